What follows belongs to an exercise in optimizing a design on an open flow for small area, a short achievable clock period and few clock cycles; a production flow would make more cautious choices. RTL that was checked went through simulation tests only; none was proved equivalent to the original. The runs stand in the order in which they began. Some may have run side by side, so a run need not build on the results above it, and the first need not be the original design. The series may have gaps, and a smaller design here may also do less where the tests do not look. Function not checked in runs 9 and 10: the RTL went through the layout flow alone.

[design/flow/config.mk]
export PLATFORM = sky130hd
export DESIGN_NAME = snn_conv_quant
export DESIGN_NICKNAME = snn_conv_quant
export VERILOG_FILES = /design/flow/design.v
export SDC_FILE = /design/flow/constraint.sdc
export NUM_CORES = 4
export LEC_CHECK = 0
export CAP_MARGIN = 20
export CORE_MARGIN = 2
export CORE_UTILIZATION = 40
export SLEW_MARGIN = 20
[design/flow/constraint.sdc]
create_clock -name core_clock -period 25.0 [get_ports {clk}]
set_input_delay 5.0000 -clock core_clock [delete_from_list [all_inputs] [get_ports {clk}]]
set_output_delay 5.0000 -clock core_clock [all_outputs]
set_load 0.01 [all_outputs]
[design/flow/design.v]
module snn_conv_quant #(
    parameter int IMG_W  = 6,
    parameter int DATA_W = 8,
    parameter int QDIV   = 2295
) (
    input  logic              clk,
    input  logic              rst_n,
    input  logic              in_valid,
    input  logic [DATA_W-1:0] img,
    input  logic [DATA_W-1:0] ker,
    input  logic              mode,
    output logic              out_valid,
    output logic [DATA_W-1:0] out_data
);
    localparam int NPIX   = IMG_W * IMG_W;
    localparam int IDX_W  = $clog2(NPIX);
    localparam int POS_W  = $clog2(IMG_W);
    localparam int PROD_W = 2 * DATA_W;
    localparam int SUM_W  = 2 * DATA_W + 4;
    localparam int DIV_W  = (SUM_W > 32) ? SUM_W : 32;
    localparam logic [DIV_W-1:0] MAXV = {{(DIV_W-DATA_W){1'b0}}, {DATA_W{1'b1}}};
    typedef enum logic [1:0] {S_IDLE, S_LOAD, S_CALC, S_OUT} state_t;
    state_t                      r_state, w_next;
    logic [IDX_W-1:0]            r_cnt;
    logic [IDX_W-1:0]            w_waddr;
    logic                        w_wr;
    logic                        r_mode;
    logic                        r_ov;
    logic [DATA_W-1:0]           r_od;
    logic [POS_W-1:0]            r_orow, r_ocol;
    logic [POS_W-1:0]            w_cr, w_cc, w_nm1;
    logic                        w_last;
    logic [NPIX-1:0][DATA_W-1:0] r_img;
    logic [8:0][DATA_W-1:0]      r_ker;
    logic [8:0][PROD_W-1:0]      w_prod;
    logic [SUM_W-1:0]            w_sum;
    logic [DIV_W-1:0]            w_quot;
    logic [DATA_W-1:0]           w_q;
    function automatic integer clampi(input integer v);
        if (v < 0) clampi = 0;
        else if (v > IMG_W - 1) clampi = IMG_W - 1;
        else clampi = v;
    endfunction
    assign w_wr    = in_valid && (r_state == S_IDLE || r_state == S_LOAD);
    assign w_waddr = (r_state == S_IDLE) ? '0 : r_cnt;
    always_ff @(posedge clk) begin
        if (w_wr) begin
            r_img[w_waddr] <= img;
            if (w_waddr < IDX_W'(9))
                r_ker[4'(w_waddr)] <= ker;
        end
    end
    assign w_nm1  = r_mode ? POS_W'(IMG_W - 1) : POS_W'(IMG_W - 3);
    assign w_last = (r_orow == w_nm1) && (r_ocol == w_nm1);
    always_comb begin
        w_cr = r_orow;
        w_cc = r_ocol + 1'b1;
        if (r_state == S_CALC) begin
            w_cr = '0;
            w_cc = '0;
        end else if (r_ocol == w_nm1) begin
            w_cr = r_orow + 1'b1;
            w_cc = '0;
        end
    end
    for (genvar ti = 0; ti < 3; ti++) begin : g_row
        for (genvar tj = 0; tj < 3; tj++) begin : g_col
            localparam int K = ti * 3 + tj;
            logic [IDX_W-1:0] w_addr;
            assign w_addr = IDX_W'(clampi(int'(w_cr) + ti - int'(r_mode)) * IMG_W
                                 + clampi(int'(w_cc) + tj - int'(r_mode)));
            assign w_prod[K] = PROD_W'(r_ker[K]) * PROD_W'(r_img[w_addr]);
        end
    end
    always_comb begin
        w_sum = '0;
        for (int k = 0; k < 9; k++)
            w_sum = w_sum + SUM_W'(w_prod[k]);
    end
    assign w_quot = DIV_W'(w_sum) / DIV_W'(QDIV);
    assign w_q    = (w_quot > MAXV) ? {DATA_W{1'b1}} : w_quot[DATA_W-1:0];
    always_comb begin
        w_next = r_state;
        case (r_state)
            S_IDLE: if (in_valid) w_next = S_LOAD;
            S_LOAD: begin
                if (!in_valid)
                    w_next = S_IDLE;
                else if (r_cnt == IDX_W'(NPIX - 1))
                    w_next = S_CALC;
            end
            S_CALC: w_next = S_OUT;
            S_OUT:  if (w_last) w_next = S_IDLE;
            default: w_next = S_IDLE;
        endcase
    end
    always_ff @(posedge clk or negedge rst_n) begin
        if (!rst_n) begin
            r_state <= S_IDLE;
            r_cnt   <= '0;
            r_mode  <= 1'b0;
            r_ov    <= 1'b0;
            r_od    <= '0;
            r_orow  <= '0;
            r_ocol  <= '0;
        end else begin
            r_state <= w_next;
            case (r_state)
                S_IDLE: begin
                    if (in_valid) begin
                        r_mode <= mode;
                        r_cnt  <= IDX_W'(1);
                    end
                end
                S_LOAD: begin
                    if (in_valid && r_cnt != IDX_W'(NPIX - 1))
                        r_cnt <= r_cnt + 1'b1;
                    else
                        r_cnt <= '0;
                end
                S_CALC: begin
                    r_ov   <= 1'b1;
                    r_od   <= w_q;
                    r_orow <= '0;
                    r_ocol <= '0;
                end
                S_OUT: begin
                    if (w_last) begin
                        r_ov <= 1'b0;
                        r_od <= '0;
                    end else begin
                        r_od   <= w_q;
                        r_orow <= w_cr;
                        r_ocol <= w_cc;
                    end
                end
                default: ;
            endcase
        end
    end
    assign out_valid = r_ov;
    assign out_data  = r_od;
endmodule
[design/flow/run.sh]
#!/bin/bash
# synth_recipe.tcl (not shown) runs the flow's synth.tcl, then flattens the netlist and writes it again
# the make line also repeats each setting of config.mk as NAME=value (left out here)
make -C /OpenROAD-flow-scripts/flow DESIGN_CONFIG=/design/flow/config.mk WORK_HOME=/design/flow/orfs CLKGATE_MAP_FILE= SYNTH_SCRIPT=/design/flow/synth_recipe.tcl finish
==> results.yml, run 1 <==
outcome:
  run_status: "timing/DRC/antenna clean"
placement:
  gp_congestion: 0.989
  numPortBuffers: 28
  hpwl_um: 152000
synth:
  synth_ff_type: "edfxtp_1"
  synth.area.top_cells: "fa_1 (19%), edfxtp_1 (19%), mux4_2 (14%)"
  syn_inst: 5142
  synth_commonest_cells: "inv_1 (723), fa_1 (550), mux2i_1 (417)"
  ys_types: 131
  synth_area_sq_mm: 0.0574
  synth.yosys.warnings: 1
  synth_edf_count: 360
  syn_avg_cell_area_sq_um: 11.2
  synth_async_sr_flop_share: 0.0625
  synth-seq-cells: 384
  yosysTopAreaCell: "fa_1"
  synth-seq-area-share: 0.199
  synth_top_area_share: 0.192
  yosysMostFrequentCell: "inv_1"
  syn_nets: 6029
min_path:
  min_from: "r_od[5]"
  holdPathEnd: "r_od[5]"
  min_path_type: "reg -> reg"
  whs_path_depth: 1
setup_path:
  r2r_start: "r_mode"
  cpMostUsedCell: "fa_1"
  critPathLaunchType: "register"
  arrival_ps: 24130
  critPathMaxFanout: 21
  r2r-end: "r_od[0]"
  r2r_cells: 73
  reg2reg_slack_ps: 1420
  cp.required_ps: 25550
  crit_path_end_kind: "register"
  cp_slowest_cell: "o22ai_1"
  slowest_delay_ps: 950
  crit_type: "reg -> reg"
sta:
  fin_crit_sh: 0.943
  fmax_mhz: 42.4
  layout_min_cycle_time_ps: 23580
  hold_violations: 0
  maxSlewViolCount: 0
  setup_tns_ps: 0
  rsz0062_at_grt: "false"
  slew_headroom: 0.148
  worstMarginPinSlew_ps: 1280
  finalSetupViolCount: 0
  final.setup_skew_ps: 60.6
final_layout:
  nFillCells: 13400
  drive_gt1_frac: 0.206
  areaGrowthSynthToFinish_pct: 8.29
  fin_nets: 6007
clocking:
  cts-htree-levels: 2
  post-cts-setup-buffer-count: 0
  cts.reportedPaths.clkPinSlew_ps: 60
  clk_path_buf_depth: 3
  worstSkewPairLatency_ps: 670
  root_buffer: "clkbuf_16"
  numCtsBuffers: 51
  ctsHoldBuffers: 0
  clkSinkCount: 384
  tritoncts: "built"
die:
  start_util: 0.404
  rows: 138
  die_h_um: 383
  dieArea_sq_mm: 0.146
  ios: 29
  die_w_um: 383
  fp.coreArea_sq_mm: 0.142
route:
  post-route-drc-count: 0
  vias: 43400
  wire_per_inst_um: 28.6
  drt_wl_total_um: 202000
  viasPerCell: 6.15
  drtIter0Drc: 4649
  ant_nets: 0
  drt-pass1-iter-count: 6
global_route:
  grt_max_degree: 85
  grt_pass1_wl_um: 298000
  gr-total-overflow: 0
  grt_usage: 0.275
  antenna_found_initial: 10
  grt_pass1_vias: 43600
job:
  maxCapViolCount: 0
[flip-flops by register name, summed over array words and instances (netlist names), named ones only]
signal   flops
r_ker       72
r_od         8
r_state      1
r_mode       1
r_img      288
r_cnt        6
r_orow       3
r_ocol       3
r_ov         1
[worst max-delay path, delay by kind of cell, from the launching register on]
kind / cells / cell delay (ps)
AOI/OAI and AO/OA: 24 / 7960
xor gates and xnor gates: 2 / 830
adders and majority gates: 18 / 7730
buffers and inverters: 9 / 970
DFF: 1 / 450
muxes: 5 / 1760
and+or+nand+nor: 15 / 3680
[placed cells by master, fill, tap and decap left out, types with 52 or more instances in the layout]
master,instances
xnor2_1,52
nand2_1,407
a21oi_1,103
mux4_2,360
inv_1,723
o22ai_1,53
fa_1,549
mux2i_1,417
ha_1,309
mux2_2,369
edfxtp_1,360
nor2_1,119
o21ai_0,107
buf_4,105
and2_1,416
[kinds of logic after synthesis]
family,count (synthesis),synth area share
muxes,1154,0.289
AOI/OAI and AO/OA,551,0.0693
adders and majority gates,871,0.262
DFF,384,0.199
buffers and inverters,940,0.0630
and+or+nand+nor,1149,0.103
xor gates and xnor gates,93,0.0157
[how the worst max path moves through the flow]
stage | start | end | slack, ps | depth (start not counted)
finish | r_mode | r_od[0] | 1420 | 73
global route | r_mode | r_od[0] | 50 | 75
CTS | r_mode | r_od[0] | 1440 | 71
detailed placement | r_mode | r_od[0] | 1430 | 71
global placement | r_mode | r_od[0] | 1900 | 71
floorplan | in_valid | r_ker[0] | 3240 | 3
[per-layer routing]
metal  track usage  wire length, um
met2         0.428            91600
met5             0               50
met3        0.0702            20500
met1         0.351            77200
met4         0.148            12500
[cell type report]
cell class	count	area, sq um	area share
Multi-Input combinational cell	3818	42700	0.687
Sequential cell	384	11400	0.184
Inverter	724	2720	0.0437
Tap cell	1890	2360	0.0381
Clock buffer	58	1300	0.0210
Timing Repair Buffer	141	1230	0.0198
Clock inverter	31	369	0.00594
Antenna cell	9	22.5	0.000363
[repair_timing]
action                                  4_1_cts  5_1_grt
gates resized for setup                       0        3
endpoints found under the setup margin        0        1
endpoints found under the hold margin         0        0
[per-stage QoR]
step	cells	setup WS [ps]	cell area [sq um]	utilization	hold slack, ps
after CTS	7043	1440	62000	0.437	490
final	7055	1420	62100	0.438	482
after floorplan	5142	3240	57400	-	476
after detailed placement	6954	1430	60300	0.425	477
after global routing	7048	50.9	62100	0.438	494
after global placement	6952	1900	60300	0.425	469
Testbench counts, summed over its fixed seeds: cycles 12,816.
Power of run 1 is not shown: default switching activity piles up to over one toggle a cycle in this logic, so the estimate is an artifact.
==> run 2, diff against run 1 <==
==> design/flow/design.v (replaced) <==
module snn_fa (
    input  logic a,
    input  logic b,
    input  logic c,
    output logic s,
    output logic co
);
    assign s  = a ^ b ^ c;
    assign co = (a & b) | (a & c) | (b & c);
endmodule
module snn_conv_quant (
    input  logic       clk,
    input  logic       rst_n,
    input  logic       in_valid,
    input  logic [7:0] img,
    input  logic [7:0] ker,
    input  logic       mode,
    output logic       out_valid,
    output logic [7:0] out_data
);
    localparam int L = 2;           
    localparam int C = 35 - L;      
    logic [5:0] r_cnt;      
    logic       r_busy;     
    logic       r_mode;
    logic       w_done;     
    assign w_done = in_valid && !r_busy && (r_cnt == 6'd35);
    always_ff @(posedge clk or negedge rst_n) begin
        if (!rst_n)
            r_cnt <= '0;
        else if (in_valid && !r_busy && r_cnt != 6'd35)
            r_cnt <= r_cnt + 1'b1;
        else
            r_cnt <= '0;
    end
    always_ff @(posedge clk) begin
        if (!r_busy && r_cnt == 6'd0)
            r_mode <= mode;
    end
    logic [35:0][7:0] r_img;    
    logic [8:0][7:0]  r_ker;
    logic             w_kload, w_kshift;
    assign w_kload  = (r_cnt < 6'd9);
    assign w_kshift = !r_busy && (w_kload || (!r_mode && r_cnt < 6'd15));
    always_ff @(posedge clk) begin
        r_img[0] <= r_busy ? r_img[35] : img;
        for (int i = 1; i < 36; i++)
            r_img[i] <= r_img[i-1];
        if (w_kshift) begin
            r_ker[8] <= w_kload ? ker : r_ker[0];
            for (int i = 0; i < 8; i++)
                r_ker[i] <= r_ker[i+1];
        end
    end
    logic [5:0] r_rr, r_rc;
    always_ff @(posedge clk) begin
        if (!r_busy && r_cnt == 6'(C)) begin
            r_rr <= 6'b000001;
            r_rc <= 6'b000001;
        end else begin
            r_rc <= {r_rc[4:0], r_rc[5]};
            if (r_rc[5])
                r_rr <= {r_rr[4:0], r_rr[5]};
        end
    end
    logic w_v0, w_last0;
    assign w_v0    = r_mode || (!r_rr[4] && !r_rr[5] && !r_rc[0] && !r_rc[5]);
    assign w_last0 = r_mode ? (r_rr[5] && r_rc[5]) : (r_rr[3] && r_rc[4]);
    function automatic logic [7:0] px(input int a, input int b);
        px = r_img[(C - 6*a - b + 36) % 36];
    endfunction
    logic       w_r0;
    logic [7:0] h[3][3];
    logic [8:0][7:0] w_x;
    logic [8:0][7:0] w_k;
    assign w_r0 = r_mode && r_rr[0];
    always_comb begin
        for (int a = -1; a <= 1; a++) begin
            h[a+1][0] = r_rc[0] ? px(a, 0) : px(a, -1);
            h[a+1][1] = px(a, 0);
            h[a+1][2] = r_rc[5] ? px(a, 0) : px(a, 1);
        end
        for (int b = 0; b < 3; b++) begin
            w_x[b]     = !r_mode ? px(2, b - 1) : (w_r0 ? h[1][b] : h[0][b]);
            w_x[3 + b] = h[1][b];
            w_x[6 + b] = r_rr[5] ? h[1][b] : h[2][b];
        end
    end
    assign w_k = r_ker;
    logic [19:0]       w_na, w_nb;
    logic [19:0]       r_na, r_nb;      
    logic              r_v1, r_last1;
    logic [19:0]       w_s, w_ns;
    logic [22-1:0] w_qa, w_qb, w_qy;
    logic [63:0] w_pp0;
    for (genvar g = 0; g < 64; g++) begin : g_pp0
        assign w_pp0[g] = ~(w_k[0][g / 8] & w_x[0][g % 8]);
    end
    logic [63:0] w_pp1;
    for (genvar g = 0; g < 64; g++) begin : g_pp1
        assign w_pp1[g] = ~(w_k[1][g / 8] & w_x[1][g % 8]);
    end
    logic [63:0] w_pp2;
    for (genvar g = 0; g < 64; g++) begin : g_pp2
        assign w_pp2[g] = ~(w_k[2][g / 8] & w_x[2][g % 8]);
    end
    logic [63:0] w_pp3;
    for (genvar g = 0; g < 64; g++) begin : g_pp3
        assign w_pp3[g] = ~(w_k[3][g / 8] & w_x[3][g % 8]);
    end
    logic [63:0] w_pp4;
    for (genvar g = 0; g < 64; g++) begin : g_pp4
        assign w_pp4[g] = ~(w_k[4][g / 8] & w_x[4][g % 8]);
    end
    logic [63:0] w_pp5;
    for (genvar g = 0; g < 64; g++) begin : g_pp5
        assign w_pp5[g] = ~(w_k[5][g / 8] & w_x[5][g % 8]);
    end
    logic [63:0] w_pp6;
    for (genvar g = 0; g < 64; g++) begin : g_pp6
        assign w_pp6[g] = ~(w_k[6][g / 8] & w_x[6][g % 8]);
    end
    logic [63:0] w_pp7;
    for (genvar g = 0; g < 64; g++) begin : g_pp7
        assign w_pp7[g] = ~(w_k[7][g / 8] & w_x[7][g % 8]);
    end
    logic [63:0] w_pp8;
    for (genvar g = 0; g < 64; g++) begin : g_pp8
        assign w_pp8[g] = ~(w_k[8][g / 8] & w_x[8][g % 8]);
    end
    logic m1, m2;
    snn_fa u_m1 (.a(w_pp0[7]), .b(w_pp0[14]), .c(w_pp0[21]), .s(m1), .co(m2));
    logic m3, m4;
    snn_fa u_m3 (.a(w_pp0[28]), .b(w_pp0[35]), .c(w_pp0[42]), .s(m3), .co(m4));
    logic m5, m6;
    snn_fa u_m5 (.a(w_pp0[49]), .b(w_pp0[56]), .c(w_pp1[7]), .s(m5), .co(m6));
    logic m7, m8;
    snn_fa u_m7 (.a(w_pp1[14]), .b(w_pp1[21]), .c(w_pp1[28]), .s(m7), .co(m8));
    logic m9, m10;
    assign m9 = ~(w_pp1[35] ^ w_pp1[42]);
    assign m10 = w_pp1[35] | w_pp1[42];
    logic m11, m12;
    snn_fa u_m11 (.a(w_pp0[15]), .b(w_pp0[22]), .c(w_pp0[29]), .s(m11), .co(m12));
    logic m13, m14;
    snn_fa u_m13 (.a(w_pp0[36]), .b(w_pp0[43]), .c(w_pp0[50]), .s(m13), .co(m14));
    logic m15, m16;
    assign m15 = ~(w_pp0[57] ^ w_pp1[15]);
    assign m16 = w_pp0[57] | w_pp1[15];
    logic m17, m18;
    snn_fa u_m17 (.a(w_pp0[4]), .b(w_pp0[11]), .c(w_pp0[18]), .s(m17), .co(m18));
    logic m19, m20;
    assign m19 = ~(w_pp0[25] ^ w_pp0[32]);
    assign m20 = w_pp0[25] | w_pp0[32];
    logic m21, m22;
    snn_fa u_m21 (.a(w_pp0[5]), .b(w_pp0[12]), .c(w_pp0[19]), .s(m21), .co(m22));
    logic m23, m24;
    snn_fa u_m23 (.a(w_pp0[26]), .b(w_pp0[33]), .c(w_pp0[40]), .s(m23), .co(m24));
    logic m25, m26;
    snn_fa u_m25 (.a(w_pp1[5]), .b(w_pp1[12]), .c(w_pp1[19]), .s(m25), .co(m26));
    logic m27, m28;
    snn_fa u_m27 (.a(w_pp1[26]), .b(w_pp1[33]), .c(w_pp1[40]), .s(m27), .co(m28));
    logic m29, m30;
    snn_fa u_m29 (.a(w_pp2[5]), .b(w_pp2[12]), .c(w_pp2[19]), .s(m29), .co(m30));
    logic m31, m32;
    snn_fa u_m31 (.a(w_pp2[26]), .b(w_pp2[33]), .c(w_pp2[40]), .s(m31), .co(m32));
    logic m33, m34;
    snn_fa u_m33 (.a(w_pp3[5]), .b(w_pp3[12]), .c(w_pp3[19]), .s(m33), .co(m34));
    logic m35, m36;
    snn_fa u_m35 (.a(w_pp0[6]), .b(w_pp0[13]), .c(w_pp0[20]), .s(m35), .co(m36));
    logic m37, m38;
    snn_fa u_m37 (.a(w_pp0[27]), .b(w_pp0[34]), .c(w_pp0[41]), .s(m37), .co(m38));
    logic m39, m40;
    snn_fa u_m39 (.a(w_pp0[48]), .b(w_pp1[6]), .c(w_pp1[13]), .s(m39), .co(m40));
    logic m41, m42;
    snn_fa u_m41 (.a(w_pp1[20]), .b(w_pp1[27]), .c(w_pp1[34]), .s(m41), .co(m42));
    logic m43, m44;
    snn_fa u_m43 (.a(w_pp1[41]), .b(w_pp1[48]), .c(w_pp2[6]), .s(m43), .co(m44));
    logic m45, m46;
    snn_fa u_m45 (.a(w_pp2[13]), .b(w_pp2[20]), .c(w_pp2[27]), .s(m45), .co(m46));
    logic m47, m48;
    snn_fa u_m47 (.a(w_pp2[34]), .b(w_pp2[41]), .c(w_pp2[48]), .s(m47), .co(m48));
    logic m49, m50;
    snn_fa u_m49 (.a(w_pp3[6]), .b(w_pp3[13]), .c(w_pp3[20]), .s(m49), .co(m50));
    logic m51, m52;
    snn_fa u_m51 (.a(w_pp3[27]), .b(w_pp3[34]), .c(w_pp3[41]), .s(m51), .co(m52));
    logic m53, m54;
    snn_fa u_m53 (.a(w_pp3[48]), .b(w_pp4[6]), .c(w_pp4[13]), .s(m53), .co(m54));
    logic m55, m56;
    snn_fa u_m55 (.a(w_pp4[20]), .b(w_pp4[27]), .c(w_pp4[34]), .s(m55), .co(m56));
    logic m57, m58;
    snn_fa u_m57 (.a(w_pp4[41]), .b(w_pp4[48]), .c(w_pp5[6]), .s(m57), .co(m58));
    logic m59, m60;
    snn_fa u_m59 (.a(w_pp5[13]), .b(w_pp5[20]), .c(w_pp5[27]), .s(m59), .co(m60));
    logic m61, m62;
    snn_fa u_m61 (.a(w_pp5[34]), .b(w_pp5[41]), .c(w_pp5[48]), .s(m61), .co(m62));
    logic m63, m64;
    snn_fa u_m63 (.a(w_pp1[49]), .b(w_pp1[56]), .c(w_pp2[7]), .s(m63), .co(m64));
    logic m65, m66;
    snn_fa u_m65 (.a(w_pp2[14]), .b(w_pp2[21]), .c(w_pp2[28]), .s(m65), .co(m66));
    logic m67, m68;
    snn_fa u_m67 (.a(w_pp2[35]), .b(w_pp2[42]), .c(w_pp2[49]), .s(m67), .co(m68));
    logic m69, m70;
    snn_fa u_m69 (.a(w_pp2[56]), .b(w_pp3[7]), .c(w_pp3[14]), .s(m69), .co(m70));
    logic m71, m72;
    snn_fa u_m71 (.a(w_pp3[21]), .b(w_pp3[28]), .c(w_pp3[35]), .s(m71), .co(m72));
    logic m73, m74;
    snn_fa u_m73 (.a(w_pp3[42]), .b(w_pp3[49]), .c(w_pp3[56]), .s(m73), .co(m74));
    logic m75, m76;
    snn_fa u_m75 (.a(w_pp4[7]), .b(w_pp4[14]), .c(w_pp4[21]), .s(m75), .co(m76));
    logic m77, m78;
    snn_fa u_m77 (.a(w_pp4[28]), .b(w_pp4[35]), .c(w_pp4[42]), .s(m77), .co(m78));
    logic m79, m80;
    snn_fa u_m79 (.a(w_pp4[49]), .b(w_pp4[56]), .c(w_pp5[7]), .s(m79), .co(m80));
    logic m81, m82;
    snn_fa u_m81 (.a(w_pp5[14]), .b(w_pp5[21]), .c(w_pp5[28]), .s(m81), .co(m82));
    logic m83, m84;
    snn_fa u_m83 (.a(w_pp5[35]), .b(w_pp5[42]), .c(w_pp5[49]), .s(m83), .co(m84));
    logic m85, m86;
    snn_fa u_m85 (.a(w_pp5[56]), .b(w_pp6[7]), .c(w_pp6[14]), .s(m85), .co(m86));
    logic m87, m88;
    snn_fa u_m87 (.a(w_pp6[21]), .b(w_pp6[28]), .c(w_pp6[35]), .s(m87), .co(m88));
    logic m89, m90;
    snn_fa u_m89 (.a(w_pp6[42]), .b(w_pp6[49]), .c(w_pp6[56]), .s(m89), .co(m90));
    logic m91, m92;
    snn_fa u_m91 (.a(w_pp7[7]), .b(w_pp7[14]), .c(w_pp7[21]), .s(m91), .co(m92));
    logic m93, m94;
    snn_fa u_m93 (.a(w_pp7[28]), .b(w_pp7[35]), .c(w_pp7[42]), .s(m93), .co(m94));
    logic m95, m96;
    snn_fa u_m95 (.a(w_pp7[49]), .b(w_pp7[56]), .c(w_pp8[7]), .s(m95), .co(m96));
    logic m97, m98;
    assign m97 = ~(w_pp8[14] ^ w_pp8[21]);
    assign m98 = w_pp8[14] | w_pp8[21];
    logic m99, m100;
    snn_fa u_m99 (.a(w_pp1[22]), .b(w_pp1[29]), .c(w_pp1[36]), .s(m99), .co(m100));
    logic m101, m102;
    snn_fa u_m101 (.a(w_pp1[43]), .b(w_pp1[50]), .c(w_pp1[57]), .s(m101), .co(m102));
    logic m103, m104;
    snn_fa u_m103 (.a(w_pp2[15]), .b(w_pp2[22]), .c(w_pp2[29]), .s(m103), .co(m104));
    logic m105, m106;
    snn_fa u_m105 (.a(w_pp2[36]), .b(w_pp2[43]), .c(w_pp2[50]), .s(m105), .co(m106));
    logic m107, m108;
    snn_fa u_m107 (.a(w_pp2[57]), .b(w_pp3[15]), .c(w_pp3[22]), .s(m107), .co(m108));
    logic m109, m110;
    snn_fa u_m109 (.a(w_pp3[29]), .b(w_pp3[36]), .c(w_pp3[43]), .s(m109), .co(m110));
    logic m111, m112;
    snn_fa u_m111 (.a(w_pp3[50]), .b(w_pp3[57]), .c(w_pp4[15]), .s(m111), .co(m112));
    logic m113, m114;
    snn_fa u_m113 (.a(w_pp4[22]), .b(w_pp4[29]), .c(w_pp4[36]), .s(m113), .co(m114));
    logic m115, m116;
    snn_fa u_m115 (.a(w_pp4[43]), .b(w_pp4[50]), .c(w_pp4[57]), .s(m115), .co(m116));
    logic m117, m118;
    snn_fa u_m117 (.a(w_pp5[15]), .b(w_pp5[22]), .c(w_pp5[29]), .s(m117), .co(m118));
    logic m119, m120;
    snn_fa u_m119 (.a(w_pp5[36]), .b(w_pp5[43]), .c(w_pp5[50]), .s(m119), .co(m120));
    logic m121, m122;
    snn_fa u_m121 (.a(w_pp5[57]), .b(w_pp6[15]), .c(w_pp6[22]), .s(m121), .co(m122));
    logic m123, m124;
    snn_fa u_m123 (.a(w_pp6[29]), .b(w_pp6[36]), .c(w_pp6[43]), .s(m123), .co(m124));
    logic m125, m126;
    snn_fa u_m125 (.a(w_pp6[50]), .b(w_pp6[57]), .c(w_pp7[15]), .s(m125), .co(m126));
    logic m127, m128;
    snn_fa u_m127 (.a(w_pp7[22]), .b(w_pp7[29]), .c(w_pp7[36]), .s(m127), .co(m128));
    logic m129, m130;
    snn_fa u_m129 (.a(w_pp7[43]), .b(w_pp7[50]), .c(w_pp7[57]), .s(m129), .co(m130));
    logic m131, m132;
    snn_fa u_m131 (.a(w_pp8[15]), .b(w_pp8[22]), .c(w_pp8[29]), .s(m131), .co(m132));
    logic m133, m134;
    snn_fa u_m133 (.a(w_pp8[36]), .b(w_pp8[43]), .c(w_pp8[50]), .s(m133), .co(m134));
    logic m135, m136;
    snn_fa u_m135 (.a(w_pp8[57]), .b(m2), .c(m4), .s(m135), .co(m136));
    logic m137, m138;
    assign m137 = ~(m6 ^ m8);
    assign m138 = m6 | m8;
    logic m139, m140;
    snn_fa u_m139 (.a(w_pp0[23]), .b(w_pp0[30]), .c(w_pp0[37]), .s(m139), .co(m140));
    logic m141, m142;
    snn_fa u_m141 (.a(w_pp0[44]), .b(w_pp0[51]), .c(w_pp0[58]), .s(m141), .co(m142));
    logic m143, m144;
    snn_fa u_m143 (.a(w_pp1[23]), .b(w_pp1[30]), .c(w_pp1[37]), .s(m143), .co(m144));
    logic m145, m146;
    snn_fa u_m145 (.a(w_pp1[44]), .b(w_pp1[51]), .c(w_pp1[58]), .s(m145), .co(m146));
    logic m147, m148;
    snn_fa u_m147 (.a(w_pp2[23]), .b(w_pp2[30]), .c(w_pp2[37]), .s(m147), .co(m148));
    logic m149, m150;
    snn_fa u_m149 (.a(w_pp2[44]), .b(w_pp2[51]), .c(w_pp2[58]), .s(m149), .co(m150));
    logic m151, m152;
    snn_fa u_m151 (.a(w_pp3[23]), .b(w_pp3[30]), .c(w_pp3[37]), .s(m151), .co(m152));
    logic m153, m154;
    snn_fa u_m153 (.a(w_pp3[44]), .b(w_pp3[51]), .c(w_pp3[58]), .s(m153), .co(m154));
    logic m155, m156;
    snn_fa u_m155 (.a(w_pp4[23]), .b(w_pp4[30]), .c(w_pp4[37]), .s(m155), .co(m156));
    logic m157, m158;
    snn_fa u_m157 (.a(w_pp4[44]), .b(w_pp4[51]), .c(w_pp4[58]), .s(m157), .co(m158));
    logic m159, m160;
    snn_fa u_m159 (.a(w_pp5[23]), .b(w_pp5[30]), .c(w_pp5[37]), .s(m159), .co(m160));
    logic m161, m162;
    snn_fa u_m161 (.a(w_pp5[44]), .b(w_pp5[51]), .c(w_pp5[58]), .s(m161), .co(m162));
    logic m163, m164;
    snn_fa u_m163 (.a(w_pp6[23]), .b(w_pp6[30]), .c(w_pp6[37]), .s(m163), .co(m164));
    logic m165, m166;
    snn_fa u_m165 (.a(w_pp6[44]), .b(w_pp6[51]), .c(w_pp6[58]), .s(m165), .co(m166));
    logic m167, m168;
    snn_fa u_m167 (.a(w_pp7[23]), .b(w_pp7[30]), .c(w_pp7[37]), .s(m167), .co(m168));
    logic m169, m170;
    snn_fa u_m169 (.a(w_pp7[44]), .b(w_pp7[51]), .c(w_pp7[58]), .s(m169), .co(m170));
    logic m171, m172;
    snn_fa u_m171 (.a(w_pp8[23]), .b(w_pp8[30]), .c(w_pp8[37]), .s(m171), .co(m172));
    logic m173, m174;
    assign m173 = ~(w_pp8[44] ^ w_pp8[51]);
    assign m174 = w_pp8[44] | w_pp8[51];
    logic m175, m176;
    snn_fa u_m175 (.a(w_pp0[31]), .b(w_pp0[38]), .c(w_pp0[45]), .s(m175), .co(m176));
    logic m177, m178;
    snn_fa u_m177 (.a(w_pp0[52]), .b(w_pp0[59]), .c(w_pp1[31]), .s(m177), .co(m178));
    logic m179, m180;
    snn_fa u_m179 (.a(w_pp1[38]), .b(w_pp1[45]), .c(w_pp1[52]), .s(m179), .co(m180));
    logic m181, m182;
    snn_fa u_m181 (.a(w_pp1[59]), .b(w_pp2[31]), .c(w_pp2[38]), .s(m181), .co(m182));
    logic m183, m184;
    snn_fa u_m183 (.a(w_pp2[45]), .b(w_pp2[52]), .c(w_pp2[59]), .s(m183), .co(m184));
    logic m185, m186;
    snn_fa u_m185 (.a(w_pp3[31]), .b(w_pp3[38]), .c(w_pp3[45]), .s(m185), .co(m186));
    logic m187, m188;
    snn_fa u_m187 (.a(w_pp3[52]), .b(w_pp3[59]), .c(w_pp4[31]), .s(m187), .co(m188));
    logic m189, m190;
    snn_fa u_m189 (.a(w_pp4[38]), .b(w_pp4[45]), .c(w_pp4[52]), .s(m189), .co(m190));
    logic m191, m192;
    snn_fa u_m191 (.a(w_pp4[59]), .b(w_pp5[31]), .c(w_pp5[38]), .s(m191), .co(m192));
    logic m193, m194;
    snn_fa u_m193 (.a(w_pp5[45]), .b(w_pp5[52]), .c(w_pp5[59]), .s(m193), .co(m194));
    logic m195, m196;
    assign m195 = ~(w_pp6[31] ^ w_pp6[38]);
    assign m196 = w_pp6[31] | w_pp6[38];
    logic m197, m198;
    snn_fa u_m197 (.a(w_pp0[39]), .b(w_pp0[46]), .c(w_pp0[53]), .s(m197), .co(m198));
    logic m199, m200;
    snn_fa u_m199 (.a(w_pp0[60]), .b(w_pp1[39]), .c(w_pp1[46]), .s(m199), .co(m200));
    logic m201, m202;
    assign m201 = ~(w_pp1[53] ^ w_pp1[60]);
    assign m202 = w_pp1[53] | w_pp1[60];
    logic m203, m204;
    snn_fa u_m203 (.a(w_pp0[3]), .b(w_pp0[10]), .c(w_pp0[17]), .s(m203), .co(m204));
    logic m205, m206;
    snn_fa u_m205 (.a(w_pp0[24]), .b(w_pp1[3]), .c(w_pp1[10]), .s(m205), .co(m206));
    logic m207, m208;
    snn_fa u_m207 (.a(w_pp1[17]), .b(w_pp1[24]), .c(w_pp2[3]), .s(m207), .co(m208));
    logic m209, m210;
    snn_fa u_m209 (.a(w_pp2[10]), .b(w_pp2[17]), .c(w_pp2[24]), .s(m209), .co(m210));
    logic m211, m212;
    snn_fa u_m211 (.a(w_pp1[4]), .b(w_pp1[11]), .c(w_pp1[18]), .s(m211), .co(m212));
    logic m213, m214;
    snn_fa u_m213 (.a(w_pp1[25]), .b(w_pp1[32]), .c(w_pp2[4]), .s(m213), .co(m214));
    logic m215, m216;
    snn_fa u_m215 (.a(w_pp2[11]), .b(w_pp2[18]), .c(w_pp2[25]), .s(m215), .co(m216));
    logic m217, m218;
    snn_fa u_m217 (.a(w_pp2[32]), .b(w_pp3[4]), .c(w_pp3[11]), .s(m217), .co(m218));
    logic m219, m220;
    snn_fa u_m219 (.a(w_pp3[18]), .b(w_pp3[25]), .c(w_pp3[32]), .s(m219), .co(m220));
    logic m221, m222;
    snn_fa u_m221 (.a(w_pp4[4]), .b(w_pp4[11]), .c(w_pp4[18]), .s(m221), .co(m222));
    logic m223, m224;
    snn_fa u_m223 (.a(w_pp4[25]), .b(w_pp4[32]), .c(w_pp5[4]), .s(m223), .co(m224));
    logic m225, m226;
    snn_fa u_m225 (.a(w_pp5[11]), .b(w_pp5[18]), .c(w_pp5[25]), .s(m225), .co(m226));
    logic m227, m228;
    snn_fa u_m227 (.a(w_pp5[32]), .b(w_pp6[4]), .c(w_pp6[11]), .s(m227), .co(m228));
    logic m229, m230;
    snn_fa u_m229 (.a(w_pp3[26]), .b(w_pp3[33]), .c(w_pp3[40]), .s(m229), .co(m230));
    logic m231, m232;
    snn_fa u_m231 (.a(w_pp4[5]), .b(w_pp4[12]), .c(w_pp4[19]), .s(m231), .co(m232));
    logic m233, m234;
    snn_fa u_m233 (.a(w_pp4[26]), .b(w_pp4[33]), .c(w_pp4[40]), .s(m233), .co(m234));
    logic m235, m236;
    snn_fa u_m235 (.a(w_pp5[5]), .b(w_pp5[12]), .c(w_pp5[19]), .s(m235), .co(m236));
    logic m237, m238;
    snn_fa u_m237 (.a(w_pp5[26]), .b(w_pp5[33]), .c(w_pp5[40]), .s(m237), .co(m238));
    logic m239, m240;
    snn_fa u_m239 (.a(w_pp6[5]), .b(w_pp6[12]), .c(w_pp6[19]), .s(m239), .co(m240));
    logic m241, m242;
    snn_fa u_m241 (.a(w_pp6[26]), .b(w_pp6[33]), .c(w_pp6[40]), .s(m241), .co(m242));
    logic m243, m244;
    snn_fa u_m243 (.a(w_pp7[5]), .b(w_pp7[12]), .c(w_pp7[19]), .s(m243), .co(m244));
    logic m245, m246;
    snn_fa u_m245 (.a(w_pp7[26]), .b(w_pp7[33]), .c(w_pp7[40]), .s(m245), .co(m246));
    logic m247, m248;
    snn_fa u_m247 (.a(w_pp8[5]), .b(w_pp8[12]), .c(w_pp8[19]), .s(m247), .co(m248));
    logic m249, m250;
    snn_fa u_m249 (.a(w_pp8[26]), .b(w_pp8[33]), .c(w_pp8[40]), .s(m249), .co(m250));
    logic m251, m252;
    assign m251 = ~(m18 ^ m20);
    assign m252 = m18 | m20;
    logic m253, m254;
    snn_fa u_m253 (.a(w_pp6[6]), .b(w_pp6[13]), .c(w_pp6[20]), .s(m253), .co(m254));
    logic m255, m256;
    snn_fa u_m255 (.a(w_pp6[27]), .b(w_pp6[34]), .c(w_pp6[41]), .s(m255), .co(m256));
    logic m257, m258;
    snn_fa u_m257 (.a(w_pp6[48]), .b(w_pp7[6]), .c(w_pp7[13]), .s(m257), .co(m258));
    logic m259, m260;
    snn_fa u_m259 (.a(w_pp7[20]), .b(w_pp7[27]), .c(w_pp7[34]), .s(m259), .co(m260));
    logic m261, m262;
    snn_fa u_m261 (.a(w_pp7[41]), .b(w_pp7[48]), .c(w_pp8[6]), .s(m261), .co(m262));
    logic m263, m264;
    snn_fa u_m263 (.a(w_pp8[13]), .b(w_pp8[20]), .c(w_pp8[27]), .s(m263), .co(m264));
    logic m265, m266;
    snn_fa u_m265 (.a(w_pp8[34]), .b(w_pp8[41]), .c(w_pp8[48]), .s(m265), .co(m266));
    logic m267, m268;
    snn_fa u_m267 (.a(m22), .b(m24), .c(m26), .s(m267), .co(m268));
    logic m269, m270;
    snn_fa u_m269 (.a(m28), .b(m30), .c(m32), .s(m269), .co(m270));
    logic m271, m272;
    snn_fa u_m271 (.a(m34), .b(m35), .c(m37), .s(m271), .co(m272));
    logic m273, m274;
    snn_fa u_m273 (.a(m39), .b(m41), .c(m43), .s(m273), .co(m274));
    logic m275, m276;
    snn_fa u_m275 (.a(m45), .b(m47), .c(m49), .s(m275), .co(m276));
    logic m277, m278;
    snn_fa u_m277 (.a(m51), .b(m53), .c(m55), .s(m277), .co(m278));
    logic m279, m280;
    snn_fa u_m279 (.a(w_pp8[28]), .b(w_pp8[35]), .c(w_pp8[42]), .s(m279), .co(m280));
    logic m281, m282;
    snn_fa u_m281 (.a(w_pp8[49]), .b(w_pp8[56]), .c(m1), .s(m281), .co(m282));
    logic m283, m284;
    snn_fa u_m283 (.a(m3), .b(m5), .c(m7), .s(m283), .co(m284));
    logic m285, m286;
    snn_fa u_m285 (.a(m9), .b(m36), .c(m38), .s(m285), .co(m286));
    logic m287, m288;
    snn_fa u_m287 (.a(m40), .b(m42), .c(m44), .s(m287), .co(m288));
    logic m289, m290;
    snn_fa u_m289 (.a(m46), .b(m48), .c(m50), .s(m289), .co(m290));
    logic m291, m292;
    snn_fa u_m291 (.a(m52), .b(m54), .c(m56), .s(m291), .co(m292));
    logic m293, m294;
    snn_fa u_m293 (.a(m58), .b(m60), .c(m62), .s(m293), .co(m294));
    logic m295, m296;
    snn_fa u_m295 (.a(m63), .b(m65), .c(m67), .s(m295), .co(m296));
    logic m297, m298;
    snn_fa u_m297 (.a(m69), .b(m71), .c(m73), .s(m297), .co(m298));
    logic m299, m300;
    snn_fa u_m299 (.a(m75), .b(m77), .c(m79), .s(m299), .co(m300));
    logic m301, m302;
    snn_fa u_m301 (.a(m81), .b(m83), .c(m85), .s(m301), .co(m302));
    logic m303, m304;
    snn_fa u_m303 (.a(m87), .b(m89), .c(m91), .s(m303), .co(m304));
    logic m305, m306;
    assign m305 = ~(m93 ^ m95);
    assign m306 = m93 | m95;
    logic m307, m308;
    snn_fa u_m307 (.a(m10), .b(m11), .c(m13), .s(m307), .co(m308));
    logic m309, m310;
    snn_fa u_m309 (.a(m15), .b(m64), .c(m66), .s(m309), .co(m310));
    logic m311, m312;
    snn_fa u_m311 (.a(m68), .b(m70), .c(m72), .s(m311), .co(m312));
    logic m313, m314;
    snn_fa u_m313 (.a(m74), .b(m76), .c(m78), .s(m313), .co(m314));
    logic m315, m316;
    snn_fa u_m315 (.a(m80), .b(m82), .c(m84), .s(m315), .co(m316));
    logic m317, m318;
    snn_fa u_m317 (.a(m86), .b(m88), .c(m90), .s(m317), .co(m318));
    logic m319, m320;
    snn_fa u_m319 (.a(m92), .b(m94), .c(m96), .s(m319), .co(m320));
    logic m321, m322;
    snn_fa u_m321 (.a(m98), .b(m99), .c(m101), .s(m321), .co(m322));
    logic m323, m324;
    snn_fa u_m323 (.a(m103), .b(m105), .c(m107), .s(m323), .co(m324));
    logic m325, m326;
    snn_fa u_m325 (.a(m109), .b(m111), .c(m113), .s(m325), .co(m326));
    logic m327, m328;
    snn_fa u_m327 (.a(m115), .b(m117), .c(m119), .s(m327), .co(m328));
    logic m329, m330;
    snn_fa u_m329 (.a(m121), .b(m123), .c(m125), .s(m329), .co(m330));
    logic m331, m332;
    snn_fa u_m331 (.a(m127), .b(m129), .c(m131), .s(m331), .co(m332));
    logic m333, m334;
    snn_fa u_m333 (.a(m133), .b(m135), .c(m137), .s(m333), .co(m334));
    logic m335, m336;
    snn_fa u_m335 (.a(w_pp8[58]), .b(m12), .c(m14), .s(m335), .co(m336));
    logic m337, m338;
    snn_fa u_m337 (.a(m16), .b(m100), .c(m102), .s(m337), .co(m338));
    logic m339, m340;
    snn_fa u_m339 (.a(m104), .b(m106), .c(m108), .s(m339), .co(m340));
    logic m341, m342;
    snn_fa u_m341 (.a(m110), .b(m112), .c(m114), .s(m341), .co(m342));
    logic m343, m344;
    snn_fa u_m343 (.a(m116), .b(m118), .c(m120), .s(m343), .co(m344));
    logic m345, m346;
    snn_fa u_m345 (.a(m122), .b(m124), .c(m126), .s(m345), .co(m346));
    logic m347, m348;
    snn_fa u_m347 (.a(m128), .b(m130), .c(m132), .s(m347), .co(m348));
    logic m349, m350;
    snn_fa u_m349 (.a(m134), .b(m136), .c(m138), .s(m349), .co(m350));
    logic m351, m352;
    snn_fa u_m351 (.a(m139), .b(m141), .c(m143), .s(m351), .co(m352));
    logic m353, m354;
    snn_fa u_m353 (.a(m145), .b(m147), .c(m149), .s(m353), .co(m354));
    logic m355, m356;
    snn_fa u_m355 (.a(m151), .b(m153), .c(m155), .s(m355), .co(m356));
    logic m357, m358;
    snn_fa u_m357 (.a(m157), .b(m159), .c(m161), .s(m357), .co(m358));
    logic m359, m360;
    snn_fa u_m359 (.a(m163), .b(m165), .c(m167), .s(m359), .co(m360));
    logic m361, m362;
    snn_fa u_m361 (.a(m169), .b(m171), .c(m173), .s(m361), .co(m362));
    logic m363, m364;
    snn_fa u_m363 (.a(w_pp6[45]), .b(w_pp6[52]), .c(w_pp6[59]), .s(m363), .co(m364));
    logic m365, m366;
    snn_fa u_m365 (.a(w_pp7[31]), .b(w_pp7[38]), .c(w_pp7[45]), .s(m365), .co(m366));
    logic m367, m368;
    snn_fa u_m367 (.a(w_pp7[52]), .b(w_pp7[59]), .c(w_pp8[31]), .s(m367), .co(m368));
    logic m369, m370;
    snn_fa u_m369 (.a(w_pp8[38]), .b(w_pp8[45]), .c(w_pp8[52]), .s(m369), .co(m370));
    logic m371, m372;
    snn_fa u_m371 (.a(w_pp8[59]), .b(m140), .c(m142), .s(m371), .co(m372));
    logic m373, m374;
    snn_fa u_m373 (.a(m144), .b(m146), .c(m148), .s(m373), .co(m374));
    logic m375, m376;
    snn_fa u_m375 (.a(m150), .b(m152), .c(m154), .s(m375), .co(m376));
    logic m377, m378;
    snn_fa u_m377 (.a(m156), .b(m158), .c(m160), .s(m377), .co(m378));
    logic m379, m380;
    snn_fa u_m379 (.a(m162), .b(m164), .c(m166), .s(m379), .co(m380));
    logic m381, m382;
    snn_fa u_m381 (.a(m168), .b(m170), .c(m172), .s(m381), .co(m382));
    logic m383, m384;
    snn_fa u_m383 (.a(m174), .b(m175), .c(m177), .s(m383), .co(m384));
    logic m385, m386;
    snn_fa u_m385 (.a(m179), .b(m181), .c(m183), .s(m385), .co(m386));
    logic m387, m388;
    snn_fa u_m387 (.a(m185), .b(m187), .c(m189), .s(m387), .co(m388));
    logic m389, m390;
    snn_fa u_m389 (.a(m191), .b(m193), .c(m195), .s(m389), .co(m390));
    logic m391, m392;
    snn_fa u_m391 (.a(w_pp2[39]), .b(w_pp2[46]), .c(w_pp2[53]), .s(m391), .co(m392));
    logic m393, m394;
    snn_fa u_m393 (.a(w_pp2[60]), .b(w_pp3[39]), .c(w_pp3[46]), .s(m393), .co(m394));
    logic m395, m396;
    snn_fa u_m395 (.a(w_pp3[53]), .b(w_pp3[60]), .c(w_pp4[39]), .s(m395), .co(m396));
    logic m397, m398;
    snn_fa u_m397 (.a(w_pp4[46]), .b(w_pp4[53]), .c(w_pp4[60]), .s(m397), .co(m398));
    logic m399, m400;
    snn_fa u_m399 (.a(w_pp5[39]), .b(w_pp5[46]), .c(w_pp5[53]), .s(m399), .co(m400));
    logic m401, m402;
    snn_fa u_m401 (.a(w_pp5[60]), .b(w_pp6[39]), .c(w_pp6[46]), .s(m401), .co(m402));
    logic m403, m404;
    snn_fa u_m403 (.a(w_pp6[53]), .b(w_pp6[60]), .c(w_pp7[39]), .s(m403), .co(m404));
    logic m405, m406;
    snn_fa u_m405 (.a(w_pp7[46]), .b(w_pp7[53]), .c(w_pp7[60]), .s(m405), .co(m406));
    logic m407, m408;
    snn_fa u_m407 (.a(w_pp8[39]), .b(w_pp8[46]), .c(w_pp8[53]), .s(m407), .co(m408));
    logic m409, m410;
    snn_fa u_m409 (.a(w_pp8[60]), .b(m176), .c(m178), .s(m409), .co(m410));
    logic m411, m412;
    snn_fa u_m411 (.a(m180), .b(m182), .c(m184), .s(m411), .co(m412));
    logic m413, m414;
    snn_fa u_m413 (.a(m186), .b(m188), .c(m190), .s(m413), .co(m414));
    logic m415, m416;
    snn_fa u_m415 (.a(m192), .b(m194), .c(m196), .s(m415), .co(m416));
    logic m417, m418;
    snn_fa u_m417 (.a(m197), .b(m199), .c(m201), .s(m417), .co(m418));
    logic m419, m420;
    snn_fa u_m419 (.a(w_pp0[47]), .b(w_pp0[54]), .c(w_pp0[61]), .s(m419), .co(m420));
    logic m421, m422;
    snn_fa u_m421 (.a(w_pp1[47]), .b(w_pp1[54]), .c(w_pp1[61]), .s(m421), .co(m422));
    logic m423, m424;
    snn_fa u_m423 (.a(w_pp2[47]), .b(w_pp2[54]), .c(w_pp2[61]), .s(m423), .co(m424));
    logic m425, m426;
    snn_fa u_m425 (.a(w_pp3[47]), .b(w_pp3[54]), .c(w_pp3[61]), .s(m425), .co(m426));
    logic m427, m428;
    snn_fa u_m427 (.a(w_pp4[47]), .b(w_pp4[54]), .c(w_pp4[61]), .s(m427), .co(m428));
    logic m429, m430;
    snn_fa u_m429 (.a(w_pp5[47]), .b(w_pp5[54]), .c(w_pp5[61]), .s(m429), .co(m430));
    logic m431, m432;
    snn_fa u_m431 (.a(w_pp6[47]), .b(w_pp6[54]), .c(w_pp6[61]), .s(m431), .co(m432));
    logic m433, m434;
    snn_fa u_m433 (.a(w_pp7[47]), .b(w_pp7[54]), .c(w_pp7[61]), .s(m433), .co(m434));
    logic m435, m436;
    snn_fa u_m435 (.a(w_pp0[2]), .b(w_pp0[9]), .c(w_pp0[16]), .s(m435), .co(m436));
    logic m437, m438;
    snn_fa u_m437 (.a(w_pp1[2]), .b(w_pp1[9]), .c(w_pp1[16]), .s(m437), .co(m438));
    logic m439, m440;
    snn_fa u_m439 (.a(w_pp2[2]), .b(w_pp2[9]), .c(w_pp2[16]), .s(m439), .co(m440));
    logic m441, m442;
    snn_fa u_m441 (.a(w_pp3[2]), .b(w_pp3[9]), .c(w_pp3[16]), .s(m441), .co(m442));
    logic m443, m444;
    snn_fa u_m443 (.a(w_pp3[3]), .b(w_pp3[10]), .c(w_pp3[17]), .s(m443), .co(m444));
    logic m445, m446;
    snn_fa u_m445 (.a(w_pp3[24]), .b(w_pp4[3]), .c(w_pp4[10]), .s(m445), .co(m446));
    logic m447, m448;
    snn_fa u_m447 (.a(w_pp4[17]), .b(w_pp4[24]), .c(w_pp5[3]), .s(m447), .co(m448));
    logic m449, m450;
    snn_fa u_m449 (.a(w_pp5[10]), .b(w_pp5[17]), .c(w_pp5[24]), .s(m449), .co(m450));
    logic m451, m452;
    snn_fa u_m451 (.a(w_pp6[3]), .b(w_pp6[10]), .c(w_pp6[17]), .s(m451), .co(m452));
    logic m453, m454;
    snn_fa u_m453 (.a(w_pp6[24]), .b(w_pp7[3]), .c(w_pp7[10]), .s(m453), .co(m454));
    logic m455, m456;
    assign m455 = ~(w_pp7[17] ^ w_pp7[24]);
    assign m456 = w_pp7[17] | w_pp7[24];
    logic m457, m458;
    snn_fa u_m457 (.a(w_pp6[18]), .b(w_pp6[25]), .c(w_pp6[32]), .s(m457), .co(m458));
    logic m459, m460;
    snn_fa u_m459 (.a(w_pp7[4]), .b(w_pp7[11]), .c(w_pp7[18]), .s(m459), .co(m460));
    logic m461, m462;
    snn_fa u_m461 (.a(w_pp7[25]), .b(w_pp7[32]), .c(w_pp8[4]), .s(m461), .co(m462));
    logic m463, m464;
    snn_fa u_m463 (.a(w_pp8[11]), .b(w_pp8[18]), .c(w_pp8[25]), .s(m463), .co(m464));
    logic m465, m466;
    snn_fa u_m465 (.a(w_pp8[32]), .b(m17), .c(m19), .s(m465), .co(m466));
    logic m467, m468;
    snn_fa u_m467 (.a(m204), .b(m206), .c(m208), .s(m467), .co(m468));
    logic m469, m470;
    snn_fa u_m469 (.a(m210), .b(m211), .c(m213), .s(m469), .co(m470));
    logic m471, m472;
    snn_fa u_m471 (.a(m215), .b(m217), .c(m219), .s(m471), .co(m472));
    logic m473, m474;
    snn_fa u_m473 (.a(m21), .b(m23), .c(m25), .s(m473), .co(m474));
    logic m475, m476;
    snn_fa u_m475 (.a(m27), .b(m29), .c(m31), .s(m475), .co(m476));
    logic m477, m478;
    snn_fa u_m477 (.a(m33), .b(m212), .c(m214), .s(m477), .co(m478));
    logic m479, m480;
    snn_fa u_m479 (.a(m216), .b(m218), .c(m220), .s(m479), .co(m480));
    logic m481, m482;
    snn_fa u_m481 (.a(m222), .b(m224), .c(m226), .s(m481), .co(m482));
    logic m483, m484;
    snn_fa u_m483 (.a(m228), .b(m229), .c(m231), .s(m483), .co(m484));
    logic m485, m486;
    snn_fa u_m485 (.a(m233), .b(m235), .c(m237), .s(m485), .co(m486));
    logic m487, m488;
    snn_fa u_m487 (.a(m239), .b(m241), .c(m243), .s(m487), .co(m488));
    logic m489, m490;
    assign m489 = ~(m245 ^ m247);
    assign m490 = m245 | m247;
    logic m491, m492;
    snn_fa u_m491 (.a(m57), .b(m59), .c(m61), .s(m491), .co(m492));
    logic m493, m494;
    snn_fa u_m493 (.a(m230), .b(m232), .c(m234), .s(m493), .co(m494));
    logic m495, m496;
    snn_fa u_m495 (.a(m236), .b(m238), .c(m240), .s(m495), .co(m496));
    logic m497, m498;
    snn_fa u_m497 (.a(m242), .b(m244), .c(m246), .s(m497), .co(m498));
    logic m499, m500;
    snn_fa u_m499 (.a(m248), .b(m250), .c(m252), .s(m499), .co(m500));
    logic m501, m502;
    snn_fa u_m501 (.a(m253), .b(m255), .c(m257), .s(m501), .co(m502));
    logic m503, m504;
    snn_fa u_m503 (.a(m259), .b(m261), .c(m263), .s(m503), .co(m504));
    logic m505, m506;
    snn_fa u_m505 (.a(m265), .b(m267), .c(m269), .s(m505), .co(m506));
    logic m507, m508;
    snn_fa u_m507 (.a(m271), .b(m273), .c(m275), .s(m507), .co(m508));
    logic m509, m510;
    snn_fa u_m509 (.a(m97), .b(m254), .c(m256), .s(m509), .co(m510));
    logic m511, m512;
    snn_fa u_m511 (.a(m258), .b(m260), .c(m262), .s(m511), .co(m512));
    logic m513, m514;
    snn_fa u_m513 (.a(m264), .b(m266), .c(m268), .s(m513), .co(m514));
    logic m515, m516;
    snn_fa u_m515 (.a(m270), .b(m272), .c(m274), .s(m515), .co(m516));
    logic m517, m518;
    snn_fa u_m517 (.a(m276), .b(m278), .c(m279), .s(m517), .co(m518));
    logic m519, m520;
    snn_fa u_m519 (.a(m281), .b(m283), .c(m285), .s(m519), .co(m520));
    logic m521, m522;
    snn_fa u_m521 (.a(m287), .b(m289), .c(m291), .s(m521), .co(m522));
    logic m523, m524;
    snn_fa u_m523 (.a(m293), .b(m295), .c(m297), .s(m523), .co(m524));
    logic m525, m526;
    snn_fa u_m525 (.a(m299), .b(m301), .c(m303), .s(m525), .co(m526));
    logic m527, m528;
    snn_fa u_m527 (.a(m280), .b(m282), .c(m284), .s(m527), .co(m528));
    logic m529, m530;
    snn_fa u_m529 (.a(m286), .b(m288), .c(m290), .s(m529), .co(m530));
    logic m531, m532;
    snn_fa u_m531 (.a(m292), .b(m294), .c(m296), .s(m531), .co(m532));
    logic m533, m534;
    snn_fa u_m533 (.a(m298), .b(m300), .c(m302), .s(m533), .co(m534));
    logic m535, m536;
    snn_fa u_m535 (.a(m304), .b(m306), .c(m307), .s(m535), .co(m536));
    logic m537, m538;
    snn_fa u_m537 (.a(m309), .b(m311), .c(m313), .s(m537), .co(m538));
    logic m539, m540;
    snn_fa u_m539 (.a(m315), .b(m317), .c(m319), .s(m539), .co(m540));
    logic m541, m542;
    snn_fa u_m541 (.a(m321), .b(m323), .c(m325), .s(m541), .co(m542));
    logic m543, m544;
    snn_fa u_m543 (.a(m327), .b(m329), .c(m331), .s(m543), .co(m544));
    logic m545, m546;
    snn_fa u_m545 (.a(m308), .b(m310), .c(m312), .s(m545), .co(m546));
    logic m547, m548;
    snn_fa u_m547 (.a(m314), .b(m316), .c(m318), .s(m547), .co(m548));
    logic m549, m550;
    snn_fa u_m549 (.a(m320), .b(m322), .c(m324), .s(m549), .co(m550));
    logic m551, m552;
    snn_fa u_m551 (.a(m326), .b(m328), .c(m330), .s(m551), .co(m552));
    logic m553, m554;
    snn_fa u_m553 (.a(m332), .b(m334), .c(m335), .s(m553), .co(m554));
    logic m555, m556;
    snn_fa u_m555 (.a(m337), .b(m339), .c(m341), .s(m555), .co(m556));
    logic m557, m558;
    snn_fa u_m557 (.a(m343), .b(m345), .c(m347), .s(m557), .co(m558));
    logic m559, m560;
    snn_fa u_m559 (.a(m349), .b(m351), .c(m353), .s(m559), .co(m560));
    logic m561, m562;
    snn_fa u_m561 (.a(m355), .b(m357), .c(m359), .s(m561), .co(m562));
    logic m563, m564;
    snn_fa u_m563 (.a(m336), .b(m338), .c(m340), .s(m563), .co(m564));
    logic m565, m566;
    snn_fa u_m565 (.a(m342), .b(m344), .c(m346), .s(m565), .co(m566));
    logic m567, m568;
    snn_fa u_m567 (.a(m348), .b(m350), .c(m352), .s(m567), .co(m568));
    logic m569, m570;
    snn_fa u_m569 (.a(m354), .b(m356), .c(m358), .s(m569), .co(m570));
    logic m571, m572;
    snn_fa u_m571 (.a(m360), .b(m362), .c(m363), .s(m571), .co(m572));
    logic m573, m574;
    snn_fa u_m573 (.a(m365), .b(m367), .c(m369), .s(m573), .co(m574));
    logic m575, m576;
    snn_fa u_m575 (.a(m371), .b(m373), .c(m375), .s(m575), .co(m576));
    logic m577, m578;
    snn_fa u_m577 (.a(m377), .b(m379), .c(m381), .s(m577), .co(m578));
    logic m579, m580;
    snn_fa u_m579 (.a(m383), .b(m385), .c(m387), .s(m579), .co(m580));
    logic m581, m582;
    snn_fa u_m581 (.a(m364), .b(m366), .c(m368), .s(m581), .co(m582));
    logic m583, m584;
    snn_fa u_m583 (.a(m370), .b(m372), .c(m374), .s(m583), .co(m584));
    logic m585, m586;
    snn_fa u_m585 (.a(m376), .b(m378), .c(m380), .s(m585), .co(m586));
    logic m587, m588;
    snn_fa u_m587 (.a(m382), .b(m384), .c(m386), .s(m587), .co(m588));
    logic m589, m590;
    snn_fa u_m589 (.a(m388), .b(m390), .c(m391), .s(m589), .co(m590));
    logic m591, m592;
    snn_fa u_m591 (.a(m393), .b(m395), .c(m397), .s(m591), .co(m592));
    logic m593, m594;
    snn_fa u_m593 (.a(m399), .b(m401), .c(m403), .s(m593), .co(m594));
    logic m595, m596;
    snn_fa u_m595 (.a(m405), .b(m407), .c(m409), .s(m595), .co(m596));
    logic m597, m598;
    snn_fa u_m597 (.a(m411), .b(m413), .c(m415), .s(m597), .co(m598));
    logic m599, m600;
    snn_fa u_m599 (.a(w_pp8[47]), .b(w_pp8[54]), .c(w_pp8[61]), .s(m599), .co(m600));
    logic m601, m602;
    snn_fa u_m601 (.a(m198), .b(m200), .c(m202), .s(m601), .co(m602));
    logic m603, m604;
    snn_fa u_m603 (.a(m392), .b(m394), .c(m396), .s(m603), .co(m604));
    logic m605, m606;
    snn_fa u_m605 (.a(m398), .b(m400), .c(m402), .s(m605), .co(m606));
    logic m607, m608;
    snn_fa u_m607 (.a(m404), .b(m406), .c(m408), .s(m607), .co(m608));
    logic m609, m610;
    snn_fa u_m609 (.a(m410), .b(m412), .c(m414), .s(m609), .co(m610));
    logic m611, m612;
    snn_fa u_m611 (.a(m416), .b(m418), .c(m419), .s(m611), .co(m612));
    logic m613, m614;
    snn_fa u_m613 (.a(m421), .b(m423), .c(m425), .s(m613), .co(m614));
    logic m615, m616;
    snn_fa u_m615 (.a(m427), .b(m429), .c(m431), .s(m615), .co(m616));
    logic m617, m618;
    snn_fa u_m617 (.a(w_pp0[55]), .b(w_pp0[62]), .c(w_pp1[55]), .s(m617), .co(m618));
    logic m619, m620;
    snn_fa u_m619 (.a(w_pp1[62]), .b(w_pp2[55]), .c(w_pp2[62]), .s(m619), .co(m620));
    logic m621, m622;
    snn_fa u_m621 (.a(w_pp3[55]), .b(w_pp3[62]), .c(w_pp4[55]), .s(m621), .co(m622));
    logic m623, m624;
    snn_fa u_m623 (.a(w_pp4[62]), .b(w_pp5[55]), .c(w_pp5[62]), .s(m623), .co(m624));
    logic m625, m626;
    snn_fa u_m625 (.a(w_pp6[55]), .b(w_pp6[62]), .c(w_pp7[55]), .s(m625), .co(m626));
    logic m627, m628;
    snn_fa u_m627 (.a(w_pp7[62]), .b(w_pp8[55]), .c(w_pp8[62]), .s(m627), .co(m628));
    logic m629, m630;
    snn_fa u_m629 (.a(m420), .b(m422), .c(m424), .s(m629), .co(m630));
    logic m631, m632;
    snn_fa u_m631 (.a(m426), .b(m428), .c(m430), .s(m631), .co(m632));
    logic m633, m634;
    snn_fa u_m633 (.a(w_pp0[1]), .b(w_pp0[8]), .c(w_pp1[1]), .s(m633), .co(m634));
    logic m635, m636;
    snn_fa u_m635 (.a(w_pp1[8]), .b(w_pp2[1]), .c(w_pp2[8]), .s(m635), .co(m636));
    logic m637, m638;
    assign m637 = ~(w_pp3[1] ^ w_pp3[8]);
    assign m638 = w_pp3[1] | w_pp3[8];
    logic m639, m640;
    snn_fa u_m639 (.a(w_pp4[2]), .b(w_pp4[9]), .c(w_pp4[16]), .s(m639), .co(m640));
    logic m641, m642;
    snn_fa u_m641 (.a(w_pp5[2]), .b(w_pp5[9]), .c(w_pp5[16]), .s(m641), .co(m642));
    logic m643, m644;
    snn_fa u_m643 (.a(w_pp6[2]), .b(w_pp6[9]), .c(w_pp6[16]), .s(m643), .co(m644));
    logic m645, m646;
    snn_fa u_m645 (.a(w_pp7[2]), .b(w_pp7[9]), .c(w_pp7[16]), .s(m645), .co(m646));
    logic m647, m648;
    assign m647 = ~(w_pp8[2] ^ w_pp8[9]);
    assign m648 = w_pp8[2] | w_pp8[9];
    logic m649, m650;
    snn_fa u_m649 (.a(w_pp8[3]), .b(w_pp8[10]), .c(w_pp8[17]), .s(m649), .co(m650));
    logic m651, m652;
    snn_fa u_m651 (.a(w_pp8[24]), .b(m203), .c(m205), .s(m651), .co(m652));
    logic m653, m654;
    snn_fa u_m653 (.a(m207), .b(m209), .c(m436), .s(m653), .co(m654));
    logic m655, m656;
    snn_fa u_m655 (.a(m438), .b(m440), .c(m442), .s(m655), .co(m656));
    logic m657, m658;
    snn_fa u_m657 (.a(m443), .b(m445), .c(m447), .s(m657), .co(m658));
    logic m659, m660;
    assign m659 = ~(m449 ^ m451);
    assign m660 = m449 | m451;
    logic m661, m662;
    snn_fa u_m661 (.a(m221), .b(m223), .c(m225), .s(m661), .co(m662));
    logic m663, m664;
    snn_fa u_m663 (.a(m227), .b(m444), .c(m446), .s(m663), .co(m664));
    logic m665, m666;
    snn_fa u_m665 (.a(m448), .b(m450), .c(m452), .s(m665), .co(m666));
    logic m667, m668;
    snn_fa u_m667 (.a(m454), .b(m456), .c(m457), .s(m667), .co(m668));
    logic m669, m670;
    snn_fa u_m669 (.a(m459), .b(m461), .c(m463), .s(m669), .co(m670));
    logic m671, m672;
    snn_fa u_m671 (.a(m465), .b(m467), .c(m469), .s(m671), .co(m672));
    logic m673, m674;
    snn_fa u_m673 (.a(m249), .b(m251), .c(m458), .s(m673), .co(m674));
    logic m675, m676;
    snn_fa u_m675 (.a(m460), .b(m462), .c(m464), .s(m675), .co(m676));
    logic m677, m678;
    snn_fa u_m677 (.a(m466), .b(m468), .c(m470), .s(m677), .co(m678));
    logic m679, m680;
    snn_fa u_m679 (.a(m472), .b(m473), .c(m475), .s(m679), .co(m680));
    logic m681, m682;
    snn_fa u_m681 (.a(m477), .b(m479), .c(m481), .s(m681), .co(m682));
    logic m683, m684;
    snn_fa u_m683 (.a(m483), .b(m485), .c(m487), .s(m683), .co(m684));
    logic m685, m686;
    snn_fa u_m685 (.a(m277), .b(m474), .c(m476), .s(m685), .co(m686));
    logic m687, m688;
    snn_fa u_m687 (.a(m478), .b(m480), .c(m482), .s(m687), .co(m688));
    logic m689, m690;
    snn_fa u_m689 (.a(m484), .b(m486), .c(m488), .s(m689), .co(m690));
    logic m691, m692;
    snn_fa u_m691 (.a(m490), .b(m491), .c(m493), .s(m691), .co(m692));
    logic m693, m694;
    snn_fa u_m693 (.a(m495), .b(m497), .c(m499), .s(m693), .co(m694));
    logic m695, m696;
    snn_fa u_m695 (.a(m501), .b(m503), .c(m505), .s(m695), .co(m696));
    logic m697, m698;
    snn_fa u_m697 (.a(m305), .b(m492), .c(m494), .s(m697), .co(m698));
    logic m699, m700;
    snn_fa u_m699 (.a(m496), .b(m498), .c(m500), .s(m699), .co(m700));
    logic m701, m702;
    snn_fa u_m701 (.a(m502), .b(m504), .c(m506), .s(m701), .co(m702));
    logic m703, m704;
    snn_fa u_m703 (.a(m508), .b(m509), .c(m511), .s(m703), .co(m704));
    logic m705, m706;
    snn_fa u_m705 (.a(m513), .b(m515), .c(m517), .s(m705), .co(m706));
    logic m707, m708;
    snn_fa u_m707 (.a(m519), .b(m521), .c(m523), .s(m707), .co(m708));
    logic m709, m710;
    snn_fa u_m709 (.a(m333), .b(m510), .c(m512), .s(m709), .co(m710));
    logic m711, m712;
    snn_fa u_m711 (.a(m514), .b(m516), .c(m518), .s(m711), .co(m712));
    logic m713, m714;
    snn_fa u_m713 (.a(m520), .b(m522), .c(m524), .s(m713), .co(m714));
    logic m715, m716;
    snn_fa u_m715 (.a(m526), .b(m527), .c(m529), .s(m715), .co(m716));
    logic m717, m718;
    snn_fa u_m717 (.a(m531), .b(m533), .c(m535), .s(m717), .co(m718));
    logic m719, m720;
    snn_fa u_m719 (.a(m537), .b(m539), .c(m541), .s(m719), .co(m720));
    logic m721, m722;
    snn_fa u_m721 (.a(m361), .b(m528), .c(m530), .s(m721), .co(m722));
    logic m723, m724;
    snn_fa u_m723 (.a(m532), .b(m534), .c(m536), .s(m723), .co(m724));
    logic m725, m726;
    snn_fa u_m725 (.a(m538), .b(m540), .c(m542), .s(m725), .co(m726));
    logic m727, m728;
    snn_fa u_m727 (.a(m544), .b(m545), .c(m547), .s(m727), .co(m728));
    logic m729, m730;
    snn_fa u_m729 (.a(m549), .b(m551), .c(m553), .s(m729), .co(m730));
    logic m731, m732;
    snn_fa u_m731 (.a(m555), .b(m557), .c(m559), .s(m731), .co(m732));
    logic m733, m734;
    snn_fa u_m733 (.a(m389), .b(m546), .c(m548), .s(m733), .co(m734));
    logic m735, m736;
    snn_fa u_m735 (.a(m550), .b(m552), .c(m554), .s(m735), .co(m736));
    logic m737, m738;
    snn_fa u_m737 (.a(m556), .b(m558), .c(m560), .s(m737), .co(m738));
    logic m739, m740;
    snn_fa u_m739 (.a(m562), .b(m563), .c(m565), .s(m739), .co(m740));
    logic m741, m742;
    snn_fa u_m741 (.a(m567), .b(m569), .c(m571), .s(m741), .co(m742));
    logic m743, m744;
    snn_fa u_m743 (.a(m573), .b(m575), .c(m577), .s(m743), .co(m744));
    logic m745, m746;
    snn_fa u_m745 (.a(m417), .b(m564), .c(m566), .s(m745), .co(m746));
    logic m747, m748;
    snn_fa u_m747 (.a(m568), .b(m570), .c(m572), .s(m747), .co(m748));
    logic m749, m750;
    snn_fa u_m749 (.a(m574), .b(m576), .c(m578), .s(m749), .co(m750));
    logic m751, m752;
    snn_fa u_m751 (.a(m580), .b(m581), .c(m583), .s(m751), .co(m752));
    logic m753, m754;
    snn_fa u_m753 (.a(m585), .b(m587), .c(m589), .s(m753), .co(m754));
    logic m755, m756;
    snn_fa u_m755 (.a(m591), .b(m593), .c(m595), .s(m755), .co(m756));
    logic m757, m758;
    snn_fa u_m757 (.a(m433), .b(m582), .c(m584), .s(m757), .co(m758));
    logic m759, m760;
    snn_fa u_m759 (.a(m586), .b(m588), .c(m590), .s(m759), .co(m760));
    logic m761, m762;
    snn_fa u_m761 (.a(m592), .b(m594), .c(m596), .s(m761), .co(m762));
    logic m763, m764;
    snn_fa u_m763 (.a(m598), .b(m599), .c(m601), .s(m763), .co(m764));
    logic m765, m766;
    snn_fa u_m765 (.a(m603), .b(m605), .c(m607), .s(m765), .co(m766));
    logic m767, m768;
    snn_fa u_m767 (.a(m609), .b(m611), .c(m613), .s(m767), .co(m768));
    logic m769, m770;
    snn_fa u_m769 (.a(m432), .b(m434), .c(m600), .s(m769), .co(m770));
    logic m771, m772;
    snn_fa u_m771 (.a(m602), .b(m604), .c(m606), .s(m771), .co(m772));
    logic m773, m774;
    snn_fa u_m773 (.a(m608), .b(m610), .c(m612), .s(m773), .co(m774));
    logic m775, m776;
    snn_fa u_m775 (.a(m614), .b(m616), .c(m617), .s(m775), .co(m776));
    logic m777, m778;
    snn_fa u_m777 (.a(m619), .b(m621), .c(m623), .s(m777), .co(m778));
    logic m779, m780;
    snn_fa u_m779 (.a(m625), .b(m627), .c(m629), .s(m779), .co(m780));
    logic m781, m782;
    snn_fa u_m781 (.a(w_pp0[63]), .b(w_pp1[63]), .c(w_pp2[63]), .s(m781), .co(m782));
    logic m783, m784;
    snn_fa u_m783 (.a(w_pp3[63]), .b(w_pp4[63]), .c(w_pp5[63]), .s(m783), .co(m784));
    logic m785, m786;
    snn_fa u_m785 (.a(w_pp6[63]), .b(w_pp7[63]), .c(w_pp8[63]), .s(m785), .co(m786));
    logic m787, m788;
    snn_fa u_m787 (.a(m618), .b(m620), .c(m622), .s(m787), .co(m788));
    logic m789, m790;
    snn_fa u_m789 (.a(m624), .b(m626), .c(m628), .s(m789), .co(m790));
    logic m791, m792;
    snn_fa u_m791 (.a(w_pp4[1]), .b(w_pp4[8]), .c(w_pp5[1]), .s(m791), .co(m792));
    logic m793, m794;
    snn_fa u_m793 (.a(w_pp5[8]), .b(w_pp6[1]), .c(w_pp6[8]), .s(m793), .co(m794));
    logic m795, m796;
    snn_fa u_m795 (.a(w_pp8[16]), .b(m435), .c(m437), .s(m795), .co(m796));
    logic m797, m798;
    snn_fa u_m797 (.a(m439), .b(m441), .c(m634), .s(m797), .co(m798));
    logic m799, m800;
    snn_fa u_m799 (.a(m636), .b(m638), .c(m639), .s(m799), .co(m800));
    logic m801, m802;
    snn_fa u_m801 (.a(m453), .b(m455), .c(m640), .s(m801), .co(m802));
    logic m803, m804;
    snn_fa u_m803 (.a(m642), .b(m644), .c(m646), .s(m803), .co(m804));
    logic m805, m806;
    snn_fa u_m805 (.a(m648), .b(m649), .c(m651), .s(m805), .co(m806));
    logic m807, m808;
    assign m807 = ~(m653 ^ m655);
    assign m808 = m653 | m655;
    logic m809, m810;
    snn_fa u_m809 (.a(m471), .b(m650), .c(m652), .s(m809), .co(m810));
    logic m811, m812;
    snn_fa u_m811 (.a(m654), .b(m656), .c(m658), .s(m811), .co(m812));
    logic m813, m814;
    snn_fa u_m813 (.a(m660), .b(m661), .c(m663), .s(m813), .co(m814));
    logic m815, m816;
    snn_fa u_m815 (.a(m665), .b(m667), .c(m669), .s(m815), .co(m816));
    logic m817, m818;
    snn_fa u_m817 (.a(m489), .b(m662), .c(m664), .s(m817), .co(m818));
    logic m819, m820;
    snn_fa u_m819 (.a(m666), .b(m668), .c(m670), .s(m819), .co(m820));
    logic m821, m822;
    snn_fa u_m821 (.a(m672), .b(m673), .c(m675), .s(m821), .co(m822));
    logic m823, m824;
    snn_fa u_m823 (.a(m677), .b(m679), .c(m681), .s(m823), .co(m824));
    logic m825, m826;
    snn_fa u_m825 (.a(m507), .b(m674), .c(m676), .s(m825), .co(m826));
    logic m827, m828;
    snn_fa u_m827 (.a(m678), .b(m680), .c(m682), .s(m827), .co(m828));
    logic m829, m830;
    snn_fa u_m829 (.a(m684), .b(m685), .c(m687), .s(m829), .co(m830));
    logic m831, m832;
    snn_fa u_m831 (.a(m689), .b(m691), .c(m693), .s(m831), .co(m832));
    logic m833, m834;
    snn_fa u_m833 (.a(m525), .b(m686), .c(m688), .s(m833), .co(m834));
    logic m835, m836;
    snn_fa u_m835 (.a(m690), .b(m692), .c(m694), .s(m835), .co(m836));
    logic m837, m838;
    snn_fa u_m837 (.a(m696), .b(m697), .c(m699), .s(m837), .co(m838));
    logic m839, m840;
    snn_fa u_m839 (.a(m701), .b(m703), .c(m705), .s(m839), .co(m840));
    logic m841, m842;
    snn_fa u_m841 (.a(m543), .b(m698), .c(m700), .s(m841), .co(m842));
    logic m843, m844;
    snn_fa u_m843 (.a(m702), .b(m704), .c(m706), .s(m843), .co(m844));
    logic m845, m846;
    snn_fa u_m845 (.a(m708), .b(m709), .c(m711), .s(m845), .co(m846));
    logic m847, m848;
    snn_fa u_m847 (.a(m713), .b(m715), .c(m717), .s(m847), .co(m848));
    logic m849, m850;
    snn_fa u_m849 (.a(m561), .b(m710), .c(m712), .s(m849), .co(m850));
    logic m851, m852;
    snn_fa u_m851 (.a(m714), .b(m716), .c(m718), .s(m851), .co(m852));
    logic m853, m854;
    snn_fa u_m853 (.a(m720), .b(m721), .c(m723), .s(m853), .co(m854));
    logic m855, m856;
    snn_fa u_m855 (.a(m725), .b(m727), .c(m729), .s(m855), .co(m856));
    logic m857, m858;
    snn_fa u_m857 (.a(m579), .b(m722), .c(m724), .s(m857), .co(m858));
    logic m859, m860;
    snn_fa u_m859 (.a(m726), .b(m728), .c(m730), .s(m859), .co(m860));
    logic m861, m862;
    snn_fa u_m861 (.a(m732), .b(m733), .c(m735), .s(m861), .co(m862));
    logic m863, m864;
    snn_fa u_m863 (.a(m737), .b(m739), .c(m741), .s(m863), .co(m864));
    logic m865, m866;
    snn_fa u_m865 (.a(m597), .b(m734), .c(m736), .s(m865), .co(m866));
    logic m867, m868;
    snn_fa u_m867 (.a(m738), .b(m740), .c(m742), .s(m867), .co(m868));
    logic m869, m870;
    snn_fa u_m869 (.a(m744), .b(m745), .c(m747), .s(m869), .co(m870));
    logic m871, m872;
    snn_fa u_m871 (.a(m749), .b(m751), .c(m753), .s(m871), .co(m872));
    logic m873, m874;
    snn_fa u_m873 (.a(m615), .b(m746), .c(m748), .s(m873), .co(m874));
    logic m875, m876;
    snn_fa u_m875 (.a(m750), .b(m752), .c(m754), .s(m875), .co(m876));
    logic m877, m878;
    snn_fa u_m877 (.a(m756), .b(m757), .c(m759), .s(m877), .co(m878));
    logic m879, m880;
    snn_fa u_m879 (.a(m761), .b(m763), .c(m765), .s(m879), .co(m880));
    logic m881, m882;
    snn_fa u_m881 (.a(m631), .b(m758), .c(m760), .s(m881), .co(m882));
    logic m883, m884;
    snn_fa u_m883 (.a(m762), .b(m764), .c(m766), .s(m883), .co(m884));
    logic m885, m886;
    snn_fa u_m885 (.a(m768), .b(m769), .c(m771), .s(m885), .co(m886));
    logic m887, m888;
    snn_fa u_m887 (.a(m773), .b(m775), .c(m777), .s(m887), .co(m888));
    logic m889, m890;
    snn_fa u_m889 (.a(m630), .b(m632), .c(m770), .s(m889), .co(m890));
    logic m891, m892;
    snn_fa u_m891 (.a(m772), .b(m774), .c(m776), .s(m891), .co(m892));
    logic m893, m894;
    snn_fa u_m893 (.a(m778), .b(m780), .c(m781), .s(m893), .co(m894));
    logic m895, m896;
    snn_fa u_m895 (.a(m783), .b(m785), .c(m787), .s(m895), .co(m896));
    logic m897, m898;
    snn_fa u_m897 (.a(w_pp0[0]), .b(w_pp1[0]), .c(w_pp2[0]), .s(m897), .co(m898));
    logic m899, m900;
    assign m899 = ~(w_pp3[0] ^ w_pp4[0]);
    assign m900 = w_pp3[0] | w_pp4[0];
    logic m901, m902;
    snn_fa u_m901 (.a(w_pp7[1]), .b(w_pp7[8]), .c(w_pp8[1]), .s(m901), .co(m902));
    logic m903, m904;
    snn_fa u_m903 (.a(w_pp8[8]), .b(m633), .c(m635), .s(m903), .co(m904));
    logic m905, m906;
    assign m905 = ~(m637 ^ m791);
    assign m906 = m637 | m791;
    logic m907, m908;
    snn_fa u_m907 (.a(m641), .b(m643), .c(m645), .s(m907), .co(m908));
    logic m909, m910;
    snn_fa u_m909 (.a(m647), .b(m792), .c(m794), .s(m909), .co(m910));
    logic m911, m912;
    snn_fa u_m911 (.a(m795), .b(m797), .c(m799), .s(m911), .co(m912));
    logic m913, m914;
    snn_fa u_m913 (.a(m657), .b(m659), .c(m796), .s(m913), .co(m914));
    logic m915, m916;
    snn_fa u_m915 (.a(m798), .b(m800), .c(m801), .s(m915), .co(m916));
    logic m917, m918;
    snn_fa u_m917 (.a(m803), .b(m805), .c(m807), .s(m917), .co(m918));
    logic m919, m920;
    snn_fa u_m919 (.a(m671), .b(m802), .c(m804), .s(m919), .co(m920));
    logic m921, m922;
    snn_fa u_m921 (.a(m806), .b(m808), .c(m809), .s(m921), .co(m922));
    logic m923, m924;
    snn_fa u_m923 (.a(m811), .b(m813), .c(m815), .s(m923), .co(m924));
    logic m925, m926;
    snn_fa u_m925 (.a(m683), .b(m810), .c(m812), .s(m925), .co(m926));
    logic m927, m928;
    snn_fa u_m927 (.a(m814), .b(m816), .c(m817), .s(m927), .co(m928));
    logic m929, m930;
    snn_fa u_m929 (.a(m819), .b(m821), .c(m823), .s(m929), .co(m930));
    logic m931, m932;
    snn_fa u_m931 (.a(m695), .b(m818), .c(m820), .s(m931), .co(m932));
    logic m933, m934;
    snn_fa u_m933 (.a(m822), .b(m824), .c(m825), .s(m933), .co(m934));
    logic m935, m936;
    snn_fa u_m935 (.a(m827), .b(m829), .c(m831), .s(m935), .co(m936));
    logic m937, m938;
    snn_fa u_m937 (.a(m707), .b(m826), .c(m828), .s(m937), .co(m938));
    logic m939, m940;
    snn_fa u_m939 (.a(m830), .b(m832), .c(m833), .s(m939), .co(m940));
    logic m941, m942;
    snn_fa u_m941 (.a(m835), .b(m837), .c(m839), .s(m941), .co(m942));
    logic m943, m944;
    snn_fa u_m943 (.a(m719), .b(m834), .c(m836), .s(m943), .co(m944));
    logic m945, m946;
    snn_fa u_m945 (.a(m838), .b(m840), .c(m841), .s(m945), .co(m946));
    logic m947, m948;
    snn_fa u_m947 (.a(m843), .b(m845), .c(m847), .s(m947), .co(m948));
    logic m949, m950;
    snn_fa u_m949 (.a(m731), .b(m842), .c(m844), .s(m949), .co(m950));
    logic m951, m952;
    snn_fa u_m951 (.a(m846), .b(m848), .c(m849), .s(m951), .co(m952));
    logic m953, m954;
    snn_fa u_m953 (.a(m851), .b(m853), .c(m855), .s(m953), .co(m954));
    logic m955, m956;
    snn_fa u_m955 (.a(m743), .b(m850), .c(m852), .s(m955), .co(m956));
    logic m957, m958;
    snn_fa u_m957 (.a(m854), .b(m856), .c(m857), .s(m957), .co(m958));
    logic m959, m960;
    snn_fa u_m959 (.a(m859), .b(m861), .c(m863), .s(m959), .co(m960));
    logic m961, m962;
    snn_fa u_m961 (.a(m755), .b(m858), .c(m860), .s(m961), .co(m962));
    logic m963, m964;
    snn_fa u_m963 (.a(m862), .b(m864), .c(m865), .s(m963), .co(m964));
    logic m965, m966;
    snn_fa u_m965 (.a(m867), .b(m869), .c(m871), .s(m965), .co(m966));
    logic m967, m968;
    snn_fa u_m967 (.a(m767), .b(m866), .c(m868), .s(m967), .co(m968));
    logic m969, m970;
    snn_fa u_m969 (.a(m870), .b(m872), .c(m873), .s(m969), .co(m970));
    logic m971, m972;
    snn_fa u_m971 (.a(m875), .b(m877), .c(m879), .s(m971), .co(m972));
    logic m973, m974;
    snn_fa u_m973 (.a(m779), .b(m874), .c(m876), .s(m973), .co(m974));
    logic m975, m976;
    snn_fa u_m975 (.a(m878), .b(m880), .c(m881), .s(m975), .co(m976));
    logic m977, m978;
    snn_fa u_m977 (.a(m883), .b(m885), .c(m887), .s(m977), .co(m978));
    logic m979, m980;
    snn_fa u_m979 (.a(m789), .b(m882), .c(m884), .s(m979), .co(m980));
    logic m981, m982;
    snn_fa u_m981 (.a(m886), .b(m888), .c(m889), .s(m981), .co(m982));
    logic m983, m984;
    snn_fa u_m983 (.a(m891), .b(m893), .c(m895), .s(m983), .co(m984));
    logic m985, m986;
    snn_fa u_m985 (.a(m782), .b(m784), .c(m786), .s(m985), .co(m986));
    logic m987, m988;
    snn_fa u_m987 (.a(m788), .b(m790), .c(m890), .s(m987), .co(m988));
    logic m989, m990;
    snn_fa u_m989 (.a(m892), .b(m894), .c(m896), .s(m989), .co(m990));
    logic m991, m992;
    snn_fa u_m991 (.a(w_pp5[0]), .b(w_pp6[0]), .c(w_pp7[0]), .s(m991), .co(m992));
    logic m993, m994;
    snn_fa u_m993 (.a(m793), .b(m898), .c(m900), .s(m993), .co(m994));
    logic m995, m996;
    assign m995 = ~(m901 ^ m903);
    assign m996 = m901 | m903;
    logic m997, m998;
    snn_fa u_m997 (.a(m902), .b(m904), .c(m906), .s(m997), .co(m998));
    logic m999, m1000;
    snn_fa u_m999 (.a(m907), .b(m909), .c(m911), .s(m999), .co(m1000));
    logic m1001, m1002;
    snn_fa u_m1001 (.a(m908), .b(m910), .c(m912), .s(m1001), .co(m1002));
    logic m1003, m1004;
    snn_fa u_m1003 (.a(m913), .b(m915), .c(m917), .s(m1003), .co(m1004));
    logic m1005, m1006;
    snn_fa u_m1005 (.a(m914), .b(m916), .c(m918), .s(m1005), .co(m1006));
    logic m1007, m1008;
    snn_fa u_m1007 (.a(m919), .b(m921), .c(m923), .s(m1007), .co(m1008));
    logic m1009, m1010;
    snn_fa u_m1009 (.a(m920), .b(m922), .c(m924), .s(m1009), .co(m1010));
    logic m1011, m1012;
    snn_fa u_m1011 (.a(m925), .b(m927), .c(m929), .s(m1011), .co(m1012));
    logic m1013, m1014;
    snn_fa u_m1013 (.a(m926), .b(m928), .c(m930), .s(m1013), .co(m1014));
    logic m1015, m1016;
    snn_fa u_m1015 (.a(m931), .b(m933), .c(m935), .s(m1015), .co(m1016));
    logic m1017, m1018;
    snn_fa u_m1017 (.a(m932), .b(m934), .c(m936), .s(m1017), .co(m1018));
    logic m1019, m1020;
    snn_fa u_m1019 (.a(m937), .b(m939), .c(m941), .s(m1019), .co(m1020));
    logic m1021, m1022;
    snn_fa u_m1021 (.a(m938), .b(m940), .c(m942), .s(m1021), .co(m1022));
    logic m1023, m1024;
    snn_fa u_m1023 (.a(m943), .b(m945), .c(m947), .s(m1023), .co(m1024));
    logic m1025, m1026;
    snn_fa u_m1025 (.a(m944), .b(m946), .c(m948), .s(m1025), .co(m1026));
    logic m1027, m1028;
    snn_fa u_m1027 (.a(m949), .b(m951), .c(m953), .s(m1027), .co(m1028));
    logic m1029, m1030;
    snn_fa u_m1029 (.a(m950), .b(m952), .c(m954), .s(m1029), .co(m1030));
    logic m1031, m1032;
    snn_fa u_m1031 (.a(m955), .b(m957), .c(m959), .s(m1031), .co(m1032));
    logic m1033, m1034;
    snn_fa u_m1033 (.a(m956), .b(m958), .c(m960), .s(m1033), .co(m1034));
    logic m1035, m1036;
    snn_fa u_m1035 (.a(m961), .b(m963), .c(m965), .s(m1035), .co(m1036));
    logic m1037, m1038;
    snn_fa u_m1037 (.a(m962), .b(m964), .c(m966), .s(m1037), .co(m1038));
    logic m1039, m1040;
    snn_fa u_m1039 (.a(m967), .b(m969), .c(m971), .s(m1039), .co(m1040));
    logic m1041, m1042;
    snn_fa u_m1041 (.a(m968), .b(m970), .c(m972), .s(m1041), .co(m1042));
    logic m1043, m1044;
    snn_fa u_m1043 (.a(m973), .b(m975), .c(m977), .s(m1043), .co(m1044));
    logic m1045, m1046;
    snn_fa u_m1045 (.a(m974), .b(m976), .c(m978), .s(m1045), .co(m1046));
    logic m1047, m1048;
    snn_fa u_m1047 (.a(m979), .b(m981), .c(m983), .s(m1047), .co(m1048));
    logic m1049, m1050;
    snn_fa u_m1049 (.a(m980), .b(m982), .c(m984), .s(m1049), .co(m1050));
    logic m1051, m1052;
    snn_fa u_m1051 (.a(m985), .b(m987), .c(m989), .s(m1051), .co(m1052));
    logic m1053, m1054;
    assign m1053 = ~(m986 ^ m988);
    assign m1054 = m986 | m988;
    logic m1055, m1056;
    assign m1055 = ~(w_pp8[0] ^ m897);
    assign m1056 = w_pp8[0] | m897;
    logic m1057, m1058;
    snn_fa u_m1057 (.a(m905), .b(m992), .c(m993), .s(m1057), .co(m1058));
    logic m1059, m1060;
    snn_fa u_m1059 (.a(m994), .b(m996), .c(m997), .s(m1059), .co(m1060));
    logic m1061, m1062;
    snn_fa u_m1061 (.a(m998), .b(m1000), .c(m1001), .s(m1061), .co(m1062));
    logic m1063, m1064;
    snn_fa u_m1063 (.a(m1002), .b(m1004), .c(m1005), .s(m1063), .co(m1064));
    logic m1065, m1066;
    snn_fa u_m1065 (.a(m1006), .b(m1008), .c(m1009), .s(m1065), .co(m1066));
    logic m1067, m1068;
    snn_fa u_m1067 (.a(m1010), .b(m1012), .c(m1013), .s(m1067), .co(m1068));
    logic m1069, m1070;
    snn_fa u_m1069 (.a(m1014), .b(m1016), .c(m1017), .s(m1069), .co(m1070));
    logic m1071, m1072;
    snn_fa u_m1071 (.a(m1018), .b(m1020), .c(m1021), .s(m1071), .co(m1072));
    logic m1073, m1074;
    snn_fa u_m1073 (.a(m1022), .b(m1024), .c(m1025), .s(m1073), .co(m1074));
    logic m1075, m1076;
    snn_fa u_m1075 (.a(m1026), .b(m1028), .c(m1029), .s(m1075), .co(m1076));
    logic m1077, m1078;
    snn_fa u_m1077 (.a(m1030), .b(m1032), .c(m1033), .s(m1077), .co(m1078));
    logic m1079, m1080;
    snn_fa u_m1079 (.a(m1034), .b(m1036), .c(m1037), .s(m1079), .co(m1080));
    logic m1081, m1082;
    snn_fa u_m1081 (.a(m1038), .b(m1040), .c(m1041), .s(m1081), .co(m1082));
    logic m1083, m1084;
    snn_fa u_m1083 (.a(m1042), .b(m1044), .c(m1045), .s(m1083), .co(m1084));
    logic m1085, m1086;
    snn_fa u_m1085 (.a(m1046), .b(m1048), .c(m1049), .s(m1085), .co(m1086));
    logic m1087, m1088;
    snn_fa u_m1087 (.a(m990), .b(m1050), .c(m1052), .s(m1087), .co(m1088));
    logic m1089, m1090;
    assign m1089 = ~(m899 ^ m991);
    assign m1090 = m899 | m991;
    logic m1091, m1092;
    snn_fa u_m1091 (.a(m995), .b(m1056), .c(m1057), .s(m1091), .co(m1092));
    logic m1093, m1094;
    snn_fa u_m1093 (.a(m999), .b(m1058), .c(m1059), .s(m1093), .co(m1094));
    logic m1095, m1096;
    snn_fa u_m1095 (.a(m1003), .b(m1060), .c(m1061), .s(m1095), .co(m1096));
    logic m1097, m1098;
    snn_fa u_m1097 (.a(m1007), .b(m1062), .c(m1063), .s(m1097), .co(m1098));
    logic m1099, m1100;
    snn_fa u_m1099 (.a(m1011), .b(m1064), .c(m1065), .s(m1099), .co(m1100));
    logic m1101, m1102;
    snn_fa u_m1101 (.a(m1015), .b(m1066), .c(m1067), .s(m1101), .co(m1102));
    logic m1103, m1104;
    snn_fa u_m1103 (.a(m1019), .b(m1068), .c(m1069), .s(m1103), .co(m1104));
    logic m1105, m1106;
    snn_fa u_m1105 (.a(m1023), .b(m1070), .c(m1071), .s(m1105), .co(m1106));
    logic m1107, m1108;
    snn_fa u_m1107 (.a(m1027), .b(m1072), .c(m1073), .s(m1107), .co(m1108));
    logic m1109, m1110;
    snn_fa u_m1109 (.a(m1031), .b(m1074), .c(m1075), .s(m1109), .co(m1110));
    logic m1111, m1112;
    snn_fa u_m1111 (.a(m1035), .b(m1076), .c(m1077), .s(m1111), .co(m1112));
    logic m1113, m1114;
    snn_fa u_m1113 (.a(m1039), .b(m1078), .c(m1079), .s(m1113), .co(m1114));
    logic m1115, m1116;
    snn_fa u_m1115 (.a(m1043), .b(m1080), .c(m1081), .s(m1115), .co(m1116));
    logic m1117, m1118;
    snn_fa u_m1117 (.a(m1047), .b(m1082), .c(m1083), .s(m1117), .co(m1118));
    logic m1119, m1120;
    snn_fa u_m1119 (.a(m1051), .b(m1084), .c(m1085), .s(m1119), .co(m1120));
    logic m1121, m1122;
    snn_fa u_m1121 (.a(m1053), .b(m1086), .c(m1087), .s(m1121), .co(m1122));
    logic m1123, m1124;
    assign m1123 = ~(m1054 ^ m1088);
    assign m1124 = m1054 | m1088;
    assign w_na = {1'b1, m1124, m1122, m1120, m1118, m1116, m1114, m1112, m1110, m1108, m1106, m1104, m1102, m1100, m1098, m1096, m1094, m1092, m1090, m1055};
    assign w_nb = {1'b1, 1'b1, m1123, m1121, m1119, m1117, m1115, m1113, m1111, m1109, m1107, m1105, m1103, m1101, m1099, m1097, m1095, m1093, m1091, m1089};
    logic d1, d2;
    snn_fa u_d1 (.a(w_ns[18]), .b(w_ns[15]), .c(w_ns[13]), .s(d1), .co(d2));
    logic d3, d4;
    snn_fa u_d3 (.a(w_ns[19]), .b(w_ns[16]), .c(w_ns[14]), .s(d3), .co(d4));
    logic d5, d6;
    snn_fa u_d5 (.a(w_s[12]), .b(w_ns[10]), .c(w_s[7]), .s(d5), .co(d6));
    logic d7, d8;
    snn_fa u_d7 (.a(w_ns[17]), .b(w_ns[15]), .c(w_s[13]), .s(d7), .co(d8));
    logic d9, d10;
    assign d9 = w_ns[11] ^ w_s[8];
    assign d10 = w_ns[11] & w_s[8];
    logic d11, d12;
    snn_fa u_d11 (.a(w_ns[18]), .b(w_ns[16]), .c(w_s[14]), .s(d11), .co(d12));
    logic d13, d14;
    snn_fa u_d13 (.a(w_ns[12]), .b(w_s[9]), .c(w_s[6]), .s(d13), .co(d14));
    logic d15, d16;
    snn_fa u_d15 (.a(w_ns[19]), .b(w_ns[17]), .c(w_s[15]), .s(d15), .co(d16));
    logic d17, d18;
    snn_fa u_d17 (.a(w_ns[13]), .b(w_s[10]), .c(w_s[7]), .s(d17), .co(d18));
    logic d19, d20;
    snn_fa u_d19 (.a(w_ns[18]), .b(w_s[16]), .c(w_ns[14]), .s(d19), .co(d20));
    logic d21, d22;
    snn_fa u_d21 (.a(w_s[11]), .b(w_s[8]), .c(w_ns[5]), .s(d21), .co(d22));
    logic d23, d24;
    snn_fa u_d23 (.a(w_ns[19]), .b(w_s[17]), .c(w_ns[15]), .s(d23), .co(d24));
    logic d25, d26;
    snn_fa u_d25 (.a(w_s[12]), .b(w_s[9]), .c(w_ns[6]), .s(d25), .co(d26));
    logic d27, d28;
    snn_fa u_d27 (.a(w_s[18]), .b(w_ns[16]), .c(w_s[13]), .s(d27), .co(d28));
    logic d29, d30;
    snn_fa u_d29 (.a(w_s[19]), .b(w_ns[17]), .c(w_s[14]), .s(d29), .co(d30));
    logic d31, d32;
    assign d31 = w_ns[18] ^ w_s[15];
    assign d32 = w_ns[18] & w_s[15];
    logic d33, d34;
    assign d33 = w_ns[19] ^ w_s[16];
    assign d34 = w_ns[19] & w_s[16];
    logic d35, d36;
    snn_fa u_d35 (.a(w_s[11]), .b(w_ns[9]), .c(w_s[6]), .s(d35), .co(d36));
    logic d37, d38;
    assign d37 = ~(w_s[4] ^ w_ns[1]);
    assign d38 = w_s[4] | w_ns[1];
    logic d39, d40;
    assign d39 = d2 ^ d3;
    assign d40 = d2 & d3;
    logic d41, d42;
    snn_fa u_d41 (.a(w_s[5]), .b(w_ns[2]), .c(d4), .s(d41), .co(d42));
    logic d43, d44;
    snn_fa u_d43 (.a(d6), .b(d7), .c(d9), .s(d43), .co(d44));
    logic d45, d46;
    snn_fa u_d45 (.a(w_ns[3]), .b(w_s[0]), .c(d8), .s(d45), .co(d46));
    logic d47, d48;
    snn_fa u_d47 (.a(d10), .b(d11), .c(d13), .s(d47), .co(d48));
    logic d49, d50;
    snn_fa u_d49 (.a(w_ns[4]), .b(w_s[1]), .c(d12), .s(d49), .co(d50));
    logic d51, d52;
    snn_fa u_d51 (.a(d14), .b(d15), .c(d17), .s(d51), .co(d52));
    logic d53, d54;
    assign d53 = ~(w_s[2] ^ d16);
    assign d54 = w_s[2] | d16;
    logic d55, d56;
    snn_fa u_d55 (.a(d18), .b(d19), .c(d21), .s(d55), .co(d56));
    logic d57, d58;
    assign d57 = ~(w_s[3] ^ d20);
    assign d58 = w_s[3] | d20;
    logic d59, d60;
    snn_fa u_d59 (.a(d22), .b(d23), .c(d25), .s(d59), .co(d60));
    logic d61, d62;
    snn_fa u_d61 (.a(w_s[10]), .b(w_ns[7]), .c(w_s[4]), .s(d61), .co(d62));
    logic d63, d64;
    snn_fa u_d63 (.a(d24), .b(d26), .c(d27), .s(d63), .co(d64));
    logic d65, d66;
    snn_fa u_d65 (.a(w_s[11]), .b(w_ns[8]), .c(w_s[5]), .s(d65), .co(d66));
    logic d67, d68;
    assign d67 = ~(d28 ^ d29);
    assign d68 = d28 | d29;
    logic d69, d70;
    snn_fa u_d69 (.a(w_s[12]), .b(w_ns[9]), .c(w_s[6]), .s(d69), .co(d70));
    logic d71, d72;
    assign d71 = ~(d30 ^ d31);
    assign d72 = d30 | d31;
    logic d73, d74;
    snn_fa u_d73 (.a(w_s[13]), .b(w_ns[10]), .c(w_s[7]), .s(d73), .co(d74));
    logic d75, d76;
    assign d75 = ~(d32 ^ d33);
    assign d76 = d32 | d33;
    logic d77, d78;
    snn_fa u_d77 (.a(w_s[17]), .b(w_s[14]), .c(w_ns[11]), .s(d77), .co(d78));
    logic d79, d80;
    assign d79 = w_s[8] ^ d34;
    assign d80 = w_s[8] & d34;
    logic d81, d82;
    snn_fa u_d81 (.a(w_s[18]), .b(w_s[15]), .c(w_ns[12]), .s(d81), .co(d82));
    logic d83, d84;
    assign d83 = w_s[9] ^ 1'b1;
    assign d84 = w_s[9] & 1'b1;
    logic d85, d86;
    snn_fa u_d85 (.a(w_s[19]), .b(w_s[16]), .c(w_ns[13]), .s(d85), .co(d86));
    logic d87, d88;
    assign d87 = w_s[10] ^ 1'b1;
    assign d88 = w_s[10] & 1'b1;
    logic d89, d90;
    snn_fa u_d89 (.a(w_s[17]), .b(w_ns[14]), .c(w_s[11]), .s(d89), .co(d90));
    logic d91, d92;
    assign d91 = w_s[18] ^ w_ns[15];
    assign d92 = w_s[18] & w_ns[15];
    logic d93, d94;
    assign d93 = w_s[19] ^ w_ns[16];
    assign d94 = w_s[19] & w_ns[16];
    logic d95, d96;
    assign d95 = w_s[3] ^ w_ns[0];
    assign d96 = w_s[3] & w_ns[0];
    logic d97, d98;
    snn_fa u_d97 (.a(d5), .b(d36), .c(d37), .s(d97), .co(d98));
    logic d99, d100;
    snn_fa u_d99 (.a(d38), .b(d40), .c(d41), .s(d99), .co(d100));
    logic d101, d102;
    snn_fa u_d101 (.a(d42), .b(d44), .c(d45), .s(d101), .co(d102));
    logic d103, d104;
    snn_fa u_d103 (.a(d46), .b(d48), .c(d49), .s(d103), .co(d104));
    logic d105, d106;
    snn_fa u_d105 (.a(d50), .b(d52), .c(d53), .s(d105), .co(d106));
    logic d107, d108;
    snn_fa u_d107 (.a(d54), .b(d56), .c(d57), .s(d107), .co(d108));
    logic d109, d110;
    snn_fa u_d109 (.a(d58), .b(d60), .c(d61), .s(d109), .co(d110));
    logic d111, d112;
    snn_fa u_d111 (.a(d62), .b(d64), .c(d65), .s(d111), .co(d112));
    logic d113, d114;
    snn_fa u_d113 (.a(d66), .b(d68), .c(d69), .s(d113), .co(d114));
    logic d115, d116;
    snn_fa u_d115 (.a(d70), .b(d72), .c(d73), .s(d115), .co(d116));
    logic d117, d118;
    snn_fa u_d117 (.a(d74), .b(d76), .c(d77), .s(d117), .co(d118));
    logic d119, d120;
    snn_fa u_d119 (.a(d78), .b(d80), .c(d81), .s(d119), .co(d120));
    logic d121, d122;
    snn_fa u_d121 (.a(d82), .b(d84), .c(d85), .s(d121), .co(d122));
    logic d123, d124;
    assign d123 = ~(d86 ^ d88);
    assign d124 = d86 | d88;
    logic d125, d126;
    assign d125 = ~(w_s[12] ^ d90);
    assign d126 = w_s[12] | d90;
    logic d127, d128;
    assign d127 = ~(w_s[13] ^ d92);
    assign d128 = w_s[13] | d92;
    logic d129, d130;
    assign d129 = ~(w_ns[17] ^ w_s[14]);
    assign d130 = w_ns[17] | w_s[14];
    logic d131, d132;
    assign d131 = w_ns[18] ^ w_s[15];
    assign d132 = w_ns[18] & w_s[15];
    logic d133, d134;
    assign d133 = w_ns[19] ^ w_s[16];
    assign d134 = w_ns[19] & w_s[16];
    logic d135, d136;
    assign d135 = d1 ^ d35;
    assign d136 = d1 & d35;
    logic d137, d138;
    snn_fa u_d137 (.a(d39), .b(d96), .c(d97), .s(d137), .co(d138));
    logic d139, d140;
    snn_fa u_d139 (.a(d43), .b(d98), .c(d99), .s(d139), .co(d140));
    logic d141, d142;
    snn_fa u_d141 (.a(d47), .b(d100), .c(d101), .s(d141), .co(d142));
    logic d143, d144;
    snn_fa u_d143 (.a(d51), .b(d102), .c(d103), .s(d143), .co(d144));
    logic d145, d146;
    snn_fa u_d145 (.a(d55), .b(d104), .c(d105), .s(d145), .co(d146));
    logic d147, d148;
    snn_fa u_d147 (.a(d59), .b(d106), .c(d107), .s(d147), .co(d148));
    logic d149, d150;
    snn_fa u_d149 (.a(d63), .b(d108), .c(d109), .s(d149), .co(d150));
    logic d151, d152;
    snn_fa u_d151 (.a(d67), .b(d110), .c(d111), .s(d151), .co(d152));
    logic d153, d154;
    snn_fa u_d153 (.a(d71), .b(d112), .c(d113), .s(d153), .co(d154));
    logic d155, d156;
    snn_fa u_d155 (.a(d75), .b(d114), .c(d115), .s(d155), .co(d156));
    logic d157, d158;
    snn_fa u_d157 (.a(d79), .b(d116), .c(d117), .s(d157), .co(d158));
    logic d159, d160;
    snn_fa u_d159 (.a(d83), .b(d118), .c(d119), .s(d159), .co(d160));
    logic d161, d162;
    snn_fa u_d161 (.a(d87), .b(d120), .c(d121), .s(d161), .co(d162));
    logic d163, d164;
    snn_fa u_d163 (.a(d89), .b(d122), .c(d123), .s(d163), .co(d164));
    logic d165, d166;
    snn_fa u_d165 (.a(d91), .b(d124), .c(d125), .s(d165), .co(d166));
    logic d167, d168;
    snn_fa u_d167 (.a(d93), .b(d126), .c(d127), .s(d167), .co(d168));
    logic d169, d170;
    snn_fa u_d169 (.a(d94), .b(d128), .c(d129), .s(d169), .co(d170));
    logic d171, d172;
    assign d171 = ~(d130 ^ d131);
    assign d172 = d130 | d131;
    logic d173, d174;
    assign d173 = ~(d132 ^ d133);
    assign d174 = d132 | d133;
    logic d175, d176;
    assign d175 = w_s[17] ^ d134;
    assign d176 = w_s[17] & d134;
    logic d177, d178;
    assign d177 = w_s[18] ^ 1'b1;
    assign d178 = w_s[18] & 1'b1;
    assign w_qa = {d176, d174, d172, d170, d168, d166, d164, d162, d160, d158, d156, d154, d152, d150, d148, d146, d144, d142, d140, d138, d136, d95};
    assign w_qb = {d177, d175, d173, d171, d169, d167, d165, d163, d161, d159, d157, d155, d153, d151, d149, d147, d145, d143, d141, d139, d137, d135};
    always_ff @(posedge clk) begin
        r_na    <= w_na;
        r_nb    <= w_nb;
        r_v1    <= w_v0;
        r_last1 <= w_last0;
    end
    assign w_ns = r_na + r_nb + 20'd1;
    assign w_s  = ~w_ns;
    assign w_qy = w_qa + w_qb;
    always_ff @(posedge clk or negedge rst_n) begin
        if (!rst_n) begin
            r_busy    <= 1'b0;
            out_valid <= 1'b0;
        end else begin
            out_valid <= r_v1 && (r_busy || w_done);
            if (w_done)
                r_busy <= 1'b1;
            else if (r_busy && r_last1)
                r_busy <= 1'b0;
        end
    end
    always_ff @(posedge clk)
        out_data <= w_qy[14+7:14];
endmodule
--- a/design/flow/config.mk
+++ b/design/flow/config.mk
@@ -6,6 +6,8 @@
 export NUM_CORES = 4
 export LEC_CHECK = 0
+export ABC_CLOCK_PERIOD_IN_PS = 5000
 export CAP_MARGIN = 20
 export CORE_MARGIN = 2
-export CORE_UTILIZATION = 40
+export CORE_UTILIZATION = 60
 export SLEW_MARGIN = 20
+export SYNTH_HIERARCHICAL = 1
==> run 2 against run 1 <==
Against the previous run:
- final area fell by 51%
- global-route usage rose by 8.2 points
- die area fell by 67%
- clock-buffer cell count rose by 5
- sequential share of layout area rose by 12 points
- critical path type unchanged
==> results.yml, run 2 <==
sta:
  layout_min_cycle_time_ps: 6800
  final.setup_skew_ps: 34.1
  slew_headroom: 0.208
  hold_violations: 0
  setup_tns_ps: 0
  setup_slack_ps: 18200
  rsz0062_at_grt: "false"
  maxSlewViolCount: 0
  fin_crit_sh: 0.272
  worstMarginPinSlew_ps: 1190
  fmax_mhz: 147
  finalSetupViolCount: 0
min_path:
  min_path_type: "reg -> reg"
setup_path:
  cp-endpoint: "r_nb[11]"
  crit_type: "reg -> reg"
  arrival_ps: 7290
  crit_start: "r_img[270]"
  crit_path_end_kind: "register"
  reg2reg_slack_ps: 18200
  cp.required_ps: 25490
  critPathLaunchType: "register"
  critPathMaxFanout: 13
  r2r_start: "r_img[270]"
  r2r-end: "r_nb[11]"
  r2r_cells: 15
clocking:
  cts-htree-levels: 2
  numCtsBuffers: 45
  cts-resized-gates: 0
  worstSkewPairLatency_ps: 610
  ctsHoldBuffers: 0
  root_buffer: "clkbuf_16"
  clk_path_buf_depth: 3
  cts.reportedPaths.clkPinSlew_ps: 70
  tritoncts: "built"
  clkSinkCount: 428
  post-cts-setup-buffer-count: 0
global_route:
  grt_pass1_vias: 19900
  antenna_found_initial: 0
  grt_max_degree: 44
  gr-total-overflow: 0
  grt_usage: 0.357
  grt_pass1_wl_um: 126000
final_layout:
  largest-register: "r_img"
  fin_area_sq_mm: 0.0306
  final_common_cell: "fa_1"
  layout_common_cells: "fa_1 (602), nand2_1 (600), dfxtp_1 (346)"
  stdcell_count: 2938
  n_antenna_cell: 0
  areaGrowthSynthToFinish_pct: 8.29
  fin_nets: 3001
  reg_top3: "r_img x288, r_ker x72, r_na x19"
  drive_gt1_frac: 0.0746
  largest_register_ffs: 288
synth:
  synth-seq-area-share: 0.330
  synth_top_area_share: 0.426
  ys_types: 52
  syn_nets: 3004
  syn_inst: 2298
  syn_avg_cell_area_sq_um: 12.3
  synth_commonest_cells: "fa_1 (602), nand2_1 (600), dfxtp_1 (347)"
  synth-seq-cells: 428
  synth_async_sr_flop_share: 0.0187
  synth.area.top_cells: "fa_1 (43%), dfxtp_1 (25%), nand2_1 (8.0%)"
  yosysTopAreaCell: "fa_1"
  synth_ff_type: "dfxtp_1"
  yosysMostFrequentCell: "fa_1"
  synth_edf_count: 73
  synth_area_sq_mm: 0.0283
  synth.yosys.warnings: 8
route:
  drt_wl_total_um: 83400
  vias: 17700
  post-route-drc-count: 0
  drt-pass1-iter-count: 7
  wire_per_inst_um: 28.4
  ant_nets: 0
  drtIter0Drc: 1649
  viasPerCell: 6.02
job:
  maxCapViolCount: 0
placement:
  gp_congestion: 1.04
  dpl.cell_count: 2855
  numPortBuffers: 28
  hpwl_um: 66300
  pre_cts_ws_ps: 18230
  dpl-instance-area_sq_mm: 0.0291
die:
  die_w_um: 221
  start_util: 0.607
  fp.coreArea_sq_mm: 0.0466
  die_h_um: 221
  rows: 79
  dieArea_sq_mm: 0.0489
  ios: 29
outcome:
  run_status: "timing/DRC/antenna clean"
[run 2: changes by cell type after synthesis, sizes merged, moves of 93 or more]
cell    delta
inv      -607
and2     -396
mux2i    -375
mux4     -360
dfxtp    +347
mux2     -317
edfxtp   -287
ha       -233
nand2    +191
clkbuf   -113
nor2      -93
[run 2: critical path: stages, from the launching register on]
cell	delay (ps)
dfxtp_1	770
mux2_2	510
nand2_1	80
o21ai_0	80
mux2_2	320
nand2_1	110
fa_1	480
fa_1	440
fa_1	480
fa_1	510
fa_1	590
fa_1	450
fa_1	490
fa_1	430
fa_1	540
fa_1	400
[run 2: cells by family (layout without fill, tap and decap cells)]
family / Yosys count / in the layout / synth area share
muxes: 102 / 102 / 0.0386
adders and majority gates: 686 / 686 / 0.464
AOI/OAI and AO/OA: 126 / 126 / 0.0272
xor gates and xnor gates: 35 / 35 / 0.0123
DFF: 428 / 428 / 0.330
buffers and inverters: 222 / 255 / 0.0300
and+or+nand+nor: 699 / 699 / 0.0981
[run 2: how the worst min path moves through the flow]
stage                    start         end  slack [ps]  cells after the start
global placement     r_img[66]   r_img[74]         310                      0
global route         r_img[58]   r_img[66]         320                      0
finish              r_img[245]  r_img[253]         320                      0
CTS                 r_img[201]  r_img[209]         320                      0
detailed placement  r_img[141]  r_img[149]         310                      0
floorplan            r_img[92]  r_img[100]         310                      0
[run 2: final cells by class]
| type | instances | area [sq um] |
|---|---|---|
| sequential | 428 | 9340 |
| multi-input combinational | 1648 | 18100 |
| fill | 3541 | 15900 |
| clock inverter | 20 | 189 |
| clock buffer | 63 | 1290 |
| timing repair buffer | 56 | 490 |
| inverter | 116 | 435 |
| tap | 607 | 759 |
[run 2: per-module statistics from Yosys, one instance, submodules excluded]
| module | flip-flops and latches | cell area [sq um] |
|---|---|---|
| snn_conv_quant | 428 | 16200 |
| snn_fa | 0 | 20.0 |
[run 2: per-layer routing]
metal	global-route usage	vias to the layer above	wire length, um
met5	0	-	0
met3	0.0850	331	8220
met2	0.551	1087	37900
met4	0.237	0	6740
met1	0.453	9087	30600
li1	-	7179	-
[run 2: stage by stage]
step	util	hold WS [ps]
after floorplan	-	310
after global placement	0.626	309
after detailed placement	0.626	312
after CTS	0.657	322
after global routing	0.658	324
final	0.658	319
Testbench counts for the RTL of run 2, summed over its fixed seeds: cycles 13,044.
Power of run 2 is left out for the same reason.
==> run 3: too many edits to list; what changed since run 2 <==
design/flow/design.v: 1510 -> 1578 lines; modules unchanged: 1
  snn_conv_quant: edited, 1500 -> 1568 lines, shown in part
==> module snn_conv_quant, changes in run 3, first 57 of 2123 lines <==
@@ -43,15 +43,18 @@
         end
     end
-    logic [5:0] r_rr, r_rc;
-    always_ff @(posedge clk) begin
+    logic [5:0] r_rr, r_rc, w_rr_n, w_rc_n;
+    always_comb begin
         if (!r_busy && r_cnt == 6'(C)) begin
-            r_rr <= 6'b000001;
-            r_rc <= 6'b000001;
+            w_rr_n = 6'b000001;
+            w_rc_n = 6'b000001;
         end else begin
-            r_rc <= {r_rc[4:0], r_rc[5]};
-            if (r_rc[5])
-                r_rr <= {r_rr[4:0], r_rr[5]};
+            w_rc_n = {r_rc[4:0], r_rc[5]};
+            w_rr_n = r_rc[5] ? {r_rr[4:0], r_rr[5]} : r_rr;
         end
     end
+    always_ff @(posedge clk) begin
+        r_rr <= w_rr_n;
+        r_rc <= w_rc_n;
+    end
     logic w_v0, w_last0;
     assign w_v0    = r_mode || (!r_rr[4] && !r_rr[5] && !r_rc[0] && !r_rc[5]);
@@ -60,21 +63,6 @@
         px = r_img[(C - 6*a - b + 36) % 36];
     endfunction
-    logic       w_r0;
-    logic [7:0] h[3][3];
     logic [8:0][7:0] w_x;
     logic [8:0][7:0] w_k;
-    assign w_r0 = r_mode && r_rr[0];
-    always_comb begin
-        for (int a = -1; a <= 1; a++) begin
-            h[a+1][0] = r_rc[0] ? px(a, 0) : px(a, -1);
-            h[a+1][1] = px(a, 0);
-            h[a+1][2] = r_rc[5] ? px(a, 0) : px(a, 1);
-        end
-        for (int b = 0; b < 3; b++) begin
-            w_x[b]     = !r_mode ? px(2, b - 1) : (w_r0 ? h[1][b] : h[0][b]);
-            w_x[3 + b] = h[1][b];
-            w_x[6 + b] = r_rr[5] ? h[1][b] : h[2][b];
-        end
-    end
     assign w_k = r_ker;
     logic [19:0]       w_na, w_nb;
@@ -83,4 +71,88 @@
     logic [19:0]       w_s, w_ns;
     logic [22-1:0] w_qa, w_qb, w_qy;
+    logic r_sel0_0;
+    logic r_sel0_1;
+    logic r_sel0_2;
+    logic r_sel0_3;
+    logic r_sel0_4;
+    logic r_sel1_0;
removed: design/flow/run.sh
==> design/flow/flow/run.sh (new file) <==
#!/bin/bash
set -euo pipefail
export BUFFER_PORTS_ARGS="-buffer_cell sky130_fd_sc_hd__buf_4"
export SETUP_SLACK_MARGIN=18.8
export SKIP_GATE_CLONING=1
bash standard.sh > standard.log 2>&1
==> design/flow/standard.sh (new file) <==
#!/bin/bash
# synth_recipe.tcl (not shown) runs the flow's synth.tcl, then flattens the netlist and writes it again
# the make line also repeats each setting of config.mk as NAME=value (left out here)
make -C /OpenROAD-flow-scripts/flow DESIGN_CONFIG=/design/flow/config.mk WORK_HOME=/design/flow/orfs CLKGATE_MAP_FILE= SYNTH_SCRIPT=/design/flow/synth_recipe.tcl "${@:-finish}"
==> run 3 against run 2 <==
Against the previous run:
- still clean
- final area grew 2.0%
- routed wire length is 2.7% higher
- register-to-register slack gained 650 ps
- fmax up 11%
- synthesized cell count grew 3.0%
- sequential share of layout area grew 0.82 points
- worst setup slack gained 650 ps
- non-clock buffer count shrank 11
- critical path type unchanged
- critical endpoint unchanged
- largest cell class unchanged
==> results.yml, run 3 <==
sta:
  worstMarginPinSlew_ps: 916
  layout_min_cycle_time_ps: 6150
  fin_crit_sh: 0.246
  fmax_mhz: 163
  finalSetupViolCount: 0
  setup_tns_ps: 0
  maxSlewViolCount: 0
  slew_headroom: 0.384
  final.setup_skew_ps: 18.0
  rsz0062_at_grt: "false"
  hold_violations: 0
synth:
  synth-seq-area-share: 0.340
  synth_commonest_cells: "nand2_1 (631), fa_1 (606), dfxtp_1 (369)"
  synth_compound_area_frac: 0.0498
  ys_types: 58
  syn_avg_cell_area_sq_um: 12.2
  synth_area_sq_mm: 0.0288
  synth_edf_count: 73
  synth_comb_area_leader: "adder cells"
  synth-seq-cells: 450
  syn_inst: 2367
  synthMuxAreaShare: 0.00957
  synth_ff_type: "dfxtp_1"
  synth_simple_gate_area_frac: 0.106
  synth.yosys.warnings: 7
  synth.area.top_cells: "fa_1 (42%), dfxtp_1 (26%), nand2_1 (8.2%)"
  synth_top_area_share: 0.422
  syn_nets: 3074
  yosysMostFrequentCell: "nand2_1"
  synthAdderAreaFrac: 0.457
  synth_xor_area_frac: 0.00731
  yosysTopAreaCell: "fa_1"
  synth_async_sr_flop_share: 0.0178
placement:
  gp_congestion: 1.08
  hpwl_um: 67500
  numPortBuffers: 28
clocking:
  numCtsBuffers: 46
  cts.reportedPaths.clkPinSlew_ps: 60
  clkSinkCount: 450
  worstSkewPairLatency_ps: 590
  ctsHoldBuffers: 0
  cts-htree-levels: 2
  tritoncts: "built"
  root_buffer: "clkbuf_16"
  clk_path_buf_depth: 3
setup_path:
  crit_type: "reg -> reg"
  crit_path_end_kind: "register"
  cp_slowest_cell: "a222oi_1"
  reg2reg_slack_ps: 18850
  arrival_ps: 6620
  cpMostUsedCell: "fa_1"
  cp.required_ps: 25470
  r2r_start: "r_sel0_0"
  critPathBufInv: 0
  crit_family: "adder cells"
  critPathMaxFanout: 8
  crit_chain: "a222oi_1, nand2_2, nand2_1, fa_1, fa_1, fa_1, fa_1, fa_1, fa_1, fa_1, fa_1, fa_1"
  slowest_delay_ps: 680
  critPathLaunchType: "register"
  r2r_cells: 12
  r2r-end: "r_nb[11]"
route:
  drt-pass1-iter-count: 8
  vias: 18700
  ant_nets: 0
  viasPerCell: 6.24
  wire_per_inst_um: 28.6
  drt_wl_total_um: 85700
  drtIter0Drc: 2149
  post-route-drc-count: 0
global_route:
  grt_max_degree: 53
  grt_pass1_vias: 20700
  gr-total-overflow: 0
  grt_usage: 0.362
  grt_pass1_wl_um: 129000
  antenna_found_initial: 0
final_layout:
  largest-register: "r_img"
  drive_gt1_frac: 0.0777
  reg_top3: "r_img x288, r_ker x72, r_na x19"
  largest_register_ffs: 288
  areaGrowthSynthToFinish_pct: 8.57
  final_common_cell: "nand2_1"
  layout_common_cells: "nand2_1 (623), fa_1 (606), dfxtp_1 (363)"
  fin_nets: 3049
min_path:
  holdPathEnd: "r_img[240]"
  min_from: "r_img[232]"
  min_path_type: "reg -> reg"
  whs_path_depth: 0
die:
  rows: 80
  start_util: 0.605
  ios: 29
  die_w_um: 223
  dieArea_sq_mm: 0.0497
  die_h_um: 223
  fp.coreArea_sq_mm: 0.0475
job:
  maxCapViolCount: 0
outcome:
  run_status: "timing/DRC/antenna clean"
-- run 3: cell types whose count changed after synthesis, sizes merged, moves of 16 or more --
cell,change
a22oi,+56
mux2,-39
mux2i,-38
o21ai,-33
nand2,+31
a22o,+24
dfxtp,+22
nor2,+18
a222oi,+16
-- run 3: worst max path at each step --
stage | depth (start not counted) | startpoint | end | slack, ps
2_1_floorplan | 13 | r_img[267] | r_nb[11] | 19380
3_3_place_gp | 12 | r_sel2_4 | r_nb[10] | 18570
3_5_place_dp | 12 | r_sel2_4 | r_nb[11] | 18460
4_1_cts | 12 | r_sel2_4 | r_nb[11] | 18820
5_1_grt | 20 | r_na[6] | out_data[6] | 18810
6_report | 12 | r_sel0_0 | r_nb[11] | 18850
-- run 3: kinds of logic after synthesis --
logic type | count (synthesis)
buffers and inverters | 227
flip-flops | 450
multiplexers | 25
XOR/XNOR | 24
adder cells (fa/ha/maj) | 687
AND/OR/NAND/NOR | 766
AO/OA/AOI/OAI | 188
-- run 3: repair_timing --
item | CTS | global route
setup endpoints to repair | 16 | 16
setup buffers | 5 | 1
pin swaps | 5 | 4
resized for setup | 12 | 22
-- run 3: layer usage --
layer	vias to the layer above	track usage	routed length, um
met3	379	0.0940	9110
met1	9595	0.456	30500
met5	-	0	0
met2	1257	0.555	38900
met4	0	0.248	7190
li1	7471	-	-
-- run 3: per-module statistics from Yosys (local to each module, per instance) --
| module | flip-flops and latches | area, sq um |
|---|---|---|
| snn_fa | 0 | 20.0 |
| snn_conv_quant | 450 | 16700 |
-- run 3: stage by stage --
stage                util  hold slack (ps)  area (sq um)  instances  worst slack (ps)
finish              0.657              322         31200       2996             18850
global route        0.657              326         31200       2995             18810
CTS                 0.655              325         31200       2994             18820
detailed placement  0.618              312         29400       2903             18460
global placement    0.618              311         29400       2903             18570
floorplan               -              310         28800       2367             19380
-- run 3: cell type report --
type | instances | area, sq um
Inverter | 109 | 409
Sequential cell | 450 | 9790
Multi-Input combinational cell | 1690 | 18200
Timing Repair Buffer | 45 | 363
Clock buffer | 67 | 1430
Tap cell | 615 | 769
Clock inverter | 19 | 236
Fill cell | 3597 | 16300
Antenna cell | 1 | 2.50
Testbench counts for the RTL of run 3, summed over its fixed seeds: cycles 13,044.
Power of run 3 is left out for the same reason.
==> run 4, diff against run 3 <==
==> design/flow/run.sh (new file) <==
#!/bin/bash
# synth_recipe.tcl (not shown) runs the flow's synth.tcl, then flattens the netlist and writes it again
# the make line also repeats each setting of config.mk as NAME=value (left out here)
make -C /OpenROAD-flow-scripts/flow DESIGN_CONFIG=/design/flow/config.mk WORK_HOME=/design/flow/orfs CLKGATE_MAP_FILE= SYNTH_SCRIPT=/design/flow/synth_recipe.tcl finish
removed: design/flow/flow/run.sh
removed: design/flow/standard.sh
==> run 4 against run 3 <==
Against the previous run:
- register-to-register slack got worse by 350 ps
- via count decreased by 1.7%
- first-iteration DRC count increased by 8.0%
- die area unchanged
- largest cell class unchanged
==> results.yml, run 4 <==
die:
  die_w_um: 223
  rows: 80
  dieArea_sq_mm: 0.0497
  fp.coreArea_sq_mm: 0.0475
  ios: 29
  start_util: 0.605
  die_h_um: 223
synth:
  synthAdderAreaFrac: 0.457
  syn_nets: 3074
  synth_top_area_share: 0.422
  yosysMostFrequentCell: "nand2_1"
  synthMuxAreaShare: 0.00957
  synth_comb_area_leader: "adder cells"
  synth_commonest_cells: "nand2_1 (631), fa_1 (606), dfxtp_1 (369)"
  synth.yosys.warnings: 7
  ys_types: 58
  synth_simple_gate_area_frac: 0.106
  syn_avg_cell_area_sq_um: 12.2
  synth_async_sr_flop_share: 0.0178
  synth_edf_count: 73
  synth_xor_area_frac: 0.00731
  syn_inst: 2367
  synth_area_sq_mm: 0.0288
  synth.area.top_cells: "fa_1 (42%), dfxtp_1 (26%), nand2_1 (8.2%)"
  yosysTopAreaCell: "fa_1"
  synth_compound_area_frac: 0.0498
  synth-seq-cells: 450
  synth_ff_type: "dfxtp_1"
  synth-seq-area-share: 0.340
setup_path:
  arrival_ps: 6950
  crit_chain: "a22o_1, nand2_1, fa_1, fa_1, fa_1, fa_1, fa_1, fa_1, fa_1, fa_1, fa_1"
  crit_path_end_kind: "register"
  cp_slowest_cell: "dfxtp_1"
  cp.required_ps: 25450
  crit_type: "reg -> reg"
  critPathMaxFanout: 21
  slowest_delay_ps: 880
  critPathLaunchType: "register"
  reg2reg_slack_ps: 18500
  cpMostUsedCell: "fa_1"
final_layout:
  layout_common_cells: "nand2_1 (631), fa_1 (606), dfxtp_1 (369)"
  largest_register_ffs: 288
  drive_gt1_frac: 0.0493
  reg_top3: "r_img x288, r_ker x72, r_na x19"
  largest-register: "r_img"
  fin_nets: 3043
  stdcell_count: 2989
  areaGrowthSynthToFinish_pct: 7.94
  final_common_cell: "nand2_1"
route:
  ant_nets: 0
  vias: 18400
  drt-pass1-iter-count: 8
  drtIter0Drc: 2320
  post-route-drc-count: 0
  drt_wl_total_um: 84600
  viasPerCell: 6.15
  wire_per_inst_um: 28.3
placement:
  pre_cts_ws_ps: 18530
  hpwl_um: 67900
  gp_congestion: 1.00
  dpl.cell_count: 2904
  numPortBuffers: 28
clocking:
  numCtsBuffers: 45
  cts-htree-levels: 2
  root_buffer: "clkbuf_16"
  tritoncts: "built"
  cts-resized-gates: 0
  cts.reportedPaths.clkPinSlew_ps: 60
  post-cts-setup-buffer-count: 0
  ctsHoldBuffers: 0
  clkSinkCount: 450
  worstSkewPairLatency_ps: 590
  clk_path_buf_depth: 3
global_route:
  antenna_found_initial: 0
  grt_usage: 0.359
  grt_max_degree: 70
  gr-total-overflow: 0
  grt_pass1_wl_um: 128000
  grt_pass1_vias: 20600
sta:
  layout_min_cycle_time_ps: 6500
  hold_violations: 0
  final.setup_skew_ps: 22.3
  fin_crit_sh: 0.260
  slew_headroom: 0.323
  setup_tns_ps: 0
  finalSetupViolCount: 0
  maxSlewViolCount: 0
  whs_ps: 321
  setup_slack_ps: 18500
  worstMarginPinSlew_ps: 1020
  fmax_mhz: 154
  rsz0062_at_grt: "false"
outcome:
  run_status: "timing/DRC/antenna clean"
job:
  maxCapViolCount: 0
min_path:
  min_path_type: "reg -> reg"
[run 4: cell counts after synthesis]
Identical to the previous run, type by type.
[run 4: modules after synthesis, one instance, submodules excluded]
module / cells inside / cell area, sq um
snn_conv_quant: 1762 / 16700
snn_fa: 1 / 20.0
[run 4: cell families (layout without fill, tap and decap cells)]
logic type / Yosys count / in the layout
other: 0 / 1
muxes: 25 / 25
DFF: 450 / 450
adders and majority gates: 687 / 687
AOI/OAI and AO/OA: 188 / 188
buffers and inverters: 227 / 233
xor gates and xnor gates: 24 / 24
and+or+nand+nor: 766 / 766
[run 4: metal layers]
metal  GRT usage  routed length (um)  vias up
li1            -                   -     7452
met1       0.453               30500     9462
met2       0.558               38700     1154
met3      0.0764                7940      321
met4       0.254                7340        0
met5    0.000978                   0        -
[run 4: area by class of cell]
| cell class | count | area [sq um] |
|---|---|---|
| timing repair buffer | 40 | 370 |
| clock inverter | 24 | 314 |
| clock buffer | 60 | 1270 |
| tap | 615 | 769 |
| multi-input combinational | 1690 | 18100 |
| fill | 3575 | 16500 |
| sequential | 450 | 9780 |
| inverter | 109 | 409 |
| antenna | 1 | 2.50 |
[run 4: worst max-delay path: cells and delay by family, from the launching register on]
kind	cells	cell delay, ps
AND/OR/NAND/NOR	1	150
flip-flops	1	880
adder cells (fa/ha/maj)	9	4710
AO/OA/AOI/OAI	1	590
[run 4: final timing paths]
path | from | endpoint | depth (start not counted)
max in group asynchronous | rst_n | r_busy | 1
hold reg to reg | r_img[203] | r_img[211] | 0
min in group asynchronous | rst_n | r_cnt[5] | 1
setup / recovery | r_rc[5] | r_nb[10] | 11
setup reg to reg | r_rc[5] | r_nb[10] | 11
hold / removal | r_img[203] | r_img[211] | 0
[run 4: stage by stage]
stage	area [sq um]	utilization
final	31100	0.653
after floorplan	28800	-
after detailed placement	29500	0.620
after CTS	31000	0.653
after global routing	31000	0.653
after global placement	29500	0.620
Power of run 4 is left out for the same reason.
==> run 5, diff against run 4 <==
==> design/flow/flow/run.sh (new file) <==
#!/bin/bash
set -euo pipefail
export BUFFER_PORTS_ARGS="-buffer_cell sky130_fd_sc_hd__buf_4"
export SETUP_SLACK_MARGIN=19.0
export SKIP_GATE_CLONING=1
bash standard.sh > standard.log 2>&1
==> design/flow/standard.sh (new file) <==
#!/bin/bash
# synth_recipe.tcl (not shown) runs the flow's synth.tcl, then flattens the netlist and writes it again
# the make line also repeats each setting of config.mk as NAME=value (left out here)
make -C /OpenROAD-flow-scripts/flow DESIGN_CONFIG=/design/flow/config.mk WORK_HOME=/design/flow/orfs CLKGATE_MAP_FILE= SYNTH_SCRIPT=/design/flow/synth_recipe.tcl "${@:-finish}"
removed: design/flow/run.sh
==> run 5 against run 4 <==
Against the previous run:
- still clean on timing, DRC and antenna
- first-iteration DRC count fell by 8.6%
- critical path depth fell by 10
- register-to-register slack improved by 550 ps
- sequential cell count unchanged
- global-route usage grew 0.23 points
- worst hold slack gained 2.0 ps
- sequential share of layout area fell by 0.39 points
- clock skew is 7.4 ps lower
- fmax is 6.9% higher
- cell count rose by 0.84%
==> results.yml, run 5 <==
outcome:
  run_status: "timing/DRC/antenna clean"
sta:
  setup_tns_ps: 0
  hold_violations: 0
  worstMarginPinSlew_ps: 869
  fin_crit_sh: 0.243
  fmax_mhz: 164
  final.setup_skew_ps: 14.9
  layout_min_cycle_time_ps: 6080
  rsz0062_at_grt: "true"
  slew_headroom: 0.421
  finalSetupViolCount: 0
  maxSlewViolCount: 0
final_layout:
  fin_nets: 3067
  layout_common_cells: "nand2_1 (618), fa_1 (604), dfxtp_1 (353)"
  reg_top3: "r_img x288, r_ker x72, r_na x19"
  largest_register_ffs: 288
  final_common_cell: "nand2_1"
  drive_gt1_frac: 0.102
  fin_area_sq_mm: 0.0315
  areaGrowthSynthToFinish_pct: 9.54
  stdcell_count: 3014
  largest-register: "r_img"
setup_path:
  crit_type: "reg -> out"
  crit_chain: "buf_6"
  critPathLaunchType: "register"
  critPathBufInv: 1
  slowest_delay_ps: 370
  crit_path_end_kind: "output pin"
  crit_family: "flip-flops"
  critPathMaxFanout: 1
  arrival_ps: 1080
  cp.required_ps: 20000
  cp_slowest_cell: "dfrtp_1"
synth:
  synth-seq-cells: 450
  synth_edf_count: 73
  syn_avg_cell_area_sq_um: 12.2
  syn_inst: 2367
  yosysTopAreaCell: "fa_1"
  ys_types: 58
  synth_async_sr_flop_share: 0.0178
  synth_ff_type: "dfxtp_1"
  synth_area_sq_mm: 0.0288
  yosysMostFrequentCell: "nand2_1"
  synth.area.top_cells: "fa_1 (42%), dfxtp_1 (26%), nand2_1 (8.2%)"
  synth_commonest_cells: "nand2_1 (631), fa_1 (606), dfxtp_1 (369)"
  synth.yosys.warnings: 7
  syn_nets: 3074
  synth_top_area_share: 0.422
  synth-seq-area-share: 0.340
die:
  die_w_um: 223
  rows: 80
  start_util: 0.605
  fp.coreArea_sq_mm: 0.0475
  dieArea_sq_mm: 0.0497
  die_h_um: 223
  ios: 29
placement:
  numPortBuffers: 28
  dpl-instance-area_sq_mm: 0.0294
  hpwl_um: 67500
  gp_congestion: 1.08
  dpl.cell_count: 2903
route:
  viasPerCell: 6.21
  wire_per_inst_um: 28.4
  vias: 18700
  drt_wl_total_um: 85600
  ant_nets: 0
  drt-pass1-iter-count: 6
  drtIter0Drc: 2121
  post-route-drc-count: 0
clocking:
  numCtsBuffers: 46
  tritoncts: "built"
  root_buffer: "clkbuf_16"
  clk_path_buf_depth: 3
  worstSkewPairLatency_ps: 590
  clkSinkCount: 450
  cts.reportedPaths.clkPinSlew_ps: 60
  cts-htree-levels: 2
global_route:
  grt_pass1_wl_um: 129000
  grt_pass1_vias: 20800
  grt_usage: 0.361
  antenna_found_initial: 2
  gr-total-overflow: 0
  grt_max_degree: 53
min_path:
  min_path_type: "reg -> reg"
job:
  maxCapViolCount: 0
==> run 5: layer usage <==
layer	vias to the layer above	share of wire	global-route usage	wire length (um)
met2	1278	0.45	0.550	38800
met5	-	0	0	0
met3	370	0.11	0.0961	9310
met1	9560	0.35	0.451	30200
li1	7512	-	-	-
met4	0	0.085	0.262	7300
==> run 5: metrics by stage <==
step,hold slack (ps),util,setup WS (ps)
finish,323,0.663,18920
global route,326,0.663,18890
CTS,325,0.657,18890
detailed placement,312,0.618,18460
global placement,311,0.618,18570
floorplan,310,-,19380
==> run 5: worst paths after layout <==
path | to | depth (start not counted) | from | slack (ps)
max | out_valid | 1 | out_valid | 18920
min | r_img[150] | 0 | r_img[142] | 320
max reg2reg | r_nb[9] | 13 | r_sel0_0 | 19050
min reg2reg | r_img[150] | 0 | r_img[142] | 320
max in group asynchronous | r_cnt[5] | 1 | rst_n | 20660
min in group asynchronous | r_cnt[0] | 1 | rst_n | 4220
==> run 5: cell families after synthesis <==
kind of cell,count (synthesis),synth area share
and+or+nand+nor,766,0.106
muxes,25,0.00957
DFF,450,0.340
buffers and inverters,227,0.0300
xor gates and xnor gates,24,0.00731
AOI/OAI and AO/OA,188,0.0498
adders and majority gates,687,0.457
==> run 5: modules after synthesis (local to each module, per instance) <==
module	flip-flops and latches	area (sq um)	times used	cells inside
snn_conv_quant	450	16700	1	1762
snn_fa	0	20.0	605	1
==> run 5: final cells by class <==
type,count,area [sq um]
multi-input cells,1690,18300
fillers,3588,16000
flip-flops and latches,450,9800
clock buffers,67,1430
well taps,615,769
repair buffers,63,544
inverters,109,409
clock inverters,19,236
diodes,1,2.50
==> run 5: timing repair <==
action / CTS / global route
resized for setup: 39 / 51
pin swaps: 7 / 22
setup buffers: 6 / 18
setup endpoints to repair: 34 / 29
hold buffers: 0 / 0
Power of run 5 is left out for the same reason.
==> run 6, diff against run 5 <==
--- a/design/flow/config.mk
+++ b/design/flow/config.mk
@@ -9,5 +9,7 @@
 export CAP_MARGIN = 20
 export CORE_MARGIN = 2
-export CORE_UTILIZATION = 60
+export CORE_UTILIZATION = 70
+export CTS_CLUSTER_DIAMETER = 80
+export CTS_CLUSTER_SIZE = 25
 export SLEW_MARGIN = 20
 export SYNTH_HIERARCHICAL = 1
==> run 6 against run 5 <==
Against the previous run:
- highest routed layer is now met5
- critical path type unchanged
- sequential share of layout area grew 0.89 points
- critical path depth unchanged
- synthesized area unchanged
- critical endpoint unchanged
==> results.yml, run 6 <==
outcome:
  run_status: "timing/DRC/antenna clean"
setup_path:
  cp.required_ps: 20000
  critPathMaxFanout: 1
  cp_slowest_cell: "dfrtp_1"
  crit_type: "reg -> out"
  slowest_delay_ps: 390
  arrival_ps: 1110
  critPathLaunchType: "register"
  crit_path_end_kind: "output pin"
  crit_chain: "buf_6"
  critPathBufInv: 1
  crit_family: "flip-flops"
global_route:
  antenna_found_initial: 4
  grt_pass1_wl_um: 131000
  grt_pass1_vias: 21100
  gr-total-overflow: 0
  grt_max_degree: 73
  grt_usage: 0.435
final_layout:
  areaGrowthSynthToFinish_pct: 6.58
  fin_nets: 3046
  reg_top3: "r_img x288, r_ker x72, r_na x19"
  largest_register_ffs: 288
  drive_gt1_frac: 0.0867
  multi_input_area_sq_mm: 0.0184
  largest-register: "r_img"
  seq_area_sq_mm: 0.00981
  final_common_cell: "nand2_1"
  nFillCells: 2602
  layout_common_cells: "nand2_1 (620), fa_1 (599), dfxtp_1 (350)"
placement:
  numPortBuffers: 28
  gp_congestion: 1.11
  hpwl_um: 66800
synth:
  synth_async_sr_flop_share: 0.0178
  syn_inst: 2367
  synth_edf_count: 73
  yosysTopAreaCell: "fa_1"
  ys_types: 58
  synth_ff_type: "dfxtp_1"
  synth.yosys.warnings: 7
  synth-seq-area-share: 0.340
  syn_avg_cell_area_sq_um: 12.2
  synth-seq-cells: 450
  synth_commonest_cells: "nand2_1 (631), fa_1 (606), dfxtp_1 (369)"
  synth_area_sq_mm: 0.0288
  synth_top_area_share: 0.422
  synth.area.top_cells: "fa_1 (42%), dfxtp_1 (26%), nand2_1 (8.2%)"
  yosysMostFrequentCell: "nand2_1"
  syn_nets: 3074
sta:
  final.setup_skew_ps: 23.0
  maxSlewViolCount: 0
  setup_tns_ps: 0
  fin_crit_sh: 0.244
  hold_violations: 0
  fmax_mhz: 164
  finalSetupViolCount: 0
  slew_headroom: 0.279
  layout_min_cycle_time_ps: 6110
  worstMarginPinSlew_ps: 1080
  rsz0062_at_grt: "true"
clocking:
  root_buffer: "clkbuf_16"
  ctsHoldBuffers: 0
  tritoncts: "built"
  numCtsBuffers: 26
  cts.reportedPaths.clkPinSlew_ps: 100
  worstSkewPairLatency_ps: 600
  clkSinkCount: 450
  clk_path_buf_depth: 3
  cts-htree-levels: 1
die:
  dieArea_sq_mm: 0.0427
  fp.coreArea_sq_mm: 0.0407
  rows: 74
  die_h_um: 207
  die_w_um: 207
  ios: 29
  start_util: 0.706
route:
  ant_nets: 0
  wire_per_inst_um: 30.4
  drtIter0Drc: 2865
  drt-pass1-iter-count: 11
  vias: 19100
  drt_wl_total_um: 87600
  viasPerCell: 6.63
  post-route-drc-count: 0
min_path:
  min_path_type: "reg -> reg"
job:
  maxCapViolCount: 0
==> run 6: area by class of cell <==
| cell class | instances | share of cell area |
|---|---|---|
| well taps | 532 | 0.0217 |
| repair buffers | 62 | 0.0167 |
| multi-input cells | 1690 | 0.599 |
| clock inverters | 9 | 0.00604 |
| flip-flops and latches | 450 | 0.320 |
| clock buffers | 33 | 0.0235 |
| inverters | 109 | 0.0134 |
| diodes | 1 | 0.0000816 |
==> run 6: routing by layer <==
layer | wire length, um | part of all wire | track usage
met4 | 8740 | 0.10 | 0.324
met1 | 28700 | 0.33 | 0.535
met5 | 93 | 0.0011 | 0.00922
met3 | 12500 | 0.14 | 0.154
met2 | 37600 | 0.43 | 0.639
==> run 6: final timing paths <==
kind	slack, ps	end	cells past startpoint	startpoint
max	18890	out_valid	1	out_valid
min	320	r_img[152]	0	r_img[144]
max reg2reg	19020	r_nb[9]	14	r_sel0_0
min reg2reg	320	r_img[152]	0	r_img[144]
max in group asynchronous	20670	r_cnt[4]	1	rst_n
min in group asynchronous	4200	r_cnt[0]	1	rst_n
==> run 6: per-stage QoR <==
stage | std cells | util | setup slack (ps) | cell area (sq um) | hold WS [ps]
floorplan | 2367 | - | 19380 | 28800 | 310
global placement | 2816 | 0.718 | 18480 | 29300 | 310
detailed placement | 2816 | 0.718 | 18420 | 29300 | 312
CTS | 2873 | 0.746 | 18880 | 30400 | 327
global route | 2885 | 0.753 | 18880 | 30700 | 332
finish | 2886 | 0.753 | 18890 | 30700 | 321
==> run 6: logic make-up (layout without fill, tap and decap cells) <==
logic type / count (synthesis) / after routing / share of synthesized area
buf+inv: 227 / 213 / 0.0300
compound gates: 188 / 188 / 0.0498
xor+xnor: 24 / 24 / 0.00731
simple gates: 766 / 766 / 0.106
flops: 450 / 450 / 0.340
other cells: 0 / 1 / 0
fa+ha+maj: 687 / 687 / 0.457
mux: 25 / 25 / 0.00957
==> run 6: what timing repair did <==
action | CTS | global route
setup endpoints to repair | 34 | 29
pin swaps | 13 | 14
setup buffers | 15 | 12
gates resized for setup | 39 | 58
==> run 6: Yosys stat by module, one instance, submodules excluded <==
module	times used	flip-flops and latches	cells inside	area, sq um
snn_fa	605	0	1	20.0
snn_conv_quant	1	450	1762	16700
Power of run 6 is left out for the same reason.
==> run 7, diff against run 6 <==
--- a/design/flow/config.mk
+++ b/design/flow/config.mk
@@ -9,5 +9,5 @@
 export CAP_MARGIN = 20
 export CORE_MARGIN = 2
-export CORE_UTILIZATION = 70
+export CORE_UTILIZATION = 60
 export CTS_CLUSTER_DIAMETER = 80
 export CTS_CLUSTER_SIZE = 25
==> run 7 against run 6 <==
Against the previous run:
- final area fell by 0.11%
- clock skew rose by 26 ps
- clock-buffer cell count fell by 1
- sequential share of layout area barely moved
- largest cell class unchanged
- via count fell by 2.6%
- global-route usage decreased by 7.7 points
- critical path type unchanged
- worst hold slack lost 25 ps
==> results.yml, run 7 <==
sta:
  finalSetupViolCount: 0
  worstMarginPinSlew_ps: 894
  layout_min_cycle_time_ps: 6110
  hold_violations: 0
  setup_slack_ps: 18890
  maxSlewViolCount: 0
  slew_headroom: 0.404
  whs_ps: 295
  fin_crit_sh: 0.244
  fmax_mhz: 164
  setup_tns_ps: 0
  final.setup_skew_ps: 49.4
  rsz0062_at_grt: "true"
setup_path:
  crit_chain: "buf_6"
  reg2reg_slack_ps: 19010
  crit_path_end_kind: "output pin"
  crit_type: "reg -> out"
  critPathBufInv: 1
  arrival_ps: 1110
  cp.required_ps: 20000
  critPathLaunchType: "register"
  crit_family: "flip-flops"
  cp_slowest_cell: "dfrtp_1"
  r2r_cells: 12
  r2r_start: "r_sel0_0"
  r2r-end: "r_nb[12]"
  critPathMaxFanout: 1
  slowest_delay_ps: 380
global_route:
  grt_usage: 0.358
  grt_pass1_wl_um: 128000
  grt_max_degree: 53
  grt_pass1_vias: 20500
  antenna_found_initial: 0
  gr-total-overflow: 0
route:
  drtIter0Drc: 2172
  viasPerCell: 6.30
  drt-pass1-iter-count: 8
  post-route-drc-count: 0
  drt_wl_total_um: 85200
  wire_per_inst_um: 28.8
  vias: 18600
  ant_nets: 0
min_path:
  min_from: "r_img[152]"
  holdPathEnd: "r_img[160]"
  whs_path_depth: 0
  min_path_type: "reg -> reg"
placement:
  gp_congestion: 1.08
  numPortBuffers: 28
  hpwl_um: 67500
  pre_cts_ws_ps: 18460
die:
  fp.coreArea_sq_mm: 0.0475
  die_h_um: 223
  rows: 80
  dieArea_sq_mm: 0.0497
  ios: 29
  start_util: 0.605
  die_w_um: 223
final_layout:
  layout_common_cells: "nand2_1 (619), fa_1 (600), dfxtp_1 (351)"
  areaGrowthSynthToFinish_pct: 6.46
  multi_input_area_sq_mm: 0.0183
  reg_top3: "r_img x288, r_ker x72, r_na x19"
  drive_gt1_frac: 0.0818
  nFillCells: 3681
  seq_area_sq_mm: 0.00980
  n_antenna_cell: 0
  largest_register_ffs: 288
  final_common_cell: "nand2_1"
  fin_nets: 3039
  largest-register: "r_img"
clocking:
  clk_path_buf_depth: 3
  root_buffer: "clkbuf_16"
  cts.reportedPaths.clkPinSlew_ps: 100
  worstSkewPairLatency_ps: 620
  cts-htree-levels: 1
  ctsHoldBuffers: 0
  tritoncts: "built"
  numCtsBuffers: 26
  clkSinkCount: 450
synth:
  synth_top_area_share: 0.422
  syn_inst: 2367
  synth_commonest_cells: "nand2_1 (631), fa_1 (606), dfxtp_1 (369)"
  yosysMostFrequentCell: "nand2_1"
  synth-seq-cells: 450
  synth_ff_type: "dfxtp_1"
  synth_async_sr_flop_share: 0.0178
  synth-seq-area-share: 0.340
  syn_nets: 3074
  synth.yosys.warnings: 7
  synth_area_sq_mm: 0.0288
  ys_types: 58
  yosysTopAreaCell: "fa_1"
  syn_avg_cell_area_sq_um: 12.2
  synth.area.top_cells: "fa_1 (42%), dfxtp_1 (26%), nand2_1 (8.2%)"
  synth_edf_count: 73
job:
  maxCapViolCount: 0
outcome:
  run_status: "timing/DRC/antenna clean"
-- run 7: how the worst max path moves through the flow --
stage,start,to,depth (start not counted)
after floorplan,r_img[267],r_nb[11],13
after global placement,r_sel2_4,r_nb[10],12
after detailed placement,r_sel2_4,r_nb[11],12
after CTS,out_valid,out_valid,1
after global routing,out_valid,out_valid,1
final,out_valid,out_valid,1
-- run 7: cells by family (layout without fill, tap and decap cells) --
group / count (synthesis) / in the layout / share of synthesized area
and+or+nand+nor: 766 / 766 / 0.106
xor gates and xnor gates: 24 / 24 / 0.00731
adders and majority gates: 687 / 687 / 0.457
buffers and inverters: 227 / 206 / 0.0300
AOI/OAI and AO/OA: 188 / 188 / 0.0498
DFF: 450 / 450 / 0.340
muxes: 25 / 25 / 0.00957
-- run 7: modules after synthesis, one instance, submodules excluded --
| module | flops+latches | cells |
|---|---|---|
| snn_conv_quant | 450 | 1762 |
| snn_fa | 0 | 1 |
-- run 7: routing by layer --
metal / track usage / up-vias / wire length [um]
met5: 0 / - / 0
met2: 0.547 / 1273 / 38100
met1: 0.453 / 9543 / 30500
li1: - / 7434 / -
met3: 0.0906 / 390 / 9040
met4: 0.249 / 0 / 7500
-- run 7: final cells by class --
| cell class | instances | share of cell area |
|---|---|---|
| tap | 615 | 0.0251 |
| clock inverter | 10 | 0.00556 |
| timing repair buffer | 55 | 0.0154 |
| clock buffer | 32 | 0.0223 |
| sequential | 450 | 0.320 |
| inverter | 109 | 0.0134 |
| multi-input combinational | 1690 | 0.598 |
-- run 7: through the flow --
stage	std cells	utilization	area, sq um
after floorplan	2367	-	28800
after global placement	2903	0.618	29400
after detailed placement	2903	0.618	29400
after CTS	2951	0.640	30400
after global routing	2961	0.644	30600
final	2961	0.644	30600
-- run 7: timing repair --
action                                  CTS  global route
pin swaps                                 7            17
endpoints found under the setup margin   35            29
resized for setup                        41            47
setup buffers                             6            10
Power of run 7 is left out for the same reason.
==> run 8, diff against run 7 <==
--- a/design/flow/config.mk
+++ b/design/flow/config.mk
@@ -10,6 +10,6 @@
 export CORE_MARGIN = 2
 export CORE_UTILIZATION = 60
-export CTS_CLUSTER_DIAMETER = 80
-export CTS_CLUSTER_SIZE = 25
+export CTS_CLUSTER_DIAMETER = 100
+export CTS_CLUSTER_SIZE = 32
 export SLEW_MARGIN = 20
 export SYNTH_HIERARCHICAL = 1
==> run 8 against run 7 <==
Against the previous run:
- cell count down 0.10%
- routed wire length down 0.71%
- sequential share of layout area grew 0.14 points
- non-clock buffer count is 6 higher
- final area decreased by 0.45%
- global-route usage is 0.25 points lower
- largest cell class unchanged
==> results.yml, run 8 <==
setup_path:
  crit_family: "flip-flops"
  crit_path_end_kind: "output pin"
  cp.required_ps: 20000
  critPathBufInv: 1
  arrival_ps: 1090
  crit_chain: "buf_6"
  critPathMaxFanout: 1
  critPathLaunchType: "register"
  crit_type: "reg -> out"
  cp_slowest_cell: "dfrtp_1"
  slowest_delay_ps: 390
global_route:
  grt_usage: 0.356
  gr-total-overflow: 0
  grt_max_degree: 53
  grt_pass1_vias: 20500
  grt_pass1_wl_um: 127000
  antenna_found_initial: 1
route:
  viasPerCell: 6.26
  drtIter0Drc: 2083
  ant_nets: 0
  vias: 18500
  drt-pass1-iter-count: 6
  drt_wl_total_um: 84600
  post-route-drc-count: 0
  wire_per_inst_um: 28.6
clocking:
  worstSkewPairLatency_ps: 570
  cts.reportedPaths.clkPinSlew_ps: 110
  tritoncts: "built"
  clkSinkCount: 450
  ctsHoldBuffers: 0
  clk_path_buf_depth: 3
  root_buffer: "clkbuf_16"
  numCtsBuffers: 20
  cts-htree-levels: 1
synth:
  synth_commonest_cells: "nand2_1 (631), fa_1 (606), dfxtp_1 (369)"
  synthMuxAreaShare: 0.00957
  ys_types: 58
  syn_nets: 3074
  synth_area_sq_mm: 0.0288
  yosysMostFrequentCell: "nand2_1"
  synth_compound_area_frac: 0.0498
  syn_avg_cell_area_sq_um: 12.2
  synth.area.top_cells: "fa_1 (42%), dfxtp_1 (26%), nand2_1 (8.2%)"
  syn_inst: 2367
  synth_simple_gate_area_frac: 0.106
  synth_edf_count: 73
  synth-seq-cells: 450
  synth_comb_area_leader: "adder cells"
  synth-seq-area-share: 0.340
  yosysTopAreaCell: "fa_1"
  synth.yosys.warnings: 7
  synth_xor_area_frac: 0.00731
  synth_async_sr_flop_share: 0.0178
  synth_top_area_share: 0.422
  synthAdderAreaFrac: 0.457
  synth_ff_type: "dfxtp_1"
outcome:
  run_status: "timing/DRC/antenna clean"
die:
  die_w_um: 223
  die_h_um: 223
  fp.coreArea_sq_mm: 0.0475
  dieArea_sq_mm: 0.0497
  start_util: 0.605
  rows: 80
  ios: 29
final_layout:
  drive_gt1_frac: 0.0820
  multi_input_area_sq_mm: 0.0183
  largest_register_ffs: 288
  areaGrowthSynthToFinish_pct: 5.98
  nFillCells: 3713
  final_common_cell: "nand2_1"
  layout_common_cells: "nand2_1 (619), fa_1 (604), dfxtp_1 (353)"
  fin_nets: 3039
  seq_area_sq_mm: 0.00980
  reg_top3: "r_img x288, r_ker x72, r_na x19"
  largest-register: "r_img"
min_path:
  min_path_type: "reg -> reg"
sta:
  rsz0062_at_grt: "true"
  worstMarginPinSlew_ps: 841
  maxSlewViolCount: 0
  layout_min_cycle_time_ps: 6090
  setup_tns_ps: 0
  finalSetupViolCount: 0
  hold_violations: 0
  slew_headroom: 0.439
  final.setup_skew_ps: 33.3
  fin_crit_sh: 0.244
  fmax_mhz: 164
job:
  maxCapViolCount: 0
placement:
  gp_congestion: 1.08
  hpwl_um: 67500
  numPortBuffers: 28
[run 8: cell counts after synthesis]
Identical to the previous run, type by type.
[run 8: logic make-up (layout without fill, tap and decap cells)]
logic type      after synthesis  after routing
fa+ha+maj                   687            687
compound gates              188            188
xor+xnor                     24             24
other cells                   0              1
mux                          25             25
buf+inv                     227            202
flops                       450            450
simple gates                766            766
[run 8: routing by layer]
| layer | up-vias | share of wire | GRT usage |
|---|---|---|---|
| met4 | 2 | 0.086 | 0.246 |
| li1 | 7431 | - | - |
| met2 | 1241 | 0.45 | 0.547 |
| met3 | 372 | 0.10 | 0.0856 |
| met5 | - | 0.00017 | 0 |
| met1 | 9467 | 0.36 | 0.450 |
[run 8: final timing paths]
check,depth (start not counted),end,slack [ps],startpoint
worst max-delay path,1,out_valid,18910,out_valid
min in group asynchronous,1,r_cnt[0],4210,rst_n
worst max register to register,13,r_nb[10],19030,r_sel2_1
worst min-delay path,0,r_img[51],320,r_img[43]
worst min register to register,0,r_img[51],320,r_img[43]
max in group asynchronous,1,r_busy,20670,rst_n
[run 8: layout make-up]
type	instances	area share
clock inverters	7	0.00394
well taps	615	0.0252
multi-input cells	1690	0.601
diodes	1	0.0000821
inverters	109	0.0136
clock buffers	25	0.0172
repair buffers	61	0.0169
flip-flops and latches	450	0.322
[run 8: per-stage QoR]
stage | utilization | instance area [sq um] | hold WS (ps) | instances | setup WS [ps]
floorplan | - | 28800 | 310 | 2367 | 19380
finish | 0.641 | 30500 | 322 | 2958 | 18910
global route | 0.641 | 30500 | 323 | 2957 | 18880
detailed placement | 0.618 | 29400 | 312 | 2903 | 18460
global placement | 0.618 | 29400 | 311 | 2903 | 18570
CTS | 0.635 | 30200 | 333 | 2941 | 18900
[run 8: modules after synthesis, one instance, submodules excluded]
module | area (sq um) | flip-flops and latches | copies in the design
snn_conv_quant | 16700 | 450 | 1
snn_fa | 20.0 | 0 | 605
[run 8: what timing repair did]
| action | CTS | global route |
|---|---|---|
| setup endpoints to repair | 33 | 28 |
| setup buffers | 6 | 16 |
| gates resized for setup | 35 | 59 |
| pin swaps | 9 | 19 |
Power of run 8 is left out for the same reason.
==> run 9, diff against run 8 <==
==> design/flow/design.v (replaced) <==
module snn_fa (
    input  logic a,
    input  logic b,
    input  logic c,
    output logic s,
    output logic co
);
    assign s  = a ^ b ^ c;
    assign co = (a & b) | (a & c) | (b & c);
endmodule
module snn_xnor (
    input  logic a,
    input  logic b,
    output logic y
);
    assign y = ~(a ^ b);
endmodule
module snn_conv_quant (
    input  logic       clk,
    input  logic       rst_n,
    input  logic       in_valid,
    input  logic [7:0] img,
    input  logic [7:0] ker,
    input  logic       mode,
    output logic       out_valid,
    output logic [7:0] out_data
);
    localparam int L = 2;           
    localparam int C = 35 - L;      
    logic [5:0] r_cnt;      
    logic       r_busy;     
    logic       r_mode;
    logic       w_done;     
    assign w_done = in_valid && !r_busy && (r_cnt == 6'd35);
    always_ff @(posedge clk or negedge rst_n) begin
        if (!rst_n)
            r_cnt <= '0;
        else if (in_valid && !r_busy && r_cnt != 6'd35)
            r_cnt <= r_cnt + 1'b1;
        else
            r_cnt <= '0;
    end
    always_ff @(posedge clk) begin
        if (!r_busy && r_cnt == 6'd0)
            r_mode <= mode;
    end
    logic [35:0][7:0] r_img;    
    logic [8:0][7:0]  r_ker;
    logic             w_kload, w_kshift;
    assign w_kload  = (r_cnt < 6'd9);
    assign w_kshift = !r_busy && (w_kload || (!r_mode && r_cnt < 6'd15));
    always_ff @(posedge clk) begin
        r_img[0] <= r_busy ? r_img[35] : img;
        for (int i = 1; i < 36; i++)
            r_img[i] <= r_img[i-1];
        if (w_kshift) begin
            r_ker[8] <= w_kload ? ker : r_ker[0];
            for (int i = 0; i < 8; i++)
                r_ker[i] <= r_ker[i+1];
        end
    end
    logic [5:0] r_rr, r_rc, w_rr_n, w_rc_n;
    always_comb begin
        if (!r_busy && r_cnt == 6'(C)) begin
            w_rr_n = 6'b000001;
            w_rc_n = 6'b000001;
        end else begin
            w_rc_n = {r_rc[4:0], r_rc[5]};
            w_rr_n = r_rc[5] ? {r_rr[4:0], r_rr[5]} : r_rr;
        end
    end
    always_ff @(posedge clk) begin
        r_rr <= w_rr_n;
        r_rc <= w_rc_n;
    end
    logic w_v0, w_last0;
    assign w_v0    = r_mode || (!r_rr[4] && !r_rr[5] && !r_rc[0] && !r_rc[5]);
    assign w_last0 = r_mode ? (r_rr[5] && r_rc[5]) : (r_rr[3] && r_rc[4]);
    function automatic logic [7:0] px(input int a, input int b);
        px = r_img[(C - 6*a - b + 36) % 36];
    endfunction
    logic [8:0][7:0] w_x;
    logic [8:0][7:0] w_k;
    assign w_k = r_ker;
    logic [19:0]       w_na, w_nb;
    logic [19:0]       r_na, r_nb;      
    logic              r_v1, r_last1;
    logic [19:0]       w_s, w_ns;
    logic [22-1:0] w_qa, w_qb, w_qy;
    logic r_c0;
    logic r_nc0;
    logic r_c5;
    logic r_nc5;
    logic r_t0;
    logic r_nt0;
    logic r_m0;
    logic r_b5;
    logic r_nb5;
    always_ff @(posedge clk) begin
        r_c0 <= w_rc_n[0];
        r_nc0 <= !w_rc_n[0];
        r_c5 <= w_rc_n[5];
        r_nc5 <= !w_rc_n[5];
        r_t0 <= r_mode && w_rr_n[0];
        r_nt0 <= r_mode && !w_rr_n[0];
        r_m0 <= !r_mode;
        r_b5 <= w_rr_n[5];
        r_nb5 <= !w_rr_n[5];
    end
    logic [7:0] w_h[3][3];    
    assign w_h[0][0] = ({8{r_c0}} & px(-1, 0)) | ({8{r_nc0}} & px(-1, -1));
    assign w_h[0][1] = px(-1, 0);
    assign w_h[0][2] = ({8{r_c5}} & px(-1, 0)) | ({8{r_nc5}} & px(-1, 1));
    assign w_h[1][0] = ({8{r_c0}} & px(0, 0)) | ({8{r_nc0}} & px(0, -1));
    assign w_h[1][1] = px(0, 0);
    assign w_h[1][2] = ({8{r_c5}} & px(0, 0)) | ({8{r_nc5}} & px(0, 1));
    assign w_h[2][0] = ({8{r_c0}} & px(1, 0)) | ({8{r_nc0}} & px(1, -1));
    assign w_h[2][1] = px(1, 0);
    assign w_h[2][2] = ({8{r_c5}} & px(1, 0)) | ({8{r_nc5}} & px(1, 1));
    assign w_x[0] = ({8{r_t0}} & w_h[1][0]) | ({8{r_nt0}} & w_h[0][0]) | ({8{r_m0}} & px(2, -1));
    assign w_x[3] = w_h[1][0];
    assign w_x[6] = ({8{r_b5}} & w_h[1][0]) | ({8{r_nb5}} & w_h[2][0]);
    assign w_x[1] = ({8{r_t0}} & w_h[1][1]) | ({8{r_nt0}} & w_h[0][1]) | ({8{r_m0}} & px(2, 0));
    assign w_x[4] = w_h[1][1];
    assign w_x[7] = ({8{r_b5}} & w_h[1][1]) | ({8{r_nb5}} & w_h[2][1]);
    assign w_x[2] = ({8{r_t0}} & w_h[1][2]) | ({8{r_nt0}} & w_h[0][2]) | ({8{r_m0}} & px(2, 1));
    assign w_x[5] = w_h[1][2];
    assign w_x[8] = ({8{r_b5}} & w_h[1][2]) | ({8{r_nb5}} & w_h[2][2]);
    logic [63:0] w_pp0;
    for (genvar g = 0; g < 64; g++) begin : g_pp0
        assign w_pp0[g] = ~(w_k[0][g / 8] & w_x[0][g % 8]);
    end
    logic [63:0] w_pp1;
    for (genvar g = 0; g < 64; g++) begin : g_pp1
        assign w_pp1[g] = ~(w_k[1][g / 8] & w_x[1][g % 8]);
    end
    logic [63:0] w_pp2;
    for (genvar g = 0; g < 64; g++) begin : g_pp2
        assign w_pp2[g] = ~(w_k[2][g / 8] & w_x[2][g % 8]);
    end
    logic [63:0] w_pp3;
    for (genvar g = 0; g < 64; g++) begin : g_pp3
        assign w_pp3[g] = ~(w_k[3][g / 8] & w_x[3][g % 8]);
    end
    logic [63:0] w_pp4;
    for (genvar g = 0; g < 64; g++) begin : g_pp4
        assign w_pp4[g] = ~(w_k[4][g / 8] & w_x[4][g % 8]);
    end
    logic [63:0] w_pp5;
    for (genvar g = 0; g < 64; g++) begin : g_pp5
        assign w_pp5[g] = ~(w_k[5][g / 8] & w_x[5][g % 8]);
    end
    logic [63:0] w_pp6;
    for (genvar g = 0; g < 64; g++) begin : g_pp6
        assign w_pp6[g] = ~(w_k[6][g / 8] & w_x[6][g % 8]);
    end
    logic [63:0] w_pp7;
    for (genvar g = 0; g < 64; g++) begin : g_pp7
        assign w_pp7[g] = ~(w_k[7][g / 8] & w_x[7][g % 8]);
    end
    logic [63:0] w_pp8;
    for (genvar g = 0; g < 64; g++) begin : g_pp8
        assign w_pp8[g] = ~(w_k[8][g / 8] & w_x[8][g % 8]);
    end
    logic m1, m2;
    snn_fa u_m1 (.a(w_pp4[14]), .b(w_pp4[21]), .c(w_pp4[28]), .s(m1), .co(m2));
    logic m3, m4;
    snn_fa u_m3 (.a(w_pp4[35]), .b(w_pp4[42]), .c(w_pp4[49]), .s(m3), .co(m4));
    logic m5, m6;
    snn_fa u_m5 (.a(w_pp4[56]), .b(w_pp4[7]), .c(w_pp1[14]), .s(m5), .co(m6));
    logic m7, m8;
    snn_fa u_m7 (.a(w_pp1[21]), .b(w_pp1[28]), .c(w_pp1[35]), .s(m7), .co(m8));
    logic m9, m10;
    snn_xnor u_m9 (.a(w_pp1[42]), .b(w_pp1[49]), .y(m9));
    assign m10 = w_pp1[42] | w_pp1[49];
    logic m11, m12;
    snn_fa u_m11 (.a(w_pp4[15]), .b(w_pp4[22]), .c(w_pp4[29]), .s(m11), .co(m12));
    logic m13, m14;
    snn_fa u_m13 (.a(w_pp4[36]), .b(w_pp4[43]), .c(w_pp4[50]), .s(m13), .co(m14));
    logic m15, m16;
    snn_xnor u_m15 (.a(w_pp4[57]), .b(w_pp1[15]), .y(m15));
    assign m16 = w_pp4[57] | w_pp1[15];
    logic m17, m18;
    snn_fa u_m17 (.a(w_pp4[11]), .b(w_pp4[18]), .c(w_pp4[25]), .s(m17), .co(m18));
    logic m19, m20;
    snn_xnor u_m19 (.a(w_pp4[32]), .b(w_pp4[4]), .y(m19));
    assign m20 = w_pp4[32] | w_pp4[4];
    logic m21, m22;
    snn_fa u_m21 (.a(w_pp4[12]), .b(w_pp4[19]), .c(w_pp4[26]), .s(m21), .co(m22));
    logic m23, m24;
    snn_fa u_m23 (.a(w_pp4[33]), .b(w_pp4[40]), .c(w_pp4[5]), .s(m23), .co(m24));
    logic m25, m26;
    snn_fa u_m25 (.a(w_pp1[12]), .b(w_pp1[19]), .c(w_pp1[26]), .s(m25), .co(m26));
    logic m27, m28;
    snn_fa u_m27 (.a(w_pp1[33]), .b(w_pp1[40]), .c(w_pp1[5]), .s(m27), .co(m28));
    logic m29, m30;
    snn_fa u_m29 (.a(w_pp3[12]), .b(w_pp3[19]), .c(w_pp3[26]), .s(m29), .co(m30));
    logic m31, m32;
    snn_fa u_m31 (.a(w_pp3[33]), .b(w_pp3[40]), .c(w_pp3[5]), .s(m31), .co(m32));
    logic m33, m34;
    snn_fa u_m33 (.a(w_pp5[12]), .b(w_pp5[19]), .c(w_pp5[26]), .s(m33), .co(m34));
    logic m35, m36;
    snn_fa u_m35 (.a(w_pp4[13]), .b(w_pp4[20]), .c(w_pp4[27]), .s(m35), .co(m36));
    logic m37, m38;
    snn_fa u_m37 (.a(w_pp4[34]), .b(w_pp4[41]), .c(w_pp4[48]), .s(m37), .co(m38));
    logic m39, m40;
    snn_fa u_m39 (.a(w_pp4[6]), .b(w_pp1[13]), .c(w_pp1[20]), .s(m39), .co(m40));
    logic m41, m42;
    snn_fa u_m41 (.a(w_pp1[27]), .b(w_pp1[34]), .c(w_pp1[41]), .s(m41), .co(m42));
    logic m43, m44;
    snn_fa u_m43 (.a(w_pp1[48]), .b(w_pp1[6]), .c(w_pp3[13]), .s(m43), .co(m44));
    logic m45, m46;
    snn_fa u_m45 (.a(w_pp3[20]), .b(w_pp3[27]), .c(w_pp3[34]), .s(m45), .co(m46));
    logic m47, m48;
    snn_fa u_m47 (.a(w_pp3[41]), .b(w_pp3[48]), .c(w_pp3[6]), .s(m47), .co(m48));
    logic m49, m50;
    snn_fa u_m49 (.a(w_pp5[13]), .b(w_pp5[20]), .c(w_pp5[27]), .s(m49), .co(m50));
    logic m51, m52;
    snn_fa u_m51 (.a(w_pp5[34]), .b(w_pp5[41]), .c(w_pp5[48]), .s(m51), .co(m52));
    logic m53, m54;
    snn_fa u_m53 (.a(w_pp5[6]), .b(w_pp7[13]), .c(w_pp7[20]), .s(m53), .co(m54));
    logic m55, m56;
    snn_fa u_m55 (.a(w_pp7[27]), .b(w_pp7[34]), .c(w_pp7[41]), .s(m55), .co(m56));
    logic m57, m58;
    snn_fa u_m57 (.a(w_pp7[48]), .b(w_pp7[6]), .c(w_pp0[13]), .s(m57), .co(m58));
    logic m59, m60;
    snn_fa u_m59 (.a(w_pp0[20]), .b(w_pp0[27]), .c(w_pp0[34]), .s(m59), .co(m60));
    logic m61, m62;
    snn_fa u_m61 (.a(w_pp0[41]), .b(w_pp0[48]), .c(w_pp0[6]), .s(m61), .co(m62));
    logic m63, m64;
    snn_fa u_m63 (.a(w_pp1[56]), .b(w_pp1[7]), .c(w_pp3[14]), .s(m63), .co(m64));
    logic m65, m66;
    snn_fa u_m65 (.a(w_pp3[21]), .b(w_pp3[28]), .c(w_pp3[35]), .s(m65), .co(m66));
    logic m67, m68;
    snn_fa u_m67 (.a(w_pp3[42]), .b(w_pp3[49]), .c(w_pp3[56]), .s(m67), .co(m68));
    logic m69, m70;
    snn_fa u_m69 (.a(w_pp3[7]), .b(w_pp5[14]), .c(w_pp5[21]), .s(m69), .co(m70));
    logic m71, m72;
    snn_fa u_m71 (.a(w_pp5[28]), .b(w_pp5[35]), .c(w_pp5[42]), .s(m71), .co(m72));
    logic m73, m74;
    snn_fa u_m73 (.a(w_pp5[49]), .b(w_pp5[56]), .c(w_pp5[7]), .s(m73), .co(m74));
    logic m75, m76;
    snn_fa u_m75 (.a(w_pp7[14]), .b(w_pp7[21]), .c(w_pp7[28]), .s(m75), .co(m76));
    logic m77, m78;
    snn_fa u_m77 (.a(w_pp7[35]), .b(w_pp7[42]), .c(w_pp7[49]), .s(m77), .co(m78));
    logic m79, m80;
    snn_fa u_m79 (.a(w_pp7[56]), .b(w_pp7[7]), .c(m1), .s(m79), .co(m80));
    logic m81, m82;
    snn_fa u_m81 (.a(m3), .b(w_pp0[14]), .c(w_pp0[21]), .s(m81), .co(m82));
    logic m83, m84;
    snn_fa u_m83 (.a(w_pp0[28]), .b(w_pp0[35]), .c(w_pp0[42]), .s(m83), .co(m84));
    logic m85, m86;
    snn_fa u_m85 (.a(w_pp0[49]), .b(w_pp0[56]), .c(w_pp0[7]), .s(m85), .co(m86));
    logic m87, m88;
    snn_fa u_m87 (.a(w_pp2[14]), .b(w_pp2[21]), .c(w_pp2[28]), .s(m87), .co(m88));
    logic m89, m90;
    snn_fa u_m89 (.a(w_pp2[35]), .b(w_pp2[42]), .c(w_pp2[49]), .s(m89), .co(m90));
    logic m91, m92;
    snn_fa u_m91 (.a(w_pp2[56]), .b(w_pp2[7]), .c(w_pp6[14]), .s(m91), .co(m92));
    logic m93, m94;
    snn_fa u_m93 (.a(w_pp6[21]), .b(w_pp6[28]), .c(w_pp6[35]), .s(m93), .co(m94));
    logic m95, m96;
    snn_fa u_m95 (.a(w_pp6[42]), .b(w_pp6[49]), .c(w_pp6[56]), .s(m95), .co(m96));
    logic m97, m98;
    snn_xnor u_m97 (.a(w_pp6[7]), .b(w_pp8[14]), .y(m97));
    assign m98 = w_pp6[7] | w_pp8[14];
    logic m99, m100;
    snn_fa u_m99 (.a(w_pp1[22]), .b(w_pp1[29]), .c(w_pp1[36]), .s(m99), .co(m100));
    logic m101, m102;
    snn_fa u_m101 (.a(w_pp1[43]), .b(w_pp1[50]), .c(w_pp1[57]), .s(m101), .co(m102));
    logic m103, m104;
    snn_fa u_m103 (.a(w_pp3[15]), .b(w_pp3[22]), .c(w_pp3[29]), .s(m103), .co(m104));
    logic m105, m106;
    snn_fa u_m105 (.a(w_pp3[36]), .b(w_pp3[43]), .c(w_pp3[50]), .s(m105), .co(m106));
    logic m107, m108;
    snn_fa u_m107 (.a(w_pp3[57]), .b(w_pp5[15]), .c(w_pp5[22]), .s(m107), .co(m108));
    logic m109, m110;
    snn_fa u_m109 (.a(w_pp5[29]), .b(w_pp5[36]), .c(w_pp5[43]), .s(m109), .co(m110));
    logic m111, m112;
    snn_fa u_m111 (.a(w_pp5[50]), .b(w_pp5[57]), .c(w_pp7[15]), .s(m111), .co(m112));
    logic m113, m114;
    snn_fa u_m113 (.a(w_pp7[22]), .b(w_pp7[29]), .c(w_pp7[36]), .s(m113), .co(m114));
    logic m115, m116;
    snn_fa u_m115 (.a(w_pp7[43]), .b(w_pp7[50]), .c(w_pp7[57]), .s(m115), .co(m116));
    logic m117, m118;
    snn_fa u_m117 (.a(m2), .b(m4), .c(m11), .s(m117), .co(m118));
    logic m119, m120;
    snn_fa u_m119 (.a(m13), .b(w_pp0[15]), .c(w_pp0[22]), .s(m119), .co(m120));
    logic m121, m122;
    snn_fa u_m121 (.a(w_pp0[29]), .b(w_pp0[36]), .c(w_pp0[43]), .s(m121), .co(m122));
    logic m123, m124;
    snn_fa u_m123 (.a(w_pp0[50]), .b(w_pp0[57]), .c(w_pp2[15]), .s(m123), .co(m124));
    logic m125, m126;
    snn_fa u_m125 (.a(w_pp2[22]), .b(w_pp2[29]), .c(w_pp2[36]), .s(m125), .co(m126));
    logic m127, m128;
    snn_fa u_m127 (.a(w_pp2[43]), .b(w_pp2[50]), .c(w_pp2[57]), .s(m127), .co(m128));
    logic m129, m130;
    snn_fa u_m129 (.a(w_pp6[15]), .b(w_pp6[22]), .c(w_pp6[29]), .s(m129), .co(m130));
    logic m131, m132;
    snn_fa u_m131 (.a(w_pp6[36]), .b(w_pp6[43]), .c(w_pp6[50]), .s(m131), .co(m132));
    logic m133, m134;
    snn_fa u_m133 (.a(w_pp6[57]), .b(w_pp8[15]), .c(w_pp8[22]), .s(m133), .co(m134));
    logic m135, m136;
    snn_fa u_m135 (.a(w_pp8[29]), .b(w_pp8[36]), .c(w_pp8[43]), .s(m135), .co(m136));
    logic m137, m138;
    snn_xnor u_m137 (.a(w_pp8[50]), .b(w_pp8[57]), .y(m137));
    assign m138 = w_pp8[50] | w_pp8[57];
    logic m139, m140;
    snn_fa u_m139 (.a(w_pp4[23]), .b(w_pp4[30]), .c(w_pp4[37]), .s(m139), .co(m140));
    logic m141, m142;
    snn_fa u_m141 (.a(w_pp4[44]), .b(w_pp4[51]), .c(w_pp4[58]), .s(m141), .co(m142));
    logic m143, m144;
    snn_fa u_m143 (.a(w_pp1[23]), .b(w_pp1[30]), .c(w_pp1[37]), .s(m143), .co(m144));
    logic m145, m146;
    snn_fa u_m145 (.a(w_pp1[44]), .b(w_pp1[51]), .c(w_pp1[58]), .s(m145), .co(m146));
    logic m147, m148;
    snn_fa u_m147 (.a(w_pp3[23]), .b(w_pp3[30]), .c(w_pp3[37]), .s(m147), .co(m148));
    logic m149, m150;
    snn_fa u_m149 (.a(w_pp3[44]), .b(w_pp3[51]), .c(w_pp3[58]), .s(m149), .co(m150));
    logic m151, m152;
    snn_fa u_m151 (.a(w_pp5[23]), .b(w_pp5[30]), .c(w_pp5[37]), .s(m151), .co(m152));
    logic m153, m154;
    snn_fa u_m153 (.a(w_pp5[44]), .b(w_pp5[51]), .c(w_pp5[58]), .s(m153), .co(m154));
    logic m155, m156;
    snn_fa u_m155 (.a(w_pp7[23]), .b(w_pp7[30]), .c(w_pp7[37]), .s(m155), .co(m156));
    logic m157, m158;
    snn_fa u_m157 (.a(w_pp7[44]), .b(w_pp7[51]), .c(w_pp7[58]), .s(m157), .co(m158));
    logic m159, m160;
    snn_fa u_m159 (.a(m12), .b(m14), .c(w_pp0[23]), .s(m159), .co(m160));
    logic m161, m162;
    snn_fa u_m161 (.a(w_pp0[30]), .b(w_pp0[37]), .c(w_pp0[44]), .s(m161), .co(m162));
    logic m163, m164;
    snn_fa u_m163 (.a(w_pp0[51]), .b(w_pp0[58]), .c(w_pp2[23]), .s(m163), .co(m164));
    logic m165, m166;
    snn_fa u_m165 (.a(w_pp2[30]), .b(w_pp2[37]), .c(w_pp2[44]), .s(m165), .co(m166));
    logic m167, m168;
    snn_fa u_m167 (.a(w_pp2[51]), .b(w_pp2[58]), .c(w_pp6[23]), .s(m167), .co(m168));
    logic m169, m170;
    snn_fa u_m169 (.a(w_pp6[30]), .b(w_pp6[37]), .c(w_pp6[44]), .s(m169), .co(m170));
    logic m171, m172;
    snn_fa u_m171 (.a(w_pp6[51]), .b(w_pp6[58]), .c(w_pp8[23]), .s(m171), .co(m172));
    logic m173, m174;
    snn_xnor u_m173 (.a(w_pp8[30]), .b(w_pp8[37]), .y(m173));
    assign m174 = w_pp8[30] | w_pp8[37];
    logic m175, m176;
    snn_fa u_m175 (.a(w_pp4[31]), .b(w_pp4[38]), .c(w_pp4[45]), .s(m175), .co(m176));
    logic m177, m178;
    snn_fa u_m177 (.a(w_pp4[52]), .b(w_pp4[59]), .c(w_pp1[31]), .s(m177), .co(m178));
    logic m179, m180;
    snn_fa u_m179 (.a(w_pp1[38]), .b(w_pp1[45]), .c(w_pp1[52]), .s(m179), .co(m180));
    logic m181, m182;
    snn_fa u_m181 (.a(w_pp1[59]), .b(w_pp3[31]), .c(w_pp3[38]), .s(m181), .co(m182));
    logic m183, m184;
    snn_fa u_m183 (.a(w_pp3[45]), .b(w_pp3[52]), .c(w_pp3[59]), .s(m183), .co(m184));
    logic m185, m186;
    snn_fa u_m185 (.a(w_pp5[31]), .b(w_pp5[38]), .c(w_pp5[45]), .s(m185), .co(m186));
    logic m187, m188;
    snn_fa u_m187 (.a(w_pp5[52]), .b(w_pp5[59]), .c(w_pp7[31]), .s(m187), .co(m188));
    logic m189, m190;
    snn_fa u_m189 (.a(w_pp7[38]), .b(w_pp7[45]), .c(w_pp7[52]), .s(m189), .co(m190));
    logic m191, m192;
    snn_fa u_m191 (.a(w_pp7[59]), .b(w_pp0[31]), .c(w_pp0[38]), .s(m191), .co(m192));
    logic m193, m194;
    snn_fa u_m193 (.a(w_pp0[45]), .b(w_pp0[52]), .c(w_pp0[59]), .s(m193), .co(m194));
    logic m195, m196;
    snn_xnor u_m195 (.a(w_pp2[31]), .b(w_pp2[38]), .y(m195));
    assign m196 = w_pp2[31] | w_pp2[38];
    logic m197, m198;
    snn_fa u_m197 (.a(w_pp4[39]), .b(w_pp4[46]), .c(w_pp4[53]), .s(m197), .co(m198));
    logic m199, m200;
    snn_fa u_m199 (.a(w_pp4[60]), .b(w_pp1[39]), .c(w_pp1[46]), .s(m199), .co(m200));
    logic m201, m202;
    snn_xnor u_m201 (.a(w_pp1[53]), .b(w_pp1[60]), .y(m201));
    assign m202 = w_pp1[53] | w_pp1[60];
    logic m203, m204;
    snn_fa u_m203 (.a(w_pp4[10]), .b(w_pp4[17]), .c(w_pp4[24]), .s(m203), .co(m204));
    logic m205, m206;
    snn_fa u_m205 (.a(w_pp4[3]), .b(w_pp1[10]), .c(w_pp1[17]), .s(m205), .co(m206));
    logic m207, m208;
    snn_fa u_m207 (.a(w_pp1[24]), .b(w_pp1[3]), .c(w_pp3[10]), .s(m207), .co(m208));
    logic m209, m210;
    snn_fa u_m209 (.a(w_pp3[17]), .b(w_pp3[24]), .c(w_pp3[3]), .s(m209), .co(m210));
    logic m211, m212;
    snn_fa u_m211 (.a(m19), .b(w_pp1[11]), .c(w_pp1[18]), .s(m211), .co(m212));
    logic m213, m214;
    snn_fa u_m213 (.a(w_pp1[25]), .b(w_pp1[32]), .c(w_pp1[4]), .s(m213), .co(m214));
    logic m215, m216;
    snn_fa u_m215 (.a(w_pp3[11]), .b(w_pp3[18]), .c(w_pp3[25]), .s(m215), .co(m216));
    logic m217, m218;
    snn_fa u_m217 (.a(w_pp3[32]), .b(w_pp3[4]), .c(w_pp5[11]), .s(m217), .co(m218));
    logic m219, m220;
    snn_fa u_m219 (.a(w_pp5[18]), .b(w_pp5[25]), .c(w_pp5[32]), .s(m219), .co(m220));
    logic m221, m222;
    snn_fa u_m221 (.a(w_pp5[4]), .b(w_pp7[11]), .c(w_pp7[18]), .s(m221), .co(m222));
    logic m223, m224;
    snn_fa u_m223 (.a(w_pp7[25]), .b(w_pp7[32]), .c(w_pp7[4]), .s(m223), .co(m224));
    logic m225, m226;
    snn_fa u_m225 (.a(m17), .b(w_pp0[11]), .c(w_pp0[18]), .s(m225), .co(m226));
    logic m227, m228;
    snn_fa u_m227 (.a(w_pp0[25]), .b(w_pp0[32]), .c(w_pp0[4]), .s(m227), .co(m228));
    logic m229, m230;
    snn_fa u_m229 (.a(m20), .b(w_pp5[33]), .c(w_pp5[40]), .s(m229), .co(m230));
    logic m231, m232;
    snn_fa u_m231 (.a(w_pp5[5]), .b(w_pp7[12]), .c(w_pp7[19]), .s(m231), .co(m232));
    logic m233, m234;
    snn_fa u_m233 (.a(w_pp7[26]), .b(w_pp7[33]), .c(w_pp7[40]), .s(m233), .co(m234));
    logic m235, m236;
    snn_fa u_m235 (.a(w_pp7[5]), .b(m18), .c(m21), .s(m235), .co(m236));
    logic m237, m238;
    snn_fa u_m237 (.a(m23), .b(w_pp0[12]), .c(w_pp0[19]), .s(m237), .co(m238));
    logic m239, m240;
    snn_fa u_m239 (.a(w_pp0[26]), .b(w_pp0[33]), .c(w_pp0[40]), .s(m239), .co(m240));
    logic m241, m242;
    snn_fa u_m241 (.a(w_pp0[5]), .b(w_pp2[12]), .c(w_pp2[19]), .s(m241), .co(m242));
    logic m243, m244;
    snn_fa u_m243 (.a(w_pp2[26]), .b(w_pp2[33]), .c(w_pp2[40]), .s(m243), .co(m244));
    logic m245, m246;
    snn_fa u_m245 (.a(w_pp2[5]), .b(w_pp6[12]), .c(w_pp6[19]), .s(m245), .co(m246));
    logic m247, m248;
    snn_fa u_m247 (.a(w_pp6[26]), .b(w_pp6[33]), .c(w_pp6[40]), .s(m247), .co(m248));
    logic m249, m250;
    snn_fa u_m249 (.a(w_pp6[5]), .b(w_pp8[12]), .c(w_pp8[19]), .s(m249), .co(m250));
    logic m251, m252;
    snn_xnor u_m251 (.a(w_pp8[26]), .b(w_pp8[33]), .y(m251));
    assign m252 = w_pp8[26] | w_pp8[33];
    logic m253, m254;
    snn_fa u_m253 (.a(m22), .b(m24), .c(m35), .s(m253), .co(m254));
    logic m255, m256;
    snn_fa u_m255 (.a(m37), .b(w_pp2[13]), .c(w_pp2[20]), .s(m255), .co(m256));
    logic m257, m258;
    snn_fa u_m257 (.a(w_pp2[27]), .b(w_pp2[34]), .c(w_pp2[41]), .s(m257), .co(m258));
    logic m259, m260;
    snn_fa u_m259 (.a(w_pp2[48]), .b(w_pp2[6]), .c(w_pp6[13]), .s(m259), .co(m260));
    logic m261, m262;
    snn_fa u_m261 (.a(w_pp6[20]), .b(w_pp6[27]), .c(w_pp6[34]), .s(m261), .co(m262));
    logic m263, m264;
    snn_fa u_m263 (.a(w_pp6[41]), .b(w_pp6[48]), .c(w_pp6[6]), .s(m263), .co(m264));
    logic m265, m266;
    snn_fa u_m265 (.a(w_pp8[13]), .b(w_pp8[20]), .c(w_pp8[27]), .s(m265), .co(m266));
    logic m267, m268;
    snn_fa u_m267 (.a(w_pp8[34]), .b(w_pp8[41]), .c(w_pp8[48]), .s(m267), .co(m268));
    logic m269, m270;
    snn_fa u_m269 (.a(w_pp8[6]), .b(m26), .c(m28), .s(m269), .co(m270));
    logic m271, m272;
    snn_fa u_m271 (.a(m30), .b(m32), .c(m34), .s(m271), .co(m272));
    logic m273, m274;
    snn_fa u_m273 (.a(m39), .b(m41), .c(m43), .s(m273), .co(m274));
    logic m275, m276;
    snn_fa u_m275 (.a(m45), .b(m47), .c(m49), .s(m275), .co(m276));
    logic m277, m278;
    snn_fa u_m277 (.a(m51), .b(m53), .c(m55), .s(m277), .co(m278));
    logic m279, m280;
    snn_fa u_m279 (.a(m36), .b(m38), .c(w_pp8[21]), .s(m279), .co(m280));
    logic m281, m282;
    snn_fa u_m281 (.a(w_pp8[28]), .b(w_pp8[35]), .c(w_pp8[42]), .s(m281), .co(m282));
    logic m283, m284;
    snn_fa u_m283 (.a(w_pp8[49]), .b(w_pp8[56]), .c(w_pp8[7]), .s(m283), .co(m284));
    logic m285, m286;
    snn_fa u_m285 (.a(m9), .b(m5), .c(m40), .s(m285), .co(m286));
    logic m287, m288;
    snn_fa u_m287 (.a(m42), .b(m44), .c(m46), .s(m287), .co(m288));
    logic m289, m290;
    snn_fa u_m289 (.a(m48), .b(m50), .c(m52), .s(m289), .co(m290));
    logic m291, m292;
    snn_fa u_m291 (.a(m54), .b(m56), .c(m63), .s(m291), .co(m292));
    logic m293, m294;
    snn_fa u_m293 (.a(m65), .b(m67), .c(m69), .s(m293), .co(m294));
    logic m295, m296;
    snn_fa u_m295 (.a(m7), .b(m71), .c(m73), .s(m295), .co(m296));
    logic m297, m298;
    snn_fa u_m297 (.a(m75), .b(m77), .c(m97), .s(m297), .co(m298));
    logic m299, m300;
    snn_fa u_m299 (.a(m79), .b(m58), .c(m60), .s(m299), .co(m300));
    logic m301, m302;
    snn_fa u_m301 (.a(m62), .b(m81), .c(m83), .s(m301), .co(m302));
    logic m303, m304;
    snn_fa u_m303 (.a(m85), .b(m87), .c(m89), .s(m303), .co(m304));
    logic m305, m306;
    snn_xnor u_m305 (.a(m91), .b(m93), .y(m305));
    assign m306 = m91 | m93;
    logic m307, m308;
    snn_fa u_m307 (.a(m10), .b(m15), .c(m6), .s(m307), .co(m308));
    logic m309, m310;
    snn_fa u_m309 (.a(m64), .b(m66), .c(m68), .s(m309), .co(m310));
    logic m311, m312;
    snn_fa u_m311 (.a(m70), .b(m72), .c(m74), .s(m311), .co(m312));
    logic m313, m314;
    snn_fa u_m313 (.a(m76), .b(m78), .c(m8), .s(m313), .co(m314));
    logic m315, m316;
    snn_fa u_m315 (.a(m101), .b(m103), .c(m105), .s(m315), .co(m316));
    logic m317, m318;
    snn_fa u_m317 (.a(m107), .b(m109), .c(m111), .s(m317), .co(m318));
    logic m319, m320;
    snn_fa u_m319 (.a(m113), .b(m115), .c(m99), .s(m319), .co(m320));
    logic m321, m322;
    snn_fa u_m321 (.a(m137), .b(m98), .c(m80), .s(m321), .co(m322));
    logic m323, m324;
    snn_fa u_m323 (.a(m117), .b(m82), .c(m84), .s(m323), .co(m324));
    logic m325, m326;
    snn_fa u_m325 (.a(m86), .b(m88), .c(m90), .s(m325), .co(m326));
    logic m327, m328;
    snn_fa u_m327 (.a(m92), .b(m94), .c(m96), .s(m327), .co(m328));
    logic m329, m330;
    snn_fa u_m329 (.a(m119), .b(m121), .c(m123), .s(m329), .co(m330));
    logic m331, m332;
    snn_fa u_m331 (.a(m125), .b(m127), .c(m129), .s(m331), .co(m332));
    logic m333, m334;
    snn_fa u_m333 (.a(m131), .b(m133), .c(m135), .s(m333), .co(m334));
    logic m335, m336;
    snn_fa u_m335 (.a(m139), .b(m141), .c(w_pp8[44]), .s(m335), .co(m336));
    logic m337, m338;
    snn_fa u_m337 (.a(w_pp8[51]), .b(w_pp8[58]), .c(m16), .s(m337), .co(m338));
    logic m339, m340;
    snn_fa u_m339 (.a(m100), .b(m102), .c(m104), .s(m339), .co(m340));
    logic m341, m342;
    snn_fa u_m341 (.a(m106), .b(m108), .c(m110), .s(m341), .co(m342));
    logic m343, m344;
    snn_fa u_m343 (.a(m112), .b(m114), .c(m116), .s(m343), .co(m344));
    logic m345, m346;
    snn_fa u_m345 (.a(m143), .b(m145), .c(m147), .s(m345), .co(m346));
    logic m347, m348;
    snn_fa u_m347 (.a(m149), .b(m151), .c(m153), .s(m347), .co(m348));
    logic m349, m350;
    snn_fa u_m349 (.a(m155), .b(m157), .c(m138), .s(m349), .co(m350));
    logic m351, m352;
    snn_fa u_m351 (.a(m173), .b(m118), .c(m159), .s(m351), .co(m352));
    logic m353, m354;
    snn_fa u_m353 (.a(m120), .b(m122), .c(m124), .s(m353), .co(m354));
    logic m355, m356;
    snn_fa u_m355 (.a(m126), .b(m128), .c(m130), .s(m355), .co(m356));
    logic m357, m358;
    snn_fa u_m357 (.a(m132), .b(m134), .c(m136), .s(m357), .co(m358));
    logic m359, m360;
    snn_fa u_m359 (.a(m161), .b(m163), .c(m165), .s(m359), .co(m360));
    logic m361, m362;
    snn_fa u_m361 (.a(m167), .b(m169), .c(m171), .s(m361), .co(m362));
    logic m363, m364;
    snn_fa u_m363 (.a(m140), .b(m142), .c(m175), .s(m363), .co(m364));
    logic m365, m366;
    snn_fa u_m365 (.a(w_pp2[45]), .b(w_pp2[52]), .c(w_pp2[59]), .s(m365), .co(m366));
    logic m367, m368;
    snn_fa u_m367 (.a(w_pp6[31]), .b(w_pp6[38]), .c(w_pp6[45]), .s(m367), .co(m368));
    logic m369, m370;
    snn_fa u_m369 (.a(w_pp6[52]), .b(w_pp6[59]), .c(w_pp8[31]), .s(m369), .co(m370));
    logic m371, m372;
    snn_fa u_m371 (.a(w_pp8[38]), .b(w_pp8[45]), .c(w_pp8[52]), .s(m371), .co(m372));
    logic m373, m374;
    snn_fa u_m373 (.a(w_pp8[59]), .b(m177), .c(m144), .s(m373), .co(m374));
    logic m375, m376;
    snn_fa u_m375 (.a(m146), .b(m148), .c(m150), .s(m375), .co(m376));
    logic m377, m378;
    snn_fa u_m377 (.a(m152), .b(m154), .c(m156), .s(m377), .co(m378));
    logic m379, m380;
    snn_fa u_m379 (.a(m158), .b(m179), .c(m181), .s(m379), .co(m380));
    logic m381, m382;
    snn_fa u_m381 (.a(m183), .b(m185), .c(m187), .s(m381), .co(m382));
    logic m383, m384;
    snn_fa u_m383 (.a(m189), .b(m174), .c(m195), .s(m383), .co(m384));
    logic m385, m386;
    snn_fa u_m385 (.a(m160), .b(m162), .c(m164), .s(m385), .co(m386));
    logic m387, m388;
    snn_fa u_m387 (.a(m166), .b(m168), .c(m170), .s(m387), .co(m388));
    logic m389, m390;
    snn_fa u_m389 (.a(m172), .b(m191), .c(m193), .s(m389), .co(m390));
    logic m391, m392;
    snn_fa u_m391 (.a(w_pp3[39]), .b(w_pp3[46]), .c(w_pp3[53]), .s(m391), .co(m392));
    logic m393, m394;
    snn_fa u_m393 (.a(w_pp3[60]), .b(w_pp5[39]), .c(w_pp5[46]), .s(m393), .co(m394));
    logic m395, m396;
    snn_fa u_m395 (.a(w_pp5[53]), .b(w_pp5[60]), .c(w_pp7[39]), .s(m395), .co(m396));
    logic m397, m398;
    snn_fa u_m397 (.a(w_pp7[46]), .b(w_pp7[53]), .c(w_pp7[60]), .s(m397), .co(m398));
    logic m399, m400;
    snn_fa u_m399 (.a(m176), .b(m197), .c(w_pp0[39]), .s(m399), .co(m400));
    logic m401, m402;
    snn_fa u_m401 (.a(w_pp0[46]), .b(w_pp0[53]), .c(w_pp0[60]), .s(m401), .co(m402));
    logic m403, m404;
    snn_fa u_m403 (.a(w_pp2[39]), .b(w_pp2[46]), .c(w_pp2[53]), .s(m403), .co(m404));
    logic m405, m406;
    snn_fa u_m405 (.a(w_pp2[60]), .b(w_pp6[39]), .c(w_pp6[46]), .s(m405), .co(m406));
    logic m407, m408;
    snn_fa u_m407 (.a(w_pp6[53]), .b(w_pp6[60]), .c(w_pp8[39]), .s(m407), .co(m408));
    logic m409, m410;
    snn_fa u_m409 (.a(w_pp8[46]), .b(w_pp8[53]), .c(w_pp8[60]), .s(m409), .co(m410));
    logic m411, m412;
    snn_fa u_m411 (.a(m201), .b(m178), .c(m180), .s(m411), .co(m412));
    logic m413, m414;
    snn_fa u_m413 (.a(m182), .b(m184), .c(m186), .s(m413), .co(m414));
    logic m415, m416;
    snn_fa u_m415 (.a(m188), .b(m190), .c(m199), .s(m415), .co(m416));
    logic m417, m418;
    snn_fa u_m417 (.a(m196), .b(m192), .c(m194), .s(m417), .co(m418));
    logic m419, m420;
    snn_fa u_m419 (.a(w_pp4[47]), .b(w_pp4[54]), .c(w_pp4[61]), .s(m419), .co(m420));
    logic m421, m422;
    snn_fa u_m421 (.a(w_pp1[47]), .b(w_pp1[54]), .c(w_pp1[61]), .s(m421), .co(m422));
    logic m423, m424;
    snn_fa u_m423 (.a(w_pp3[47]), .b(w_pp3[54]), .c(w_pp3[61]), .s(m423), .co(m424));
    logic m425, m426;
    snn_fa u_m425 (.a(w_pp5[47]), .b(w_pp5[54]), .c(w_pp5[61]), .s(m425), .co(m426));
    logic m427, m428;
    snn_fa u_m427 (.a(w_pp7[47]), .b(w_pp7[54]), .c(w_pp7[61]), .s(m427), .co(m428));
    logic m429, m430;
    snn_fa u_m429 (.a(m198), .b(w_pp0[47]), .c(w_pp0[54]), .s(m429), .co(m430));
    logic m431, m432;
    snn_fa u_m431 (.a(w_pp0[61]), .b(w_pp2[47]), .c(w_pp2[54]), .s(m431), .co(m432));
    logic m433, m434;
    snn_fa u_m433 (.a(w_pp2[61]), .b(w_pp6[47]), .c(w_pp6[54]), .s(m433), .co(m434));
    logic m435, m436;
    snn_fa u_m435 (.a(w_pp4[16]), .b(w_pp4[2]), .c(w_pp4[9]), .s(m435), .co(m436));
    logic m437, m438;
    snn_fa u_m437 (.a(w_pp1[16]), .b(w_pp1[2]), .c(w_pp1[9]), .s(m437), .co(m438));
    logic m439, m440;
    snn_fa u_m439 (.a(w_pp3[16]), .b(w_pp3[2]), .c(w_pp3[9]), .s(m439), .co(m440));
    logic m441, m442;
    snn_fa u_m441 (.a(w_pp5[16]), .b(w_pp5[2]), .c(w_pp5[9]), .s(m441), .co(m442));
    logic m443, m444;
    snn_fa u_m443 (.a(w_pp5[10]), .b(w_pp5[17]), .c(w_pp5[24]), .s(m443), .co(m444));
    logic m445, m446;
    snn_fa u_m445 (.a(w_pp5[3]), .b(w_pp7[10]), .c(w_pp7[17]), .s(m445), .co(m446));
    logic m447, m448;
    snn_fa u_m447 (.a(w_pp7[24]), .b(w_pp7[3]), .c(m203), .s(m447), .co(m448));
    logic m449, m450;
    snn_fa u_m449 (.a(w_pp0[10]), .b(w_pp0[17]), .c(w_pp0[24]), .s(m449), .co(m450));
    logic m451, m452;
    snn_fa u_m451 (.a(w_pp0[3]), .b(w_pp2[10]), .c(w_pp2[17]), .s(m451), .co(m452));
    logic m453, m454;
    snn_fa u_m453 (.a(w_pp2[24]), .b(w_pp2[3]), .c(w_pp6[10]), .s(m453), .co(m454));
    logic m455, m456;
    snn_xnor u_m455 (.a(w_pp6[17]), .b(w_pp6[24]), .y(m455));
    assign m456 = w_pp6[17] | w_pp6[24];
    logic m457, m458;
    snn_fa u_m457 (.a(m204), .b(w_pp2[11]), .c(w_pp2[18]), .s(m457), .co(m458));
    logic m459, m460;
    snn_fa u_m459 (.a(w_pp2[25]), .b(w_pp2[32]), .c(w_pp2[4]), .s(m459), .co(m460));
    logic m461, m462;
    snn_fa u_m461 (.a(w_pp6[11]), .b(w_pp6[18]), .c(w_pp6[25]), .s(m461), .co(m462));
    logic m463, m464;
    snn_fa u_m463 (.a(w_pp6[32]), .b(w_pp6[4]), .c(w_pp8[11]), .s(m463), .co(m464));
    logic m465, m466;
    snn_fa u_m465 (.a(w_pp8[18]), .b(w_pp8[25]), .c(w_pp8[32]), .s(m465), .co(m466));
    logic m467, m468;
    snn_fa u_m467 (.a(w_pp8[4]), .b(m206), .c(m208), .s(m467), .co(m468));
    logic m469, m470;
    snn_fa u_m469 (.a(m210), .b(m211), .c(m213), .s(m469), .co(m470));
    logic m471, m472;
    snn_fa u_m471 (.a(m215), .b(m217), .c(m219), .s(m471), .co(m472));
    logic m473, m474;
    snn_fa u_m473 (.a(w_pp8[40]), .b(w_pp8[5]), .c(m212), .s(m473), .co(m474));
    logic m475, m476;
    snn_fa u_m475 (.a(m214), .b(m216), .c(m218), .s(m475), .co(m476));
    logic m477, m478;
    snn_fa u_m477 (.a(m220), .b(m222), .c(m224), .s(m477), .co(m478));
    logic m479, m480;
    snn_fa u_m479 (.a(m229), .b(m231), .c(m233), .s(m479), .co(m480));
    logic m481, m482;
    snn_fa u_m481 (.a(m25), .b(m27), .c(m29), .s(m481), .co(m482));
    logic m483, m484;
    snn_fa u_m483 (.a(m31), .b(m33), .c(m251), .s(m483), .co(m484));
    logic m485, m486;
    snn_fa u_m485 (.a(m235), .b(m226), .c(m228), .s(m485), .co(m486));
    logic m487, m488;
    snn_fa u_m487 (.a(m237), .b(m239), .c(m241), .s(m487), .co(m488));
    logic m489, m490;
    snn_xnor u_m489 (.a(m243), .b(m245), .y(m489));
    assign m490 = m243 | m245;
    logic m491, m492;
    snn_fa u_m491 (.a(m230), .b(m232), .c(m234), .s(m491), .co(m492));
    logic m493, m494;
    snn_fa u_m493 (.a(m252), .b(m236), .c(m253), .s(m493), .co(m494));
    logic m495, m496;
    snn_fa u_m495 (.a(m57), .b(m238), .c(m240), .s(m495), .co(m496));
    logic m497, m498;
    snn_fa u_m497 (.a(m242), .b(m244), .c(m246), .s(m497), .co(m498));
    logic m499, m500;
    snn_fa u_m499 (.a(m248), .b(m250), .c(m255), .s(m499), .co(m500));
    logic m501, m502;
    snn_fa u_m501 (.a(m257), .b(m259), .c(m261), .s(m501), .co(m502));
    logic m503, m504;
    snn_fa u_m503 (.a(m263), .b(m265), .c(m267), .s(m503), .co(m504));
    logic m505, m506;
    snn_fa u_m505 (.a(m59), .b(m61), .c(m269), .s(m505), .co(m506));
    logic m507, m508;
    snn_fa u_m507 (.a(m271), .b(m273), .c(m275), .s(m507), .co(m508));
    logic m509, m510;
    snn_fa u_m509 (.a(m254), .b(m279), .c(m256), .s(m509), .co(m510));
    logic m511, m512;
    snn_fa u_m511 (.a(m258), .b(m260), .c(m262), .s(m511), .co(m512));
    logic m513, m514;
    snn_fa u_m513 (.a(m264), .b(m266), .c(m268), .s(m513), .co(m514));
    logic m515, m516;
    snn_fa u_m515 (.a(m281), .b(m283), .c(m95), .s(m515), .co(m516));
    logic m517, m518;
    snn_fa u_m517 (.a(m270), .b(m272), .c(m285), .s(m517), .co(m518));
    logic m519, m520;
    snn_fa u_m519 (.a(m274), .b(m276), .c(m278), .s(m519), .co(m520));
    logic m521, m522;
    snn_fa u_m521 (.a(m287), .b(m289), .c(m291), .s(m521), .co(m522));
    logic m523, m524;
    snn_fa u_m523 (.a(m293), .b(m295), .c(m297), .s(m523), .co(m524));
    logic m525, m526;
    snn_fa u_m525 (.a(m305), .b(m299), .c(m301), .s(m525), .co(m526));
    logic m527, m528;
    snn_fa u_m527 (.a(m280), .b(m282), .c(m284), .s(m527), .co(m528));
    logic m529, m530;
    snn_fa u_m529 (.a(m307), .b(m286), .c(m288), .s(m529), .co(m530));
    logic m531, m532;
    snn_fa u_m531 (.a(m290), .b(m292), .c(m294), .s(m531), .co(m532));
    logic m533, m534;
    snn_fa u_m533 (.a(m296), .b(m298), .c(m309), .s(m533), .co(m534));
    logic m535, m536;
    snn_fa u_m535 (.a(m311), .b(m313), .c(m315), .s(m535), .co(m536));
    logic m537, m538;
    snn_fa u_m537 (.a(m317), .b(m319), .c(m306), .s(m537), .co(m538));
    logic m539, m540;
    snn_fa u_m539 (.a(m321), .b(m300), .c(m302), .s(m539), .co(m540));
    logic m541, m542;
    snn_fa u_m541 (.a(m304), .b(m323), .c(m325), .s(m541), .co(m542));
    logic m543, m544;
    snn_fa u_m543 (.a(m327), .b(m329), .c(m331), .s(m543), .co(m544));
    logic m545, m546;
    snn_fa u_m545 (.a(m335), .b(m337), .c(m308), .s(m545), .co(m546));
    logic m547, m548;
    snn_fa u_m547 (.a(m310), .b(m312), .c(m314), .s(m547), .co(m548));
    logic m549, m550;
    snn_fa u_m549 (.a(m316), .b(m318), .c(m320), .s(m549), .co(m550));
    logic m551, m552;
    snn_fa u_m551 (.a(m339), .b(m341), .c(m343), .s(m551), .co(m552));
    logic m553, m554;
    snn_fa u_m553 (.a(m322), .b(m345), .c(m347), .s(m553), .co(m554));
    logic m555, m556;
    snn_fa u_m555 (.a(m349), .b(m351), .c(m324), .s(m555), .co(m556));
    logic m557, m558;
    snn_fa u_m557 (.a(m326), .b(m328), .c(m330), .s(m557), .co(m558));
    logic m559, m560;
    snn_fa u_m559 (.a(m332), .b(m334), .c(m353), .s(m559), .co(m560));
    logic m561, m562;
    snn_fa u_m561 (.a(m355), .b(m357), .c(m359), .s(m561), .co(m562));
    logic m563, m564;
    snn_fa u_m563 (.a(m336), .b(m363), .c(m338), .s(m563), .co(m564));
    logic m565, m566;
    snn_fa u_m565 (.a(m365), .b(m367), .c(m369), .s(m565), .co(m566));
    logic m567, m568;
    snn_fa u_m567 (.a(m371), .b(m340), .c(m342), .s(m567), .co(m568));
    logic m569, m570;
    snn_fa u_m569 (.a(m344), .b(m373), .c(m346), .s(m569), .co(m570));
    logic m571, m572;
    snn_fa u_m571 (.a(m348), .b(m350), .c(m375), .s(m571), .co(m572));
    logic m573, m574;
    snn_fa u_m573 (.a(m377), .b(m379), .c(m381), .s(m573), .co(m574));
    logic m575, m576;
    snn_fa u_m575 (.a(m352), .b(m383), .c(m354), .s(m575), .co(m576));
    logic m577, m578;
    snn_fa u_m577 (.a(m356), .b(m358), .c(m360), .s(m577), .co(m578));
    logic m579, m580;
    snn_fa u_m579 (.a(m362), .b(m385), .c(m387), .s(m579), .co(m580));
    logic m581, m582;
    snn_fa u_m581 (.a(m391), .b(m393), .c(m395), .s(m581), .co(m582));
    logic m583, m584;
    snn_fa u_m583 (.a(m397), .b(m364), .c(m366), .s(m583), .co(m584));
    logic m585, m586;
    snn_fa u_m585 (.a(m368), .b(m370), .c(m372), .s(m585), .co(m586));
    logic m587, m588;
    snn_fa u_m587 (.a(m399), .b(m401), .c(m403), .s(m587), .co(m588));
    logic m589, m590;
    snn_fa u_m589 (.a(m405), .b(m407), .c(m409), .s(m589), .co(m590));
    logic m591, m592;
    snn_fa u_m591 (.a(m374), .b(m411), .c(m376), .s(m591), .co(m592));
    logic m593, m594;
    snn_fa u_m593 (.a(m378), .b(m380), .c(m382), .s(m593), .co(m594));
    logic m595, m596;
    snn_fa u_m595 (.a(m413), .b(m415), .c(m384), .s(m595), .co(m596));
    logic m597, m598;
    snn_fa u_m597 (.a(m386), .b(m388), .c(m390), .s(m597), .co(m598));
    logic m599, m600;
    snn_fa u_m599 (.a(m419), .b(w_pp6[61]), .c(w_pp8[47]), .s(m599), .co(m600));
    logic m601, m602;
    snn_fa u_m601 (.a(w_pp8[54]), .b(w_pp8[61]), .c(m202), .s(m601), .co(m602));
    logic m603, m604;
    snn_fa u_m603 (.a(m200), .b(m392), .c(m394), .s(m603), .co(m604));
    logic m605, m606;
    snn_fa u_m605 (.a(m396), .b(m398), .c(m421), .s(m605), .co(m606));
    logic m607, m608;
    snn_fa u_m607 (.a(m423), .b(m425), .c(m427), .s(m607), .co(m608));
    logic m609, m610;
    snn_fa u_m609 (.a(m400), .b(m402), .c(m404), .s(m609), .co(m610));
    logic m611, m612;
    snn_fa u_m611 (.a(m406), .b(m408), .c(m410), .s(m611), .co(m612));
    logic m613, m614;
    snn_fa u_m613 (.a(m429), .b(m431), .c(m433), .s(m613), .co(m614));
    logic m615, m616;
    snn_fa u_m615 (.a(m412), .b(m414), .c(m416), .s(m615), .co(m616));
    logic m617, m618;
    snn_fa u_m617 (.a(w_pp4[55]), .b(w_pp4[62]), .c(w_pp1[55]), .s(m617), .co(m618));
    logic m619, m620;
    snn_fa u_m619 (.a(w_pp1[62]), .b(w_pp3[55]), .c(w_pp3[62]), .s(m619), .co(m620));
    logic m621, m622;
    snn_fa u_m621 (.a(w_pp5[55]), .b(w_pp5[62]), .c(w_pp7[55]), .s(m621), .co(m622));
    logic m623, m624;
    snn_fa u_m623 (.a(w_pp7[62]), .b(m420), .c(w_pp0[55]), .s(m623), .co(m624));
    logic m625, m626;
    snn_fa u_m625 (.a(w_pp0[62]), .b(w_pp2[55]), .c(w_pp2[62]), .s(m625), .co(m626));
    logic m627, m628;
    snn_fa u_m627 (.a(w_pp6[55]), .b(w_pp6[62]), .c(w_pp8[55]), .s(m627), .co(m628));
    logic m629, m630;
    snn_fa u_m629 (.a(w_pp8[62]), .b(m422), .c(m424), .s(m629), .co(m630));
    logic m631, m632;
    snn_fa u_m631 (.a(m426), .b(m428), .c(m430), .s(m631), .co(m632));
    logic m633, m634;
    snn_fa u_m633 (.a(w_pp4[1]), .b(w_pp4[8]), .c(w_pp1[1]), .s(m633), .co(m634));
    logic m635, m636;
    snn_fa u_m635 (.a(w_pp1[8]), .b(w_pp3[1]), .c(w_pp3[8]), .s(m635), .co(m636));
    logic m637, m638;
    snn_xnor u_m637 (.a(w_pp5[1]), .b(w_pp5[8]), .y(m637));
    assign m638 = w_pp5[1] | w_pp5[8];
    logic m639, m640;
    snn_fa u_m639 (.a(w_pp7[16]), .b(w_pp7[2]), .c(w_pp7[9]), .s(m639), .co(m640));
    logic m641, m642;
    snn_fa u_m641 (.a(m435), .b(w_pp0[16]), .c(w_pp0[2]), .s(m641), .co(m642));
    logic m643, m644;
    snn_fa u_m643 (.a(w_pp0[9]), .b(w_pp2[16]), .c(w_pp2[2]), .s(m643), .co(m644));
    logic m645, m646;
    snn_fa u_m645 (.a(w_pp2[9]), .b(w_pp6[16]), .c(w_pp6[2]), .s(m645), .co(m646));
    logic m647, m648;
    snn_xnor u_m647 (.a(w_pp6[9]), .b(w_pp8[16]), .y(m647));
    assign m648 = w_pp6[9] | w_pp8[16];
    logic m649, m650;
    snn_fa u_m649 (.a(m436), .b(w_pp6[3]), .c(w_pp8[10]), .s(m649), .co(m650));
    logic m651, m652;
    snn_fa u_m651 (.a(w_pp8[17]), .b(w_pp8[24]), .c(w_pp8[3]), .s(m651), .co(m652));
    logic m653, m654;
    snn_fa u_m653 (.a(m438), .b(m440), .c(m442), .s(m653), .co(m654));
    logic m655, m656;
    snn_fa u_m655 (.a(m205), .b(m207), .c(m209), .s(m655), .co(m656));
    logic m657, m658;
    snn_fa u_m657 (.a(m443), .b(m445), .c(m455), .s(m657), .co(m658));
    logic m659, m660;
    snn_xnor u_m659 (.a(m447), .b(m449), .y(m659));
    assign m660 = m447 | m449;
    logic m661, m662;
    snn_fa u_m661 (.a(m444), .b(m446), .c(m221), .s(m661), .co(m662));
    logic m663, m664;
    snn_fa u_m663 (.a(m223), .b(m456), .c(m448), .s(m663), .co(m664));
    logic m665, m666;
    snn_fa u_m665 (.a(m450), .b(m452), .c(m454), .s(m665), .co(m666));
    logic m667, m668;
    snn_fa u_m667 (.a(m225), .b(m227), .c(m457), .s(m667), .co(m668));
    logic m669, m670;
    snn_fa u_m669 (.a(m459), .b(m461), .c(m463), .s(m669), .co(m670));
    logic m671, m672;
    snn_fa u_m671 (.a(m465), .b(m467), .c(m469), .s(m671), .co(m672));
    logic m673, m674;
    snn_fa u_m673 (.a(m458), .b(m460), .c(m462), .s(m673), .co(m674));
    logic m675, m676;
    snn_fa u_m675 (.a(m464), .b(m466), .c(m247), .s(m675), .co(m676));
    logic m677, m678;
    snn_fa u_m677 (.a(m249), .b(m473), .c(m468), .s(m677), .co(m678));
    logic m679, m680;
    snn_fa u_m679 (.a(m470), .b(m472), .c(m475), .s(m679), .co(m680));
    logic m681, m682;
    snn_fa u_m681 (.a(m477), .b(m479), .c(m481), .s(m681), .co(m682));
    logic m683, m684;
    snn_fa u_m683 (.a(m483), .b(m489), .c(m485), .s(m683), .co(m684));
    logic m685, m686;
    snn_fa u_m685 (.a(m474), .b(m476), .c(m478), .s(m685), .co(m686));
    logic m687, m688;
    snn_fa u_m687 (.a(m480), .b(m482), .c(m484), .s(m687), .co(m688));
    logic m689, m690;
    snn_fa u_m689 (.a(m491), .b(m277), .c(m490), .s(m689), .co(m690));
    logic m691, m692;
    snn_fa u_m691 (.a(m493), .b(m486), .c(m488), .s(m691), .co(m692));
    logic m693, m694;
    snn_fa u_m693 (.a(m495), .b(m497), .c(m499), .s(m693), .co(m694));
    logic m695, m696;
    snn_fa u_m695 (.a(m501), .b(m503), .c(m505), .s(m695), .co(m696));
    logic m697, m698;
    snn_fa u_m697 (.a(m492), .b(m494), .c(m496), .s(m697), .co(m698));
    logic m699, m700;
    snn_fa u_m699 (.a(m498), .b(m500), .c(m509), .s(m699), .co(m700));
    logic m701, m702;
    snn_fa u_m701 (.a(m502), .b(m504), .c(m511), .s(m701), .co(m702));
    logic m703, m704;
    snn_fa u_m703 (.a(m513), .b(m303), .c(m515), .s(m703), .co(m704));
    logic m705, m706;
    snn_fa u_m705 (.a(m506), .b(m517), .c(m519), .s(m705), .co(m706));
    logic m707, m708;
    snn_fa u_m707 (.a(m508), .b(m521), .c(m523), .s(m707), .co(m708));
    logic m709, m710;
    snn_fa u_m709 (.a(m510), .b(m512), .c(m514), .s(m709), .co(m710));
    logic m711, m712;
    snn_fa u_m711 (.a(m516), .b(m527), .c(m333), .s(m711), .co(m712));
    logic m713, m714;
    snn_fa u_m713 (.a(m518), .b(m529), .c(m520), .s(m713), .co(m714));
    logic m715, m716;
    snn_fa u_m715 (.a(m531), .b(m522), .c(m533), .s(m715), .co(m716));
    logic m717, m718;
    snn_fa u_m717 (.a(m524), .b(m535), .c(m537), .s(m717), .co(m718));
    logic m719, m720;
    snn_fa u_m719 (.a(m539), .b(m526), .c(m541), .s(m719), .co(m720));
    logic m721, m722;
    snn_fa u_m721 (.a(m528), .b(m361), .c(m545), .s(m721), .co(m722));
    logic m723, m724;
    snn_fa u_m723 (.a(m530), .b(m532), .c(m534), .s(m723), .co(m724));
    logic m725, m726;
    snn_fa u_m725 (.a(m547), .b(m536), .c(m549), .s(m725), .co(m726));
    logic m727, m728;
    snn_fa u_m727 (.a(m538), .b(m551), .c(m553), .s(m727), .co(m728));
    logic m729, m730;
    snn_fa u_m729 (.a(m540), .b(m555), .c(m557), .s(m729), .co(m730));
    logic m731, m732;
    snn_fa u_m731 (.a(m542), .b(m559), .c(m544), .s(m731), .co(m732));
    logic m733, m734;
    snn_fa u_m733 (.a(m563), .b(m546), .c(m389), .s(m733), .co(m734));
    logic m735, m736;
    snn_fa u_m735 (.a(m565), .b(m548), .c(m550), .s(m735), .co(m736));
    logic m737, m738;
    snn_fa u_m737 (.a(m567), .b(m569), .c(m552), .s(m737), .co(m738));
    logic m739, m740;
    snn_fa u_m739 (.a(m571), .b(m554), .c(m573), .s(m739), .co(m740));
    logic m741, m742;
    snn_fa u_m741 (.a(m556), .b(m575), .c(m558), .s(m741), .co(m742));
    logic m743, m744;
    snn_fa u_m743 (.a(m560), .b(m577), .c(m562), .s(m743), .co(m744));
    logic m745, m746;
    snn_fa u_m745 (.a(m581), .b(m564), .c(m583), .s(m745), .co(m746));
    logic m747, m748;
    snn_fa u_m747 (.a(m566), .b(m417), .c(m585), .s(m747), .co(m748));
    logic m749, m750;
    snn_fa u_m749 (.a(m587), .b(m589), .c(m568), .s(m749), .co(m750));
    logic m751, m752;
    snn_fa u_m751 (.a(m570), .b(m591), .c(m572), .s(m751), .co(m752));
    logic m753, m754;
    snn_fa u_m753 (.a(m593), .b(m574), .c(m595), .s(m753), .co(m754));
    logic m755, m756;
    snn_fa u_m755 (.a(m576), .b(m578), .c(m597), .s(m755), .co(m756));
    logic m757, m758;
    snn_fa u_m757 (.a(m599), .b(m601), .c(m582), .s(m757), .co(m758));
    logic m759, m760;
    snn_fa u_m759 (.a(m603), .b(m605), .c(m607), .s(m759), .co(m760));
    logic m761, m762;
    snn_fa u_m761 (.a(m584), .b(m418), .c(m586), .s(m761), .co(m762));
    logic m763, m764;
    snn_fa u_m763 (.a(m588), .b(m590), .c(m609), .s(m763), .co(m764));
    logic m765, m766;
    snn_fa u_m765 (.a(m611), .b(m613), .c(m592), .s(m765), .co(m766));
    logic m767, m768;
    snn_fa u_m767 (.a(m594), .b(m615), .c(m596), .s(m767), .co(m768));
    logic m769, m770;
    snn_fa u_m769 (.a(m617), .b(m619), .c(m621), .s(m769), .co(m770));
    logic m771, m772;
    snn_fa u_m771 (.a(m623), .b(m432), .c(m434), .s(m771), .co(m772));
    logic m773, m774;
    snn_fa u_m773 (.a(m600), .b(m602), .c(m625), .s(m773), .co(m774));
    logic m775, m776;
    snn_fa u_m775 (.a(m627), .b(m604), .c(m606), .s(m775), .co(m776));
    logic m777, m778;
    snn_fa u_m777 (.a(m608), .b(m629), .c(m631), .s(m777), .co(m778));
    logic m779, m780;
    snn_fa u_m779 (.a(m610), .b(m612), .c(m614), .s(m779), .co(m780));
    logic m781, m782;
    snn_fa u_m781 (.a(w_pp4[63]), .b(w_pp1[63]), .c(w_pp3[63]), .s(m781), .co(m782));
    logic m783, m784;
    snn_fa u_m783 (.a(w_pp5[63]), .b(w_pp7[63]), .c(w_pp0[63]), .s(m783), .co(m784));
    logic m785, m786;
    snn_fa u_m785 (.a(w_pp2[63]), .b(w_pp6[63]), .c(w_pp8[63]), .s(m785), .co(m786));
    logic m787, m788;
    snn_fa u_m787 (.a(m618), .b(m620), .c(m622), .s(m787), .co(m788));
    logic m789, m790;
    snn_fa u_m789 (.a(m624), .b(m626), .c(m628), .s(m789), .co(m790));
    logic m791, m792;
    snn_fa u_m791 (.a(w_pp7[1]), .b(w_pp7[8]), .c(w_pp0[1]), .s(m791), .co(m792));
    logic m793, m794;
    snn_fa u_m793 (.a(w_pp0[8]), .b(w_pp2[1]), .c(w_pp2[8]), .s(m793), .co(m794));
    logic m795, m796;
    snn_fa u_m795 (.a(w_pp8[2]), .b(w_pp8[9]), .c(m638), .s(m795), .co(m796));
    logic m797, m798;
    snn_fa u_m797 (.a(m634), .b(m636), .c(m437), .s(m797), .co(m798));
    logic m799, m800;
    snn_fa u_m799 (.a(m439), .b(m441), .c(m639), .s(m799), .co(m800));
    logic m801, m802;
    snn_fa u_m801 (.a(m640), .b(m648), .c(m642), .s(m801), .co(m802));
    logic m803, m804;
    snn_fa u_m803 (.a(m644), .b(m646), .c(m451), .s(m803), .co(m804));
    logic m805, m806;
    snn_fa u_m805 (.a(m453), .b(m649), .c(m651), .s(m805), .co(m806));
    logic m807, m808;
    snn_xnor u_m807 (.a(m653), .b(m655), .y(m807));
    assign m808 = m653 | m655;
    logic m809, m810;
    snn_fa u_m809 (.a(m650), .b(m652), .c(m654), .s(m809), .co(m810));
    logic m811, m812;
    snn_fa u_m811 (.a(m656), .b(m658), .c(m661), .s(m811), .co(m812));
    logic m813, m814;
    snn_fa u_m813 (.a(m471), .b(m660), .c(m663), .s(m813), .co(m814));
    logic m815, m816;
    snn_fa u_m815 (.a(m665), .b(m667), .c(m669), .s(m815), .co(m816));
    logic m817, m818;
    snn_fa u_m817 (.a(m662), .b(m664), .c(m666), .s(m817), .co(m818));
    logic m819, m820;
    snn_fa u_m819 (.a(m668), .b(m670), .c(m673), .s(m819), .co(m820));
    logic m821, m822;
    snn_fa u_m821 (.a(m675), .b(m487), .c(m677), .s(m821), .co(m822));
    logic m823, m824;
    snn_fa u_m823 (.a(m672), .b(m679), .c(m681), .s(m823), .co(m824));
    logic m825, m826;
    snn_fa u_m825 (.a(m674), .b(m676), .c(m678), .s(m825), .co(m826));
    logic m827, m828;
    snn_fa u_m827 (.a(m680), .b(m685), .c(m687), .s(m827), .co(m828));
    logic m829, m830;
    snn_fa u_m829 (.a(m682), .b(m507), .c(m689), .s(m829), .co(m830));
    logic m831, m832;
    snn_fa u_m831 (.a(m684), .b(m691), .c(m693), .s(m831), .co(m832));
    logic m833, m834;
    snn_fa u_m833 (.a(m686), .b(m688), .c(m690), .s(m833), .co(m834));
    logic m835, m836;
    snn_fa u_m835 (.a(m697), .b(m692), .c(m525), .s(m835), .co(m836));
    logic m837, m838;
    snn_fa u_m837 (.a(m699), .b(m694), .c(m701), .s(m837), .co(m838));
    logic m839, m840;
    snn_fa u_m839 (.a(m696), .b(m703), .c(m705), .s(m839), .co(m840));
    logic m841, m842;
    snn_fa u_m841 (.a(m698), .b(m700), .c(m702), .s(m841), .co(m842));
    logic m843, m844;
    snn_fa u_m843 (.a(m709), .b(m704), .c(m711), .s(m843), .co(m844));
    logic m845, m846;
    snn_fa u_m845 (.a(m543), .b(m706), .c(m713), .s(m845), .co(m846));
    logic m847, m848;
    snn_fa u_m847 (.a(m708), .b(m715), .c(m717), .s(m847), .co(m848));
    logic m849, m850;
    snn_fa u_m849 (.a(m710), .b(m712), .c(m561), .s(m849), .co(m850));
    logic m851, m852;
    snn_fa u_m851 (.a(m721), .b(m714), .c(m723), .s(m851), .co(m852));
    logic m853, m854;
    snn_fa u_m853 (.a(m716), .b(m718), .c(m725), .s(m853), .co(m854));
    logic m855, m856;
    snn_fa u_m855 (.a(m727), .b(m720), .c(m729), .s(m855), .co(m856));
    logic m857, m858;
    snn_fa u_m857 (.a(m733), .b(m579), .c(m722), .s(m857), .co(m858));
    logic m859, m860;
    snn_fa u_m859 (.a(m724), .b(m735), .c(m726), .s(m859), .co(m860));
    logic m861, m862;
    snn_fa u_m861 (.a(m737), .b(m728), .c(m739), .s(m861), .co(m862));
    logic m863, m864;
    snn_fa u_m863 (.a(m730), .b(m741), .c(m732), .s(m863), .co(m864));
    logic m865, m866;
    snn_fa u_m865 (.a(m745), .b(m734), .c(m580), .s(m865), .co(m866));
    logic m867, m868;
    snn_fa u_m867 (.a(m747), .b(m749), .c(m736), .s(m867), .co(m868));
    logic m869, m870;
    snn_fa u_m869 (.a(m738), .b(m751), .c(m740), .s(m869), .co(m870));
    logic m871, m872;
    snn_fa u_m871 (.a(m753), .b(m742), .c(m744), .s(m871), .co(m872));
    logic m873, m874;
    snn_fa u_m873 (.a(m757), .b(m759), .c(m746), .s(m873), .co(m874));
    logic m875, m876;
    snn_fa u_m875 (.a(m598), .b(m761), .c(m748), .s(m875), .co(m876));
    logic m877, m878;
    snn_fa u_m877 (.a(m763), .b(m750), .c(m765), .s(m877), .co(m878));
    logic m879, m880;
    snn_fa u_m879 (.a(m752), .b(m767), .c(m754), .s(m879), .co(m880));
    logic m881, m882;
    snn_fa u_m881 (.a(m769), .b(m771), .c(m773), .s(m881), .co(m882));
    logic m883, m884;
    snn_fa u_m883 (.a(m758), .b(m616), .c(m775), .s(m883), .co(m884));
    logic m885, m886;
    snn_fa u_m885 (.a(m760), .b(m777), .c(m762), .s(m885), .co(m886));
    logic m887, m888;
    snn_fa u_m887 (.a(m764), .b(m779), .c(m766), .s(m887), .co(m888));
    logic m889, m890;
    snn_fa u_m889 (.a(m781), .b(m783), .c(m785), .s(m889), .co(m890));
    logic m891, m892;
    snn_fa u_m891 (.a(m630), .b(m770), .c(m787), .s(m891), .co(m892));
    logic m893, m894;
    snn_fa u_m893 (.a(m632), .b(m772), .c(m774), .s(m893), .co(m894));
    logic m895, m896;
    snn_fa u_m895 (.a(m789), .b(m776), .c(m778), .s(m895), .co(m896));
    logic m897, m898;
    snn_fa u_m897 (.a(w_pp4[0]), .b(w_pp1[0]), .c(w_pp3[0]), .s(m897), .co(m898));
    logic m899, m900;
    snn_xnor u_m899 (.a(w_pp5[0]), .b(w_pp7[0]), .y(m899));
    assign m900 = w_pp5[0] | w_pp7[0];
    logic m901, m902;
    snn_fa u_m901 (.a(w_pp6[1]), .b(w_pp6[8]), .c(w_pp8[1]), .s(m901), .co(m902));
    logic m903, m904;
    snn_fa u_m903 (.a(w_pp8[8]), .b(m637), .c(m633), .s(m903), .co(m904));
    logic m905, m906;
    snn_xnor u_m905 (.a(m635), .b(m791), .y(m905));
    assign m906 = m635 | m791;
    logic m907, m908;
    snn_fa u_m907 (.a(m647), .b(m792), .c(m794), .s(m907), .co(m908));
    logic m909, m910;
    snn_fa u_m909 (.a(m641), .b(m643), .c(m645), .s(m909), .co(m910));
    logic m911, m912;
    snn_fa u_m911 (.a(m795), .b(m797), .c(m799), .s(m911), .co(m912));
    logic m913, m914;
    snn_fa u_m913 (.a(m796), .b(m798), .c(m800), .s(m913), .co(m914));
    logic m915, m916;
    snn_fa u_m915 (.a(m657), .b(m659), .c(m801), .s(m915), .co(m916));
    logic m917, m918;
    snn_fa u_m917 (.a(m803), .b(m805), .c(m807), .s(m917), .co(m918));
    logic m919, m920;
    snn_fa u_m919 (.a(m802), .b(m804), .c(m806), .s(m919), .co(m920));
    logic m921, m922;
    snn_fa u_m921 (.a(m808), .b(m809), .c(m811), .s(m921), .co(m922));
    logic m923, m924;
    snn_fa u_m923 (.a(m671), .b(m813), .c(m815), .s(m923), .co(m924));
    logic m925, m926;
    snn_fa u_m925 (.a(m810), .b(m812), .c(m814), .s(m925), .co(m926));
    logic m927, m928;
    snn_fa u_m927 (.a(m817), .b(m683), .c(m819), .s(m927), .co(m928));
    logic m929, m930;
    snn_fa u_m929 (.a(m816), .b(m821), .c(m823), .s(m929), .co(m930));
    logic m931, m932;
    snn_fa u_m931 (.a(m818), .b(m820), .c(m825), .s(m931), .co(m932));
    logic m933, m934;
    snn_fa u_m933 (.a(m822), .b(m695), .c(m824), .s(m933), .co(m934));
    logic m935, m936;
    snn_fa u_m935 (.a(m827), .b(m829), .c(m831), .s(m935), .co(m936));
    logic m937, m938;
    snn_fa u_m937 (.a(m826), .b(m828), .c(m833), .s(m937), .co(m938));
    logic m939, m940;
    snn_fa u_m939 (.a(m707), .b(m830), .c(m832), .s(m939), .co(m940));
    logic m941, m942;
    snn_fa u_m941 (.a(m835), .b(m837), .c(m839), .s(m941), .co(m942));
    logic m943, m944;
    snn_fa u_m943 (.a(m834), .b(m836), .c(m841), .s(m943), .co(m944));
    logic m945, m946;
    snn_fa u_m945 (.a(m838), .b(m719), .c(m843), .s(m945), .co(m946));
    logic m947, m948;
    snn_fa u_m947 (.a(m840), .b(m845), .c(m847), .s(m947), .co(m948));
    logic m949, m950;
    snn_fa u_m949 (.a(m842), .b(m844), .c(m849), .s(m949), .co(m950));
    logic m951, m952;
    snn_fa u_m951 (.a(m731), .b(m846), .c(m851), .s(m951), .co(m952));
    logic m953, m954;
    snn_fa u_m953 (.a(m848), .b(m853), .c(m855), .s(m953), .co(m954));
    logic m955, m956;
    snn_fa u_m955 (.a(m850), .b(m743), .c(m857), .s(m955), .co(m956));
    logic m957, m958;
    snn_fa u_m957 (.a(m852), .b(m859), .c(m854), .s(m957), .co(m958));
    logic m959, m960;
    snn_fa u_m959 (.a(m861), .b(m856), .c(m863), .s(m959), .co(m960));
    logic m961, m962;
    snn_fa u_m961 (.a(m755), .b(m865), .c(m858), .s(m961), .co(m962));
    logic m963, m964;
    snn_fa u_m963 (.a(m867), .b(m860), .c(m862), .s(m963), .co(m964));
    logic m965, m966;
    snn_fa u_m965 (.a(m869), .b(m871), .c(m864), .s(m965), .co(m966));
    logic m967, m968;
    snn_fa u_m967 (.a(m873), .b(m756), .c(m866), .s(m967), .co(m968));
    logic m969, m970;
    snn_fa u_m969 (.a(m875), .b(m868), .c(m877), .s(m969), .co(m970));
    logic m971, m972;
    snn_fa u_m971 (.a(m870), .b(m879), .c(m872), .s(m971), .co(m972));
    logic m973, m974;
    snn_fa u_m973 (.a(m881), .b(m768), .c(m883), .s(m973), .co(m974));
    logic m975, m976;
    snn_fa u_m975 (.a(m874), .b(m885), .c(m876), .s(m975), .co(m976));
    logic m977, m978;
    snn_fa u_m977 (.a(m887), .b(m878), .c(m880), .s(m977), .co(m978));
    logic m979, m980;
    snn_fa u_m979 (.a(m889), .b(m891), .c(m780), .s(m979), .co(m980));
    logic m981, m982;
    snn_fa u_m981 (.a(m893), .b(m882), .c(m884), .s(m981), .co(m982));
    logic m983, m984;
    snn_fa u_m983 (.a(m895), .b(m886), .c(m888), .s(m983), .co(m984));
    logic m985, m986;
    snn_fa u_m985 (.a(m782), .b(m784), .c(m786), .s(m985), .co(m986));
    logic m987, m988;
    snn_fa u_m987 (.a(m788), .b(m890), .c(m790), .s(m987), .co(m988));
    logic m989, m990;
    snn_fa u_m989 (.a(m892), .b(m894), .c(m896), .s(m989), .co(m990));
    logic m991, m992;
    snn_fa u_m991 (.a(w_pp0[0]), .b(w_pp2[0]), .c(w_pp6[0]), .s(m991), .co(m992));
    logic m993, m994;
    snn_fa u_m993 (.a(m900), .b(m898), .c(m793), .s(m993), .co(m994));
    logic m995, m996;
    snn_xnor u_m995 (.a(m901), .b(m903), .y(m995));
    assign m996 = m901 | m903;
    logic m997, m998;
    snn_fa u_m997 (.a(m902), .b(m904), .c(m906), .s(m997), .co(m998));
    logic m999, m1000;
    snn_fa u_m999 (.a(m907), .b(m909), .c(m911), .s(m999), .co(m1000));
    logic m1001, m1002;
    snn_fa u_m1001 (.a(m908), .b(m910), .c(m913), .s(m1001), .co(m1002));
    logic m1003, m1004;
    snn_fa u_m1003 (.a(m912), .b(m915), .c(m917), .s(m1003), .co(m1004));
    logic m1005, m1006;
    snn_fa u_m1005 (.a(m914), .b(m916), .c(m919), .s(m1005), .co(m1006));
    logic m1007, m1008;
    snn_fa u_m1007 (.a(m918), .b(m921), .c(m923), .s(m1007), .co(m1008));
    logic m1009, m1010;
    snn_fa u_m1009 (.a(m920), .b(m922), .c(m925), .s(m1009), .co(m1010));
    logic m1011, m1012;
    snn_fa u_m1011 (.a(m927), .b(m924), .c(m929), .s(m1011), .co(m1012));
    logic m1013, m1014;
    snn_fa u_m1013 (.a(m926), .b(m928), .c(m931), .s(m1013), .co(m1014));
    logic m1015, m1016;
    snn_fa u_m1015 (.a(m933), .b(m930), .c(m935), .s(m1015), .co(m1016));
    logic m1017, m1018;
    snn_fa u_m1017 (.a(m932), .b(m934), .c(m937), .s(m1017), .co(m1018));
    logic m1019, m1020;
    snn_fa u_m1019 (.a(m939), .b(m936), .c(m941), .s(m1019), .co(m1020));
    logic m1021, m1022;
    snn_fa u_m1021 (.a(m938), .b(m940), .c(m943), .s(m1021), .co(m1022));
    logic m1023, m1024;
    snn_fa u_m1023 (.a(m945), .b(m942), .c(m947), .s(m1023), .co(m1024));
    logic m1025, m1026;
    snn_fa u_m1025 (.a(m944), .b(m946), .c(m949), .s(m1025), .co(m1026));
    logic m1027, m1028;
    snn_fa u_m1027 (.a(m948), .b(m951), .c(m953), .s(m1027), .co(m1028));
    logic m1029, m1030;
    snn_fa u_m1029 (.a(m950), .b(m955), .c(m952), .s(m1029), .co(m1030));
    logic m1031, m1032;
    snn_fa u_m1031 (.a(m957), .b(m954), .c(m959), .s(m1031), .co(m1032));
    logic m1033, m1034;
    snn_fa u_m1033 (.a(m956), .b(m961), .c(m958), .s(m1033), .co(m1034));
    logic m1035, m1036;
    snn_fa u_m1035 (.a(m963), .b(m960), .c(m965), .s(m1035), .co(m1036));
    logic m1037, m1038;
    snn_fa u_m1037 (.a(m967), .b(m962), .c(m969), .s(m1037), .co(m1038));
    logic m1039, m1040;
    snn_fa u_m1039 (.a(m964), .b(m971), .c(m966), .s(m1039), .co(m1040));
    logic m1041, m1042;
    snn_fa u_m1041 (.a(m973), .b(m975), .c(m968), .s(m1041), .co(m1042));
    logic m1043, m1044;
    snn_fa u_m1043 (.a(m970), .b(m977), .c(m972), .s(m1043), .co(m1044));
    logic m1045, m1046;
    snn_fa u_m1045 (.a(m979), .b(m981), .c(m974), .s(m1045), .co(m1046));
    logic m1047, m1048;
    snn_fa u_m1047 (.a(m976), .b(m983), .c(m978), .s(m1047), .co(m1048));
    logic m1049, m1050;
    snn_fa u_m1049 (.a(m985), .b(m987), .c(m980), .s(m1049), .co(m1050));
    logic m1051, m1052;
    snn_fa u_m1051 (.a(m982), .b(m989), .c(m984), .s(m1051), .co(m1052));
    logic m1053, m1054;
    snn_xnor u_m1053 (.a(m986), .b(m988), .y(m1053));
    assign m1054 = m986 | m988;
    logic m1055, m1056;
    snn_xnor u_m1055 (.a(w_pp8[0]), .b(m899), .y(m1055));
    assign m1056 = w_pp8[0] | m899;
    logic m1057, m1058;
    snn_fa u_m1057 (.a(m992), .b(m905), .c(m995), .s(m1057), .co(m1058));
    logic m1059, m1060;
    snn_fa u_m1059 (.a(m996), .b(m994), .c(m997), .s(m1059), .co(m1060));
    logic m1061, m1062;
    snn_fa u_m1061 (.a(m998), .b(m1001), .c(m1000), .s(m1061), .co(m1062));
    logic m1063, m1064;
    snn_fa u_m1063 (.a(m1002), .b(m1005), .c(m1004), .s(m1063), .co(m1064));
    logic m1065, m1066;
    snn_fa u_m1065 (.a(m1006), .b(m1009), .c(m1008), .s(m1065), .co(m1066));
    logic m1067, m1068;
    snn_fa u_m1067 (.a(m1010), .b(m1013), .c(m1012), .s(m1067), .co(m1068));
    logic m1069, m1070;
    snn_fa u_m1069 (.a(m1014), .b(m1017), .c(m1016), .s(m1069), .co(m1070));
    logic m1071, m1072;
    snn_fa u_m1071 (.a(m1018), .b(m1021), .c(m1020), .s(m1071), .co(m1072));
    logic m1073, m1074;
    snn_fa u_m1073 (.a(m1022), .b(m1025), .c(m1024), .s(m1073), .co(m1074));
    logic m1075, m1076;
    snn_fa u_m1075 (.a(m1026), .b(m1029), .c(m1028), .s(m1075), .co(m1076));
    logic m1077, m1078;
    snn_fa u_m1077 (.a(m1030), .b(m1033), .c(m1032), .s(m1077), .co(m1078));
    logic m1079, m1080;
    snn_fa u_m1079 (.a(m1037), .b(m1034), .c(m1039), .s(m1079), .co(m1080));
    logic m1081, m1082;
    snn_fa u_m1081 (.a(m1041), .b(m1038), .c(m1043), .s(m1081), .co(m1082));
    logic m1083, m1084;
    snn_fa u_m1083 (.a(m1045), .b(m1042), .c(m1047), .s(m1083), .co(m1084));
    logic m1085, m1086;
    snn_fa u_m1085 (.a(m1049), .b(m1046), .c(m1051), .s(m1085), .co(m1086));
    logic m1087, m1088;
    snn_fa u_m1087 (.a(m1053), .b(m990), .c(m1050), .s(m1087), .co(m1088));
    logic m1089, m1090;
    snn_xnor u_m1089 (.a(m897), .b(m1055), .y(m1089));
    assign m1090 = m897 | m1055;
    logic m1091, m1092;
    snn_fa u_m1091 (.a(m1056), .b(m993), .c(m1057), .s(m1091), .co(m1092));
    logic m1093, m1094;
    snn_fa u_m1093 (.a(m1058), .b(m1059), .c(m999), .s(m1093), .co(m1094));
    logic m1095, m1096;
    snn_fa u_m1095 (.a(m1060), .b(m1003), .c(m1061), .s(m1095), .co(m1096));
    logic m1097, m1098;
    snn_fa u_m1097 (.a(m1062), .b(m1007), .c(m1063), .s(m1097), .co(m1098));
    logic m1099, m1100;
    snn_fa u_m1099 (.a(m1064), .b(m1011), .c(m1065), .s(m1099), .co(m1100));
    logic m1101, m1102;
    snn_fa u_m1101 (.a(m1066), .b(m1015), .c(m1067), .s(m1101), .co(m1102));
    logic m1103, m1104;
    snn_fa u_m1103 (.a(m1019), .b(m1068), .c(m1069), .s(m1103), .co(m1104));
    logic m1105, m1106;
    snn_fa u_m1105 (.a(m1023), .b(m1070), .c(m1071), .s(m1105), .co(m1106));
    logic m1107, m1108;
    snn_fa u_m1107 (.a(m1027), .b(m1072), .c(m1073), .s(m1107), .co(m1108));
    logic m1109, m1110;
    snn_fa u_m1109 (.a(m1031), .b(m1074), .c(m1075), .s(m1109), .co(m1110));
    logic m1111, m1112;
    snn_fa u_m1111 (.a(m1035), .b(m1076), .c(m1077), .s(m1111), .co(m1112));
    logic m1113, m1114;
    snn_fa u_m1113 (.a(m1036), .b(m1078), .c(m1079), .s(m1113), .co(m1114));
    logic m1115, m1116;
    snn_fa u_m1115 (.a(m1040), .b(m1081), .c(m1080), .s(m1115), .co(m1116));
    logic m1117, m1118;
    snn_fa u_m1117 (.a(m1044), .b(m1083), .c(m1082), .s(m1117), .co(m1118));
    logic m1119, m1120;
    snn_fa u_m1119 (.a(m1048), .b(m1085), .c(m1084), .s(m1119), .co(m1120));
    logic m1121, m1122;
    snn_fa u_m1121 (.a(m1087), .b(m1052), .c(m1086), .s(m1121), .co(m1122));
    logic m1123, m1124;
    snn_xnor u_m1123 (.a(m1054), .b(m1088), .y(m1123));
    assign m1124 = m1054 | m1088;
    assign w_na = {1'b1, m1124, m1123, m1121, m1119, m1117, m1115, m1112, m1110, m1108, m1106, m1104, m1102, m1100, m1098, m1096, m1094, m1092, m1090, m991};
    assign w_nb = {1'b1, 1'b1, m1122, m1120, m1118, m1116, m1114, m1113, m1111, m1109, m1107, m1105, m1103, m1101, m1099, m1097, m1095, m1093, m1091, m1089};
    logic d1, d2;
    snn_fa u_d1 (.a(w_ns[0]), .b(w_s[3]), .c(w_s[6]), .s(d1), .co(d2));
    logic d3, d4;
    assign d3 = ~(w_ns[1] ^ w_s[4]);
    assign d4 = w_ns[1] | w_s[4];
    logic d5, d6;
    snn_fa u_d5 (.a(w_s[7]), .b(w_ns[10]), .c(w_s[12]), .s(d5), .co(d6));
    logic d7, d8;
    snn_fa u_d7 (.a(w_ns[2]), .b(w_s[5]), .c(w_s[8]), .s(d7), .co(d8));
    logic d9, d10;
    assign d9 = w_ns[11] ^ w_s[13];
    assign d10 = w_ns[11] & w_s[13];
    logic d11, d12;
    snn_fa u_d11 (.a(w_s[0]), .b(w_ns[3]), .c(w_s[6]), .s(d11), .co(d12));
    logic d13, d14;
    snn_fa u_d13 (.a(w_s[9]), .b(w_ns[12]), .c(w_s[14]), .s(d13), .co(d14));
    logic d15, d16;
    snn_fa u_d15 (.a(w_s[1]), .b(w_ns[4]), .c(w_s[7]), .s(d15), .co(d16));
    logic d17, d18;
    snn_fa u_d17 (.a(w_s[10]), .b(w_ns[13]), .c(w_s[15]), .s(d17), .co(d18));
    logic d19, d20;
    assign d19 = ~(w_s[2] ^ w_ns[5]);
    assign d20 = w_s[2] | w_ns[5];
    logic d21, d22;
    snn_fa u_d21 (.a(w_s[8]), .b(w_s[11]), .c(w_ns[14]), .s(d21), .co(d22));
    logic d23, d24;
    assign d23 = ~(w_s[3] ^ w_ns[6]);
    assign d24 = w_s[3] | w_ns[6];
    logic d25, d26;
    snn_fa u_d25 (.a(w_s[9]), .b(w_s[12]), .c(w_ns[15]), .s(d25), .co(d26));
    logic d27, d28;
    snn_fa u_d27 (.a(w_s[4]), .b(w_ns[7]), .c(w_s[10]), .s(d27), .co(d28));
    logic d29, d30;
    assign d29 = ~(w_s[5] ^ w_ns[8]);
    assign d30 = w_s[5] | w_ns[8];
    logic d31, d32;
    assign d31 = 1'b1 ^ w_s[6];
    assign d32 = 1'b1 & w_s[6];
    logic d33, d34;
    assign d33 = 1'b1 ^ w_s[7];
    assign d34 = 1'b1 & w_s[7];
    logic d35, d36;
    snn_fa u_d35 (.a(w_ns[9]), .b(w_s[11]), .c(d1), .s(d35), .co(d36));
    logic d37, d38;
    snn_fa u_d37 (.a(d3), .b(d2), .c(w_ns[14]), .s(d37), .co(d38));
    logic d39, d40;
    assign d39 = w_ns[16] ^ d5;
    assign d40 = w_ns[16] & d5;
    logic d41, d42;
    snn_fa u_d41 (.a(d4), .b(d7), .c(w_ns[15]), .s(d41), .co(d42));
    logic d43, d44;
    snn_fa u_d43 (.a(w_ns[17]), .b(d9), .c(d6), .s(d43), .co(d44));
    logic d45, d46;
    snn_fa u_d45 (.a(d11), .b(d8), .c(w_ns[16]), .s(d45), .co(d46));
    logic d47, d48;
    snn_fa u_d47 (.a(d10), .b(w_ns[18]), .c(d13), .s(d47), .co(d48));
    logic d49, d50;
    snn_fa u_d49 (.a(d12), .b(d15), .c(w_ns[17]), .s(d49), .co(d50));
    logic d51, d52;
    snn_fa u_d51 (.a(w_ns[19]), .b(d14), .c(d17), .s(d51), .co(d52));
    logic d53, d54;
    snn_fa u_d53 (.a(d19), .b(d16), .c(w_s[16]), .s(d53), .co(d54));
    logic d55, d56;
    snn_fa u_d55 (.a(w_ns[18]), .b(d21), .c(d18), .s(d55), .co(d56));
    logic d57, d58;
    snn_fa u_d57 (.a(d20), .b(d23), .c(w_s[17]), .s(d57), .co(d58));
    logic d59, d60;
    snn_fa u_d59 (.a(w_ns[19]), .b(d22), .c(d25), .s(d59), .co(d60));
    logic d61, d62;
    snn_fa u_d61 (.a(d24), .b(w_s[13]), .c(d27), .s(d61), .co(d62));
    logic d63, d64;
    snn_fa u_d63 (.a(w_ns[16]), .b(w_s[18]), .c(d26), .s(d63), .co(d64));
    logic d65, d66;
    snn_fa u_d65 (.a(w_s[11]), .b(d29), .c(w_s[14]), .s(d65), .co(d66));
    logic d67, d68;
    snn_fa u_d67 (.a(d28), .b(w_ns[17]), .c(w_s[19]), .s(d67), .co(d68));
    logic d69, d70;
    snn_fa u_d69 (.a(w_ns[9]), .b(d31), .c(d30), .s(d69), .co(d70));
    logic d71, d72;
    snn_fa u_d71 (.a(w_s[12]), .b(w_s[15]), .c(w_ns[18]), .s(d71), .co(d72));
    logic d73, d74;
    snn_fa u_d73 (.a(w_ns[10]), .b(d32), .c(d33), .s(d73), .co(d74));
    logic d75, d76;
    snn_fa u_d75 (.a(w_s[13]), .b(w_s[16]), .c(w_ns[19]), .s(d75), .co(d76));
    logic d77, d78;
    snn_fa u_d77 (.a(w_s[8]), .b(w_ns[11]), .c(d34), .s(d77), .co(d78));
    logic d79, d80;
    assign d79 = w_s[14] ^ w_s[17];
    assign d80 = w_s[14] & w_s[17];
    logic d81, d82;
    assign d81 = ~(w_s[9] ^ w_ns[12]);
    assign d82 = w_s[9] | w_ns[12];
    logic d83, d84;
    assign d83 = w_s[15] ^ w_s[18];
    assign d84 = w_s[15] & w_s[18];
    logic d85, d86;
    assign d85 = ~(w_s[10] ^ w_ns[13]);
    assign d86 = w_s[10] | w_ns[13];
    logic d87, d88;
    assign d87 = w_s[16] ^ w_s[19];
    assign d88 = w_s[16] & w_s[19];
    logic d89, d90;
    assign d89 = ~(w_s[11] ^ w_ns[14]);
    assign d90 = w_s[11] | w_ns[14];
    logic d91, d92;
    assign d91 = 1'b1 ^ w_s[12];
    assign d92 = 1'b1 & w_s[12];
    logic d93, d94;
    assign d93 = 1'b1 ^ w_s[13];
    assign d94 = 1'b1 & w_s[13];
    logic d95, d96;
    assign d95 = w_ns[13] ^ w_ns[15];
    assign d96 = w_ns[13] & w_ns[15];
    logic d97, d98;
    snn_fa u_d97 (.a(d36), .b(w_ns[19]), .c(d37), .s(d97), .co(d98));
    logic d99, d100;
    snn_fa u_d99 (.a(d38), .b(d41), .c(d40), .s(d99), .co(d100));
    logic d101, d102;
    snn_fa u_d101 (.a(d42), .b(d45), .c(d44), .s(d101), .co(d102));
    logic d103, d104;
    snn_fa u_d103 (.a(d46), .b(d49), .c(d48), .s(d103), .co(d104));
    logic d105, d106;
    snn_fa u_d105 (.a(d53), .b(d50), .c(d52), .s(d105), .co(d106));
    logic d107, d108;
    snn_fa u_d107 (.a(d54), .b(d57), .c(d56), .s(d107), .co(d108));
    logic d109, d110;
    snn_fa u_d109 (.a(d61), .b(d58), .c(d60), .s(d109), .co(d110));
    logic d111, d112;
    snn_fa u_d111 (.a(d65), .b(d62), .c(d67), .s(d111), .co(d112));
    logic d113, d114;
    snn_fa u_d113 (.a(d69), .b(d66), .c(d71), .s(d113), .co(d114));
    logic d115, d116;
    snn_fa u_d115 (.a(d70), .b(d73), .c(d72), .s(d115), .co(d116));
    logic d117, d118;
    snn_fa u_d117 (.a(d74), .b(d77), .c(d79), .s(d117), .co(d118));
    logic d119, d120;
    snn_fa u_d119 (.a(d81), .b(d78), .c(d80), .s(d119), .co(d120));
    logic d121, d122;
    snn_fa u_d121 (.a(d82), .b(d85), .c(d84), .s(d121), .co(d122));
    logic d123, d124;
    snn_fa u_d123 (.a(d86), .b(w_s[17]), .c(d89), .s(d123), .co(d124));
    logic d125, d126;
    snn_fa u_d125 (.a(w_ns[15]), .b(d91), .c(d90), .s(d125), .co(d126));
    logic d127, d128;
    snn_fa u_d127 (.a(w_ns[16]), .b(d92), .c(d93), .s(d127), .co(d128));
    logic d129, d130;
    assign d129 = ~(w_s[14] ^ w_ns[17]);
    assign d130 = w_s[14] | w_ns[17];
    logic d131, d132;
    assign d131 = 1'b1 ^ w_s[15];
    assign d132 = 1'b1 & w_s[15];
    logic d133, d134;
    assign d133 = 1'b1 ^ w_s[16];
    assign d134 = 1'b1 & w_s[16];
    logic d135, d136;
    assign d135 = w_ns[18] ^ d35;
    assign d136 = w_ns[18] & d35;
    logic d137, d138;
    snn_fa u_d137 (.a(d96), .b(d39), .c(d97), .s(d137), .co(d138));
    logic d139, d140;
    snn_fa u_d139 (.a(d43), .b(d98), .c(d99), .s(d139), .co(d140));
    logic d141, d142;
    snn_fa u_d141 (.a(d47), .b(d100), .c(d101), .s(d141), .co(d142));
    logic d143, d144;
    snn_fa u_d143 (.a(d51), .b(d102), .c(d103), .s(d143), .co(d144));
    logic d145, d146;
    snn_fa u_d145 (.a(d55), .b(d104), .c(d105), .s(d145), .co(d146));
    logic d147, d148;
    snn_fa u_d147 (.a(d59), .b(d106), .c(d107), .s(d147), .co(d148));
    logic d149, d150;
    snn_fa u_d149 (.a(d63), .b(d108), .c(d109), .s(d149), .co(d150));
    logic d151, d152;
    snn_fa u_d151 (.a(d64), .b(d111), .c(d110), .s(d151), .co(d152));
    logic d153, d154;
    snn_fa u_d153 (.a(d68), .b(d113), .c(d112), .s(d153), .co(d154));
    logic d155, d156;
    snn_fa u_d155 (.a(d75), .b(d114), .c(d115), .s(d155), .co(d156));
    logic d157, d158;
    snn_fa u_d157 (.a(d76), .b(d117), .c(d116), .s(d157), .co(d158));
    logic d159, d160;
    snn_fa u_d159 (.a(d83), .b(d118), .c(d119), .s(d159), .co(d160));
    logic d161, d162;
    snn_fa u_d161 (.a(d87), .b(d120), .c(d121), .s(d161), .co(d162));
    logic d163, d164;
    snn_fa u_d163 (.a(d88), .b(d123), .c(d122), .s(d163), .co(d164));
    logic d165, d166;
    snn_fa u_d165 (.a(w_s[18]), .b(d124), .c(d125), .s(d165), .co(d166));
    logic d167, d168;
    snn_fa u_d167 (.a(w_s[19]), .b(d126), .c(d127), .s(d167), .co(d168));
    logic d169, d170;
    snn_fa u_d169 (.a(d94), .b(d129), .c(d128), .s(d169), .co(d170));
    logic d171, d172;
    snn_fa u_d171 (.a(w_ns[18]), .b(d131), .c(d130), .s(d171), .co(d172));
    logic d173, d174;
    snn_fa u_d173 (.a(w_ns[19]), .b(d132), .c(d133), .s(d173), .co(d174));
    logic d175, d176;
    assign d175 = w_s[17] ^ d134;
    assign d176 = w_s[17] & d134;
    logic d177, d178;
    assign d177 = 1'b1 ^ w_s[18];
    assign d178 = 1'b1 & w_s[18];
    assign w_qa = {d177, d175, d172, d171, d169, d166, d165, d162, d160, d159, d157, d154, d153, d151, d148, d146, d144, d142, d140, d138, d136, d95};
    assign w_qb = {d176, d174, d173, d170, d168, d167, d164, d163, d161, d158, d156, d155, d152, d150, d149, d147, d145, d143, d141, d139, d137, d135};
    always_ff @(posedge clk) begin
        r_na    <= w_na;
        r_nb    <= w_nb;
        r_v1    <= w_v0;
        r_last1 <= w_last0;
    end
    assign w_ns = r_na + r_nb + 20'd1;
    assign w_s  = ~w_ns;
    assign w_qy = w_qa + w_qb;
    always_ff @(posedge clk or negedge rst_n) begin
        if (!rst_n) begin
            r_busy    <= 1'b0;
            out_valid <= 1'b0;
        end else begin
            out_valid <= r_v1 && (r_busy || w_done);
            if (w_done)
                r_busy <= 1'b1;
            else if (r_busy && r_last1)
                r_busy <= 1'b0;
        end
    end
    always_ff @(posedge clk)
        out_data <= w_qy[14+7:14];
endmodule
==> design/flow/flow/run.sh (replaced) <==
#!/bin/bash
set -euo pipefail
export BUFFER_PORTS_ARGS="-buffer_cell sky130_fd_sc_hd__buf_4"
export SETUP_SLACK_MARGIN=19.1
export SKIP_GATE_CLONING=1
bash standard.sh > standard.log 2>&1
==> run 9 against run 8 <==
Against the previous run:
- synthesized area shrank 3.4%
- critical path depth is the same
- via count shrank 2.6%
- first-iteration DRC count increased by 7.9%
- register-to-register slack lost 110 ps
- critical endpoint unchanged
==> results.yml, run 9 <==
clocking:
  root_buffer: "clkbuf_16"
  numCtsBuffers: 19
  clkSinkCount: 434
  tritoncts: "built"
  clk_path_buf_depth: 3
  cts.reportedPaths.clkPinSlew_ps: 120
  cts-htree-levels: 1
  worstSkewPairLatency_ps: 600
synth:
  syn_inst: 2256
  synth_xor_area_frac: 0.0163
  yosysMostFrequentCell: "nand2_1"
  synth_compound_area_frac: 0.0356
  syn_nets: 2940
  synth-seq-area-share: 0.340
  syn_avg_cell_area_sq_um: 12.3
  synthMuxAreaShare: 0.00900
  synth.area.top_cells: "fa_1 (44%), dfxtp_1 (25%), nand2_1 (9.0%)"
  synth-seq-cells: 434
  ys_types: 57
  synth_area_sq_mm: 0.0278
  synth_edf_count: 73
  synthAdderAreaFrac: 0.463
  synth.yosys.warnings: 8
  yosysTopAreaCell: "fa_1"
  synth_top_area_share: 0.436
  synth_comb_area_leader: "adder cells"
  synth_commonest_cells: "nand2_1 (669), fa_1 (606), dfxtp_1 (353)"
  synth_ff_type: "dfxtp_1"
  synth_async_sr_flop_share: 0.0184
  synth_simple_gate_area_frac: 0.113
global_route:
  antenna_found_initial: 1
  gr-total-overflow: 0
  grt_usage: 0.377
  grt_pass1_wl_um: 127000
  grt_pass1_vias: 19600
  grt_max_degree: 73
sta:
  worstMarginPinSlew_ps: 1080
  fin_crit_sh: 0.243
  final.setup_skew_ps: 35.8
  slew_headroom: 0.283
  whs_ps: 311
  hold_violations: 0
  maxSlewViolCount: 0
  finalSetupViolCount: 0
  layout_min_cycle_time_ps: 6090
  setup_slack_ps: 18910
  rsz0062_at_grt: "true"
  fmax_mhz: 164
  setup_tns_ps: 0
route:
  drt-pass1-iter-count: 8
  drt_wl_total_um: 86300
  vias: 18000
  wire_per_inst_um: 30.1
  drtIter0Drc: 2247
  viasPerCell: 6.28
  ant_nets: 0
  post-route-drc-count: 0
setup_path:
  crit_chain: "buf_6"
  cp.required_ps: 20000
  critPathBufInv: 1
  r2r_cells: 27
  critPathLaunchType: "register"
  slowest_delay_ps: 390
  critPathMaxFanout: 1
  cp_slowest_cell: "dfrtp_1"
  arrival_ps: 1090
  cp_num_cells: 1
  crit_path_end_kind: "output pin"
  crit_family: "flip-flops"
  reg2reg_slack_ps: 18920
  crit_type: "reg -> out"
final_layout:
  reg_top3: "r_img x288, r_ker x72, r_na x19"
  largest_register_ffs: 288
  nFillCells: 3432
  fin_nets: 2944
  multi_input_area_sq_mm: 0.0182
  seq_area_sq_mm: 0.00950
  final_common_cell: "nand2_1"
  drive_gt1_frac: 0.125
  largest-register: "r_img"
  layout_common_cells: "nand2_1 (628), fa_1 (599), dfxtp_1 (335)"
  areaGrowthSynthToFinish_pct: 8.72
  n_antenna_cell: 0
  fin_area_sq_mm: 0.0302
die:
  die_h_um: 219
  rows: 78
  ios: 29
  dieArea_sq_mm: 0.0481
  start_util: 0.610
  die_w_um: 219
  fp.coreArea_sq_mm: 0.0456
job:
  maxCapViolCount: 0
min_path:
  whs_path_depth: 0
  min_path_type: "reg -> reg"
placement:
  hpwl_um: 66200
  pre_cts_ws_ps: 17620
  dpl-instance-area_sq_mm: 0.0284
  numPortBuffers: 28
  gp_congestion: 1.03
outcome:
  run_status: "timing/DRC/antenna clean"
## run 9: cell count changes after synthesis, moves of 22 or more
cell	delta
a22oi_1	-48
and2_1	-22
ha_1	-23
inv_1	-61
nand2_1	+38
nor2_1	-22
xnor2_1	+22
## run 9: final timing paths
path	start	to
max	out_valid	out_valid
min in group asynchronous	rst_n	r_busy
max in group asynchronous	rst_n	r_cnt[4]
min	r_img[244]	r_img[252]
max reg2reg	r_na[0]	out_data[7]
min reg2reg	r_img[244]	r_img[252]
## run 9: per-module statistics from Yosys, one instance, submodules excluded
module | area, sq um | cells inside | times used
snn_fa | 20.0 | 1 | 605
snn_xnor | 8.76 | 1 | 23
snn_conv_quant | 15500 | 1628 | 1
## run 9: timing repair
item                                    in CTS  in global routing
pin swaps                                   35                 30
setup buffers                               31                 38
endpoints found under the setup margin      41                 30
cloned                                       0                  0
gates resized for setup                    129                 57
hold buffers                                 0                  0
## run 9: metrics by stage
stage          utilization  cells
3_3_place_gp         0.623   2770
6_report             0.663   2872
3_5_place_dp         0.623   2770
2_1_floorplan            -   2256
5_1_grt              0.663   2872
4_1_cts              0.651   2834
## run 9: layout make-up
class	instances	area share
Tap cell	600	0.0248
Timing Repair Buffer	108	0.0310
Sequential cell	434	0.314
Multi-Input combinational cell	1647	0.603
Inverter	50	0.00646
Clock buffer	27	0.0167
Clock inverter	6	0.00368
## run 9: per-layer routing
metal  global-route usage  routed length [um]  vias up
met4                0.232                6580        0
met5                    0                   0        -
met3               0.0949                9960      376
met1                0.494               31700     9213
li1                     -                   -     7123
met2                0.570               38100     1315
## run 9: cells by family after synthesis
kind of cell | count (synthesis)
mux | 23
fa+ha+maj | 664
flops | 434
xor+xnor | 51
compound gates | 125
buf+inv | 175
simple gates | 784
Power of run 9 is left out for the same reason.
==> run 10, diff against run 9 <==
==> design/flow/flow/run.sh (replaced) <==
#!/bin/bash
set -euo pipefail
export BUFFER_PORTS_ARGS="-buffer_cell sky130_fd_sc_hd__buf_4"
export SETUP_SLACK_MARGIN=19.0
export SKIP_GATE_CLONING=1
bash standard.sh > standard.log 2>&1
==> run 10 against run 9 <==
Against the previous run:
- synthesized cell count unchanged
- routed wire length down 0.75%
- critical path depth up 26
- via count down 1.1%
- utilization down 0.62 points
- sequential cell count unchanged
- cell count down 0.91%
- register-to-register slack about the same
- final area down 0.93%
==> results.yml, run 10 <==
final_layout:
  fin_area_sq_mm: 0.0299
  nFillCells: 3452
  layout_common_cells: "nand2_1 (628), fa_1 (599), dfxtp_1 (335)"
  postLayoutCoreUtil: 0.657
  reg_top3: "r_img x288, r_ker x72, r_na x19"
  drive_gt1_frac: 0.113
  final_common_cell: "nand2_1"
  largest-register: "r_img"
  areaGrowthSynthToFinish_pct: 7.71
  multi_input_area_sq_mm: 0.0181
  seq_area_sq_mm: 0.00950
  largest_register_ffs: 288
  fin_nets: 2917
route:
  post-route-drc-count: 0
  drt-pass1-iter-count: 7
  vias: 17800
  drtIter0Drc: 2120
  viasPerCell: 6.27
  wire_per_inst_um: 30.1
  ant_nets: 0
  drt_wl_total_um: 85700
sta:
  final.setup_skew_ps: 33.0
  setup_slack_ps: 18910
  fin_crit_sh: 0.244
  slew_headroom: 0.292
  fmax_mhz: 164
  rsz0062_at_grt: "true"
  maxSlewViolCount: 0
  worstMarginPinSlew_ps: 1060
  setup_tns_ps: 0
  finalSetupViolCount: 0
  layout_min_cycle_time_ps: 6090
  hold_violations: 0
setup_path:
  critPathMaxFanout: 5
  reg2reg_slack_ps: 18910
  r2r_start: "r_na[0]"
  r2r-end: "out_data[7]"
  r2r_cells: 27
  crit_path_end_kind: "register"
  arrival_ps: 6610
  crit_type: "reg -> reg"
  critPathLaunchType: "register"
  cp.required_ps: 25520
synth:
  yosysTopAreaCell: "fa_1"
  synth_edf_count: 73
  synth-seq-cells: 434
  synth_area_sq_mm: 0.0278
  synth_async_sr_flop_share: 0.0184
  syn_avg_cell_area_sq_um: 12.3
  synth_top_area_share: 0.436
  synth_commonest_cells: "nand2_1 (669), fa_1 (606), dfxtp_1 (353)"
  yosysMostFrequentCell: "nand2_1"
  synth.area.top_cells: "fa_1 (44%), dfxtp_1 (25%), nand2_1 (9.0%)"
  synth-seq-area-share: 0.340
  syn_nets: 2940
  synth_ff_type: "dfxtp_1"
  syn_inst: 2256
  synth.yosys.warnings: 8
  ys_types: 57
clocking:
  numCtsBuffers: 19
  clkSinkCount: 434
  worstSkewPairLatency_ps: 590
  ctsHoldBuffers: 0
  tritoncts: "built"
  cts-htree-levels: 1
  root_buffer: "clkbuf_16"
  clk_path_buf_depth: 3
  cts.reportedPaths.clkPinSlew_ps: 120
min_path:
  whs_path_depth: 0
  min_path_type: "reg -> reg"
  min_from: "r_img[244]"
  holdPathEnd: "r_img[252]"
outcome:
  run_status: "timing/DRC/antenna clean"
global_route:
  grt_max_degree: 73
  antenna_found_initial: 2
  gr-total-overflow: 0
  grt_pass1_wl_um: 127000
  grt_usage: 0.376
  grt_pass1_vias: 19600
job:
  maxCapViolCount: 0
placement:
  numPortBuffers: 28
  hpwl_um: 66200
  pre_cts_ws_ps: 17620
  gp_congestion: 1.03
  dpl-instance-area_sq_mm: 0.0284
die:
  ios: 29
  rows: 78
  fp.coreArea_sq_mm: 0.0456
  start_util: 0.610
  dieArea_sq_mm: 0.0481
  die_w_um: 219
  die_h_um: 219
[run 10: changes by cell type in the layout (fill, tap and decap cells not counted), moves of 2 or more]
cell | before | now
a22o_1 | 0 | 3
a22o_2 | 14 | 16
a22o_4 | 10 | 5
buf_4 | 87 | 59
nand2_2 | 30 | 39
nand2_4 | 11 | 2
[run 10: worst max-delay path: stages, from the launching register on]
cell and delay, ps:
dfxtp_1 320, inv_1 50, ha_2 180, fa_2 390
nor2b_4 150, o31ai_4 80, a32oi_2 220, buf_6 150
a41oi_4 110, a211o_4 420, o41ai_4 330, xor2_4 250
clkinvlp_4 130, buf_8 150, buf_6 110, fa_1 450
fa_1 550, fa_1 430, ha_1 290, nand4_1 150
nor2_2 50, o21ai_1 90, nand3_2 150, o211ai_1 280
a21boi_2 100, o21a_1 210, nor2_2 100, xnor2_1 110
[run 10: Yosys stat by module (local to each module, per instance)]
module          copies in the design  cells inside  flops+latches  cell area [sq um]
snn_conv_quant                     1          1628            434              15500
snn_xnor                          23             1              0               8.76
snn_fa                           605             1              0               20.0
[run 10: worst max-delay path by stage]
stage / from / to / slack [ps] / cells past startpoint
detailed placement: r_na[0] / out_data[7] / 17620 / 25
CTS: out_valid / out_valid / 18900 / 1
global route: r_nb[0] / out_data[7] / 18640 / 27
global placement: r_na[0] / out_data[7] / 17680 / 25
floorplan: r_rc[5] / r_nb[11] / 19220 / 16
finish: r_na[0] / out_data[7] / 18910 / 27
[run 10: final cells by class]
type | count | area share
repair buffers | 81 | 0.0249
multi-input cells | 1647 | 0.605
diodes | 1 | 0.0000836
clock buffers | 27 | 0.0169
clock inverters | 6 | 0.00372
well taps | 600 | 0.0251
flip-flops and latches | 434 | 0.317
inverters | 50 | 0.00652
[run 10: cell families (layout without fill, tap and decap cells)]
family	count (synthesis)	in the layout	synth area share
AND/OR/NAND/NOR	784	784	0.113
adder cells (fa/ha/maj)	664	664	0.463
XOR/XNOR	51	51	0.0163
other	0	1	0
AO/OA/AOI/OAI	125	125	0.0356
multiplexers	23	23	0.00900
flip-flops	434	434	0.340
buffers and inverters	175	164	0.0237
[run 10: routing by layer]
metal  share of wire  vias to the layer above  global-route usage  wire [um]
met5               0                        -                   0          0
met4           0.077                        0               0.230       6630
met3            0.11                      350              0.0956       9640
met2            0.44                     1306               0.569      37900
met1            0.37                     9116               0.493      31600
li1                -                     7062                   -          -
[run 10: repair_timing]
| item | CTS | global route |
|---|---|---|
| setup buffers | 24 | 18 |
| endpoints found under the setup margin | 40 | 29 |
| cloned | 0 | 0 |
| pin swaps | 31 | 16 |
| resized for setup | 114 | 53 |
[run 10: through the flow]
| stage | hold slack [ps] | std cells |
|---|---|---|
| after floorplan | 310 | 2256 |
| after global placement | 310 | 2770 |
| after detailed placement | 312 | 2770 |
| after CTS | 327 | 2827 |
| after global routing | 338 | 2845 |
| final | 314 | 2846 |
Power of run 10 is left out for the same reason.
==> run 11, diff against run 10 <==
--- a/design/flow/design.v
+++ b/design/flow/design.v
@@ -83,6 +83,4 @@
     logic [8:0][7:0] w_k;
     assign w_k = r_ker;
-    logic [19:0]       w_na, w_nb;
-    logic [19:0]       r_na, r_nb;      
     logic              r_v1, r_last1;
     logic [19:0]       w_s, w_ns;
@@ -1310,6 +1308,24 @@
     snn_xnor u_m1123 (.a(m1054), .b(m1088), .y(m1123));
     assign m1124 = m1054 | m1088;
-    assign w_na = {1'b1, m1124, m1123, m1121, m1119, m1117, m1115, m1112, m1110, m1108, m1106, m1104, m1102, m1100, m1098, m1096, m1094, m1092, m1090, m991};
-    assign w_nb = {1'b1, 1'b1, m1122, m1120, m1118, m1116, m1114, m1113, m1111, m1109, m1107, m1105, m1103, m1101, m1099, m1097, m1095, m1093, m1091, m1089};
+    logic m1125, m1126;
+    snn_xnor u_m1125 (.a(m991), .b(m1089), .y(m1125));
+    assign m1126 = m991 | m1089;
+    logic m1127, m1128;
+    snn_fa u_m1127 (.a(m1090), .b(m1126), .c(m1091), .s(m1127), .co(m1128));
+    logic m1129, m1130;
+    snn_fa u_m1129 (.a(m1092), .b(m1093), .c(m1128), .s(m1129), .co(m1130));
+    logic m1131, m1132;
+    snn_fa u_m1131 (.a(m1094), .b(m1095), .c(m1130), .s(m1131), .co(m1132));
+    logic m1133, m1134;
+    snn_fa u_m1133 (.a(m1096), .b(m1097), .c(m1132), .s(m1133), .co(m1134));
+    logic m1135, m1136;
+    snn_fa u_m1135 (.a(m1098), .b(m1099), .c(m1134), .s(m1135), .co(m1136));
+    logic [13:0] w_na, w_nb, r_na, r_nb;    
+    logic [5:0] w_nsl, r_nsl;                
+    logic w_nc, r_nc;                         
+    assign w_na = {1'b1, m1124, m1123, m1121, m1119, m1117, m1115, m1112, m1110, m1108, m1106, m1104, m1102, m1100};
+    assign w_nb = {1'b1, 1'b1, m1122, m1120, m1118, m1116, m1114, m1113, m1111, m1109, m1107, m1105, m1103, m1101};
+    assign w_nsl = {m1135, m1133, m1131, m1129, m1127, m1125};
+    assign w_nc = m1136;
     logic d1, d2;
     snn_fa u_d1 (.a(w_ns[0]), .b(w_s[3]), .c(w_s[6]), .s(d1), .co(d2));
@@ -1325,14 +1341,14 @@
     assign d10 = w_ns[11] & w_s[13];
     logic d11, d12;
-    snn_fa u_d11 (.a(w_s[0]), .b(w_ns[3]), .c(w_s[6]), .s(d11), .co(d12));
+    snn_fa u_d11 (.a(w_ns[3]), .b(w_s[0]), .c(w_s[6]), .s(d11), .co(d12));
     logic d13, d14;
     snn_fa u_d13 (.a(w_s[9]), .b(w_ns[12]), .c(w_s[14]), .s(d13), .co(d14));
     logic d15, d16;
-    snn_fa u_d15 (.a(w_s[1]), .b(w_ns[4]), .c(w_s[7]), .s(d15), .co(d16));
+    snn_fa u_d15 (.a(w_ns[4]), .b(w_s[1]), .c(w_s[7]), .s(d15), .co(d16));
     logic d17, d18;
     snn_fa u_d17 (.a(w_s[10]), .b(w_ns[13]), .c(w_s[15]), .s(d17), .co(d18));
     logic d19, d20;
-    assign d19 = ~(w_s[2] ^ w_ns[5]);
-    assign d20 = w_s[2] | w_ns[5];
+    assign d19 = ~(w_ns[5] ^ w_s[2]);
+    assign d20 = w_ns[5] | w_s[2];
     logic d21, d22;
     snn_fa u_d21 (.a(w_s[8]), .b(w_s[11]), .c(w_ns[14]), .s(d21), .co(d22));
@@ -1516,10 +1532,14 @@
     assign w_qb = {d176, d174, d173, d170, d168, d167, d164, d163, d161, d158, d156, d155, d152, d150, d149, d147, d145, d143, d141, d139, d137, d135};
     always_ff @(posedge clk) begin
-        r_na    <= w_na;
-        r_nb    <= w_nb;
         r_v1    <= w_v0;
         r_last1 <= w_last0;
     end
-    assign w_ns = r_na + r_nb + 20'd1;
+    always_ff @(posedge clk) begin
+        r_na  <= w_na;
+        r_nb  <= w_nb;
+        r_nsl <= w_nsl;
+        r_nc  <= w_nc;
+    end
+    assign w_ns = {r_na + r_nb + 14'(r_nc), r_nsl};
     assign w_s  = ~w_ns;
     assign w_qy = w_qa + w_qb;
==> design/flow/flow/run.sh (replaced) <==
#!/bin/bash
set -euo pipefail
export BUFFER_PORTS_ARGS="-buffer_cell sky130_fd_sc_hd__buf_4"
export SETUP_SLACK_MARGIN=19.1
export SKIP_GATE_CLONING=1
bash standard.sh > standard.log 2>&1
==> run 11 against run 10 <==
Against the previous run:
- still clean on timing, DRC and antenna
- critical path depth shrank 26
- final area grew 0.55%
- routed wire length grew 3.6%
- sequential cell count shrank 5
- synthesized area shrank 0.27%
- first-iteration DRC count grew 4.0%
- clock-buffer cell count is the same
- highest routed layer is now met5
==> results.yml, run 11 <==
placement:
  gp_congestion: 0.996
  hpwl_um: 67500
  numPortBuffers: 28
  dpl.cell_count: 2750
route:
  drt_wl_total_um: 88700
  wire_per_inst_um: 31.2
  drtIter0Drc: 2205
  post-route-drc-count: 0
  ant_nets: 0
  vias: 18200
  viasPerCell: 6.40
  drt-pass1-iter-count: 8
global_route:
  gr-total-overflow: 0
  antenna_found_initial: 3
  grt_pass1_wl_um: 130000
  grt_pass1_vias: 19700
  grt_usage: 0.388
  grt_max_degree: 73
job:
  maxCapViolCount: 0
setup_path:
  critPathBufInv: 1
  crit_chain: "buf_6"
  crit_path_end_kind: "output pin"
  reg2reg_slack_ps: 19080
  cp.required_ps: 20000
  arrival_ps: 1110
  critPathLaunchType: "register"
  r2r_start: "r_na[0]"
  r2r_cells: 17
  crit_family: "flip-flops"
  slowest_delay_ps: 390
  cp_slowest_cell: "dfrtp_1"
  r2r-end: "out_data[6]"
  crit_type: "reg -> out"
  critPathMaxFanout: 1
final_layout:
  largest-register: "r_img"
  final_common_cell: "nand2_1"
  postLayoutCoreUtil: 0.662
  layout_common_cells: "nand2_1 (625), fa_1 (609), dfxtp_1 (324)"
  areaGrowthSynthToFinish_pct: 8.59
  nFillCells: 3420
  fin_nets: 2913
  reg_top3: "r_img x288, r_ker x72, r_na x13"
  drive_gt1_frac: 0.124
  stdcell_count: 2844
  largest_register_ffs: 288
outcome:
  run_status: "timing/DRC/antenna clean"
sta:
  fmax_mhz: 164
  hold_violations: 0
  fin_crit_sh: 0.244
  rsz0062_at_grt: "true"
  final.setup_skew_ps: 62.6
  finalSetupViolCount: 0
  maxSlewViolCount: 0
  layout_min_cycle_time_ps: 6110
  setup_tns_ps: 0
  slew_headroom: 0.268
  worstMarginPinSlew_ps: 1100
synth:
  synth_xor_area_frac: 0.0145
  syn_inst: 2241
  synth-seq-cells: 429
  synth_commonest_cells: "nand2_1 (668), fa_1 (612), dfxtp_1 (348)"
  synth.area.top_cells: "fa_1 (44%), dfxtp_1 (25%), nand2_1 (9.0%)"
  syn_nets: 2924
  synth_edf_count: 73
  syn_avg_cell_area_sq_um: 12.4
  synth-seq-area-share: 0.338
  synth_comb_area_leader: "adder cells"
  synth_simple_gate_area_frac: 0.111
  synth_top_area_share: 0.442
  yosysMostFrequentCell: "nand2_1"
  synth.yosys.warnings: 8
  yosysTopAreaCell: "fa_1"
  synthMuxAreaShare: 0.00907
  synth_ff_type: "dfxtp_1"
  synthAdderAreaFrac: 0.465
  synth_area_sq_mm: 0.0277
  synth_async_sr_flop_share: 0.0186
  synth_compound_area_frac: 0.0393
  ys_types: 59
die:
  fp.coreArea_sq_mm: 0.0455
  start_util: 0.610
  ios: 29
  rows: 78
  die_h_um: 219
  die_w_um: 219
  dieArea_sq_mm: 0.0479
min_path:
  min_from: "r_img[198]"
  min_path_type: "reg -> reg"
  holdPathEnd: "r_img[206]"
  whs_path_depth: 0
clocking:
  cts.reportedPaths.clkPinSlew_ps: 120
  ctsHoldBuffers: 0
  cts-htree-levels: 1
  clk_path_buf_depth: 3
  worstSkewPairLatency_ps: 610
  clkSinkCount: 429
  root_buffer: "clkbuf_16"
  numCtsBuffers: 20
  tritoncts: "built"
run 11: changes by cell type after synthesis, sizes merged, moves of 5 or more:
cell	before	now
fa	606	612
nor2	32	24
ha	58	51
nand2b	9	2
buf	64	69
xor2	12	6
dfxtp	353	348
run 11: per-module statistics from Yosys (local to each module, per instance):
module          times used  cell area (sq um)  flops+latches
snn_conv_quant           1              15300            429
snn_fa                 610               20.0              0
snn_xnor                24               8.76              0
run 11: per-stage QoR:
step / cell area, sq um / hold WS, ps / setup slack, ps
final: 30100 / 317 / 18890
after global routing: 30100 / 326 / 18860
after CTS: 29400 / 323 / 18860
after detailed placement: 28300 / 312 / 18020
after global placement: 28300 / 310 / 18050
after floorplan: 27700 / 310 / 19340
run 11: layer usage:
| layer | share of wire | up-vias | GRT usage |
|---|---|---|---|
| li1 | - | 7073 | - |
| met1 | 0.37 | 9459 | 0.511 |
| met2 | 0.44 | 1300 | 0.582 |
| met3 | 0.11 | 351 | 0.102 |
| met4 | 0.074 | 6 | 0.233 |
| met5 | 0.00051 | - | 0 |
run 11: cell families (layout without fill, tap and decap cells):
kind of cell / count (synthesis) / after routing
muxes: 23 / 23
DFF: 429 / 429
adders and majority gates: 663 / 663
and+or+nand+nor: 769 / 769
AOI/OAI and AO/OA: 137 / 137
other: 0 / 2
xor gates and xnor gates: 46 / 46
buffers and inverters: 174 / 175
run 11: final cells by class:
cell class | instances | area (sq um) | share of cell area
diodes | 2 | 5.00 | 0.000166
inverters | 47 | 176 | 0.00586
well taps | 600 | 751 | 0.0249
flip-flops and latches | 429 | 9430 | 0.313
repair buffers | 94 | 842 | 0.0280
multi-input cells | 1638 | 18200 | 0.604
clock inverters | 7 | 165 | 0.00549
clock buffers | 27 | 548 | 0.0182
run 11: how the worst max path moves through the flow:
stage	from	end	depth (start not counted)
6_report	out_valid	out_valid	1
5_1_grt	out_valid	out_valid	1
4_1_cts	out_valid	out_valid	1
3_5_place_dp	r_rc[5]	r_nb[5]	13
3_3_place_gp	r_rc[5]	r_nb[5]	13
2_1_floorplan	r_rc[5]	r_nb[5]	16
run 11: repair_timing:
action	4_1_cts	5_1_grt
setup buffers	12	46
endpoints found under the hold margin	0	0
endpoints found under the setup margin	44	31
resized for setup	126	60
pin swaps	15	26
Testbench counts for the RTL of run 11, summed over its fixed seeds: cycles 13,044.
Power of run 11 is left out for the same reason.
==> run 12, diff against run 11 <==
==> design/flow/flow/run.sh (replaced) <==
#!/bin/bash
set -euo pipefail
export BUFFER_PORTS_ARGS="-buffer_cell sky130_fd_sc_hd__buf_4"
export SETUP_SLACK_MARGIN=19.0
export SKIP_GATE_CLONING=1
bash standard.sh > standard.log 2>&1
==> run 12 against run 11 <==
Against the previous run:
- critical path depth is the same
- cell count shrank 0.91%
- global-route usage shrank 0.12 points
- synthesized area is the same
- synthesized cell count is the same
- routed wire length shrank 0.52%
- clock-buffer cell count is the same
- via count shrank 1.1%
- first-iteration DRC count grew 2.7%
- utilization shrank 0.68 points
- non-clock buffer count shrank 24
- worst hold slack lost 7.3 ps
- highest routed layer unchanged
==> results.yml, run 12 <==
setup_path:
  cp.required_ps: 20000
  r2r-end: "r_nb[5]"
  cp_num_cells: 1
  reg2reg_slack_ps: 19030
  slowest_delay_ps: 390
  critPathBufInv: 1
  crit_type: "reg -> out"
  crit_path_end_kind: "output pin"
  crit_family: "flip-flops"
  crit_start: "out_valid"
  critPathLaunchType: "register"
  cp-endpoint: "out_valid"
  r2r_start: "r_nc5"
  r2r_cells: 13
  arrival_ps: 1120
  crit_chain: "buf_6"
  cp_slowest_cell: "dfrtp_1"
  critPathMaxFanout: 1
placement:
  numPortBuffers: 28
  gp_congestion: 0.996
  hpwl_um: 67500
  pre_cts_ws_ps: 18020
sta:
  layout_min_cycle_time_ps: 6120
  final.setup_skew_ps: 63.2
  maxSlewViolCount: 0
  setup_tns_ps: 0
  rsz0062_at_grt: "true"
  fin_crit_sh: 0.245
  worstMarginPinSlew_ps: 1090
  finalSetupViolCount: 0
  setup_slack_ps: 18880
  slew_headroom: 0.274
  fmax_mhz: 164
  hold_violations: 0
die:
  rows: 78
  die_h_um: 219
  dieArea_sq_mm: 0.0479
  die_w_um: 219
  ios: 29
  fp.coreArea_sq_mm: 0.0455
  start_util: 0.610
outcome:
  run_status: "timing/DRC/antenna clean"
final_layout:
  final_common_cell: "nand2_1"
  reg_top3: "r_img x288, r_ker x72, r_na x13"
  fin_nets: 2889
  drive_gt1_frac: 0.114
  largest-register: "r_img"
  largest_register_ffs: 288
  layout_common_cells: "nand2_1 (630), fa_1 (608), dfxtp_1 (323)"
  n_antenna_cell: 0
  areaGrowthSynthToFinish_pct: 7.48
job:
  maxCapViolCount: 0
synth:
  synth_async_sr_flop_share: 0.0186
  synth_commonest_cells: "nand2_1 (668), fa_1 (612), dfxtp_1 (348)"
  yosysTopAreaCell: "fa_1"
  synth_top_area_share: 0.442
  syn_avg_cell_area_sq_um: 12.4
  syn_nets: 2924
  synth_ff_type: "dfxtp_1"
  synth-seq-cells: 429
  synth_edf_count: 73
  synth.yosys.warnings: 8
  synth.area.top_cells: "fa_1 (44%), dfxtp_1 (25%), nand2_1 (9.0%)"
  syn_inst: 2241
  synth-seq-area-share: 0.338
  synth_area_sq_mm: 0.0277
  yosysMostFrequentCell: "nand2_1"
  ys_types: 59
clocking:
  cts.reportedPaths.clkPinSlew_ps: 120
  root_buffer: "clkbuf_16"
  cts-htree-levels: 1
  clk_path_buf_depth: 3
  clkSinkCount: 429
  tritoncts: "built"
  numCtsBuffers: 20
  ctsHoldBuffers: 0
  worstSkewPairLatency_ps: 610
global_route:
  grt_pass1_vias: 19600
  grt_usage: 0.386
  gr-total-overflow: 0
  grt_pass1_wl_um: 130000
  antenna_found_initial: 2
  grt_max_degree: 73
route:
  ant_nets: 0
  drt_wl_total_um: 88300
  post-route-drc-count: 0
  drt-pass1-iter-count: 6
  vias: 18000
  wire_per_inst_um: 31.3
  viasPerCell: 6.39
  drtIter0Drc: 2265
min_path:
  min_path_type: "reg -> reg"
-- run 12: layout make-up --
type	count	area [sq um]
Multi-Input combinational cell	1638	18100
Timing Repair Buffer	70	617
Fill cell	3432	15700
Inverter	47	176
Clock inverter	7	165
Tap cell	600	751
Clock buffer	27	548
Sequential cell	429	9410
-- run 12: stage by stage --
step	instance area [sq um]	util	instances	hold slack, ps
3_3_place_gp	28300	0.622	2750	310
3_5_place_dp	28300	0.622	2750	312
5_1_grt	29800	0.655	2818	326
4_1_cts	29300	0.644	2787	323
6_report	29800	0.655	2818	310
2_1_floorplan	27700	-	2241	310
-- run 12: layer usage --
layer  track usage  vias to the layer above  share of wire
met5             0                        -        0.00033
met4         0.227                        4          0.073
met3        0.0985                      343           0.12
met2         0.582                     1283           0.44
met1         0.512                     9342           0.37
li1              -                     7022              -
-- run 12: worst min-delay path by stage --
stage / from / end / slack, ps / depth (start not counted)
after floorplan: r_img[92] / r_img[100] / 310 / 0
after global placement: r_img[106] / r_img[114] / 310 / 0
after detailed placement: r_img[136] / r_img[144] / 310 / 0
after CTS: r_img[198] / r_img[206] / 320 / 0
after global routing: r_img[198] / r_img[206] / 330 / 0
final: r_img[198] / r_img[206] / 310 / 0
-- run 12: logic make-up (layout without fill, tap and decap cells) --
group	count (synthesis)	in the layout	synth area share
AND/OR/NAND/NOR	769	769	0.111
AO/OA/AOI/OAI	137	137	0.0393
flip-flops	429	429	0.338
adder cells (fa/ha/maj)	663	663	0.465
buffers and inverters	174	151	0.0237
XOR/XNOR	46	46	0.0145
multiplexers	23	23	0.00907
-- run 12: what timing repair did --
action / in CTS / in global routing
setup endpoints to repair: 44 / 30
endpoints found under the hold margin: 0 / 0
resized for setup: 112 / 52
setup buffers: 3 / 31
pin swaps: 6 / 33
-- run 12: Yosys stat by module (local to each module, per instance) --
module / copies in the design / flops+latches / cell area, sq um
snn_conv_quant: 1 / 429 / 15300
snn_fa: 610 / 0 / 20.0
snn_xnor: 24 / 0 / 8.76
Power of run 12 is left out for the same reason.
==> run 13, diff against run 12 <==
==> design/flow/flow/run.sh (replaced) <==
#!/bin/bash
set -euo pipefail
export BUFFER_PORTS_ARGS="-buffer_cell sky130_fd_sc_hd__buf_4"
export SETUP_SLACK_MARGIN=18.9
export SKIP_GATE_CLONING=1
bash standard.sh > standard.log 2>&1
==> run 13 against run 12 <==
Against the previous run:
- still clean on timing, DRC and antenna
- fmax barely moved
- first-iteration DRC count rose by 3.1%
- die area stayed put
- utilization down 0.74 points
- global-route usage is 0.086 points lower
- cell count decreased by 0.60%
- via count shrank 0.84%
- worst hold slack better by 1.4 ps
- critical path depth did not move
- synthesized cell count unchanged
- non-clock buffer count down 18
- clock skew grew 1.5 ps
==> results.yml, run 13 <==
outcome:
  run_status: "timing/DRC/antenna clean"
global_route:
  gr-total-overflow: 0
  grt_usage: 0.385
  grt_pass1_vias: 19600
  grt_max_degree: 73
  grt_pass1_wl_um: 130000
  antenna_found_initial: 1
setup_path:
  crit_chain: "buf_6"
  arrival_ps: 1110
  crit_family: "flip-flops"
  cp.required_ps: 20000
  crit_type: "reg -> out"
  critPathMaxFanout: 1
  slowest_delay_ps: 390
  cp_slowest_cell: "dfrtp_1"
  critPathBufInv: 1
  crit_path_end_kind: "output pin"
  critPathLaunchType: "register"
route:
  drt-pass1-iter-count: 6
  post-route-drc-count: 0
  vias: 17800
  drtIter0Drc: 2335
  ant_nets: 0
  viasPerCell: 6.37
  dr_wl_met2_um: 39100
  routed-wl-met3_um: 9430
  m1WireLength_um: 33100
  top_layer_used: "met5"
  wire_per_inst_um: 31.4
  drt_wl_total_um: 87900
placement:
  pre_cts_ws_ps: 18020
  hpwl_um: 67500
  numPortBuffers: 28
  dpl.cell_count: 2750
  gp_congestion: 0.996
die:
  start_util: 0.610
  ios: 29
  fp.coreArea_sq_mm: 0.0455
  die_h_um: 219
  die_w_um: 219
  rows: 78
  dieArea_sq_mm: 0.0479
synth:
  synth_ff_type: "dfxtp_1"
  synth_async_sr_flop_share: 0.0186
  syn_inst: 2241
  synth-seq-area-share: 0.338
  synth.yosys.warnings: 8
  syn_avg_cell_area_sq_um: 12.4
  synth.area.top_cells: "fa_1 (44%), dfxtp_1 (25%), nand2_1 (9.0%)"
  synth_edf_count: 73
  yosysTopAreaCell: "fa_1"
  syn_nets: 2924
  ys_types: 59
  synth_top_area_share: 0.442
  synth_area_sq_mm: 0.0277
  synth-seq-cells: 429
  synth_commonest_cells: "nand2_1 (668), fa_1 (612), dfxtp_1 (348)"
  yosysMostFrequentCell: "nand2_1"
job:
  maxCapViolCount: 0
clocking:
  root_buffer: "clkbuf_16"
  clkSinkCount: 429
  numCtsBuffers: 20
  cts-htree-levels: 1
  tritoncts: "built"
  worstSkewPairLatency_ps: 620
  cts.reportedPaths.clkPinSlew_ps: 110
  clk_path_buf_depth: 3
final_layout:
  drive_gt1_frac: 0.0964
  fin_nets: 2871
  layout_common_cells: "nand2_1 (633), fa_1 (611), dfxtp_1 (332)"
  final_common_cell: "nand2_1"
  largest-register: "r_img"
  largest_register_ffs: 288
  areaGrowthSynthToFinish_pct: 6.27
  reg_top3: "r_img x288, r_ker x72, r_na x13"
  stdcell_count: 2801
min_path:
  min_path_type: "reg -> reg"
sta:
  fmax_mhz: 164
  layout_min_cycle_time_ps: 6110
  slew_headroom: 0.266
  rsz0062_at_grt: "true"
  final.setup_skew_ps: 64.7
  finalSetupViolCount: 0
  setup_slack_ps: 18890
  fin_crit_sh: 0.245
  hold_violations: 0
  whs_ps: 311
  maxSlewViolCount: 0
  worstMarginPinSlew_ps: 1100
  setup_tns_ps: 0
run 13: cell counts after synthesis:
Identical to the previous run, type by type.
run 13: routing by layer:
metal / GRT usage / up-vias
li1: - / 6981
met1: 0.510 / 9327
met2: 0.584 / 1206
met3: 0.0980 / 326
met4: 0.224 / 2
met5: 0 / -
run 13: through the flow:
step           utilization  instance area, sq um
2_1_floorplan            -                 27700
3_3_place_gp         0.622                 28300
3_5_place_dp         0.622                 28300
4_1_cts              0.642                 29200
5_1_grt              0.648                 29500
6_report             0.648                 29500
run 13: final cells by class:
type                    count  area, sq um
well taps                 600          751
fillers                  3483        16000
inverters                  47          176
repair buffers             52          423
clock buffers              27          548
diodes                      1         2.50
multi-input cells        1638        18000
flip-flops and latches    429         9400
clock inverters             7          165
run 13: Yosys stat by module (local to each module, per instance):
module	times used	cell area [sq um]	flip-flops and latches	cells inside
snn_conv_quant	1	15300	429	1607
snn_fa	610	20.0	0	1
snn_xnor	24	8.76	0	1
run 13: cell families (layout without fill, tap and decap cells):
family	Yosys count	after routing	synth area share
flops	429	429	0.338
xor+xnor	46	46	0.0145
mux	23	23	0.00907
simple gates	769	769	0.111
fa+ha+maj	663	663	0.465
other cells	0	1	0
compound gates	137	137	0.0393
buf+inv	174	133	0.0237
run 13: repair_timing:
action	4_1_cts	5_1_grt
setup buffers	2	14
gates cloned	0	0
gates resized for setup	77	42
hold buffers	0	0
pin swaps	2	14
endpoints found under the setup margin	35	23
run 13: path summary, 6_finish.rpt:
kind,from,end,slack [ps],cells past startpoint
worst max register to register,r_nt0,r_nb[4],18940,13
worst min register to register,r_img[198],r_img[206],310,0
worst min-delay path,r_img[198],r_img[206],310,0
max in group asynchronous,rst_n,r_busy,20680,1
min in group asynchronous,rst_n,r_cnt[2],4180,1
worst max-delay path,out_valid,out_valid,18890,1
Power of run 13 is left out for the same reason.
==> run 14, diff against run 13 <==
==> design/flow/flow/run.sh (replaced) <==
#!/bin/bash
set -euo pipefail
export BUFFER_PORTS_ARGS="-buffer_cell sky130_fd_sc_hd__buf_4"
export SETUP_SLACK_MARGIN=18.7
export SKIP_GATE_CLONING=1
bash standard.sh > standard.log 2>&1
==> run 14 against run 13 <==
Against the previous run:
- still clean
- synthesized cell count is the same
- via count decreased by 0.50%
- sequential share of layout area increased by 0.23 points
- critical endpoint is now r_nb[4]
- final area down 0.83%
- highest routed layer unchanged
- first-iteration DRC count shrank 9.0%
- non-clock buffer count down 14
- global-route usage decreased by 0.19 points
- fmax fell by 1.8%
==> results.yml, run 14 <==
outcome:
  run_status: "timing/DRC/antenna clean"
placement:
  dpl-instance-area_sq_mm: 0.0283
  gp_congestion: 0.996
  hpwl_um: 67500
  numPortBuffers: 28
final_layout:
  largest-register: "r_img"
  largest_register_ffs: 288
  seq_area_sq_mm: 0.00939
  reg_top3: "r_img x288, r_ker x72, r_na x13"
  areaGrowthSynthToFinish_pct: 5.39
  fin_nets: 2857
  fin_area_sq_mm: 0.0292
  drive_gt1_frac: 0.0796
  nFillCells: 3508
  postLayoutCoreUtil: 0.642
  layout_common_cells: "nand2_1 (639), fa_1 (612), dfxtp_1 (333)"
  final_common_cell: "nand2_1"
  multi_input_area_sq_mm: 0.0179
clocking:
  cts.reportedPaths.clkPinSlew_ps: 120
  tritoncts: "built"
  numCtsBuffers: 20
  worstSkewPairLatency_ps: 610
  cts-htree-levels: 1
  clk_path_buf_depth: 3
  clkSinkCount: 429
  ctsHoldBuffers: 0
  root_buffer: "clkbuf_16"
setup_path:
  arrival_ps: 6670
  critPathLaunchType: "register"
  cp.required_ps: 25440
  crit_path_end_kind: "register"
  critPathMaxFanout: 12
  crit_type: "reg -> reg"
global_route:
  antenna_found_initial: 3
  grt_usage: 0.384
  grt_pass1_vias: 19600
  grt.met1_usage: 0.506
  grt_util_met2: 0.579
  grt_pass1_wl_um: 129000
  top_usage_layer: "met2"
  use_met3: 0.103
  grt_max_degree: 73
  gr-total-overflow: 0
synth:
  yosysMostFrequentCell: "nand2_1"
  ys_types: 59
  synth_commonest_cells: "nand2_1 (668), fa_1 (612), dfxtp_1 (348)"
  synth-seq-area-share: 0.338
  synth.area.top_cells: "fa_1 (44%), dfxtp_1 (25%), nand2_1 (9.0%)"
  synth-seq-cells: 429
  synth_top_area_share: 0.442
  synth.yosys.warnings: 8
  syn_avg_cell_area_sq_um: 12.4
  synth_edf_count: 73
  yosysTopAreaCell: "fa_1"
  syn_nets: 2924
  synth_async_sr_flop_share: 0.0186
  synth_area_sq_mm: 0.0277
  synth_ff_type: "dfxtp_1"
  syn_inst: 2241
route:
  ant_nets: 0
  drtIter0Drc: 2125
  vias: 17800
  drt-pass1-iter-count: 9
  wire_per_inst_um: 31.2
  viasPerCell: 6.37
  post-route-drc-count: 0
  drt_wl_total_um: 87100
sta:
  worstMarginPinSlew_ps: 1090
  finalSetupViolCount: 0
  rsz0062_at_grt: "true"
  slew_headroom: 0.272
  maxSlewViolCount: 0
  layout_min_cycle_time_ps: 6230
  fin_crit_sh: 0.249
  final.setup_skew_ps: 63.8
  whs_ps: 311
  fmax_mhz: 161
  setup_tns_ps: 0
  hold_violations: 0
die:
  ios: 29
  start_util: 0.610
  rows: 78
  dieArea_sq_mm: 0.0479
  fp.coreArea_sq_mm: 0.0455
  die_w_um: 219
  die_h_um: 219
min_path:
  min_path_type: "reg -> reg"
job:
  maxCapViolCount: 0
## run 14: per-layer routing
layer	part of all wire	vias to the layer above
met1	0.38	9207
met3	0.11	338
met2	0.44	1253
li1	-	6950
met5	0.00026	-
met4	0.070	4
## run 14: critical path, stage by stage, from the launching register on
cell      delay, ps
dfxtp_2         440
and2_2          340
a222oi_1        440
nand2_1         460
nand2_1         220
fa_1            470
fa_1            440
fa_1            490
fa_1            470
fa_1            530
fa_1            430
fa_1            400
fa_1            510
fa_1            420
## run 14: cell families after synthesis
logic type	count (synthesis)	synth area share
buffers and inverters	174	0.0237
multiplexers	23	0.00907
AND/OR/NAND/NOR	769	0.111
flip-flops	429	0.338
AO/OA/AOI/OAI	137	0.0393
XOR/XNOR	46	0.0145
adder cells (fa/ha/maj)	663	0.465
## run 14: per-module statistics from Yosys (local to each module, per instance)
| module | copies in the design | area, sq um |
|---|---|---|
| snn_conv_quant | 1 | 15300 |
| snn_fa | 610 | 20.0 |
| snn_xnor | 24 | 8.76 |
## run 14: through the flow
| step | std cells | setup slack (ps) |
|---|---|---|
| finish | 2788 | 18770 |
| global route | 2786 | 18670 |
| CTS | 2784 | 18700 |
| detailed placement | 2750 | 18020 |
| global placement | 2750 | 18050 |
| floorplan | 2241 | 19340 |
## run 14: repair_timing
item	CTS	global route
setup buffers	0	2
pin swaps	0	3
resized for setup	47	32
setup endpoints to repair	31	17
## run 14: area by class of cell
type,count,area share
antenna,2,0.000171
clock buffer,27,0.0188
clock inverter,7,0.00565
inverter,47,0.00604
multi-input combinational,1638,0.612
sequential,429,0.321
tap,600,0.0257
timing repair buffer,38,0.0106
## run 14: path summary, 6_finish.rpt
kind | startpoint | endpoint | slack (ps) | cells after the start
min in group asynchronous | rst_n | r_cnt[2] | 4180 | 1
max in group asynchronous | rst_n | r_busy | 20680 | 1
worst min register to register | r_img[198] | r_img[206] | 310 | 0
worst max register to register | r_nt0 | r_nb[4] | 18770 | 13
worst max-delay path | r_nt0 | r_nb[4] | 18770 | 13
worst min-delay path | r_img[198] | r_img[206] | 310 | 0
Power of run 14 is left out for the same reason.
==> run 15, diff against run 14 <==
==> design/flow/flow/run.sh (replaced) <==
#!/bin/bash
set -euo pipefail
export BUFFER_PORTS_ARGS="-buffer_cell sky130_fd_sc_hd__buf_4"
export SETUP_SLACK_MARGIN=18.8
export SKIP_GATE_CLONING=1
bash standard.sh > standard.log 2>&1
==> run 15 against run 14 <==
Against the previous run:
- still clean
- die area is the same
- cell count is the same
- routed wire length is essentially flat
- global-route usage is essentially flat
- utilization grew 0.18 points
- worst hold slack gained 1.1 ps
- sequential cell count is the same
- synthesized area is the same
- sequential share of layout area shrank 0.078 points
- non-clock buffer count grew 2
- critical path depth is the same
- largest cell class unchanged
- highest routed layer unchanged
==> results.yml, run 15 <==
outcome:
  run_status: "timing/DRC/antenna clean"
route:
  viasPerCell: 6.38
  drt-pass1-iter-count: 10
  vias: 17800
  ant_nets: 0
  drtIter0Drc: 2134
  post-route-drc-count: 0
  drt_wl_total_um: 87100
  wire_per_inst_um: 31.3
job:
  maxCapViolCount: 0
global_route:
  antenna_found_initial: 3
  gr-total-overflow: 0
  grt_pass1_wl_um: 129000
  grt_pass1_vias: 19600
  grt_usage: 0.384
  grt_max_degree: 73
synth:
  yosysMostFrequentCell: "nand2_1"
  synth_area_sq_mm: 0.0277
  syn_inst: 2241
  syn_nets: 2924
  synth_edf_count: 73
  syn_avg_cell_area_sq_um: 12.4
  synth_commonest_cells: "nand2_1 (668), fa_1 (612), dfxtp_1 (348)"
  synth-seq-area-share: 0.338
  synth.yosys.warnings: 8
  synth_ff_type: "dfxtp_1"
  ys_types: 59
  yosysTopAreaCell: "fa_1"
  synth_async_sr_flop_share: 0.0186
  synth-seq-cells: 429
  synth.area.top_cells: "fa_1 (44%), dfxtp_1 (25%), nand2_1 (9.0%)"
  synth_top_area_share: 0.442
setup_path:
  crit_type: "reg -> reg"
  arrival_ps: 6580
  r2r_start: "r_img[268]"
  r2r-end: "r_nb[5]"
  crit_chain: "a22o_2, nand2_1, nand2_2, nand2_1, fa_1, fa_1, fa_1, fa_1, fa_1, fa_1, fa_1, fa_1, fa_1"
  r2r_cells: 13
  reg2reg_slack_ps: 18860
  critPathMaxFanout: 14
  slowest_delay_ps: 670
  critPathLaunchType: "register"
  crit_family: "adder cells"
  critPathBufInv: 0
  cp.required_ps: 25440
  crit_path_end_kind: "register"
  cpMostUsedCell: "fa_1"
  cp_slowest_cell: "dfxtp_2"
sta:
  worstMarginPinSlew_ps: 1090
  rsz0062_at_grt: "true"
  hold_violations: 0
  fin_crit_sh: 0.246
  finalSetupViolCount: 0
  maxSlewViolCount: 0
  layout_min_cycle_time_ps: 6140
  whs_ps: 312
  fmax_mhz: 163
  final.setup_skew_ps: 63.3
  slew_headroom: 0.275
  setup_tns_ps: 0
die:
  die_w_um: 219
  fp.coreArea_sq_mm: 0.0455
  start_util: 0.610
  rows: 78
  dieArea_sq_mm: 0.0479
  ios: 29
  die_h_um: 219
final_layout:
  seq_area_sq_mm: 0.00939
  n_antenna_cell: 0
  layout_common_cells: "nand2_1 (635), fa_1 (611), dfxtp_1 (332)"
  drive_gt1_frac: 0.0882
  reg_top3: "r_img x288, r_ker x72, r_na x13"
  areaGrowthSynthToFinish_pct: 5.69
  largest_register_ffs: 288
  final_common_cell: "nand2_1"
  postLayoutCoreUtil: 0.644
  multi_input_area_sq_mm: 0.0179
  nFillCells: 3492
  largest-register: "r_img"
  fin_nets: 2859
min_path:
  whs_path_depth: 0
  min_from: "r_img[198]"
  holdPathEnd: "r_img[206]"
  min_path_type: "reg -> reg"
clocking:
  clkSinkCount: 429
  cts-htree-levels: 1
  tritoncts: "built"
  worstSkewPairLatency_ps: 610
  cts.reportedPaths.clkPinSlew_ps: 120
  clk_path_buf_depth: 3
  numCtsBuffers: 20
  root_buffer: "clkbuf_16"
placement:
  numPortBuffers: 28
  hpwl_um: 67500
  gp_congestion: 0.996
[run 15: stage by stage]
step,worst slack (ps),cell area [sq um],instances
after floorplan,19340,27700,2241
after global placement,18050,28300,2750
after detailed placement,18020,28300,2750
after CTS,18820,29100,2784
after global routing,18740,29300,2788
final,18860,29300,2788
[run 15: how the worst max path moves through the flow]
stage	end	cells past startpoint	start
after global placement	r_nb[5]	13	r_rc[5]
after floorplan	r_nb[5]	16	r_rc[5]
after detailed placement	r_nb[5]	13	r_rc[5]
final	r_nb[5]	13	r_img[268]
after global routing	out_data[6]	20	r_na[0]
after CTS	r_nb[5]	13	r_nc0
[run 15: per-layer routing]
metal,GRT usage,routed length (um)
met5,0,42
met4,0.216,6070
met2,0.580,38500
met3,0.105,9930
met1,0.506,32600
[run 15: cell type report]
class	count	area share
clock inverter	7	0.00564
clock buffer	27	0.0187
inverter	47	0.00602
tap	600	0.0256
multi-input combinational	1638	0.612
sequential	429	0.320
timing repair buffer	40	0.0115
[run 15: cell families after synthesis]
group | Yosys count | share of synthesized area
compound gates | 137 | 0.0393
buf+inv | 174 | 0.0237
simple gates | 769 | 0.111
flops | 429 | 0.338
fa+ha+maj | 663 | 0.465
xor+xnor | 46 | 0.0145
mux | 23 | 0.00907
[run 15: timing repair]
| item | CTS | global route |
|---|---|---|
| resized for setup | 60 | 39 |
| setup buffers | 0 | 4 |
| pin swaps | 1 | 5 |
| hold buffers | 0 | 0 |
| setup endpoints to repair | 34 | 22 |
[run 15: worst register-to-register path, cell delays in order, from the launching register on]
cell and delay (ps):
dfxtp_2 670, a22o_2 490, nand2_1 120, nand2_2 380
nand2_1 140, fa_1 540, fa_1 410, fa_1 510
fa_1 430, fa_1 510, fa_1 440, fa_1 400
fa_1 510, fa_1 400
[run 15: modules after synthesis (local to each module, per instance)]
module / flops+latches / cell area, sq um
snn_xnor: 0 / 8.76
snn_fa: 0 / 20.0
snn_conv_quant: 429 / 15300
Power of run 15 is left out for the same reason.
==> run 16, diff against run 15 <==
--- a/design/flow/config.mk
+++ b/design/flow/config.mk
@@ -9,5 +9,5 @@
 export CAP_MARGIN = 20
 export CORE_MARGIN = 2
-export CORE_UTILIZATION = 60
+export CORE_UTILIZATION = 70
 export CTS_CLUSTER_DIAMETER = 100
 export CTS_CLUSTER_SIZE = 32
==> run 16 against run 15 <==
Against the previous run:
- fmax barely moved
- still clean
- largest cell class unchanged
- register-to-register slack about the same
- sequential share of layout area grew 0.18 points
- final area down 0.57%
==> results.yml, run 16 <==
outcome:
  run_status: "timing/DRC/antenna clean"
clocking:
  worstSkewPairLatency_ps: 590
  cts.reportedPaths.clkPinSlew_ps: 120
  root_buffer: "clkbuf_16"
  cts-htree-levels: 1
  clkSinkCount: 429
  clk_path_buf_depth: 3
  tritoncts: "built"
  numCtsBuffers: 18
placement:
  gp_congestion: 1.08
  hpwl_um: 70300
  numPortBuffers: 28
synth:
  synth-seq-area-share: 0.338
  synth-seq-cells: 429
  syn_inst: 2241
  syn_nets: 2924
  yosysTopAreaCell: "fa_1"
  synth_edf_count: 73
  synth_top_area_share: 0.442
  yosysMostFrequentCell: "nand2_1"
  syn_avg_cell_area_sq_um: 12.4
  synth_ff_type: "dfxtp_1"
  ys_types: 59
  synth.area.top_cells: "fa_1 (44%), dfxtp_1 (25%), nand2_1 (9.0%)"
  synth.yosys.warnings: 8
  synth_area_sq_mm: 0.0277
  synth_commonest_cells: "nand2_1 (668), fa_1 (612), dfxtp_1 (348)"
  synth_async_sr_flop_share: 0.0186
sta:
  maxSlewViolCount: 0
  fin_crit_sh: 0.245
  finalSetupViolCount: 0
  layout_min_cycle_time_ps: 6140
  rsz0062_at_grt: "true"
  worstMarginPinSlew_ps: 1080
  fmax_mhz: 163
  final.setup_skew_ps: 20.4
  setup_tns_ps: 0
  hold_violations: 0
  slew_headroom: 0.281
route:
  drt_wl_total_um: 93300
  wire_per_inst_um: 34.3
  post-route-drc-count: 0
  vias: 18800
  drtIter0Drc: 2887
  drt-pass1-iter-count: 9
  viasPerCell: 6.92
  ant_nets: 0
die:
  die_w_um: 203
  ios: 29
  start_util: 0.714
  dieArea_sq_mm: 0.0412
  rows: 72
  fp.coreArea_sq_mm: 0.0388
  die_h_um: 203
setup_path:
  cp.required_ps: 25460
  crit_type: "reg -> reg"
  crit_path_end_kind: "register"
  critPathLaunchType: "register"
  critPathMaxFanout: 24
  arrival_ps: 6600
final_layout:
  drive_gt1_frac: 0.0838
  fin_nets: 2868
  reg_top3: "r_img x288, r_ker x72, r_na x13"
  nFillCells: 2330
  largest_register_ffs: 288
  areaGrowthSynthToFinish_pct: 5.09
  layout_common_cells: "nand2_1 (639), fa_1 (611), dfxtp_1 (335)"
  seq_area_sq_mm: 0.00939
  largest-register: "r_img"
  multi_input_area_sq_mm: 0.0179
  final_common_cell: "nand2_1"
global_route:
  grt.met1_usage: 0.574
  top_usage_layer: "met2"
  antenna_found_initial: 2
  grt_util_met2: 0.710
  use_met3: 0.176
  gr-total-overflow: 0
  grt_max_degree: 73
  grt_usage: 0.475
  grt_pass1_wl_um: 137000
  grt_pass1_vias: 20900
min_path:
  min_path_type: "reg -> reg"
job:
  maxCapViolCount: 0
-- run 16: changes by cell type in the layout (fill, tap and decap cells not counted), sizes merged --
cell / before / now
diode: 0 / 2
inv: 49 / 50
clkinv: 5 / 2
buf: 40 / 51
clkbuf: 27 / 26
bufinv: 0 / 1
-- run 16: cell families after synthesis --
family,synth area share
AOI/OAI and AO/OA,0.0393
muxes,0.00907
DFF,0.338
adders and majority gates,0.465
xor gates and xnor gates,0.0145
buffers and inverters,0.0237
and+or+nand+nor,0.111
-- run 16: worst max-delay path: stages, from the launching register on --
cell and delay, ps:
dfxtp_1 330, buf_4 310, a22oi_1 160, nand2_1 490
nand2_1 160, fa_1 490, fa_1 440, fa_1 540
fa_1 560, fa_1 440, fa_1 540, fa_1 500
fa_1 610, fa_1 440
-- run 16: final timing paths --
| path | start | end | slack (ps) | cells past startpoint |
|---|---|---|---|---|
| setup reg to reg | r_t0 | r_nb[6] | 18860 | 13 |
| setup / recovery | r_t0 | r_nb[6] | 18860 | 13 |
| max in group asynchronous | rst_n | r_cnt[1] | 20640 | 1 |
| hold reg to reg | r_img[194] | r_img[202] | 330 | 0 |
| hold / removal | r_img[194] | r_img[202] | 330 | 0 |
| min in group asynchronous | rst_n | r_cnt[2] | 4220 | 1 |
-- run 16: Yosys stat by module (local to each module, per instance) --
module	area, sq um	times used	flops+latches	cells
snn_xnor	8.76	24	0	1
snn_conv_quant	15300	1	429	1607
snn_fa	20.0	610	0	1
-- run 16: layout make-up --
type                       count  share of cell area
tap                          518              0.0222
timing repair buffer          51              0.0140
multi-input combinational   1638               0.615
antenna                        2            0.000172
inverter                      47             0.00606
clock inverter                 6             0.00352
clock buffer                  26              0.0172
sequential                   429               0.322
-- run 16: per-layer routing --
layer / vias to the layer above / wire, um
li1: 6973 / -
met5: - / 9
met2: 1858 / 40700
met1: 9334 / 30400
met3: 626 / 13400
met4: 2 / 8900
-- run 16: stage by stage --
| step | cells | setup WS [ps] | utilization | hold WS [ps] | cell area, sq um |
|---|---|---|---|---|---|
| after CTS | 2708 | 18780 | 0.746 | 336 | 29000 |
| after detailed placement | 2668 | 18100 | 0.725 | 312 | 28200 |
| after floorplan | 2241 | 19340 | - | 310 | 27700 |
| final | 2717 | 18860 | 0.750 | 333 | 29100 |
| after global placement | 2668 | 18150 | 0.725 | 310 | 28200 |
| after global routing | 2715 | 18780 | 0.750 | 339 | 29100 |
-- run 16: timing repair --
| action | in CTS | in global routing |
|---|---|---|
| setup buffers | 8 | 7 |
| pin swaps | 8 | 16 |
| hold buffers | 0 | 0 |
| setup endpoints to repair | 31 | 22 |
| resized for setup | 49 | 36 |
Power of run 16 is left out for the same reason.
==> run 17, diff against run 16 <==
--- a/design/flow/config.mk
+++ b/design/flow/config.mk
@@ -9,5 +9,5 @@
 export CAP_MARGIN = 20
 export CORE_MARGIN = 2
-export CORE_UTILIZATION = 70
+export CORE_UTILIZATION = 45
 export CTS_CLUSTER_DIAMETER = 100
 export CTS_CLUSTER_SIZE = 32
==> run 17 against run 16 <==
Against the previous run:
- still clean
- global-route usage down 18 points
- synthesized area unchanged
- sequential cell count unchanged
- cell count up 10%
- critical path depth unchanged
- die area up 54%
- final area up 2.4%
==> results.yml, run 17 <==
final_layout:
  largest_register_ffs: 288
  stdcell_count: 3001
  postLayoutCoreUtil: 0.493
  areaGrowthSynthToFinish_pct: 7.63
  layout_common_cells: "nand2_1 (638), fa_1 (612), dfxtp_1 (338)"
  n_antenna_cell: 0
  final_common_cell: "nand2_1"
  fin_nets: 2888
  drive_gt1_frac: 0.0928
  reg_top3: "r_img x288, r_ker x72, r_na x13"
  largest-register: "r_img"
sta:
  layout_min_cycle_time_ps: 6160
  maxSlewViolCount: 0
  rsz0062_at_grt: "true"
  finalSetupViolCount: 0
  fin_crit_sh: 0.246
  fmax_mhz: 162
  whs_ps: 322
  worstMarginPinSlew_ps: 1090
  setup_tns_ps: 0
  hold_violations: 0
  final.setup_skew_ps: 57.4
  slew_headroom: 0.275
synth:
  synthMuxAreaShare: 0.00907
  synth.yosys.warnings: 8
  synth_xor_area_frac: 0.0145
  synth.area.top_cells: "fa_1 (44%), dfxtp_1 (25%), nand2_1 (9.0%)"
  synth_top_area_share: 0.442
  synth_compound_area_frac: 0.0393
  syn_nets: 2924
  synth_comb_area_leader: "adder cells"
  synth_ff_type: "dfxtp_1"
  synth_commonest_cells: "nand2_1 (668), fa_1 (612), dfxtp_1 (348)"
  synthAdderAreaFrac: 0.465
  synth_area_sq_mm: 0.0277
  syn_avg_cell_area_sq_um: 12.4
  synth-seq-cells: 429
  synth-seq-area-share: 0.338
  syn_inst: 2241
  ys_types: 59
  yosysTopAreaCell: "fa_1"
  synth_simple_gate_area_frac: 0.111
  synth_edf_count: 73
  synth_async_sr_flop_share: 0.0186
  yosysMostFrequentCell: "nand2_1"
placement:
  numPortBuffers: 28
  dpl.cell_count: 2945
  gp_congestion: 1.02
  hpwl_um: 71300
die:
  fp.coreArea_sq_mm: 0.0606
  dieArea_sq_mm: 0.0636
  die_w_um: 252
  ios: 29
  start_util: 0.458
  rows: 90
  die_h_um: 252
setup_path:
  crit_start: "r_nc0"
  arrival_ps: 6640
  critPathLaunchType: "register"
  crit_path_end_kind: "register"
  r2r_start: "r_nc0"
  crit_type: "reg -> reg"
  cp.required_ps: 25480
  critPathMaxFanout: 10
global_route:
  grt_pass1_wl_um: 134000
  grt_usage: 0.297
  gr-total-overflow: 0
  grt_max_degree: 73
  antenna_found_initial: 1
  grt_pass1_vias: 19300
clocking:
  ctsHoldBuffers: 0
  numCtsBuffers: 22
  root_buffer: "clkbuf_16"
  clkSinkCount: 429
  cts.reportedPaths.clkPinSlew_ps: 120
  tritoncts: "built"
  clk_path_buf_depth: 3
  worstSkewPairLatency_ps: 620
  cts-htree-levels: 1
route:
  wire_per_inst_um: 30.2
  ant_nets: 0
  post-route-drc-count: 0
  viasPerCell: 5.78
  drt_wl_total_um: 90800
  drt-pass1-iter-count: 9
  vias: 17400
  drtIter0Drc: 1798
min_path:
  min_path_type: "reg -> reg"
  min_from: "r_img[206]"
outcome:
  run_status: "timing/DRC/antenna clean"
job:
  maxCapViolCount: 0
[run 17: cell counts after synthesis]
No cell type changed its count.
[run 17: worst max-delay path, stage by stage (launching register included)]
cell and delay (ps):
dfxtp_1 630, and2_1 460, a32oi_1 130, nand2_1 420, nand2_1 150, fa_1 440
fa_1 480, fa_1 530, fa_1 440, fa_1 550, fa_1 450, fa_1 390
fa_1 510, fa_1 410
[run 17: layout make-up]
class,instances,area (sq um)
Tap cell,782,978
Inverter,47,176
Timing Repair Buffer,67,586
Clock inverter,10,224
Fill cell,5355,30700
Clock buffer,28,583
Multi-Input combinational cell,1638,17900
Sequential cell,429,9380
[run 17: final timing paths]
check / to / slack, ps / cells past startpoint
worst max-delay path: r_nb[4] / 18840 / 13
worst min-delay path: r_img[214] / 320 / 0
worst max register to register: r_nb[4] / 18840 / 13
worst min register to register: r_img[214] / 320 / 0
max in group asynchronous: r_cnt[3] / 20690 / 1
min in group asynchronous: out_valid / 4180 / 1
[run 17: per-module statistics from Yosys (local to each module, per instance)]
module	area [sq um]	cells inside
snn_conv_quant	15300	1607
snn_fa	20.0	1
snn_xnor	8.76	1
[run 17: per-stage QoR]
stage / area (sq um) / setup WS (ps)
finish: 29800 / 18840
global route: 29800 / 18770
CTS: 29600 / 18800
detailed placement: 28600 / 18200
global placement: 28600 / 18120
floorplan: 27700 / 19340
[run 17: logic make-up after synthesis]
logic type	after synthesis
compound gates	137
mux	23
xor+xnor	46
fa+ha+maj	663
simple gates	769
flops	429
buf+inv	174
[run 17: routing by layer]
metal | global-route usage | wire length [um]
met5 | 0 | 0
met2 | 0.473 | 42000
met1 | 0.394 | 35700
met4 | 0.139 | 5210
met3 | 0.0582 | 7820
[run 17: what timing repair did]
action	CTS	global route
setup endpoints to repair	30	24
pin swaps	4	13
setup buffers	5	13
gates cloned	0	0
gates resized for setup	48	34
Power of run 17 is left out for the same reason.
==> run 18, diff against run 17 <==
--- a/design/flow/config.mk
+++ b/design/flow/config.mk
@@ -9,7 +9,7 @@
 export CAP_MARGIN = 20
 export CORE_MARGIN = 2
-export CORE_UTILIZATION = 45
-export CTS_CLUSTER_DIAMETER = 100
-export CTS_CLUSTER_SIZE = 32
+export CORE_UTILIZATION = 50
+export CTS_CLUSTER_DIAMETER = 80
+export CTS_CLUSTER_SIZE = 25
 export SLEW_MARGIN = 20
 export SYNTH_HIERARCHICAL = 1
==> run 18 against run 17 <==
Against the previous run:
- routed wire length down 1.9%
- clock skew down 25 ps
- register-to-register slack gained 60 ps
- synthesized cell count stayed put
==> results.yml, run 18 <==
synth:
  syn_inst: 2241
  synth_edf_count: 73
  synth-seq-cells: 429
  synth.yosys.warnings: 8
  yosysMostFrequentCell: "nand2_1"
  syn_nets: 2924
  synth_area_sq_mm: 0.0277
  synth_commonest_cells: "nand2_1 (668), fa_1 (612), dfxtp_1 (348)"
  syn_avg_cell_area_sq_um: 12.4
  synth_top_area_share: 0.442
  synth_ff_type: "dfxtp_1"
  yosysTopAreaCell: "fa_1"
  ys_types: 59
  synth.area.top_cells: "fa_1 (44%), dfxtp_1 (25%), nand2_1 (9.0%)"
  synth-seq-area-share: 0.338
  synth_async_sr_flop_share: 0.0186
route:
  drt_wl_total_um: 89100
  viasPerCell: 5.90
  wire_per_inst_um: 30.1
  top_layer_used: "met4"
  vias: 17500
  drtIter0Drc: 1940
  drt-pass1-iter-count: 9
  ant_nets: 0
  m1WireLength_um: 34900
  post-route-drc-count: 0
  dr_wl_met2_um: 40700
  routed-wl-met3_um: 8440
final_layout:
  largest_register_ffs: 288
  layout_common_cells: "nand2_1 (641), fa_1 (611), dfxtp_1 (335)"
  nFillCells: 4729
  drive_gt1_frac: 0.0869
  final_common_cell: "nand2_1"
  reg_top3: "r_img x288, r_ker x72, r_na x13"
  seq_area_sq_mm: 0.00938
  areaGrowthSynthToFinish_pct: 6.80
  multi_input_area_sq_mm: 0.0179
  largest-register: "r_img"
  fin_nets: 2876
die:
  rows: 86
  die_h_um: 239
  ios: 29
  fp.coreArea_sq_mm: 0.0550
  dieArea_sq_mm: 0.0573
  start_util: 0.504
  die_w_um: 239
setup_path:
  crit_family: "flip-flops"
  crit_path_end_kind: "output pin"
  cp_slowest_cell: "dfrtp_1"
  crit_chain: "buf_4"
  critPathBufInv: 1
  slowest_delay_ps: 380
  critPathMaxFanout: 1
  crit_type: "reg -> out"
  r2r_cells: 12
  cp.required_ps: 20000
  critPathLaunchType: "register"
  cp_num_cells: 1
  arrival_ps: 1130
clocking:
  cts-htree-levels: 1
  ctsHoldBuffers: 0
  cts.reportedPaths.clkPinSlew_ps: 100
  worstSkewPairLatency_ps: 620
  clkSinkCount: 429
  tritoncts: "built"
  clk_path_buf_depth: 3
  numCtsBuffers: 25
  root_buffer: "clkbuf_16"
global_route:
  grt_pass1_vias: 18900
  grt_max_degree: 73
  antenna_found_initial: 3
  gr-total-overflow: 0
  grt_pass1_wl_um: 131000
  grt_usage: 0.326
min_path:
  whs_path_depth: 0
  min_path_type: "reg -> reg"
job:
  maxCapViolCount: 0
sta:
  rsz0062_at_grt: "true"
  finalSetupViolCount: 0
  slew_headroom: 0.260
  maxSlewViolCount: 0
  fin_crit_sh: 0.245
  fmax_mhz: 163
  hold_violations: 0
  final.setup_skew_ps: 32.3
  layout_min_cycle_time_ps: 6130
  worstMarginPinSlew_ps: 1110
  setup_tns_ps: 0
outcome:
  run_status: "timing/DRC/antenna clean"
placement:
  hpwl_um: 70300
  numPortBuffers: 28
  gp_congestion: 0.998
run 18: kinds of logic after synthesis:
family | Yosys count | share of synthesized area
flip-flops | 429 | 0.338
AND/OR/NAND/NOR | 769 | 0.111
multiplexers | 23 | 0.00907
adder cells (fa/ha/maj) | 663 | 0.465
AO/OA/AOI/OAI | 137 | 0.0393
XOR/XNOR | 46 | 0.0145
buffers and inverters | 174 | 0.0237
run 18: layout make-up:
class	instances	area share
Inverter	47	0.00596
Tap cell	748	0.0316
Antenna cell	2	0.000169
Timing Repair Buffer	52	0.0132
Clock buffer	35	0.0227
Multi-Input combinational cell	1638	0.604
Sequential cell	429	0.317
Clock inverter	9	0.00554
run 18: layer usage:
metal | vias to the layer above | global-route usage
met1 | 9235 | 0.439
met4 | 0 | 0.145
li1 | 6991 | -
met3 | 237 | 0.0664
met2 | 995 | 0.514
met5 | - | 0
run 18: worst paths after layout:
kind                            from   endpoint  slack, ps
min                        r_img[90]  r_img[98]        310
min in group asynchronous      rst_n   r_cnt[2]       4190
max reg2reg                  r_rr[5]    r_nb[4]      18900
max                        out_valid  out_valid      18870
min reg2reg                r_img[90]  r_img[98]        310
max in group asynchronous      rst_n   r_cnt[4]      20660
run 18: repair_timing:
item,in CTS,in global routing
pin swaps,4,7
setup endpoints to repair,28,23
setup buffers,4,4
gates resized for setup,38,35
hold endpoints to repair,0,0
run 18: modules after synthesis, one instance, submodules excluded:
module / cells inside / times used / flip-flops and latches / area (sq um)
snn_conv_quant: 1607 / 1 / 429 / 15300
snn_xnor: 1 / 24 / 0 / 8.76
snn_fa: 1 / 610 / 0 / 20.0
run 18: metrics by stage:
step                      setup slack (ps)  utilization  cell area, sq um  std cells  hold slack [ps]
after floorplan                      19340            -             27700       2241              310
after global placement               17970        0.519             28500       2906              310
after detailed placement             18000        0.519             28500       2906              312
after CTS                            18790        0.536             29500       2954              318
after global routing                 18770        0.538             29600       2958              320
final                                18870        0.538             29600       2960              313
Power of run 18 is left out for the same reason.
==> run 19, diff against run 18 <==
--- a/design/flow/config.mk
+++ b/design/flow/config.mk
@@ -10,6 +10,6 @@
 export CORE_MARGIN = 2
 export CORE_UTILIZATION = 50
-export CTS_CLUSTER_DIAMETER = 80
-export CTS_CLUSTER_SIZE = 25
+export CTS_CLUSTER_DIAMETER = 100
+export CTS_CLUSTER_SIZE = 32
 export SLEW_MARGIN = 20
 export SYNTH_HIERARCHICAL = 1
==> run 19 against run 18 <==
Against the previous run:
- first-iteration DRC count increased by 0.52%
- worst hold slack got worse by 4.0 ps
- still clean on timing, DRC and antenna
- die area unchanged
- critical path depth unchanged
- sequential share of layout area increased by 0.087 points
- fmax increased by 0.20%
- register-to-register slack about the same
- critical path type unchanged
- via count decreased by 0.13%
- sequential cell count unchanged
==> results.yml, run 19 <==
setup_path:
  r2r_start: "r_nc5"
  critPathMaxFanout: 1
  crit_family: "flip-flops"
  slowest_delay_ps: 390
  crit_type: "reg -> out"
  crit_start: "out_valid"
  r2r_cells: 13
  reg2reg_slack_ps: 18890
  r2r-end: "r_nb[3]"
  crit_chain: "buf_4"
  arrival_ps: 1120
  crit_path_end_kind: "output pin"
  cp-endpoint: "out_valid"
  critPathLaunchType: "register"
  critPathBufInv: 1
  cp.required_ps: 20000
  cp_num_cells: 1
  cp_slowest_cell: "dfrtp_1"
synth:
  synth_area_sq_mm: 0.0277
  synth.area.top_cells: "fa_1 (44%), dfxtp_1 (25%), nand2_1 (9.0%)"
  synth_ff_type: "dfxtp_1"
  yosysMostFrequentCell: "nand2_1"
  synth_async_sr_flop_share: 0.0186
  yosysTopAreaCell: "fa_1"
  ys_types: 59
  syn_inst: 2241
  synth_top_area_share: 0.442
  synth-seq-area-share: 0.338
  syn_nets: 2924
  synth_commonest_cells: "nand2_1 (668), fa_1 (612), dfxtp_1 (348)"
  synth-seq-cells: 429
  syn_avg_cell_area_sq_um: 12.4
  synth_edf_count: 73
  synth.yosys.warnings: 8
job:
  maxCapViolCount: 0
sta:
  final.setup_skew_ps: 43.0
  fmax_mhz: 163
  layout_min_cycle_time_ps: 6120
  rsz0062_at_grt: "true"
  maxSlewViolCount: 0
  slew_headroom: 0.265
  worstMarginPinSlew_ps: 1100
  hold_violations: 0
  finalSetupViolCount: 0
  fin_crit_sh: 0.245
  setup_slack_ps: 18880
  setup_tns_ps: 0
final_layout:
  final_common_cell: "nand2_1"
  fin_nets: 2872
  nFillCells: 4736
  multi_input_area_sq_mm: 0.0179
  stdcell_count: 2953
  largest-register: "r_img"
  seq_area_sq_mm: 0.00938
  layout_common_cells: "nand2_1 (639), fa_1 (611), dfxtp_1 (335)"
  largest_register_ffs: 288
  drive_gt1_frac: 0.0867
  areaGrowthSynthToFinish_pct: 6.51
  fin_area_sq_mm: 0.0295
  reg_top3: "r_img x288, r_ker x72, r_na x13"
placement:
  hpwl_um: 70300
  gp_congestion: 0.998
  dpl.cell_count: 2906
  pre_cts_ws_ps: 18000
  dpl-instance-area_sq_mm: 0.0285
  numPortBuffers: 28
clocking:
  clk_path_buf_depth: 3
  worstSkewPairLatency_ps: 610
  numCtsBuffers: 21
  ctsHoldBuffers: 0
  cts-htree-levels: 1
  tritoncts: "built"
  root_buffer: "clkbuf_16"
  clkSinkCount: 429
  cts.reportedPaths.clkPinSlew_ps: 110
route:
  drt-pass1-iter-count: 7
  drtIter0Drc: 1950
  drt_wl_total_um: 89300
  wire_per_inst_um: 30.2
  viasPerCell: 5.90
  vias: 17400
  post-route-drc-count: 0
  ant_nets: 0
die:
  fp.coreArea_sq_mm: 0.0550
  dieArea_sq_mm: 0.0573
  die_h_um: 239
  rows: 86
  start_util: 0.504
  ios: 29
  die_w_um: 239
global_route:
  grt_pass1_wl_um: 131000
  antenna_found_initial: 3
  grt_usage: 0.326
  grt_max_degree: 73
  grt_pass1_vias: 18800
  gr-total-overflow: 0
outcome:
  run_status: "timing/DRC/antenna clean"
min_path:
  min_path_type: "reg -> reg"
-- run 19: stage by stage --
step	hold WS [ps]	util
after global routing	314	0.537
after floorplan	310	-
after global placement	310	0.519
after CTS	316	0.534
final	309	0.537
after detailed placement	312	0.519
-- run 19: worst min path at each step --
stage / start / to / slack (ps) / cells after the start
global route: r_img[98] / r_img[106] / 310 / 0
finish: r_img[98] / r_img[106] / 310 / 0
floorplan: r_img[92] / r_img[100] / 310 / 0
global placement: r_img[254] / r_img[262] / 310 / 0
detailed placement: r_img[86] / r_img[94] / 310 / 0
CTS: r_img[98] / r_img[106] / 320 / 0
-- run 19: kinds of logic after synthesis --
family,Yosys count,synth area share
muxes,23,0.00907
adders and majority gates,663,0.465
and+or+nand+nor,769,0.111
xor gates and xnor gates,46,0.0145
AOI/OAI and AO/OA,137,0.0393
buffers and inverters,174,0.0237
DFF,429,0.338
-- run 19: Yosys stat by module (local to each module, per instance) --
| module | copies in the design | cell area [sq um] |
|---|---|---|
| snn_fa | 610 | 20.0 |
| snn_xnor | 24 | 8.76 |
| snn_conv_quant | 1 | 15300 |
-- run 19: layout make-up --
cell class / count / area share
antenna: 2 / 0.000169
timing repair buffer: 52 / 0.0132
multi-input combinational: 1638 / 0.606
inverter: 47 / 0.00597
clock buffer: 29 / 0.0192
clock inverter: 8 / 0.00619
tap: 748 / 0.0317
sequential: 429 / 0.318
-- run 19: repair_timing --
action | 4_1_cts | 5_1_grt
setup buffers | 4 | 4
endpoints found under the setup margin | 28 | 25
cloned | 0 | 0
endpoints found under the hold margin | 0 | 0
resized for setup | 39 | 38
pin swaps | 4 | 7
-- run 19: layer usage --
metal | wire length [um] | global-route usage | up-vias
li1 | - | - | 6977
met1 | 35200 | 0.440 | 9185
met2 | 40900 | 0.512 | 1051
met3 | 8280 | 0.0650 | 222
met4 | 4940 | 0.152 | 0
met5 | 0 | 0 | -
Power of run 19 is left out for the same reason.

## re-timing with driven ports
How much do the figures lean on ideal ports? The routed layouts below were timed once more, with nothing changed but the port constraints.
Step 1: set_driving_cell puts a clkbuf_16 on clk and a buf_2 on each other input, an assumption about the parent block.
Step 2, shift: input delay + t, output delay - t, t = (earliest + latest rising clock arrival at the registers) / 2. This alone moves slack from input paths to output paths.
a / b / c = ideal / step 1 / step 2; a / b = the first two.
| run | t (ns) | setup slack, ns | slew at the worst register clock pin (ns) | worst slew at a driven data input, ns |
|---|---|---|---|---|
| run 1 | 0.711 | 1.416 / 1.416 / 1.416 | 0.08 / 0.08 | 0.25 |
| run 2 | 0.657 | 18.202 / 18.202 / 18.202 | 0.07 / 0.07 | 0.04 |
| run 3 | 0.645 | 18.848 / 18.848 / 18.848 | 0.07 / 0.07 | 0.04 |
| run 4 | 0.641 | 18.501 / 18.497 / 18.501 | 0.07 / 0.07 | 0.04 |
| run 5 | 0.645 | 18.921 / 18.861 / 19.052 | 0.07 / 0.07 | 0.04 |
| run 6 | 0.647 | 18.895 / 18.840 / 19.021 | 0.11 / 0.11 | 0.04 |
| run 7 | 0.650 | 18.891 / 18.832 / 19.012 | 0.10 / 0.10 | 0.04 |
| run 8 | 0.625 | 18.912 / 18.849 / 19.033 | 0.12 / 0.12 | 0.04 |
| run 9 | 0.638 | 18.914 / 18.853 / 18.918 | 0.12 / 0.12 | 0.04 |
| run 10 | 0.629 | 18.907 / 18.855 / 18.907 | 0.12 / 0.12 | 0.04 |
| run 11 | 0.636 | 18.892 / 18.834 / 19.082 | 0.12 / 0.12 | 0.05 |
| run 12 | 0.637 | 18.885 / 18.829 / 19.028 | 0.12 / 0.12 | 0.05 |
| run 13 | 0.639 | 18.886 / 18.829 / 18.942 | 0.12 / 0.12 | 0.05 |
| run 14 | 0.637 | 18.775 / 18.775 / 18.775 | 0.12 / 0.12 | 0.05 |
| run 15 | 0.638 | 18.859 / 18.822 / 18.859 | 0.12 / 0.12 | 0.05 |
| run 16 | 0.631 | 18.864 / 18.839 / 18.864 | 0.12 / 0.12 | 0.04 |
| run 17 | 0.655 | 18.843 / 18.788 / 18.843 | 0.12 / 0.12 | 0.05 |
| run 18 | 0.663 | 18.870 / 18.809 / 18.898 | 0.11 / 0.11 | 0.05 |
| run 19 | 0.647 | 18.882 / 18.820 / 18.895 | 0.12 / 0.12 | 0.05 |
After both steps every run listed still meets setup and hold.
